This design comes from an exercise in tuning for small area, a short achievable clock period and few clock cycles per item on the open sky130 flow, not from production work. Where RTL was checked, it was by simulation tests only, not by an equivalence proof against the original. Runs are listed by start time; runs that overlapped did not see each other's results, and the first one shown may already differ from the original design. The series may have gaps, and a smaller design here may also do less where the tests do not look. For runs 2, 3, 17 and 18, only the layout was checked, not whether the RTL still works.

==> flow/config.mk <==
export PLATFORM = sky130hd
export DESIGN_NAME = pid_mc_core
export DESIGN_NICKNAME = pid_mc_core
export VERILOG_FILES = /design/flow/design.v
export SDC_FILE = /design/flow/constraint.sdc
export NUM_CORES = 4
export LEC_CHECK = 0
export CAP_MARGIN = 20
export CORE_MARGIN = 2
export CORE_UTILIZATION = 40
export SLEW_MARGIN = 20
==> flow/constraint.sdc <==
create_clock -name core_clock -period 10.0 [get_ports {clk}]
set_input_delay 2.0000 -clock core_clock [delete_from_list [all_inputs] [get_ports {clk}]]
set_output_delay 2.0000 -clock core_clock [all_outputs]
set_load 0.01 [all_outputs]
==> flow/design.v <==
module pid_mc_chan #(
   parameter int W      = 16,
   parameter int IACC_W = 32
) (
   input  logic              clk,
   input  logic              rst_n,
   input  logic              cfg_we,
   input  logic [1:0]        cfg_sel,
   input  logic [W-1:0]      cfg_data,
   input  logic              clr,
   input  logic              wb,
   input  logic              i_we,
   input  logic [IACC_W-1:0] i_nxt,
   input  logic [W:0]        e_nxt,
   output logic [W-1:0]      kp,
   output logic [W-1:0]      ki,
   output logic [W-1:0]      kd,
   output logic [IACC_W-1:0] i_acc,
   output logic [W:0]        e_prev
);
   always_ff @(posedge clk or negedge rst_n) begin
      if (!rst_n) begin
         kp <= '0;
         ki <= '0;
         kd <= '0;
      end else if (cfg_we) begin
         case (cfg_sel)
            2'd0:    kp <= cfg_data;
            2'd1:    ki <= cfg_data;
            2'd2:    kd <= cfg_data;
            default: ;
         endcase
      end
   end
   always_ff @(posedge clk or negedge rst_n) begin
      if (!rst_n) begin
         i_acc  <= '0;
         e_prev <= '0;
      end else if (clr) begin
         i_acc  <= '0;
         e_prev <= '0;
      end else if (wb) begin
         e_prev <= e_nxt;
         if (i_we) i_acc <= i_nxt;
      end
   end
endmodule
module pid_mc_core #(
   parameter int                        W         = 16,
   parameter int                        FRAC      = 15,
   parameter int                        IACC_W    = 32,
   parameter int                        NCH       = 4,
   parameter logic signed [IACC_W-1:0]  I_ACC_MAX = 32'sh0FFFFFFF,
   parameter logic signed [IACC_W-1:0]  I_ACC_MIN = -32'sh10000000,
   parameter int                        DF_SHIFT  = 2,
   localparam int                       CH_W      = $clog2(NCH)
) (
   input  logic            clk,
   input  logic            rst_n,
   input  logic            in_valid,
   output logic            in_ready,
   input  logic [CH_W-1:0] in_ch,
   input  logic [W-1:0]    v_in,
   input  logic [W-1:0]    v_ref,
   input  logic            cfg_we,
   input  logic [CH_W-1:0] cfg_ch,
   input  logic [1:0]      cfg_sel,
   input  logic [W-1:0]    cfg_data,
   input  logic            ch_clr,
   input  logic [CH_W-1:0] ch_clr_id,
   output logic            out_valid,
   output logic [CH_W-1:0] out_ch,
   output logic [W-1:0]    u_out,
   output logic            u_sat
);
   localparam int MA_W = (IACC_W > W + 2) ? IACC_W : W + 2;
   localparam int PR_W = MA_W + W;
   localparam int S_W  = PR_W + 2;
   localparam int DW   = W + 2;
   localparam logic signed [S_W-1:0]    S_MAX = {{(S_W-W+1){1'b0}}, {(W-1){1'b1}}};
   localparam logic signed [S_W-1:0]    S_MIN = {{(S_W-W+1){1'b1}}, {(W-1){1'b0}}};
   localparam logic signed [IACC_W:0]   I_HI  = (IACC_W+1)'(I_ACC_MAX);
   localparam logic signed [IACC_W:0]   I_LO  = (IACC_W+1)'(I_ACC_MIN);
   typedef enum logic [2:0] {IDLE, MP, MI, MD, SUM} state_t;
   state_t state, state_nxt;
   logic                         ch_ok, acc, wb;
   logic signed [W:0]            e_in;
   logic [CH_W-1:0]              ch_q;
   logic signed [W:0]            e_q, ep_q;
   logic signed [W-1:0]          kp_q, ki_q, kd_q;
   logic signed [IACC_W-1:0]     ia_q;
   logic signed [PR_W-1:0]       p_q, i_q, d_q;
   logic signed [DW-1:0]         diff, dsel;
   logic signed [MA_W-1:0]       mul_a;
   logic signed [W-1:0]          mul_b;
   logic signed [PR_W-1:0]       mul_p, mul_sh;
   logic signed [S_W-1:0]        s_sum;
   logic                         s_hi, s_lo, sat, aw_hold;
   logic [W-1:0]                 u_n;
   logic signed [IACC_W:0]       i_sum;
   logic [IACC_W-1:0]            i_nxt;
   logic [NCH-1:0][W-1:0]        kp_a, ki_a, kd_a;
   logic [NCH-1:0][IACC_W-1:0]   ia_a;
   logic [NCH-1:0][W:0]          ep_a;
   generate
      if (NCH == (1 << CH_W)) begin : g_ch_full
         assign ch_ok = 1'b1;
      end else begin : g_ch_part
         assign ch_ok = (in_ch < CH_W'(NCH));
      end
   endgenerate
   assign acc  = in_valid && in_ready;
   assign e_in = $signed({v_ref[W-1], v_ref}) - $signed({v_in[W-1], v_in});
   assign wb   = (state == SUM);
   always_ff @(posedge clk or negedge rst_n) begin
      if (!rst_n) state <= IDLE;
      else        state <= state_nxt;
   end
   always_comb begin
      state_nxt = state;
      case (state)
         IDLE:    if (acc && ch_ok) state_nxt = MP;
         MP:      state_nxt = MI;
         MI:      state_nxt = MD;
         MD:      state_nxt = SUM;
         SUM:     state_nxt = IDLE;
         default: state_nxt = IDLE;
      endcase
   end
   always_ff @(posedge clk or negedge rst_n) begin
      if (!rst_n) in_ready <= 1'b0;
      else        in_ready <= (state_nxt == IDLE);
   end
   assign dsel = diff;
   always_ff @(posedge clk or negedge rst_n) begin
      if (!rst_n) begin
         ch_q <= '0;
         e_q  <= '0;
         ep_q <= '0;
         kp_q <= '0;
         ki_q <= '0;
         kd_q <= '0;
         ia_q <= '0;
      end else if (acc && ch_ok) begin
         ch_q <= in_ch;
         e_q  <= e_in;
         ep_q <= ep_a[in_ch];
         kp_q <= kp_a[in_ch];
         ki_q <= ki_a[in_ch];
         kd_q <= kd_a[in_ch];
         ia_q <= ia_a[in_ch];
      end
   end
   assign diff = DW'(e_q) - DW'(ep_q);
   always_comb begin
      mul_a = '0;
      mul_b = '0;
      case (state)
         MP: begin mul_a = MA_W'(e_q);  mul_b = kp_q; end
         MI: begin mul_a = MA_W'(ia_q); mul_b = ki_q; end
         MD: begin mul_a = MA_W'(dsel); mul_b = kd_q; end
         default: ;
      endcase
   end
   assign mul_p  = PR_W'(mul_a) * PR_W'(mul_b);
   assign mul_sh = mul_p >>> FRAC;
   always_ff @(posedge clk or negedge rst_n) begin
      if (!rst_n) begin
         p_q <= '0;
         i_q <= '0;
         d_q <= '0;
      end else begin
         if (state == MP) p_q <= mul_sh;
         if (state == MI) i_q <= mul_sh;
         if (state == MD) d_q <= mul_sh;
      end
   end
   assign s_sum = S_W'(p_q) + S_W'(i_q) + S_W'(d_q);
   assign s_hi  = (s_sum > S_MAX);
   assign s_lo  = (s_sum < S_MIN);
   assign sat   = s_hi || s_lo;
   assign u_n   = s_hi ? {1'b0, {(W-1){1'b1}}} :
                  s_lo ? {1'b1, {(W-1){1'b0}}} : s_sum[W-1:0];
   assign aw_hold = sat && (e_q[W] == s_sum[S_W-1]);
   assign i_sum   = (IACC_W+1)'(ia_q) + (IACC_W+1)'(e_q);
   assign i_nxt   = (i_sum > I_HI) ? I_ACC_MAX :
                    (i_sum < I_LO) ? I_ACC_MIN : i_sum[IACC_W-1:0];
   always_ff @(posedge clk or negedge rst_n) begin
      if (!rst_n) begin
         out_valid <= 1'b0;
         u_out     <= '0;
         out_ch    <= '0;
         u_sat     <= 1'b0;
      end else begin
         out_valid <= wb;
         if (wb) begin
            u_out  <= u_n;
            out_ch <= ch_q;
            u_sat  <= sat;
         end
      end
   end
   for (genvar c = 0; c < NCH; c++) begin : g_ch
      pid_mc_chan #(.W(W), .IACC_W(IACC_W)) u_ch (
         .clk      (clk),
         .rst_n    (rst_n),
         .cfg_we   (cfg_we && (cfg_ch == CH_W'(c))),
         .cfg_sel  (cfg_sel),
         .cfg_data (cfg_data),
         .clr      (ch_clr && (ch_clr_id == CH_W'(c))),
         .wb       (wb && (ch_q == CH_W'(c))),
         .i_we     (!aw_hold),
         .i_nxt    (i_nxt),
         .e_nxt    (e_q),
         .kp       (kp_a[c]),
         .ki       (ki_a[c]),
         .kd       (kd_a[c]),
         .i_acc    (ia_a[c]),
         .e_prev   (ep_a[c])
      );
   end
endmodule
==> flow/run.sh <==
#!/bin/bash
# synth_recipe.tcl (not shown) runs the flow's synth.tcl, then flattens the netlist and writes it again
# the make line also repeats each setting of config.mk as NAME=value (left out here)
make -C /OpenROAD-flow-scripts/flow DESIGN_CONFIG=/design/flow/config.mk WORK_HOME=/design/flow/orfs CLKGATE_MAP_FILE= SYNTH_SCRIPT=/design/flow/synth_recipe.tcl finish
==> results.txt, run 1 <==
* Status: timing/DRC/antenna clean
* Die ar. at 0.126 sq mm
* Vias in the first global route at 36683
* First-pass GRT wire length at 213000 microns
* Post-DP HPWL at 96200 microns
* Critical Path AT at 9.85 ns
* Core footprint at 0.122 sq mm
* Diodes inserted at 0
* Tightest Pin Transition at 1.12 ns
* CP peak stage delay at 0.54 ns
* Via count at 35117
* TritonCTS clock tree: done
* CTS Hold Bufs at 0
* Skew final at 0.0517 ns
* Slew margin rel. at 25.4%
* Tmin final at 9.33 ns
* Synth Instances at 4815
* Max capacitance violation total at 0
* WL per Instance at 20.2 microns
* Compound-Gate Fraction of Synth Area at 9.45%
* RSZ-0062 raised after global routing: no
* Number of synthesized flops with an enable pin at 0
* Vert. Die Dim at 355 microns
* Post-synthesis xor/xnor area fraction at 1.94%
* Top_reg_cell synth: dfrtp_1
* Hold WC Path Type: register to register
* Drt total wl at 132000 microns
* Post-route ant nets at 0
* DRC viols at 0
* Synth cell types at 85
* Post_cts resized at 0
* Mux share of post-synthesis cell area at 12.6%
* Clock latency (worst-skew pair) at 0.69 ns
* Final nets at 5637
* Mapped Area at 0.0492 sq mm
* CTS sink cnt at 627
* Slowest CP cell: fa_1
* Area grow syn2layout at 10.7%
* Synth area leaders: dfrtp_1 (32%), fa_1 (21%), mux2_2 (6.6%)
* Clk slew on worst S/H paths at 0.06 ns
* Crit end category: register
* Share of cells above drive strength 1 at 14.0%
* Setup TNS at 0 ns
* Crit-path most repeated cell: fa_1
* Boundary Pins at 82
* Clock Tree Root: clkbuf_16
* Syn. warnings at 2
* Post-synthesis adder-cell area fraction at 26.5%
* Post-CTS setup buffer count at 0
* Starting Density at 40.3%
* Maximum number of pins on one net before global-route repair at 129
* Cell taking the most area after synthesis: dfrtp_1
* Max Freq at 107 MHz
* Syn avg cell area at 10.2 sq um
* All-layer global routing usage at 21.5%
* Final setup violation count at 0
* DRT Pass-1 Iters at 5
* Final Cycle Share at 93.3%
* Chip Width at 355 microns
* Vias per cell at 5.39
* #FFs+latches synth at 627
* Critical Path RT at 10.52 ns
* Mapped Nets at 5607
* Clock Path Buffers at 3
* # H-tree levels at 3
* Port Buffer Count at 81
* Fin. Hold Viols at 0
* Grt ovf at 0
* Crit path max fanout at 5
* Startpoint types: register
* Post-synthesis simple-gate area fraction at 11.3%
* Main combinational cell family by area after synthesis: adder cells
* Initial antenna violation count at 0
* Fin. max-slew vios at 0
* Synth async-reset ratio at 100%
* RePlAce Congestion at 0.919
* Commonest cells post-synth: nand2_1 (629), dfrtp_1 (627), inv_1 (553)
* Utilization after layout at 44.7%
* Iteration-0 DRC Markers at 2575
* TritonCTS buffer count at 71
* Post-synth top area share at 31.9%
* Crit path kind: register to register
* Sequential area share after synthesis at 31.9%
* Rows at 128
* Cell with the most instances after synthesis: nand2_1
==> final cells by class <==
cell class                 count  area, sq um
sequential                   627        15700
clock inverter                26          358
inverter                     557         2090
fill                       11522        67500
multi-input combinational   3388        30600
timing repair buffer         200         1750
tap                         1625         2030
clock buffer                  98         2020
==> cell usage in the layout (no fill, tap or decap), types with 7 or more instances in the layout <==
cell type          n
nand2_1          626
dfrtp_1          626
inv_1            553
fa_1             522
nor2_1           476
mux2_2           290
a21oi_1          215
ha_1             209
o21ai_0          205
buf_4            117
mux4_2            97
clkdlybuf4s50_1   78
mux2i_1           76
clkbuf_16         71
xnor2_1           67
nand3_1           62
a211oi_1          62
a21o_1            55
o21a_1            49
xor2_1            42
nor3_1            40
nor2b_1           20
nand2b_1          18
and3_1            17
o31ai_1           14
a31oi_1           14
clkbuf_8          14
or2_2             13
nand4_1           13
o21bai_1          13
clkbuf_1          13
o211ai_1          12
or3_1             11
clkinv_2          11
a21boi_0          10
and2_1            10
o21ai_1            7
==> critical path, delay by kind of cell, from the launching register on <==
kind	cells	cell delay [ns]
flip-flops	1	0.35
AND/OR/NAND/NOR	5	0.49
XOR/XNOR	2	0.30
buffers and inverters	8	0.83
adder cells (fa/ha/maj)	9	4.02
AO/OA/AOI/OAI	15	2.90
multiplexers	1	0.28
==> cell families (layout without fill, tap and decap cells) <==
| logic type | count (synthesis) | count (layout) |
|---|---|---|
| AOI/OAI and AO/OA | 736 | 736 |
| xor gates and xnor gates | 109 | 109 |
| adders and majority gates | 731 | 731 |
| buffers and inverters | 800 | 881 |
| DFF | 627 | 627 |
| muxes | 463 | 463 |
| and+or+nand+nor | 1349 | 1349 |
==> stage by stage <==
| stage | hold slack (ns) | area [sq um] | setup WS (ns) | std cells |
|---|---|---|---|---|
| after floorplan | 0.450 | 49200 | 0.981 | 4815 |
| after global routing | 0.497 | 54500 | 0.0672 | 6521 |
| after CTS | 0.481 | 54500 | 0.421 | 6521 |
| after detailed placement | 0.466 | 52100 | 0.500 | 6397 |
| final | 0.475 | 54500 | 0.673 | 6521 |
| after global placement | 0.453 | 52100 | 0.673 | 6396 |
==> path summary, 6_finish.rpt <==
kind                        start               endpoint  slack, ns  depth (start not counted)
setup / recovery           e_q[0]                d_q[32]       0.67                         40
hold / removal              u_sat                  u_sat       0.48                          2
setup reg to reg           e_q[0]                d_q[32]       0.67                         40
hold reg to reg             u_sat                  u_sat       0.48                          2
max in group asynchronous   rst_n               kd_q[10]       6.49                          3
min in group asynchronous   rst_n  g_ch[3].u_ch.i_acc[7]       1.41                          1
==> routing by layer <==
| metal | vias up | wire [microns] | part of all wire (%) | GRT usage, % |
|---|---|---|---|---|
| met2 | 1024 | 59800 | 45 | 33.9 |
| li1 | 15917 | - | - | - |
| met5 | - | 0 | 0 | 0 |
| met1 | 17967 | 60300 | 46 | 30.3 |
| met3 | 209 | 8410 | 6.4 | 4.10 |
| met4 | 0 | 3500 | 2.7 | 5.61 |
==> state kept, by name (all words and copies together), names as in the netlist, 2 cells and up <==
name	flops
out_ch	2
i_q	33
e_q	17
ia_q	32
ep_q	17
kp_q	16
g_ch.u_ch.e_prev	68
d_q	33
state	3
ch_q	2
g_ch.u_ch.ki	64
p_q	33
g_ch.u_ch.i_acc	128
ki_q	16
g_ch.u_ch.kd	64
u_out	16
kd_q	16
g_ch.u_ch.kp	64
Testbench counts, summed over its fixed seeds: cycles 24,008, items 4,800.
Power of run 1 is not shown: the default activity estimate is doubtful for this run.
--- run 2: outline of the changes from run 1 ---
flow/design.v: 222 -> 3325 lines; modules unchanged: 0
  pid_mc_core: edited, 175 -> 290 lines
  mul_i: new, 1349 lines, shown in part
  mul_p: new, 821 lines, not shown
  mul_d: new, 865 lines, not shown
  removed: pid_mc_chan
==> module pid_mc_core as of run 2 <==
module pid_mc_core #(
   parameter int                        W         = 16,
   parameter int                        FRAC      = 15,
   parameter int                        IACC_W    = 32,
   parameter int                        NCH       = 4,
   parameter logic signed [IACC_W-1:0]  I_ACC_MAX = 32'sh0FFFFFFF,
   parameter logic signed [IACC_W-1:0]  I_ACC_MIN = -32'sh10000000,
   parameter int                        DF_SHIFT  = 2,
   localparam int                       CH_W      = $clog2(NCH)
) (
   input  logic            clk,
   input  logic            rst_n,
   input  logic            in_valid,
   output logic            in_ready,
   input  logic [CH_W-1:0] in_ch,
   input  logic [W-1:0]    v_in,
   input  logic [W-1:0]    v_ref,
   input  logic            cfg_we,
   input  logic [CH_W-1:0] cfg_ch,
   input  logic [1:0]      cfg_sel,
   input  logic [W-1:0]    cfg_data,
   input  logic            ch_clr,
   input  logic [CH_W-1:0] ch_clr_id,
   output logic            out_valid,
   output logic [CH_W-1:0] out_ch,
   output logic [W-1:0]    u_out,
   output logic            u_sat
);
   localparam int AW  = 29;
   localparam int EW  = W + 1;           
   localparam int DW  = W + 2;           
   localparam int MW  = AW + W;          
   localparam int PW  = EW + W;          
   localparam int QW  = DW + W;          
   localparam int PDW = 20;              
   localparam int SW  = MW - FRAC + 1;   
   localparam logic signed [AW-1:0] A_MAX = AW'(I_ACC_MAX);
   localparam logic signed [AW-1:0] A_MIN = AW'(I_ACC_MIN);
   logic                  accept;
   logic signed [EW-1:0]  e_in;
   logic                  s1_v;
   logic [CH_W-1:0]       s1_ch;
   logic signed [EW-1:0]  s1_e;
   logic                  cq_we;
   logic [CH_W-1:0]       cq_ch;
   logic [1:0]            cq_sel;
   logic [W-1:0]          cq_data;
   logic                  clq_en;
   logic [CH_W-1:0]       clq_id;
   logic [1:0]            age   [NCH];
   logic                  dirty [NCH];
   logic [1:0]            age_n   [NCH];
   logic                  dirty_n [NCH];
   logic                  block;
   assign accept = in_valid && in_ready;
   assign e_in   = $signed({v_ref[W-1], v_ref}) - $signed({v_in[W-1], v_in});
   always_comb begin
      block = 1'b0;
      for (int c = 0; c < NCH; c++) begin
         if (accept && in_ch == CH_W'(c))  age_n[c] = 2'd0;
         else if (age[c] != 2'd3)          age_n[c] = age[c] + 2'd1;
         else                              age_n[c] = 2'd3;
         if (cfg_we && cfg_sel == 2'd1 && cfg_ch == CH_W'(c)) dirty_n[c] = 1'b1;
         else if (accept && in_ch == CH_W'(c))                dirty_n[c] = 1'b0;
         else                                                 dirty_n[c] = dirty[c];
         if (dirty_n[c] && age_n[c] != 2'd3) block = 1'b1;
      end
   end
   always_ff @(posedge clk or negedge rst_n) begin
      if (!rst_n) begin
         in_ready <= 1'b0;
         s1_v     <= 1'b0;
         cq_we    <= 1'b0;
         clq_en   <= 1'b0;
         for (int c = 0; c < NCH; c++) begin
            age[c]   <= 2'd3;
            dirty[c] <= 1'b0;
         end
      end else begin
         in_ready <= !block;
         s1_v     <= accept;
         cq_we    <= cfg_we;
         clq_en   <= ch_clr;
         for (int c = 0; c < NCH; c++) begin
            age[c]   <= age_n[c];
            dirty[c] <= dirty_n[c];
         end
      end
   end
   always_ff @(posedge clk) begin
      s1_ch   <= in_ch;
      s1_e    <= e_in;
      cq_ch   <= cfg_ch;
      cq_sel  <= cfg_sel;
      cq_data <= cfg_data;
      clq_id  <= ch_clr_id;
   end
   logic signed [W-1:0]   kp_a [NCH];
   logic signed [W-1:0]   ki_a [NCH];
   logic signed [W-1:0]   kd_a [NCH];
   logic signed [EW-1:0]  ep_a [NCH];
   logic signed [AW-1:0]  ac_a [NCH];
   logic signed [MW-1:0]  pi_a [NCH];
   logic                  hd_a [NCH];
   logic                  hi_a [NCH];
   logic                  lo_a [NCH];
   logic                  s4_v;
   logic [CH_W-1:0]       s4_ch;
   logic signed [AW-1:0]  acc_new;
   logic signed [MW-1:0]  pi_new;
   logic                  hold, a_hi, a_lo;
   for (genvar c = 0; c < NCH; c++) begin : g_ch
      always_ff @(posedge clk or negedge rst_n) begin
         if (!rst_n) begin
            kp_a[c] <= '0;
            ki_a[c] <= '0;
            kd_a[c] <= '0;
         end else if (cq_we && cq_ch == CH_W'(c)) begin
            case (cq_sel)
               2'd0:    kp_a[c] <= cq_data;
               2'd1:    ki_a[c] <= cq_data;
               2'd2:    kd_a[c] <= cq_data;
               default: ;
            endcase
         end
      end
      always_ff @(posedge clk or negedge rst_n) begin
         if (!rst_n)                               ep_a[c] <= '0;
         else if (clq_en && clq_id == CH_W'(c))    ep_a[c] <= '0;
         else if (s1_v && s1_ch == CH_W'(c))       ep_a[c] <= s1_e;
      end
      always_ff @(posedge clk or negedge rst_n) begin
         if (!rst_n)                               ac_a[c] <= '0;
         else if (clq_en && clq_id == CH_W'(c))    ac_a[c] <= '0;
         else if (s4_v && s4_ch == CH_W'(c))       ac_a[c] <= acc_new;
      end
      always_ff @(posedge clk) begin
         if (s4_v && s4_ch == CH_W'(c)) begin
            pi_a[c] <= pi_new;
            hd_a[c] <= hold;
            hi_a[c] <= a_hi;
            lo_a[c] <= a_lo;
         end
      end
   end
   logic                  s2_v, s3_v;
   logic [CH_W-1:0]       s2_ch, s3_ch;
   logic signed [EW-1:0]  ep_r;
   logic signed [AW-1:0]  ac_r;
   logic                  fwd1;
   assign ep_r = ep_a[s1_ch];
   assign ac_r = ac_a[s1_ch];
   assign fwd1 = (s2_v && s2_ch == s1_ch) || (s3_v && s3_ch == s1_ch) ||
                 (s4_v && s4_ch == s1_ch);
   logic                  s2_fwd;
   logic signed [EW-1:0]  s2_e;
   logic signed [DW-1:0]  s2_df;
   logic signed [AW-1:0]  s2_mi;
   logic signed [W-1:0]   s2_kp, s2_ki, s2_kd;
   always_ff @(posedge clk or negedge rst_n) begin
      if (!rst_n) s2_v <= 1'b0;
      else        s2_v <= s1_v;
   end
   always_ff @(posedge clk) begin
      s2_ch  <= s1_ch;
      s2_fwd <= fwd1;
      s2_e   <= s1_e;
      s2_df  <= DW'(s1_e) - DW'(ep_r);
      s2_mi  <= fwd1 ? AW'(ep_r) : ac_r;
      s2_kp  <= kp_a[s1_ch];
      s2_ki  <= ki_a[s1_ch];
      s2_kd  <= kd_a[s1_ch];
   end
   logic [MW-1:0] mi_s, mi_c;
   logic [PW-1:0] mp_s, mp_c;
   logic [QW-1:0] md_s, md_c;
   mul_i u_mi (.a(s2_mi), .b(s2_ki), .ps(mi_s), .pc(mi_c));
   mul_p u_mp (.a(s2_e),  .b(s2_kp), .ps(mp_s), .pc(mp_c));
   mul_d u_md (.a(s2_df), .b(s2_kd), .ps(md_s), .pc(md_c));
   logic                  s3_fwd;
   logic signed [EW-1:0]  s3_e;
   logic signed [W-1:0]   s3_ki;
   logic [MW-1:0]         s3_mis, s3_mic;
   logic [PW-1:0]         s3_mps, s3_mpc;
   logic [QW-1:0]         s3_mds, s3_mdc;
   always_ff @(posedge clk or negedge rst_n) begin
      if (!rst_n) s3_v <= 1'b0;
      else        s3_v <= s2_v;
   end
   always_ff @(posedge clk) begin
      s3_ch  <= s2_ch;
      s3_fwd <= s2_fwd;
      s3_e   <= s2_e;
      s3_ki  <= s2_ki;
      s3_mis <= mi_s;
      s3_mic <= mi_c;
      s3_mps <= mp_s;
      s3_mpc <= mp_c;
      s3_mds <= md_s;
      s3_mdc <= md_c;
   end
   logic signed [MW-1:0]  m3;
   logic signed [PDW-1:0] pd3;
   logic signed [SW-1:0]  q3;
   logic                  cp, cd;
   logic [FRAC:0]         lp, ld;
   assign m3  = s3_mis + s3_mic;
   assign lp  = {1'b0, s3_mps[FRAC-1:0]} + {1'b0, s3_mpc[FRAC-1:0]};
   assign ld  = {1'b0, s3_mds[FRAC-1:0]} + {1'b0, s3_mdc[FRAC-1:0]};
   assign cp  = lp[FRAC];
   assign cd  = ld[FRAC];
   assign pd3 = PDW'($signed(s3_mps[PW-1:FRAC])) + PDW'($signed(s3_mpc[PW-1:FRAC])) +
                PDW'($signed(s3_mds[QW-1:FRAC])) + PDW'($signed(s3_mdc[QW-1:FRAC])) +
                PDW'(cp) + PDW'(cd);
   assign q3  = SW'(m3 >>> FRAC) + SW'(pd3);
   logic                  byp;
   logic signed [MW-1:0]  pi_r;
   logic signed [AW-1:0]  ac3_r;
   logic                  hd_r, hi_r, lo_r;
   assign byp   = s4_v && s4_ch == s3_ch;
   assign pi_r  = byp ? pi_new  : pi_a[s3_ch];
   assign ac3_r = byp ? acc_new : ac_a[s3_ch];
   assign hd_r  = byp ? hold    : hd_a[s3_ch];
   assign hi_r  = byp ? a_hi    : hi_a[s3_ch];
   assign lo_r  = byp ? a_lo    : lo_a[s3_ch];
   logic                  s4_fwd;
   logic signed [EW-1:0]  s4_e;
   logic signed [W-1:0]   s4_ki;
   logic signed [MW-1:0]  s4_m, s4_pp;
   logic signed [SW-1:0]  s4_q;
   logic signed [PDW-1:0] s4_pd;
   logic signed [AW-1:0]  s4_ac;
   logic                  s4_hd, s4_hi, s4_lo;
   always_ff @(posedge clk or negedge rst_n) begin
      if (!rst_n) s4_v <= 1'b0;
      else        s4_v <= s3_v;
   end
   always_ff @(posedge clk) begin
      s4_ch  <= s3_ch;
      s4_fwd <= s3_fwd;
      s4_e   <= s3_e;
      s4_ki  <= s3_ki;
      s4_m   <= m3;
      s4_q   <= q3;
      s4_pd  <= pd3;
      s4_pp  <= pi_r;
      s4_ac  <= ac3_r;
      s4_hd  <= hd_r;
      s4_hi  <= hi_r;
      s4_lo  <= lo_r;
   end
   logic signed [MW-1:0]  ki_max, ki_min;
   logic signed [SW-1:0]  s, s_h, s_mx, s_mn, s_nm;
   logic [FRAC:0]         lm;
   logic                  s_hi, s_lo, sat;
   logic signed [AW:0]    a_sum;
   logic [W-1:0]          u_n;
   assign ki_max = (MW'(s4_ki) <<< 28) - MW'(s4_ki);
   assign ki_min = -(MW'(s4_ki) <<< 28);
   assign lm   = {1'b0, s4_pp[FRAC-1:0]} + {1'b0, s4_m[FRAC-1:0]};
   assign s_nm = SW'(s4_pp >>> FRAC) + s4_q + SW'(lm[FRAC]);
   assign s_h  = SW'(s4_pp >>> FRAC) + SW'(s4_pd);
   assign s_mx = SW'(ki_max >>> FRAC) + SW'(s4_pd);
   assign s_mn = SW'(ki_min >>> FRAC) + SW'(s4_pd);
   always_comb begin
      if (!s4_fwd)    begin s = s4_q; pi_new = s4_m;          end
      else if (s4_hd) begin s = s_h;  pi_new = s4_pp;         end
      else if (s4_hi) begin s = s_mx; pi_new = ki_max;        end
      else if (s4_lo) begin s = s_mn; pi_new = ki_min;        end
      else            begin s = s_nm; pi_new = s4_pp + s4_m;  end
   end
   assign s_hi = (s > SW'(32767));
   assign s_lo = (s < -SW'(32768));
   assign sat  = s_hi || s_lo;
   assign u_n  = s_hi ? 16'h7FFF : s_lo ? 16'h8000 : s[W-1:0];
   assign hold = sat && (s4_e[EW-1] == s[SW-1]);
   assign a_sum   = (AW+1)'(s4_ac) + (AW+1)'(s4_e);
   assign a_hi    = (a_sum > (AW+1)'(A_MAX));
   assign a_lo    = (a_sum < (AW+1)'(A_MIN));
   assign acc_new = hold ? s4_ac : a_hi ? A_MAX : a_lo ? A_MIN : a_sum[AW-1:0];
   always_ff @(posedge clk or negedge rst_n) begin
      if (!rst_n) out_valid <= 1'b0;
      else        out_valid <= s4_v;
   end
   always_ff @(posedge clk) begin
      out_ch <= s4_ch;
      u_out  <= u_n;
      u_sat  <= sat;
   end
endmodule
==> module mul_i as of run 2, first 124 of 1349 lines <==
module mul_i (
   input  logic signed [28:0] a,
   input  logic signed [15:0] b,
   output logic [44:0] ps,
   output logic [44:0] pc
);
   logic w0;
   logic w1;
   logic w2;
   logic w3;
   logic w4;
   logic w5;
   logic w6;
   logic w7;
   logic w8;
   logic w9;
   logic w10;
   logic w11;
   logic w12;
   logic w13;
   logic w14;
   logic w15;
   logic w16;
   logic w17;
   logic w18;
   logic w19;
   logic w20;
   logic w21;
   logic w22;
   logic w23;
   logic w24;
   logic w25;
   logic w26;
   logic w27;
   logic w28;
   logic w29;
   logic w30;
   logic w31;
   logic w32;
   logic w33;
   logic w34;
   logic w35;
   logic w36;
   logic w37;
   logic w38;
   logic w39;
   logic w40;
   logic w41;
   logic w42;
   logic w43;
   logic w44;
   logic w45;
   logic w46;
   logic w47;
   logic w48;
   logic w49;
   logic w50;
   logic w51;
   logic w52;
   logic w53;
   logic w54;
   logic w55;
   logic w56;
   logic w57;
   logic w58;
   logic w59;
   logic w60;
   logic w61;
   logic w62;
   logic w63;
   logic w64;
   logic w65;
   logic w66;
   logic w67;
   logic w68;
   logic w69;
   logic w70;
   logic w71;
   logic w72;
   logic w73;
   logic w74;
   logic w75;
   logic w76;
   logic w77;
   logic w78;
   logic w79;
   logic w80;
   logic w81;
   logic w82;
   logic w83;
   logic w84;
   logic w85;
   logic w86;
   logic w87;
   logic w88;
   logic w89;
   logic w90;
   logic w91;
   logic w92;
   logic w93;
   logic w94;
   logic w95;
   logic w96;
   logic w97;
   logic w98;
   logic w99;
   logic w100;
   logic w101;
   logic w102;
   logic w103;
   logic w104;
   logic w105;
   logic w106;
   logic w107;
   logic w108;
   logic w109;
   logic w110;
   logic w111;
   logic w112;
   logic w113;
   logic w114;
   logic w115;
   logic w116;
   logic w117;
--- a/flow/config.mk
+++ b/flow/config.mk
@@ -5,7 +5,9 @@
 export SDC_FILE = /design/flow/constraint.sdc
 export NUM_CORES = 4
 export LEC_CHECK = 0
+export ABC_CLOCK_PERIOD_IN_PS = 4000
 export CAP_MARGIN = 20
 export CORE_MARGIN = 2
 export CORE_UTILIZATION = 40
+export SETUP_SLACK_MARGIN = 5
 export SLEW_MARGIN = 20
==> run 2 against run 1 <==
  * Register-to-register slack improved by 1.5 ns
  * Fmax is 19% higher
  * Still clean
  * Sequential share of layout area is 0.24 points lower
  * Critical endpoint is now s4_q[29]
==> results.txt, run 2 <==
* Status: timing/DRC/antenna clean
* RePlAce Congestion at 0.939
* Starting Density at 40.3%
* DRT Pass-1 Iters at 6
* Regs by FF count: pi_a x180, ac_a x116, ep_a x68
* Post-synth top area share at 14.5%
* Crit path kind: register to register
* TritonCTS clock tree: done
* Mapped Area at 0.0875 sq mm
* Post-DP HPWL at 205000 microns
* Critical Path AT at 8.55 ns
* Maximum number of pins on one net before global-route repair at 187
* # H-tree levels at 4
* Top_reg_cell synth: dfxtp_1
* Boundary Pins at 82
* Drt total wl at 296000 microns
* Crit path max fanout at 3
* Worst reg2reg endpoint: s4_q[29]
* Hold Crit Start: s3_e[0]
* #FFs+latches synth at 1221
* Mapped Nets at 10660
* Crit end category: register
* All-layer global routing usage at 25.7%
* Startpoint types: register
* Skew final at 0.0537 ns
* Vert. Die Dim at 472 microns
* WHS at 0.323 ns
* Slew margin rel. at 11.5%
* Layout Cells excl Fill at 12511
* Sequential area share after synthesis at 32.4%
* Core footprint at 0.217 sq mm
* WHS Endpoint: s4_e[0]
* RSZ-0062 raised after global routing: yes
* Cell with the most instances after synthesis: nand2_1
* Via count at 75228
* Crit-path most repeated cell: buf_6
* Share of cells above drive strength 1 at 14.9%
* Utilization after layout at 45.9%
* Chip Width at 472 microns
* Area grow syn2layout at 13.9%
* Cell taking the most area after synthesis: dfxtp_1
* Synth Instances at 9773
* Max FFs per register at 180
* Die ar. at 0.223 sq mm
* Grt ovf at 0
* Number of synthesized flops with an enable pin at 193
* Critical path buffer and inverter count at 13
* Final Cycle Share at 78.4%
* First-pass GRT wire length at 445000 microns
* Slowest CP cell: fa_1
* Vias per cell at 6.01
* Rows at 171
* R2r setup slk at 2.16 ns
* Hold WC Path Type: register to register
* Clock latency (worst-skew pair) at 0.82 ns
* Port Buffer Count at 81
* Initial antenna violation count at 11
* TritonCTS buffer count at 143
* WL per Instance at 23.7 microns
* Clock Tree Root: clkbuf_16
* Critical path's top delay family: compound AO/OA/AOI/OAI gates
* Synth area leaders: dfxtp_1 (14%), dfrtp_1 (11%), fa_1 (8.9%)
* Commonest cells post-synth: nand2_1 (1034), a21oi_1 (932), nor2_1 (689)
* CTS sink cnt at 1221
* Worst reg2reg path depth at 46
* Iteration-0 DRC Markers at 8049
* DRC viols at 0
* Clock Path Buffers at 3
* Final setup violation count at 0
* Fin. Hold Viols at 0
* Commonest non-fill, non-tap cells in the layout: nand2_1 (1018), a21oi_1 (862), nor2_1 (655)
* Post-route ant nets at 0
* Fin. max-slew vios at 0
* Critical Path RT at 10.72 ns
* Tightest Pin Transition at 1.32 ns
* Dpl cells at 12077
* Hold depth at 0
* R2r startpoint: s3_mpc[2]
* Largest Register: pi_a
* Final nets at 10419
* Syn. warnings at 14
* Vias in the first global route at 71767
* Syn avg cell area at 8.95 sq um
* Commonest non-fill, non-tap cell in the layout: nand2_1
* Max Freq at 128 MHz
* Synth async-reset ratio at 32.4%
* Tmin final at 7.84 ns
* Setup TNS at 0 ns
* Max capacitance violation total at 0
* Synth cell types at 93
* Clk slew on worst S/H paths at 0.06 ns
* CP peak stage delay at 0.58 ns
## run 2: cells by family after synthesis
group / Yosys count / share of synthesized area [%]
adder cells (fa/ha/maj): 980 / 16.9
buffers and inverters: 1472 / 6.32
other: 1 / 0.00429
multiplexers: 462 / 8.08
flip-flops: 1221 / 32.4
XOR/XNOR: 326 / 3.27
AND/OR/NAND/NOR: 2327 / 11.5
AO/OA/AOI/OAI: 2984 / 21.5
## run 2: worst reg2reg max path: cells and delay by family (launching register included)
family / cells / cell delay (ns)
AOI/OAI and AO/OA: 19 / 3.56
xor gates and xnor gates: 1 / 0.14
buffers and inverters: 13 / 1.33
and+or+nand+nor: 8 / 0.80
DFF: 1 / 0.33
adders and majority gates: 5 / 1.58
## run 2: layout make-up
cell class	count	area, sq um
diodes	2	5.00
clock buffers	180	3920
clock inverters	88	1100
fillers	20311	118000
inverters	653	2500
multi-input cells	7080	56100
flip-flops and latches	1221	28500
well taps	2854	3570
repair buffers	430	4060
repair inverters	3	40.0
## run 2: worst max path at each step
stage	startpoint	to	slack (ns)	depth (start not counted)
2_1_floorplan	s3_mpc[2]	s4_q[28]	3.10	40
3_3_place_gp	s3_mpc[2]	s4_q[28]	1.86	40
3_5_place_dp	s3_mpc[2]	s4_q[28]	1.87	40
4_1_cts	s3_mpc[2]	s4_q[30]	2.22	40
5_1_grt	s3_mpc[2]	s4_q[28]	1.74	42
6_report	s3_mpc[2]	s4_q[29]	2.16	46
## run 2: per-layer routing
| metal | global-route usage [%] | part of all wire (%) | vias to the layer above |
|---|---|---|---|
| met2 | 41.1 | 46 | 3217 |
| met5 | 0 | 0.015 | - |
| met4 | 11.5 | 4.8 | 6 |
| met1 | 34.4 | 42 | 36950 |
| met3 | 3.90 | 7.3 | 631 |
| li1 | - | - | 34424 |
## run 2: stage by stage
step,cell area (sq um),worst slack [ns]
2_1_floorplan,87700,3.10
3_3_place_gp,90600,1.86
3_5_place_dp,90600,1.87
4_1_cts,98000,2.22
5_1_grt,99700,1.74
6_report,99700,2.16
## run 2: timing repair
| item | CTS | global route |
|---|---|---|
| hold buffers | 0 | 0 |
| pin swaps | 111 | 134 |
| setup buffers | 107 | 44 |
| cloned | 10 | 0 |
| hold endpoints to repair | 0 | 0 |
| gates resized for setup | 288 | 259 |
| setup endpoints to repair | 224 | 272 |
Power of run 2 is not shown: default switching activity piles up to over one toggle a cycle in this logic, so the estimate is an artifact.
==> run 3, diff against run 2 <==
--- a/flow/design.v
+++ b/flow/design.v
@@ -172,8 +172,8 @@
       s2_kd  <= kd_a[s1_ch];
    end
    logic [MW-1:0] mi_s, mi_c;
-   logic [PW-1:0] mp_s, mp_c;
-   logic [QW-1:0] md_s, md_c;
+   logic [34:0]   mp_s, mp_c;
+   logic [34:0]   md_s, md_c;
    mul_i u_mi (.a(s2_mi), .b(s2_ki), .ps(mi_s), .pc(mi_c));
    mul_p u_mp (.a(s2_e),  .b(s2_kp), .ps(mp_s), .pc(mp_c));
    mul_d u_md (.a(s2_df), .b(s2_kd), .ps(md_s), .pc(md_c));
@@ -181,8 +181,8 @@
    logic signed [EW-1:0]  s3_e;
    logic signed [W-1:0]   s3_ki;
    logic [MW-1:0]         s3_mis, s3_mic;
-   logic [PW-1:0]         s3_mps, s3_mpc;
-   logic [QW-1:0]         s3_mds, s3_mdc;
+   logic [34:0]           s3_mps, s3_mpc;
+   logic [34:0]           s3_mds, s3_mdc;
    always_ff @(posedge clk or negedge rst_n) begin
       if (!rst_n) s3_v <= 1'b0;
       else        s3_v <= s2_v;
@@ -199,20 +199,28 @@
       s3_mds <= md_s;
       s3_mdc <= md_c;
    end
+   localparam int CW = 35;
    logic signed [MW-1:0]  m3;
    logic signed [PDW-1:0] pd3;
-   logic signed [SW-1:0]  q3;
    logic                  cp, cd;
    logic [FRAC:0]         lp, ld;
+   logic [PDW-1:0]        r0, r1, r2, r3, t0, t1, u0, u1;
    assign m3  = s3_mis + s3_mic;
    assign lp  = {1'b0, s3_mps[FRAC-1:0]} + {1'b0, s3_mpc[FRAC-1:0]};
    assign ld  = {1'b0, s3_mds[FRAC-1:0]} + {1'b0, s3_mdc[FRAC-1:0]};
    assign cp  = lp[FRAC];
    assign cd  = ld[FRAC];
-   assign pd3 = PDW'($signed(s3_mps[PW-1:FRAC])) + PDW'($signed(s3_mpc[PW-1:FRAC])) +
-                PDW'($signed(s3_mds[QW-1:FRAC])) + PDW'($signed(s3_mdc[QW-1:FRAC])) +
-                PDW'(cp) + PDW'(cd);
-   assign q3  = SW'(m3 >>> FRAC) + SW'(pd3);
+   assign r0  = s3_mps[CW-1:FRAC];
+   assign r1  = s3_mpc[CW-1:FRAC];
+   assign r2  = s3_mds[CW-1:FRAC];
+   assign r3  = s3_mdc[CW-1:FRAC];
+   assign t0  = r0 ^ r1 ^ r2;
+   assign t1  = {(r0[PDW-2:0] & r1[PDW-2:0]) | (r0[PDW-2:0] & r2[PDW-2:0]) |
+                 (r1[PDW-2:0] & r2[PDW-2:0]), cp};
+   assign u0  = t0 ^ t1 ^ r3;
+   assign u1  = {(t0[PDW-2:0] & t1[PDW-2:0]) | (t0[PDW-2:0] & r3[PDW-2:0]) |
+                 (t1[PDW-2:0] & r3[PDW-2:0]), cd};
+   assign pd3 = u0 + u1;
    logic                  byp;
    logic signed [MW-1:0]  pi_r;
    logic signed [AW-1:0]  ac3_r;
@@ -227,7 +235,6 @@
    logic signed [EW-1:0]  s4_e;
    logic signed [W-1:0]   s4_ki;
    logic signed [MW-1:0]  s4_m, s4_pp;
-   logic signed [SW-1:0]  s4_q;
    logic signed [PDW-1:0] s4_pd;
    logic signed [AW-1:0]  s4_ac;
    logic                  s4_hd, s4_hi, s4_lo;
@@ -241,7 +248,6 @@
       s4_e   <= s3_e;
       s4_ki  <= s3_ki;
       s4_m   <= m3;
-      s4_q   <= q3;
       s4_pd  <= pd3;
       s4_pp  <= pi_r;
       s4_ac  <= ac3_r;
@@ -250,20 +256,28 @@
       s4_lo  <= lo_r;
    end
    logic signed [MW-1:0]  ki_max, ki_min;
-   logic signed [SW-1:0]  s, s_h, s_mx, s_mn, s_nm;
+   logic signed [SW-1:0]  s, s_h, s_mx, s_mn, s_nm, s_nf;
    logic [FRAC:0]         lm;
    logic                  s_hi, s_lo, sat;
    logic signed [AW:0]    a_sum;
    logic [W-1:0]          u_n;
    assign ki_max = (MW'(s4_ki) <<< 28) - MW'(s4_ki);
    assign ki_min = -(MW'(s4_ki) <<< 28);
+   logic signed [SW-1:0]  x0, x1, x2, y0, y1;
    assign lm   = {1'b0, s4_pp[FRAC-1:0]} + {1'b0, s4_m[FRAC-1:0]};
-   assign s_nm = SW'(s4_pp >>> FRAC) + s4_q + SW'(lm[FRAC]);
-   assign s_h  = SW'(s4_pp >>> FRAC) + SW'(s4_pd);
-   assign s_mx = SW'(ki_max >>> FRAC) + SW'(s4_pd);
-   assign s_mn = SW'(ki_min >>> FRAC) + SW'(s4_pd);
+   assign x0   = SW'(s4_pp >>> FRAC);
+   assign x1   = SW'(s4_m >>> FRAC);
+   assign x2   = SW'(s4_pd);
+   assign y0   = x0 ^ x1 ^ x2;
+   assign y1   = {(x0[SW-2:0] & x1[SW-2:0]) | (x0[SW-2:0] & x2[SW-2:0]) |
+                  (x1[SW-2:0] & x2[SW-2:0]), 1'b0};
+   assign s_nm = y0 + y1 + SW'(lm[FRAC]);
+   assign s_nf = x1 + x2;
+   assign s_h  = x0 + x2;
+   assign s_mx = SW'(ki_max >>> FRAC) + x2;
+   assign s_mn = SW'(ki_min >>> FRAC) + x2;
    always_comb begin
-      if (!s4_fwd)    begin s = s4_q; pi_new = s4_m;          end
+      if (!s4_fwd)    begin s = s_nf; pi_new = s4_m;          end
       else if (s4_hd) begin s = s_h;  pi_new = s4_pp;         end
       else if (s4_hi) begin s = s_mx; pi_new = ki_max;        end
       else if (s4_lo) begin s = s_mn; pi_new = ki_min;        end
@@ -1640,8 +1654,8 @@
 module mul_p (
    input  logic signed [16:0] a,
    input  logic signed [15:0] b,
-   output logic [32:0] ps,
-   output logic [32:0] pc
+   output logic [34:0] ps,
+   output logic [34:0] pc
 );
    logic w0;
    logic w1;
@@ -2455,14 +2469,14 @@
    assign w403 = (w146 & w164) | (w146 & w347) | (w164 & w347);
    assign w404 = w165 ^ 1'b1;
    assign w405 = w165 & 1'b1;
-   assign ps = {1'b1, w167, w404, w402, w400, w398, w396, w394, w392, w390, w388, w386, w384, w382, w380, w378, w376, w374, w372, w370, w368, w366, w364, w362, w360, w358, w356, w354, w352, w350, w348, w3, w2};
-   assign pc = {1'b0, w405, w403, w401, w399, w397, w395, w393, w391, w389, w387, w385, w383, w381, w379, w377, w375, w373, w371, w369, w367, w365, w363, w361, w359, w357, w355, w353, w351, w349, b[3], 1'b0, b[1]};
+   assign ps = {1'b1, 1'b1, 1'b1, w167, w404, w402, w400, w398, w396, w394, w392, w390, w388, w386, w384, w382, w380, w378, w376, w374, w372, w370, w368, w366, w364, w362, w360, w358, w356, w354, w352, w350, w348, w3, w2};
+   assign pc = {1'b0, 1'b0, 1'b0, w405, w403, w401, w399, w397, w395, w393, w391, w389, w387, w385, w383, w381, w379, w377, w375, w373, w371, w369, w367, w365, w363, w361, w359, w357, w355, w353, w351, w349, b[3], 1'b0, b[1]};
 endmodule
 module mul_d (
    input  logic signed [17:0] a,
    input  logic signed [15:0] b,
-   output logic [33:0] ps,
-   output logic [33:0] pc
+   output logic [34:0] ps,
+   output logic [34:0] pc
 );
    logic w0;
    logic w1;
@@ -3320,6 +3334,6 @@
    assign w425 = (w153 & w172) | (w153 & w367) | (w172 & w367);
    assign w426 = w173 ^ 1'b1;
    assign w427 = w173 & 1'b1;
-   assign ps = {1'b1, w175, w426, w424, w422, w420, w418, w416, w414, w412, w410, w408, w406, w404, w402, w400, w398, w396, w394, w392, w390, w388, w386, w384, w382, w380, w378, w376, w374, w372, w370, w368, w3, w2};
-   assign pc = {1'b0, w427, w425, w423, w421, w419, w417, w415, w413, w411, w409, w407, w405, w403, w401, w399, w397, w395, w393, w391, w389, w387, w385, w383, w381, w379, w377, w375, w373, w371, w369, b[3], 1'b0, b[1]};
+   assign ps = {1'b1, 1'b1, w175, w426, w424, w422, w420, w418, w416, w414, w412, w410, w408, w406, w404, w402, w400, w398, w396, w394, w392, w390, w388, w386, w384, w382, w380, w378, w376, w374, w372, w370, w368, w3, w2};
+   assign pc = {1'b0, 1'b0, w427, w425, w423, w421, w419, w417, w415, w413, w411, w409, w407, w405, w403, w401, w399, w397, w395, w393, w391, w389, w387, w385, w383, w381, w379, w377, w375, w373, w371, w369, b[3], 1'b0, b[1]};
 endmodule
--- a/flow/config.mk
+++ b/flow/config.mk
@@ -5,7 +5,7 @@
 export SDC_FILE = /design/flow/constraint.sdc
 export NUM_CORES = 4
 export LEC_CHECK = 0
-export ABC_CLOCK_PERIOD_IN_PS = 4000
+export ABC_AREA = 1
 export CAP_MARGIN = 20
 export CORE_MARGIN = 2
 export CORE_UTILIZATION = 40
==> run 3 against run 2 <==
  * Area after synthesis down 8.3%
  * Via count decreased by 6.5%
  * Global-route usage rose by 1.3 points
  * Critical path type unchanged
  * First-iteration DRC count down 14%
  * Non-clock buffer count is 238 lower
  * Synthesized cell count is 2.7% higher
==> results.txt, run 3 <==
* DRC viols at 0
* Skew final at 0.0496 ns
* Core footprint at 0.200 sq mm
* Clk slew on worst S/H paths at 0.06 ns
* Cell with the most instances after synthesis: nand2_1
* Startpoint types: register
* Slew margin rel. at 24.2%
* Grt ovf at 0
* Rows at 164
* Placed instance area at 0.0836 sq mm
* WL per Instance at 22.2 microns
* Vias per cell at 5.54
* Share of cells above drive strength 1 at 5.40%
* Hold WC Path Type: register to register
* Max Freq at 205 MHz
* Commonest non-fill, non-tap cells in the layout: nand2_1 (2394), inv_1 (1281), xor2_1 (600)
* Commonest non-fill, non-tap cell in the layout: nand2_1
* Slowest CP cell: clkinv_1
* Starting Density at 40.2%
* Number of synthesized flops with an enable pin at 193
* Final Cycle Share at 48.9%
* Top_reg_cell synth: dfxtp_1
* Initial antenna violation count at 7
* Max capacitance violation total at 0
* CTS Hold Bufs at 0
* Critical path buffer and inverter count at 5
* Max FFs per register at 180
* Clock Path Buffers at 3
* #FFs+latches synth at 1190
* Boundary Pins at 82
* Iteration-0 DRC Markers at 6961
* Crit path max fanout at 23
* Critical Path RT at 10.69 ns
* Hold depth at 0
* Dpl cells at 12434
* Fin. max-slew vios at 0
* Fin. Hold Viols at 0
* Regs by FF count: pi_a x180, ac_a x116, ep_a x68
* # H-tree levels at 4
* First-pass GRT wire length at 424000 microns
* Chip Width at 452 microns
* Setup TNS at 0 ns
* RSZ-0062 raised after global routing: no
* CP peak stage delay at 0.78 ns
* Mapped Area at 0.0803 sq mm
* Critical Path AT at 5.58 ns
* Clock Tree Root: clkbuf_16
* Layout Cells excl Fill at 12700
* Status: timing/DRC/antenna clean
* Critical path's top delay family: adder cells
* TritonCTS buffer count at 132
* TritonCTS clock tree: done
* Synth async-reset ratio at 33.3%
* Vias in the first global route at 68725
* Largest Register: pi_a
* Synth area leaders: dfxtp_1 (15%), dfrtp_1 (12%), nand2_1 (11%)
* Port Buffer Count at 81
* Sequential area share after synthesis at 34.6%
* # fillers at 19677
* Post-route ant nets at 0
* Post-synth top area share at 15.0%
* Syn. warnings at 14
* Crit-path most repeated cell: fa_1
* Via count at 70356
* Final setup violation count at 0
* Die ar. at 0.204 sq mm
* Post-route design area at 0.0890 sq mm
* Mapped Nets at 10951
* Area of the multi-input gates at 0.0465 sq mm
* Utilization after layout at 44.6%
* Synth cell types at 58
* Tmin final at 4.89 ns
* Clock latency (worst-skew pair) at 0.80 ns
* Crit end category: register
* CTS sink cnt at 1190
* Vert. Die Dim at 452 microns
* WP depth at 12
* Crit path kind: register to register
* Area grow syn2layout at 10.8%
* Syn avg cell area at 8.00 sq um
* Worst reg2reg path depth at 12
* Commonest cells post-synth: nand2_1 (2414), inv_1 (1285), xor2_1 (603)
* RePlAce Congestion at 1.03
* Final nets at 10850
* DRT Pass-1 Iters at 8
* Synth Instances at 10034
* Drt total wl at 282000 microns
* Cell taking the most area after synthesis: dfxtp_1
* Maximum number of pins on one net before global-route repair at 154
* Critical path cell sequence: buf_4, clkinv_1, o21ai_2, buf_4, o22ai_1, xor2_1, ha_1, inv_1, fa_1, inv_1, fa_1, fa_1
* Tightest Pin Transition at 1.14 ns
* Post-DP HPWL at 206000 microns
* Sequential cell area at 0.0278 sq mm
* All-layer global routing usage at 27.0%
[run 3: changes by cell type after synthesis, sizes merged, moves of 248 or more]
| cell | before | now |
|---|---|---|
| nand3 | 144 | 432 |
| nand2 | 1034 | 2465 |
| a21oi | 932 | 493 |
| clkbuf | 665 | 362 |
| inv | 623 | 1300 |
| xor2 | 117 | 603 |
| o22ai | 220 | 555 |
| mux2 | 248 | 0 |
[run 3: routing by layer]
metal / up-vias / track usage, % / part of all wire, % / routed length [microns]
met2: 3060 / 44.0 / 46 / 129000
met1: 33956 / 35.6 / 41 / 117000
li1: 32752 / - / - / -
met3: 586 / 4.07 / 7.8 / 21900
met4: 2 / 12.1 / 5.0 / 14100
met5: - / 0 / 0.0046 / 13
[run 3: kinds of logic after synthesis]
kind of cell             Yosys count  synth area share [%]
AND/OR/NAND/NOR                 3673                  18.9
AO/OA/AOI/OAI                   1910                  13.8
buffers and inverters           1748                  8.31
flip-flops                      1190                  34.6
adder cells (fa/ha/maj)          856                  17.3
XOR/XNOR                         655                  7.15
other                              1               0.00467
multiplexers                       1                0.0125
[run 3: area by class of cell]
cell class,instances,area share (%)
multi-input combinational,7100,52.3
sequential,1190,31.2
inverter,1315,5.55
clock buffer,181,4.27
tap,2656,3.74
timing repair buffer,192,1.94
clock inverter,61,0.976
timing repair inverter,2,0.0169
antenna,3,0.00844
[run 3: final timing paths]
kind                                start     endpoint  slack, ns
worst max-delay path            s2_ki[15]   s3_mis[24]       5.11
worst min-delay path            s3_ki[14]    s4_ki[14]       0.32
worst max register to register  s2_ki[15]   s3_mis[24]       5.11
worst min register to register  s3_ki[14]    s4_ki[14]       0.32
max in group asynchronous           rst_n  ac_a[3][23]       6.47
min in group asynchronous           rst_n   ki_a[0][6]       1.25
[run 3: stage by stage]
stage	worst slack, ns	hold WS [ns]
3_3_place_gp	3.58	0.310
6_report	5.11	0.324
2_1_floorplan	4.99	0.310
5_1_grt	4.97	0.329
4_1_cts	5.00	0.326
3_5_place_dp	3.61	0.312
[run 3: what timing repair did]
action	4_1_cts	5_1_grt
resized for setup	15	71
setup buffers	11	4
cloned	4	2
pin swaps	3	12
setup endpoints to repair	167	178
[run 3: worst register-to-register path, stage by stage (launching register included)]
cell	delay, ns
dfxtp_1	0.30
buf_4	0.42
clkinv_1	0.79
o21ai_2	0.54
buf_4	0.40
o22ai_1	0.20
xor2_1	0.20
ha_1	0.29
inv_1	0.05
fa_1	0.48
inv_1	0.06
fa_1	0.52
fa_1	0.50
Power of run 3 is not shown: the default activity estimate is doubtful for this run.
==> run 4, diff against run 3 <==
--- a/flow/design.v
+++ b/flow/design.v
@@ -34,8 +34,12 @@
    localparam int QW  = DW + W;          
    localparam int PDW = 20;              
    localparam int SW  = MW - FRAC + 1;   
-   localparam logic signed [AW-1:0] A_MAX = AW'(I_ACC_MAX);
-   localparam logic signed [AW-1:0] A_MIN = AW'(I_ACC_MIN);
+   localparam logic signed [AW-1:0] A_MAX = 268435455;
+   localparam logic signed [AW-1:0] A_MIN = -268435456;
+   localparam logic signed [AW:0]   A_HI  = 268435455;
+   localparam logic signed [AW:0]   A_LO  = -268435456;
+   localparam logic signed [SW-1:0] S_MAX = 32767;
+   localparam logic signed [SW-1:0] S_MIN = -32768;
    logic                  accept;
    logic signed [EW-1:0]  e_in;
    logic                  s1_v;
@@ -100,22 +104,17 @@
    logic signed [W-1:0]   kd_a [NCH];
    logic signed [EW-1:0]  ep_a [NCH];
    logic signed [AW-1:0]  ac_a [NCH];
-   logic signed [MW-1:0]  pi_a [NCH];
-   logic                  hd_a [NCH];
-   logic                  hi_a [NCH];
-   logic                  lo_a [NCH];
+   logic [2:0]            kv   [NCH];
+   logic                  ez   [NCH];
+   logic                  az   [NCH];
    logic                  s4_v;
    logic [CH_W-1:0]       s4_ch;
    logic signed [AW-1:0]  acc_new;
    logic signed [MW-1:0]  pi_new;
    logic                  hold, a_hi, a_lo;
    for (genvar c = 0; c < NCH; c++) begin : g_ch
-      always_ff @(posedge clk or negedge rst_n) begin
-         if (!rst_n) begin
-            kp_a[c] <= '0;
-            ki_a[c] <= '0;
-            kd_a[c] <= '0;
-         end else if (cq_we && cq_ch == CH_W'(c)) begin
+      always_ff @(posedge clk) begin
+         if (cq_we && cq_ch == CH_W'(c)) begin
             case (cq_sel)
                2'd0:    kp_a[c] <= cq_data;
                2'd1:    ki_a[c] <= cq_data;
@@ -125,34 +124,57 @@
          end
       end
       always_ff @(posedge clk or negedge rst_n) begin
-         if (!rst_n)                               ep_a[c] <= '0;
-         else if (clq_en && clq_id == CH_W'(c))    ep_a[c] <= '0;
-         else if (s1_v && s1_ch == CH_W'(c))       ep_a[c] <= s1_e;
+         if (!rst_n)                                   kv[c] <= '0;
+         else if (cq_we && cq_ch == CH_W'(c) && cq_sel != 2'd3)
+            kv[c][cq_sel] <= 1'b1;
+      end
+      always_ff @(posedge clk) begin
+         if (s1_v && s1_ch == CH_W'(c)) ep_a[c] <= s1_e;
       end
       always_ff @(posedge clk or negedge rst_n) begin
-         if (!rst_n)                               ac_a[c] <= '0;
-         else if (clq_en && clq_id == CH_W'(c))    ac_a[c] <= '0;
-         else if (s4_v && s4_ch == CH_W'(c))       ac_a[c] <= acc_new;
+         if (!rst_n)                               ez[c] <= 1'b1;
+         else if (clq_en && clq_id == CH_W'(c))    ez[c] <= 1'b1;
+         else if (s1_v && s1_ch == CH_W'(c))       ez[c] <= 1'b0;
       end
       always_ff @(posedge clk) begin
-         if (s4_v && s4_ch == CH_W'(c)) begin
-            pi_a[c] <= pi_new;
-            hd_a[c] <= hold;
-            hi_a[c] <= a_hi;
-            lo_a[c] <= a_lo;
-         end
+         if (s4_v && s4_ch == CH_W'(c)) ac_a[c] <= acc_new;
+      end
+      always_ff @(posedge clk or negedge rst_n) begin
+         if (!rst_n)                               az[c] <= 1'b1;
+         else if (clq_en && clq_id == CH_W'(c))    az[c] <= 1'b1;
+         else if (s4_v && s4_ch == CH_W'(c))       az[c] <= 1'b0;
       end
    end
+   logic signed [MW-1:0]  h0_p, h1_p;
+   logic                  h0_hd, h0_hi, h0_lo, h1_hd, h1_hi, h1_lo;
+   always_ff @(posedge clk) begin
+      h0_p  <= pi_new;
+      h0_hd <= hold;
+      h0_hi <= a_hi;
+      h0_lo <= a_lo;
+      h1_p  <= h0_p;
+      h1_hd <= h0_hd;
+      h1_hi <= h0_hi;
+      h1_lo <= h0_lo;
+   end
    logic                  s2_v, s3_v;
    logic [CH_W-1:0]       s2_ch, s3_ch;
    logic signed [EW-1:0]  ep_r;
    logic signed [AW-1:0]  ac_r;
    logic                  fwd1;
-   assign ep_r = ep_a[s1_ch];
-   assign ac_r = ac_a[s1_ch];
-   assign fwd1 = (s2_v && s2_ch == s1_ch) || (s3_v && s3_ch == s1_ch) ||
-                 (s4_v && s4_ch == s1_ch);
+   logic [1:0]            dist1;
+   logic [2:0]            kv_r;
+   assign kv_r = kv[s1_ch];
+   assign ep_r = ez[s1_ch] ? '0 : ep_a[s1_ch];
+   assign ac_r = az[s1_ch] ? '0 : ac_a[s1_ch];
+   always_comb begin
+      if (s2_v && s2_ch == s1_ch)      begin fwd1 = 1'b1; dist1 = 2'd1; end
+      else if (s3_v && s3_ch == s1_ch) begin fwd1 = 1'b1; dist1 = 2'd2; end
+      else if (s4_v && s4_ch == s1_ch) begin fwd1 = 1'b1; dist1 = 2'd3; end
+      else                             begin fwd1 = 1'b0; dist1 = 2'd0; end
+   end
    logic                  s2_fwd;
+   logic [1:0]            s2_dist;
    logic signed [EW-1:0]  s2_e;
    logic signed [DW-1:0]  s2_df;
    logic signed [AW-1:0]  s2_mi;
@@ -164,12 +186,13 @@
    always_ff @(posedge clk) begin
       s2_ch  <= s1_ch;
       s2_fwd <= fwd1;
+      s2_dist <= dist1;
       s2_e   <= s1_e;
-      s2_df  <= DW'(s1_e) - DW'(ep_r);
-      s2_mi  <= fwd1 ? AW'(ep_r) : ac_r;
-      s2_kp  <= kp_a[s1_ch];
-      s2_ki  <= ki_a[s1_ch];
-      s2_kd  <= kd_a[s1_ch];
+      s2_df  <= s1_e - ep_r;
+      s2_mi  <= fwd1 ? ep_r : ac_r;
+      s2_kp  <= kv_r[0] ? kp_a[s1_ch] : '0;
+      s2_ki  <= kv_r[1] ? ki_a[s1_ch] : '0;
+      s2_kd  <= kv_r[2] ? kd_a[s1_ch] : '0;
    end
    logic [MW-1:0] mi_s, mi_c;
    logic [34:0]   mp_s, mp_c;
@@ -178,6 +201,7 @@
    mul_p u_mp (.a(s2_e),  .b(s2_kp), .ps(mp_s), .pc(mp_c));
    mul_d u_md (.a(s2_df), .b(s2_kd), .ps(md_s), .pc(md_c));
    logic                  s3_fwd;
+   logic [1:0]            s3_dist;
    logic signed [EW-1:0]  s3_e;
    logic signed [W-1:0]   s3_ki;
    logic [MW-1:0]         s3_mis, s3_mic;
@@ -190,6 +214,7 @@
    always_ff @(posedge clk) begin
       s3_ch  <= s2_ch;
       s3_fwd <= s2_fwd;
+      s3_dist <= s2_dist;
       s3_e   <= s2_e;
       s3_ki  <= s2_ki;
       s3_mis <= mi_s;
@@ -226,11 +251,14 @@
    logic signed [AW-1:0]  ac3_r;
    logic                  hd_r, hi_r, lo_r;
    assign byp   = s4_v && s4_ch == s3_ch;
-   assign pi_r  = byp ? pi_new  : pi_a[s3_ch];
-   assign ac3_r = byp ? acc_new : ac_a[s3_ch];
-   assign hd_r  = byp ? hold    : hd_a[s3_ch];
-   assign hi_r  = byp ? a_hi    : hi_a[s3_ch];
-   assign lo_r  = byp ? a_lo    : lo_a[s3_ch];
+   assign ac3_r = byp ? acc_new : az[s3_ch] ? '0 : ac_a[s3_ch];
+   always_comb begin
+      case (s3_dist)
+         2'd1:    begin pi_r = pi_new; hd_r = hold;  hi_r = a_hi;  lo_r = a_lo;  end
+         2'd2:    begin pi_r = h0_p;   hd_r = h0_hd; hi_r = h0_hi; lo_r = h0_lo; end
+         default: begin pi_r = h1_p;   hd_r = h1_hd; hi_r = h1_hi; lo_r = h1_lo; end
+      endcase
+   end
    logic                  s4_fwd;
    logic signed [EW-1:0]  s4_e;
    logic signed [W-1:0]   s4_ki;
@@ -261,21 +289,23 @@
    logic                  s_hi, s_lo, sat;
    logic signed [AW:0]    a_sum;
    logic [W-1:0]          u_n;
-   assign ki_max = (MW'(s4_ki) <<< 28) - MW'(s4_ki);
-   assign ki_min = -(MW'(s4_ki) <<< 28);
+   logic signed [MW-1:0]  kix;
+   assign kix    = s4_ki;
+   assign ki_max = (kix <<< 28) - kix;
+   assign ki_min = -(kix <<< 28);
    logic signed [SW-1:0]  x0, x1, x2, y0, y1;
    assign lm   = {1'b0, s4_pp[FRAC-1:0]} + {1'b0, s4_m[FRAC-1:0]};
-   assign x0   = SW'(s4_pp >>> FRAC);
-   assign x1   = SW'(s4_m >>> FRAC);
-   assign x2   = SW'(s4_pd);
+   assign x0   = s4_pp >>> FRAC;
+   assign x1   = s4_m >>> FRAC;
+   assign x2   = s4_pd;
    assign y0   = x0 ^ x1 ^ x2;
    assign y1   = {(x0[SW-2:0] & x1[SW-2:0]) | (x0[SW-2:0] & x2[SW-2:0]) |
                   (x1[SW-2:0] & x2[SW-2:0]), 1'b0};
-   assign s_nm = y0 + y1 + SW'(lm[FRAC]);
+   assign s_nm = y0 + y1 + {{(SW-1){1'b0}}, lm[FRAC]};
    assign s_nf = x1 + x2;
    assign s_h  = x0 + x2;
-   assign s_mx = SW'(ki_max >>> FRAC) + x2;
-   assign s_mn = SW'(ki_min >>> FRAC) + x2;
+   assign s_mx = (ki_max >>> FRAC) + x2;
+   assign s_mn = (ki_min >>> FRAC) + x2;
    always_comb begin
       if (!s4_fwd)    begin s = s_nf; pi_new = s4_m;          end
       else if (s4_hd) begin s = s_h;  pi_new = s4_pp;         end
@@ -283,14 +313,14 @@
       else if (s4_lo) begin s = s_mn; pi_new = ki_min;        end
       else            begin s = s_nm; pi_new = s4_pp + s4_m;  end
    end
-   assign s_hi = (s > SW'(32767));
-   assign s_lo = (s < -SW'(32768));
+   assign s_hi = (s > S_MAX);
+   assign s_lo = (s < S_MIN);
    assign sat  = s_hi || s_lo;
    assign u_n  = s_hi ? 16'h7FFF : s_lo ? 16'h8000 : s[W-1:0];
    assign hold = sat && (s4_e[EW-1] == s[SW-1]);
-   assign a_sum   = (AW+1)'(s4_ac) + (AW+1)'(s4_e);
-   assign a_hi    = (a_sum > (AW+1)'(A_MAX));
-   assign a_lo    = (a_sum < (AW+1)'(A_MIN));
+   assign a_sum   = s4_ac + s4_e;
+   assign a_hi    = (a_sum > A_HI);
+   assign a_lo    = (a_sum < A_LO);
    assign acc_new = hold ? s4_ac : a_hi ? A_MAX : a_lo ? A_MIN : a_sum[AW-1:0];
    always_ff @(posedge clk or negedge rst_n) begin
       if (!rst_n) out_valid <= 1'b0;
==> run 4 against run 3 <==
  * Still clean on timing, DRC and antenna
  * Critical endpoint is now ac_a[0][12]
  * Cell area shrank 3.9%
  * Register-to-register slack lost 0.18 ns
  * Hold slack gained 0.0011 ns
  * Highest routed layer unchanged
  * Critical path depth grew 17
==> results.txt, run 4 <==
* Status: timing/DRC/antenna clean
* Cell with the most instances after synthesis: nand2_1
* Max FFs per register at 116
* WL met3 at 18300 microns
* Slew margin rel. at 23.7%
* Initial antenna violation count at 5
* Starting Density at 40.4%
* Skew final at 0.0940 ns
* Vias in the first global route at 62275
* Setup TNS at 0 ns
* Post-route ant nets at 0
* Share of cells above drive strength 1 at 9.30%
* Syn. warnings at 13
* Hold WC Path Type: register to register
* DRT Pass-1 Iters at 9
* Top_reg_cell synth: dfxtp_1
* CTS sink cnt at 1118
* First-pass GRT wire length at 395000 microns
* Vert. Die Dim at 437 microns
* R2r startpoint: s4_m[16]
* Synth async-reset ratio at 3.58%
* Crit path kind: register to register
* Core footprint at 0.186 sq mm
* Max capacitance violation total at 0
* Final Cycle Share at 50.7%
* Syn avg cell area at 8.41 sq um
* Rows at 158
* RePlAce Congestion at 1.00
* Critical Path RT at 10.51 ns
* Mapped Area at 0.0751 sq mm
* Fin. max-slew vios at 0
* All-layer global routing usage at 27.1%
* Critical Path AT at 5.57 ns
* Post-DP HPWL at 195000 microns
* Commonest non-fill, non-tap cells in the layout: nand2_1 (1547), inv_1 (1214), dfxtp_1 (682)
* Clock latency (worst-skew pair) at 0.80 ns
* CTS Hold Bufs at 0
* CP peak stage delay at 0.83 ns
* Cell taking the most area after synthesis: dfxtp_1
* Clk slew on worst S/H paths at 0.06 ns
* TritonCTS clock tree: done
* Vias per cell at 5.54
* Tmin final at 5.07 ns
* DRC viols at 0
* Worst reg2reg path depth at 29
* Clock Tree Root: clkbuf_16
* Maximum number of pins on one net before global-route repair at 71
* Die ar. at 0.191 sq mm
* Via count at 64068
* Metal1 wirelength at 114000 microns
* Port Buffer Count at 81
* R2r setup slk at 4.93 ns
* Synth cell types at 62
* WHS at 0.325 ns
* Post-synth top area share at 18.7%
* Synth Instances at 8925
* Critical path startpoint: s4_m[16]
* Commonest cells post-synth: nand2_1 (1618), inv_1 (1229), dfxtp_1 (702)
* Crit path max fanout at 8
* Synth area leaders: dfxtp_1 (19%), edfxtp_1 (15%), fa_1 (11%)
* Dpl cells at 11245
* Area grow syn2layout at 13.9%
* Sequential area share after synthesis at 35.1%
* Worst reg2reg endpoint: ac_a[0][12]
* TritonCTS buffer count at 117
* Slowest CP cell: dfxtp_1
* Number of synthesized flops with an enable pin at 376
* Iteration-0 DRC Markers at 6031
* Crit-path most repeated cell: nand2_1
* Commonest non-fill, non-tap cell in the layout: nand2_1
* Layout Cells excl Fill at 11562
* Grt ovf at 0
* Final nets at 9897
* Regs by FF count: ac_a x116, ep_a x68
* Fin. Hold Viols at 0
* RSZ-0062 raised after global routing: yes
* Largest Register: ac_a
* Max Freq at 197 MHz
* # H-tree levels at 3
* Startpoint types: register
* Boundary Pins at 82
* Drt total wl at 266000 microns
* #FFs+latches synth at 1118
* Final setup violation count at 0
* Chip Width at 437 microns
* Metal2 WL at 119000 microns
* Tightest Pin Transition at 1.14 ns
* Mapped Nets at 9844
* Worst setup endpoint: ac_a[0][12]
* Clock Path Buffers at 3
* WL per Instance at 23.0 microns
* Crit end category: register
* Uppermost layer routed: met5
run 4: cell types whose count changed after synthesis, moves of 31 or more:
cell      delta
a21oi_1     +87
a41oi_1     +31
and2_1      +31
clkbuf_1    -74
dfrtp_1    -364
dfxtp_1    +101
edfxtp_1   +183
inv_1       -56
nand2_1    -796
nand3_1     -74
nand4_1     -70
o21ai_0    -159
o221ai_1    +34
run 4: stage by stage:
step                setup slack [ns]  cell area [sq um]  util [%]
global route                    4.72              85500      46.0
floorplan                       5.36              75100         -
detailed placement              3.36              78600      42.3
global placement                3.43              78600      42.3
finish                          4.93              85500      46.0
CTS                             4.95              84600      45.5
run 4: critical path: cells and delay by family (launching register included):
family	cells	cell delay [ns]
fa+ha+maj	2	0.89
simple gates	24	2.56
flops	1	0.83
buf+inv	3	0.49
run 4: area by class of cell:
| class | instances | area (sq um) |
|---|---|---|
| antenna | 2 | 5.00 |
| timing repair buffer | 297 | 2710 |
| clock inverter | 78 | 901 |
| sequential | 1118 | 26400 |
| tap | 2480 | 3100 |
| inverter | 1260 | 4740 |
| clock buffer | 143 | 3150 |
| multi-input combinational | 6183 | 44500 |
| timing repair inverter | 1 | 7.51 |
| fill | 17997 | 100000 |
run 4: worst min path at each step:
stage	from	cells after the start	to
2_1_floorplan	s2_dist[0]	0	s3_dist[0]
3_3_place_gp	s3_ki[7]	0	s4_ki[7]
3_5_place_dp	s2_dist[1]	0	s3_dist[1]
4_1_cts	s2_dist[1]	0	s3_dist[1]
5_1_grt	s3_ki[7]	0	s4_ki[7]
6_report	s3_ki[7]	0	s4_ki[7]
run 4: what timing repair did:
action,4_1_cts,5_1_grt
pin swaps,69,74
cloned,5,1
setup buffers,65,23
resized for setup,290,171
endpoints found under the setup margin,185,183
run 4: cells by family after synthesis:
family	after synthesis	share of synthesized area, %
AO/OA/AOI/OAI	1929	15.3
XOR/XNOR	683	7.97
adder cells (fa/ha/maj)	858	18.5
buffers and inverters	1626	8.18
flip-flops	1118	35.1
AND/OR/NAND/NOR	2711	14.9
run 4: metal layers:
layer / up-vias / track usage [%]
met3: 552 / 3.54
met2: 2685 / 42.8
met4: 2 / 12.8
li1: 29997 / -
met5: - / 0
met1: 30832 / 36.7
Testbench counts for the RTL of run 4, summed over its fixed seeds: cycles 4,935, items 4,800.
Power of run 4 is left out: the tool's default activity adds up to more than one toggle a clock period on the data nets, which glitch-free logic cannot reach.
==> run 5, diff against run 4 <==
==> flow/flow/run.sh (new file) <==
#!/bin/bash
# Standard layout, with timing repair aimed below the clock period: repair_timing
# works towards a setup slack of MARGIN ns at the design's period.
set -euo pipefail
MARGIN=${MARGIN:-6.5}
bash standard.sh synth > synth.log 2>&1
bash standard.sh SETUP_SLACK_MARGIN=$MARGIN finish > layout.log 2>&1
==> flow/standard.sh (new file) <==
#!/bin/bash
# synth_recipe.tcl (not shown) runs the flow's synth.tcl, then flattens the netlist and writes it again
# the make line also repeats each setting of config.mk as NAME=value (left out here)
make -C /OpenROAD-flow-scripts/flow DESIGN_CONFIG=/design/flow/config.mk WORK_HOME=/design/flow/orfs CLKGATE_MAP_FILE= SYNTH_SCRIPT=/design/flow/synth_recipe.tcl "${@:-finish}"
removed: flow/run.sh
==> run 5 against run 4 <==
  * Critical path type unchanged
  * Still clean
  * Sequential share of layout area down 2.8 points
  * Synthesized cell count did not move
  * Utilization grew 4.9 points
  * Register-to-register slack worse by 0.05 ns
  * Die area stayed put
  * First-iteration DRC count grew 11%
  * Fmax down 0.98%
  * Non-clock buffer count grew 446
  * Area after synthesis did not move
  * Highest routed layer unchanged
==> results.txt, run 5 <==
* Mapped Nets at 9844
* Iteration-0 DRC Markers at 6710
* Max capacitance violation total at 0
* RSZ-0062 raised after global routing: yes
* Clock latency (worst-skew pair) at 0.84 ns
* Mapped Area at 0.0751 sq mm
* Via count at 68236
* R2r startpoint: s4_pd[10]
* Drt total wl at 290000 microns
* Final nets at 10364
* Slowest CP cell: dfxtp_1
* TritonCTS clock tree: done
* Vert. Die Dim at 437 microns
* Fin. max-slew vios at 0
* Startpoint types: register
* Share of cells above drive strength 1 at 20.4%
* Boundary Pins at 82
* Sequential area share after synthesis at 35.1%
* Clock Path Buffers at 3
* # fillers at 16941
* Hold WC Path Type: register to register
* Critical Path AT at 5.61 ns
* Post-synth top area share at 18.7%
* Synth area leaders: dfxtp_1 (19%), edfxtp_1 (15%), fa_1 (11%)
* Hold depth at 0
* Hold Crit Start: s3_ki[7]
* CP peak stage delay at 0.66 ns
* WL per Instance at 24.1 microns
* Initial antenna violation count at 6
* Maximum number of pins on one net before global-route repair at 73
* Core footprint at 0.186 sq mm
* Cell taking the most area after synthesis: dfxtp_1
* Number of synthesized flops with an enable pin at 376
* Slew margin rel. at 33.1%
* Final Cycle Share at 51.2%
* RePlAce Congestion at 1.03
* Crit path kind: register to register
* Worst reg2reg path depth at 24
* All-layer global routing usage at 29.1%
* Clock Tree Root: clkbuf_16
* R2r setup slk at 4.88 ns
* Chip Width at 437 microns
* DRC viols at 0
* Rows at 158
* Crit-path most repeated cell: nand2_1
* Max Freq at 195 MHz
* Vias in the first global route at 66342
* Setup TNS at 0 ns
* Commonest cells post-synth: nand2_1 (1618), inv_1 (1229), dfxtp_1 (702)
* WHS Endpoint: s4_ki[7]
* Worst reg2reg endpoint: ac_a[2][21]
* # H-tree levels at 3
* Skew final at 0.104 ns
* CTS Hold Bufs at 0
* Crit path max fanout at 6
* Critical Path RT at 10.49 ns
* Critical path cell sequence: fa_1, ha_1, nand2_1, inv_1, a21oi_1, nand3_1, nand2_1, nand3_1, nand3_1, nand3_1, nand2_1, nand2_1, nand3_1, nand2_1, nand2_1, nor2_2, nand3_2, nand2_4, nand2_8, buf_16, buf_12, buf_12, nand3_4, and2_4
* Tightest Pin Transition at 0.994 ns
* First-pass GRT wire length at 422000 microns
* Synth async-reset ratio at 3.58%
* Grt ovf at 0
* Crit end category: register
* Starting Density at 40.4%
* Post-route ant nets at 0
* Die ar. at 0.191 sq mm
* Clk slew on worst S/H paths at 0.07 ns
* Cell with the most instances after synthesis: nand2_1
* Port Buffer Count at 81
* Max FFs per register at 116
* Syn avg cell area at 8.41 sq um
* Status: timing/DRC/antenna clean
* Vias per cell at 5.67
* Post-DP HPWL at 197000 microns
* Largest Register: ac_a
* Synth Instances at 8925
* Critical path's top delay family: simple AND/OR/NAND/NOR gates
* Commonest non-fill, non-tap cell in the layout: nand2_1
* TritonCTS buffer count at 120
* Syn. warnings at 13
* Fin. Hold Viols at 0
* Area grow syn2layout at 26.2%
* Commonest non-fill, non-tap cells in the layout: nand2_1 (1472), inv_1 (1113), dfxtp_1 (606)
* #FFs+latches synth at 1118
* Tmin final at 5.12 ns
* Regs by FF count: ac_a x116, ep_a x68
* DRT Pass-1 Iters at 8
* Critical path buffer and inverter count at 4
* Top_reg_cell synth: dfxtp_1
* CTS sink cnt at 1118
* Synth cell types at 62
* Final setup violation count at 0
## run 5: layer usage
metal  wire (microns)  up-vias  global-route usage [%]
li1                 -    30965                       -
met1           115000    32853                    37.0
met2           131000     3484                    46.5
met3            24000      930                    5.13
met4            19800        4                    16.6
met5               25        -                       0
## run 5: final cells by class
class / count / area (sq um) / area share (%)
clock buffer: 163 / 3440 / 3.63
timing repair buffer: 743 / 7930 / 8.37
multi-input combinational: 6197 / 47700 / 50.4
sequential: 1118 / 26600 / 28.0
inverter: 1260 / 5090 / 5.38
tap: 2480 / 3100 / 3.28
antenna: 4 / 10.0 / 0.0106
timing repair inverter: 5 / 42.5 / 0.0449
clock inverter: 67 / 820 / 0.865
## run 5: timing repair
action / in CTS / in global routing
gates resized for setup: 1068 / 467
endpoints found under the setup margin: 420 / 326
cloned: 42 / 6
pin swaps: 377 / 359
setup buffers: 412 / 123
## run 5: metrics by stage
stage	util [%]	setup slack, ns	hold slack (ns)	cell area [sq um]	std cells
final	50.9	4.88	0.284	94700	12037
after global routing	50.9	4.64	0.300	94700	12034
after CTS	49.3	4.91	0.295	91600	11903
after detailed placement	42.4	3.07	0.312	78800	11219
after global placement	42.4	3.13	0.310	78800	11219
after floorplan	-	5.37	0.310	75800	8925
## run 5: kinds of logic after synthesis
family,after synthesis,share of synthesized area (%)
AND/OR/NAND/NOR,2711,14.9
AO/OA/AOI/OAI,1929,15.3
buffers and inverters,1626,8.18
flip-flops,1118,35.1
adder cells (fa/ha/maj),858,18.5
XOR/XNOR,683,7.97
## run 5: worst max-delay path by stage
stage                    from     endpoint  slack [ns]  cells after the start
finish              s4_pd[10]  ac_a[2][21]        4.88                     24
global route        s4_ki[15]  ac_a[1][17]        4.64                     32
CTS                 s4_ki[15]  ac_a[0][19]        4.91                     38
detailed placement  s4_ki[15]  ac_a[0][25]        3.07                     31
global placement    s4_ki[15]  ac_a[1][25]        3.13                     36
floorplan           s4_ki[15]  ac_a[0][19]        5.37                     36
Power of run 5 is left out for the same reason.
==> run 6, diff against run 5 <==
==> flow/run.sh (new file) <==
#!/bin/bash
# synth_recipe.tcl (not shown) runs the flow's synth.tcl, then flattens the netlist and writes it again
# the make line also repeats each setting of config.mk as NAME=value (left out here)
make -C /OpenROAD-flow-scripts/flow DESIGN_CONFIG=/design/flow/config.mk WORK_HOME=/design/flow/orfs CLKGATE_MAP_FILE= SYNTH_SCRIPT=/design/flow/synth_recipe.tcl finish
--- a/flow/config.mk
+++ b/flow/config.mk
@@ -8,6 +8,6 @@
 export ABC_AREA = 1
 export CAP_MARGIN = 20
 export CORE_MARGIN = 2
-export CORE_UTILIZATION = 40
+export CORE_UTILIZATION = 60
 export SETUP_SLACK_MARGIN = 5
 export SLEW_MARGIN = 20
removed: flow/flow/run.sh
removed: flow/standard.sh
==> run 6 against run 5 <==
  * Routed wire length decreased by 12%
  * Largest cell class unchanged
  * Flip-flop and latch count unchanged
  * Worst setup slack improved by 0.0031 ns
  * Synthesized cell count unchanged
  * Cell area decreased by 11%
  * Area after synthesis unchanged
  * Register-to-register slack about the same
  * Non-clock buffer count decreased by 464
  * Final cell count decreased by 11%
  * Sequential share of layout area increased by 3.3 points
  * Utilization increased by 17 points
  * First-iteration DRC count increased by 9.8%
  * Critical endpoint is now ac_a[1][3]
  * Still clean
==> results.txt, run 6 <==
* Drt total wl at 256000 microns
* Top_reg_cell synth: dfxtp_1
* Largest Register: ac_a
* Crit path max fanout at 8
* Chip Width at 358 microns
* # fillers at 9964
* Grt ovf at 0
* Boundary Pins at 82
* WHS Endpoint: s4_e[5]
* Area of the multi-input gates at 0.0444 sq mm
* Clock Path Buffers at 3
* Worst Setup Slack, final at 4.89 ns
* Max Freq at 196 MHz
* Synth Instances at 8925
* Hold Crit Start: s3_e[5]
* R2r setup slk at 4.89 ns
* Worst reg2reg path depth at 24
* Commonest cells post-synth: nand2_1 (1618), inv_1 (1229), dfxtp_1 (702)
* Maximum number of pins on one net before global-route repair at 77
* Share of cells above drive strength 1 at 9.01%
* Die ar. at 0.128 sq mm
* Vias per cell at 6.11
* First-pass GRT wire length at 381000 microns
* Crit end category: register
* DRC viols at 0
* Area grow syn2layout at 12.1%
* Initial antenna violation count at 10
* CTS sink cnt at 1118
* Post-DP HPWL at 185000 microns
* Clock Tree Root: clkbuf_16
* Clk slew on worst S/H paths at 0.06 ns
* Sequential area share after synthesis at 35.1%
* TritonCTS clock tree: done
* Hold WC Path Type: register to register
* Setup TNS at 0 ns
* Tightest Pin Transition at 1.13 ns
* All-layer global routing usage at 39.3%
* Mapped Nets at 9844
* RePlAce Congestion at 1.05
* Post-route ant nets at 0
* Tmin final at 5.11 ns
* # H-tree levels at 3
* Pre-CTS setup slack at 3.36 ns
* Critical Path AT at 5.63 ns
* Final setup violation count at 0
* Worst reg2reg endpoint: ac_a[1][3]
* TritonCTS buffer count at 112
* Rows at 129
* Synth area leaders: dfxtp_1 (19%), edfxtp_1 (15%), fa_1 (11%)
* Startpoint types: register
* Regs by FF count: ac_a x116, ep_a x68
* Number of synthesized flops with an enable pin at 376
* Cell taking the most area after synthesis: dfxtp_1
* Synth async-reset ratio at 3.58%
* Vert. Die Dim at 358 microns
* Syn. warnings at 13
* Commonest non-fill, non-tap cell in the layout: nand2_1
* Dpl cells at 10385
* Fin. Hold Viols at 0
* CTS Hold Bufs at 0
* Port Buffer Count at 81
* Via count at 65324
* Layout Cells excl Fill at 10697
* Fin. max-slew vios at 0
* WHS at 0.314 ns
* Slew margin rel. at 24.2%
* Clock latency (worst-skew pair) at 0.80 ns
* Sequential cell area at 0.0264 sq mm
* Max capacitance violation total at 0
* Commonest non-fill, non-tap cells in the layout: nand2_1 (1564), inv_1 (1208), dfxtp_1 (671)
* Starting Density at 60.6%
* Iteration-0 DRC Markers at 7366
* Final nets at 9875
* DRT Pass-1 Iters at 8
* Status: timing/DRC/antenna clean
* WL per Instance at 23.9 microns
* R2r startpoint: s4_m[25]
* Max FFs per register at 116
* Hold depth at 0
* Crit path kind: register to register
* Critical Path RT at 10.52 ns
* #FFs+latches synth at 1118
* Skew final at 0.0814 ns
* Core footprint at 0.124 sq mm
* Post-synth top area share at 18.7%
* Synth cell types at 62
* Final Cycle Share at 51.1%
* Cell with the most instances after synthesis: nand2_1
* RSZ-0062 raised after global routing: yes
* Vias in the first global route at 63249
* Mapped Area at 0.0751 sq mm
* Syn avg cell area at 8.41 sq um
-- run 6: per-layer routing --
layer  up-vias  GRT usage [%]  part of all wire, %
li1      29935              -                    -
met1     30987           50.3                   38
met2      3627           61.3                   44
met3       771           8.69                   11
met4         4           23.3                  7.0
met5         -              0               0.0098
-- run 6: how the worst max path moves through the flow --
stage,from,end,depth (start not counted),slack (ns)
final,s4_m[25],ac_a[1][3],24,4.89
after detailed placement,s4_ki[15],ac_a[2][22],35,3.36
after CTS,s4_ki[15],ac_a[2][5],38,4.99
after floorplan,s4_ki[15],ac_a[0][0],31,5.36
after global routing,s4_ki[1],ac_a[1][5],35,4.71
after global placement,s4_ki[15],ac_a[2][6],35,3.53
-- run 6: per-stage QoR --
step	cell area [sq um]	util [%]
global route	84200	67.9
detailed placement	77400	62.5
finish	84200	67.9
floorplan	75100	-
CTS	83000	66.9
global placement	77400	62.5
-- run 6: area by class of cell --
class,count,area share [%]
Clock buffer,151,3.73
Antenna cell,5,0.0149
Clock inverter,62,0.978
Multi-Input combinational cell,6184,52.7
Inverter,1260,5.63
Timing Repair Buffer,279,3.10
Sequential cell,1118,31.4
Tap cell,1637,2.43
Timing Repair inverter,1,0.00892
-- run 6: cell families after synthesis --
family          Yosys count  share of synthesized area (%)
fa+ha+maj               858                           18.5
flops                  1118                           35.1
xor+xnor                683                           7.97
simple gates           2711                           14.9
buf+inv                1626                           8.18
compound gates         1929                           15.3
-- run 6: what timing repair did --
action | CTS | global route
pin swaps | 52 | 94
setup endpoints to repair | 184 | 187
gates resized for setup | 219 | 228
gates cloned | 7 | 2
setup buffers | 52 | 31
-- run 6: critical path, stage by stage, from the launching register on --
cell and delay [ns]:
dfxtp_1 0.76, fa_1 0.52, ha_1 0.42, nand2_1 0.24, inv_1 0.09, a21oi_1 0.38, nand3_1 0.32, nand2_1 0.19
nand2_1 0.06, nand2_1 0.06, nand3_1 0.20, nand3_1 0.13, nand2_1 0.08, nand2_1 0.09, nand3_2 0.10, nand2_1 0.11
nand2_1 0.06, nor2_1 0.11, nand3_2 0.09, nand2_4 0.11, nand2_8 0.12, buf_12 0.19, nand2_8 0.15, nand2_4 0.07
and2_4 0.15
Power of run 6 is left out for the same reason.
==> run 7, diff against run 6 <==
--- a/flow/config.mk
+++ b/flow/config.mk
@@ -8,6 +8,7 @@
 export ABC_AREA = 1
 export CAP_MARGIN = 20
 export CORE_MARGIN = 2
-export CORE_UTILIZATION = 60
+export CORE_UTILIZATION = 40
+export PLACE_DENSITY = 0.75
 export SETUP_SLACK_MARGIN = 5
 export SLEW_MARGIN = 20
==> run 7 against run 6 <==
  * Via count increased by 0.18%
  * Flip-flop and latch count unchanged
  * Sequential share of layout area is 0.49 points lower
  * Global-route usage down 13 points
  * Cell area increased by 1.5%
==> results.txt, run 7 <==
* Number of synthesized flops with an enable pin at 376
* First-pass GRT wire length at 383000 microns
* Fin. Hold Viols at 0
* Startpoint types: register
* Clk slew on worst S/H paths at 0.06 ns
* Initial antenna violation count at 9
* Crit-path most repeated cell: nand2_1
* Final Cycle Share at 50.3%
* Critical Path RT at 10.49 ns
* Crit path kind: register to register
* Critical path's top delay family: simple AND/OR/NAND/NOR gates
* RSZ-0062 raised after global routing: yes
* Cell taking the most area after synthesis: dfxtp_1
* Critical Path AT at 5.52 ns
* TritonCTS buffer count at 110
* WL met3 at 23700 microns
* Cell with the most instances after synthesis: nand2_1
* #FFs+latches synth at 1118
* Syn. warnings at 13
* RePlAce Congestion at 1.03
* Boundary Pins at 82
* Final setup violation count at 0
* Clock Tree Root: clkbuf_16
* Slew margin rel. at 20.6%
* Rows at 158
* Metal1 wirelength at 100000 microns
* Crit end category: register
* Maximum number of pins on one net before global-route repair at 76
* Clock Path Buffers at 3
* Tmin final at 5.03 ns
* Tightest Pin Transition at 1.19 ns
* Die ar. at 0.191 sq mm
* Area grow syn2layout at 13.8%
* Mapped Area at 0.0751 sq mm
* Grt ovf at 0
* Setup TNS at 0 ns
* Max Freq at 199 MHz
* Core footprint at 0.186 sq mm
* WL per Instance at 22.1 microns
* DRT Pass-1 Iters at 9
* Largest Register: ac_a
* Port Buffer Count at 81
* Clock latency (worst-skew pair) at 0.75 ns
* Synth area leaders: dfxtp_1 (19%), edfxtp_1 (15%), fa_1 (11%)
* Synth Instances at 8925
* Post-synth top area share at 18.7%
* Status: timing/DRC/antenna clean
* Vias per cell at 5.67
* Vert. Die Dim at 437 microns
* Starting Density at 40.4%
* Via count at 65440
* Share of cells above drive strength 1 at 9.38%
* Commonest non-fill, non-tap cells in the layout: nand2_1 (1530), inv_1 (1210), dfxtp_1 (684)
* Hold WC Path Type: register to register
* Synth async-reset ratio at 3.58%
* Max capacitance violation total at 0
* Sequential area share after synthesis at 35.1%
* Max FFs per register at 116
* CP peak stage delay at 0.87 ns
* Commonest non-fill, non-tap cell in the layout: nand2_1
* Post-route ant nets at 0
* CTS sink cnt at 1118
* DRC viols at 0
* Syn avg cell area at 8.41 sq um
* Metal2 WL at 117000 microns
* Critical path buffer and inverter count at 1
* Drt total wl at 255000 microns
* All-layer global routing usage at 25.8%
* Commonest cells post-synth: nand2_1 (1618), inv_1 (1229), dfxtp_1 (702)
* Chip Width at 437 microns
* Skew final at 0.0353 ns
* Slowest CP cell: dfxtp_1
* Post-DP HPWL at 188000 microns
* TritonCTS clock tree: done
* Fin. max-slew vios at 0
* Regs by FF count: ac_a x116, ep_a x68
* Top_reg_cell synth: dfxtp_1
* Vias in the first global route at 64048
* Uppermost layer routed: met5
* Final nets at 9873
* # H-tree levels at 3
* Synth cell types at 62
* Iteration-0 DRC Markers at 6891
* Crit path max fanout at 8
* Mapped Nets at 9844
-- run 7: final cells by class --
class	instances	area, sq um
multi-input combinational	6185	44800
inverter	1260	4740
clock buffer	138	3120
timing repair inverter	1	7.51
antenna	7	17.5
fill	17438	101000
tap	2480	3100
clock inverter	68	757
timing repair buffer	278	2550
sequential	1118	26400
-- run 7: cell families after synthesis --
logic type,Yosys count,share of synthesized area [%]
AOI/OAI and AO/OA,1929,15.3
xor gates and xnor gates,683,7.97
adders and majority gates,858,18.5
buffers and inverters,1626,8.18
DFF,1118,35.1
and+or+nand+nor,2711,14.9
-- run 7: metrics by stage --
| step | util (%) | hold slack [ns] | setup slack [ns] | instances | instance area (sq um) |
|---|---|---|---|---|---|
| floorplan | - | 0.310 | 5.36 | 8925 | 75100 |
| global placement | 42.2 | 0.311 | 3.19 | 11219 | 78400 |
| detailed placement | 42.2 | 0.312 | 3.11 | 11219 | 78400 |
| CTS | 45.2 | 0.324 | 4.97 | 11491 | 84100 |
| global route | 45.9 | 0.327 | 4.73 | 11528 | 85400 |
| finish | 45.9 | 0.324 | 4.97 | 11535 | 85500 |
-- run 7: timing repair --
item,CTS,global route
cloned,9,1
setup buffers,57,36
endpoints found under the setup margin,190,210
pin swaps,79,120
hold buffers,0,0
endpoints found under the hold margin,0,0
gates resized for setup,276,243
-- run 7: path summary, 6_finish.rpt --
path                          start           to  slack (ns)  depth (start not counted)
max                        s4_pd[7]  ac_a[0][24]        4.97                         26
max in group asynchronous     rst_n        cq_we        8.02                          1
min                         s3_e[8]      s4_e[8]        0.32                          0
max reg2reg                s4_pd[7]  ac_a[0][24]        4.97                         26
min reg2reg                 s3_e[8]      s4_e[8]        0.32                          0
min in group asynchronous     rst_n     dirty[0]        1.40                          1
-- run 7: worst reg2reg max path: cells and delay by family, from the launching register on --
kind | cells | cell delay [ns]
and+or+nand+nor | 23 | 2.78
buffers and inverters | 1 | 0.21
DFF | 1 | 0.87
adders and majority gates | 2 | 0.97
-- run 7: layer usage --
| layer | vias up | track usage, % |
|---|---|---|
| met5 | - | 0 |
| met3 | 796 | 5.43 |
| met4 | 4 | 13.0 |
| met2 | 3395 | 42.0 |
| li1 | 29961 | - |
| met1 | 31284 | 32.4 |
Power of run 7 is left out for the same reason.
==> run 8: too many edits to list; what changed since run 7 <==
flow/design.v: 3369 -> 3314 lines; modules unchanged: 0
  pid_mc_core: edited, 334 -> 369 lines
  mul_i: edited, 1349 -> 1319 lines, shown in part
  mul_p: edited, 821 -> 791 lines, not shown
  mul_d: edited, 865 -> 835 lines, not shown
==> module pid_mc_core as of run 8 <==
module pid_mc_core #(
   parameter int                        W         = 16,
   parameter int                        FRAC      = 15,
   parameter int                        IACC_W    = 32,
   parameter int                        NCH       = 4,
   parameter logic signed [IACC_W-1:0]  I_ACC_MAX = 32'sh0FFFFFFF,
   parameter logic signed [IACC_W-1:0]  I_ACC_MIN = -32'sh10000000,
   parameter int                        DF_SHIFT  = 2,
   localparam int                       CH_W      = $clog2(NCH)
) (
   input  logic            clk,
   input  logic            rst_n,
   input  logic            in_valid,
   output logic            in_ready,
   input  logic [CH_W-1:0] in_ch,
   input  logic [W-1:0]    v_in,
   input  logic [W-1:0]    v_ref,
   input  logic            cfg_we,
   input  logic [CH_W-1:0] cfg_ch,
   input  logic [1:0]      cfg_sel,
   input  logic [W-1:0]    cfg_data,
   input  logic            ch_clr,
   input  logic [CH_W-1:0] ch_clr_id,
   output logic            out_valid,
   output logic [CH_W-1:0] out_ch,
   output logic [W-1:0]    u_out,
   output logic            u_sat
);
   localparam int AW  = 29;
   localparam int EW  = W + 1;           
   localparam int DW  = W + 2;           
   localparam int MW  = AW + W;          
   localparam int PW  = EW + W;          
   localparam int QW  = DW + W;          
   localparam int PDW = 20;              
   localparam int SW  = MW - FRAC + 1;   
   localparam logic signed [AW-1:0] A_MAX = 268435455;
   localparam logic signed [AW-1:0] A_MIN = -268435456;
   localparam logic signed [AW:0]   A_HI  = 268435455;
   localparam logic signed [AW:0]   A_LO  = -268435456;
   localparam logic signed [SW-1:0] S_MAX = 32767;
   localparam logic signed [SW-1:0] S_MIN = -32768;
   logic                  accept;
   logic                  s1_v;
   logic [CH_W-1:0]       s1_ch;
   logic [W-1:0]          s1_vr, s1_vi;
   logic signed [EW-1:0]  s1_e;
   logic                  cq_we;
   logic [CH_W-1:0]       cq_ch;
   logic [1:0]            cq_sel;
   logic [W-1:0]          cq_data;
   logic                  clq_en;
   logic [CH_W-1:0]       clq_id;
   logic [2:0]            age   [NCH];
   logic                  dirty [NCH];
   logic [2:0]            age_n   [NCH];
   logic                  dirty_n [NCH];
   logic                  block;
   assign accept = in_valid && in_ready;
   always_comb begin
      block = 1'b0;
      for (int c = 0; c < NCH; c++) begin
         if (accept && in_ch == CH_W'(c))  age_n[c] = 3'd0;
         else if (age[c] != 3'd4)          age_n[c] = age[c] + 3'd1;
         else                              age_n[c] = 3'd4;
         if (cfg_we && cfg_sel == 2'd1 && cfg_ch == CH_W'(c)) dirty_n[c] = 1'b1;
         else if (accept && in_ch == CH_W'(c))                dirty_n[c] = 1'b0;
         else                                                 dirty_n[c] = dirty[c];
         if (dirty_n[c] && age_n[c] != 3'd4) block = 1'b1;
      end
   end
   always_ff @(posedge clk or negedge rst_n) begin
      if (!rst_n) begin
         in_ready <= 1'b0;
         s1_v     <= 1'b0;
         cq_we    <= 1'b0;
         clq_en   <= 1'b0;
         for (int c = 0; c < NCH; c++) begin
            age[c]   <= 3'd4;
            dirty[c] <= 1'b0;
         end
      end else begin
         in_ready <= !block;
         s1_v     <= accept;
         cq_we    <= cfg_we;
         clq_en   <= ch_clr;
         for (int c = 0; c < NCH; c++) begin
            age[c]   <= age_n[c];
            dirty[c] <= dirty_n[c];
         end
      end
   end
   always_ff @(posedge clk) begin
      s1_ch   <= in_ch;
      s1_vr   <= v_ref;
      s1_vi   <= v_in;
      cq_ch   <= cfg_ch;
      cq_sel  <= cfg_sel;
      cq_data <= cfg_data;
      clq_id  <= ch_clr_id;
   end
   logic signed [W-1:0]   kp_a [NCH];
   logic signed [W-1:0]   ki_a [NCH];
   logic signed [W-1:0]   kd_a [NCH];
   logic signed [EW-1:0]  ep_a [NCH];
   logic signed [AW-1:0]  ac_a [NCH];
   logic [2:0]            kv   [NCH];
   logic                  ez   [NCH];
   logic                  az   [NCH];
   logic                  s5_v;
   logic [CH_W-1:0]       s5_ch;
   logic signed [AW-1:0]  acc_new;
   logic                  hold, a_hi, a_lo;
   for (genvar c = 0; c < NCH; c++) begin : g_ch
      always_ff @(posedge clk) begin
         if (cq_we && cq_ch == CH_W'(c)) begin
            case (cq_sel)
               2'd0:    kp_a[c] <= cq_data;
               2'd1:    ki_a[c] <= cq_data;
               2'd2:    kd_a[c] <= cq_data;
               default: ;
            endcase
         end
      end
      always_ff @(posedge clk or negedge rst_n) begin
         if (!rst_n)                                   kv[c] <= '0;
         else if (cq_we && cq_ch == CH_W'(c) && cq_sel != 2'd3)
            kv[c][cq_sel] <= 1'b1;
      end
      always_ff @(posedge clk) begin
         if (s1_v && s1_ch == CH_W'(c)) ep_a[c] <= s1_e;
      end
      always_ff @(posedge clk or negedge rst_n) begin
         if (!rst_n)                               ez[c] <= 1'b1;
         else if (clq_en && clq_id == CH_W'(c))    ez[c] <= 1'b1;
         else if (s1_v && s1_ch == CH_W'(c))       ez[c] <= 1'b0;
      end
      always_ff @(posedge clk) begin
         if (s5_v && s5_ch == CH_W'(c)) ac_a[c] <= acc_new;
      end
      always_ff @(posedge clk or negedge rst_n) begin
         if (!rst_n)                               az[c] <= 1'b1;
         else if (clq_en && clq_id == CH_W'(c))    az[c] <= 1'b1;
         else if (s5_v && s5_ch == CH_W'(c))       az[c] <= 1'b0;
      end
   end
   logic                  s2_v, s3_v, s4_v;
   logic [CH_W-1:0]       s2_ch, s3_ch, s4_ch;
   logic signed [W-1:0]   kp_r, ki_r, kd_r;
   logic signed [EW-1:0]  ep_r;
   logic signed [AW-1:0]  ac_r;
   logic                  fwd1;
   logic [1:0]            dist1;
   logic [2:0]            kv_r;
   logic [7:0]            kp_one, kp_two, kp_neg;
   logic [7:0]            ki_one, ki_two, ki_neg;
   logic [7:0]            kd_one, kd_two, kd_neg;
   assign s1_e = $signed({s1_vr[W-1], s1_vr}) - $signed({s1_vi[W-1], s1_vi});
   assign kv_r = kv[s1_ch];
   assign kp_r = kv_r[0] ? kp_a[s1_ch] : '0;
   assign ki_r = kv_r[1] ? ki_a[s1_ch] : '0;
   assign kd_r = kv_r[2] ? kd_a[s1_ch] : '0;
   assign ep_r = ez[s1_ch] ? '0 : ep_a[s1_ch];
   assign ac_r = az[s1_ch] ? '0 : ac_a[s1_ch];
   always_comb begin
      for (int j = 0; j < 8; j++) begin
         logic b0, b1, b2;
         b0 = (j == 0) ? 1'b0 : kp_r[2*j-1]; b1 = kp_r[2*j]; b2 = kp_r[2*j+1];
         kp_one[j] = b1 ^ b0;
         kp_two[j] = (b2 & ~b1 & ~b0) | (~b2 & b1 & b0);
         kp_neg[j] = b2;
         b0 = (j == 0) ? 1'b0 : ki_r[2*j-1]; b1 = ki_r[2*j]; b2 = ki_r[2*j+1];
         ki_one[j] = b1 ^ b0;
         ki_two[j] = (b2 & ~b1 & ~b0) | (~b2 & b1 & b0);
         ki_neg[j] = b2;
         b0 = (j == 0) ? 1'b0 : kd_r[2*j-1]; b1 = kd_r[2*j]; b2 = kd_r[2*j+1];
         kd_one[j] = b1 ^ b0;
         kd_two[j] = (b2 & ~b1 & ~b0) | (~b2 & b1 & b0);
         kd_neg[j] = b2;
      end
   end
   always_comb begin
      if (s2_v && s2_ch == s1_ch)      begin fwd1 = 1'b1; dist1 = 2'd0; end
      else if (s3_v && s3_ch == s1_ch) begin fwd1 = 1'b1; dist1 = 2'd1; end
      else if (s4_v && s4_ch == s1_ch) begin fwd1 = 1'b1; dist1 = 2'd2; end
      else if (s5_v && s5_ch == s1_ch) begin fwd1 = 1'b1; dist1 = 2'd3; end
      else                             begin fwd1 = 1'b0; dist1 = 2'd0; end
   end
   logic                  s2_fwd;
   logic [1:0]            s2_dist;
   logic signed [EW-1:0]  s2_e;
   logic signed [DW-1:0]  s2_df;
   logic signed [AW-1:0]  s2_mi;
   logic signed [W-1:0]   s2_ki;
   logic [7:0]            s2_p1, s2_p2, s2_pn, s2_i1, s2_i2, s2_in, s2_d1, s2_d2, s2_dn;
   always_ff @(posedge clk or negedge rst_n) begin
      if (!rst_n) s2_v <= 1'b0;
      else        s2_v <= s1_v;
   end
   always_ff @(posedge clk) begin
      s2_ch   <= s1_ch;
      s2_fwd  <= fwd1;
      s2_dist <= dist1;
      s2_e    <= s1_e;
      s2_df   <= s1_e - ep_r;
      s2_mi   <= fwd1 ? ep_r : ac_r;
      s2_ki   <= ki_r;
      s2_p1   <= kp_one;
      s2_p2   <= kp_two;
      s2_pn   <= kp_neg;
      s2_i1   <= ki_one;
      s2_i2   <= ki_two;
      s2_in   <= ki_neg;
      s2_d1   <= kd_one;
      s2_d2   <= kd_two;
      s2_dn   <= kd_neg;
   end
   logic [MW-1:0] mi_s, mi_c;
   logic [34:0]   mp_s, mp_c;
   logic [34:0]   md_s, md_c;
   mul_i u_mi (.a(s2_mi), .one(s2_i1), .two(s2_i2), .neg(s2_in), .ps(mi_s), .pc(mi_c));
   mul_p u_mp (.a(s2_e),  .one(s2_p1), .two(s2_p2), .neg(s2_pn), .ps(mp_s), .pc(mp_c));
   mul_d u_md (.a(s2_df), .one(s2_d1), .two(s2_d2), .neg(s2_dn), .ps(md_s), .pc(md_c));
   logic                  s3_fwd;
   logic [1:0]            s3_dist;
   logic signed [EW-1:0]  s3_e;
   logic signed [W-1:0]   s3_ki;
   logic [MW-1:0]         s3_mis, s3_mic;
   logic [34:0]           s3_mps, s3_mpc;
   logic [34:0]           s3_mds, s3_mdc;
   always_ff @(posedge clk or negedge rst_n) begin
      if (!rst_n) s3_v <= 1'b0;
      else        s3_v <= s2_v;
   end
   always_ff @(posedge clk) begin
      s3_ch   <= s2_ch;
      s3_fwd  <= s2_fwd;
      s3_dist <= s2_dist;
      s3_e    <= s2_e;
      s3_ki   <= s2_ki;
      s3_mis  <= mi_s;
      s3_mic  <= mi_c;
      s3_mps  <= mp_s;
      s3_mpc  <= mp_c;
      s3_mds  <= md_s;
      s3_mdc  <= md_c;
   end
   localparam int CW = 35;
   logic signed [MW-1:0]  m3;
   logic                  cp, cd;
   logic [FRAC:0]         lp, ld;
   logic [PDW-1:0]        r0, r1, r2, r3, t0, t1, u0, u1;
   assign m3  = s3_mis + s3_mic;
   assign lp  = {1'b0, s3_mps[FRAC-1:0]} + {1'b0, s3_mpc[FRAC-1:0]};
   assign ld  = {1'b0, s3_mds[FRAC-1:0]} + {1'b0, s3_mdc[FRAC-1:0]};
   assign cp  = lp[FRAC];
   assign cd  = ld[FRAC];
   assign r0  = s3_mps[CW-1:FRAC];
   assign r1  = s3_mpc[CW-1:FRAC];
   assign r2  = s3_mds[CW-1:FRAC];
   assign r3  = s3_mdc[CW-1:FRAC];
   assign t0  = r0 ^ r1 ^ r2;
   assign t1  = {(r0[PDW-2:0] & r1[PDW-2:0]) | (r0[PDW-2:0] & r2[PDW-2:0]) |
                 (r1[PDW-2:0] & r2[PDW-2:0]), cp};
   assign u0  = t0 ^ t1 ^ r3;
   assign u1  = {(t0[PDW-2:0] & t1[PDW-2:0]) | (t0[PDW-2:0] & r3[PDW-2:0]) |
                 (t1[PDW-2:0] & r3[PDW-2:0]), cd};
   logic                  s4_fwd;
   logic [1:0]            s4_dist;
   logic signed [EW-1:0]  s4_e;
   logic signed [W-1:0]   s4_ki;
   logic signed [MW-1:0]  s4_m;
   logic [PDW-1:0]        s4_u0, s4_u1;
   always_ff @(posedge clk or negedge rst_n) begin
      if (!rst_n) s4_v <= 1'b0;
      else        s4_v <= s3_v;
   end
   always_ff @(posedge clk) begin
      s4_ch   <= s3_ch;
      s4_fwd  <= s3_fwd;
      s4_dist <= s3_dist;
      s4_e    <= s3_e;
      s4_ki   <= s3_ki;
      s4_m    <= m3;
      s4_u0   <= u0;
      s4_u1   <= u1;
   end
   logic signed [MW-1:0]  s5_p, h0_p, h1_p, h2_p;
   logic                  h0_hd, h0_hi, h0_lo, h1_hd, h1_hi, h1_lo, h2_hd, h2_hi, h2_lo;
   logic signed [MW-1:0]  pv_p, pv_pm, ki_max, ki_min, p4;
   logic                  pv_hd, pv_hi, pv_lo;
   logic signed [MW-1:0]  kix;
   always_comb begin
      case (s4_dist)
         2'd0:    begin pv_p = s5_p; pv_hd = hold;  pv_hi = a_hi;  pv_lo = a_lo;  end
         2'd1:    begin pv_p = h0_p; pv_hd = h0_hd; pv_hi = h0_hi; pv_lo = h0_lo; end
         2'd2:    begin pv_p = h1_p; pv_hd = h1_hd; pv_hi = h1_hi; pv_lo = h1_lo; end
         default: begin pv_p = h2_p; pv_hd = h2_hd; pv_hi = h2_hi; pv_lo = h2_lo; end
      endcase
   end
   assign kix    = s4_ki;
   assign ki_max = (kix <<< 28) - kix;
   assign ki_min = -(kix <<< 28);
   assign pv_pm  = pv_p + s4_m;
   always_comb begin
      if (!s4_fwd)    p4 = s4_m;
      else if (pv_hd) p4 = pv_p;
      else if (pv_hi) p4 = ki_max;
      else if (pv_lo) p4 = ki_min;
      else            p4 = pv_pm;
   end
   logic signed [PDW-1:0] pd4;
   assign pd4 = s4_u0 + s4_u1;
   logic signed [AW-1:0]  ac4_r;
   assign ac4_r = (s5_v && s5_ch == s4_ch) ? acc_new : az[s4_ch] ? '0 : ac_a[s4_ch];
   logic signed [EW-1:0]  s5_e;
   logic signed [PDW-1:0] s5_pd;
   logic signed [AW-1:0]  s5_ac;
   always_ff @(posedge clk or negedge rst_n) begin
      if (!rst_n) s5_v <= 1'b0;
      else        s5_v <= s4_v;
   end
   always_ff @(posedge clk) begin
      s5_ch <= s4_ch;
      s5_e  <= s4_e;
      s5_pd <= pd4;
      s5_p  <= p4;
      s5_ac <= ac4_r;
   end
   logic signed [SW-1:0]  s, x0, x2;
   logic                  s_hi, s_lo, sat;
   logic signed [AW:0]    a_sum;
   logic [W-1:0]          u_n;
   assign x0   = s5_p >>> FRAC;
   assign x2   = s5_pd;
   assign s    = x0 + x2;
   assign s_hi = (s > S_MAX);
   assign s_lo = (s < S_MIN);
   assign sat  = s_hi || s_lo;
   assign u_n  = s_hi ? 16'h7FFF : s_lo ? 16'h8000 : s[W-1:0];
   assign hold = sat && (s5_e[EW-1] == s[SW-1]);
   assign a_sum   = s5_ac + s5_e;
   assign a_hi    = (a_sum > A_HI);
   assign a_lo    = (a_sum < A_LO);
   assign acc_new = hold ? s5_ac : a_hi ? A_MAX : a_lo ? A_MIN : a_sum[AW-1:0];
   always_ff @(posedge clk) begin
      h0_p  <= s5_p;
      h0_hd <= hold;
      h0_hi <= a_hi;
      h0_lo <= a_lo;
      h1_p  <= h0_p;
      h1_hd <= h0_hd;
      h1_hi <= h0_hi;
      h1_lo <= h0_lo;
      h2_p  <= h1_p;
      h2_hd <= h1_hd;
      h2_hi <= h1_hi;
      h2_lo <= h1_lo;
   end
   always_ff @(posedge clk or negedge rst_n) begin
      if (!rst_n) out_valid <= 1'b0;
      else        out_valid <= s5_v;
   end
   always_ff @(posedge clk) begin
      out_ch <= s5_ch;
      u_out  <= u_n;
      u_sat  <= sat;
   end
endmodule
==> module mul_i, changes in run 8, first 53 of 1360 lines <==
@@ -1,6 +1,8 @@
 module mul_i (
-   input  logic signed [28:0] a,
-   input  logic signed [15:0] b,
+   input  logic [28:0] a,
+   input  logic [7:0] one,
+   input  logic [7:0] two,
+   input  logic [7:0] neg,
    output logic [44:0] ps,
    output logic [44:0] pc
 );
@@ -658,692 +660,660 @@
    logic w651;
    logic w652;
    logic w653;
-   logic w654;
-   logic w655;
-   logic w656;
-   logic w657;
-   logic w658;
-   logic w659;
-   logic w660;
-   logic w661;
-   logic w662;
-   logic w663;
-   logic w664;
-   logic w665;
-   logic w666;
-   logic w667;
-   logic w668;
-   logic w669;
-   assign w0 = b[0] ^ 1'b0;
-   assign w1 = (b[1] & ~b[0] & ~1'b0) | (~b[1] & b[0] & 1'b0);
-   assign w2 = (w0 & a[0]) ^ b[1];
-   assign w3 = ((w0 & a[1]) | (w1 & a[0])) ^ b[1];
-   assign w4 = ((w0 & a[2]) | (w1 & a[1])) ^ b[1];
-   assign w5 = ((w0 & a[3]) | (w1 & a[2])) ^ b[1];
-   assign w6 = ((w0 & a[4]) | (w1 & a[3])) ^ b[1];
-   assign w7 = ((w0 & a[5]) | (w1 & a[4])) ^ b[1];
-   assign w8 = ((w0 & a[6]) | (w1 & a[5])) ^ b[1];
-   assign w9 = ((w0 & a[7]) | (w1 & a[6])) ^ b[1];
-   assign w10 = ((w0 & a[8]) | (w1 & a[7])) ^ b[1];
-   assign w11 = ((w0 & a[9]) | (w1 & a[8])) ^ b[1];
-   assign w12 = ((w0 & a[10]) | (w1 & a[9])) ^ b[1];
-   assign w13 = ((w0 & a[11]) | (w1 & a[10])) ^ b[1];
-   assign w14 = ((w0 & a[12]) | (w1 & a[11])) ^ b[1];
-   assign w15 = ((w0 & a[13]) | (w1 & a[12])) ^ b[1];
-   assign w16 = ((w0 & a[14]) | (w1 & a[13])) ^ b[1];
-   assign w17 = ((w0 & a[15]) | (w1 & a[14])) ^ b[1];
-   assign w18 = ((w0 & a[16]) | (w1 & a[15])) ^ b[1];
-   assign w19 = ((w0 & a[17]) | (w1 & a[16])) ^ b[1];
-   assign w20 = ((w0 & a[18]) | (w1 & a[17])) ^ b[1];
-   assign w21 = ((w0 & a[19]) | (w1 & a[18])) ^ b[1];
--- a/flow/config.mk
+++ b/flow/config.mk
@@ -9,6 +9,5 @@
 export CAP_MARGIN = 20
 export CORE_MARGIN = 2
 export CORE_UTILIZATION = 40
-export PLACE_DENSITY = 0.75
 export SETUP_SLACK_MARGIN = 5
 export SLEW_MARGIN = 20
==> run 8 against run 7 <==
  * Die area down 4.3%
  * Sequential share of layout area grew 6.1 points
  * Still clean on timing, DRC and antenna
  * Global-route usage is 1.4 points lower
  * Synthesized cell count decreased by 11%
  * Cell area down 6.7%
==> results.txt, run 8 <==
* Sequential area share after synthesis at 41.1%
* Post-synth top area share at 23.8%
* Critical path cell sequence: buf_4, nor2_4, buf_6, nand2_1, nand3_1, o21ai_0, inv_1, ha_1, a21oi_1, nand2_1, a21boi_0, o21ai_0, nand3_1, nand2_1, nand3_1, nand2_1, xor2_1, nand2_1, nand3_1, nand2_1, nand4_1, nand3_1, nand2_1
* Mapped Nets at 8761
* Mapped Area at 0.0718 sq mm
* Worst Setup Slack, final at 5.40 ns
* RePlAce Congestion at 0.965
* Critical Path RT at 10.68 ns
* Critical Path AT at 5.28 ns
* Fin. max-slew vios at 0
* Tightest Pin Transition at 1.04 ns
* Crit path max fanout at 52
* Post-DP HPWL at 169000 microns
* Cell with the most instances after synthesis: nand2_1
* All-layer global routing usage at 24.4%
* Die ar. at 0.183 sq mm
* WL per Instance at 21.6 microns
* TritonCTS buffer count at 141
* Maximum number of pins on one net before global-route repair at 67
* Area grow syn2layout at 11.1%
* # H-tree levels at 4
* Synth Instances at 7977
* Setup TNS at 0 ns
* Startpoint types: register
* DRT Pass-1 Iters at 6
* Crit end category: register
* Starting Density at 40.2%
* Post-route design area at 0.0798 sq mm
* CTS Hold Bufs at 0
* Max FFs per register at 116
* Clock Path Buffers at 3
* Cell taking the most area after synthesis: dfxtp_1
* Commonest non-fill, non-tap cell in the layout: nand2_1
* RSZ-0062 raised after global routing: yes
* Slowest CP cell: a21boi_0
* Top_reg_cell synth: dfxtp_1
* First-pass GRT wire length at 341000 microns
* Critical path startpoint: s4_dist[0]
* Status: timing/DRC/antenna clean
* Crit-path most repeated cell: nand2_1
* Synth area leaders: dfxtp_1 (24%), edfxtp_1 (16%), fa_1 (11%)
* Vias in the first global route at 54909
* Via count at 56083
* Post-route ant nets at 0
* Synth async-reset ratio at 3.53%
* Largest Register: ac_a
* Syn. warnings at 13
* Final setup violation count at 0
* Vias per cell at 5.38
* Regs by FF count: ac_a x116, ep_a x68
* CTS sink cnt at 1273
* Max capacitance violation total at 0
* Tmin final at 4.60 ns
* Fin. Hold Viols at 0
* Final Cycle Share at 46.0%
* Initial antenna violation count at 16
* Port Buffer Count at 81
* Syn avg cell area at 9.00 sq um
* Commonest cells post-synth: nand2_1 (1385), inv_1 (1143), dfxtp_1 (852)
* CP peak stage delay at 0.48 ns
* Vert. Die Dim at 428 microns
* Drt total wl at 226000 microns
* Clock Tree Root: clkbuf_16
* Synth cell types at 63
* Final nets at 8726
* Share of cells above drive strength 1 at 5.09%
* Clk slew on worst S/H paths at 0.07 ns
* Number of synthesized flops with an enable pin at 376
* Pre-CTS setup slack at 5.02 ns
* Clock latency (worst-skew pair) at 0.81 ns
* Crit path kind: register to register
* #FFs+latches synth at 1273
* Placed instance area at 0.0748 sq mm
* Hold Crit Start: s4_e[16]
* Commonest non-fill, non-tap cells in the layout: nand2_1 (1383), inv_1 (1141), dfxtp_1 (848)
* Rows at 155
* Iteration-0 DRC Markers at 5154
* R2r startpoint: s4_dist[0]
* Core footprint at 0.178 sq mm
* Max Freq at 217 MHz
* Chip Width at 428 microns
* DRC viols at 0
* Slew margin rel. at 30.3%
* TritonCTS clock tree: done
* Hold WC Path Type: register to register
* Skew final at 0.0493 ns
* Grt ovf at 0
* Boundary Pins at 82
==> run 8: changes by cell type in the layout (fill, tap and decap cells not counted), sizes merged, moves of 49 or more <==
cell    change
a21oi     -257
dfxtp     +150
o22ai      +64
clkbuf     +53
xor2       +60
nand3      -80
o21ai      -49
inv        -66
nand4      +59
nor2      -203
nand2     -233
ha        -101
buf       -129
==> run 8: path summary, 6_finish.rpt <==
kind / end / depth (start not counted) / slack (ns)
max in group asynchronous: clq_en / 1 / 8.35
max reg2reg: s5_p[31] / 23 / 5.40
min in group asynchronous: age[3][0] / 1 / 1.23
max: s5_p[31] / 23 / 5.40
min reg2reg: s5_e[16] / 0 / 0.31
min: s5_e[16] / 0 / 0.31
==> run 8: worst max-delay path, delay by kind of cell (launching register included) <==
kind | cells | cell delay (ns)
xor gates and xnor gates | 1 | 0.14
DFF | 1 | 0.30
and+or+nand+nor | 14 | 1.75
AOI/OAI and AO/OA | 4 | 1.13
buffers and inverters | 3 | 0.77
adders and majority gates | 1 | 0.28
==> run 8: stage by stage <==
step / hold WS (ns) / cells / utilization (%)
after CTS: 0.315 / 10412 / 44.7
final: 0.313 / 10417 / 44.7
after global routing: 0.325 / 10415 / 44.7
after global placement: 0.310 / 10153 / 41.9
after floorplan: 0.310 / 7977 / -
after detailed placement: 0.312 / 10153 / 41.9
==> run 8: layer usage <==
layer	up-vias	GRT usage (%)	wire, microns
li1	26275	-	-
met1	27073	34.1	99600
met2	2324	37.7	101000
met3	397	4.24	17100
met4	14	9.34	8180
met5	-	0	92
==> run 8: logic make-up after synthesis <==
kind of cell               Yosys count  synth area share [%]
AOI/OAI and AO/OA                 1483                  12.1
xor gates and xnor gates           730                  8.91
adders and majority gates          723                  16.6
buffers and inverters             1534                  8.13
DFF                               1273                  41.1
muxes                                3                0.0470
and+or+nand+nor                   2231                  13.1
==> run 8: repair_timing <==
item / 4_1_cts / 5_1_grt
setup buffers: 0 / 1
setup endpoints to repair: 0 / 38
gates resized for setup: 0 / 9
==> run 8: cell type report <==
| type | instances | area [sq um] |
|---|---|---|
| diodes | 4 | 10.0 |
| clock buffers | 192 | 3890 |
| clock inverters | 67 | 1020 |
| fillers | 17250 | 98700 |
| inverters | 1209 | 4540 |
| multi-input cells | 5170 | 36500 |
| flip-flops and latches | 1273 | 29500 |
| well taps | 2355 | 2950 |
| repair buffers | 147 | 1320 |
Testbench counts for the RTL of run 8, summed over its fixed seeds: cycles 4,997, items 4,800.
Power of run 8 is not shown: the default activity estimate is doubtful for this run.
==> run 9, diff against run 8 <==
==> flow/flow/run.sh (new file) <==
#!/bin/bash
# Standard layout, with timing repair aimed below the clock period: repair_timing
# works towards a setup slack of MARGIN ns at the design's period.
set -euo pipefail
MARGIN=${MARGIN:-6.0}
bash standard.sh synth > synth.log 2>&1
bash standard.sh SETUP_SLACK_MARGIN=$MARGIN finish > layout.log 2>&1
==> flow/standard.sh (new file) <==
#!/bin/bash
# synth_recipe.tcl (not shown) runs the flow's synth.tcl, then flattens the netlist and writes it again
# the make line also repeats each setting of config.mk as NAME=value (left out here)
make -C /OpenROAD-flow-scripts/flow DESIGN_CONFIG=/design/flow/config.mk WORK_HOME=/design/flow/orfs CLKGATE_MAP_FILE= SYNTH_SCRIPT=/design/flow/synth_recipe.tcl "${@:-finish}"
removed: flow/run.sh
==> run 9 against run 8 <==
  * Utilization rose by 1.0 points
  * Non-clock buffer count rose by 55
  * Register-to-register slack improved by 0.68 ns
  * Worst setup slack improved by 0.68 ns
  * Cell area rose by 2.3%
  * Flip-flop and latch count did not move
  * Global-route usage rose by 0.63 points
  * Final cell count rose by 0.62%
  * Critical path type unchanged
  * Critical endpoint is now s3_mds[18]
==> results.txt, run 9 <==
* Status: timing/DRC/antenna clean
* Fin. Hold Viols at 0
* #FFs+latches synth at 1273
* Synth cell types at 63
* Max Freq at 255 MHz
* Commonest non-fill, non-tap cell in the layout: nand2_1
* Crit path max fanout at 11
* Iteration-0 DRC Markers at 5510
* Starting Density at 40.2%
* Max FFs per register at 116
* TritonCTS buffer count at 141
* Synth area leaders: dfxtp_1 (24%), edfxtp_1 (16%), fa_1 (11%)
* Grt ovf at 0
* Worst reg2reg path depth at 7
* # H-tree levels at 4
* Final setup violation count at 0
* Tmin final at 3.92 ns
* Crit path kind: register to register
* Commonest non-fill, non-tap cells in the layout: nand2_1 (1366), inv_1 (1131), dfxtp_1 (840)
* Post-synth top area share at 23.8%
* Utilization after layout at 45.7%
* Startpoint types: register
* Share of cells above drive strength 1 at 7.77%
* DRC viols at 0
* R2r setup slk at 6.08 ns
* WL per Instance at 22.4 microns
* Max capacitance violation total at 0
* Boundary Pins at 82
* RSZ-0062 raised after global routing: yes
* Vias per cell at 5.44
* Clock latency (worst-skew pair) at 0.81 ns
* Area grow syn2layout at 13.6%
* TritonCTS clock tree: done
* Die ar. at 0.183 sq mm
* Skew final at 0.0526 ns
* Maximum number of pins on one net before global-route repair at 67
* Commonest cells post-synth: nand2_1 (1385), inv_1 (1143), dfxtp_1 (852)
* Rows at 155
* Mapped Area at 0.0718 sq mm
* Largest Register: ac_a
* Clk slew on worst S/H paths at 0.06 ns
* Critical Path RT at 10.61 ns
* Chip Width at 428 microns
* Setup TNS at 0 ns
* First-pass GRT wire length at 347000 microns
* CTS sink cnt at 1273
* RePlAce Congestion at 0.965
* All-layer global routing usage at 25.0%
* Tightest Pin Transition at 1.06 ns
* Number of synthesized flops with an enable pin at 376
* CTS Hold Bufs at 0
* Hold WC Path Type: register to register
* DRT Pass-1 Iters at 6
* Mapped Nets at 8761
* Final Cycle Share at 39.2%
* Synth async-reset ratio at 3.53%
* Port Buffer Count at 81
* Crit end category: register
* Vert. Die Dim at 428 microns
* Sequential area share after synthesis at 41.1%
* Drt total wl at 235000 microns
* Syn. warnings at 13
* Syn avg cell area at 9.00 sq um
* Clock Tree Root: clkbuf_16
* Initial antenna violation count at 15
* Cell with the most instances after synthesis: nand2_1
* Core footprint at 0.178 sq mm
* Slew margin rel. at 29.6%
* Post-route ant nets at 0
* Vias in the first global route at 55406
* Hold depth at 0
* Final nets at 8788
* Fin. max-slew vios at 0
* Synth Instances at 7977
* Clock Path Buffers at 3
* Critical Path AT at 4.52 ns
* Top_reg_cell synth: dfxtp_1
* Cell taking the most area after synthesis: dfxtp_1
* Post-DP HPWL at 169000 microns
* Regs by FF count: ac_a x116, ep_a x68
* Via count at 57072
[run 9: logic make-up (layout without fill, tap and decap cells)]
group,Yosys count,in the layout,synth area share (%)
compound gates,1483,1483,12.1
simple gates,2231,2238,13.1
mux,3,3,0.0470
flops,1273,1273,41.1
xor+xnor,730,730,8.91
other cells,0,7,0
buf+inv,1534,1670,8.13
fa+ha+maj,723,723,16.6
[run 9: routing by layer]
| metal | vias up | global-route usage, % | part of all wire [%] | routed length, microns |
|---|---|---|---|---|
| li1 | 26421 | - | - | - |
| met4 | 16 | 10.1 | 4.2 | 9760 |
| met5 | - | 0 | 0.044 | 103 |
| met3 | 459 | 4.54 | 8.3 | 19400 |
| met1 | 27642 | 34.6 | 43 | 102000 |
| met2 | 2534 | 38.6 | 44 | 104000 |
[run 9: final timing paths]
path | to | start
setup / recovery | s3_mds[18] | s2_dn[2]
hold / removal | s5_e[16] | s4_e[16]
setup reg to reg | s3_mds[18] | s2_dn[2]
hold reg to reg | s5_e[16] | s4_e[16]
max in group asynchronous | clq_en | rst_n
min in group asynchronous | age[3][0] | rst_n
[run 9: area by class of cell]
class	count	area, sq um
flip-flops and latches	1273	29500
fillers	17113	96800
multi-input cells	5177	37400
well taps	2355	2950
clock inverters	67	1020
diodes	7	17.5
inverters	1209	4590
clock buffers	192	3890
repair buffers	202	2190
[run 9: repair_timing]
| item | CTS | global route |
|---|---|---|
| hold endpoints to repair | 0 | 0 |
| pin swaps | 10 | 27 |
| setup buffers | 15 | 28 |
| cloned | 12 | 8 |
| endpoints found under the setup margin | 232 | 206 |
| resized for setup | 112 | 175 |
[run 9: critical path, stage by stage (launching register included)]
cell     delay (ns)
dfxtp_1        0.71
inv_1          0.46
xor2_1         0.28
fa_1           0.60
inv_1          0.09
fa_1           0.51
fa_1           0.52
fa_1           0.57
[run 9: stage by stage]
stage          cells  instance area [sq um]  worst slack, ns  hold slack, ns
6_report       10482                  81600             6.08           0.312
5_1_grt        10476                  81600             5.86           0.323
4_1_cts        10439                  80500             5.86           0.313
3_5_place_dp   10153                  74800             5.02           0.312
3_3_place_gp   10153                  74800             4.89           0.310
2_1_floorplan   7977                  71800             6.25           0.310
Power of run 9 is not shown: the default activity estimate is doubtful for this run.
==> run 10, diff against run 9 <==
==> flow/flow/run.sh (replaced) <==
#!/bin/bash
# Standard layout, with timing repair aimed below the clock period: repair_timing
# works towards a setup slack of MARGIN ns at the design's period.
set -euo pipefail
MARGIN=${MARGIN:-6.7}
bash standard.sh synth > synth.log 2>&1
bash standard.sh SETUP_SLACK_MARGIN=$MARGIN finish > layout.log 2>&1
==> run 10 against run 9 <==
  * Still clean
  * Area after synthesis unchanged
  * Die area unchanged
  * Via count increased by 8.4%
  * Flip-flop and latch count unchanged
  * Utilization up 6.7 points
  * Clock skew up 0.028 ns
  * Largest cell class unchanged
==> results.txt, run 10 <==
* Layout Cells excl Fill at 11082
* Crit end category: register
* Crit path max fanout at 6
* Cell taking the most area after synthesis: dfxtp_1
* Fin. max-slew vios at 0
* Grt ovf at 0
* Share of cells above drive strength 1 at 26.1%
* Largest Register: ac_a
* #FFs+latches synth at 1273
* Iteration-0 DRC Markers at 6654
* Tmin final at 3.70 ns
* Tightest Pin Transition at 1.16 ns
* Regs by FF count: ac_a x116, ep_a x68
* Critical Path RT at 10.71 ns
* Mapped Nets at 8761
* Vert. Die Dim at 428 microns
* Startpoint types: register
* WL per Instance at 23.6 microns
* Diodes inserted at 0
* Top_reg_cell synth: dfxtp_1
* Vias in the first global route at 60014
* Final Cycle Share at 37.0%
* Initial antenna violation count at 13
* Worst Setup Slack, final at 6.30 ns
* Post-DP HPWL at 168000 microns
* Placed instance area at 0.0748 sq mm
* Area grow syn2layout at 30.4%
* Cell with the most instances after synthesis: nand2_1
* CTS sink cnt at 1273
* Post-synth top area share at 23.8%
* RePlAce Congestion at 0.964
* Global Route met2 Usage at 41.6%
* Max Freq at 270 MHz
* Clock latency (worst-skew pair) at 0.85 ns
* CP peak stage delay at 0.35 ns
* Crit path kind: register to register
* Core footprint at 0.178 sq mm
* Starting Density at 40.2%
* Dpl cells at 10151
* Boundary Pins at 82
* Maximum number of pins on one net before global-route repair at 52
* TritonCTS clock tree: done
* Skew final at 0.0804 ns
* Syn avg cell area at 9.00 sq um
* Clk slew on worst S/H paths at 0.07 ns
* Clock Tree Root: clkbuf_16
* Vias per cell at 5.59
* Number of synthesized flops with an enable pin at 376
* Port Buffer Count at 81
* Global Route met1 Usage at 37.5%
* Chip Width at 428 microns
* Max FFs per register at 116
* All-layer global routing usage at 27.3%
* Synth cell types at 63
* M3 GR Usage at 5.60%
* Slowest CP cell: dfxtp_4
* Post-route ant nets at 0
* Max capacitance violation total at 0
* # H-tree levels at 4
* Mapped Area at 0.0718 sq mm
* Commonest non-fill, non-tap cell in the layout: nand2_1
* Final nets at 9394
* Sequential area share after synthesis at 41.1%
* Setup TNS at 0 ns
* TritonCTS buffer count at 139
* Final setup violation count at 0
* RSZ-0062 raised after global routing: yes
* Rows at 155
* Die ar. at 0.183 sq mm
* Commonest non-fill, non-tap cells in the layout: nand2_1 (1268), inv_1 (930), dfxtp_1 (718)
* Status: timing/DRC/antenna clean
* Critical path buffer and inverter count at 12
* Synth async-reset ratio at 3.53%
* Slew margin rel. at 22.4%
* Drt total wl at 262000 microns
* Critical Path AT at 4.41 ns
* Fin. Hold Viols at 0
* Via count at 61893
* Synth area leaders: dfxtp_1 (24%), edfxtp_1 (16%), fa_1 (11%)
* First-pass GRT wire length at 378000 microns
* Post-route design area at 0.0936 sq mm
* DRT Pass-1 Iters at 9
* DRC viols at 0
* Syn. warnings at 13
* Synth Instances at 7977
* Clock Path Buffers at 3
* Commonest cells post-synth: nand2_1 (1385), inv_1 (1143), dfxtp_1 (852)
* GRT Max-Usage Layer: met2
* Critical path's top delay family: simple AND/OR/NAND/NOR gates
* Pre-CTS setup slack at 4.85 ns
* Hold WC Path Type: register to register
-- run 10: cell counts after synthesis --
Identical to the previous run, type by type.
-- run 10: layout make-up --
cell class                      count  area, sq um
Clock buffer                      198         3930
Clock inverter                     60          882
Fill cell                       15519        84800
Inverter                         1209         5110
Multi-Input combinational cell   5182        42500
Sequential cell                  1273        29800
Tap cell                         2355         2950
Timing Repair Buffer              794         8360
Timing Repair inverter             11         78.8
-- run 10: worst paths after layout --
check                      startpoint  slack [ns]         to  cells past startpoint
setup / recovery           s4_dist[1]        6.30   s5_p[39]                     29
hold / removal                s4_e[1]        0.29    s5_e[1]                      0
setup reg to reg           s4_dist[1]        6.30   s5_p[39]                     29
hold reg to reg               s4_e[1]        0.29    s5_e[1]                      0
max in group asynchronous       rst_n        8.31       s4_v                      2
min in group asynchronous       rst_n        1.25  age[3][0]                      2
-- run 10: cells by family after synthesis --
group,share of synthesized area [%]
XOR/XNOR,8.91
flip-flops,41.1
AO/OA/AOI/OAI,12.1
AND/OR/NAND/NOR,13.1
buffers and inverters,8.13
multiplexers,0.0470
adder cells (fa/ha/maj),16.6
-- run 10: per-stage QoR --
stage | utilization, % | hold slack (ns)
detailed placement | 41.9 | 0.312
floorplan | - | 0.310
global placement | 41.9 | 0.311
global route | 52.5 | 0.322
finish | 52.5 | 0.290
CTS | 49.6 | 0.291
-- run 10: what timing repair did --
action / CTS / global route
gates resized for setup: 1225 / 759
setup buffers: 415 / 194
pin swaps: 316 / 464
gates cloned: 54 / 9
hold buffers: 0 / 0
setup endpoints to repair: 470 / 315
-- run 10: layer usage --
layer / vias to the layer above / routed length, microns
met2: 3248 / 114000
met5: - / 49
met4: 8 / 14600
met1: 30249 / 108000
met3: 776 / 26000
li1: 27612 / -
Power of run 10 is not shown: the default activity estimate is doubtful for this run.
==> run 11, diff against run 10 <==
--- a/flow/design.v
+++ b/flow/design.v
@@ -51,22 +51,22 @@
    logic [W-1:0]          cq_data;
    logic                  clq_en;
    logic [CH_W-1:0]       clq_id;
-   logic [2:0]            age   [NCH];
+   logic [1:0]            age   [NCH];
    logic                  dirty [NCH];
-   logic [2:0]            age_n   [NCH];
+   logic [1:0]            age_n   [NCH];
    logic                  dirty_n [NCH];
    logic                  block;
    assign accept = in_valid && in_ready;
    always_comb begin
       block = 1'b0;
       for (int c = 0; c < NCH; c++) begin
-         if (accept && in_ch == CH_W'(c))  age_n[c] = 3'd0;
-         else if (age[c] != 3'd4)          age_n[c] = age[c] + 3'd1;
-         else                              age_n[c] = 3'd4;
+         if (accept && in_ch == CH_W'(c))  age_n[c] = 2'd0;
+         else if (age[c] != 2'd3)          age_n[c] = age[c] + 2'd1;
+         else                              age_n[c] = 2'd3;
          if (cfg_we && cfg_sel == 2'd1 && cfg_ch == CH_W'(c)) dirty_n[c] = 1'b1;
          else if (accept && in_ch == CH_W'(c))                dirty_n[c] = 1'b0;
          else                                                 dirty_n[c] = dirty[c];
-         if (dirty_n[c] && age_n[c] != 3'd4) block = 1'b1;
+         if (dirty_n[c] && age_n[c] != 2'd3) block = 1'b1;
       end
    end
    always_ff @(posedge clk or negedge rst_n) begin
@@ -76,7 +76,7 @@
          cq_we    <= 1'b0;
          clq_en   <= 1'b0;
          for (int c = 0; c < NCH; c++) begin
-            age[c]   <= 3'd4;
+            age[c]   <= 2'd3;
             dirty[c] <= 1'b0;
          end
       end else begin
@@ -161,7 +161,7 @@
    assign ki_r = kv_r[1] ? ki_a[s1_ch] : '0;
    assign kd_r = kv_r[2] ? kd_a[s1_ch] : '0;
    assign ep_r = ez[s1_ch] ? '0 : ep_a[s1_ch];
-   assign ac_r = az[s1_ch] ? '0 : ac_a[s1_ch];
+   assign ac_r = (s5_v && s5_ch == s1_ch) ? acc_new : az[s1_ch] ? '0 : ac_a[s1_ch];
    always_comb begin
       for (int j = 0; j < 8; j++) begin
          logic b0, b1, b2;
@@ -183,7 +183,6 @@
       if (s2_v && s2_ch == s1_ch)      begin fwd1 = 1'b1; dist1 = 2'd0; end
       else if (s3_v && s3_ch == s1_ch) begin fwd1 = 1'b1; dist1 = 2'd1; end
       else if (s4_v && s4_ch == s1_ch) begin fwd1 = 1'b1; dist1 = 2'd2; end
-      else if (s5_v && s5_ch == s1_ch) begin fwd1 = 1'b1; dist1 = 2'd3; end
       else                             begin fwd1 = 1'b0; dist1 = 2'd0; end
    end
    logic                  s2_fwd;
@@ -285,8 +284,8 @@
       s4_u0   <= u0;
       s4_u1   <= u1;
    end
-   logic signed [MW-1:0]  s5_p, h0_p, h1_p, h2_p;
-   logic                  h0_hd, h0_hi, h0_lo, h1_hd, h1_hi, h1_lo, h2_hd, h2_hi, h2_lo;
+   logic signed [MW-1:0]  s5_p, h0_p, h1_p;
+   logic                  h0_hd, h0_hi, h0_lo, h1_hd, h1_hi, h1_lo;
    logic signed [MW-1:0]  pv_p, pv_pm, ki_max, ki_min, p4;
    logic                  pv_hd, pv_hi, pv_lo;
    logic signed [MW-1:0]  kix;
@@ -294,8 +293,7 @@
       case (s4_dist)
          2'd0:    begin pv_p = s5_p; pv_hd = hold;  pv_hi = a_hi;  pv_lo = a_lo;  end
          2'd1:    begin pv_p = h0_p; pv_hd = h0_hd; pv_hi = h0_hi; pv_lo = h0_lo; end
-         2'd2:    begin pv_p = h1_p; pv_hd = h1_hd; pv_hi = h1_hi; pv_lo = h1_lo; end
-         default: begin pv_p = h2_p; pv_hd = h2_hd; pv_hi = h2_hi; pv_lo = h2_lo; end
+         default: begin pv_p = h1_p; pv_hd = h1_hd; pv_hi = h1_hi; pv_lo = h1_lo; end
       endcase
    end
    assign kix    = s4_ki;
@@ -352,10 +350,6 @@
       h1_hd <= h0_hd;
       h1_hi <= h0_hi;
       h1_lo <= h0_lo;
-      h2_p  <= h1_p;
-      h2_hd <= h1_hd;
-      h2_hi <= h1_hi;
-      h2_lo <= h1_lo;
    end
    always_ff @(posedge clk or negedge rst_n) begin
       if (!rst_n) out_valid <= 1'b0;
==> flow/flow/run.sh (replaced) <==
#!/bin/bash
# Standard layout, with timing repair aimed below the clock period: repair_timing
# works towards a setup slack of MARGIN ns at the design's period.
set -euo pipefail
MARGIN=${MARGIN:-6.0}
bash standard.sh synth > synth.log 2>&1
bash standard.sh SETUP_SLACK_MARGIN=$MARGIN finish > layout.log 2>&1
==> run 11 against run 10 <==
  * Still clean
  * Register-to-register slack got worse by 0.28 ns
  * Synthesized cell count shrank 0.38%
  * Via count fell by 9.0%
  * Final cell count fell by 6.3%
  * Worst setup slack worse by 0.28 ns
  * Clock-buffer cell count fell by 16
  * Critical path depth fell by 22
  * Hold slack gained 0.018 ns
  * Sequential share of layout area up 3.9 points
  * Non-clock buffer count shrank 616
  * Utilization fell by 7.2 points
==> results.txt, run 11 <==
* Regs by FF count: ac_a x116, ep_a x68
* Largest Register: ac_a
* Max capacitance violation total at 0
* Top_reg_cell synth: dfxtp_1
* Die ar. at 0.181 sq mm
* Critical Path RT at 10.67 ns
* DRC viols at 0
* Cell taking the most area after synthesis: dfxtp_1
* Clock Tree Root: clkbuf_16
* Hold WC Path Type: register to register
* Mapped Nets at 8723
* Post-route ant nets at 0
* Synth async-reset ratio at 3.36%
* Fin. max-slew vios at 0
* Crit path max fanout at 25
* Via count at 56331
* Rows at 154
* Commonest non-fill, non-tap cell in the layout: nand2_1
* TritonCTS clock tree: done
* Syn avg cell area at 8.92 sq um
* RSZ-0062 raised after global routing: no
* Post-synth top area share at 22.7%
* DRT Pass-1 Iters at 8
* Synth Instances at 7947
* Chip Width at 425 microns
* R2r startpoint: s2_in[5]
* Core footprint at 0.176 sq mm
* Initial antenna violation count at 5
* Starting Density at 40.2%
* Tightest Pin Transition at 1.13 ns
* Sequential cell area at 0.0285 sq mm
* Startpoint types: register
* Post-route design area at 0.0797 sq mm
* Fin. Hold Viols at 0
* Slew margin rel. at 24.5%
* First-pass GRT wire length at 333000 microns
* # fillers at 16996
* RePlAce Congestion at 0.961
* Commonest non-fill, non-tap cells in the layout: nand2_1 (1406), inv_1 (1140), dfxtp_1 (790)
* TritonCTS buffer count at 133
* Tmin final at 3.98 ns
* Synth area leaders: dfxtp_1 (23%), edfxtp_1 (16%), fa_1 (11%)
* Synth cell types at 59
* Critical Path AT at 4.65 ns
* Clock latency (worst-skew pair) at 0.80 ns
* Crit end category: register
* Post-DP HPWL at 157000 microns
* Cell with the most instances after synthesis: nand2_1
* Setup TNS at 0 ns
* Iteration-0 DRC Markers at 5315
* Mapped Area at 0.0709 sq mm
* Clk slew on worst S/H paths at 0.06 ns
* All-layer global routing usage at 23.8%
* Placed instance area at 0.0739 sq mm
* Maximum number of pins on one net before global-route repair at 67
* Max Freq at 251 MHz
* # H-tree levels at 4
* Port Buffer Count at 81
* #FFs+latches synth at 1221
* Final Cycle Share at 39.8%
* Commonest cells post-synth: nand2_1 (1419), inv_1 (1152), dfxtp_1 (804)
* Boundary Pins at 82
* Syn. warnings at 13
* Share of cells above drive strength 1 at 6.33%
* CTS Hold Bufs at 0
* Max FFs per register at 116
* CTS sink cnt at 1221
* Sequential area share after synthesis at 40.1%
* Vias per cell at 5.42
* Vert. Die Dim at 425 microns
* Status: timing/DRC/antenna clean
* Number of synthesized flops with an enable pin at 376
* Vias in the first global route at 55286
* Final setup violation count at 0
* Area grow syn2layout at 12.4%
* WL per Instance at 21.2 microns
* Grt ovf at 0
* Crit path kind: register to register
* Final nets at 8713
* Area of the multi-input gates at 0.0371 sq mm
* Drt total wl at 220000 microns
* Critical path startpoint: s2_in[5]
* Clock Path Buffers at 3
* Hold Crit Start: s2_fwd
* Skew final at 0.0474 ns
-- run 11: cell count changes after synthesis, sizes merged, moves of 22 or more --
cell	previous run	this run
o21ai	369	290
nand2	1399	1426
nand4	138	109
dfxtp	852	804
o22ai	611	552
o21a	10	48
a21oi	316	338
o221ai	22	72
nand3	279	350
o22a	0	42
-- run 11: kinds of logic after synthesis --
group                      Yosys count  synth area share, %
xor gates and xnor gates           724                 8.99
buffers and inverters             1538                 8.22
muxes                                3               0.0477
AOI/OAI and AO/OA                 1458                 12.5
adders and majority gates          715                 16.7
DFF                               1221                 40.1
and+or+nand+nor                   2288                 13.4
-- run 11: worst max-delay path, cell delays in order (launching register included) --
cell and delay (ns):
dfxtp_1 0.71, inv_2 0.55, xor2_1 0.32, fa_1 0.55, inv_1 0.05, fa_1 0.49, fa_1 0.53, fa_1 0.65
-- run 11: routing by layer --
metal	global-route usage, %	vias up	part of all wire (%)
met5	0	-	0.0054
met4	9.15	2	3.9
met3	4.39	466	8.1
met2	37.3	2432	45
met1	32.5	27170	43
li1	-	26261	-
-- run 11: through the flow --
step / setup slack [ns] / util (%) / std cells / hold WS [ns]
2_1_floorplan: 6.11 / - / 7947 / 0.310
3_3_place_gp: 4.78 / 41.9 / 10103 / 0.310
3_5_place_dp: 4.76 / 42.0 / 10104 / 0.312
4_1_cts: 6.00 / 44.9 / 10361 / 0.313
5_1_grt: 5.98 / 45.2 / 10386 / 0.318
6_report: 6.02 / 45.2 / 10389 / 0.308
-- run 11: final timing paths --
path	depth (start not counted)	to	slack [ns]
setup reg to reg	7	s3_mis[30]	6.02
min in group asynchronous	1	dirty[2]	1.38
hold reg to reg	0	s3_fwd	0.31
max in group asynchronous	1	s4_v	8.01
setup / recovery	7	s3_mis[30]	6.02
hold / removal	0	s3_fwd	0.31
-- run 11: repair_timing --
action                                  4_1_cts  5_1_grt
gates cloned                                  7        5
gates resized for setup                      74      102
endpoints found under the setup margin      237      183
pin swaps                                     6        5
endpoints found under the hold margin         0        0
setup buffers                                 6       20
-- run 11: cell type report --
cell class | count | share of cell area, %
Clock buffer | 182 | 4.79
Multi-Input combinational cell | 5194 | 46.6
Sequential cell | 1221 | 35.7
Clock inverter | 62 | 1.13
Tap cell | 2340 | 3.68
Inverter | 1209 | 5.75
Antenna cell | 3 | 0.00942
Timing Repair Buffer | 178 | 2.31
Testbench counts for the RTL of run 11, summed over its fixed seeds: cycles 4,943, items 4,800.
Power of run 11 is not shown: the default activity estimate is doubtful for this run.
==> run 12, diff against run 11 <==
==> flow/flow/run.sh (replaced) <==
#!/bin/bash
# Standard layout, with timing repair aimed below the clock period: repair_timing
# works towards a setup slack of MARGIN ns at the design's period.
set -euo pipefail
MARGIN=${MARGIN:-6.3}
bash standard.sh synth > synth.log 2>&1
bash standard.sh SETUP_SLACK_MARGIN=$MARGIN finish > layout.log 2>&1
==> run 12 against run 11 <==
  * Still clean on timing, DRC and antenna
  * Worst setup slack improved by 0.35 ns
  * Clock-buffer cell count rose by 5
  * First-iteration DRC count rose by 4.5%
  * Via count grew 1.4%
  * Flip-flop and latch count unchanged
  * Sequential share of layout area down 1.1 points
  * Area after synthesis unchanged
  * Critical path type unchanged
  * Highest routed layer is now met4
==> results.txt, run 12 <==
* Status: timing/DRC/antenna clean
* Grt ovf at 0
* # fillers at 16770
* Post-synth top area share at 22.7%
* Clock Tree Root: clkbuf_16
* Final Cycle Share at 36.3%
* Synth async-reset ratio at 3.36%
* Iteration-0 DRC Markers at 5553
* Area grow syn2layout at 15.9%
* # H-tree levels at 4
* Pre-CTS setup slack at 4.23 ns
* Vias per cell at 5.43
* R2r setup slk at 6.37 ns
* Clock Path Buffers at 3
* Startpoint types: register
* Post-DP HPWL at 156000 microns
* Tmin final at 3.63 ns
* Max FFs per register at 116
* Share of cells above drive strength 1 at 10.2%
* Mapped Nets at 8723
* Fin. Hold Viols at 0
* Critical Path AT at 4.25 ns
* Commonest non-fill, non-tap cells in the layout: nand2_1 (1387), inv_1 (1103), dfxtp_1 (782)
* Utilization after layout at 46.6%
* Initial antenna violation count at 6
* TritonCTS clock tree: done
* Cell with the most instances after synthesis: nand2_1
* Hold depth at 0
* RSZ-0062 raised after global routing: yes
* Max capacitance violation total at 0
* Syn. warnings at 13
* DRC viols at 0
* Port Buffer Count at 81
* Drt total wl at 224000 microns
* Commonest cells post-synth: nand2_1 (1419), inv_1 (1152), dfxtp_1 (804)
* TritonCTS buffer count at 134
* Synth cell types at 59
* Synth Instances at 7947
* WL per Instance at 21.3 microns
* Maximum number of pins on one net before global-route repair at 64
* Top_reg_cell synth: dfxtp_1
* Hold WC Path Type: register to register
* Clock latency (worst-skew pair) at 0.79 ns
* Vert. Die Dim at 425 microns
* Regs by FF count: ac_a x116, ep_a x68
* RePlAce Congestion at 0.961
* Skew final at 0.0639 ns
* Syn avg cell area at 8.92 sq um
* Critical Path RT at 10.62 ns
* CTS sink cnt at 1221
* Core footprint at 0.176 sq mm
* Crit path kind: register to register
* Crit end category: register
* R2r startpoint: s2_in[6]
* Fin. max-slew vios at 0
* #FFs+latches synth at 1221
* Worst Setup Slack, final at 6.37 ns
* Worst reg2reg endpoint: s3_mis[31]
* Max Freq at 276 MHz
* Vias in the first global route at 56053
* Sequential area share after synthesis at 40.1%
* All-layer global routing usage at 24.2%
* Number of synthesized flops with an enable pin at 376
* Via count at 57130
* Mapped Area at 0.0709 sq mm
* WHS Endpoint: h1_p[18]
* Post-route ant nets at 0
* Slew margin rel. at 26.9%
* Hold Crit Start: h0_p[18]
* Crit path max fanout at 24
* Largest Register: ac_a
* Cell taking the most area after synthesis: dfxtp_1
* DRT Pass-1 Iters at 6
* Final nets at 8850
* Tightest Pin Transition at 1.09 ns
* Starting Density at 40.2%
* Setup TNS at 0 ns
* First-pass GRT wire length at 339000 microns
* Chip Width at 425 microns
* Synth area leaders: dfxtp_1 (23%), edfxtp_1 (16%), fa_1 (11%)
* Worst reg2reg path depth at 8
* Clk slew on worst S/H paths at 0.06 ns
* Rows at 154
* Commonest non-fill, non-tap cell in the layout: nand2_1
* Die ar. at 0.181 sq mm
* Final setup violation count at 0
* Boundary Pins at 82
-- run 12: cell counts after synthesis --
No cell type changed its count.
-- run 12: kinds of logic (layout without fill, tap and decap cells) --
group	after synthesis	in the layout	synth area share, %
flip-flops	1221	1221	40.1
multiplexers	3	3	0.0477
AND/OR/NAND/NOR	2288	2293	13.4
XOR/XNOR	724	724	8.99
adder cells (fa/ha/maj)	715	715	16.7
buffers and inverters	1538	1766	8.22
other	0	2	0
AO/OA/AOI/OAI	1458	1458	12.5
-- run 12: timing repair --
action	4_1_cts	5_1_grt
pin swaps	16	30
hold buffers	0	0
resized for setup	156	306
setup buffers	34	117
endpoints found under the setup margin	378	292
gates cloned	19	5
-- run 12: critical path, stage by stage (launching register included) --
cell and delay [ns]:
dfxtp_1 0.30, buf_4 0.46, inv_2 0.29, xor2_1 0.25, fa_1 0.49, fa_1 0.54
inv_1 0.06, fa_1 0.52, fa_1 0.55
-- run 12: how the worst max path moves through the flow --
| stage | start | to | slack, ns | cells past startpoint |
|---|---|---|---|---|
| floorplan | s1_ch[1] | s2_df[13] | 6.32 | 21 |
| global placement | s1_ch[1] | s2_df[16] | 4.25 | 24 |
| detailed placement | s1_ch[1] | s2_df[13] | 4.23 | 21 |
| CTS | s1_ch[1] | s2_df[13] | 6.13 | 21 |
| global route | s1_ch[1] | s2_df[13] | 6.20 | 20 |
| finish | s2_in[6] | s3_mis[31] | 6.37 | 8 |
-- run 12: routing by layer --
metal,vias to the layer above,GRT usage (%),routed length (microns)
li1,26527,-,-
met1,27550,33.4,96600
met2,2559,38.1,101000
met3,494,3.95,18100
met4,0,9.34,8950
met5,-,0,0
-- run 12: cell type report --
cell class | instances | area, sq um | share of cell area [%]
well taps | 2340 | 2930 | 3.56
clock inverters | 55 | 699 | 0.852
multi-input cells | 5193 | 38000 | 46.2
repair buffers | 313 | 3400 | 4.14
inverters | 1209 | 4780 | 5.81
clock buffers | 187 | 3860 | 4.70
diodes | 2 | 5.00 | 0.00609
repair inverters | 2 | 12.5 | 0.0152
flip-flops and latches | 1221 | 28500 | 34.7
-- run 12: through the flow --
step                      instances  hold WS (ns)  area, sq um
after CTS                     10397         0.308        79800
after floorplan                7947         0.310        70900
final                         10522         0.314        82100
after global routing          10520         0.326        82100
after detailed placement      10102         0.312        73900
after global placement        10101         0.310        73900
Power of run 12 is not shown: the default activity estimate is doubtful for this run.
==> run 13, diff against run 12 <==
==> flow/flow/run.sh (replaced) <==
#!/bin/bash
# Standard layout, with timing repair aimed below the clock period: repair_timing
# works towards a setup slack of MARGIN ns at the design's period.
set -euo pipefail
MARGIN=${MARGIN:-6.55}
bash standard.sh synth > synth.log 2>&1
bash standard.sh SETUP_SLACK_MARGIN=$MARGIN finish > layout.log 2>&1
==> run 13 against run 12 <==
  * Synthesized cell count did not move
  * Worst setup slack improved by 0.027 ns
  * Routed wire length rose by 6.7%
  * Sequential share of layout area fell by 1.6 points
==> results.txt, run 13 <==
* Status: timing/DRC/antenna clean
* Tightest Pin Transition at 1.08 ns
* Boundary Pins at 82
* Post-synthesis xor/xnor area fraction at 8.99%
* #FFs+latches synth at 1221
* Syn. warnings at 13
* Largest Register: ac_a
* RePlAce Congestion at 0.940
* Maximum number of pins on one net before global-route repair at 59
* Iteration-0 DRC Markers at 5932
* Top_reg_cell synth: dfxtp_1
* Drt total wl at 239000 microns
* # fillers at 16307
* Port Buffer Count at 81
* Syn avg cell area at 8.92 sq um
* Fin. Hold Viols at 0
* Hold WC Path Type: register to register
* All-layer global routing usage at 25.1%
* Die ar. at 0.181 sq mm
* Share of cells above drive strength 1 at 18.1%
* Max capacitance violation total at 0
* Crit path kind: register to register
* Mux share of post-synthesis cell area at 0.0477%
* Post-synth top area share at 22.7%
* Grt ovf at 0
* Commonest non-fill, non-tap cells in the layout: nand2_1 (1303), inv_1 (1043), dfxtp_1 (704)
* Via count at 59530
* DRT Pass-1 Iters at 9
* Commonest non-fill, non-tap cell in the layout: nand2_1
* Initial antenna violation count at 9
* WL met3 at 21000 microns
* Final Cycle Share at 36.0%
* Crit path max fanout at 11
* Vias per cell at 5.51
* TritonCTS clock tree: done
* Mapped Area at 0.0709 sq mm
* CP peak stage delay at 0.35 ns
* Slowest CP cell: or2_4
* Clock latency (worst-skew pair) at 0.82 ns
* Uppermost layer routed: met5
* Cell taking the most area after synthesis: dfxtp_1
* Sequential area share after synthesis at 40.1%
* # H-tree levels at 4
* Clock Tree Root: clkbuf_16
* Critical path's top delay family: simple AND/OR/NAND/NOR gates
* Starting Density at 40.2%
* Final setup violation count at 0
* Vias in the first global route at 57908
* Critical Path RT at 10.75 ns
* Post-synthesis adder-cell area fraction at 16.7%
* Setup TNS at 0 ns
* Critical path cell sequence: or2_4, buf_12, buf_16, o22a_1, o21a_2, ha_4, buf_4, a21o_1, a21oi_2, o21ai_0, a21oi_1, buf_4, nand4_1, nand2_1, a21oi_1, nor2_1, nor2_2, nand3_1, nand3_1, nand2_1
* Skew final at 0.0593 ns
* Vert. Die Dim at 425 microns
* First-pass GRT wire length at 350000 microns
* RSZ-0062 raised after global routing: yes
* Regs by FF count: ac_a x116, ep_a x68
* Compound-Gate Fraction of Synth Area at 12.5%
* Critical path buffer and inverter count at 4
* TritonCTS buffer count at 132
* Post-synthesis simple-gate area fraction at 13.4%
* Synth area leaders: dfxtp_1 (23%), edfxtp_1 (16%), fa_1 (11%)
* Max FFs per register at 116
* Number of synthesized flops with an enable pin at 376
* Sequential cell area at 0.0286 sq mm
* Area of the multi-input gates at 0.0396 sq mm
* Slew margin rel. at 27.2%
* Max Freq at 278 MHz
* Synth cell types at 59
* Cell with the most instances after synthesis: nand2_1
* Chip Width at 425 microns
* Metal2 WL at 106000 microns
* Metal1 wirelength at 99900 microns
* Main combinational cell family by area after synthesis: adder cells
* Placed instance area at 0.0739 sq mm
* Post-route design area at 0.0867 sq mm
* Final nets at 9130
* Post-route ant nets at 0
* CTS Hold Bufs at 0
* Clock Path Buffers at 3
* Crit end category: register
* Area grow syn2layout at 22.4%
* Startpoint types: register
* Synth Instances at 7947
* Clk slew on worst S/H paths at 0.06 ns
* Rows at 154
* WL per Instance at 22.1 microns
* Mapped Nets at 8723
* CTS sink cnt at 1221
* Synth async-reset ratio at 3.36%
* Core footprint at 0.176 sq mm
* Tmin final at 3.60 ns
* Post-DP HPWL at 157000 microns
* Fin. max-slew vios at 0
* Commonest cells post-synth: nand2_1 (1419), inv_1 (1152), dfxtp_1 (804)
* DRC viols at 0
* Critical Path AT at 4.35 ns
-- run 13: layout make-up --
cell class	count	share of cell area, %
Antenna cell	2	0.00577
Clock buffer	185	4.32
Clock inverter	60	0.961
Inverter	1209	5.79
Multi-Input combinational cell	5199	45.7
Sequential cell	1221	33.0
Tap cell	2340	3.38
Timing Repair Buffer	577	6.72
Timing Repair inverter	14	0.0981
-- run 13: path summary, 6_finish.rpt --
kind,startpoint,end,slack [ns],depth (start not counted)
max,s4_dist[0],s5_p[38],6.40,20
min,s3_ki[4],s4_ki[4],0.31,0
max reg2reg,s4_dist[0],s5_p[38],6.40,20
min reg2reg,s3_ki[4],s4_ki[4],0.31,0
max in group asynchronous,rst_n,ez[1],8.40,1
min in group asynchronous,rst_n,dirty[2],1.17,1
-- run 13: per-stage QoR --
step	hold WS (ns)	std cells	util (%)	setup slack [ns]
6_report	0.312	10807	49.2	6.40
5_1_grt	0.312	10806	49.2	6.30
4_1_cts	0.317	10606	47.0	6.41
3_5_place_dp	0.312	10103	42.0	4.28
3_3_place_gp	0.310	10103	41.9	4.33
2_1_floorplan	0.310	7947	-	6.45
-- run 13: timing repair --
action,4_1_cts,5_1_grt
pin swaps,44,205
gates cloned,23,27
endpoints found under the setup margin,447,309
setup buffers,235,172
resized for setup,495,612
-- run 13: routing by layer --
metal	vias to the layer above	global-route usage (%)
met4	2	10.8
met2	3042	39.7
li1	27121	-
met1	28679	33.6
met5	-	0
met3	686	4.84
-- run 13: logic make-up after synthesis --
| logic type | Yosys count |
|---|---|
| simple gates | 2288 |
| buf+inv | 1538 |
| compound gates | 1458 |
| flops | 1221 |
| xor+xnor | 724 |
| fa+ha+maj | 715 |
| mux | 3 |
-- run 13: worst reg2reg max path: stages, from the launching register on --
cell     delay, ns
dfxtp_2       0.33
or2_4         0.35
buf_12        0.18
buf_16        0.15
o22a_1        0.16
o21a_2        0.17
ha_4          0.29
buf_4         0.16
a21o_1        0.21
a21oi_2       0.16
o21ai_0       0.15
a21oi_1       0.22
buf_4         0.13
nand4_1       0.07
nand2_1       0.16
a21oi_1       0.07
nor2_1        0.25
nor2_2        0.10
nand3_1       0.09
nand3_1       0.10
nand2_1       0.09
Power of run 13 is not shown: the default activity estimate is doubtful for this run.
==> run 14, diff against run 13 <==
--- a/flow/design.v
+++ b/flow/design.v
@@ -38,8 +38,6 @@
    localparam logic signed [AW-1:0] A_MIN = -268435456;
    localparam logic signed [AW:0]   A_HI  = 268435455;
    localparam logic signed [AW:0]   A_LO  = -268435456;
-   localparam logic signed [SW-1:0] S_MAX = 32767;
-   localparam logic signed [SW-1:0] S_MIN = -32768;
    logic                  accept;
    logic                  s1_v;
    logic [CH_W-1:0]       s1_ch;
@@ -214,19 +212,19 @@
       s2_d2   <= kd_two;
       s2_dn   <= kd_neg;
    end
-   logic [MW-1:0] mi_s, mi_c;
-   logic [34:0]   mp_s, mp_c;
-   logic [34:0]   md_s, md_c;
-   mul_i u_mi (.a(s2_mi), .one(s2_i1), .two(s2_i2), .neg(s2_in), .ps(mi_s), .pc(mi_c));
-   mul_p u_mp (.a(s2_e),  .one(s2_p1), .two(s2_p2), .neg(s2_pn), .ps(mp_s), .pc(mp_c));
-   mul_d u_md (.a(s2_df), .one(s2_d1), .two(s2_d2), .neg(s2_dn), .ps(md_s), .pc(md_c));
+   logic [MW-1:0] mi_0, mi_1, mi_2;
+   logic [34:0]   mp_0, mp_1, mp_2;
+   logic [34:0]   md_0, md_1, md_2;
+   mul_i u_mi (.a(s2_mi), .one(s2_i1), .two(s2_i2), .neg(s2_in), .r0(mi_0), .r1(mi_1), .r2(mi_2));
+   mul_p u_mp (.a(s2_e),  .one(s2_p1), .two(s2_p2), .neg(s2_pn), .r0(mp_0), .r1(mp_1), .r2(mp_2));
+   mul_d u_md (.a(s2_df), .one(s2_d1), .two(s2_d2), .neg(s2_dn), .r0(md_0), .r1(md_1), .r2(md_2));
    logic                  s3_fwd;
    logic [1:0]            s3_dist;
    logic signed [EW-1:0]  s3_e;
    logic signed [W-1:0]   s3_ki;
-   logic [MW-1:0]         s3_mis, s3_mic;
-   logic [34:0]           s3_mps, s3_mpc;
-   logic [34:0]           s3_mds, s3_mdc;
+   logic [MW-1:0]         s3_mi0, s3_mi1, s3_mi2;
+   logic [34:0]           s3_mp0, s3_mp1, s3_mp2;
+   logic [34:0]           s3_md0, s3_md1, s3_md2;
    always_ff @(posedge clk or negedge rst_n) begin
       if (!rst_n) s3_v <= 1'b0;
       else        s3_v <= s2_v;
@@ -237,18 +235,32 @@
       s3_dist <= s2_dist;
       s3_e    <= s2_e;
       s3_ki   <= s2_ki;
-      s3_mis  <= mi_s;
-      s3_mic  <= mi_c;
-      s3_mps  <= mp_s;
-      s3_mpc  <= mp_c;
-      s3_mds  <= md_s;
-      s3_mdc  <= md_c;
+      s3_mi0  <= mi_0;
+      s3_mi1  <= mi_1;
+      s3_mi2  <= mi_2;
+      s3_mp0  <= mp_0;
+      s3_mp1  <= mp_1;
+      s3_mp2  <= mp_2;
+      s3_md0  <= md_0;
+      s3_md1  <= md_1;
+      s3_md2  <= md_2;
    end
    localparam int CW = 35;
    logic signed [MW-1:0]  m3;
    logic                  cp, cd;
    logic [FRAC:0]         lp, ld;
    logic [PDW-1:0]        r0, r1, r2, r3, t0, t1, u0, u1;
+   logic [MW-1:0]         s3_mis, s3_mic;
+   logic [34:0]           s3_mps, s3_mpc, s3_mds, s3_mdc;
+   assign s3_mis = s3_mi0 ^ s3_mi1 ^ s3_mi2;
+   assign s3_mic = {(s3_mi0[MW-2:0] & s3_mi1[MW-2:0]) | (s3_mi0[MW-2:0] & s3_mi2[MW-2:0]) |
+                    (s3_mi1[MW-2:0] & s3_mi2[MW-2:0]), 1'b0};
+   assign s3_mps = s3_mp0 ^ s3_mp1 ^ s3_mp2;
+   assign s3_mpc = {(s3_mp0[33:0] & s3_mp1[33:0]) | (s3_mp0[33:0] & s3_mp2[33:0]) |
+                    (s3_mp1[33:0] & s3_mp2[33:0]), 1'b0};
+   assign s3_mds = s3_md0 ^ s3_md1 ^ s3_md2;
+   assign s3_mdc = {(s3_md0[33:0] & s3_md1[33:0]) | (s3_md0[33:0] & s3_md2[33:0]) |
+                    (s3_md1[33:0] & s3_md2[33:0]), 1'b0};
    assign m3  = s3_mis + s3_mic;
    assign lp  = {1'b0, s3_mps[FRAC-1:0]} + {1'b0, s3_mpc[FRAC-1:0]};
    assign ld  = {1'b0, s3_mds[FRAC-1:0]} + {1'b0, s3_mdc[FRAC-1:0]};
@@ -270,6 +282,8 @@
    logic signed [W-1:0]   s4_ki;
    logic signed [MW-1:0]  s4_m;
    logic [PDW-1:0]        s4_u0, s4_u1;
+   logic signed [MW-1:0]  s4_pp, s5_p, h0_p;
+   logic                  s4_phd, s4_phi, s4_plo, h0_hd, h0_hi, h0_lo;
    always_ff @(posedge clk or negedge rst_n) begin
       if (!rst_n) s4_v <= 1'b0;
       else        s4_v <= s3_v;
@@ -283,18 +297,24 @@
       s4_m    <= m3;
       s4_u0   <= u0;
       s4_u1   <= u1;
+      if (s3_dist == 2'd1) begin
+         s4_pp  <= s5_p;
+         s4_phd <= hold;
+         s4_phi <= a_hi;
+         s4_plo <= a_lo;
+      end else begin
+         s4_pp  <= h0_p;
+         s4_phd <= h0_hd;
+         s4_phi <= h0_hi;
+         s4_plo <= h0_lo;
+      end
    end
-   logic signed [MW-1:0]  s5_p, h0_p, h1_p;
-   logic                  h0_hd, h0_hi, h0_lo, h1_hd, h1_hi, h1_lo;
    logic signed [MW-1:0]  pv_p, pv_pm, ki_max, ki_min, p4;
    logic                  pv_hd, pv_hi, pv_lo;
    logic signed [MW-1:0]  kix;
    always_comb begin
-      case (s4_dist)
-         2'd0:    begin pv_p = s5_p; pv_hd = hold;  pv_hi = a_hi;  pv_lo = a_lo;  end
-         2'd1:    begin pv_p = h0_p; pv_hd = h0_hd; pv_hi = h0_hi; pv_lo = h0_lo; end
-         default: begin pv_p = h1_p; pv_hd = h1_hd; pv_hi = h1_hi; pv_lo = h1_lo; end
-      endcase
+      if (s4_dist == 2'd0) begin pv_p = s5_p;  pv_hd = hold;   pv_hi = a_hi;   pv_lo = a_lo;   end
+      else                 begin pv_p = s4_pp; pv_hd = s4_phd; pv_hi = s4_phi; pv_lo = s4_plo; end
    end
    assign kix    = s4_ki;
    assign ki_max = (kix <<< 28) - kix;
@@ -325,15 +345,19 @@
       s5_p  <= p4;
       s5_ac <= ac4_r;
    end
-   logic signed [SW-1:0]  s, x0, x2;
+   logic signed [SW-1:0]  s, x0, x2, x2m, x2p, t_hi, t_lo;
    logic                  s_hi, s_lo, sat;
    logic signed [AW:0]    a_sum;
    logic [W-1:0]          u_n;
    assign x0   = s5_p >>> FRAC;
    assign x2   = s5_pd;
    assign s    = x0 + x2;
-   assign s_hi = (s > S_MAX);
-   assign s_lo = (s < S_MIN);
+   assign x2m  = x2 - 32'sd32768;
+   assign x2p  = x2 + 32'sd32768;
+   assign t_hi = x0 + x2m;
+   assign t_lo = x0 + x2p;
+   assign s_hi = !t_hi[SW-1];
+   assign s_lo = t_lo[SW-1];
    assign sat  = s_hi || s_lo;
    assign u_n  = s_hi ? 16'h7FFF : s_lo ? 16'h8000 : s[W-1:0];
    assign hold = sat && (s5_e[EW-1] == s[SW-1]);
@@ -346,10 +370,6 @@
       h0_hd <= hold;
       h0_hi <= a_hi;
       h0_lo <= a_lo;
-      h1_p  <= h0_p;
-      h1_hd <= h0_hd;
-      h1_hi <= h0_hi;
-      h1_lo <= h0_lo;
    end
    always_ff @(posedge clk or negedge rst_n) begin
       if (!rst_n) out_valid <= 1'b0;
@@ -366,8 +386,9 @@
    input  logic [7:0] one,
    input  logic [7:0] two,
    input  logic [7:0] neg,
-   output logic [44:0] ps,
-   output logic [44:0] pc
+   output logic [44:0] r0,
+   output logic [44:0] r1,
+   output logic [44:0] r2
 );
    logic w0;
    logic w1;
@@ -941,88 +962,6 @@
    logic w569;
    logic w570;
    logic w571;
-   logic w572;
-   logic w573;
-   logic w574;
-   logic w575;
-   logic w576;
-   logic w577;
-   logic w578;
-   logic w579;
-   logic w580;
-   logic w581;
-   logic w582;
-   logic w583;
-   logic w584;
-   logic w585;
-   logic w586;
-   logic w587;
-   logic w588;
-   logic w589;
-   logic w590;
-   logic w591;
-   logic w592;
-   logic w593;
-   logic w594;
-   logic w595;
-   logic w596;
-   logic w597;
-   logic w598;
-   logic w599;
-   logic w600;
-   logic w601;
-   logic w602;
-   logic w603;
-   logic w604;
-   logic w605;
-   logic w606;
-   logic w607;
-   logic w608;
-   logic w609;
-   logic w610;
-   logic w611;
-   logic w612;
-   logic w613;
-   logic w614;
-   logic w615;
-   logic w616;
-   logic w617;
-   logic w618;
-   logic w619;
-   logic w620;
-   logic w621;
-   logic w622;
-   logic w623;
-   logic w624;
-   logic w625;
-   logic w626;
-   logic w627;
-   logic w628;
-   logic w629;
-   logic w630;
-   logic w631;
-   logic w632;
-   logic w633;
-   logic w634;
-   logic w635;
-   logic w636;
-   logic w637;
-   logic w638;
-   logic w639;
-   logic w640;
-   logic w641;
-   logic w642;
-   logic w643;
-   logic w644;
-   logic w645;
-   logic w646;
-   logic w647;
-   logic w648;
-   logic w649;
-   logic w650;
-   logic w651;
-   logic w652;
-   logic w653;
    assign w0 = (one[0] & a[0]) ^ neg[0];
    assign w1 = ((one[0] & a[1]) | (two[0] & a[0])) ^ neg[0];
    assign w2 = ((one[0] & a[2]) | (two[0] & a[1])) ^ neg[0];
@@ -1595,98 +1534,18 @@
    assign w569 = (w185 & w213) | (w185 & w242) | (w213 & w242);
    assign w570 = w214 ^ w243;
    assign w571 = w214 & w243;
-   assign w572 = w2 ^ w31;
-   assign w573 = w2 & w31;
-   assign w574 = w3 ^ w32;
-   assign w575 = w3 & w32;
-   assign w576 = w498 ^ w62 ^ neg[2];
-   assign w577 = (w498 & w62) | (w498 & neg[2]) | (w62 & neg[2]);
-   assign w578 = w500 ^ w63 ^ w499;
-   assign w579 = (w500 & w63) | (w500 & w499) | (w63 & w499);
-   assign w580 = w502 ^ neg[3] ^ w501;
-   assign w581 = (w502 & neg[3]) | (w502 & w501) | (neg[3] & w501);
-   assign w582 = w504 ^ w375 ^ w503;
-   assign w583 = (w504 & w375) | (w504 & w503) | (w375 & w503);
-   assign w584 = w506 ^ w377 ^ w505;
-   assign w585 = (w506 & w377) | (w506 & w505) | (w377 & w505);
-   assign w586 = w508 ^ w381 ^ w507;
-   assign w587 = (w508 & w381) | (w508 & w507) | (w381 & w507);
-   assign w588 = w510 ^ w385 ^ w509;
-   assign w589 = (w510 & w385) | (w510 & w509) | (w385 & w509);
-   assign w590 = w512 ^ w389 ^ w511;
-   assign w591 = (w512 & w389) | (w512 & w511) | (w389 & w511);
-   assign w592 = w514 ^ w393 ^ w513;
-   assign w593 = (w514 & w393) | (w514 & w513) | (w393 & w513);
-   assign w594 = w516 ^ w397 ^ w515;
-   assign w595 = (w516 & w397) | (w516 & w515) | (w397 & w515);
-   assign w596 = w518 ^ w401 ^ w517;
-   assign w597 = (w518 & w401) | (w518 & w517) | (w401 & w517);
-   assign w598 = w520 ^ w405 ^ w519;
-   assign w599 = (w520 & w405) | (w520 & w519) | (w405 & w519);
-   assign w600 = w522 ^ w409 ^ w521;
-   assign w601 = (w522 & w409) | (w522 & w521) | (w409 & w521);
-   assign w602 = w524 ^ w413 ^ w523;
-   assign w603 = (w524 & w413) | (w524 & w523) | (w413 & w523);
-   assign w604 = w526 ^ w417 ^ w525;
-   assign w605 = (w526 & w417) | (w526 & w525) | (w417 & w525);
-   assign w606 = w528 ^ w421 ^ w527;
-   assign w607 = (w528 & w421) | (w528 & w527) | (w421 & w527);
-   assign w608 = w530 ^ w425 ^ w529;
-   assign w609 = (w530 & w425) | (w530 & w529) | (w425 & w529);
-   assign w610 = w532 ^ w429 ^ w531;
-   assign w611 = (w532 & w429) | (w532 & w531) | (w429 & w531);
-   assign w612 = w534 ^ w433 ^ w533;
-   assign w613 = (w534 & w433) | (w534 & w533) | (w433 & w533);
-   assign w614 = w536 ^ w437 ^ w535;
-   assign w615 = (w536 & w437) | (w536 & w535) | (w437 & w535);
-   assign w616 = w538 ^ w441 ^ w537;
-   assign w617 = (w538 & w441) | (w538 & w537) | (w441 & w537);
-   assign w618 = w540 ^ w445 ^ w539;
-   assign w619 = (w540 & w445) | (w540 & w539) | (w445 & w539);
-   assign w620 = w542 ^ w449 ^ w541;
-   assign w621 = (w542 & w449) | (w542 & w541) | (w449 & w541);
-   assign w622 = w544 ^ w453 ^ w543;
-   assign w623 = (w544 & w453) | (w544 & w543) | (w453 & w543);
-   assign w624 = w546 ^ w457 ^ w545;
-   assign w625 = (w546 & w457) | (w546 & w545) | (w457 & w545);
-   assign w626 = w548 ^ w461 ^ w547;
-   assign w627 = (w548 & w461) | (w548 & w547) | (w461 & w547);
-   assign w628 = w550 ^ w465 ^ w549;
-   assign w629 = (w550 & w465) | (w550 & w549) | (w465 & w549);
-   assign w630 = w552 ^ w469 ^ w551;
-   assign w631 = (w552 & w469) | (w552 & w551) | (w469 & w551);
-   assign w632 = w554 ^ w473 ^ w553;
-   assign w633 = (w554 & w473) | (w554 & w553) | (w473 & w553);
-   assign w634 = w556 ^ w477 ^ w555;
-   assign w635 = (w556 & w477) | (w556 & w555) | (w477 & w555);
-   assign w636 = w558 ^ w481 ^ w557;
-   assign w637 = (w558 & w481) | (w558 & w557) | (w481 & w557);
-   assign w638 = w560 ^ w485 ^ w559;
-   assign w639 = (w560 & w485) | (w560 & w559) | (w485 & w559);
-   assign w640 = w562 ^ w489 ^ w561;
-   assign w641 = (w562 & w489) | (w562 & w561) | (w489 & w561);
-   assign w642 = w564 ^ w493 ^ w563;
-   assign w643 = (w564 & w493) | (w564 & w563) | (w493 & w563);
-   assign w644 = w566 ^ w495 ^ w565;
-   assign w645 = (w566 & w495) | (w566 & w565) | (w495 & w565);
-   assign w646 = w568 ^ w497 ^ w567;
-   assign w647 = (w568 & w497) | (w568 & w567) | (w497 & w567);
-   assign w648 = w570 ^ 1'b1 ^ w569;
-   assign w649 = (w570 & 1'b1) | (w570 & w569) | (1'b1 & w569);
-   assign w650 = w216 ^ w244 ^ w571;
-   assign w651 = (w216 & w244) | (w216 & w571) | (w244 & w571);
-   assign w652 = w245 ^ 1'b1;
-   assign w653 = w245 & 1'b1;
-   assign ps = {1'b1, w247, w652, w650, w648, w646, w644, w642, w640, w638, w636, w634, w632, w630, w628, w626, w624, w622, w620, w618, w616, w614, w612, w610, w608, w606, w604, w602, w600, w598, w596, w594, w592, w590, w588, w586, w584, w582, w580, w578, w576, w574, w572, w1, w0};
-   assign pc = {1'b0, w653, w651, w649, w647, w645, w643, w641, w639, w637, w635, w633, w631, w629, w627, w625, w623, w621, w619, w617, w615, w613, w611, w609, w607, w605, w603, w601, w599, w597, w595, w593, w591, w589, w587, w585, w583, w581, w579, w577, w575, w573, neg[1], 1'b0, neg[0]};
+   assign r0 = {1'b1, w247, w245, w216, w570, w568, w566, w564, w562, w560, w558, w556, w554, w552, w550, w548, w546, w544, w542, w540, w538, w536, w534, w532, w530, w528, w526, w524, w522, w520, w518, w516, w514, w512, w510, w508, w506, w504, w502, w500, w498, w3, w2, w1, w0};
+   assign r1 = {1'b0, 1'b0, 1'b1, w244, 1'b1, w497, w495, w493, w489, w485, w481, w477, w473, w469, w465, w461, w457, w453, w449, w445, w441, w437, w433, w429, w425, w421, w417, w413, w409, w405, w401, w397, w393, w389, w385, w381, w377, w375, neg[3], w63, w62, w32, w31, 1'b0, neg[0]};
+   assign r2 = {1'b0, 1'b0, 1'b0, w571, w569, w567, w565, w563, w561, w559, w557, w555, w553, w551, w549, w547, w545, w543, w541, w539, w537, w535, w533, w531, w529, w527, w525, w523, w521, w519, w517, w515, w513, w511, w509, w507, w505, w503, w501, w499, neg[2], 1'b0, neg[1], 1'b0, 1'b0};
 endmodule
 module mul_p (
    input  logic [16:0] a,
    input  logic [7:0] one,
    input  logic [7:0] two,
    input  logic [7:0] neg,
-   output logic [34:0] ps,
-   output logic [34:0] pc
+   output logic [34:0] r0,
+   output logic [34:0] r1,
+   output logic [34:0] r2
 );
    logic w0;
    logic w1;
@@ -2020,64 +1879,6 @@
    logic w329;
    logic w330;
    logic w331;
-   logic w332;
-   logic w333;
-   logic w334;
-   logic w335;
-   logic w336;
-   logic w337;
-   logic w338;
-   logic w339;
-   logic w340;
-   logic w341;
-   logic w342;
-   logic w343;
-   logic w344;
-   logic w345;
-   logic w346;
-   logic w347;
-   logic w348;
-   logic w349;
-   logic w350;
-   logic w351;
-   logic w352;
-   logic w353;
-   logic w354;
-   logic w355;
-   logic w356;
-   logic w357;
-   logic w358;
-   logic w359;
-   logic w360;
-   logic w361;
-   logic w362;
-   logic w363;
-   logic w364;
-   logic w365;
-   logic w366;
-   logic w367;
-   logic w368;
-   logic w369;
-   logic w370;
-   logic w371;
-   logic w372;
-   logic w373;
-   logic w374;
-   logic w375;
-   logic w376;
-   logic w377;
-   logic w378;
-   logic w379;
-   logic w380;
-   logic w381;
-   logic w382;
-   logic w383;
-   logic w384;
-   logic w385;
-   logic w386;
-   logic w387;
-   logic w388;
-   logic w389;
    assign w0 = (one[0] & a[0]) ^ neg[0];
    assign w1 = ((one[0] & a[1]) | (two[0] & a[0])) ^ neg[0];
    assign w2 = ((one[0] & a[2]) | (two[0] & a[1])) ^ neg[0];
@@ -2410,74 +2211,18 @@
    assign w329 = (w113 & w129) | (w113 & w146) | (w129 & w146);
    assign w330 = w130 ^ w147;
    assign w331 = w130 & w147;
-   assign w332 = w2 ^ w19;
-   assign w333 = w2 & w19;
-   assign w334 = w3 ^ w20;
-   assign w335 = w3 & w20;
-   assign w336 = w282 ^ w38 ^ neg[2];
-   assign w337 = (w282 & w38) | (w282 & neg[2]) | (w38 & neg[2]);
-   assign w338 = w284 ^ w39 ^ w283;
-   assign w339 = (w284 & w39) | (w284 & w283) | (w39 & w283);
-   assign w340 = w286 ^ neg[3] ^ w285;
-   assign w341 = (w286 & neg[3]) | (w286 & w285) | (neg[3] & w285);
-   assign w342 = w288 ^ w207 ^ w287;
-   assign w343 = (w288 & w207) | (w288 & w287) | (w207 & w287);
-   assign w344 = w290 ^ w209 ^ w289;
-   assign w345 = (w290 & w209) | (w290 & w289) | (w209 & w289);
-   assign w346 = w292 ^ w213 ^ w291;
-   assign w347 = (w292 & w213) | (w292 & w291) | (w213 & w291);
-   assign w348 = w294 ^ w217 ^ w293;
-   assign w349 = (w294 & w217) | (w294 & w293) | (w217 & w293);
-   assign w350 = w296 ^ w221 ^ w295;
-   assign w351 = (w296 & w221) | (w296 & w295) | (w221 & w295);
-   assign w352 = w298 ^ w225 ^ w297;
-   assign w353 = (w298 & w225) | (w298 & w297) | (w225 & w297);
-   assign w354 = w300 ^ w229 ^ w299;
-   assign w355 = (w300 & w229) | (w300 & w299) | (w229 & w299);
-   assign w356 = w302 ^ w233 ^ w301;
-   assign w357 = (w302 & w233) | (w302 & w301) | (w233 & w301);
-   assign w358 = w304 ^ w237 ^ w303;
-   assign w359 = (w304 & w237) | (w304 & w303) | (w237 & w303);
-   assign w360 = w306 ^ w241 ^ w305;
-   assign w361 = (w306 & w241) | (w306 & w305) | (w241 & w305);
-   assign w362 = w308 ^ w245 ^ w307;
-   assign w363 = (w308 & w245) | (w308 & w307) | (w245 & w307);
-   assign w364 = w310 ^ w249 ^ w309;
-   assign w365 = (w310 & w249) | (w310 & w309) | (w249 & w309);
-   assign w366 = w312 ^ w253 ^ w311;
-   assign w367 = (w312 & w253) | (w312 & w311) | (w253 & w311);
-   assign w368 = w314 ^ w257 ^ w313;
-   assign w369 = (w314 & w257) | (w314 & w313) | (w257 & w313);
-   assign w370 = w316 ^ w261 ^ w315;
-   assign w371 = (w316 & w261) | (w316 & w315) | (w261 & w315);
-   assign w372 = w318 ^ w265 ^ w317;
-   assign w373 = (w318 & w265) | (w318 & w317) | (w265 & w317);
-   assign w374 = w320 ^ w269 ^ w319;
-   assign w375 = (w320 & w269) | (w320 & w319) | (w269 & w319);
-   assign w376 = w322 ^ w273 ^ w321;
-   assign w377 = (w322 & w273) | (w322 & w321) | (w273 & w321);
-   assign w378 = w324 ^ w277 ^ w323;
-   assign w379 = (w324 & w277) | (w324 & w323) | (w277 & w323);
-   assign w380 = w326 ^ w279 ^ w325;
-   assign w381 = (w326 & w279) | (w326 & w325) | (w279 & w325);
-   assign w382 = w328 ^ w281 ^ w327;
-   assign w383 = (w328 & w281) | (w328 & w327) | (w281 & w327);
-   assign w384 = w330 ^ 1'b1 ^ w329;
-   assign w385 = (w330 & 1'b1) | (w330 & w329) | (1'b1 & w329);
-   assign w386 = w132 ^ w148 ^ w331;
-   assign w387 = (w132 & w148) | (w132 & w331) | (w148 & w331);
-   assign w388 = w149 ^ 1'b1;
-   assign w389 = w149 & 1'b1;
-   assign ps = {1'b1, 1'b1, 1'b1, w151, w388, w386, w384, w382, w380, w378, w376, w374, w372, w370, w368, w366, w364, w362, w360, w358, w356, w354, w352, w350, w348, w346, w344, w342, w340, w338, w336, w334, w332, w1, w0};
-   assign pc = {1'b0, 1'b0, 1'b0, w389, w387, w385, w383, w381, w379, w377, w375, w373, w371, w369, w367, w365, w363, w361, w359, w357, w355, w353, w351, w349, w347, w345, w343, w341, w339, w337, w335, w333, neg[1], 1'b0, neg[0]};
+   assign r0 = {1'b1, 1'b1, 1'b1, w151, w149, w132, w330, w328, w326, w324, w322, w320, w318, w316, w314, w312, w310, w308, w306, w304, w302, w300, w298, w296, w294, w292, w290, w288, w286, w284, w282, w3, w2, w1, w0};
+   assign r1 = {1'b0, 1'b0, 1'b0, 1'b0, 1'b1, w148, 1'b1, w281, w279, w277, w273, w269, w265, w261, w257, w253, w249, w245, w241, w237, w233, w229, w225, w221, w217, w213, w209, w207, neg[3], w39, w38, w20, w19, 1'b0, neg[0]};
+   assign r2 = {1'b0, 1'b0, 1'b0, 1'b0, 1'b0, w331, w329, w327, w325, w323, w321, w319, w317, w315, w313, w311, w309, w307, w305, w303, w301, w299, w297, w295, w293, w291, w289, w287, w285, w283, neg[2], 1'b0, neg[1], 1'b0, 1'b0};
 endmodule
 module mul_d (
    input  logic [17:0] a,
    input  logic [7:0] one,
    input  logic [7:0] two,
    input  logic [7:0] neg,
-   output logic [34:0] ps,
-   output logic [34:0] pc
+   output logic [34:0] r0,
+   output logic [34:0] r1,
+   output logic [34:0] r2
 );
    logic w0;
    logic w1;
@@ -2831,66 +2576,6 @@
    logic w349;
    logic w350;
    logic w351;
-   logic w352;
-   logic w353;
-   logic w354;
-   logic w355;
-   logic w356;
-   logic w357;
-   logic w358;
-   logic w359;
-   logic w360;
-   logic w361;
-   logic w362;
-   logic w363;
-   logic w364;
-   logic w365;
-   logic w366;
-   logic w367;
-   logic w368;
-   logic w369;
-   logic w370;
-   logic w371;
-   logic w372;
-   logic w373;
-   logic w374;
-   logic w375;
-   logic w376;
-   logic w377;
-   logic w378;
-   logic w379;
-   logic w380;
-   logic w381;
-   logic w382;
-   logic w383;
-   logic w384;
-   logic w385;
-   logic w386;
-   logic w387;
-   logic w388;
-   logic w389;
-   logic w390;
-   logic w391;
-   logic w392;
-   logic w393;
-   logic w394;
-   logic w395;
-   logic w396;
-   logic w397;
-   logic w398;
-   logic w399;
-   logic w400;
-   logic w401;
-   logic w402;
-   logic w403;
-   logic w404;
-   logic w405;
-   logic w406;
-   logic w407;
-   logic w408;
-   logic w409;
-   logic w410;
-   logic w411;
    assign w0 = (one[0] & a[0]) ^ neg[0];
    assign w1 = ((one[0] & a[1]) | (two[0] & a[0])) ^ neg[0];
    assign w2 = ((one[0] & a[2]) | (two[0] & a[1])) ^ neg[0];
@@ -3243,66 +2928,7 @@
    assign w349 = (w119 & w136) | (w119 & w154) | (w136 & w154);
    assign w350 = w137 ^ w155;
    assign w351 = w137 & w155;
-   assign w352 = w2 ^ w20;
-   assign w353 = w2 & w20;
-   assign w354 = w3 ^ w21;
-   assign w355 = w3 & w21;
-   assign w356 = w300 ^ w40 ^ neg[2];
-   assign w357 = (w300 & w40) | (w300 & neg[2]) | (w40 & neg[2]);
-   assign w358 = w302 ^ w41 ^ w301;
-   assign w359 = (w302 & w41) | (w302 & w301) | (w41 & w301);
-   assign w360 = w304 ^ neg[3] ^ w303;
-   assign w361 = (w304 & neg[3]) | (w304 & w303) | (neg[3] & w303);
-   assign w362 = w306 ^ w221 ^ w305;
-   assign w363 = (w306 & w221) | (w306 & w305) | (w221 & w305);
-   assign w364 = w308 ^ w223 ^ w307;
-   assign w365 = (w308 & w223) | (w308 & w307) | (w223 & w307);
-   assign w366 = w310 ^ w227 ^ w309;
-   assign w367 = (w310 & w227) | (w310 & w309) | (w227 & w309);
-   assign w368 = w312 ^ w231 ^ w311;
-   assign w369 = (w312 & w231) | (w312 & w311) | (w231 & w311);
-   assign w370 = w314 ^ w235 ^ w313;
-   assign w371 = (w314 & w235) | (w314 & w313) | (w235 & w313);
-   assign w372 = w316 ^ w239 ^ w315;
-   assign w373 = (w316 & w239) | (w316 & w315) | (w239 & w315);
-   assign w374 = w318 ^ w243 ^ w317;
-   assign w375 = (w318 & w243) | (w318 & w317) | (w243 & w317);
-   assign w376 = w320 ^ w247 ^ w319;
-   assign w377 = (w320 & w247) | (w320 & w319) | (w247 & w319);
-   assign w378 = w322 ^ w251 ^ w321;
-   assign w379 = (w322 & w251) | (w322 & w321) | (w251 & w321);
-   assign w380 = w324 ^ w255 ^ w323;
-   assign w381 = (w324 & w255) | (w324 & w323) | (w255 & w323);
-   assign w382 = w326 ^ w259 ^ w325;
-   assign w383 = (w326 & w259) | (w326 & w325) | (w259 & w325);
-   assign w384 = w328 ^ w263 ^ w327;
-   assign w385 = (w328 & w263) | (w328 & w327) | (w263 & w327);
-   assign w386 = w330 ^ w267 ^ w329;
-   assign w387 = (w330 & w267) | (w330 & w329) | (w267 & w329);
-   assign w388 = w332 ^ w271 ^ w331;
-   assign w389 = (w332 & w271) | (w332 & w331) | (w271 & w331);
-   assign w390 = w334 ^ w275 ^ w333;
-   assign w391 = (w334 & w275) | (w334 & w333) | (w275 & w333);
-   assign w392 = w336 ^ w279 ^ w335;
-   assign w393 = (w336 & w279) | (w336 & w335) | (w279 & w335);
-   assign w394 = w338 ^ w283 ^ w337;
-   assign w395 = (w338 & w283) | (w338 & w337) | (w283 & w337);
-   assign w396 = w340 ^ w287 ^ w339;
-   assign w397 = (w340 & w287) | (w340 & w339) | (w287 & w339);
-   assign w398 = w342 ^ w291 ^ w341;
-   assign w399 = (w342 & w291) | (w342 & w341) | (w291 & w341);
-   assign w400 = w344 ^ w295 ^ w343;
-   assign w401 = (w344 & w295) | (w344 & w343) | (w295 & w343);
-   assign w402 = w346 ^ w297 ^ w345;
-   assign w403 = (w346 & w297) | (w346 & w345) | (w297 & w345);
-   assign w404 = w348 ^ w299 ^ w347;
-   assign w405 = (w348 & w299) | (w348 & w347) | (w299 & w347);
-   assign w406 = w350 ^ 1'b1 ^ w349;
-   assign w407 = (w350 & 1'b1) | (w350 & w349) | (1'b1 & w349);
-   assign w408 = w139 ^ w156 ^ w351;
-   assign w409 = (w139 & w156) | (w139 & w351) | (w156 & w351);
-   assign w410 = w157 ^ 1'b1;
-   assign w411 = w157 & 1'b1;
-   assign ps = {1'b1, 1'b1, w159, w410, w408, w406, w404, w402, w400, w398, w396, w394, w392, w390, w388, w386, w384, w382, w380, w378, w376, w374, w372, w370, w368, w366, w364, w362, w360, w358, w356, w354, w352, w1, w0};
-   assign pc = {1'b0, 1'b0, w411, w409, w407, w405, w403, w401, w399, w397, w395, w393, w391, w389, w387, w385, w383, w381, w379, w377, w375, w373, w371, w369, w367, w365, w363, w361, w359, w357, w355, w353, neg[1], 1'b0, neg[0]};
+   assign r0 = {1'b1, 1'b1, w159, w157, w139, w350, w348, w346, w344, w342, w340, w338, w336, w334, w332, w330, w328, w326, w324, w322, w320, w318, w316, w314, w312, w310, w308, w306, w304, w302, w300, w3, w2, w1, w0};
+   assign r1 = {1'b0, 1'b0, 1'b0, 1'b1, w156, 1'b1, w299, w297, w295, w291, w287, w283, w279, w275, w271, w267, w263, w259, w255, w251, w247, w243, w239, w235, w231, w227, w223, w221, neg[3], w41, w40, w21, w20, 1'b0, neg[0]};
+   assign r2 = {1'b0, 1'b0, 1'b0, 1'b0, w351, w349, w347, w345, w343, w341, w339, w337, w335, w333, w331, w329, w327, w325, w323, w321, w319, w317, w315, w313, w311, w309, w307, w305, w303, w301, neg[2], 1'b0, neg[1], 1'b0, 1'b0};
 endmodule
==> flow/flow/run.sh (replaced) <==
#!/bin/bash
# Standard layout, with timing repair aimed below the clock period: repair_timing
# works towards a setup slack of MARGIN ns at the design's period.
set -euo pipefail
MARGIN=${MARGIN:-6.3}
bash standard.sh synth > synth.log 2>&1
bash standard.sh SETUP_SLACK_MARGIN=$MARGIN finish > layout.log 2>&1
==> run 14 against run 13 <==
  * Still clean
  * Global-route usage fell by 1.1 points
  * Die area rose by 2.5%
  * Critical path depth fell by 2
  * Routed wire length fell by 5.6%
  * Hold slack got worse by 0.00067 ns
  * Via count fell by 5.7%
  * Cell area fell by 5.4%
  * Clock skew fell by 0.0047 ns
  * Utilization fell by 3.8 points
  * Synthesized cell count fell by 0.96%
  * Final cell count fell by 3.9%
  * Sequential share of layout area rose by 3.7 points
==> results.txt, run 14 <==
* Status: timing/DRC/antenna clean
* Critical Path AT at 4.38 ns
* RePlAce Congestion at 0.978
* Slew margin rel. at 27.5%
* Rows at 156
* Sequential area share after synthesis at 41.4%
* Maximum number of pins on one net before global-route repair at 73
* Crit path kind: register to register
* CTS Hold Bufs at 0
* Share of cells above drive strength 1 at 7.23%
* Commonest non-fill, non-tap cell in the layout: nand2_1
* Via count at 56118
* Clock latency (worst-skew pair) at 0.83 ns
* Post-synth top area share at 24.4%
* Crit path max fanout at 49
* Initial antenna violation count at 5
* Commonest cells post-synth: nand2_1 (1512), dfxtp_1 (887), inv_1 (877)
* Diodes inserted at 0
* Skew final at 0.0545 ns
* Synth cell types at 61
* All-layer global routing usage at 24.1%
* Setup TNS at 0 ns
* Hold WC Path Type: register to register
* Clock Tree Root: clkbuf_16
* Synth async-reset ratio at 3.14%
* Iteration-0 DRC Markers at 4856
* Mapped Nets at 8726
* Largest Register: ac_a
* Fin. Hold Viols at 0
* Cell taking the most area after synthesis: dfxtp_1
* Mapped Area at 0.0726 sq mm
* RSZ-0062 raised after global routing: yes
* # fillers at 17225
* # H-tree levels at 4
* Cell with the most instances after synthesis: nand2_1
* Grt ovf at 0
* Post-DP HPWL at 163000 microns
* Startpoint types: register
* Regs by FF count: ac_a x116, ep_a x68
* DRC viols at 0
* Crit end category: register
* Vert. Die Dim at 430 microns
* Final nets at 8755
* Fin. max-slew vios at 0
* Top_reg_cell synth: dfxtp_1
* Clock Path Buffers at 3
* Final Cycle Share at 36.7%
* TritonCTS clock tree: done
* R2r startpoint: s4_dist[0]
* Synth Instances at 7871
* Vias per cell at 5.40
* #FFs+latches synth at 1304
* Tmin final at 3.67 ns
* Syn avg cell area at 9.23 sq um
* Synth area leaders: dfxtp_1 (24%), edfxtp_1 (16%), fa_1 (11%)
* Final setup violation count at 0
* WL per Instance at 21.7 microns
* Tightest Pin Transition at 1.09 ns
* Area grow syn2layout at 12.9%
* Max FFs per register at 116
* Commonest non-fill, non-tap cells in the layout: nand2_1 (1498), dfxtp_1 (877), inv_1 (869)
* Port Buffer Count at 81
* Core footprint at 0.181 sq mm
* Max capacitance violation total at 0
* Boundary Pins at 82
* Post-route ant nets at 0
* Clk slew on worst S/H paths at 0.06 ns
* Critical path startpoint: s4_dist[0]
* DRT Pass-1 Iters at 6
* Starting Density at 40.2%
* First-pass GRT wire length at 343000 microns
* Die ar. at 0.185 sq mm
* Syn. warnings at 13
* Chip Width at 430 microns
* Critical Path RT at 10.71 ns
* CTS sink cnt at 1304
* Drt total wl at 226000 microns
* Hold Crit Start: s3_e[10]
* Number of synthesized flops with an enable pin at 376
* Vias in the first global route at 56194
* Max Freq at 273 MHz
* TritonCTS buffer count at 144
## run 14: cell types whose count changed in the layout (fill, tap and decap cells not counted), sizes merged, moves of 73 or more
cell / change
buf: -371
inv: -202
nand3: -133
nand2: +99
clkinvlp: -87
dfxtp: +83
nor2: +73
## run 14: per-stage QoR
stage / util (%) / hold slack, ns / std cells / instance area [sq um] / setup WS (ns)
final: 45.4 / 0.312 / 10387 / 82000 / 6.33
after global placement: 41.9 / 0.310 / 10073 / 75700 / 4.64
after CTS: 45.1 / 0.313 / 10369 / 81500 / 6.19
after floorplan: - / 0.310 / 7871 / 72600 / 6.63
after detailed placement: 41.9 / 0.312 / 10073 / 75700 / 4.43
after global routing: 45.4 / 0.315 / 10387 / 82000 / 6.21
## run 14: critical path, cell delays in order, from the launching register on
cell,delay [ns]
dfxtp_2,0.38
nor2_4,0.14
buf_12,0.15
clkinv_1,0.14
buf_8,0.22
nand2_1,0.25
nand2_1,0.13
ha_1,0.38
nand2_1,0.17
nor2_1,0.17
inv_1,0.08
nor2_1,0.19
nand2_1,0.10
o21ai_2,0.24
xor2_1,0.23
nand2_1,0.08
nand3_1,0.12
nand2_1,0.10
a21oi_1,0.23
## run 14: what timing repair did
action	4_1_cts	5_1_grt
pin swaps	12	15
cloned	10	2
setup buffers	23	15
gates resized for setup	100	98
endpoints found under the setup margin	398	211
## run 14: kinds of logic (layout without fill, tap and decap cells)
logic type,Yosys count,count (layout),synth area share (%)
and+or+nand+nor,2331,2336,13.1
adders and majority gates,794,794,17.9
AOI/OAI and AO/OA,1451,1451,11.9
xor gates and xnor gates,717,717,8.64
muxes,27,27,0.419
DFF,1304,1304,41.4
buffers and inverters,1247,1388,6.57
## run 14: worst paths after layout
kind / endpoint / slack [ns] / depth (start not counted)
worst min register to register: s4_e[10] / 0.31 / 0
worst min-delay path: s4_e[10] / 0.31 / 0
max in group asynchronous: clq_en / 7.98 / 1
min in group asynchronous: dirty[2] / 1.32 / 1
worst max register to register: s5_p[29] / 6.33 / 18
worst max-delay path: s5_p[29] / 6.33 / 18
## run 14: final cells by class
class                   count  area (sq um)  share of cell area [%]
repair buffers            194          1990                    2.42
multi-input cells        5325         38400                    46.8
clock buffers             188          4010                    4.89
well taps                2370          2970                    3.61
clock inverters            75          1020                    1.24
inverters                 931          3530                    4.30
flip-flops and latches   1304         30100                    36.7
## run 14: metal layers
metal  global-route usage, %  vias to the layer above  wire, microns
met2                    38.3                     2305         102000
li1                        -                    26263              -
met3                    3.57                      471          15400
met4                    10.6                        4          10400
met5                       0                        -             23
met1                    32.5                    27075          98300
Testbench counts for the RTL of run 14, summed over its fixed seeds: cycles 4,943, items 4,800.
Power of run 14 is not shown: the default activity estimate is doubtful for this run.
==> run 15, diff against run 14 <==
==> flow/flow/run.sh (replaced) <==
#!/bin/bash
# Standard layout, with timing repair aimed below the clock period: repair_timing
# works towards a setup slack of MARGIN ns at the design's period.
set -euo pipefail
MARGIN=${MARGIN:-6.9}
bash standard.sh synth > synth.log 2>&1
bash standard.sh SETUP_SLACK_MARGIN=$MARGIN finish > layout.log 2>&1
==> run 15 against run 14 <==
  * Still clean
  * Fmax up 8.2%
  * Global-route usage rose by 0.82 points
  * Clock-buffer cell count shrank 5
  * Flip-flop and latch count is the same
  * Final cell count increased by 1.8%
  * Synthesized cell count did not move
  * Clock skew is 0.0084 ns lower
  * First-iteration DRC count grew 8.8%
  * Critical path depth is the same
  * Largest cell class unchanged
==> results.txt, run 15 <==
* CTS Hold Bufs at 0
* Regs by FF count: ac_a x116, ep_a x68
* TritonCTS clock tree: done
* Synth area leaders: dfxtp_1 (24%), edfxtp_1 (16%), fa_1 (11%)
* Cell with the most instances after synthesis: nand2_1
* Final setup violation count at 0
* Mapped Area at 0.0726 sq mm
* Vert. Die Dim at 430 microns
* Share of cells above drive strength 1 at 14.9%
* Crit path kind: register to register
* Commonest non-fill, non-tap cells in the layout: nand2_1 (1384), dfxtp_1 (840), inv_1 (830)
* Starting Density at 40.2%
* Maximum number of pins on one net before global-route repair at 83
* Initial antenna violation count at 4
* Setup TNS at 0 ns
* Final Cycle Share at 33.9%
* Clock Tree Root: clkbuf_16
* Sequential area share after synthesis at 41.4%
* Commonest non-fill, non-tap cell in the layout: nand2_1
* Startpoint types: register
* Vias in the first global route at 57469
* Pre-CTS setup slack at 5.01 ns
* First-pass GRT wire length at 353000 microns
* Critical Path AT at 4.08 ns
* Metal2 WL at 107000 microns
* Chip Width at 430 microns
* Syn avg cell area at 9.23 sq um
* Syn. warnings at 13
* Crit end category: register
* Synth cell types at 61
* TritonCTS buffer count at 144
* Metal1 wirelength at 99400 microns
* Slew margin rel. at 20.1%
* DRC viols at 0
* Top_reg_cell synth: dfxtp_1
* Worst Setup Slack, final at 6.61 ns
* Synth async-reset ratio at 3.14%
* RePlAce Congestion at 0.948
* # fillers at 16640
* Clk slew on worst S/H paths at 0.06 ns
* Iteration-0 DRC Markers at 5282
* Core footprint at 0.181 sq mm
* Port Buffer Count at 81
* All-layer global routing usage at 24.9%
* Die ar. at 0.185 sq mm
* Vias per cell at 5.46
* Area grow syn2layout at 19.4%
* # H-tree levels at 4
* Tmin final at 3.39 ns
* Commonest cells post-synth: nand2_1 (1512), dfxtp_1 (887), inv_1 (877)
* Critical Path RT at 10.69 ns
* WL met3 at 17300 microns
* Grt ovf at 0
* Fin. max-slew vios at 0
* Number of synthesized flops with an enable pin at 376
* Post-synth top area share at 24.4%
* Drt total wl at 235000 microns
* Status: timing/DRC/antenna clean
* Worst reg2reg path depth at 18
* Area of the multi-input gates at 0.0408 sq mm
* #FFs+latches synth at 1304
* Max capacitance violation total at 0
* Cell taking the most area after synthesis: dfxtp_1
* Largest Register: ac_a
* Hold WC Path Type: register to register
* Max Freq at 295 MHz
* Via count at 57748
* WL per Instance at 22.3 microns
* Final nets at 8944
* Post-route ant nets at 0
* Clock Path Buffers at 3
* Skew final at 0.0462 ns
* Boundary Pins at 82
* RSZ-0062 raised after global routing: yes
* Fin. Hold Viols at 0
* CTS sink cnt at 1304
* Hold depth at 0
* Clock latency (worst-skew pair) at 0.81 ns
* Mapped Nets at 8726
* Post-DP HPWL at 162000 microns
* Tightest Pin Transition at 1.20 ns
* Max FFs per register at 116
* DRT Pass-1 Iters at 7
* Uppermost layer routed: met4
* Sequential cell area at 0.0302 sq mm
* Rows at 156
* Crit path max fanout at 26
* Synth Instances at 7871
-- run 15: cell counts after synthesis --
No cell type changed its count.
-- run 15: path summary, 6_finish.rpt --
path / to / slack (ns) / startpoint
setup / recovery: s5_p[25] / 6.61 / s4_dist[0]
hold / removal: s4_e[7] / 0.32 / s3_e[7]
setup reg to reg: s5_p[25] / 6.61 / s4_dist[0]
hold reg to reg: s4_e[7] / 0.32 / s3_e[7]
max in group asynchronous: s2_v / 8.05 / rst_n
min in group asynchronous: dirty[2] / 1.32 / rst_n
-- run 15: metal layers --
layer  vias to the layer above  track usage, %
li1                      26674               -
met1                     28026            33.2
met2                      2510            39.8
met3                       538            3.61
met4                         0            11.7
met5                         -               0
-- run 15: worst max-delay path: stages (launching register included) --
cell      delay (ns)
dfxtp_1         0.32
nor2_4          0.14
buf_12          0.16
clkinv_4        0.10
buf_12          0.17
nand2_1         0.08
nand2_1         0.11
ha_1            0.37
a21oi_1         0.28
o21ai_0         0.24
a21oi_1         0.27
nand2_1         0.11
a21oi_1         0.27
o21ai_1         0.19
xor2_1          0.20
nand2_1         0.08
nand2_1         0.04
nand2_1         0.06
nand2_1         0.05
-- run 15: metrics by stage --
stage               hold slack, ns  std cells  cell area [sq um]  utilization, %
floorplan                    0.310       7871              72700               -
global placement             0.310      10076              75800            42.0
detailed placement           0.312      10076              75800            42.0
CTS                          0.317      10484              85000            47.1
global route                 0.326      10573              86800            48.1
finish                       0.323      10575              86800            48.1
-- run 15: kinds of logic (layout without fill, tap and decap cells) --
group / count (synthesis) / after routing / share of synthesized area [%]
simple gates: 2331 / 2345 / 13.1
flops: 1304 / 1304 / 41.4
buf+inv: 1247 / 1565 / 6.57
fa+ha+maj: 794 / 794 / 17.9
other cells: 0 / 2 / 0
xor+xnor: 717 / 717 / 8.64
compound gates: 1451 / 1451 / 11.9
mux: 27 / 27 / 0.419
-- run 15: layout make-up --
cell class,instances,area share (%)
flip-flops and latches,1304,34.8
clock inverters,77,1.10
diodes,2,0.00577
repair buffers,370,4.74
clock buffers,183,4.59
well taps,2370,3.42
inverters,931,4.25
repair inverters,4,0.0591
multi-input cells,5334,47.1
-- run 15: repair_timing --
action	in CTS	in global routing
setup buffers	110	87
gates resized for setup	762	238
pin swaps	147	93
gates cloned	38	2
setup endpoints to repair	453	334
Power of run 15 is not shown: the default activity estimate is doubtful for this run.
==> run 16, diff against run 15 <==
==> flow/flow/run.sh (replaced) <==
#!/bin/bash
# Standard layout, with timing repair aimed below the clock period: repair_timing
# works towards a setup slack of MARGIN ns at the design's period.
set -euo pipefail
MARGIN=${MARGIN:-6.6}
bash standard.sh synth > synth.log 2>&1
bash standard.sh SETUP_SLACK_MARGIN=$MARGIN finish > layout.log 2>&1
==> run 16 against run 15 <==
  * Flip-flop and latch count unchanged
  * Critical path depth up 1
  * Sequential share of layout area up 0.89 points
  * Worst setup slack worse by 0.050 ns
  * Non-clock buffer count down 94
  * Register-to-register slack worse by 0.05 ns
  * Global-route usage down 0.65 points
  * Routed wire length down 1.5%
  * Clock-buffer cell count up 5
  * Critical path type unchanged
==> results.txt, run 16 <==
* Status: timing/DRC/antenna clean
* Vias per cell at 5.43
* Max FFs per register at 116
* RePlAce Congestion at 0.978
* Worst reg2reg endpoint: s5_p[33]
* Tmin final at 3.44 ns
* Syn avg cell area at 9.23 sq um
* Skew final at 0.0513 ns
* Critical Path AT at 4.15 ns
* Iteration-0 DRC Markers at 4914
* Chip Width at 430 microns
* Port Buffer Count at 81
* Maximum number of pins on one net before global-route repair at 73
* All-layer global routing usage at 24.2%
* RSZ-0062 raised after global routing: yes
* Slew margin rel. at 28.2%
* Sequential area share after synthesis at 41.4%
* Final nets at 8842
* CTS sink cnt at 1304
* Max Freq at 291 MHz
* Vert. Die Dim at 430 microns
* Clock Path Buffers at 3
* Hold depth at 0
* Clk slew on worst S/H paths at 0.06 ns
* Initial antenna violation count at 7
* Fin. max-slew vios at 0
* Rows at 156
* Commonest cells post-synth: nand2_1 (1512), dfxtp_1 (887), inv_1 (877)
* Crit-path most repeated cell: nand2_1
* TritonCTS buffer count at 144
* Slowest CP cell: dfxtp_4
* Area of the multi-input gates at 0.0398 sq mm
* DRC viols at 0
* Cell with the most instances after synthesis: nand2_1
* Clock Tree Root: clkbuf_16
* WL per Instance at 22.1 microns
* Vias in the first global route at 56434
* # fillers at 16955
* Crit end category: register
* Share of cells above drive strength 1 at 11.4%
* R2r startpoint: s4_dist[1]
* Core footprint at 0.181 sq mm
* Area grow syn2layout at 16.4%
* Via count at 56902
* Post-synth top area share at 24.4%
* Largest Register: ac_a
* Syn. warnings at 13
* DRT Pass-1 Iters at 7
* Final Cycle Share at 34.4%
* Grt ovf at 0
* Drt total wl at 232000 microns
* Synth cell types at 61
* Top_reg_cell synth: dfxtp_1
* Setup TNS at 0 ns
* Final setup violation count at 0
* Hold Crit Start: s3_e[10]
* Hold WC Path Type: register to register
* Cell taking the most area after synthesis: dfxtp_1
* Critical path cell sequence: nor2_4, buf_12, clkinvlp_4, buf_12, clkbuf_16, o21ai_2, ha_1, buf_4, a21oi_2, o21ai_1, o21bai_1, nor2_1, nand3_1, xnor2_1, nand2_1, nand3_1, nand2_1, nand2_1, nand2_1
* Mapped Area at 0.0726 sq mm
* TritonCTS clock tree: done
* Crit path max fanout at 24
* Mapped Nets at 8726
* Tightest Pin Transition at 1.08 ns
* #FFs+latches synth at 1304
* Synth Instances at 7871
* First-pass GRT wire length at 345000 microns
* Synth area leaders: dfxtp_1 (24%), edfxtp_1 (16%), fa_1 (11%)
* Crit path kind: register to register
* Diodes inserted at 0
* # H-tree levels at 4
* Post-route ant nets at 0
* R2r setup slk at 6.56 ns
* Commonest non-fill, non-tap cells in the layout: nand2_1 (1424), dfxtp_1 (863), inv_1 (859)
* Max capacitance violation total at 0
* Startpoint types: register
* CP peak stage delay at 0.39 ns
* Post-DP HPWL at 163000 microns
* Sequential cell area at 0.0301 sq mm
* Number of synthesized flops with an enable pin at 376
* Fin. Hold Viols at 0
* Synth async-reset ratio at 3.14%
* Commonest non-fill, non-tap cell in the layout: nand2_1
* Die ar. at 0.185 sq mm
* Regs by FF count: ac_a x116, ep_a x68
* WHS Endpoint: s4_e[10]
* Starting Density at 40.2%
* Clock latency (worst-skew pair) at 0.82 ns
* Boundary Pins at 82
* Critical Path RT at 10.71 ns
* Worst reg2reg path depth at 19
run 16: cell counts after synthesis:
Identical to the previous run, type by type.
run 16: worst max path at each step:
stage,start,end,slack [ns]
floorplan,s1_vr[0],s2_df[17],6.63
global placement,s1_ch[1],s2_df[16],4.64
detailed placement,s1_ch[1],s2_df[16],4.43
CTS,s4_dist[0],s5_p[31],6.49
global route,s4_dist[1],s5_p[41],6.37
finish,s4_dist[1],s5_p[33],6.56
run 16: layout make-up:
cell class / count / area share, %
multi-input cells: 5330 / 47.1
inverters: 931 / 4.21
flip-flops and latches: 1304 / 35.7
well taps: 2370 / 3.51
clock buffers: 188 / 4.74
clock inverters: 75 / 1.20
repair buffers: 276 / 3.61
run 16: critical path: cells and delay by family (launching register included):
kind                     cells  cell delay, ns
flip-flops                   1            0.39
AO/OA/AOI/OAI                4            0.81
buffers and inverters        5            0.85
adder cells (fa/ha/maj)      1            0.31
XOR/XNOR                     1            0.19
AND/OR/NAND/NOR              8            0.77
run 16: repair_timing:
action                     in CTS  in global routing
resized for setup             267                363
hold buffers                    0                  0
pin swaps                      24                 85
setup endpoints to repair     418                228
cloned                         14                 16
setup buffers                  53                 54
run 16: metrics by stage:
| stage | hold WS (ns) | instance area (sq um) | std cells | utilization (%) | worst slack, ns |
|---|---|---|---|---|---|
| 6_report | 0.312 | 84500 | 10474 | 46.8 | 6.56 |
| 5_1_grt | 0.315 | 84500 | 10474 | 46.8 | 6.37 |
| 4_1_cts | 0.313 | 82300 | 10403 | 45.6 | 6.49 |
| 3_5_place_dp | 0.312 | 75700 | 10073 | 41.9 | 4.43 |
| 3_3_place_gp | 0.310 | 75700 | 10073 | 41.9 | 4.64 |
| 2_1_floorplan | 0.310 | 72600 | 7871 | - | 6.63 |
run 16: logic make-up after synthesis:
logic type                 Yosys count  synth area share, %
and+or+nand+nor                   2331                 13.1
AOI/OAI and AO/OA                 1451                 11.9
DFF                               1304                 41.4
buffers and inverters             1247                 6.57
adders and majority gates          794                 17.9
xor gates and xnor gates           717                 8.64
muxes                               27                0.419
run 16: routing by layer:
layer	routed length, microns	up-vias	global-route usage [%]
met5	27	-	0
met2	105000	2410	38.6
li1	-	26441	-
met3	16500	492	3.60
met4	11000	4	10.6
met1	98900	27555	32.8
Power of run 16 is not shown: the default activity estimate is doubtful for this run.
==> run 17, diff against run 16 <==
--- a/flow/design.v
+++ b/flow/design.v
@@ -107,7 +107,8 @@
    logic                  az   [NCH];
    logic                  s5_v;
    logic [CH_W-1:0]       s5_ch;
-   logic signed [AW-1:0]  acc_new;
+   logic signed [AW-1:0]  acc_new, a_clip;
+   logic signed [AW-1:0]  s5_ac;
    logic                  hold, a_hi, a_lo;
    for (genvar c = 0; c < NCH; c++) begin : g_ch
       always_ff @(posedge clk) begin
@@ -159,7 +160,10 @@
    assign ki_r = kv_r[1] ? ki_a[s1_ch] : '0;
    assign kd_r = kv_r[2] ? kd_a[s1_ch] : '0;
    assign ep_r = ez[s1_ch] ? '0 : ep_a[s1_ch];
-   assign ac_r = (s5_v && s5_ch == s1_ch) ? acc_new : az[s1_ch] ? '0 : ac_a[s1_ch];
+   logic                  byp1;
+   logic signed [AW-1:0]  mi1;
+   assign byp1 = s5_v && s5_ch == s1_ch;
+   assign ac_r = byp1 ? a_clip : az[s1_ch] ? '0 : ac_a[s1_ch];
    always_comb begin
       for (int j = 0; j < 8; j++) begin
          logic b0, b1, b2;
@@ -183,6 +187,7 @@
       else if (s4_v && s4_ch == s1_ch) begin fwd1 = 1'b1; dist1 = 2'd2; end
       else                             begin fwd1 = 1'b0; dist1 = 2'd0; end
    end
+   assign mi1 = (!fwd1 && byp1 && hold) ? s5_ac : fwd1 ? ep_r : ac_r;
    logic                  s2_fwd;
    logic [1:0]            s2_dist;
    logic signed [EW-1:0]  s2_e;
@@ -200,7 +205,7 @@
       s2_dist <= dist1;
       s2_e    <= s1_e;
       s2_df   <= s1_e - ep_r;
-      s2_mi   <= fwd1 ? ep_r : ac_r;
+      s2_mi   <= mi1;
       s2_ki   <= ki_r;
       s2_p1   <= kp_one;
       s2_p2   <= kp_two;
@@ -309,31 +314,27 @@
          s4_plo <= h0_lo;
       end
    end
-   logic signed [MW-1:0]  pv_p, pv_pm, ki_max, ki_min, p4;
-   logic                  pv_hd, pv_hi, pv_lo;
+   logic signed [MW-1:0]  ki_max, ki_min, p4;
    logic signed [MW-1:0]  kix;
-   always_comb begin
-      if (s4_dist == 2'd0) begin pv_p = s5_p;  pv_hd = hold;   pv_hi = a_hi;   pv_lo = a_lo;   end
-      else                 begin pv_p = s4_pp; pv_hd = s4_phd; pv_hi = s4_phi; pv_lo = s4_plo; end
-   end
+   logic signed [MW-1:0]  sum0, sum1, c0, c1, p4r;
    assign kix    = s4_ki;
    assign ki_max = (kix <<< 28) - kix;
    assign ki_min = -(kix <<< 28);
-   assign pv_pm  = pv_p + s4_m;
-   always_comb begin
-      if (!s4_fwd)    p4 = s4_m;
-      else if (pv_hd) p4 = pv_p;
-      else if (pv_hi) p4 = ki_max;
-      else if (pv_lo) p4 = ki_min;
-      else            p4 = pv_pm;
-   end
+   assign sum0   = s5_p + s4_m;
+   assign sum1   = s4_pp + s4_m;
+   assign c0     = a_hi ? ki_max : a_lo ? ki_min : sum0;
+   assign c1     = s4_phd ? s4_pp : s4_phi ? ki_max : s4_plo ? ki_min : sum1;
+   assign p4r    = !s4_fwd ? s4_m : (s4_dist == 2'd0) ? c0 : c1;
+   assign p4     = (s4_fwd && s4_dist == 2'd0 && hold) ? s5_p : p4r;
    logic signed [PDW-1:0] pd4;
    assign pd4 = s4_u0 + s4_u1;
-   logic signed [AW-1:0]  ac4_r;
-   assign ac4_r = (s5_v && s5_ch == s4_ch) ? acc_new : az[s4_ch] ? '0 : ac_a[s4_ch];
+   logic signed [AW-1:0]  ac4_r, ac4_q;
+   logic                  byp4;
+   assign byp4  = s5_v && s5_ch == s4_ch;
+   assign ac4_q = byp4 ? a_clip : az[s4_ch] ? '0 : ac_a[s4_ch];
+   assign ac4_r = (byp4 && hold) ? s5_ac : ac4_q;
    logic signed [EW-1:0]  s5_e;
    logic signed [PDW-1:0] s5_pd;
-   logic signed [AW-1:0]  s5_ac;
    always_ff @(posedge clk or negedge rst_n) begin
       if (!rst_n) s5_v <= 1'b0;
       else        s5_v <= s4_v;
@@ -364,7 +365,8 @@
    assign a_sum   = s5_ac + s5_e;
    assign a_hi    = (a_sum > A_HI);
    assign a_lo    = (a_sum < A_LO);
-   assign acc_new = hold ? s5_ac : a_hi ? A_MAX : a_lo ? A_MIN : a_sum[AW-1:0];
+   assign a_clip  = a_hi ? A_MAX : a_lo ? A_MIN : a_sum[AW-1:0];
+   assign acc_new = hold ? s5_ac : a_clip;
    always_ff @(posedge clk) begin
       h0_p  <= s5_p;
       h0_hd <= hold;
==> flow/flow/run.sh (replaced) <==
#!/bin/bash
# Standard layout, with timing repair aimed below the clock period: repair_timing
# works towards a setup slack of MARGIN ns at the design's period.
set -euo pipefail
MARGIN=${MARGIN:-6.9}
bash standard.sh synth > synth.log 2>&1
bash standard.sh SETUP_SLACK_MARGIN=$MARGIN finish > layout.log 2>&1
==> run 17 against run 16 <==
  * Via count is 13% higher
  * Register-to-register slack better by 0.08 ns
  * Flip-flop and latch count stayed put
  * Final cell count is 12% higher
  * Still clean
  * Global-route usage is 2.2 points higher
  * Die area is 7.2% higher
  * Critical path type unchanged
==> results.txt, run 17 <==
* Syn avg cell area at 8.78 sq um
* Number of synthesized flops with an enable pin at 450
* Synth Instances at 8875
* Final setup violation count at 0
* Startpoint types: register
* Hold WC Path Type: register to register
* Starting Density at 40.1%
* Chip Width at 445 microns
* # fillers at 18236
* Critical path cell sequence: ha_2, inv_2, fa_1, nor2_2, inv_1, o211ai_1, nand2_1, nand2_2, nand2_2, nand2_2, nand2_2, nand2_4, nand2_8, nand2_8, clkinv_16, buf_16, buf_12, nand2_8
* Mapped Nets at 9775
* Boundary Pins at 82
* Post-route ant nets at 0
* Vert. Die Dim at 445 microns
* Vias in the first global route at 63302
* Clock Tree Root: clkbuf_16
* Area grow syn2layout at 18.5%
* Clk slew on worst S/H paths at 0.07 ns
* WHS at 0.318 ns
* Mapped Area at 0.0779 sq mm
* Iteration-0 DRC Markers at 6273
* Commonest cells post-synth: nand2_1 (1809), inv_1 (1150), dfxtp_1 (813)
* Core footprint at 0.194 sq mm
* Post-DP HPWL at 189000 microns
* First-pass GRT wire length at 397000 microns
* Critical Path AT at 3.85 ns
* Skew final at 0.0301 ns
* Share of cells above drive strength 1 at 13.6%
* Crit path max fanout at 8
* Tightest Pin Transition at 1.16 ns
* CP peak stage delay at 0.45 ns
* All-layer global routing usage at 26.4%
* Crit-path most repeated cell: nand2_2
* Crit end category: register
* Post-synth top area share at 20.9%
* DRC viols at 0
* DRT Pass-1 Iters at 6
* CTS sink cnt at 1304
* Clock latency (worst-skew pair) at 0.81 ns
* Slowest CP cell: edfxtp_1
* Vias per cell at 5.47
* Top_reg_cell synth: dfxtp_1
* Initial antenna violation count at 5
* CTS Hold Bufs at 0
* Status: timing/DRC/antenna clean
* Rows at 162
* Max Freq at 298 MHz
* Commonest non-fill, non-tap cells in the layout: nand2_1 (1728), inv_1 (1111), dfxtp_1 (751)
* Synth async-reset ratio at 3.14%
* Die ar. at 0.198 sq mm
* Synth cell types at 59
* RePlAce Congestion at 1.05
* Final nets at 10008
* Grt ovf at 0
* #FFs+latches synth at 1304
* Cell taking the most area after synthesis: dfxtp_1
* Syn. warnings at 13
* Largest Register: ac_a
* Commonest non-fill, non-tap cell in the layout: nand2_1
* TritonCTS buffer count at 144
* TritonCTS clock tree: done
* Fin. max-slew vios at 0
* Final Cycle Share at 33.6%
* Maximum number of pins on one net before global-route repair at 70
* Crit path kind: register to register
* RSZ-0062 raised after global routing: yes
* Port Buffer Count at 81
* Setup TNS at 0 ns
* Slew margin rel. at 22.3%
* Sequential area share after synthesis at 39.6%
* Max FFs per register at 116
* Cell with the most instances after synthesis: nand2_1
* Synth area leaders: dfxtp_1 (21%), edfxtp_1 (17%), fa_1 (11%)
* Max capacitance violation total at 0
* Fin. Hold Viols at 0
* Regs by FF count: ac_a x116, ep_a x68
* Via count at 64433
* Critical Path RT at 10.49 ns
* Tmin final at 3.36 ns
* # H-tree levels at 4
* Clock Path Buffers at 3
* WL per Instance at 22.8 microns
* Drt total wl at 269000 microns
## run 17: worst max-delay path: cells and delay by family, from the launching register on
kind | cells | cell delay [ns]
AOI/OAI and AO/OA | 1 | 0.27
adders and majority gates | 2 | 0.67
buffers and inverters | 5 | 0.56
DFF | 1 | 0.45
and+or+nand+nor | 10 | 1.04
## run 17: final cells by class
class | count | area (sq um) | share of cell area [%]
Antenna cell | 3 | 7.51 | 0.00813
Clock buffer | 201 | 4190 | 4.54
Clock inverter | 67 | 701 | 0.759
Inverter | 1205 | 4720 | 5.11
Multi-Input combinational cell | 6049 | 44100 | 47.8
Sequential cell | 1304 | 30900 | 33.5
Tap cell | 2542 | 3180 | 3.44
Timing Repair Buffer | 401 | 4470 | 4.84
Timing Repair inverter | 3 | 22.5 | 0.0244
## run 17: kinds of logic (layout without fill, tap and decap cells)
| kind of cell | Yosys count | after routing | synth area share [%] |
|---|---|---|---|
| mux | 30 | 30 | 0.434 |
| compound gates | 1590 | 1590 | 12.0 |
| flops | 1304 | 1304 | 39.6 |
| simple gates | 2871 | 2884 | 15.1 |
| xor+xnor | 706 | 706 | 7.94 |
| buf+inv | 1535 | 1877 | 7.53 |
| other cells | 0 | 3 | 0 |
| fa+ha+maj | 839 | 839 | 17.5 |
## run 17: what timing repair did
| item | in CTS | in global routing |
|---|---|---|
| gates cloned | 39 | 4 |
| pin swaps | 68 | 101 |
| endpoints found under the setup margin | 496 | 406 |
| resized for setup | 503 | 397 |
| setup buffers | 118 | 99 |
## run 17: worst paths after layout
path	from	endpoint	cells past startpoint	slack, ns
max in group asynchronous	rst_n	s5_v	1	8.03
worst min-delay path	s2_ki[10]	s3_ki[10]	0	0.32
worst max-delay path	s5_p[19]	s5_p[42]	18	6.64
worst max register to register	s5_p[19]	s5_p[42]	18	6.64
min in group asynchronous	rst_n	in_ready	1	1.36
worst min register to register	s2_ki[10]	s3_ki[10]	0	0.32
## run 17: layer usage
| metal | share of wire, % | vias up | GRT usage (%) |
|---|---|---|---|
| met1 | 41 | 31029 | 34.0 |
| met5 | 0 | - | 0 |
| met4 | 5.4 | 0 | 12.6 |
| li1 | - | 29808 | - |
| met2 | 46 | 2982 | 42.7 |
| met3 | 8.5 | 614 | 5.10 |
## run 17: per-stage QoR
stage / utilization, % / setup WS [ns] / area (sq um) / cells
CTS: 46.1 / 6.62 / 89600 / 11668
global placement: 41.9 / 5.10 / 81300 / 11242
global route: 47.5 / 6.56 / 92300 / 11772
floorplan: - / 6.85 / 78100 / 8875
finish: 47.6 / 6.64 / 92300 / 11775
detailed placement: 41.9 / 5.21 / 81300 / 11243
Power of run 17 is not shown: the default activity estimate is doubtful for this run.
==> run 18, diff against run 17 <==
==> flow/flow/run.sh (replaced) <==
#!/bin/bash
# Standard layout, with timing repair aimed below the clock period: repair_timing
# works towards a setup slack of MARGIN ns at the design's period.
set -euo pipefail
MARGIN=${MARGIN:-6.6}
bash standard.sh synth > synth.log 2>&1
bash standard.sh SETUP_SLACK_MARGIN=$MARGIN finish > layout.log 2>&1
==> run 18 against run 17 <==
  * Die area is the same
  * First-iteration DRC count down 5.3%
  * Fmax is 1.3% lower
  * Area after synthesis stayed put
  * Flip-flop and latch count stayed put
  * Synthesized cell count unchanged
  * Via count fell by 1.9%
  * Largest cell class unchanged
==> results.txt, run 18 <==
* Crit path kind: register to register
* Syn avg cell area at 8.78 sq um
* Commonest non-fill, non-tap cells in the layout: nand2_1 (1781), inv_1 (1135), dfxtp_1 (792)
* Final Cycle Share at 34.0%
* CP peak stage delay at 0.44 ns
* DRT Pass-1 Iters at 8
* Tmin final at 3.40 ns
* Max Freq at 294 MHz
* Fin. max-slew vios at 0
* Vias per cell at 5.43
* Hold Crit Start: s2_ki[14]
* Crit end category: register
* Starting Density at 40.1%
* # H-tree levels at 4
* Clk slew on worst S/H paths at 0.07 ns
* Synth area leaders: dfxtp_1 (21%), edfxtp_1 (17%), fa_1 (11%)
* Clock latency (worst-skew pair) at 0.82 ns
* Max capacitance violation total at 0
* RSZ-0062 raised after global routing: yes
* Clock Path Buffers at 3
* Synth async-reset ratio at 3.14%
* Syn. warnings at 13
* DRC viols at 0
* Crit-path most repeated cell: nand2_1
* Largest Register: ac_a
* Area grow syn2layout at 13.8%
* Share of cells above drive strength 1 at 8.48%
* Rows at 162
* Commonest non-fill, non-tap cell in the layout: nand2_1
* WL per Instance at 22.6 microns
* Max FFs per register at 116
* Hold depth at 0
* R2r startpoint: s1_vr[0]
* Vias in the first global route at 62654
* Critical Path RT at 10.69 ns
* Maximum number of pins on one net before global-route repair at 70
* Drt total wl at 263000 microns
* TritonCTS buffer count at 145
* Number of synthesized flops with an enable pin at 450
* Regs by FF count: ac_a x116, ep_a x68
* Vert. Die Dim at 445 microns
* Clock Tree Root: clkbuf_16
* Tightest Pin Transition at 1.24 ns
* First-pass GRT wire length at 389000 microns
* WHS Endpoint: s3_ki[14]
* CTS sink cnt at 1304
* Worst reg2reg path depth at 18
* RePlAce Congestion at 1.04
* Synth Instances at 8875
* Final setup violation count at 0
* Worst reg2reg endpoint: s2_df[17]
* Chip Width at 445 microns
* Via count at 63226
* Critical Path AT at 4.09 ns
* Cell taking the most area after synthesis: dfxtp_1
* Critical path cell sequence: inv_2, ha_4, fa_2, o21ai_4, a21o_1, buf_4, xor2_1, inv_1, ha_2, nand2_1, nor2_1, nand2_1, o21ai_2, a21oi_2, o21bai_1, nand2_1, nand3_1, o21ai_1
* Final nets at 9871
* Port Buffer Count at 81
* Sequential area share after synthesis at 39.6%
* Post-DP HPWL at 191000 microns
* Initial antenna violation count at 7
* Top_reg_cell synth: dfxtp_1
* Cell with the most instances after synthesis: nand2_1
* #FFs+latches synth at 1304
* Mapped Area at 0.0779 sq mm
* Slew margin rel. at 17.1%
* Fin. Hold Viols at 0
* Iteration-0 DRC Markers at 5942
* Startpoint types: register
* Crit path max fanout at 6
* Post-synth top area share at 20.9%
* Commonest cells post-synth: nand2_1 (1809), inv_1 (1150), dfxtp_1 (813)
* Grt ovf at 0
* Critical path buffer and inverter count at 3
* Skew final at 0.0440 ns
* Critical path's top delay family: compound AO/OA/AOI/OAI gates
* Setup TNS at 0 ns
* Slowest CP cell: fa_2
* Status: timing/DRC/antenna clean
* TritonCTS clock tree: done
* Core footprint at 0.194 sq mm
* Post-route ant nets at 0
* All-layer global routing usage at 25.8%
* Mapped Nets at 9775
* Boundary Pins at 82
* Synth cell types at 59
* Hold WC Path Type: register to register
* R2r setup slk at 6.60 ns
* Die ar. at 0.198 sq mm
run 18: changes by cell type in the layout (fill, tap and decap cells not counted), moves of 25 or more:
cell and change:
a21oi_1 +55, a21oi_2 -40, buf_4 -88, buf_6 -25
clkinvlp_4 -26, dfxtp_1 +41, dfxtp_2 -39, ha_1 +62
ha_4 -44, nand2_1 +53, nand2_2 -30, nor2_1 +29
run 18: area by class of cell:
| class | count | area, sq um |
|---|---|---|
| fillers | 18617 | 105000 |
| flip-flops and latches | 1304 | 30900 |
| inverters | 1205 | 4610 |
| repair buffers | 270 | 2780 |
| clock buffers | 188 | 4080 |
| repair inverters | 2 | 12.5 |
| clock inverters | 79 | 966 |
| well taps | 2542 | 3180 |
| multi-input cells | 6043 | 42200 |
| diodes | 1 | 2.50 |
run 18: routing by layer:
layer | wire length (microns) | GRT usage [%] | part of all wire (%)
met2 | 119000 | 41.5 | 45
met1 | 108000 | 33.0 | 41
met4 | 16800 | 14.4 | 6.4
met5 | 22 | 0 | 0.0084
met3 | 19900 | 4.31 | 7.6
run 18: logic make-up (layout without fill, tap and decap cells):
family	after synthesis	after routing	share of synthesized area [%]
AOI/OAI and AO/OA	1590	1590	12.0
buffers and inverters	1535	1744	7.53
muxes	30	30	0.434
DFF	1304	1304	39.6
and+or+nand+nor	2871	2878	15.1
adders and majority gates	839	839	17.5
other	0	1	0
xor gates and xnor gates	706	706	7.94
run 18: what timing repair did:
action | CTS | global route
endpoints found under the setup margin | 450 | 298
gates resized for setup | 227 | 165
pin swaps | 11 | 44
cloned | 11 | 13
endpoints found under the hold margin | 0 | 0
setup buffers | 44 | 55
hold buffers | 0 | 0
run 18: worst max-delay path by stage:
stage	startpoint	endpoint	slack, ns	depth (start not counted)
after floorplan	s5_pd[19]	s5_ac[0]	6.63	17
final	s1_vr[0]	s2_df[17]	6.60	18
after global placement	s5_pd[19]	s5_ac[24]	4.48	17
after CTS	s5_ac[6]	s5_p[27]	6.56	18
after detailed placement	s5_pd[19]	s5_ac[24]	4.40	17
after global routing	s1_ch[0]	s2_df[11]	6.45	23
run 18: metrics by stage:
step           cell area, sq um  std cells  utilization, %  setup slack [ns]  hold slack (ns)
2_1_floorplan             78000       8875               -              6.63            0.310
3_3_place_gp              81200      11241            41.8              4.48            0.310
3_5_place_dp              81300      11243            41.8              4.40            0.312
4_1_cts                   87400      11565            45.0              6.56            0.289
5_1_grt                   88700      11633            45.7              6.45            0.319
6_report                  88700      11634            45.7              6.60            0.298
Power of run 18 is not shown: the default activity estimate is doubtful for this run.
==> run 19, diff against run 18 <==
==> flow/design.v: back to that of run 14 <==
--- a/flow/config.mk
+++ b/flow/config.mk
@@ -5,7 +5,7 @@
 export SDC_FILE = /design/flow/constraint.sdc
 export NUM_CORES = 4
 export LEC_CHECK = 0
-export ABC_AREA = 1
+export ABC_AREA = 0
 export CAP_MARGIN = 20
 export CORE_MARGIN = 2
 export CORE_UTILIZATION = 40
==> run 19 against run 18 <==
  * Sequential share of layout area is 1.3 points higher
  * Clock skew is 0.0016 ns higher
  * Via count is 24% lower
  * Synthesized cell count is 31% lower
  * Register-to-register slack worse by 0.71 ns
==> results.txt, run 19 <==
* Status: timing/DRC/antenna clean
* Max FFs per register at 116
* # H-tree levels at 4
* Clock Tree Root: clkbuf_16
* TritonCTS clock tree: done
* Final Cycle Share at 41.1%
* Global Route met1 Usage at 30.7%
* Fin. Hold Viols at 0
* Placed instance area at 0.0735 sq mm
* Grt ovf at 0
* Post-route ant nets at 0
* Clock latency (worst-skew pair) at 0.81 ns
* Final nets at 7074
* Mapped Nets at 6965
* CTS sink cnt at 1304
* RePlAce Congestion at 0.879
* Chip Width at 423 microns
* CTS Hold Bufs at 0
* Slowest CP cell: nor4_4
* Vert. Die Dim at 423 microns
* Drt total wl at 202000 microns
* Port Buffer Count at 81
* Skew final at 0.0456 ns
* Synth area leaders: dfxtp_1 (25%), edfxtp_1 (16%), fa_1 (12%)
* Starting Density at 40.3%
* Synth async-reset ratio at 3.14%
* Syn. warnings at 13
* Die ar. at 0.179 sq mm
* Post-route design area at 0.0836 sq mm
* Core footprint at 0.174 sq mm
* # fillers at 15567
* Maximum number of pins on one net before global-route repair at 52
* Regs by FF count: ac_a x116, ep_a x68
* Critical Path RT at 10.67 ns
* First-pass GRT wire length at 308000 microns
* DRC viols at 0
* Final setup violation count at 0
* Hold WC Path Type: register to register
* CP peak stage delay at 0.43 ns
* Syn avg cell area at 11.5 sq um
* Commonest cells post-synth: dfxtp_1 (887), a22oi_1 (491), xnor2_1 (427)
* Sequential cell area at 0.0302 sq mm
* Crit path max fanout at 8
* Global Route met2 Usage at 35.8%
* Area of the multi-input gates at 0.0398 sq mm
* Cell with the most instances after synthesis: dfxtp_1
* RSZ-0062 raised after global routing: yes
* Critical path cell sequence: or2_4, buf_8, buf_16, nand2_4, nand2_4, ha_4, a21o_1, a211o_1, nor4_4, a221oi_4, a31o_4, a22o_4, a211oi_4, mux2i_1, a2111oi_2, o2111ai_1, a22o_1
* Share of cells above drive strength 1 at 19.8%
* Initial antenna violation count at 5
* Mapped Area at 0.0702 sq mm
* Crit path kind: register to register
* Vias in the first global route at 49358
* Number of synthesized flops with an enable pin at 376
* Post-synth top area share at 25.3%
* Clock Path Buffers at 3
* GRT Max-Usage Layer: met2
* Max capacitance violation total at 0
* Synth Instances at 6110
* Cell taking the most area after synthesis: dfxtp_1
* Vias per cell at 5.57
* Critical Path AT at 4.78 ns
* Setup TNS at 0 ns
* Top_reg_cell synth: dfxtp_1
* Commonest non-fill, non-tap cell in the layout: dfxtp_1
* Slew margin rel. at 29.7%
* Iteration-0 DRC Markers at 4457
* Via count at 48264
* Synth cell types at 100
* Layout Cells excl Fill at 8665
* Boundary Pins at 82
* Crit-path most repeated cell: nand2_4
* WL per Instance at 23.3 microns
* Largest Register: ac_a
* Clk slew on worst S/H paths at 0.06 ns
* Sequential area share after synthesis at 42.9%
* Crit end category: register
* TritonCTS buffer count at 144
* M3 GR Usage at 3.15%
* Tightest Pin Transition at 1.05 ns
* DRT Pass-1 Iters at 8
* Tmin final at 4.11 ns
* Commonest non-fill, non-tap cells in the layout: dfxtp_1 (855), a22oi_1 (489), xnor2_1 (413)
* Area grow syn2layout at 19.0%
* Max Freq at 243 MHz
* Fin. max-slew vios at 0
* Post-DP HPWL at 132000 microns
* Dpl cells at 8169
* Rows at 153
* Startpoint types: register
* #FFs+latches synth at 1304
* All-layer global routing usage at 22.3%
==> run 19: cell count changes in the layout (fill, tap and decap cells not counted), sizes merged, moves of 263 or more <==
cell   change
xor2     -326
inv      -805
nor2     -298
a22oi    +490
xnor2    +364
a21oi    -263
nand2   -1516
o22ai    -572
nand3    -293
==> run 19: worst paths after layout <==
check,from,end,slack (ns),cells past startpoint
worst max-delay path,s4_dist[0],s5_p[44],5.89,17
worst min-delay path,s2_ki[12],s3_ki[12],0.32,0
worst max register to register,s4_dist[0],s5_p[44],5.89,17
worst min register to register,s2_ki[12],s3_ki[12],0.32,0
max in group asynchronous,rst_n,kv[1][2],8.25,2
min in group asynchronous,rst_n,dirty[0],1.28,2
==> run 19: per-layer routing <==
layer | vias to the layer above | wire (microns) | share of wire [%]
li1 | 21756 | - | -
met1 | 24325 | 87700 | 43
met2 | 1780 | 94600 | 47
met3 | 403 | 12600 | 6.2
met4 | 0 | 7170 | 3.5
met5 | - | 0 | 0
==> run 19: logic make-up (layout without fill, tap and decap cells) <==
kind of cell	Yosys count	count (layout)	synth area share, %
AOI/OAI and AO/OA	1423	1423	14.0
DFF	1304	1304	42.9
and+or+nand+nor	848	848	5.75
buffers and inverters	807	1035	4.43
adders and majority gates	794	794	18.6
xor gates and xnor gates	744	744	9.28
muxes	190	190	5.05
other	0	2	0
==> run 19: cell type report <==
type | instances | share of cell area, %
Antenna cell | 2 | 0.00599
Clock buffer | 196 | 4.93
Clock inverter | 69 | 1.13
Inverter | 376 | 1.71
Multi-Input combinational cell | 3999 | 47.6
Sequential cell | 1304 | 36.1
Tap cell | 2325 | 3.48
Timing Repair Buffer | 394 | 5.07
==> run 19: metrics by stage <==
step | utilization, % | setup slack [ns] | hold WS, ns
finish | 48.0 | 5.89 | 0.320
global route | 48.0 | 5.80 | 0.327
CTS | 47.2 | 5.81 | 0.324
detailed placement | 42.2 | 4.67 | 0.312
global placement | 42.2 | 4.74 | 0.310
floorplan | - | 6.27 | 0.310
==> run 19: timing repair <==
action / 4_1_cts / 5_1_grt
pin swaps: 135 / 124
gates resized for setup: 470 / 203
setup endpoints to repair: 310 / 275
setup buffers: 156 / 50
gates cloned: 21 / 2
==> run 19: critical path, delay by kind of cell (launching register included) <==
kind	cells	cell delay, ns
AO/OA/AOI/OAI	9	2.14
adder cells (fa/ha/maj)	1	0.22
buffers and inverters	2	0.31
flip-flops	1	0.34
multiplexers	1	0.13
AND/OR/NAND/NOR	4	0.84
Testbench counts for the RTL of run 19, summed over its fixed seeds: cycles 4,943, items 4,800.
Power of run 19 is left out: the tool's default activity adds up to more than one toggle a clock period on the data nets, which glitch-free logic cannot reach.
==> run 20, diff against run 19 <==
--- a/flow/config.mk
+++ b/flow/config.mk
@@ -5,9 +5,9 @@
 export SDC_FILE = /design/flow/constraint.sdc
 export NUM_CORES = 4
 export LEC_CHECK = 0
-export ABC_AREA = 0
+export ABC_AREA = 1
 export CAP_MARGIN = 20
 export CORE_MARGIN = 2
-export CORE_UTILIZATION = 40
+export CORE_UTILIZATION = 55
 export SETUP_SLACK_MARGIN = 5
 export SLEW_MARGIN = 20
==> run 20 against run 19 <==
  * Die area shrank 25%
  * Fmax up 17%
  * Non-clock buffer count down 146
  * First-iteration DRC count up 57%
  * Critical path depth unchanged
  * Clock skew grew 0.020 ns
  * Flip-flop and latch count unchanged
  * Register-to-register slack better by 0.59 ns
  * Cell area decreased by 0.37%
  * Sequential share of layout area up 0.12 points
==> results.txt, run 20 <==
* Mapped Nets at 8726
* #FFs+latches synth at 1304
* Status: timing/DRC/antenna clean
* Die ar. at 0.135 sq mm
* TritonCTS clock tree: done
* Clk slew on worst S/H paths at 0.06 ns
* Syn avg cell area at 9.23 sq um
* Post-synthesis adder-cell area fraction at 17.9%
* Compound-Gate Fraction of Synth Area at 11.9%
* Largest Register: ac_a
* Syn. warnings at 13
* Rows at 133
* Cell with the most instances after synthesis: nand2_1
* Synth Instances at 7871
* Mux share of post-synthesis cell area at 0.419%
* Final Cycle Share at 35.2%
* Regs by FF count: ac_a x116, ep_a x68
* Boundary Pins at 82
* CTS sink cnt at 1304
* RePlAce Congestion at 1.02
* Critical Path RT at 10.66 ns
* Critical Path AT at 4.18 ns
* Fin. Hold Viols at 0
* Hold WC Path Type: register to register
* Maximum number of pins on one net before global-route repair at 83
* Share of cells above drive strength 1 at 11.1%
* Via count at 58681
* TritonCTS buffer count at 143
* Final nets at 8814
* Number of synthesized flops with an enable pin at 376
* Vias in the first global route at 56630
* Crit end category: register
* Post-route ant nets at 0
* Startpoint types: register
* Vert. Die Dim at 367 microns
* Port Buffer Count at 81
* Crit path max fanout at 6
* Drt total wl at 244000 microns
* Skew final at 0.0659 ns
* DRT Pass-1 Iters at 8
* Sequential area share after synthesis at 41.4%
* Core footprint at 0.131 sq mm
* Final setup violation count at 0
* Chip Width at 367 microns
* All-layer global routing usage at 35.3%
* Initial antenna violation count at 13
* Iteration-0 DRC Markers at 6987
* Worst Setup Slack, final at 6.48 ns
* Fin. max-slew vios at 0
* Synth area leaders: dfxtp_1 (24%), edfxtp_1 (16%), fa_1 (11%)
* Clock Tree Root: clkbuf_16
* Pre-CTS setup slack at 4.65 ns
* Commonest non-fill, non-tap cell in the layout: nand2_1
* DRC viols at 0
* Max Freq at 284 MHz
* Post-DP HPWL at 173000 microns
* Cell taking the most area after synthesis: dfxtp_1
* WL per Instance at 24.8 microns
* Tmin final at 3.52 ns
* Mapped Area at 0.0726 sq mm
* Synth cell types at 61
* Clock latency (worst-skew pair) at 0.81 ns
* Max FFs per register at 116
* Post-synthesis simple-gate area fraction at 13.1%
* Post-synth top area share at 24.4%
* Slew margin rel. at 22.3%
* Main combinational cell family by area after synthesis: adder cells
* Clock Path Buffers at 3
* Post-synthesis xor/xnor area fraction at 8.64%
* Top_reg_cell synth: dfxtp_1
* Area grow syn2layout at 14.6%
* Setup TNS at 0 ns
* Grt ovf at 0
* First-pass GRT wire length at 359000 microns
* # H-tree levels at 4
* Commonest non-fill, non-tap cells in the layout: nand2_1 (1449), dfxtp_1 (859), inv_1 (846)
* Crit path kind: register to register
* Commonest cells post-synth: nand2_1 (1512), dfxtp_1 (887), inv_1 (877)
* Synth async-reset ratio at 3.14%
* Vias per cell at 5.96
* Tightest Pin Transition at 1.17 ns
* Max capacitance violation total at 0
* Starting Density at 55.3%
* RSZ-0062 raised after global routing: yes
==> run 20: routing by layer <==
| layer | up-vias | GRT usage [%] | wire length (microns) | share of wire (%) |
|---|---|---|---|---|
| li1 | 26420 | - | - | - |
| met1 | 28548 | 51.5 | 105000 | 43 |
| met2 | 3191 | 51.1 | 102000 | 42 |
| met3 | 512 | 8.27 | 27100 | 11 |
| met4 | 10 | 13.0 | 9610 | 3.9 |
| met5 | - | 0 | 60 | 0.025 |
==> run 20: path summary, 6_finish.rpt <==
path                            startpoint         to  slack, ns  depth (start not counted)
worst min-delay path               s4_e[6]    s5_e[6]       0.32                          0
worst max-delay path              s1_vr[0]  s2_df[15]       6.48                         17
worst min register to register     s4_e[6]    s5_e[6]       0.32                          0
max in group asynchronous            rst_n   dirty[1]       8.03                          1
worst max register to register    s1_vr[0]  s2_df[15]       6.48                         17
min in group asynchronous            rst_n   kv[2][0]       1.36                          1
==> run 20: cell families (layout without fill, tap and decap cells) <==
| logic type | count (synthesis) | after routing |
|---|---|---|
| AND/OR/NAND/NOR | 2331 | 2342 |
| flip-flops | 1304 | 1304 |
| adder cells (fa/ha/maj) | 794 | 794 |
| XOR/XNOR | 717 | 717 |
| multiplexers | 27 | 27 |
| buffers and inverters | 1247 | 1444 |
| AO/OA/AOI/OAI | 1451 | 1451 |
| other | 0 | 7 |
==> run 20: worst max-delay path: stages, from the launching register on <==
cell and delay, ns:
dfxtp_2 0.32, inv_2 0.04, ha_4 0.15, fa_2 0.36, inv_2 0.08, a31oi_4 0.10
buf_4 0.15, inv_1 0.04, a21oi_1 0.06, o21bai_2 0.22, nand3_1 0.10, nand2_1 0.10
xor2_1 0.80, ha_1 0.43, inv_1 0.07, o21bai_1 0.08, buf_4 0.14, xor2_1 0.13
==> run 20: area by class of cell <==
type,count,area (sq um)
fillers,11054,48000
diodes,7,17.5
repair buffers,248,2490
clock inverters,74,1060
flip-flops and latches,1304,30100
inverters,931,3590
well taps,1755,2200
clock buffers,191,4010
multi-input cells,5331,39800
==> run 20: stage by stage <==
step	cell area, sq um	std cells	hold slack (ns)	util [%]
global placement	74900	9455	0.310	57.1
detailed placement	74900	9455	0.312	57.1
CTS	81300	9777	0.313	61.9
finish	83300	9841	0.317	63.4
global route	83200	9834	0.326	63.4
floorplan	72600	7871	0.310	-
==> run 20: repair_timing <==
| item | 4_1_cts | 5_1_grt |
|---|---|---|
| gates cloned | 13 | 9 |
| hold buffers | 0 | 0 |
| setup endpoints to repair | 376 | 267 |
| pin swaps | 24 | 83 |
| resized for setup | 219 | 380 |
| setup buffers | 44 | 48 |
Power of run 20 is not shown: the default activity estimate is doubtful for this run.
==> run 21, diff against run 20 <==
==> flow/flow/run.sh (replaced) <==
#!/bin/bash
# Standard layout, with timing repair aimed below the clock period (repair_timing
# works towards a setup slack of MARGIN ns at the design's period) and a clock tree
# built without dummy balancing loads.
set -euo pipefail
MARGIN=${MARGIN:-6.6}
CTS="-sink_clustering_enable -repair_clock_nets -dont_use_dummy_load"
bash standard.sh synth > synth.log 2>&1
bash standard.sh SETUP_SLACK_MARGIN=$MARGIN "CTS_ARGS=$CTS" finish > layout.log 2>&1
--- a/flow/config.mk
+++ b/flow/config.mk
@@ -8,6 +8,6 @@
 export ABC_AREA = 1
 export CAP_MARGIN = 20
 export CORE_MARGIN = 2
-export CORE_UTILIZATION = 55
+export CORE_UTILIZATION = 40
 export SETUP_SLACK_MARGIN = 5
 export SLEW_MARGIN = 20
==> run 21 against run 20 <==
  * Die area increased by 37%
  * Still clean on timing, DRC and antenna
  * Sequential share of layout area increased by 0.13 points
  * Worst setup slack improved by 0.073 ns
  * Critical path depth increased by 1
==> results.txt, run 21 <==
* Status: timing/DRC/antenna clean
* Slowest CP cell: dfxtp_2
* Worst Setup Slack, final at 6.55 ns
* Clock latency (worst-skew pair) at 0.82 ns
* Mapped Area at 0.0726 sq mm
* Clock Tree Root: clkbuf_16
* Post-DP HPWL at 163000 microns
* Fin. max-slew vios at 0
* Vert. Die Dim at 430 microns
* Post-synth top area share at 24.4%
* Hold WC Path Type: register to register
* Max FFs per register at 116
* Sequential cell area at 0.0301 sq mm
* Worst reg2reg path depth at 18
* Critical path startpoint: s4_dist[0]
* Mapped Nets at 8726
* Main combinational cell family by area after synthesis: adder cells
* Startpoint types: register
* Slew margin rel. at 20.9%
* Layout Cells excl Fill at 10348
* TritonCTS clock tree: done
* Boundary Pins at 82
* Cell with the most instances after synthesis: nand2_1
* Post-route ant nets at 0
* Number of synthesized flops with an enable pin at 376
* Area grow syn2layout at 14.2%
* Grt ovf at 0
* # fillers at 17096
* Synth Instances at 7871
* All-layer global routing usage at 24.3%
* Drt total wl at 230000 microns
* Commonest cells post-synth: nand2_1 (1512), dfxtp_1 (887), inv_1 (877)
* Crit end category: register
* Tmin final at 3.45 ns
* Critical path cell sequence: nor2_4, buf_12, clkinvlp_4, buf_12, nand2_2, nand2_1, ha_4, a21oi_2, o21ai_0, a21oi_1, nor2_1, nor2_1, o21ai_4, xor2_1, nand2_1, nand3_1, nand2_1, a21oi_2
* Port Buffer Count at 81
* #FFs+latches synth at 1304
* Syn avg cell area at 9.23 sq um
* Vias in the first global route at 56221
* RSZ-0062 raised after global routing: yes
* Critical Path RT at 10.68 ns
* Via count at 56670
* DRT Pass-1 Iters at 6
* Clock Path Buffers at 3
* Worst reg2reg endpoint: s5_p[29]
* Final nets at 8834
* Skew final at 0.0986 ns
* Final Cycle Share at 34.5%
* Crit path max fanout at 49
* Sequential area share after synthesis at 41.4%
* Commonest non-fill, non-tap cell in the layout: nand2_1
* Dpl cells at 10073
* Max capacitance violation total at 0
* # H-tree levels at 4
* R2r setup slk at 6.55 ns
* Share of cells above drive strength 1 at 10.0%
* Maximum number of pins on one net before global-route repair at 73
* Setup TNS at 0 ns
* Post-synthesis simple-gate area fraction at 13.1%
* Regs by FF count: ac_a x116, ep_a x68
* Fin. Hold Viols at 0
* Syn. warnings at 13
* Critical Path AT at 4.13 ns
* Area of the multi-input gates at 0.0398 sq mm
* WHS at 0.311 ns
* Tightest Pin Transition at 1.19 ns
* Synth async-reset ratio at 3.14%
* Clk slew on worst S/H paths at 0.06 ns
* Cell taking the most area after synthesis: dfxtp_1
* Initial antenna violation count at 3
* CP peak stage delay at 0.46 ns
* Crit path kind: register to register
* Mux share of post-synthesis cell area at 0.419%
* Synth cell types at 61
* Chip Width at 430 microns
* WL per Instance at 22.2 microns
* Top_reg_cell synth: dfxtp_1
* Die ar. at 0.185 sq mm
* TritonCTS buffer count at 144
* Worst setup endpoint: s5_p[29]
* DRC viols at 0
* Crit-path most repeated cell: nand2_1
* Max Freq at 290 MHz
* Synth area leaders: dfxtp_1 (24%), edfxtp_1 (16%), fa_1 (11%)
* Largest Register: ac_a
* Post-synthesis adder-cell area fraction at 17.9%
* Compound-Gate Fraction of Synth Area at 11.9%
* First-pass GRT wire length at 345000 microns
* Post-synthesis xor/xnor area fraction at 8.64%
* Iteration-0 DRC Markers at 5154
* Pre-CTS setup slack at 4.43 ns
* Starting Density at 40.2%
* Core footprint at 0.181 sq mm
* CTS sink cnt at 1304
* Final setup violation count at 0
* Rows at 156
* R2r startpoint: s4_dist[0]
* Vias per cell at 5.48
* RePlAce Congestion at 0.978
* Commonest non-fill, non-tap cells in the layout: nand2_1 (1419), dfxtp_1 (866), inv_1 (861)
-- run 21: cell counts after synthesis --
No cell type changed its count.
-- run 21: repair_timing --
item | 4_1_cts | 5_1_grt
setup buffers | 58 | 42
cloned | 20 | 9
pin swaps | 30 | 81
setup endpoints to repair | 418 | 236
hold buffers | 0 | 0
gates resized for setup | 233 | 356
-- run 21: kinds of logic after synthesis --
kind of cell,Yosys count
mux,27
flops,1304
compound gates,1451
xor+xnor,717
fa+ha+maj,794
buf+inv,1247
simple gates,2331
-- run 21: worst max-delay path, delay by kind of cell (launching register included) --
family / cells / cell delay (ns)
xor+xnor: 1 / 0.19
simple gates: 8 / 0.97
compound gates: 5 / 0.95
fa+ha+maj: 1 / 0.24
buf+inv: 3 / 0.49
flops: 1 / 0.46
-- run 21: worst min path at each step --
stage               start          to  slack (ns)  cells past startpoint
6_report         s3_e[10]    s4_e[10]        0.31                      0
5_1_grt          s3_e[10]    s4_e[10]        0.31                      0
4_1_cts          s3_e[10]    s4_e[10]        0.31                      0
3_5_place_dp    s2_ki[12]   s3_ki[12]        0.31                      0
3_3_place_gp     s4_e[13]    s5_e[13]        0.31                      0
2_1_floorplan  s2_dist[0]  s3_dist[0]        0.31                      0
-- run 21: cell type report --
| cell class | instances | share of cell area [%] |
|---|---|---|
| Sequential cell | 1304 | 36.3 |
| Multi-Input combinational cell | 5333 | 48.0 |
| Timing Repair Buffer | 263 | 3.41 |
| Antenna cell | 1 | 0.00302 |
| Clock buffer | 144 | 4.34 |
| Inverter | 931 | 4.29 |
| Tap cell | 2370 | 3.58 |
| Timing Repair inverter | 2 | 0.0437 |
-- run 21: stage by stage --
stage                     area (sq um)  utilization, %
after floorplan                  72600               -
after global placement           75700            41.9
after detailed placement         75700            41.9
after CTS                        81000            44.9
after global routing             82900            45.9
final                            82900            45.9
-- run 21: per-layer routing --
| metal | global-route usage, % | wire, microns |
|---|---|---|
| met1 | 33.0 | 99500 |
| met2 | 38.6 | 104000 |
| met3 | 3.44 | 15800 |
| met4 | 10.4 | 10200 |
| met5 | 0 | 0 |
Power of run 21 is not shown: the default activity estimate is doubtful for this run.
==> run 22, diff against run 21 <==
--- a/flow/flow/run.sh
+++ b/flow/flow/run.sh
@@ -4,6 +4,6 @@
 # built without dummy balancing loads.
 set -euo pipefail
 MARGIN=${MARGIN:-6.6}
-CTS="-sink_clustering_enable -repair_clock_nets -dont_use_dummy_load"
+CTS="-sink_clustering_enable -repair_clock_nets -dont_use_dummy_load -sink_clustering_size 30 -sink_clustering_max_diameter 100"
 bash standard.sh synth > synth.log 2>&1
 bash standard.sh SETUP_SLACK_MARGIN=$MARGIN "CTS_ARGS=$CTS" finish > layout.log 2>&1
==> run 22 against run 21 <==
  * Hold slack lost 0.0023 ns
  * Utilization shrank 1.1 points
  * Die area unchanged
  * Critical path type unchanged
  * Non-clock buffer count increased by 7
  * Cell area decreased by 2.5%
  * Still clean
  * Global-route usage shrank 0.23 points
==> results.txt, run 22 <==
* Via count at 56119
* Hold Crit Start: s3_ki[6]
* RSZ-0062 raised after global routing: yes
* Max Freq at 289 MHz
* Share of cells above drive strength 1 at 9.40%
* Post-synthesis simple-gate area fraction at 13.1%
* Syn. warnings at 13
* TritonCTS buffer count at 58
* Regs by FF count: ac_a x116, ep_a x68
* Max FFs per register at 116
* Final Cycle Share at 34.6%
* Worst reg2reg endpoint: s5_p[29]
* Number of synthesized flops with an enable pin at 376
* Final setup violation count at 0
* Grt ovf at 0
* Startpoint types: register
* Boundary Pins at 82
* Maximum number of pins on one net before global-route repair at 73
* Cell with the most instances after synthesis: nand2_1
* Largest Register: ac_a
* Crit path max fanout at 24
* Drt total wl at 230000 microns
* Tightest Pin Transition at 1.16 ns
* Critical Path RT at 10.60 ns
* Hold WC Path Type: register to register
* Sequential area share after synthesis at 41.4%
* CTS Hold Bufs at 0
* R2r startpoint: s4_dist[0]
* All-layer global routing usage at 24.0%
* Skew final at 0.128 ns
* Final nets at 8750
* Commonest cells post-synth: nand2_1 (1512), dfxtp_1 (887), inv_1 (877)
* Chip Width at 430 microns
* DRC viols at 0
* R2r setup slk at 6.54 ns
* Synth cell types at 61
* Port Buffer Count at 81
* Synth Instances at 7871
* Compound-Gate Fraction of Synth Area at 11.9%
* Mux share of post-synthesis cell area at 0.419%
* Starting Density at 40.2%
* Fin. max-slew vios at 0
* Syn avg cell area at 9.23 sq um
* Synth area leaders: dfxtp_1 (24%), edfxtp_1 (16%), fa_1 (11%)
* Hold depth at 0
* Crit path kind: register to register
* TritonCTS clock tree: done
* # H-tree levels at 2
* Vias in the first global route at 55628
* Tmin final at 3.46 ns
* Clk slew on worst S/H paths at 0.12 ns
* Iteration-0 DRC Markers at 5109
* WL per Instance at 22.4 microns
* WHS Endpoint: s4_ki[6]
* Fin. Hold Viols at 0
* Post-route ant nets at 0
* Main combinational cell family by area after synthesis: adder cells
* Post-synthesis adder-cell area fraction at 17.9%
* Clock latency (worst-skew pair) at 0.79 ns
* Slew margin rel. at 22.5%
* Commonest non-fill, non-tap cell in the layout: nand2_1
* Core footprint at 0.181 sq mm
* Synth async-reset ratio at 3.14%
* Initial antenna violation count at 7
* #FFs+latches synth at 1304
* Rows at 156
* Post-DP HPWL at 163000 microns
* Commonest non-fill, non-tap cells in the layout: nand2_1 (1434), dfxtp_1 (868), inv_1 (858)
* Mapped Nets at 8726
* Worst reg2reg path depth at 19
* First-pass GRT wire length at 343000 microns
* Post-synthesis xor/xnor area fraction at 8.64%
* Area grow syn2layout at 11.3%
* Die ar. at 0.185 sq mm
* Cell taking the most area after synthesis: dfxtp_1
* Clock Tree Root: clkbuf_16
* CTS sink cnt at 1304
* RePlAce Congestion at 0.978
* Crit end category: register
* DRT Pass-1 Iters at 7
* Vert. Die Dim at 430 microns
* Max capacitance violation total at 0
* Clock Path Buffers at 3
* Critical Path AT at 4.06 ns
* Top_reg_cell synth: dfxtp_1
* Status: timing/DRC/antenna clean
* Vias per cell at 5.47
* Mapped Area at 0.0726 sq mm
* Post-synth top area share at 24.4%
* Setup TNS at 0 ns
==> run 22: cell counts after synthesis <==
No cell type changed its count.
==> run 22: how the worst max path moves through the flow <==
stage           endpoint  depth (start not counted)        from
4_1_cts        s2_df[16]                         16    s1_vi[3]
2_1_floorplan  s2_df[17]                         22    s1_vr[0]
3_5_place_dp   s2_df[16]                         21    s1_ch[1]
5_1_grt         s5_p[36]                         19  s4_dist[0]
3_3_place_gp   s2_df[16]                         21    s1_ch[1]
6_report        s5_p[29]                         19  s4_dist[0]
==> run 22: stage by stage <==
stage / worst slack, ns / util, % / hold WS (ns) / instances / instance area (sq um)
after floorplan: 6.63 / - / 0.310 / 7871 / 72600
after global placement: 4.64 / 41.9 / 0.310 / 10073 / 75700
after detailed placement: 4.43 / 41.9 / 0.312 / 10073 / 75700
after CTS: 6.42 / 43.7 / 0.319 / 10202 / 78900
after global routing: 6.45 / 44.8 / 0.333 / 10263 / 80900
final: 6.54 / 44.8 / 0.309 / 10264 / 80900
==> run 22: cell type report <==
type / count / area, sq um
Sequential cell: 1304 / 30100
Fill cell: 17329 / 99700
Antenna cell: 1 / 2.50
Clock buffer: 58 / 1450
Timing Repair Buffer: 270 / 2870
Tap cell: 2370 / 2970
Multi-Input combinational cell: 5330 / 39900
Inverter: 931 / 3570
==> run 22: cell families (layout without fill, tap and decap cells) <==
kind of cell               after synthesis  in the layout
and+or+nand+nor                       2331           2341
AOI/OAI and AO/OA                     1451           1451
buffers and inverters                 1247           1259
other                                    0              1
DFF                                   1304           1304
muxes                                   27             27
adders and majority gates              794            794
xor gates and xnor gates               717            717
==> run 22: critical path, cell delays in order, from the launching register on <==
cell        delay (ns)
dfxtp_4           0.38
nor2_4            0.12
buf_12            0.14
clkinvlp_4        0.11
buf_12            0.16
clkbuf_16         0.21
nand2_2           0.14
nand2_2           0.11
ha_4              0.28
a21oi_4           0.20
o21ai_0           0.14
a21oi_1           0.24
nor2_1            0.08
nor2_2            0.13
o21ai_4           0.10
xor2_1            0.20
nand2_1           0.08
nand3_1           0.14
nand2_1           0.12
a21oi_2           0.18
==> run 22: layer usage <==
metal | share of wire, % | track usage (%) | vias up
li1 | - | - | 26129
met1 | 43 | 32.9 | 27338
met2 | 45 | 38.4 | 2236
met3 | 6.9 | 3.40 | 412
met4 | 4.4 | 9.21 | 4
met5 | 0.012 | 0 | -
==> run 22: timing repair <==
action | in CTS | in global routing
setup endpoints to repair | 419 | 242
pin swaps | 28 | 73
endpoints found under the hold margin | 0 | 0
setup buffers | 55 | 48
gates resized for setup | 262 | 360
gates cloned | 16 | 13
Power of run 22 is not shown: the default activity estimate is doubtful for this run.
==> run 23, diff against run 22 <==
==> flow/flow/run.sh (replaced) <==
#!/bin/bash
# Standard layout, with timing repair aimed below the clock period (repair_timing
# works towards a setup slack of MARGIN ns at the design's period) and a clock tree
# built without dummy balancing loads.
set -euo pipefail
MARGIN=${MARGIN:-6.6}
CTS="-sink_clustering_enable -repair_clock_nets -dont_use_dummy_load -sink_clustering_size 30 -sink_clustering_max_diameter 60"
bash standard.sh synth > synth.log 2>&1
bash standard.sh SETUP_SLACK_MARGIN=$MARGIN "CTS_ARGS=$CTS" finish > layout.log 2>&1
==> run 23 against run 22 <==
  * Sequential share of layout area fell by 0.43 points
  * Final cell count up 0.49%
  * Still clean
  * Worst setup slack gained 0.040 ns
  * Fmax is 1.2% higher
  * First-iteration DRC count down 5.1%
  * Synthesized cell count unchanged
  * Flip-flop and latch count stayed put
  * Utilization is 0.51 points higher
  * Die area unchanged
  * Hold slack got worse by 0.017 ns
  * Global-route usage rose by 0.12 points
  * Critical path type unchanged
  * Register-to-register slack improved by 0.04 ns
==> results.txt, run 23 <==
* Crit path kind: register to register
* Number of synthesized flops with an enable pin at 376
* Port Buffer Count at 81
* Status: timing/DRC/antenna clean
* Clk slew on worst S/H paths at 0.09 ns
* Largest Register: ac_a
* Synth cell types at 61
* Diodes inserted at 0
* Cell with the most instances after synthesis: nand2_1
* Sequential area share after synthesis at 41.4%
* Maximum number of pins on one net before global-route repair at 73
* Cell taking the most area after synthesis: dfxtp_1
* Slew margin rel. at 20.5%
* Regs by FF count: ac_a x116, ep_a x68
* RePlAce Congestion at 0.978
* Fin. Hold Viols at 0
* CTS sink cnt at 1304
* Share of cells above drive strength 1 at 9.47%
* Vias per cell at 5.45
* Synth Instances at 7871
* Commonest non-fill, non-tap cell in the layout: nand2_1
* TritonCTS clock tree: done
* Synth async-reset ratio at 3.14%
* Commonest cells post-synth: nand2_1 (1512), dfxtp_1 (887), inv_1 (877)
* Dpl cells at 10073
* Final setup violation count at 0
* Utilization after layout at 45.3%
* TritonCTS buffer count at 105
* Critical Path AT at 4.05 ns
* Crit path max fanout at 49
* Startpoint types: register
* Layout Cells excl Fill at 10314
* DRC viols at 0
* Initial antenna violation count at 5
* Synth area leaders: dfxtp_1 (24%), edfxtp_1 (16%), fa_1 (11%)
* Via count at 56242
* WL per Instance at 22.2 microns
* Clock latency (worst-skew pair) at 0.77 ns
* First-pass GRT wire length at 344000 microns
* Grt ovf at 0
* RSZ-0062 raised after global routing: yes
* Final Cycle Share at 34.2%
* Starting Density at 40.2%
* Fin. max-slew vios at 0
* Clock Tree Root: clkbuf_16
* Skew final at 0.122 ns
* Mapped Nets at 8726
* Post-route ant nets at 0
* Crit end category: register
* Die ar. at 0.185 sq mm
* Setup TNS at 0 ns
* Core footprint at 0.181 sq mm
* Post-synth top area share at 24.4%
* Rows at 156
* # H-tree levels at 3
* Commonest non-fill, non-tap cells in the layout: nand2_1 (1445), dfxtp_1 (869), inv_1 (858)
* Drt total wl at 229000 microns
* Final nets at 8801
* Tmin final at 3.42 ns
* DRT Pass-1 Iters at 6
* Top_reg_cell synth: dfxtp_1
* Hold WC Path Type: register to register
* Area grow syn2layout at 12.6%
* Vert. Die Dim at 430 microns
* Critical Path RT at 10.63 ns
* Max Freq at 292 MHz
* Tightest Pin Transition at 1.19 ns
* Chip Width at 430 microns
* #FFs+latches synth at 1304
* All-layer global routing usage at 24.1%
* Boundary Pins at 82
* Vias in the first global route at 55946
* Mapped Area at 0.0726 sq mm
* Syn. warnings at 13
* Max capacitance violation total at 0
* Syn avg cell area at 9.23 sq um
* Clock Path Buffers at 3
* WHS at 0.292 ns
* CTS Hold Bufs at 0
* Iteration-0 DRC Markers at 4849
* Max FFs per register at 116
* Post-DP HPWL at 163000 microns
==> run 23: cell counts after synthesis <==
No cell type changed its count.
==> run 23: repair_timing <==
item                                    4_1_cts  5_1_grt
endpoints found under the setup margin      419      235
pin swaps                                    45       65
gates cloned                                 20        8
setup buffers                                62       46
resized for setup                           259      278
==> run 23: worst max-delay path: stages, from the launching register on <==
cell	delay, ns
dfxtp_2	0.38
nor2_4	0.14
buf_12	0.14
clkinv_1	0.14
buf_12	0.20
nand2_1	0.13
o21ai_2	0.09
ha_1	0.37
buf_4	0.16
a21oi_2	0.23
o21ai_0	0.22
o21bai_1	0.26
a21oi_1	0.20
nand4_1	0.11
nand2_1	0.10
nand2_1	0.06
nand3_1	0.11
nand2_1	0.09
nand2_1	0.07
nand2_1	0.05
==> run 23: area by class of cell <==
| cell class | instances | area [sq um] |
|---|---|---|
| fill | 17243 | 98700 |
| multi-input combinational | 5333 | 39700 |
| sequential | 1304 | 30100 |
| inverter | 931 | 3550 |
| tap | 2370 | 2970 |
| timing repair buffer | 271 | 2870 |
| clock buffer | 105 | 2630 |
==> run 23: per-layer routing <==
layer / vias up / track usage (%) / share of wire, %
met5: - / 0 / 0.0057
met4: 2 / 10.0 / 4.3
met3: 422 / 3.28 / 7.0
met2: 2333 / 38.5 / 46
met1: 27244 / 33.0 / 43
li1: 26241 / - / -
==> run 23: worst paths after layout <==
check | startpoint | endpoint | slack, ns | cells after the start
max in group asynchronous | rst_n | s1_v | 7.91 | 1
max | s4_dist[0] | s5_p[41] | 6.58 | 19
min in group asynchronous | rst_n | kv[1][1] | 1.40 | 1
min | s3_ki[6] | s4_ki[6] | 0.29 | 0
min reg2reg | s3_ki[6] | s4_ki[6] | 0.29 | 0
max reg2reg | s4_dist[0] | s5_p[41] | 6.58 | 19
==> run 23: per-stage QoR <==
step	setup WS, ns	cell area [sq um]
finish	6.58	81800
global route	6.41	81800
CTS	6.44	80200
detailed placement	4.43	75700
global placement	4.64	75700
floorplan	6.63	72600
==> run 23: cell families after synthesis <==
| logic type | after synthesis | synth area share [%] |
|---|---|---|
| fa+ha+maj | 794 | 17.9 |
| flops | 1304 | 41.4 |
| buf+inv | 1247 | 6.57 |
| xor+xnor | 717 | 8.64 |
| mux | 27 | 0.419 |
| compound gates | 1451 | 11.9 |
| simple gates | 2331 | 13.1 |
Power of run 23 is not shown: the default activity estimate is doubtful for this run.
==> run 24, diff against run 23 <==
==> flow/flow/run.sh (replaced) <==
#!/bin/bash
# Standard layout, with timing repair aimed below the clock period (repair_timing
# works towards a setup slack of MARGIN ns at the design's period) and a clock tree
# built without dummy balancing loads.
set -euo pipefail
MARGIN=${MARGIN:-6.6}
CTS="-sink_clustering_enable -repair_clock_nets -dont_use_dummy_load -sink_clustering_size 24 -sink_clustering_max_diameter 80"
bash standard.sh synth > synth.log 2>&1
bash standard.sh SETUP_SLACK_MARGIN=$MARGIN "CTS_ARGS=$CTS" finish > layout.log 2>&1
==> run 24 against run 23 <==
  * Non-clock buffer count shrank 3
  * Clock-buffer cell count down 25
  * Final cell count down 0.26%
  * Worst setup slack better by 0.019 ns
  * Routed wire length rose by 0.30%
  * Register-to-register slack gained 0.02 ns
  * Via count barely moved
==> results.txt, run 24 <==
* Crit path max fanout at 25
* Commonest cells post-synth: nand2_1 (1512), dfxtp_1 (887), inv_1 (877)
* WL per Instance at 22.3 microns
* Global Route met1 Usage at 33.0%
* Crit path kind: register to register
* Worst reg2reg path depth at 19
* Syn. warnings at 13
* Compound-Gate Fraction of Synth Area at 11.9%
* Regs by FF count: ac_a x116, ep_a x68
* Clock Path Buffers at 3
* Sequential area share after synthesis at 41.4%
* Maximum number of pins on one net before global-route repair at 73
* Critical Path RT at 10.55 ns
* Final setup violation count at 0
* Area grow syn2layout at 12.2%
* Post-synthesis xor/xnor area fraction at 8.64%
* Number of synthesized flops with an enable pin at 376
* WHS Endpoint: s4_ki[15]
* Via count at 56258
* Chip Width at 430 microns
* Mapped Area at 0.0726 sq mm
* DRC viols at 0
* CTS sink cnt at 1304
* Synth cell types at 61
* Hold Crit Start: s3_ki[15]
* Cell taking the most area after synthesis: dfxtp_1
* Max capacitance violation total at 0
* Area of the multi-input gates at 0.0400 sq mm
* Setup TNS at 0 ns
* R2r startpoint: s4_dist[0]
* Final Cycle Share at 34.1%
* Max FFs per register at 116
* Global Route met2 Usage at 38.4%
* RePlAce Congestion at 0.978
* # H-tree levels at 3
* Critical Path AT at 3.95 ns
* TritonCTS buffer count at 80
* Rows at 156
* Die ar. at 0.185 sq mm
* Vias in the first global route at 55562
* Syn avg cell area at 9.23 sq um
* Drt total wl at 229000 microns
* Top_reg_cell synth: dfxtp_1
* Commonest non-fill, non-tap cells in the layout: nand2_1 (1432), dfxtp_1 (863), inv_1 (858)
* Mapped Nets at 8726
* Largest Register: ac_a
* Post-synthesis adder-cell area fraction at 17.9%
* Hold WC Path Type: register to register
* # fillers at 17265
* Cell with the most instances after synthesis: nand2_1
* Iteration-0 DRC Markers at 5058
* Share of cells above drive strength 1 at 9.60%
* Port Buffer Count at 81
* Slew margin rel. at 22.6%
* CTS Hold Bufs at 0
* Hold depth at 0
* Vias per cell at 5.47
* Core footprint at 0.181 sq mm
* Starting Density at 40.2%
* Tightest Pin Transition at 1.16 ns
* #FFs+latches synth at 1304
* Startpoint types: register
* Crit end category: register
* Post-synth top area share at 24.4%
* GRT Max-Usage Layer: met2
* Boundary Pins at 82
* Fin. Hold Viols at 0
* All-layer global routing usage at 24.1%
* M3 GR Usage at 3.14%
* Clock latency (worst-skew pair) at 0.74 ns
* Skew final at 0.117 ns
* Post-DP HPWL at 163000 microns
* Main combinational cell family by area after synthesis: adder cells
* Synth async-reset ratio at 3.14%
* Grt ovf at 0
* First-pass GRT wire length at 343000 microns
* Initial antenna violation count at 2
* Worst reg2reg endpoint: s5_p[39]
* Status: timing/DRC/antenna clean
* Final nets at 8772
* Post-route ant nets at 0
* TritonCTS clock tree: done
* Synth Instances at 7871
* Mux share of post-synthesis cell area at 0.419%
* Clk slew on worst S/H paths at 0.09 ns
* Sequential cell area at 0.0301 sq mm
* Synth area leaders: dfxtp_1 (24%), edfxtp_1 (16%), fa_1 (11%)
* DRT Pass-1 Iters at 6
* R2r setup slk at 6.59 ns
* Commonest non-fill, non-tap cell in the layout: nand2_1
* Clock Tree Root: clkbuf_16
* Post-synthesis simple-gate area fraction at 13.1%
* Fin. max-slew vios at 0
* RSZ-0062 raised after global routing: yes
* Max Freq at 294 MHz
* Vert. Die Dim at 430 microns
* Tmin final at 3.41 ns
[run 24: final cells by class]
class,count,area share [%]
tap,2370,3.64
multi-input combinational,5332,49.1
inverter,931,4.36
sequential,1304,37.0
clock buffer,80,2.46
antenna,2,0.00614
timing repair buffer,268,3.48
[run 24: critical path, cell delays in order, from the launching register on]
cell and delay, ns:
dfxtp_4 0.37, nor2_4 0.12, buf_12 0.14, clkinvlp_4 0.15, buf_12 0.20, o21ai_1 0.46, ha_4 0.32, a21oi_2 0.26
nand2_1 0.11, o21bai_1 0.19, a21oi_2 0.15, nand3_1 0.09, nand2_1 0.06, nand2_1 0.09, nand3_1 0.10, nand2_1 0.09
nand2_1 0.08, nand3_1 0.09, nand2_1 0.08, nand2_1 0.04
[run 24: cells by family after synthesis]
kind of cell | Yosys count
AO/OA/AOI/OAI | 1451
XOR/XNOR | 717
adder cells (fa/ha/maj) | 794
buffers and inverters | 1247
flip-flops | 1304
multiplexers | 27
AND/OR/NAND/NOR | 2331
[run 24: repair_timing]
item / 4_1_cts / 5_1_grt
setup buffers: 53 / 50
setup endpoints to repair: 420 / 236
gates cloned: 16 / 13
resized for setup: 233 / 385
pin swaps: 27 / 81
[run 24: how the worst max path moves through the flow]
| stage | start | end | slack [ns] | depth (start not counted) |
|---|---|---|---|---|
| floorplan | s1_vr[0] | s2_df[17] | 6.63 | 22 |
| global placement | s1_ch[1] | s2_df[16] | 4.64 | 21 |
| detailed placement | s1_ch[1] | s2_df[16] | 4.43 | 21 |
| CTS | s1_vi[2] | s2_df[16] | 6.42 | 18 |
| global route | s5_pd[19] | s5_p[13] | 6.41 | 20 |
| finish | s4_dist[0] | s5_p[39] | 6.59 | 19 |
[run 24: layer usage]
metal | share of wire [%] | vias to the layer above
li1 | - | 26196
met2 | 45 | 2240
met1 | 44 | 27409
met4 | 4.2 | 0
met5 | 0 | -
met3 | 6.8 | 413
[run 24: stage by stage]
step                      instances  instance area [sq um]  setup WS [ns]  util (%)  hold WS (ns)
after floorplan                7871                  72600           6.63         -         0.310
after global placement        10073                  75700           4.64      41.9         0.310
after detailed placement      10073                  75700           4.43      41.9         0.312
after CTS                     10222                  79300           6.42      43.9         0.310
after global routing          10285                  81500           6.41      45.1         0.332
final                         10287                  81500           6.59      45.1         0.315
Power of run 24 is not shown: the default activity estimate is doubtful for this run.
==> run 25, diff against run 24 <==
--- a/flow/config.mk
+++ b/flow/config.mk
@@ -8,6 +8,6 @@
 export ABC_AREA = 1
 export CAP_MARGIN = 20
 export CORE_MARGIN = 2
-export CORE_UTILIZATION = 40
+export CORE_UTILIZATION = 55
 export SETUP_SLACK_MARGIN = 5
 export SLEW_MARGIN = 20
==> run 25 against run 24 <==
  * Still clean
  * Die area fell by 27%
  * Flip-flop and latch count did not move
  * Hold slack got worse by 0.036 ns
  * Via count rose by 2.9%
  * Sequential share of layout area rose by 0.49 points
  * Utilization rose by 16 points
  * Worst setup slack got worse by 0.12 ns
  * Clock-buffer cell count fell by 3
==> results.txt, run 25 <==
* # H-tree levels at 3
* Critical path startpoint: s1_vr[0]
* TritonCTS buffer count at 77
* Critical Path AT at 4.13 ns
* Vert. Die Dim at 367 microns
* Max Freq at 283 MHz
* Startpoint types: register
* Via count at 57915
* Commonest cells post-synth: nand2_1 (1512), dfxtp_1 (887), inv_1 (877)
* Commonest non-fill, non-tap cells in the layout: nand2_1 (1434), dfxtp_1 (861), inv_1 (847)
* Hold Crit Start: s4_e[0]
* Vias per cell at 5.99
* Largest Register: ac_a
* Tightest Pin Transition at 1.15 ns
* CTS sink cnt at 1304
* Maximum number of pins on one net before global-route repair at 83
* Boundary Pins at 82
* Chip Width at 367 microns
* Share of cells above drive strength 1 at 9.41%
* Final nets at 8766
* Post-route ant nets at 0
* Fin. max-slew vios at 0
* Skew final at 0.0999 ns
* Max FFs per register at 116
* Area grow syn2layout at 10.7%
* Rows at 133
* Top_reg_cell synth: dfxtp_1
* Fin. Hold Viols at 0
* Mapped Area at 0.0726 sq mm
* Iteration-0 DRC Markers at 6725
* Synth cell types at 61
* Cell taking the most area after synthesis: dfxtp_1
* DRT Pass-1 Iters at 8
* Syn. warnings at 13
* Commonest non-fill, non-tap cell in the layout: nand2_1
* First-pass GRT wire length at 357000 microns
* Cell with the most instances after synthesis: nand2_1
* Starting Density at 55.3%
* Critical Path RT at 10.60 ns
* Grt ovf at 0
* WL per Instance at 25.0 microns
* Synth Instances at 7871
* Die ar. at 0.135 sq mm
* Clock latency (worst-skew pair) at 0.74 ns
* Initial antenna violation count at 10
* Number of synthesized flops with an enable pin at 376
* Setup TNS at 0 ns
* RSZ-0062 raised after global routing: yes
* RePlAce Congestion at 1.02
* Vias in the first global route at 55905
* R2r startpoint: s1_vr[0]
* Crit path kind: register to register
* Post-synth top area share at 24.4%
* Core footprint at 0.131 sq mm
* Synth async-reset ratio at 3.14%
* Mapped Nets at 8726
* Final setup violation count at 0
* Post-DP HPWL at 173000 microns
* Clk slew on worst S/H paths at 0.08 ns
* Crit end category: register
* Sequential area share after synthesis at 41.4%
* Crit path max fanout at 6
* #FFs+latches synth at 1304
* Synth area leaders: dfxtp_1 (24%), edfxtp_1 (16%), fa_1 (11%)
* All-layer global routing usage at 35.1%
* Slew margin rel. at 23.2%
* DRC viols at 0
* Clock Path Buffers at 3
* Final Cycle Share at 35.3%
* Regs by FF count: ac_a x116, ep_a x68
* Status: timing/DRC/antenna clean
* CTS Hold Bufs at 0
* Port Buffer Count at 81
* Drt total wl at 242000 microns
* Hold WC Path Type: register to register
* Clock Tree Root: clkbuf_16
* Tmin final at 3.53 ns
* Syn avg cell area at 9.23 sq um
* TritonCTS clock tree: done
* Max capacitance violation total at 0
[run 25: layout make-up]
class	instances	area, sq um
fill	11336	50900
inverter	931	3590
tap	1755	2200
sequential	1304	30100
timing repair inverter	2	23.8
antenna	3	7.51
multi-input combinational	5330	39700
timing repair buffer	265	2810
clock buffer	77	1930
[run 25: logic make-up after synthesis]
kind of cell             synth area share (%)
adder cells (fa/ha/maj)                  17.9
AO/OA/AOI/OAI                            11.9
XOR/XNOR                                 8.64
flip-flops                               41.4
multiplexers                            0.419
AND/OR/NAND/NOR                          13.1
buffers and inverters                    6.57
[run 25: path summary, 6_finish.rpt]
check | cells past startpoint | slack, ns | endpoint
min reg2reg | 0 | 0.28 | s5_e[0]
max | 17 | 6.47 | s2_df[15]
min in group asynchronous | 1 | 1.40 | cq_we
max reg2reg | 17 | 6.47 | s2_df[15]
min | 0 | 0.28 | s5_e[0]
max in group asynchronous | 1 | 7.97 | dirty[1]
[run 25: what timing repair did]
action / 4_1_cts / 5_1_grt
resized for setup: 236 / 361
pin swaps: 34 / 85
setup buffers: 60 / 47
endpoints found under the hold margin: 0 / 0
gates cloned: 16 / 9
endpoints found under the setup margin: 383 / 257
[run 25: critical path: stages, from the launching register on]
cell	delay (ns)
dfxtp_2	0.33
inv_2	0.04
ha_4	0.15
fa_2	0.37
inv_2	0.08
a31oi_4	0.10
buf_4	0.15
inv_1	0.04
a21oi_1	0.06
o21bai_2	0.22
nand3_1	0.10
nand2_1	0.10
xor2_1	0.83
ha_1	0.43
inv_1	0.07
o21bai_1	0.08
buf_4	0.14
xor2_1	0.13
[run 25: per-stage QoR]
step	setup slack [ns]	instances	hold WS, ns	util (%)	cell area (sq um)
final	6.47	9667	0.279	61.2	80400
after global routing	6.39	9664	0.280	61.2	80400
after CTS	6.53	9608	0.276	59.8	78500
after detailed placement	4.65	9455	0.312	57.1	74900
after global placement	4.73	9455	0.310	57.1	74900
after floorplan	6.63	7871	0.310	-	72600
[run 25: routing by layer]
| metal | wire length (microns) | up-vias | track usage, % |
|---|---|---|---|
| met5 | 78 | - | 0 |
| met4 | 11300 | 12 | 13.7 |
| met3 | 27400 | 531 | 8.68 |
| met2 | 99800 | 3123 | 50.5 |
| met1 | 103000 | 28078 | 50.8 |
| li1 | - | 26171 | - |
Power of run 25 is not shown: the default activity estimate is doubtful for this run.
==> run 26, diff against run 25 <==
--- a/flow/flow/run.sh
+++ b/flow/flow/run.sh
@@ -3,7 +3,7 @@
 # works towards a setup slack of MARGIN ns at the design's period) and a clock tree
 # built without dummy balancing loads.
 set -euo pipefail
-MARGIN=${MARGIN:-6.6}
+MARGIN=${MARGIN:-6.8}
 CTS="-sink_clustering_enable -repair_clock_nets -dont_use_dummy_load -sink_clustering_size 24 -sink_clustering_max_diameter 80"
 bash standard.sh synth > synth.log 2>&1
 bash standard.sh SETUP_SLACK_MARGIN=$MARGIN "CTS_ARGS=$CTS" finish > layout.log 2>&1
--- a/flow/config.mk
+++ b/flow/config.mk
@@ -8,6 +8,6 @@
 export ABC_AREA = 1
 export CAP_MARGIN = 20
 export CORE_MARGIN = 2
-export CORE_UTILIZATION = 55
+export CORE_UTILIZATION = 40
 export SETUP_SLACK_MARGIN = 5
 export SLEW_MARGIN = 20
==> run 26 against run 25 <==
  * Still clean on timing, DRC and antenna
  * Hold slack better by 0.041 ns
  * First-iteration DRC count down 21%
  * Cell area up 3.8%
  * Flip-flop and latch count stayed put
  * Via count down 2.1%
  * Critical path type unchanged
==> results.txt, run 26 <==
* Clock Path Buffers at 3
* Grt ovf at 0
* Cell taking the most area after synthesis: dfxtp_1
* Max capacitance violation total at 0
* Critical path buffer and inverter count at 8
* Critical path cell sequence: clkinvlp_4, buf_8, buf_8, buf_6, fa_1, inv_2, a21o_1, nor2_1, nand2_1, a21oi_2, nand2_1, nand2_2, nand2_4, nand2_8, buf_4, buf_6, nand2_8, buf_6, nand2_2, nand2_4, o21ai_1, o21ai_1
* Slew margin rel. at 23.8%
* RSZ-0062 raised after global routing: yes
* Diodes inserted at 0
* Via count at 56700
* Max Freq at 295 MHz
* WL per Instance at 22.6 microns
* Clock Tree Root: clkbuf_16
* Number of synthesized flops with an enable pin at 376
* Sequential area share after synthesis at 41.4%
* TritonCTS clock tree: done
* Share of cells above drive strength 1 at 12.4%
* Final nets at 8851
* Commonest cells post-synth: nand2_1 (1512), dfxtp_1 (887), inv_1 (877)
* Initial antenna violation count at 3
* Boundary Pins at 82
* # H-tree levels at 3
* Hold WC Path Type: register to register
* Crit path kind: register to register
* Critical path's top delay family: buffers and inverters
* Port Buffer Count at 81
* # fillers at 17014
* Mapped Area at 0.0726 sq mm
* Post-synth top area share at 24.4%
* Vias in the first global route at 56152
* Final setup violation count at 0
* Crit path max fanout at 6
* Top_reg_cell synth: dfxtp_1
* DRC viols at 0
* CTS Hold Bufs at 0
* Synth cell types at 61
* Regs by FF count: ac_a x116, ep_a x68
* Iteration-0 DRC Markers at 5308
* Max FFs per register at 116
* Fin. max-slew vios at 0
* Vert. Die Dim at 430 microns
* Fin. Hold Viols at 0
* Mapped Nets at 8726
* Post-route ant nets at 0
* TritonCTS buffer count at 82
* RePlAce Congestion at 0.961
* Critical Path RT at 10.54 ns
* Setup TNS at 0 ns
* First-pass GRT wire length at 349000 microns
* Post-DP HPWL at 164000 microns
* Clk slew on worst S/H paths at 0.09 ns
* Tightest Pin Transition at 1.14 ns
* Clock latency (worst-skew pair) at 0.77 ns
* Syn. warnings at 13
* Maximum number of pins on one net before global-route repair at 73
* All-layer global routing usage at 24.5%
* Core footprint at 0.181 sq mm
* Crit end category: register
* Area grow syn2layout at 14.9%
* Skew final at 0.134 ns
* Final Cycle Share at 33.9%
* Largest Register: ac_a
* Commonest non-fill, non-tap cell in the layout: nand2_1
* Syn avg cell area at 9.23 sq um
* Vias per cell at 5.47
* Rows at 156
* CTS sink cnt at 1304
* Synth Instances at 7871
* Synth async-reset ratio at 3.14%
* Commonest non-fill, non-tap cells in the layout: nand2_1 (1389), inv_1 (851), dfxtp_1 (850)
* Slowest CP cell: fa_1
* Cell with the most instances after synthesis: nand2_1
* Die ar. at 0.185 sq mm
* Crit-path most repeated cell: buf_6
* #FFs+latches synth at 1304
* Status: timing/DRC/antenna clean
* DRT Pass-1 Iters at 6
* Critical Path AT at 3.93 ns
* CP peak stage delay at 0.49 ns
* Starting Density at 40.2%
* Drt total wl at 234000 microns
* Tmin final at 3.39 ns
* Chip Width at 430 microns
* Startpoint types: register
* Synth area leaders: dfxtp_1 (24%), edfxtp_1 (16%), fa_1 (11%)
## run 26: worst paths after layout
kind	from	to	slack [ns]	cells after the start
max in group asynchronous	rst_n	az[1]	8.19	2
worst min register to register	s2_ki[4]	s3_ki[4]	0.32	0
min in group asynchronous	rst_n	dirty[2]	1.15	1
worst max register to register	s5_pd[19]	s2_mi[14]	6.61	22
worst min-delay path	s2_ki[4]	s3_ki[4]	0.32	0
worst max-delay path	s5_pd[19]	s2_mi[14]	6.61	22
## run 26: logic make-up (layout without fill, tap and decap cells)
group	Yosys count	after routing	share of synthesized area [%]
mux	27	27	0.419
flops	1304	1304	41.4
compound gates	1451	1451	11.9
fa+ha+maj	794	794	17.9
simple gates	2331	2343	13.1
xor+xnor	717	717	8.64
buf+inv	1247	1358	6.57
## run 26: timing repair
action                                 CTS  global route
gates resized for setup                591           365
pin swaps                               62           105
setup endpoints to repair              403           291
endpoints found under the hold margin    0             0
gates cloned                            31            10
setup buffers                           93            74
## run 26: final cells by class
class | instances | area, sq um | area share, %
multi-input cells | 5332 | 40700 | 48.8
inverters | 931 | 3620 | 4.34
well taps | 2370 | 2970 | 3.55
flip-flops and latches | 1304 | 30200 | 36.1
clock buffers | 82 | 2050 | 2.46
repair buffers | 341 | 3890 | 4.66
repair inverters | 4 | 77.6 | 0.0929
## run 26: metal layers
metal | up-vias | GRT usage, % | part of all wire (%)
li1 | 26359 | - | -
met1 | 27573 | 33.0 | 43
met2 | 2333 | 39.8 | 46
met3 | 433 | 3.31 | 7.0
met4 | 2 | 9.75 | 4.2
met5 | - | 0 | 0.0056
## run 26: through the flow
step                      utilization (%)  hold slack, ns  cell area (sq um)  worst slack [ns]  std cells
final                                46.2           0.320              83500              6.61      10364
after global placement               42.0           0.310              75700              5.04      10073
after global routing                 46.2           0.334              83500              6.45      10364
after CTS                            44.9           0.328              81000              6.58      10279
after detailed placement             42.0           0.312              75700              4.98      10073
after floorplan                         -           0.310              72700              6.77       7871
Power of run 26 is not shown: the default activity estimate is doubtful for this run.
==> run 27, diff against run 26 <==
--- a/flow/flow/run.sh
+++ b/flow/flow/run.sh
@@ -3,7 +3,7 @@
 # works towards a setup slack of MARGIN ns at the design's period) and a clock tree
 # built without dummy balancing loads.
 set -euo pipefail
-MARGIN=${MARGIN:-6.8}
+MARGIN=${MARGIN:-6.45}
 CTS="-sink_clustering_enable -repair_clock_nets -dont_use_dummy_load -sink_clustering_size 24 -sink_clustering_max_diameter 80"
 bash standard.sh synth > synth.log 2>&1
 bash standard.sh SETUP_SLACK_MARGIN=$MARGIN "CTS_ARGS=$CTS" finish > layout.log 2>&1
==> run 27 against run 26 <==
  * Clock skew is 0.017 ns lower
  * Worst setup slack worse by 0.16 ns
  * First-iteration DRC count is 9.4% lower
  * Flip-flop and latch count stayed put
  * Area after synthesis stayed put
  * Still clean on timing, DRC and antenna
  * Fmax is 4.6% lower
  * Non-clock buffer count is 111 lower
  * Critical path type unchanged
==> results.txt, run 27 <==
* Status: timing/DRC/antenna clean
* Clk slew on worst S/H paths at 0.09 ns
* Mux share of post-synthesis cell area at 0.419%
* Startpoint types: register
* CTS sink cnt at 1304
* Synth cell types at 61
* Hold WC Path Type: register to register
* Mapped Nets at 8726
* Synth async-reset ratio at 3.14%
* Cell taking the most area after synthesis: dfxtp_1
* R2r startpoint: s4_dist[0]
* DRC viols at 0
* Number of synthesized flops with an enable pin at 376
* Critical path startpoint: s4_dist[0]
* Commonest non-fill, non-tap cell in the layout: nand2_1
* Final Cycle Share at 35.5%
* Initial antenna violation count at 2
* Grt ovf at 0
* Post-synthesis simple-gate area fraction at 13.1%
* Worst reg2reg path depth at 19
* Fin. max-slew vios at 0
* Crit end category: register
* Drt total wl at 226000 microns
* Synth area leaders: dfxtp_1 (24%), edfxtp_1 (16%), fa_1 (11%)
* Post-synthesis adder-cell area fraction at 17.9%
* Top_reg_cell synth: dfxtp_1
* Rows at 156
* GRT Max-Usage Layer: met2
* Post-synth top area share at 24.4%
* Post-synthesis xor/xnor area fraction at 8.64%
* Vias in the first global route at 55361
* Synth Instances at 7871
* Main combinational cell family by area after synthesis: adder cells
* Critical Path AT at 4.18 ns
* Max capacitance violation total at 0
* Area grow syn2layout at 10.1%
* Clock Tree Root: clkbuf_16
* DRT Pass-1 Iters at 6
* Post-route ant nets at 0
* Regs by FF count: ac_a x116, ep_a x68
* Worst setup endpoint: s5_p[29]
* Via count at 55759
* CTS Hold Bufs at 0
* Cell with the most instances after synthesis: nand2_1
* Final setup violation count at 0
* Worst reg2reg endpoint: s5_p[29]
* Slew margin rel. at 21.8%
* RSZ-0062 raised after global routing: yes
* # fillers at 17378
* TritonCTS clock tree: done
* Max Freq at 281 MHz
* All-layer global routing usage at 23.9%
* Final nets at 8728
* Global Route met1 Usage at 32.8%
* CP peak stage delay at 0.39 ns
* First-pass GRT wire length at 341000 microns
* Share of cells above drive strength 1 at 7.32%
* Mapped Area at 0.0726 sq mm
* Compound-Gate Fraction of Synth Area at 11.9%
* Critical Path RT at 10.62 ns
* Iteration-0 DRC Markers at 4811
* Starting Density at 40.2%
* Max FFs per register at 116
* Tightest Pin Transition at 1.17 ns
* #FFs+latches synth at 1304
* Clock Path Buffers at 3
* Maximum number of pins on one net before global-route repair at 73
* Core footprint at 0.181 sq mm
* Tmin final at 3.55 ns
* Commonest cells post-synth: nand2_1 (1512), dfxtp_1 (887), inv_1 (877)
* TritonCTS buffer count at 80
* Slowest CP cell: dfxtp_4
* Skew final at 0.117 ns
* # H-tree levels at 3
* RePlAce Congestion at 0.978
* Syn. warnings at 13
* Chip Width at 430 microns
* Clock latency (worst-skew pair) at 0.75 ns
* WL per Instance at 22.1 microns
* Syn avg cell area at 9.23 sq um
* Vias per cell at 5.44
* Port Buffer Count at 81
* Setup TNS at 0 ns
* Hold Crit Start: s3_ki[15]
* Vert. Die Dim at 430 microns
* Largest Register: ac_a
* Boundary Pins at 82
* Critical path cell sequence: nor2_4, buf_12, clkinvlp_4, buf_12, clkbuf_16, nand2_2, nand2_1, ha_4, nand2_1, nor2_1, inv_1, nor2_2, nand2_1, o21ai_2, xor2_1, nand2_1, nand3_1, nand2_1, a21oi_2
* M3 GR Usage at 3.17%
* Crit path kind: register to register
* R2r setup slk at 6.45 ns
* Post-DP HPWL at 163000 microns
* Crit path max fanout at 24
* Global Route met2 Usage at 38.1%
* Die ar. at 0.185 sq mm
* Fin. Hold Viols at 0
* Sequential area share after synthesis at 41.4%
* Crit-path most repeated cell: nand2_1
* Commonest non-fill, non-tap cells in the layout: nand2_1 (1469), dfxtp_1 (873), inv_1 (861)
## run 27: cell counts after synthesis
Identical to the previous run, type by type.
## run 27: layer usage
layer	part of all wire (%)	vias to the layer above
met5	0	-
met4	4.2	0
met3	6.6	408
met2	45	2171
met1	44	27087
li1	-	26093
## run 27: layout make-up
class / instances / area (sq um) / area share, %
Multi-Input combinational cell: 5326 / 39000 / 48.7
Clock buffer: 80 / 2000 / 2.50
Antenna cell: 1 / 2.50 / 0.00313
Tap cell: 2370 / 2970 / 3.71
Sequential cell: 1304 / 30100 / 37.6
Timing Repair Buffer: 230 / 2380 / 2.98
Inverter: 931 / 3550 / 4.43
## run 27: logic make-up (layout without fill, tap and decap cells)
kind of cell | after synthesis | in the layout
flops | 1304 | 1304
other cells | 0 | 1
simple gates | 2331 | 2337
mux | 27 | 27
buf+inv | 1247 | 1241
fa+ha+maj | 794 | 794
xor+xnor | 717 | 717
compound gates | 1451 | 1451
## run 27: worst max-delay path, delay by kind of cell, from the launching register on
kind / cells / cell delay, ns
xor+xnor: 1 / 0.23
compound gates: 2 / 0.43
buf+inv: 5 / 0.77
fa+ha+maj: 1 / 0.32
simple gates: 10 / 1.28
flops: 1 / 0.39
## run 27: repair_timing
item | CTS | global route
setup buffers | 44 | 26
setup endpoints to repair | 410 | 232
gates resized for setup | 159 | 223
pin swaps | 22 | 39
cloned | 13 | 5
endpoints found under the hold margin | 0 | 0
## run 27: how the worst min path moves through the flow
| stage | slack (ns) | cells past startpoint | endpoint |
|---|---|---|---|
| floorplan | 0.31 | 0 | s3_dist[0] |
| global placement | 0.31 | 0 | s5_e[13] |
| global route | 0.33 | 0 | h0_p[39] |
| finish | 0.32 | 0 | s4_ki[15] |
| detailed placement | 0.31 | 0 | s3_ki[12] |
| CTS | 0.31 | 0 | s4_ki[15] |
## run 27: metrics by stage
step / cells / setup slack, ns / util, % / hold WS, ns / cell area, sq um
final: 10242 / 6.45 / 44.3 / 0.316 / 80000
after global routing: 10241 / 6.37 / 44.3 / 0.330 / 80000
after CTS: 10210 / 6.45 / 43.7 / 0.310 / 78900
after detailed placement: 10073 / 4.43 / 41.9 / 0.312 / 75700
after global placement: 10073 / 4.64 / 41.9 / 0.310 / 75700
after floorplan: 7871 / 6.63 / - / 0.310 / 72600
Power of run 27 is not shown: the default activity estimate is doubtful for this run.
==> run 28, diff against run 27 <==
==> flow/flow/run.sh (replaced) <==
#!/bin/bash
# Standard layout, with timing repair aimed below the clock period (repair_timing
# works towards a setup slack of MARGIN ns at the design's period) and a clock tree
# built without dummy balancing loads.
set -euo pipefail
MARGIN=${MARGIN:-6.6}
CTS="-sink_clustering_enable -repair_clock_nets -dont_use_dummy_load -sink_clustering_size 24 -sink_clustering_max_diameter 80"
bash standard.sh synth > synth.log 2>&1
bash standard.sh SETUP_SLACK_MARGIN=$MARGIN SKIP_GATE_CLONING=1 "CTS_ARGS=$CTS" finish > layout.log 2>&1
==> run 28 against run 27 <==
  * Still clean on timing, DRC and antenna
  * Clock skew decreased by 0.00087 ns
  * First-iteration DRC count grew 2.7%
  * Utilization is 0.63 points higher
  * Area after synthesis unchanged
  * Largest cell class unchanged
==> results.txt, run 28 <==
* Commonest cells post-synth: nand2_1 (1512), dfxtp_1 (887), inv_1 (877)
* Iteration-0 DRC Markers at 4939
* Final nets at 8765
* Crit path kind: register to register
* Hold WC Path Type: register to register
* Post-route design area at 0.0812 sq mm
* Die ar. at 0.185 sq mm
* Max FFs per register at 116
* Skew final at 0.116 ns
* Maximum number of pins on one net before global-route repair at 73
* Hold Crit Start: s3_ki[15]
* Mapped Nets at 8726
* Commonest non-fill, non-tap cells in the layout: nand2_1 (1422), dfxtp_1 (867), inv_1 (860)
* Largest Register: ac_a
* Via count at 56092
* Fin. max-slew vios at 0
* TritonCTS clock tree: done
* Synth async-reset ratio at 3.14%
* All-layer global routing usage at 23.9%
* Critical path cell sequence: ha_1, fa_1, nand2_1, nand2_1, nand2_1, a21oi_1, nor2_1, nand2_1, nand2_1, nand2_1, nand2_2, nand2_4, nand2_4, nand2_8, buf_6, buf_12, buf_16, o22ai_4, inv_2
* Fin. Hold Viols at 0
* Slew margin rel. at 21.1%
* Startpoint types: register
* Worst reg2reg path depth at 19
* Vias per cell at 5.46
* Crit end category: register
* Slowest CP cell: dfxtp_1
* Synth cell types at 61
* Syn avg cell area at 9.23 sq um
* Cell with the most instances after synthesis: nand2_1
* Cell taking the most area after synthesis: dfxtp_1
* Core footprint at 0.181 sq mm
* Post-DP HPWL at 163000 microns
* CTS Hold Bufs at 0
* Vert. Die Dim at 430 microns
* Mapped Area at 0.0726 sq mm
* Rows at 156
* Drt total wl at 228000 microns
* DRC viols at 0
* CTS sink cnt at 1304
* R2r startpoint: s5_p[21]
* Worst reg2reg endpoint: ac_a[0][0]
* Final Cycle Share at 34.0%
* Hold depth at 0
* Final setup violation count at 0
* Initial antenna violation count at 3
* Clock Tree Root: clkbuf_16
* Critical Path RT at 10.44 ns
* WHS Endpoint: s4_ki[15]
* Tmin final at 3.40 ns
* Clock Path Buffers at 3
* Setup TNS at 0 ns
* Clk slew on worst S/H paths at 0.09 ns
* Tightest Pin Transition at 1.18 ns
* TritonCTS buffer count at 80
* Top_reg_cell synth: dfxtp_1
* Diodes inserted at 0
* Status: timing/DRC/antenna clean
* Chip Width at 430 microns
* WL per Instance at 22.2 microns
* Crit path max fanout at 9
* Critical Path AT at 3.84 ns
* Synth area leaders: dfxtp_1 (24%), edfxtp_1 (16%), fa_1 (11%)
* Synth Instances at 7871
* # H-tree levels at 3
* #FFs+latches synth at 1304
* Clock latency (worst-skew pair) at 0.75 ns
* Starting Density at 40.2%
* Area grow syn2layout at 11.7%
* Port Buffer Count at 81
* Syn. warnings at 13
* Commonest non-fill, non-tap cell in the layout: nand2_1
* Crit-path most repeated cell: nand2_1
* Max capacitance violation total at 0
* Grt ovf at 0
* Number of synthesized flops with an enable pin at 376
* Regs by FF count: ac_a x116, ep_a x68
* Share of cells above drive strength 1 at 9.18%
* # fillers at 17272
* R2r setup slk at 6.60 ns
* First-pass GRT wire length at 342000 microns
* CP peak stage delay at 0.59 ns
* Post-synth top area share at 24.4%
* Sequential area share after synthesis at 41.4%
* DRT Pass-1 Iters at 6
* Boundary Pins at 82
* RSZ-0062 raised after global routing: yes
* Vias in the first global route at 55460
* Placed instance area at 0.0757 sq mm
* Post-route ant nets at 0
* RePlAce Congestion at 0.978
* Max Freq at 294 MHz
-- run 28: cell counts after synthesis --
No cell type changed its count.
-- run 28: repair_timing --
action,CTS,global route
setup buffers,64,61
resized for setup,222,369
pin swaps,22,82
setup endpoints to repair,420,239
-- run 28: critical path, delay by kind of cell, from the launching register on --
family,cells,cell delay (ns)
compound gates,2,0.29
fa+ha+maj,2,0.71
buf+inv,4,0.49
flops,1,0.59
simple gates,11,0.97
-- run 28: logic make-up after synthesis --
family	after synthesis	share of synthesized area, %
flops	1304	41.4
fa+ha+maj	794	17.9
mux	27	0.419
compound gates	1451	11.9
simple gates	2331	13.1
buf+inv	1247	6.57
xor+xnor	717	8.64
-- run 28: layout make-up --
class                           count  area [sq um]  area share, %
Multi-Input combinational cell   5320         39500           48.7
Clock buffer                       80          2000           2.47
Sequential cell                  1304         30100           37.1
Inverter                          931          3550           4.37
Tap cell                         2370          2970           3.65
Timing Repair Buffer              273          2980           3.67
-- run 28: per-stage QoR --
| step | setup slack (ns) | utilization (%) | instances | hold WS (ns) |
|---|---|---|---|---|
| 6_report | 6.60 | 45.0 | 10278 | 0.317 |
| 5_1_grt | 6.45 | 45.0 | 10278 | 0.333 |
| 4_1_cts | 6.42 | 43.8 | 10217 | 0.310 |
| 3_5_place_dp | 4.43 | 41.9 | 10073 | 0.312 |
| 3_3_place_gp | 4.64 | 41.9 | 10073 | 0.310 |
| 2_1_floorplan | 6.63 | - | 7871 | 0.310 |
-- run 28: worst max-delay path by stage --
stage / end / slack [ns] / from / cells past startpoint
6_report: ac_a[0][0] / 6.60 / s5_p[21] / 19
5_1_grt: s2_df[16] / 6.45 / s1_vi[2] / 19
3_3_place_gp: s2_df[16] / 4.64 / s1_ch[1] / 21
2_1_floorplan: s2_df[17] / 6.63 / s1_vr[0] / 22
4_1_cts: s2_df[16] / 6.42 / s1_vi[2] / 18
3_5_place_dp: s2_df[16] / 4.43 / s1_ch[1] / 21
-- run 28: routing by layer --
| layer | GRT usage (%) | part of all wire (%) | vias to the layer above |
|---|---|---|---|
| met2 | 38.3 | 46 | 2242 |
| met5 | 0 | 0 | - |
| met1 | 32.9 | 44 | 27303 |
| met4 | 9.38 | 4.1 | 0 |
| li1 | - | - | 26148 |
| met3 | 3.13 | 6.7 | 399 |
Power of run 28 is not shown: the default activity estimate is doubtful for this run.
==> run 29, diff against run 28 <==
--- a/flow/flow/run.sh
+++ b/flow/flow/run.sh
@@ -6,4 +6,4 @@
 MARGIN=${MARGIN:-6.6}
 CTS="-sink_clustering_enable -repair_clock_nets -dont_use_dummy_load -sink_clustering_size 24 -sink_clustering_max_diameter 80"
 bash standard.sh synth > synth.log 2>&1
-bash standard.sh SETUP_SLACK_MARGIN=$MARGIN SKIP_GATE_CLONING=1 "CTS_ARGS=$CTS" finish > layout.log 2>&1
+bash standard.sh SETUP_SLACK_MARGIN=$MARGIN SKIP_PIN_SWAP=1 "CTS_ARGS=$CTS" finish > layout.log 2>&1
==> run 29 against run 28 <==
  * Fmax increased by 1.5%
  * Hold slack got worse by 0.0019 ns
  * Synthesized cell count unchanged
  * Cell area decreased by 0.28%
  * Via count about the same
  * Die area unchanged
  * Non-clock buffer count decreased by 16
==> results.txt, run 29 <==
* Status: timing/DRC/antenna clean
* # H-tree levels at 3
* Vias in the first global route at 55534
* RePlAce Congestion at 0.978
* Max FFs per register at 116
* Port Buffer Count at 81
* GRT Max-Usage Layer: met2
* Synth cell types at 61
* Starting Density at 40.2%
* Maximum number of pins on one net before global-route repair at 73
* WL per Instance at 22.3 microns
* Global Route met2 Usage at 38.7%
* Rows at 156
* Iteration-0 DRC Markers at 5027
* Utilization after layout at 44.8%
* Final nets at 8758
* Critical Path RT at 10.57 ns
* CTS Hold Bufs at 0
* Cell with the most instances after synthesis: nand2_1
* Setup TNS at 0 ns
* Drt total wl at 229000 microns
* Commonest non-fill, non-tap cell in the layout: nand2_1
* Critical Path AT at 3.92 ns
* Top_reg_cell synth: dfxtp_1
* Max Freq at 299 MHz
* Final Cycle Share at 33.5%
* TritonCTS buffer count at 80
* Chip Width at 430 microns
* Clock Tree Root: clkbuf_16
* Grt ovf at 0
* Post-synth top area share at 24.4%
* Crit path kind: register to register
* Tmin final at 3.35 ns
* RSZ-0062 raised after global routing: yes
* Vert. Die Dim at 430 microns
* Syn avg cell area at 9.23 sq um
* Skew final at 0.117 ns
* Synth Instances at 7871
* Clock latency (worst-skew pair) at 0.74 ns
* All-layer global routing usage at 24.2%
* M3 GR Usage at 3.26%
* Sequential area share after synthesis at 41.4%
* Max capacitance violation total at 0
* Synth async-reset ratio at 3.14%
* Clock Path Buffers at 3
* DRT Pass-1 Iters at 6
* Tightest Pin Transition at 1.16 ns
* Mapped Nets at 8726
* Commonest non-fill, non-tap cells in the layout: nand2_1 (1450), dfxtp_1 (867), inv_1 (858)
* Largest Register: ac_a
* Initial antenna violation count at 3
* Vias per cell at 5.46
* Syn. warnings at 13
* Crit path max fanout at 8
* Pre-CTS setup slack at 4.43 ns
* Final setup violation count at 0
* Post-route ant nets at 0
* Regs by FF count: ac_a x116, ep_a x68
* Slew margin rel. at 22.4%
* Synth area leaders: dfxtp_1 (24%), edfxtp_1 (16%), fa_1 (11%)
* Fin. max-slew vios at 0
* Startpoint types: register
* Clk slew on worst S/H paths at 0.09 ns
* Commonest cells post-synth: nand2_1 (1512), dfxtp_1 (887), inv_1 (877)
* Core footprint at 0.181 sq mm
* Die ar. at 0.185 sq mm
* First-pass GRT wire length at 344000 microns
* Fin. Hold Viols at 0
* Area grow syn2layout at 11.4%
* Boundary Pins at 82
* DRC viols at 0
* Post-DP HPWL at 163000 microns
* Mapped Area at 0.0726 sq mm
* Share of cells above drive strength 1 at 8.78%
* Number of synthesized flops with an enable pin at 376
* Global Route met1 Usage at 33.0%
* Cell taking the most area after synthesis: dfxtp_1
* Hold WC Path Type: register to register
* CTS sink cnt at 1304
* Worst Setup Slack, final at 6.65 ns
* TritonCTS clock tree: done
* Crit end category: register
* #FFs+latches synth at 1304
* Via count at 56122
-- run 29: cell counts after synthesis --
No cell type changed its count.
-- run 29: logic make-up after synthesis --
family	synth area share, %
mux	0.419
xor+xnor	8.64
simple gates	13.1
buf+inv	6.57
compound gates	11.9
flops	41.4
fa+ha+maj	17.9
-- run 29: per-layer routing --
layer | part of all wire [%] | up-vias
li1 | - | 26152
met1 | 43 | 27305
met2 | 46 | 2261
met3 | 6.8 | 402
met4 | 4.3 | 2
met5 | 0.0039 | -
-- run 29: worst paths after layout --
path                       startpoint         to  slack [ns]  depth (start not counted)
setup / recovery            s5_pd[19]    s5_p[8]        6.65                         20
hold / removal              s3_ki[15]  s4_ki[15]        0.31                          0
setup reg to reg            s5_pd[19]    s5_p[8]        6.65                         20
hold reg to reg             s3_ki[15]  s4_ki[15]        0.31                          0
max in group asynchronous       rst_n       s5_v        7.91                          1
min in group asynchronous       rst_n      cq_we        1.39                          1
-- run 29: final cells by class --
class / count / area [sq um]
repair buffers: 257 / 2790
well taps: 2370 / 2970
flip-flops and latches: 1304 / 30100
fillers: 17288 / 99600
multi-input cells: 5329 / 39500
diodes: 2 / 5.00
clock buffers: 80 / 2000
inverters: 931 / 3550
-- run 29: critical path, stage by stage (launching register included) --
cell and delay, ns:
dfxtp_4 0.38, clkinvlp_4 0.13, buf_12 0.16, buf_6 0.11, fa_1 0.47, nor2_2 0.16, nand3_2 0.12, nor3_4 0.18
nor2b_2 0.17, nand2_1 0.08, nand2_1 0.08, nand2_2 0.06, nand2_4 0.10, nand2_8 0.08, nand2_8 0.19, nand2_8 0.15
nand2_8 0.15, buf_12 0.17, o211ai_1 0.11, nand2_1 0.09, nand2_1 0.04
-- run 29: stage by stage --
stage | std cells | area (sq um) | hold slack (ns)
detailed placement | 10073 | 75700 | 0.312
global route | 10271 | 80900 | 0.331
global placement | 10073 | 75700 | 0.310
CTS | 10226 | 79300 | 0.310
finish | 10273 | 80900 | 0.315
floorplan | 7871 | 72600 | 0.310
-- run 29: timing repair --
action                                  4_1_cts  5_1_grt
cloned                                       18        9
resized for setup                           227      303
setup buffers                                55       36
endpoints found under the setup margin      420      237
Power of run 29 is not shown: the default activity estimate is doubtful for this run.

re-timing with driven ports:
How much do the figures lean on ideal ports? The routed layouts below were timed once more, with nothing changed but the port constraints. Step 1: set_driving_cell puts a clkbuf_16 on clk and a buf_2 on each other input, an assumption about the parent block. Step 2 moves the port delays by t, midway between the first and last clock arrival at a register: inputs arrive t later, outputs are due t later. That takes back most of the time a late clock gives input paths. Slacks: ideal ports / drivers / drivers and shift; pairs: ideal ports / drivers.
run	shift t [ns]	setup slack, ns	worst data-port slew with drivers (ns)	cell pins on the clock port's net
run 1	0.727	0.673 / 0.673 / 0.673	0.06	1
run 2	0.873	2.163 / 2.163 / 2.163	0.23	1
run 3	0.866	5.114 / 5.114 / 5.114	0.06	1
run 4	0.843	4.933 / 4.933 / 4.933	0.11	1
run 5	0.871	4.882 / 4.882 / 4.882	0.10	1
run 6	0.840	4.885 / 4.885 / 4.446	0.05	1
run 7	0.811	4.974 / 4.974 / 4.974	0.04	1
run 8	0.869	5.401 / 5.401 / 5.401	0.05	1
run 9	0.871	6.084 / 6.045 / 5.905	0.05	1
run 10	0.900	6.301 / 6.301 / 6.059	0.05	1
run 11	0.863	6.021 / 6.021 / 6.021	0.04	1
run 12	0.845	6.372 / 6.292 / 6.063	0.04	1
run 13	0.867	6.399 / 6.399 / 6.148	0.04	1
run 14	0.893	6.331 / 6.286 / 6.289	0.05	1
run 15	0.887	6.608 / 6.537 / 6.313	0.04	1
run 16	0.888	6.558 / 6.558 / 6.279	0.05	1
run 17	0.869	6.643 / 6.600 / 6.376	0.06	1
run 18	0.883	6.597 / 6.567 / 6.385	0.04	1
run 19	0.877	5.888 / 5.888 / 5.888	0.11	1
run 20	0.852	6.479 / 6.479 / 6.365	0.07	1
run 21	0.856	6.552 / 6.552 / 6.309	0.05	1
run 22	0.809	6.536 / 6.536 / 6.276	0.05	1
run 23	0.803	6.576 / 6.571 / 6.252	0.05	1
run 24	0.774	6.595 / 6.587 / 6.310	0.05	1
run 25	0.773	6.470 / 6.470 / 6.418	0.07	1
run 26	0.791	6.608 / 6.608 / 6.259	0.05	1
run 27	0.778	6.446 / 6.446 / 6.301	0.05	1
run 28	0.777	6.598 / 6.582 / 6.318	0.05	1
run 29	0.774	6.650 / 6.586 / 6.303	0.05	1
After both steps setup and hold are still met in every run listed. For run 6, which loses most, drivers alone change the setup slack by 0.000 ns; drivers and shift together by -0.439 ns.
